What follows belongs to an exercise in optimizing a design on an open flow for small area and a short achievable clock period; a production flow would make more cautious choices. Only simulation tests tie the RTL to the original design; equivalence was not proved. Order is by start time. A run may have started before the one above it ended, and the first run may already hold edits. The series may have gaps, and a smaller design here may also do less where the tests do not look. The flow treats the clock pin as an ideal source, which a real chip does not have. Power is estimated from default activity; no workload was simulated.

--- flow/config.mk ---
export PLATFORM = sky130hd
export DESIGN_NAME = execStage
export DESIGN_NICKNAME = execStage
export VERILOG_FILES = /design/flow/design.v
export SDC_FILE = /design/flow/constraint.sdc
export NUM_CORES = 4
export LEC_CHECK = 0
export CAP_MARGIN = 20
export CORE_MARGIN = 2
export CORE_UTILIZATION = 25
export PLACE_DENSITY = 0.35
export SLEW_MARGIN = 20
--- flow/constraint.sdc ---
create_clock -name core_clock -period 13.5 [get_ports {clk}]
set_input_delay 2.7000 -clock core_clock [delete_from_list [all_inputs] [get_ports {clk}]]
set_output_delay 2.7000 -clock core_clock [all_outputs]
set_load 0.01 [all_outputs]
--- flow/design.v ---
package rvTypes_pkg;
    typedef enum logic [6:0] {
        OP_R      = 7'b0110011,
        OP_IMM    = 7'b0010011,
        OP_LOAD   = 7'b0000011,
        OP_STORE  = 7'b0100011,
        OP_BRANCH = 7'b1100011,
        OP_JAL    = 7'b1101111,
        OP_JALR   = 7'b1100111,
        OP_LUI    = 7'b0110111
    } opcodeT;
    typedef enum logic [3:0] {
        ALU_ADD = 4'd0,
        ALU_SUB = 4'd1,
        ALU_AND = 4'd2,
        ALU_OR  = 4'd3,
        ALU_XOR = 4'd4,
        ALU_SLT = 4'd5,
        ALU_SLL = 4'd6,
        ALU_SRL = 4'd7
    } aluCtrlT;
    typedef enum logic [1:0] {
        BR_NONE = 2'b00,
        BR_COND = 2'b01,
        BR_JAL  = 2'b10,
        BR_JALR = 2'b11
    } branchT;
    typedef enum logic [1:0] {
        RES_ALU = 2'b00,
        RES_IMM = 2'b01,
        RES_PC4 = 2'b10,
        RES_MEM = 2'b11
    } resultSrcT;
    typedef enum logic [2:0] {
        IMM_I = 3'b000,
        IMM_S = 3'b001,
        IMM_B = 3'b010,
        IMM_J = 3'b011,
        IMM_U = 3'b100
    } immSrcT;
    typedef struct packed {
        logic [6:0] funct7;
        logic [4:0] rs2;
        logic [4:0] rs1;
        logic [2:0] funct3;
        logic [4:0] rd;
        logic [6:0] opcode;
    } rTypeT;
    typedef struct packed {
        logic [11:0] imm11_0;
        logic [4:0]  rs1;
        logic [2:0]  funct3;
        logic [4:0]  rd;
        logic [6:0]  opcode;
    } iTypeT;
    typedef struct packed {
        logic [6:0] imm11_5;
        logic [4:0] rs2;
        logic [4:0] rs1;
        logic [2:0] funct3;
        logic [4:0] imm4_0;
        logic [6:0] opcode;
    } sTypeT;
    typedef struct packed {
        logic       imm12;
        logic [5:0] imm10_5;
        logic [4:0] rs2;
        logic [4:0] rs1;
        logic [2:0] funct3;
        logic [3:0] imm4_1;
        logic       imm11;
        logic [6:0] opcode;
    } bTypeT;
    typedef struct packed {
        logic [19:0] imm31_12;
        logic [4:0]  rd;
        logic [6:0]  opcode;
    } uTypeT;
    typedef struct packed {
        logic       imm20;
        logic [9:0] imm10_1;
        logic       imm11;
        logic [7:0] imm19_12;
        logic [4:0] rd;
        logic [6:0] opcode;
    } jTypeT;
    typedef union packed {
        rTypeT r;
        iTypeT i;
        sTypeT s;
        bTypeT b;
        uTypeT u;
        jTypeT j;
    } instrT;
endpackage
`timescale 1ns/1ps
module mainDecoder (
    input  rvTypes_pkg::opcodeT    op,
    output rvTypes_pkg::branchT    branch,
    output rvTypes_pkg::immSrcT    immSrc,
    output logic                   aluSrc,      
    output rvTypes_pkg::resultSrcT resultSrc,
    output logic                   regWrite,
    output logic                   memWrite,
    output logic [1:0]             aluOp
);
    always_comb begin
        aluOp     = 2'b00;
        aluSrc    = 1'b0;
        resultSrc = rvTypes_pkg::RES_ALU;
        regWrite  = 1'b0;
        memWrite  = 1'b0;
        immSrc    = rvTypes_pkg::IMM_I;
        branch    = rvTypes_pkg::BR_NONE;
        case (op)
            rvTypes_pkg::OP_R: begin
                aluOp    = 2'b10;               
                regWrite = 1'b1;
            end
            rvTypes_pkg::OP_IMM: begin
                aluOp    = 2'b10;
                aluSrc   = 1'b1;
                regWrite = 1'b1;
                immSrc   = rvTypes_pkg::IMM_I;
            end
            rvTypes_pkg::OP_LOAD: begin
                aluSrc    = 1'b1;               
                resultSrc = rvTypes_pkg::RES_MEM;
                regWrite  = 1'b1;
                immSrc    = rvTypes_pkg::IMM_I;
            end
            rvTypes_pkg::OP_STORE: begin
                aluSrc   = 1'b1;
                memWrite = 1'b1;
                immSrc   = rvTypes_pkg::IMM_S;
            end
            rvTypes_pkg::OP_BRANCH: begin
                aluOp  = 2'b01;                 
                immSrc = rvTypes_pkg::IMM_B;
                branch = rvTypes_pkg::BR_COND;
            end
            rvTypes_pkg::OP_JAL: begin
                aluOp     = 2'b01;
                aluSrc    = 1'b1;
                resultSrc = rvTypes_pkg::RES_PC4;            
                regWrite  = 1'b1;
                immSrc    = rvTypes_pkg::IMM_J;
                branch    = rvTypes_pkg::BR_JAL;
            end
            rvTypes_pkg::OP_JALR: begin
                aluSrc    = 1'b1;               
                resultSrc = rvTypes_pkg::RES_PC4;
                regWrite  = 1'b1;
                immSrc    = rvTypes_pkg::IMM_I;
                branch    = rvTypes_pkg::BR_JALR;
            end
            rvTypes_pkg::OP_LUI: begin
                resultSrc = rvTypes_pkg::RES_IMM;            
                regWrite  = 1'b1;
                immSrc    = rvTypes_pkg::IMM_U;
            end
            default: begin
                regWrite = 1'b0;
                memWrite = 1'b0;
            end
        endcase
    end
endmodule
`timescale 1ns/1ps
module aluDecoder (
    input  logic [1:0]           aluOp,
    input  logic [2:0]           funct3,
    input  logic                 funct7b5,
    input  logic                 opb5,       
    output rvTypes_pkg::aluCtrlT aluCtrl
);
    always_comb begin
        case (aluOp)
            2'b00: aluCtrl = rvTypes_pkg::ALU_ADD;       
            2'b01: aluCtrl = rvTypes_pkg::ALU_SUB;       
            default: begin
                case (funct3)
                    3'b000: begin
                        if (funct7b5 && opb5) begin
                            aluCtrl = rvTypes_pkg::ALU_SUB;
                        end else begin
                            aluCtrl = rvTypes_pkg::ALU_ADD;
                        end
                    end
                    3'b001:  aluCtrl = rvTypes_pkg::ALU_SLL;
                    3'b010:  aluCtrl = rvTypes_pkg::ALU_SLT;
                    3'b100:  aluCtrl = rvTypes_pkg::ALU_XOR;
                    3'b101:  aluCtrl = rvTypes_pkg::ALU_SRL;
                    3'b110:  aluCtrl = rvTypes_pkg::ALU_OR;
                    3'b111:  aluCtrl = rvTypes_pkg::ALU_AND;
                    default: aluCtrl = rvTypes_pkg::ALU_ADD;    
                endcase
            end
        endcase
    end
endmodule
`timescale 1ns/1ps
module immExtend (
    input  rvTypes_pkg::instrT  instr,
    input  rvTypes_pkg::immSrcT immSrc,
    output logic [32-1:0]    immExt
);
    always_comb begin
        case (immSrc)
            rvTypes_pkg::IMM_I: begin
                immExt = {{(32-12){instr.i.imm11_0[11]}}, instr.i.imm11_0};
            end
            rvTypes_pkg::IMM_S: begin
                immExt = {{(32-12){instr.s.imm11_5[6]}},
                          instr.s.imm11_5, instr.s.imm4_0};
            end
            rvTypes_pkg::IMM_B: begin
                immExt = {{(32-13){instr.b.imm12}}, instr.b.imm12, instr.b.imm11,
                          instr.b.imm10_5, instr.b.imm4_1, 1'b0};
            end
            rvTypes_pkg::IMM_J: begin
                immExt = {{(32-21){instr.j.imm20}}, instr.j.imm20, instr.j.imm19_12,
                          instr.j.imm11, instr.j.imm10_1, 1'b0};
            end
            rvTypes_pkg::IMM_U: begin
                immExt = {instr.u.imm31_12, 12'b0};    
            end
            default: begin
                immExt = '0;
            end
        endcase
    end
endmodule
`timescale 1ns/1ps
module alu (
    input  logic [32-1:0]     a,
    input  logic [32-1:0]     b,
    input  rvTypes_pkg::aluCtrlT aluCtrl,
    output logic [32-1:0]     result,
    output logic                 zero
);
    logic       lessThan;
    logic [4:0] shamt;
    assign lessThan = $signed(a) < $signed(b);    
    assign shamt    = b[4:0];
    always_comb begin
        case (aluCtrl)
            rvTypes_pkg::ALU_ADD: result = a + b;
            rvTypes_pkg::ALU_SUB: result = a - b;
            rvTypes_pkg::ALU_AND: result = a & b;
            rvTypes_pkg::ALU_OR:  result = a | b;
            rvTypes_pkg::ALU_XOR: result = a ^ b;
            rvTypes_pkg::ALU_SLT: result = {{(32-1){1'b0}}, lessThan};
            rvTypes_pkg::ALU_SLL: result = a << shamt;
            rvTypes_pkg::ALU_SRL: result = a >> shamt;        
            default: result = '0;
        endcase
    end
    assign zero = (result == '0);
endmodule
`timescale 1ns/1ps
module regFile (
    input  logic                   clk,
    input  logic                   rstN,
    input  logic                   we,
    input  logic [5-1:0] ra1,
    input  logic [5-1:0] ra2,
    input  logic [5-1:0] wa,
    input  logic [32-1:0]       wd,
    output logic [32-1:0]       rd1,
    output logic [32-1:0]       rd2
);
    logic [32-1:0] regs [32];
    always_ff @(posedge clk or negedge rstN) begin
        if (!rstN) begin
            for (int i = 0; i < 32; i++) begin
                regs[i] <= '0;
            end
        end else if (we && (wa != '0)) begin
            regs[wa] <= wd;                        
        end
    end
    assign rd1 = (ra1 == '0) ? '0 : regs[ra1];
    assign rd2 = (ra2 == '0) ? '0 : regs[ra2];
endmodule
`timescale 1ns/1ps
module pcSelect (
    input  logic [32-1:0]    pc,
    input  logic [32-1:0]    immExt,
    input  logic [32-1:0]    aluResult,
    input  rvTypes_pkg::branchT branch,
    input  logic                funct3b0,    
    input  logic                zero,
    output logic [32-1:0]    pcNext,
    output logic [32-1:0]    pcPlus4
);
    logic [32-1:0] pcTarget;
    logic             condTaken;
    assign pcPlus4   = pc + 4;
    assign pcTarget  = pc + immExt;
    assign condTaken = zero ^ funct3b0;
    always_comb begin
        case (branch)
            rvTypes_pkg::BR_COND: pcNext = condTaken ? pcTarget : pcPlus4;
            rvTypes_pkg::BR_JAL:  pcNext = pcTarget;
            rvTypes_pkg::BR_JALR: pcNext = {aluResult[32-1:1], 1'b0};    
            default: pcNext = pcPlus4;
        endcase
    end
endmodule
`timescale 1ns/1ps
module execStage (
    input  logic               clk,
    input  logic               rstN,
    input  logic [32-1:0]   instr,
    input  logic [32-1:0]   pc,
    input  logic               instrValid,
    input  logic [32-1:0]   readData,       
    output logic [32-1:0]   memAddr,
    output logic [32-1:0]   memWriteData,
    output logic               memWrite,
    output logic [32-1:0]   pcNext
);
    rvTypes_pkg::instrT            instrU;            
    assign instrU = instr;
    rvTypes_pkg::branchT           branch;
    rvTypes_pkg::immSrcT           immSrc;
    rvTypes_pkg::resultSrcT        resultSrc;
    rvTypes_pkg::aluCtrlT          aluCtrl;
    logic             aluSrc;
    logic             regWrite;
    logic             memWriteDec;
    logic [1:0]       aluOp;
    logic [32-1:0] immExt;
    logic [32-1:0] rs1Data;
    logic [32-1:0] rs2Data;
    logic [32-1:0] srcB;
    logic [32-1:0] aluResult;
    logic             zero;
    logic [32-1:0] pcPlus4;
    logic [32-1:0] result;
    mainDecoder mainDec_i (
        .op        (rvTypes_pkg::opcodeT'(instrU.r.opcode)),
        .branch    (branch),
        .immSrc    (immSrc),
        .aluSrc    (aluSrc),
        .resultSrc (resultSrc),
        .regWrite  (regWrite),
        .memWrite  (memWriteDec),
        .aluOp     (aluOp)
    );
    aluDecoder aluDec_i (
        .aluOp    (aluOp),
        .funct3   (instrU.r.funct3),
        .funct7b5 (instrU.r.funct7[5]),
        .opb5     (instrU.r.opcode[5]),
        .aluCtrl  (aluCtrl)
    );
    immExtend immExt_i (
        .instr  (instrU),
        .immSrc (immSrc),
        .immExt (immExt)
    );
    regFile regFile_i (
        .clk  (clk),
        .rstN (rstN),
        .we   (instrValid & regWrite),    
        .ra1  (instrU.r.rs1),
        .ra2  (instrU.r.rs2),
        .wa   (instrU.r.rd),
        .wd   (result),
        .rd1  (rs1Data),
        .rd2  (rs2Data)
    );
    assign srcB = aluSrc ? immExt : rs2Data;
    alu alu_i (
        .a       (rs1Data),
        .b       (srcB),
        .aluCtrl (aluCtrl),
        .result  (aluResult),
        .zero    (zero)
    );
    pcSelect pcSel_i (
        .pc        (pc),
        .immExt    (immExt),
        .aluResult (aluResult),
        .branch    (branch),
        .funct3b0  (instrU.r.funct3[0]),
        .zero      (zero),
        .pcNext    (pcNext),
        .pcPlus4   (pcPlus4)
    );
    always_comb begin
        case (resultSrc)
            rvTypes_pkg::RES_IMM: result = immExt;
            rvTypes_pkg::RES_PC4: result = pcPlus4;      
            rvTypes_pkg::RES_MEM: result = readData;
            default: result = aluResult;
        endcase
    end
    assign memAddr      = aluResult;
    assign memWriteData = rs2Data;
    assign memWrite     = instrValid & memWriteDec;
endmodule
--- flow/run.sh ---
#!/bin/bash
# synth_recipe.tcl (not shown) runs the flow's synth.tcl, then flattens the netlist and writes it again
# the make line also repeats each setting of config.mk as NAME=value (left out here)
make -C /OpenROAD-flow-scripts/flow DESIGN_CONFIG=/design/flow/config.mk WORK_HOME=/design/flow/orfs CLKGATE_MAP_FILE= SYNTH_SCRIPT=/design/flow/synth_recipe.tcl finish
==> results of run 1 <==
-- cell usage in the layout (no fill, tap or decap), drive strengths merged, types with 150 or more instances in the layout --
cell,count
and3,206
clkbuf,174
o21ai,1194
a21oi,283
dfrtp,992
nand3,511
a22oi,547
nand2,1394
clkdlybuf4s50,150
buf,1188
nor2,246
nand4,161
-- layout make-up --
type,instances,share of cell area [%]
Multi-Input combinational cell,5837,43.8
Sequential cell,992,30.9
Clock buffer,171,4.25
Tap cell,3220,5.01
Timing Repair Buffer,1371,14.7
Antenna cell,10,0.0311
Inverter,131,0.611
Clock inverter,47,0.750
-- power by group --
group | internal [W] | switching, W
Clock | 0.00192 | 0.00148
Sequential | 0.00300 | 0.0000374
Combinational | 0.000416 | 0.000868
Total | 0.00534 | 0.00239
-- what timing repair did --
| item | in CTS | in global routing |
|---|---|---|
| setup endpoints to repair | 32 | 32 |
| gates resized for setup | 174 | 82 |
| gates cloned | 3 | 1 |
| hold endpoints to repair | 0 | 0 |
| pin swaps | 27 | 30 |
| setup buffers | 27 | 8 |
-- cell usage after synthesis, types with 23 or more instances --
| cell type | number |
|---|---|
| a2111oi_0 | 59 |
| a211oi_1 | 34 |
| a21o_1 | 42 |
| a21oi_1 | 283 |
| a221o_1 | 26 |
| a221oi_1 | 27 |
| a222oi_1 | 65 |
| a22o_1 | 23 |
| a22oi_1 | 547 |
| a31oi_1 | 58 |
| and2_1 | 28 |
| and3_1 | 205 |
| and4_1 | 24 |
| buf_1 | 47 |
| buf_2 | 43 |
| clkbuf_1 | 600 |
| dfrtp_1 | 992 |
| ha_1 | 133 |
| inv_1 | 128 |
| mux2i_1 | 102 |
| nand2_1 | 1394 |
| nand3_1 | 511 |
| nand3b_1 | 23 |
| nand4_1 | 161 |
| nor2_1 | 243 |
| nor2b_1 | 27 |
| nor3_1 | 122 |
| nor4_1 | 34 |
| o211ai_1 | 57 |
| o21ai_0 | 1163 |
| o21ai_1 | 28 |
| o221ai_1 | 25 |
| xnor2_1 | 46 |
| xor2_1 | 25 |
-- metrics by stage --
step / cells / utilization, % / total power [W] / instance area (sq um) / setup slack, ns
after CTS: 11760 / 32.6 / 0.00774 / 80000 / -0.0614
after floorplan: 7669 / - / 0.00353 / 61700 / 0.0318
final: 11779 / 32.7 / 0.00773 / 80500 / 0.124
after detailed placement: 11513 / 30.6 / 0.00432 / 75200 / -1.23
after global placement: 11512 / 30.6 / 0.00432 / 75200 / -1.30
after global routing: 11771 / 32.7 / 0.00793 / 80400 / -0.0830
-- path summary, 6_finish.rpt --
| path | startpoint | to | slack, ns | depth (start not counted) |
|---|---|---|---|---|
| hold reg to reg | regFile_i.regs[23][10] | regFile_i.regs[23][10] | 0.51 | 2 |
| hold / removal | regFile_i.regs[23][10] | regFile_i.regs[23][10] | 0.51 | 2 |
| min in group asynchronous | rstN | regFile_i.regs[26][19] | 1.87 | 1 |
| setup reg to reg | regFile_i.regs[30][0] | regFile_i.regs[22][30] | 6.36 | 32 |
| max in group asynchronous | rstN | regFile_i.regs[27][23] | 8.69 | 4 |
| setup / recovery | instr[16] | pcNext[30] | 0.12 | 30 |
-- cells by family (layout without fill, tap and decap cells) --
kind of cell	after synthesis	in the layout
mux	114	114
xor+xnor	71	72
flops	992	992
buf+inv	842	1720
compound gates	2623	2624
fa+ha+maj	136	136
other cells	0	10
simple gates	2891	2891
-- worst min-delay path, delay by kind of cell (launching register included) --
kind            cells  cell delay (ns)
compound gates      1             0.06
flops               1             0.36
simple gates        1             0.05
-- per-layer routing --
| layer | up-vias | GRT usage, % |
|---|---|---|
| li1 | 29699 | - |
| met1 | 35867 | 50.7 |
| met2 | 4174 | 54.8 |
| met3 | 957 | 6.69 |
| met4 | 10 | 16.9 |
| met5 | - | 0 |
==> flow_summary.toml, run 1 <==
[worst_setup_path]
cp_slowest_cell = "a2111oi_0"
crit_arrival_ns = 10.68
path_delay_family = "simple AND/OR/NAND/NOR gates"
required_ns = 10.80
critical_path.max_fanout = 56
crit_path_max_incr_delay_ns = 0.64
critPathBufInv = 7
critPathCaptureType = "primary output"
cpMostUsedCell = "buf_4"
crit_type = "in2out"
startpoint_type = "input port"

[layout]
nNetsFinal = 8686
layout_top_registers = "regFile_i.regs: 992 flops"
drive_above_1_share_pct = 19.7
multiInputGateArea_sq_um = 35200
regMostFlops = "regFile_i.regs"
seq_area_sq_um = 24800
syn_to_final_growth_pct = 30.4
largest_register_ffs = 992
nFillCells = 25972

[synth]
synth_area_sq_um = 61700
yosys.area.top_type_share_pct = 40.2
syn_inst = 7669
yosys_warnings = 8
yosys.area.top_type = "dfrtp_1"
synth.area.top_cells = "dfrtp_1, o21ai_0, nand2_1"
avgSynthCellArea_sq_um = 8.05
synth.mux.area_fraction_pct = 1.90
synth-edff-count = 0
synth_compound_area_share_pct = 26.8
ys_types = 102
synth-xor-area-share_pct = 1.01
synth_comb_area_leader = "compound AO/OA/AOI/OAI gates"
ys_seq_area_share_pct = 40.2
synthSimpleGateAreaFrac_pct = 21.8
synth_fa_ha_area_share_pct = 2.79
async_flop_share_pct = 100
ys_ff_latch = 992
ys.flop_type = "dfrtp_1"

[detailed_routing]
routedWlPerCell_microns = 40.1
wl_met1_microns = 206000
top_layer = "met5"
drt.antenna.violating_nets = 0
finalWirelength_microns = 472000
drt_iter0_markers = 10019
num_vias = 70707
drtPass1Iterations = 10
via_per_inst = 6.00
wl_met3_microns = 38600
met2_wirelength_microns = 202000
drc_errors = 0

[clock_network]
cts-root-buf = "clkbuf_16"
cts_num_sinks = 992
cts_tree = "built"
clk_path_buf_depth = 3
clock_latency_ns = 0.87
clkTransAtPathRegs_ns = 0.06
holdBufCountCts = 0
htreeDepth = 3
cts_made_buffers = 118

[timing]
rsz0062_at_grt = "yes"
fin_hold_ws_ns = 0.509
slew_headroom_pct = 19.2
setup_viol = 0
clock_skew_ns = 0.136
final.setup.tns_ns = 0
slew_viol_final = 0
min_period_over_period_pct = 99.1
hold_viol_final = 0
fmax_mhz = 74.8
worst_pin_slew_ns = 1.21
min_period_ns = 13.38

[floorplan]
core_region_area_sq_um = 246000
rows = 182
io_pins = 196
fp.dieW_microns = 501
die_area_sq_um = 251000
die_h_microns = 501
start_util_pct = 25.1

[global_route]
grt_pass1_vias = 67024
grt_max_degree = 151
grt.total_usage_pct = 36.6
antenna_found_initial = 33
grt_overflow_total = 0
grt_pass1_wl_microns = 630000

[placement]
place.port_buffers = 195
hpwl_microns = 332000
place_congestion = 0.983

[worst_hold_path]
hp-class = "reg2reg"

[power]
vdd_drop_max_mv = 0.119
power_leakage_nw = 34.9
pwr_density_cell_nw_per_um2 = 96.0

[outcome]
status = "timing/DRC/antenna clean"

[flow_run]
cap_violations = 0
==> run 2, diff against run 1 <==
==> flow/design.v (replaced) <==
package rvTypes_pkg;
    typedef enum logic [6:0] {
        OP_R      = 7'b0110011,
        OP_IMM    = 7'b0010011,
        OP_LOAD   = 7'b0000011,
        OP_STORE  = 7'b0100011,
        OP_BRANCH = 7'b1100011,
        OP_JAL    = 7'b1101111,
        OP_JALR   = 7'b1100111,
        OP_LUI    = 7'b0110111
    } opcodeT;
    typedef enum logic [3:0] {
        ALU_ADD = 4'd0,
        ALU_SUB = 4'd1,
        ALU_AND = 4'd2,
        ALU_OR  = 4'd3,
        ALU_XOR = 4'd4,
        ALU_SLT = 4'd5,
        ALU_SLL = 4'd6,
        ALU_SRL = 4'd7
    } aluCtrlT;
    typedef enum logic [1:0] {
        BR_NONE = 2'b00,
        BR_COND = 2'b01,
        BR_JAL  = 2'b10,
        BR_JALR = 2'b11
    } branchT;
    typedef enum logic [1:0] {
        RES_ALU = 2'b00,
        RES_IMM = 2'b01,
        RES_PC4 = 2'b10,
        RES_MEM = 2'b11
    } resultSrcT;
    typedef enum logic [2:0] {
        IMM_I = 3'b000,
        IMM_S = 3'b001,
        IMM_B = 3'b010,
        IMM_J = 3'b011,
        IMM_U = 3'b100
    } immSrcT;
    typedef struct packed {
        logic [6:0] funct7;
        logic [4:0] rs2;
        logic [4:0] rs1;
        logic [2:0] funct3;
        logic [4:0] rd;
        logic [6:0] opcode;
    } rTypeT;
    typedef struct packed {
        logic [11:0] imm11_0;
        logic [4:0]  rs1;
        logic [2:0]  funct3;
        logic [4:0]  rd;
        logic [6:0]  opcode;
    } iTypeT;
    typedef struct packed {
        logic [6:0] imm11_5;
        logic [4:0] rs2;
        logic [4:0] rs1;
        logic [2:0] funct3;
        logic [4:0] imm4_0;
        logic [6:0] opcode;
    } sTypeT;
    typedef struct packed {
        logic       imm12;
        logic [5:0] imm10_5;
        logic [4:0] rs2;
        logic [4:0] rs1;
        logic [2:0] funct3;
        logic [3:0] imm4_1;
        logic       imm11;
        logic [6:0] opcode;
    } bTypeT;
    typedef struct packed {
        logic [19:0] imm31_12;
        logic [4:0]  rd;
        logic [6:0]  opcode;
    } uTypeT;
    typedef struct packed {
        logic       imm20;
        logic [9:0] imm10_1;
        logic       imm11;
        logic [7:0] imm19_12;
        logic [4:0] rd;
        logic [6:0] opcode;
    } jTypeT;
    typedef union packed {
        rTypeT r;
        iTypeT i;
        sTypeT s;
        bTypeT b;
        uTypeT u;
        jTypeT j;
    } instrT;
endpackage
`timescale 1ns/1ps
module alu (
    input  logic [32-1:0] a,
    input  logic [32-1:0] b,
    input  logic [2:0]       f3,
    input  logic             sub,
    output logic [32-1:0] result
);
    logic             doSub;
    logic [32-1:0] bx;
    logic [32-1:0] sum;
    logic             lessThan;
    logic [32-1:0] shIn;
    logic [32-1:0] shOut;
    logic [32-1:0] shRes;
    assign doSub    = (f3 == 3'b010) | ((f3 == 3'b000) & sub);
    assign bx       = b ^ {32{doSub}};
    assign sum      = a + bx + {{(32-1){1'b0}}, doSub};
    assign lessThan = (a[32-1] ^ b[32-1]) ? a[32-1] : sum[32-1];
    always_comb begin
        for (int i = 0; i < 32; i++) begin
            shIn[i] = f3[2] ? a[i] : a[32-1-i];
        end
        shOut = shIn >> b[4:0];
        for (int i = 0; i < 32; i++) begin
            shRes[i] = f3[2] ? shOut[i] : shOut[32-1-i];
        end
    end
    always_comb begin
        case (f3)
            3'b001, 3'b101: result = shRes;
            3'b010:         result = {{(32-1){1'b0}}, lessThan};
            3'b100:         result = a ^ b;
            3'b110:         result = a | b;
            3'b111:         result = a & b;
            default:        result = sum;
        endcase
    end
endmodule
`timescale 1ns/1ps
module regFile (
    input  logic                   clk,
    input  logic                   rstN,
    input  logic                   we,
    input  logic [5-1:0] ra1,
    input  logic [5-1:0] ra2,
    input  logic [5-1:0] wa,
    input  logic [32-1:0]       wd,
    output logic [32-1:0]       rd1,
    output logic [32-1:0]       rd2
);
    logic [32-1:1] vld;
    logic [32-1:0]      rdata [32-1:1];
    logic [32-1:1] sel1, sel2, wsel;
    genvar gi;
    generate
        for (gi = 1; gi < 32; gi++) begin : g_reg
            logic [32-1:0] q;
            assign wsel[gi] = we && (wa == gi);
            assign sel1[gi] = vld[gi] && (ra1 == gi);
            assign sel2[gi] = vld[gi] && (ra2 == gi);
            assign rdata[gi] = q;
            always_ff @(posedge clk) begin
                if (wsel[gi]) q <= wd;
            end
            always_ff @(posedge clk or negedge rstN) begin
                if (!rstN) vld[gi] <= 1'b0;
                else if (wsel[gi]) vld[gi] <= 1'b1;
            end
        end
    endgenerate
    always_comb begin
        rd1 = '0;
        rd2 = '0;
        for (int i = 1; i < 32; i++) begin
            rd1 = rd1 | ({32{sel1[i]}} & rdata[i]);
            rd2 = rd2 | ({32{sel2[i]}} & rdata[i]);
        end
    end
endmodule
`timescale 1ns/1ps
module execStage (
    input  logic               clk,
    input  logic               rstN,
    input  logic [32-1:0]   instr,
    input  logic [32-1:0]   pc,
    input  logic               instrValid,
    input  logic [32-1:0]   readData,       
    output logic [32-1:0]   memAddr,
    output logic [32-1:0]   memWriteData,
    output logic               memWrite,
    output logic [32-1:0]   pcNext
);
    logic [6:0]       op;
    logic [2:0]       f3;
    logic             isOp, isOpImm, isLoad, isStore, isBranch, isJal, isJalr, isLui;
    logic             regWrite;
    logic [32-1:0] rs1Data;
    logic [32-1:0] rs2Data;
    logic [32-1:0] immI, immU, immB, immJ;
    logic [32-1:0] addrImm;
    logic [32-1:0] addrSum;
    logic [32-1:0] brImm;
    logic [32-1:0] pcTarget;
    logic [32-1:0] pcPlus4;
    logic             taken;
    logic [32-1:0] aluResult;
    logic [32-1:0] result;
    assign op = instr[6:0];
    assign f3 = instr[14:12];
    assign isOp     = (op == 7'b0110011);
    assign isOpImm  = (op == 7'b0010011);
    assign isLoad   = (op == 7'b0000011);
    assign isStore  = (op == 7'b0100011);
    assign isBranch = (op == 7'b1100011);
    assign isJal    = (op == 7'b1101111);
    assign isJalr   = (op == 7'b1100111);
    assign isLui    = (op == 7'b0110111);
    assign regWrite = isOp | isOpImm | isLoad | isJal | isJalr | isLui;
    assign immI = {{20{instr[31]}}, instr[31:20]};
    assign immU = {instr[31:12], 12'b0};
    assign immB = {{20{instr[31]}}, instr[7], instr[30:25], instr[11:8], 1'b0};
    assign immJ = {{12{instr[31]}}, instr[19:12], instr[20], instr[30:21], 1'b0};
    regFile regFile_i (
        .clk  (clk),
        .rstN (rstN),
        .we   (instrValid & regWrite),
        .ra1  (instr[19:15]),
        .ra2  (instr[24:20]),
        .wa   (instr[11:7]),
        .wd   (result),
        .rd1  (rs1Data),
        .rd2  (rs2Data)
    );
    assign addrImm = {immI[32-1:5], (op[5] & ~op[6]) ? instr[11:7] : instr[24:20]};
    assign addrSum = rs1Data + addrImm;
    assign brImm    = op[3] ? immJ : immB;
    assign pcTarget = pc + brImm;
    assign pcPlus4  = pc + 4;
    assign taken = isJal | (isBranch & ((rs1Data == rs2Data) ^ f3[0]));
    always_comb begin
        if (isJalr)     pcNext = {addrSum[32-1:1], 1'b0};
        else if (taken) pcNext = pcTarget;
        else            pcNext = pcPlus4;
    end
    alu alu_i (
        .a      (rs1Data),
        .b      (op[5] ? rs2Data : immI),
        .f3     (f3),
        .sub    (op[5] & instr[30]),
        .result (aluResult)
    );
    always_comb begin
        if (op[2])      result = op[6] ? pcPlus4 : immU;      
        else if (op[4]) result = aluResult;                    
        else            result = readData;                     
    end
    assign memAddr      = addrSum;
    assign memWriteData = rs2Data;
    assign memWrite     = instrValid & isStore;
endmodule
==> run 2 against run 1 <==
  * Total power rose by 2.0%
  * Synthesized cell count fell by 32%
  * Setup slack improved by 0.27 ns
  * Combinational power fell by 24%
==> flow_summary.toml, run 2 <==
[global_route]
grt_pass1_wl_microns = 543000
grt.total_usage_pct = 34.6
grt_pass1_vias = 53367
grt_max_degree = 61
grt_overflow_total = 0
antenna_found_initial = 56

[worst_setup_path]
startpoint_type = "input port"
crit_arrival_ns = 10.41
reg2regPathDepth = 23
critPathCaptureType = "primary output"
crit_type = "in2out"
required_ns = 10.80
critical_path.max_fanout = 20

[power]
vdd_drop_max_mv = 0.108
power_leakage_nw = 25.1
pwr_density_cell_nw_per_um2 = 113

[flow_run]
cap_violations = 0

[detailed_routing]
drtPass1Iterations = 9
finalWirelength_microns = 423000
via_per_inst = 6.60
drt_iter0_markers = 11005
drc_errors = 0
drt.antenna.violating_nets = 0
num_vias = 57370
routedWlPerCell_microns = 48.7

[clock_network]
holdBufCountCts = 0
cts-root-buf = "clkbuf_16"
cts-resized-gates = 0
post_cts.repair.setup_buffers = 0
clk_path_buf_depth = 3
cts_tree = "built"
cts_made_buffers = 112
clkTransAtPathRegs_ns = 0.06
cts_num_sinks = 1023
clock_latency_ns = 0.82
htreeDepth = 3

[synth]
async_flop_share_pct = 3.03
yosysMostFrequentCell = "edfxtp_1"
yosys.area.top_type_share_pct = 51.3
synth-edff-count = 992
synth.area.top_cells = "edfxtp_1, nand3_1, a22oi_1"
yosys.area.top_type = "edfxtp_1"
ys.flop_type = "edfxtp_1"
avgSynthCellArea_sq_um = 11.1
yosys_warnings = 4
syn_inst = 5243
ys_ff_latch = 1023
ys_types = 94
synth_area_sq_um = 58100
ys_seq_area_share_pct = 52.6
synth_common_cells = "edfxtp_1, nand3_1, and3_1, a22oi_1, clkbuf_1"

[timing]
fmax_mhz = 76.3
final.setup.tns_ns = 0
min_period_over_period_pct = 97.1
hold_viol_final = 0
slew_headroom_pct = 11.7
worst_pin_slew_ns = 1.32
min_period_ns = 13.11
rsz0062_at_grt = "no"
clock_skew_ns = 0.0879
setup_viol = 0
slew_viol_final = 0
fin_hold_ws_ns = 0.496

[layout]
final_area_sq_um = 69800
largest_register_ffs = 992
final_common_cell = "edfxtp_1"
syn_to_final_growth_pct = 20.1
regMostFlops = "regFile_i.g.q"
final_core_util_pct = 30.3
layout_common_cells = "edfxtp_1, nand3_1, buf_4"
nNetsFinal = 5774
drive_above_1_share_pct = 15.4
layout_top_registers = "regFile_i.g.q: 992 flops, regFile_i.vld: 31 flops"

[floorplan]
rows = 176
start_util_pct = 25.2
core_region_area_sq_um = 231000
io_pins = 196
die_area_sq_um = 236000
fp.dieW_microns = 486
die_h_microns = 486

[outcome]
status = "timing/DRC/antenna clean"

[worst_hold_path]
hp-class = "reg2reg"
hold_depth = 1

[placement]
post_dp_cell_area_sq_um = 65700
place.port_buffers = 195
hpwl_microns = 289000
place_congestion = 0.980
[run 2: cell types whose count changed in the layout (fill, tap and decap cells not counted), sizes merged, moves of 112 or more]
cell    delta
nand2   -1202
edfxtp   +992
a21oi    -112
o21ai   -1035
and3     +150
dfrtp    -961
buf      -764
a22oi    -200
[run 2: where the power goes]
part,switching [W],total [W],internal (W),leakage [nW]
Combinational,0.000693,0.000967,0.000274,14.2
Sequential,0.0000143,0.00356,0.00354,9.04
Clock,0.00144,0.00336,0.00191,1.87
Total,0.00215,0.00788,0.00573,25.1
[run 2: cell type report]
cell class / instances / area [sq um]
diodes: 60 / 150
clock buffers: 143 / 3020
clock inverters: 65 / 865
fillers: 23560 / 161000
inverters: 130 / 488
multi-input cells: 3644 / 25700
flip-flops and latches: 1023 / 30600
well taps: 3026 / 3790
repair buffers: 605 / 5200
[run 2: cells by family after synthesis]
kind of cell             after synthesis  synth area share (%)
AND/OR/NAND/NOR                     1971                  18.8
AO/OA/AOI/OAI                       1188                  14.9
flip-flops                          1023                  52.6
buffers and inverters                576                  4.26
XOR/XNOR                             165                  2.49
multiplexers                         161                  3.46
adder cells (fa/ha/maj)              159                  3.47
[run 2: final timing paths]
check                                       start                         to  slack (ns)
max in group asynchronous                    rstN           regFile_i.vld[5]       10.86
worst min register to register   regFile_i.vld[4]           regFile_i.vld[4]        0.50
worst max register to register  regFile_i.vld[20]  regFile_i.g_reg[12].q[26]        4.41
min in group asynchronous                    rstN          regFile_i.vld[19]        2.05
worst max-delay path                    instr[23]                  pcNext[2]        0.39
worst min-delay path             regFile_i.vld[4]           regFile_i.vld[4]        0.50
[run 2: worst max-delay path, cell delays in order]
cell,delay (ns)
clkdlybuf4s50_1,0.72
nor3b_4,0.94
buf_4,0.36
and2_1,0.74
buf_4,0.54
a22o_1,0.23
nor4_1,0.06
nand4_1,0.66
xor2_1,0.24
nor4_1,0.31
nand4_1,0.15
nor4_2,0.49
buf_4,0.21
mux2i_1,0.27
o21ai_4,0.30
mux2_2,0.37
a21oi_1,0.39
clkdlybuf4s50_1,0.64
[run 2: per-layer routing]
metal | track usage [%] | wire [microns]
met3 | 10.1 | 48800
met4 | 22.7 | 33200
met1 | 42.9 | 160000
met2 | 52.0 | 181000
met5 | 0 | 155
[run 2: metrics by stage]
step / worst slack, ns / total power, W / std cells
3_3_place_gp: 0.426 / 0.00456 / 8419
4_1_cts: 0.509 / 0.00787 / 8635
3_5_place_dp: 0.529 / 0.00456 / 8427
5_1_grt: 0.0740 / 0.00803 / 8644
2_1_floorplan: 2.65 / 0.00406 / 5243
6_report: 0.390 / 0.00788 / 8696
==> run 3, diff against run 2 <==
--- a/flow/design.v
+++ b/flow/design.v
@@ -156,7 +156,7 @@
             assign sel2[gi] = vld[gi] && (ra2 == gi);
             assign rdata[gi] = q;
             always_ff @(posedge clk) begin
-                if (wsel[gi]) q <= wd;
+                q <= q ^ ({32{wsel[gi]}} & (wd ^ q));
             end
             always_ff @(posedge clk or negedge rstN) begin
                 if (!rstN) vld[gi] <= 1'b0;
@@ -164,12 +164,24 @@
             end
         end
     endgenerate
-    always_comb begin
-        rd1 = '0;
-        rd2 = '0;
+    logic [32*(32-1)-1:0] flat;
+    generate
+        for (gi = 1; gi < 32; gi++) begin : g_flat
+            assign flat[32*(gi-1) +: 32] = rdata[gi];
+        end
+    endgenerate
+    rdMux rdMux1_i (.sel(sel1), .d(flat), .q(rd1));
+    rdMux rdMux2_i (.sel(sel2), .d(flat), .q(rd2));
+endmodule
+module rdMux (
+    input  logic [32-1:1]            sel,
+    input  logic [32*(32-1)-1:0]  d,
+    output logic [32-1:0]                 q
+);
+    always_comb begin
+        q = '0;
         for (int i = 1; i < 32; i++) begin
-            rd1 = rd1 | ({32{sel1[i]}} & rdata[i]);
-            rd2 = rd2 | ({32{sel2[i]}} & rdata[i]);
+            q = q | ({32{sel[i]}} & d[32*(i-1) +: 32]);
         end
     end
 endmodule
--- a/flow/config.mk
+++ b/flow/config.mk
@@ -7,6 +7,7 @@
 export LEC_CHECK = 0
 export CAP_MARGIN = 20
 export CORE_MARGIN = 2
-export CORE_UTILIZATION = 25
-export PLACE_DENSITY = 0.35
+export CORE_UTILIZATION = 50
+export PLACE_DENSITY = 0.6
 export SLEW_MARGIN = 20
+export SYNTH_HIERARCHICAL = 1
==> run 3 against run 2 <==
  * Flip-flop and latch count unchanged
  * Non-clock buffer count down 207
  * Cell area down 9.5%
  * Largest cell class unchanged
  * Via count down 19%
  * Utilization is 27 points higher
  * Combinational power is 17% lower
==> flow_summary.toml, run 3 <==
[global_route]
grt.total_usage_pct = 42.0
grt_max_degree = 65
grt_pass1_vias = 43548
antenna_found_initial = 19
grt_overflow_total = 0
grt_pass1_wl_microns = 332000

[timing]
slew_viol_final = 0
min_period_ns = 12.72
worst_pin_slew_ns = 1.21
fmax_mhz = 78.6
hold_viol_final = 0
setup_viol = 0
final.setup.tns_ns = 0
clock_skew_ns = 0.0300
rsz0062_at_grt = "no"
slew_headroom_pct = 19.2
min_period_over_period_pct = 94.2

[detailed_routing]
finalWirelength_microns = 243000
drt.antenna.violating_nets = 0
num_vias = 46502
drtPass1Iterations = 8
via_per_inst = 7.44
drt_iter0_markers = 7553
routedWlPerCell_microns = 38.9
drc_errors = 0

[layout]
layout_common_cells = "edfxtp_1, a22oi_1, nand2_1"
final_area_sq_um = 63100
drive_above_1_share_pct = 13.8
final_cell_count_no_fill = 6253
syn_to_final_growth_pct = 13.8
nNetsFinal = 4944
final_common_cell = "edfxtp_1"

[synth]
yosysMostFrequentCell = "edfxtp_1"
synth_common_cells = "edfxtp_1, a22oi_1, clkbuf_1, nand2_1, nand3_1"
ys_seq_area_share_pct = 55.1
ys_ff_latch = 1023
avgSynthCellArea_sq_um = 12.3
yosys_warnings = 11
yosys.area.top_type_share_pct = 53.7
syn_inst = 4503
synth_area_sq_um = 55400
ys_types = 100
async_flop_share_pct = 3.03
yosys.area.top_type = "edfxtp_1"
ys.flop_type = "edfxtp_1"
synth-edff-count = 992
synth.area.top_cells = "edfxtp_1, a22oi_1, ha_1"

[floorplan]
start_util_pct = 50.2
die_h_microns = 337
rows = 122
fp.dieW_microns = 337
io_pins = 196
die_area_sq_um = 114000
core_region_area_sq_um = 110000

[power]
pwr_density_cell_nw_per_um2 = 114
p_comb_share_pct = 11.1
vdd_drop_max_mv = 0.111
pwr-share-seq_pct = 49.2
clock_power_share_pct = 39.7
p_sw_share_pct = 24.6
switchingPower_w = 0.00177
internal-power_w = 0.00544
power_leakage_nw = 21.6

[worst_hold_path]
hp-class = "reg2reg"

[flow_run]
cap_violations = 0

[clock_network]
htreeDepth = 3
cts-resized-gates = 0
clkTransAtPathRegs_ns = 0.07
post_cts.repair.setup_buffers = 0
cts_tree = "built"
clock_latency_ns = 0.69
holdBufCountCts = 0
clk_path_buf_depth = 3
cts_made_buffers = 99
cts_num_sinks = 1023
cts-root-buf = "clkbuf_16"

[placement]
post_dp_cell_area_sq_um = 59800
hpwl_microns = 166000
place.port_buffers = 195
place_congestion = 1.05
dp.cells = 6071

[worst_setup_path]
critPathCaptureType = "primary output"
crit_arrival_ns = 10.02
critical_path.max_fanout = 34
crit_type = "in2out"
required_ns = 10.80
startpoint_type = "input port"

[outcome]
status = "timing/DRC/antenna clean"
==> run 3: cells by family after synthesis <==
family / after synthesis / share of synthesized area, %
and+or+nand+nor: 988 / 9.24
adders and majority gates: 161 / 3.67
buffers and inverters: 413 / 3.22
muxes: 170 / 4.30
AOI/OAI and AO/OA: 1575 / 21.7
DFF: 1023 / 55.1
xor gates and xnor gates: 173 / 2.73
==> run 3: stage by stage <==
step                hold slack (ns)  util [%]  worst slack (ns)  total power [W]
CTS                           0.512      57.2              1.31          0.00720
global placement              0.499      54.2              1.26          0.00439
detailed placement            0.494      54.2              1.33          0.00439
global route                  0.558      57.2             0.765          0.00736
finish                        0.526      57.2             0.782          0.00721
floorplan                     0.448         -              3.89          0.00403
==> run 3: power by group through the flow <==
stage / logic [W] / registers [W] / clock network (W)
3_5_place_dp: 0.000773 / 0.00361 / 0
6_report: 0.000803 / 0.00355 / 0.00286
5_1_grt: 0.000835 / 0.00355 / 0.00298
3_3_place_gp: 0.000773 / 0.00361 / 0
4_1_cts: 0.000776 / 0.00355 / 0.00287
2_1_floorplan: 0.000414 / 0.00362 / 0
==> run 3: layout make-up <==
class                           count  area (sq um)
Fill cell                        9153         47200
Sequential cell                  1023         30600
Multi-Input combinational cell   3067         23600
Timing Repair Buffer              398          3460
Clock buffer                      113          2550
Tap cell                         1488          1860
Clock inverter                     63           737
Inverter                           95           357
Antenna cell                        6          15.0
==> run 3: Yosys stat by module, one instance, submodules excluded <==
module     copies in the design  flops+latches  cell area [sq um]
rdMux                         2              0               5340
regFile                       1           1023              31700
execStage                     1              0               6110
alu                           1              0               6980
==> run 3: path summary, 6_finish.rpt <==
path / startpoint / end / slack (ns) / cells past startpoint
min in group asynchronous: rstN / regFile_i.vld[2] / 2.47 / 2
setup / recovery: instr[24] / pcNext[18] / 0.78 / 18
hold reg to reg: regFile_i.vld[10] / regFile_i.vld[10] / 0.53 / 1
setup reg to reg: regFile_i.vld[2] / register / 5.46 / 18
max in group asynchronous: rstN / regFile_i.vld[27] / 10.70 / 2
hold / removal: regFile_i.vld[10] / regFile_i.vld[10] / 0.53 / 1
==> run 3: critical path, cell delays in order <==
cell and delay, ns:
clkdlybuf4s50_1 0.91, and3b_1 0.29, and3_2 0.39, buf_4 0.30
a222oi_1 0.53, nand3_1 0.25, or4_1 0.90, xor2_1 0.28
nor4_1 0.89, nand4_1 0.19, nor2_1 0.34, mux2i_1 0.41
a21o_2 0.47, buf_12 0.25, nand2_1 0.07, o211ai_1 0.11
o21a_1 0.15, clkdlybuf4s50_1 0.53
==> run 3: layer usage <==
metal	part of all wire [%]	vias up	track usage (%)
met4	8.8	16	31.0
met2	43	3873	62.2
met5	0.061	-	0
met1	35	22810	52.2
li1	-	18868	-
met3	14	935	12.6
==> run 4, diff against run 3 <==
--- a/flow/config.mk
+++ b/flow/config.mk
@@ -9,5 +9,6 @@
 export CORE_MARGIN = 2
 export CORE_UTILIZATION = 50
 export PLACE_DENSITY = 0.6
+export SETUP_SLACK_MARGIN = 4
 export SLEW_MARGIN = 20
 export SYNTH_HIERARCHICAL = 1
==> run 4 against run 3 <==
  * Still clean
  * Via count up 5.9%
  * Non-clock buffer count up 241
  * Worst hold slack worse by 0.012 ns
  * Setup slack better by 2.5 ns
  * Critical path depth up 2
  * First-iteration DRC count up 19%
  * Global-route usage up 3.7 points
  * Largest cell class unchanged
==> flow_summary.toml, run 4 <==
[timing]
fmax_mhz = 97.5
slew_viol_final = 0
slew_headroom_pct = 20.1
fin_ws_ns = 3.25
final.setup.tns_ns = 0
setup_viol = 0
rsz0062_at_grt = "yes"
clock_skew_ns = 0.0324
worst_pin_slew_ns = 1.19
min_period_over_period_pct = 75.9
hold_viol_final = 0
min_period_ns = 10.25

[detailed_routing]
drtPass1Iterations = 10
via_per_inst = 7.55
routedWlPerCell_microns = 41.0
drc_errors = 0
drt_iter0_markers = 9010
finalWirelength_microns = 267000
num_vias = 49229
drt.antenna.violating_nets = 0

[clock_network]
cts_num_sinks = 1023
clk_path_buf_depth = 3
cts_tree = "built"
cts-root-buf = "clkbuf_16"
cts_made_buffers = 101
htreeDepth = 3
clock_latency_ns = 0.69
clkTransAtPathRegs_ns = 0.07

[floorplan]
die_h_microns = 337
start_util_pct = 50.2
die_area_sq_um = 114000
io_pins = 196
fp.dieW_microns = 337
rows = 122
core_region_area_sq_um = 110000

[synth]
ys_ff_latch = 1023
synth_compound_area_share_pct = 21.7
synth.mux.area_fraction_pct = 4.30
ys.flop_type = "edfxtp_1"
yosys.area.top_type_share_pct = 53.7
synth_comb_area_leader = "compound AO/OA/AOI/OAI gates"
synth_common_cells = "edfxtp_1, a22oi_1, clkbuf_1, nand2_1, nand3_1"
syn_inst = 4503
ys_types = 100
synth_fa_ha_area_share_pct = 3.67
synth.area.top_cells = "edfxtp_1, a22oi_1, ha_1"
synth-xor-area-share_pct = 2.73
yosys_warnings = 11
yosysMostFrequentCell = "edfxtp_1"
async_flop_share_pct = 3.03
synth-edff-count = 992
yosys.area.top_type = "edfxtp_1"
ys_seq_area_share_pct = 55.1
synthSimpleGateAreaFrac_pct = 9.24
synth_area_sq_um = 55400
avgSynthCellArea_sq_um = 12.3

[global_route]
grt_max_degree = 63
grt_overflow_total = 0
grt.total_usage_pct = 45.7
grt_pass1_vias = 44983
antenna_found_initial = 19
grt_pass1_wl_microns = 358000

[worst_setup_path]
startpoint_type = "input port"
crit_chain = "buf_4 > nor2b_4 > and3_4 > buf_4 > a22oi_1 > nand3_1 > or4_4 > xor2_1 > nor4_1 > nand4_1 > nor2_4 > mux2i_4 > a21o_4 > buf_6 > buf_12 > buf_6 > nand4_1 > o31ai_2 > a221o_1 > buf_2"
crit_type = "in2out"
critPathBufInv = 6
required_ns = 10.80
path_delay_family = "simple AND/OR/NAND/NOR gates"
crit_path_max_incr_delay_ns = 0.70
cp_slowest_cell = "and3_4"
critical_path.max_fanout = 20
critPathCaptureType = "primary output"
crit_arrival_ns = 7.55

[outcome]
status = "timing/DRC/antenna clean"

[power]
internal-power_w = 0.00549
pwr-share-seq_pct = 48.4
p_sw_share_pct = 25.1
pwr_density_cell_nw_per_um2 = 108
power_w = 0.00733
power_leakage_nw = 23.5
switchingPower_w = 0.00184
clock_power_share_pct = 39.1
vdd_drop_max_mv = 0.119
p_comb_share_pct = 12.5

[layout]
layout_common_cells = "edfxtp_1, a22oi_1, buf_4"
nNetsFinal = 5200
nFillCells = 8661
drive_above_1_share_pct = 23.6
final_common_cell = "edfxtp_1"
syn_to_final_growth_pct = 22.0

[worst_hold_path]
hp-class = "reg2reg"

[flow_run]
cap_violations = 0

[placement]
place_congestion = 1.00
hpwl_microns = 164000
pre_cts_ws_ns = 0.764
place.port_buffers = 195
==> run 4: per-module statistics from Yosys, one instance, submodules excluded <==
module     flops+latches  times used
regFile             1023           1
alu                    0           1
execStage              0           1
rdMux                  0           2
==> run 4: power by group through the flow <==
stage               combinational [W]  sequential, W  clock, W
floorplan                    0.000414        0.00362         0
global placement             0.000781        0.00361         0
detailed placement           0.000780        0.00361         0
CTS                          0.000850        0.00355   0.00286
global route                 0.000945        0.00355   0.00299
finish                       0.000917        0.00355   0.00287
==> run 4: metrics by stage <==
stage          utilization [%]  instances  instance area, sq um  hold WS [ns]
2_1_floorplan                -       4503                 55500         0.448
3_3_place_gp              54.3       6076                 59900         0.497
3_5_place_dp              54.3       6077                 59900         0.493
4_1_cts                   60.4       6454                 66600         0.515
5_1_grt                   61.3       6512                 67600         0.522
6_report                  61.3       6523                 67700         0.515
==> run 4: final timing paths <==
path                       slack, ns               from                end  cells after the start
min                             0.51  regFile_i.vld[22]  regFile_i.vld[22]                      1
min reg2reg                     0.51  regFile_i.vld[22]  regFile_i.vld[22]                      1
max in group asynchronous      10.71               rstN  regFile_i.vld[11]                      2
min in group asynchronous       2.46               rstN   regFile_i.vld[5]                      2
max reg2reg                     5.86   regFile_i.vld[9]           register                     19
max                             3.25          instr[20]         pcNext[31]                     20
==> run 4: layout make-up <==
type,instances,area (sq um),area share (%)
inverter,95,357,0.527
sequential,1023,30600,45.2
timing repair buffer,639,6140,9.08
tap,1488,1860,2.75
clock inverter,64,618,0.913
clock buffer,123,2700,3.98
antenna,11,27.5,0.0407
multi-input combinational,3080,25400,37.5
==> run 4: logic make-up after synthesis <==
family | after synthesis
and+or+nand+nor | 988
adders and majority gates | 161
AOI/OAI and AO/OA | 1575
xor gates and xnor gates | 173
DFF | 1023
buffers and inverters | 413
muxes | 170
==> run 4: repair_timing <==
| item | 4_1_cts | 5_1_grt |
|---|---|---|
| endpoints found under the setup margin | 701 | 120 |
| resized for setup | 569 | 200 |
| setup buffers | 170 | 51 |
| hold buffers | 0 | 0 |
| hold endpoints to repair | 0 | 0 |
| cloned | 20 | 6 |
| pin swaps | 124 | 118 |
==> run 4: routing by layer <==
metal | share of wire (%) | routed length [microns] | vias to the layer above | global-route usage [%]
met5 | 0.096 | 257 | - | 0.340
met4 | 9.0 | 24000 | 22 | 33.2
met3 | 15 | 41300 | 1087 | 17.7
met2 | 41 | 110000 | 4616 | 65.3
met1 | 34 | 91400 | 24073 | 56.2
li1 | - | - | 19431 | -
==> run 4: worst reg2reg max path, stage by stage (launching register included) <==
cell	delay [ns]
dfrtp_1	0.62
and3_4	0.42
buf_4	0.29
a22oi_1	0.20
nand4_1	0.28
or4_4	0.69
buf_4	0.20
mux2_2	0.31
xnor2_1	0.18
fa_1	0.45
a21o_1	0.23
a221o_1	0.44
a21oi_1	0.32
a21oi_1	0.21
nor4b_1	0.50
o31ai_1	0.32
xnor2_1	0.20
a21oi_1	0.19
mux2i_1	0.22
o21ai_4	0.95
==> run 5, diff against run 4 <==
--- a/flow/design.v
+++ b/flow/design.v
@@ -94,6 +94,37 @@
     } instrT;
 endpackage
 `timescale 1ns/1ps
+module gAoi22 (input logic a, b, c, d, output logic y);
+    assign y = ~((a & b) | (c & d));
+endmodule
+module gNand2 (input logic a, b, output logic y);
+    assign y = ~(a & b);
+endmodule
+module gNand4 (input logic a, b, c, d, output logic y);
+    assign y = ~(a & b & c & d);
+endmodule
+module gNor2 (input logic a, b, output logic y);
+    assign y = ~(a | b);
+endmodule
+module gInv (input logic a, output logic y);
+    assign y = ~a;
+endmodule
+module gAoi21 (input logic a1, a2, b1, output logic y);
+    assign y = ~((a1 & a2) | b1);
+endmodule
+module gOai21 (input logic a1, a2, b1, output logic y);
+    assign y = ~((a1 | a2) & b1);
+endmodule
+module gXor2 (input logic a, b, output logic y);
+    assign y = a ^ b;
+endmodule
+module gXnor2 (input logic a, b, output logic y);
+    assign y = ~(a ^ b);
+endmodule
+module gAo22 (input logic a, b, c, d, output logic y);
+    assign y = (a & b) | (c & d);
+endmodule
+`timescale 1ns/1ps
 module alu (
     input  logic [32-1:0] a,
     input  logic [32-1:0] b,
@@ -103,35 +134,71 @@
 );
     logic             doSub;
     logic [32-1:0] bx;
+    logic [32-1:0] g0, p0;
     logic [32-1:0] sum;
     logic             lessThan;
+    logic             left;
     logic [32-1:0] shIn;
     logic [32-1:0] shOut;
     logic [32-1:0] shRes;
-    assign doSub    = (f3 == 3'b010) | ((f3 == 3'b000) & sub);
-    assign bx       = b ^ {32{doSub}};
-    assign sum      = a + bx + {{(32-1){1'b0}}, doSub};
+    assign doSub = (f3 == 3'b010) | ((f3 == 3'b000) & sub);
+    assign bx    = b ^ {32{doSub}};
+    assign g0    = a & bx;
+    assign p0    = a ^ bx;
+    prefixAdd add_i (.g(g0), .p(p0), .ci(doSub), .s(sum));
     assign lessThan = (a[32-1] ^ b[32-1]) ? a[32-1] : sum[32-1];
-    always_comb begin
-        for (int i = 0; i < 32; i++) begin
-            shIn[i] = f3[2] ? a[i] : a[32-1-i];
-        end
-        shOut = shIn >> b[4:0];
-        for (int i = 0; i < 32; i++) begin
-            shRes[i] = f3[2] ? shOut[i] : shOut[32-1-i];
-        end
-    end
+    assign left = ~f3[2];
+    bitRev  revIn_i  (.rev(left), .d(a), .q(shIn));
+    assign shOut = shIn >> b[4:0];
+    bitRev  revOut_i (.rev(left), .d(shOut), .q(shRes));
     always_comb begin
         case (f3)
             3'b001, 3'b101: result = shRes;
             3'b010:         result = {{(32-1){1'b0}}, lessThan};
-            3'b100:         result = a ^ b;
-            3'b110:         result = a | b;
-            3'b111:         result = a & b;
+            3'b100:         result = p0;           
+            3'b110:         result = p0 | g0;      
+            3'b111:         result = g0;           
             default:        result = sum;
         endcase
     end
 endmodule
+module bitRev (
+    input  logic             rev,
+    input  logic [32-1:0] d,
+    output logic [32-1:0] q
+);
+    always_comb begin
+        for (int i = 0; i < 32; i++) begin
+            q[i] = rev ? d[32-1-i] : d[i];
+        end
+    end
+endmodule
+module prefixAdd (
+    input  logic [32-1:0] g,
+    input  logic [32-1:0] p,
+    input  logic             ci,
+    output logic [32-1:0] s
+);
+    logic [32-1:0] G, P;
+    always_comb begin
+        G = g;
+        P = p;
+        G[0] = g[0] | (p[0] & ci);
+        for (int l = 0; l < 5; l++) begin
+            for (int i = (2 << l) - 1; i < 32; i += (2 << l)) begin
+                G[i] = G[i] | (P[i] & G[i - (1 << l)]);
+                P[i] = P[i] & P[i - (1 << l)];
+            end
+        end
+        for (int l = 3; l >= 0; l--) begin
+            for (int i = (3 << l) - 1; i < 32; i += (2 << l)) begin
+                G[i] = G[i] | (P[i] & G[i - (1 << l)]);
+                P[i] = P[i] & P[i - (1 << l)];
+            end
+        end
+        s = p ^ {G[32-2:0], ci};
+    end
+endmodule
 `timescale 1ns/1ps
 module regFile (
     input  logic                   clk,
@@ -155,8 +222,14 @@
             assign sel1[gi] = vld[gi] && (ra1 == gi);
             assign sel2[gi] = vld[gi] && (ra2 == gi);
             assign rdata[gi] = q;
+            logic [32-1:0] d;
+            logic             wselN;
+            assign wselN = ~wsel[gi];
+            for (genvar b = 0; b < 32; b++) begin : g_bit
+                gAo22 u_hold (.a(wsel[gi]), .b(wd[b]), .c(wselN), .d(q[b]), .y(d[b]));
+            end
             always_ff @(posedge clk) begin
-                q <= q ^ ({32{wsel[gi]}} & (wd ^ q));
+                q <= d;
             end
             always_ff @(posedge clk or negedge rstN) begin
                 if (!rstN) vld[gi] <= 1'b0;
@@ -178,12 +251,422 @@
     input  logic [32*(32-1)-1:0]  d,
     output logic [32-1:0]                 q
 );
-    always_comb begin
-        q = '0;
-        for (int i = 1; i < 32; i++) begin
-            q = q | ({32{sel[i]}} & d[32*(i-1) +: 32]);
+    genvar b, r;
+    generate
+        for (b = 0; b < 32; b++) begin : g_bit
+            logic [32-1:1] col;
+            for (r = 1; r < 32; r++) begin : g_col
+                assign col[r] = d[32*(r-1) + b];
+            end
+            rdBit rdBit_i (.sel(sel), .d(col), .q(q[b]));
         end
-    end
+    endgenerate
+endmodule
+module rdBit (
+    input  logic [32-1:1] sel,
+    input  logic [32-1:1] d,
+    output logic                  q
+);
+    logic [3:0] grp;      
+    rdGrp7 u_g0 (.sel(sel[7:1]),   .d(d[7:1]),   .y(grp[0]));
+    rdGrp8 u_g1 (.sel(sel[15:8]),  .d(d[15:8]),  .y(grp[1]));
+    rdGrp8 u_g2 (.sel(sel[23:16]), .d(d[23:16]), .y(grp[2]));
+    rdGrp8 u_g3 (.sel(sel[31:24]), .d(d[31:24]), .y(grp[3]));
+    rdOr4  u_or (.a(grp), .y(q));
+endmodule
+module rdGrp8 (
+    input  logic [7:0] sel,
+    input  logic [7:0] d,
+    output logic       y
+);
+    assign y = |(sel & d);
+endmodule
+module rdGrp7 (
+    input  logic [6:0] sel,
+    input  logic [6:0] d,
+    output logic       y
+);
+    assign y = |(sel & d);
+endmodule
+module rdOr4 (
+    input  logic [3:0] a,
+    output logic       y
+);
+    logic [1:0] n;
+    gNor2  u_n0 (.a(a[0]), .b(a[1]), .y(n[0]));
+    gNor2  u_n1 (.a(a[2]), .b(a[3]), .y(n[1]));
+    gNand2 u_o  (.a(n[0]), .b(n[1]), .y(y));
+endmodule
+`timescale 1ns/1ps
+module fastAdd (
+    input  logic [31:0] a,
+    input  logic [31:0] b,
+    output logic [31:0] s
+);
+    logic g0_0, p0_0, x_0, g0_1, p0_1, x_1, g0_2, p0_2, x_2, g0_3, p0_3, x_3, g0_4, p0_4, x_4, g0_5, p0_5, x_5, g0_6, p0_6, x_6, g0_7, p0_7, x_7, g0_8, p0_8, x_8, g0_9, p0_9, x_9, g0_10, p0_10, x_10, g0_11, p0_11, x_11, g0_12, p0_12, x_12, g0_13, p0_13, x_13, g0_14, p0_14, x_14, g0_15, p0_15, x_15, g0_16, p0_16, x_16, g0_17, p0_17, x_17, g0_18, p0_18, x_18, g0_19, p0_19, x_19, g0_20, p0_20, x_20, g0_21, p0_21, x_21, g0_22, p0_22, x_22, g0_23, p0_23, x_23, g0_24, p0_24, x_24, g0_25, p0_25, x_25, g0_26, p0_26, x_26, g0_27, p0_27, x_27, g0_28, p0_28, x_28, g0_29, p0_29, x_29, g0_30, p0_30, x_30, g0_31, p0_31, x_31, g1_1, g1_2, p1_2, g1_3, p1_3, g1_4, p1_4, g1_5, p1_5, g1_6, p1_6, g1_7, p1_7, g1_8, p1_8, g1_9, p1_9, g1_10, p1_10, g1_11, p1_11, g1_12, p1_12, g1_13, p1_13, g1_14, p1_14, g1_15, p1_15, g1_16, p1_16, g1_17, p1_17, g1_18, p1_18, g1_19, p1_19, g1_20, p1_20, g1_21, p1_21, g1_22, p1_22, g1_23, p1_23, g1_24, p1_24, g1_25, p1_25, g1_26, p1_26, g1_27, p1_27, g1_28, p1_28, g1_29, p1_29, g1_30, p1_30, g1_31, p1_31, g0_0_n, g2_2, g2_3, g2_4, p2_4, g2_5, p2_5, g2_6, p2_6, g2_7, p2_7, g2_8, p2_8, g2_9, p2_9, g2_10, p2_10, g2_11, p2_11, g2_12, p2_12, g2_13, p2_13, g2_14, p2_14, g2_15, p2_15, g2_16, p2_16, g2_17, p2_17, g2_18, p2_18, g2_19, p2_19, g2_20, p2_20, g2_21, p2_21, g2_22, p2_22, g2_23, p2_23, g2_24, p2_24, g2_25, p2_25, g2_26, p2_26, g2_27, p2_27, g2_28, p2_28, g2_29, p2_29, g2_30, p2_30, g2_31, p2_31, g3_4, g1_1_n, g3_5, g3_6, g3_7, g3_8, p3_8, g3_9, p3_9, g3_10, p3_10, g3_11, p3_11, g3_12, p3_12, g3_13, p3_13, g3_14, p3_14, g3_15, p3_15, g3_16, p3_16, g3_17, p3_17, g3_18, p3_18, g3_19, p3_19, g3_20, p3_20, g3_21, p3_21, g3_22, p3_22, g3_23, p3_23, g3_24, p3_24, g3_25, p3_25, g3_26, p3_26, g3_27, p3_27, g3_28, p3_28, g3_29, p3_29, g3_30, p3_30, g3_31, p3_31, g4_8, g4_9, g2_2_n, g4_10, g2_3_n, g4_11, g4_12, g4_13, g4_14, g4_15, g4_16, p4_16, g4_17, p4_17, g4_18, p4_18, g4_19, p4_19, g4_20, p4_20, g4_21, p4_21, g4_22, p4_22, g4_23, p4_23, g4_24, p4_24, g4_25, p4_25, g4_26, p4_26, g4_27, p4_27, g4_28, p4_28, g4_29, p4_29, g4_30, p4_30, g4_31, p4_31, g5_16, g5_17, g5_18, g5_19, g3_4_n, g5_20, g3_5_n, g5_21, g3_6_n, g5_22, g3_7_n, g5_23, g5_24, g5_25, g5_26, g5_27, g5_28, g5_29, g5_30, g5_31;
+    gNand2 u_g0_0 (.a(a[0]), .b(b[0]), .y(g0_0));
+    gNor2  u_p0_0 (.a(a[0]), .b(b[0]), .y(p0_0));
+    gXor2  u_x_0  (.a(a[0]), .b(b[0]), .y(x_0));
+    gNand2 u_g0_1 (.a(a[1]), .b(b[1]), .y(g0_1));
+    gNor2  u_p0_1 (.a(a[1]), .b(b[1]), .y(p0_1));
+    gXor2  u_x_1  (.a(a[1]), .b(b[1]), .y(x_1));
+    gNand2 u_g0_2 (.a(a[2]), .b(b[2]), .y(g0_2));
+    gNor2  u_p0_2 (.a(a[2]), .b(b[2]), .y(p0_2));
+    gXor2  u_x_2  (.a(a[2]), .b(b[2]), .y(x_2));
+    gNand2 u_g0_3 (.a(a[3]), .b(b[3]), .y(g0_3));
+    gNor2  u_p0_3 (.a(a[3]), .b(b[3]), .y(p0_3));
+    gXor2  u_x_3  (.a(a[3]), .b(b[3]), .y(x_3));
+    gNand2 u_g0_4 (.a(a[4]), .b(b[4]), .y(g0_4));
+    gNor2  u_p0_4 (.a(a[4]), .b(b[4]), .y(p0_4));
+    gXor2  u_x_4  (.a(a[4]), .b(b[4]), .y(x_4));
+    gNand2 u_g0_5 (.a(a[5]), .b(b[5]), .y(g0_5));
+    gNor2  u_p0_5 (.a(a[5]), .b(b[5]), .y(p0_5));
+    gXor2  u_x_5  (.a(a[5]), .b(b[5]), .y(x_5));
+    gNand2 u_g0_6 (.a(a[6]), .b(b[6]), .y(g0_6));
+    gNor2  u_p0_6 (.a(a[6]), .b(b[6]), .y(p0_6));
+    gXor2  u_x_6  (.a(a[6]), .b(b[6]), .y(x_6));
+    gNand2 u_g0_7 (.a(a[7]), .b(b[7]), .y(g0_7));
+    gNor2  u_p0_7 (.a(a[7]), .b(b[7]), .y(p0_7));
+    gXor2  u_x_7  (.a(a[7]), .b(b[7]), .y(x_7));
+    gNand2 u_g0_8 (.a(a[8]), .b(b[8]), .y(g0_8));
+    gNor2  u_p0_8 (.a(a[8]), .b(b[8]), .y(p0_8));
+    gXor2  u_x_8  (.a(a[8]), .b(b[8]), .y(x_8));
+    gNand2 u_g0_9 (.a(a[9]), .b(b[9]), .y(g0_9));
+    gNor2  u_p0_9 (.a(a[9]), .b(b[9]), .y(p0_9));
+    gXor2  u_x_9  (.a(a[9]), .b(b[9]), .y(x_9));
+    gNand2 u_g0_10 (.a(a[10]), .b(b[10]), .y(g0_10));
+    gNor2  u_p0_10 (.a(a[10]), .b(b[10]), .y(p0_10));
+    gXor2  u_x_10  (.a(a[10]), .b(b[10]), .y(x_10));
+    gNand2 u_g0_11 (.a(a[11]), .b(b[11]), .y(g0_11));
+    gNor2  u_p0_11 (.a(a[11]), .b(b[11]), .y(p0_11));
+    gXor2  u_x_11  (.a(a[11]), .b(b[11]), .y(x_11));
+    gNand2 u_g0_12 (.a(a[12]), .b(b[12]), .y(g0_12));
+    gNor2  u_p0_12 (.a(a[12]), .b(b[12]), .y(p0_12));
+    gXor2  u_x_12  (.a(a[12]), .b(b[12]), .y(x_12));
+    gNand2 u_g0_13 (.a(a[13]), .b(b[13]), .y(g0_13));
+    gNor2  u_p0_13 (.a(a[13]), .b(b[13]), .y(p0_13));
+    gXor2  u_x_13  (.a(a[13]), .b(b[13]), .y(x_13));
+    gNand2 u_g0_14 (.a(a[14]), .b(b[14]), .y(g0_14));
+    gNor2  u_p0_14 (.a(a[14]), .b(b[14]), .y(p0_14));
+    gXor2  u_x_14  (.a(a[14]), .b(b[14]), .y(x_14));
+    gNand2 u_g0_15 (.a(a[15]), .b(b[15]), .y(g0_15));
+    gNor2  u_p0_15 (.a(a[15]), .b(b[15]), .y(p0_15));
+    gXor2  u_x_15  (.a(a[15]), .b(b[15]), .y(x_15));
+    gNand2 u_g0_16 (.a(a[16]), .b(b[16]), .y(g0_16));
+    gNor2  u_p0_16 (.a(a[16]), .b(b[16]), .y(p0_16));
+    gXor2  u_x_16  (.a(a[16]), .b(b[16]), .y(x_16));
+    gNand2 u_g0_17 (.a(a[17]), .b(b[17]), .y(g0_17));
+    gNor2  u_p0_17 (.a(a[17]), .b(b[17]), .y(p0_17));
+    gXor2  u_x_17  (.a(a[17]), .b(b[17]), .y(x_17));
+    gNand2 u_g0_18 (.a(a[18]), .b(b[18]), .y(g0_18));
+    gNor2  u_p0_18 (.a(a[18]), .b(b[18]), .y(p0_18));
+    gXor2  u_x_18  (.a(a[18]), .b(b[18]), .y(x_18));
+    gNand2 u_g0_19 (.a(a[19]), .b(b[19]), .y(g0_19));
+    gNor2  u_p0_19 (.a(a[19]), .b(b[19]), .y(p0_19));
+    gXor2  u_x_19  (.a(a[19]), .b(b[19]), .y(x_19));
+    gNand2 u_g0_20 (.a(a[20]), .b(b[20]), .y(g0_20));
+    gNor2  u_p0_20 (.a(a[20]), .b(b[20]), .y(p0_20));
+    gXor2  u_x_20  (.a(a[20]), .b(b[20]), .y(x_20));
+    gNand2 u_g0_21 (.a(a[21]), .b(b[21]), .y(g0_21));
+    gNor2  u_p0_21 (.a(a[21]), .b(b[21]), .y(p0_21));
+    gXor2  u_x_21  (.a(a[21]), .b(b[21]), .y(x_21));
+    gNand2 u_g0_22 (.a(a[22]), .b(b[22]), .y(g0_22));
+    gNor2  u_p0_22 (.a(a[22]), .b(b[22]), .y(p0_22));
+    gXor2  u_x_22  (.a(a[22]), .b(b[22]), .y(x_22));
+    gNand2 u_g0_23 (.a(a[23]), .b(b[23]), .y(g0_23));
+    gNor2  u_p0_23 (.a(a[23]), .b(b[23]), .y(p0_23));
+    gXor2  u_x_23  (.a(a[23]), .b(b[23]), .y(x_23));
+    gNand2 u_g0_24 (.a(a[24]), .b(b[24]), .y(g0_24));
+    gNor2  u_p0_24 (.a(a[24]), .b(b[24]), .y(p0_24));
+    gXor2  u_x_24  (.a(a[24]), .b(b[24]), .y(x_24));
+    gNand2 u_g0_25 (.a(a[25]), .b(b[25]), .y(g0_25));
+    gNor2  u_p0_25 (.a(a[25]), .b(b[25]), .y(p0_25));
+    gXor2  u_x_25  (.a(a[25]), .b(b[25]), .y(x_25));
+    gNand2 u_g0_26 (.a(a[26]), .b(b[26]), .y(g0_26));
+    gNor2  u_p0_26 (.a(a[26]), .b(b[26]), .y(p0_26));
+    gXor2  u_x_26  (.a(a[26]), .b(b[26]), .y(x_26));
+    gNand2 u_g0_27 (.a(a[27]), .b(b[27]), .y(g0_27));
+    gNor2  u_p0_27 (.a(a[27]), .b(b[27]), .y(p0_27));
+    gXor2  u_x_27  (.a(a[27]), .b(b[27]), .y(x_27));
+    gNand2 u_g0_28 (.a(a[28]), .b(b[28]), .y(g0_28));
+    gNor2  u_p0_28 (.a(a[28]), .b(b[28]), .y(p0_28));
+    gXor2  u_x_28  (.a(a[28]), .b(b[28]), .y(x_28));
+    gNand2 u_g0_29 (.a(a[29]), .b(b[29]), .y(g0_29));
+    gNor2  u_p0_29 (.a(a[29]), .b(b[29]), .y(p0_29));
+    gXor2  u_x_29  (.a(a[29]), .b(b[29]), .y(x_29));
+    gNand2 u_g0_30 (.a(a[30]), .b(b[30]), .y(g0_30));
+    gNor2  u_p0_30 (.a(a[30]), .b(b[30]), .y(p0_30));
+    gXor2  u_x_30  (.a(a[30]), .b(b[30]), .y(x_30));
+    gNand2 u_g0_31 (.a(a[31]), .b(b[31]), .y(g0_31));
+    gNor2  u_p0_31 (.a(a[31]), .b(b[31]), .y(p0_31));
+    gXor2  u_x_31  (.a(a[31]), .b(b[31]), .y(x_31));
+    gOai21 u_g1_1 (.a1(p0_1), .a2(g0_0), .b1(g0_1), .y(g1_1));
+    gOai21 u_g1_2 (.a1(p0_2), .a2(g0_1), .b1(g0_2), .y(g1_2));
+    gNor2  u_p1_2 (.a(p0_2), .b(p0_1), .y(p1_2));
+    gOai21 u_g1_3 (.a1(p0_3), .a2(g0_2), .b1(g0_3), .y(g1_3));
+    gNor2  u_p1_3 (.a(p0_3), .b(p0_2), .y(p1_3));
+    gOai21 u_g1_4 (.a1(p0_4), .a2(g0_3), .b1(g0_4), .y(g1_4));
+    gNor2  u_p1_4 (.a(p0_4), .b(p0_3), .y(p1_4));
+    gOai21 u_g1_5 (.a1(p0_5), .a2(g0_4), .b1(g0_5), .y(g1_5));
+    gNor2  u_p1_5 (.a(p0_5), .b(p0_4), .y(p1_5));
+    gOai21 u_g1_6 (.a1(p0_6), .a2(g0_5), .b1(g0_6), .y(g1_6));
+    gNor2  u_p1_6 (.a(p0_6), .b(p0_5), .y(p1_6));
+    gOai21 u_g1_7 (.a1(p0_7), .a2(g0_6), .b1(g0_7), .y(g1_7));
+    gNor2  u_p1_7 (.a(p0_7), .b(p0_6), .y(p1_7));
+    gOai21 u_g1_8 (.a1(p0_8), .a2(g0_7), .b1(g0_8), .y(g1_8));
+    gNor2  u_p1_8 (.a(p0_8), .b(p0_7), .y(p1_8));
+    gOai21 u_g1_9 (.a1(p0_9), .a2(g0_8), .b1(g0_9), .y(g1_9));
+    gNor2  u_p1_9 (.a(p0_9), .b(p0_8), .y(p1_9));
+    gOai21 u_g1_10 (.a1(p0_10), .a2(g0_9), .b1(g0_10), .y(g1_10));
+    gNor2  u_p1_10 (.a(p0_10), .b(p0_9), .y(p1_10));
+    gOai21 u_g1_11 (.a1(p0_11), .a2(g0_10), .b1(g0_11), .y(g1_11));
+    gNor2  u_p1_11 (.a(p0_11), .b(p0_10), .y(p1_11));
+    gOai21 u_g1_12 (.a1(p0_12), .a2(g0_11), .b1(g0_12), .y(g1_12));
+    gNor2  u_p1_12 (.a(p0_12), .b(p0_11), .y(p1_12));
+    gOai21 u_g1_13 (.a1(p0_13), .a2(g0_12), .b1(g0_13), .y(g1_13));
+    gNor2  u_p1_13 (.a(p0_13), .b(p0_12), .y(p1_13));
+    gOai21 u_g1_14 (.a1(p0_14), .a2(g0_13), .b1(g0_14), .y(g1_14));
+    gNor2  u_p1_14 (.a(p0_14), .b(p0_13), .y(p1_14));
+    gOai21 u_g1_15 (.a1(p0_15), .a2(g0_14), .b1(g0_15), .y(g1_15));
+    gNor2  u_p1_15 (.a(p0_15), .b(p0_14), .y(p1_15));
+    gOai21 u_g1_16 (.a1(p0_16), .a2(g0_15), .b1(g0_16), .y(g1_16));
+    gNor2  u_p1_16 (.a(p0_16), .b(p0_15), .y(p1_16));
+    gOai21 u_g1_17 (.a1(p0_17), .a2(g0_16), .b1(g0_17), .y(g1_17));
+    gNor2  u_p1_17 (.a(p0_17), .b(p0_16), .y(p1_17));
+    gOai21 u_g1_18 (.a1(p0_18), .a2(g0_17), .b1(g0_18), .y(g1_18));
+    gNor2  u_p1_18 (.a(p0_18), .b(p0_17), .y(p1_18));
+    gOai21 u_g1_19 (.a1(p0_19), .a2(g0_18), .b1(g0_19), .y(g1_19));
+    gNor2  u_p1_19 (.a(p0_19), .b(p0_18), .y(p1_19));
+    gOai21 u_g1_20 (.a1(p0_20), .a2(g0_19), .b1(g0_20), .y(g1_20));
+    gNor2  u_p1_20 (.a(p0_20), .b(p0_19), .y(p1_20));
+    gOai21 u_g1_21 (.a1(p0_21), .a2(g0_20), .b1(g0_21), .y(g1_21));
+    gNor2  u_p1_21 (.a(p0_21), .b(p0_20), .y(p1_21));
+    gOai21 u_g1_22 (.a1(p0_22), .a2(g0_21), .b1(g0_22), .y(g1_22));
+    gNor2  u_p1_22 (.a(p0_22), .b(p0_21), .y(p1_22));
+    gOai21 u_g1_23 (.a1(p0_23), .a2(g0_22), .b1(g0_23), .y(g1_23));
+    gNor2  u_p1_23 (.a(p0_23), .b(p0_22), .y(p1_23));
+    gOai21 u_g1_24 (.a1(p0_24), .a2(g0_23), .b1(g0_24), .y(g1_24));
+    gNor2  u_p1_24 (.a(p0_24), .b(p0_23), .y(p1_24));
+    gOai21 u_g1_25 (.a1(p0_25), .a2(g0_24), .b1(g0_25), .y(g1_25));
+    gNor2  u_p1_25 (.a(p0_25), .b(p0_24), .y(p1_25));
+    gOai21 u_g1_26 (.a1(p0_26), .a2(g0_25), .b1(g0_26), .y(g1_26));
+    gNor2  u_p1_26 (.a(p0_26), .b(p0_25), .y(p1_26));
+    gOai21 u_g1_27 (.a1(p0_27), .a2(g0_26), .b1(g0_27), .y(g1_27));
+    gNor2  u_p1_27 (.a(p0_27), .b(p0_26), .y(p1_27));
+    gOai21 u_g1_28 (.a1(p0_28), .a2(g0_27), .b1(g0_28), .y(g1_28));
+    gNor2  u_p1_28 (.a(p0_28), .b(p0_27), .y(p1_28));
+    gOai21 u_g1_29 (.a1(p0_29), .a2(g0_28), .b1(g0_29), .y(g1_29));
+    gNor2  u_p1_29 (.a(p0_29), .b(p0_28), .y(p1_29));
+    gOai21 u_g1_30 (.a1(p0_30), .a2(g0_29), .b1(g0_30), .y(g1_30));
+    gNor2  u_p1_30 (.a(p0_30), .b(p0_29), .y(p1_30));
+    gOai21 u_g1_31 (.a1(p0_31), .a2(g0_30), .b1(g0_31), .y(g1_31));
+    gNor2  u_p1_31 (.a(p0_31), .b(p0_30), .y(p1_31));
+    gInv   u_g0_0_n (.a(g0_0), .y(g0_0_n));
+    gAoi21 u_g2_2 (.a1(p1_2), .a2(g0_0_n), .b1(g1_2), .y(g2_2));
+    gAoi21 u_g2_3 (.a1(p1_3), .a2(g1_1), .b1(g1_3), .y(g2_3));
+    gAoi21 u_g2_4 (.a1(p1_4), .a2(g1_2), .b1(g1_4), .y(g2_4));
+    gNand2 u_p2_4 (.a(p1_4), .b(p1_2), .y(p2_4));
+    gAoi21 u_g2_5 (.a1(p1_5), .a2(g1_3), .b1(g1_5), .y(g2_5));
+    gNand2 u_p2_5 (.a(p1_5), .b(p1_3), .y(p2_5));
+    gAoi21 u_g2_6 (.a1(p1_6), .a2(g1_4), .b1(g1_6), .y(g2_6));
+    gNand2 u_p2_6 (.a(p1_6), .b(p1_4), .y(p2_6));
+    gAoi21 u_g2_7 (.a1(p1_7), .a2(g1_5), .b1(g1_7), .y(g2_7));
+    gNand2 u_p2_7 (.a(p1_7), .b(p1_5), .y(p2_7));
+    gAoi21 u_g2_8 (.a1(p1_8), .a2(g1_6), .b1(g1_8), .y(g2_8));
+    gNand2 u_p2_8 (.a(p1_8), .b(p1_6), .y(p2_8));
+    gAoi21 u_g2_9 (.a1(p1_9), .a2(g1_7), .b1(g1_9), .y(g2_9));
+    gNand2 u_p2_9 (.a(p1_9), .b(p1_7), .y(p2_9));
+    gAoi21 u_g2_10 (.a1(p1_10), .a2(g1_8), .b1(g1_10), .y(g2_10));
+    gNand2 u_p2_10 (.a(p1_10), .b(p1_8), .y(p2_10));
+    gAoi21 u_g2_11 (.a1(p1_11), .a2(g1_9), .b1(g1_11), .y(g2_11));
+    gNand2 u_p2_11 (.a(p1_11), .b(p1_9), .y(p2_11));
+    gAoi21 u_g2_12 (.a1(p1_12), .a2(g1_10), .b1(g1_12), .y(g2_12));
+    gNand2 u_p2_12 (.a(p1_12), .b(p1_10), .y(p2_12));
+    gAoi21 u_g2_13 (.a1(p1_13), .a2(g1_11), .b1(g1_13), .y(g2_13));
+    gNand2 u_p2_13 (.a(p1_13), .b(p1_11), .y(p2_13));
+    gAoi21 u_g2_14 (.a1(p1_14), .a2(g1_12), .b1(g1_14), .y(g2_14));
+    gNand2 u_p2_14 (.a(p1_14), .b(p1_12), .y(p2_14));
+    gAoi21 u_g2_15 (.a1(p1_15), .a2(g1_13), .b1(g1_15), .y(g2_15));
+    gNand2 u_p2_15 (.a(p1_15), .b(p1_13), .y(p2_15));
+    gAoi21 u_g2_16 (.a1(p1_16), .a2(g1_14), .b1(g1_16), .y(g2_16));
+    gNand2 u_p2_16 (.a(p1_16), .b(p1_14), .y(p2_16));
+    gAoi21 u_g2_17 (.a1(p1_17), .a2(g1_15), .b1(g1_17), .y(g2_17));
+    gNand2 u_p2_17 (.a(p1_17), .b(p1_15), .y(p2_17));
+    gAoi21 u_g2_18 (.a1(p1_18), .a2(g1_16), .b1(g1_18), .y(g2_18));
+    gNand2 u_p2_18 (.a(p1_18), .b(p1_16), .y(p2_18));
+    gAoi21 u_g2_19 (.a1(p1_19), .a2(g1_17), .b1(g1_19), .y(g2_19));
+    gNand2 u_p2_19 (.a(p1_19), .b(p1_17), .y(p2_19));
+    gAoi21 u_g2_20 (.a1(p1_20), .a2(g1_18), .b1(g1_20), .y(g2_20));
+    gNand2 u_p2_20 (.a(p1_20), .b(p1_18), .y(p2_20));
+    gAoi21 u_g2_21 (.a1(p1_21), .a2(g1_19), .b1(g1_21), .y(g2_21));
+    gNand2 u_p2_21 (.a(p1_21), .b(p1_19), .y(p2_21));
+    gAoi21 u_g2_22 (.a1(p1_22), .a2(g1_20), .b1(g1_22), .y(g2_22));
+    gNand2 u_p2_22 (.a(p1_22), .b(p1_20), .y(p2_22));
+    gAoi21 u_g2_23 (.a1(p1_23), .a2(g1_21), .b1(g1_23), .y(g2_23));
+    gNand2 u_p2_23 (.a(p1_23), .b(p1_21), .y(p2_23));
+    gAoi21 u_g2_24 (.a1(p1_24), .a2(g1_22), .b1(g1_24), .y(g2_24));
+    gNand2 u_p2_24 (.a(p1_24), .b(p1_22), .y(p2_24));
+    gAoi21 u_g2_25 (.a1(p1_25), .a2(g1_23), .b1(g1_25), .y(g2_25));
+    gNand2 u_p2_25 (.a(p1_25), .b(p1_23), .y(p2_25));
+    gAoi21 u_g2_26 (.a1(p1_26), .a2(g1_24), .b1(g1_26), .y(g2_26));
+    gNand2 u_p2_26 (.a(p1_26), .b(p1_24), .y(p2_26));
+    gAoi21 u_g2_27 (.a1(p1_27), .a2(g1_25), .b1(g1_27), .y(g2_27));
+    gNand2 u_p2_27 (.a(p1_27), .b(p1_25), .y(p2_27));
+    gAoi21 u_g2_28 (.a1(p1_28), .a2(g1_26), .b1(g1_28), .y(g2_28));
+    gNand2 u_p2_28 (.a(p1_28), .b(p1_26), .y(p2_28));
+    gAoi21 u_g2_29 (.a1(p1_29), .a2(g1_27), .b1(g1_29), .y(g2_29));
+    gNand2 u_p2_29 (.a(p1_29), .b(p1_27), .y(p2_29));
+    gAoi21 u_g2_30 (.a1(p1_30), .a2(g1_28), .b1(g1_30), .y(g2_30));
+    gNand2 u_p2_30 (.a(p1_30), .b(p1_28), .y(p2_30));
+    gAoi21 u_g2_31 (.a1(p1_31), .a2(g1_29), .b1(g1_31), .y(g2_31));
+    gNand2 u_p2_31 (.a(p1_31), .b(p1_29), .y(p2_31));
+    gOai21 u_g3_4 (.a1(p2_4), .a2(g0_0), .b1(g2_4), .y(g3_4));
+    gInv   u_g1_1_n (.a(g1_1), .y(g1_1_n));
+    gOai21 u_g3_5 (.a1(p2_5), .a2(g1_1_n), .b1(g2_5), .y(g3_5));
+    gOai21 u_g3_6 (.a1(p2_6), .a2(g2_2), .b1(g2_6), .y(g3_6));
+    gOai21 u_g3_7 (.a1(p2_7), .a2(g2_3), .b1(g2_7), .y(g3_7));
+    gOai21 u_g3_8 (.a1(p2_8), .a2(g2_4), .b1(g2_8), .y(g3_8));
+    gNor2  u_p3_8 (.a(p2_8), .b(p2_4), .y(p3_8));
+    gOai21 u_g3_9 (.a1(p2_9), .a2(g2_5), .b1(g2_9), .y(g3_9));
+    gNor2  u_p3_9 (.a(p2_9), .b(p2_5), .y(p3_9));
+    gOai21 u_g3_10 (.a1(p2_10), .a2(g2_6), .b1(g2_10), .y(g3_10));
+    gNor2  u_p3_10 (.a(p2_10), .b(p2_6), .y(p3_10));
+    gOai21 u_g3_11 (.a1(p2_11), .a2(g2_7), .b1(g2_11), .y(g3_11));
+    gNor2  u_p3_11 (.a(p2_11), .b(p2_7), .y(p3_11));
+    gOai21 u_g3_12 (.a1(p2_12), .a2(g2_8), .b1(g2_12), .y(g3_12));
+    gNor2  u_p3_12 (.a(p2_12), .b(p2_8), .y(p3_12));
+    gOai21 u_g3_13 (.a1(p2_13), .a2(g2_9), .b1(g2_13), .y(g3_13));
+    gNor2  u_p3_13 (.a(p2_13), .b(p2_9), .y(p3_13));
+    gOai21 u_g3_14 (.a1(p2_14), .a2(g2_10), .b1(g2_14), .y(g3_14));
+    gNor2  u_p3_14 (.a(p2_14), .b(p2_10), .y(p3_14));
+    gOai21 u_g3_15 (.a1(p2_15), .a2(g2_11), .b1(g2_15), .y(g3_15));
+    gNor2  u_p3_15 (.a(p2_15), .b(p2_11), .y(p3_15));
+    gOai21 u_g3_16 (.a1(p2_16), .a2(g2_12), .b1(g2_16), .y(g3_16));
+    gNor2  u_p3_16 (.a(p2_16), .b(p2_12), .y(p3_16));
+    gOai21 u_g3_17 (.a1(p2_17), .a2(g2_13), .b1(g2_17), .y(g3_17));
+    gNor2  u_p3_17 (.a(p2_17), .b(p2_13), .y(p3_17));
+    gOai21 u_g3_18 (.a1(p2_18), .a2(g2_14), .b1(g2_18), .y(g3_18));
+    gNor2  u_p3_18 (.a(p2_18), .b(p2_14), .y(p3_18));
+    gOai21 u_g3_19 (.a1(p2_19), .a2(g2_15), .b1(g2_19), .y(g3_19));
+    gNor2  u_p3_19 (.a(p2_19), .b(p2_15), .y(p3_19));
+    gOai21 u_g3_20 (.a1(p2_20), .a2(g2_16), .b1(g2_20), .y(g3_20));
+    gNor2  u_p3_20 (.a(p2_20), .b(p2_16), .y(p3_20));
+    gOai21 u_g3_21 (.a1(p2_21), .a2(g2_17), .b1(g2_21), .y(g3_21));
+    gNor2  u_p3_21 (.a(p2_21), .b(p2_17), .y(p3_21));
+    gOai21 u_g3_22 (.a1(p2_22), .a2(g2_18), .b1(g2_22), .y(g3_22));
+    gNor2  u_p3_22 (.a(p2_22), .b(p2_18), .y(p3_22));
+    gOai21 u_g3_23 (.a1(p2_23), .a2(g2_19), .b1(g2_23), .y(g3_23));
+    gNor2  u_p3_23 (.a(p2_23), .b(p2_19), .y(p3_23));
+    gOai21 u_g3_24 (.a1(p2_24), .a2(g2_20), .b1(g2_24), .y(g3_24));
+    gNor2  u_p3_24 (.a(p2_24), .b(p2_20), .y(p3_24));
+    gOai21 u_g3_25 (.a1(p2_25), .a2(g2_21), .b1(g2_25), .y(g3_25));
+    gNor2  u_p3_25 (.a(p2_25), .b(p2_21), .y(p3_25));
+    gOai21 u_g3_26 (.a1(p2_26), .a2(g2_22), .b1(g2_26), .y(g3_26));
+    gNor2  u_p3_26 (.a(p2_26), .b(p2_22), .y(p3_26));
+    gOai21 u_g3_27 (.a1(p2_27), .a2(g2_23), .b1(g2_27), .y(g3_27));
+    gNor2  u_p3_27 (.a(p2_27), .b(p2_23), .y(p3_27));
+    gOai21 u_g3_28 (.a1(p2_28), .a2(g2_24), .b1(g2_28), .y(g3_28));
+    gNor2  u_p3_28 (.a(p2_28), .b(p2_24), .y(p3_28));
+    gOai21 u_g3_29 (.a1(p2_29), .a2(g2_25), .b1(g2_29), .y(g3_29));
+    gNor2  u_p3_29 (.a(p2_29), .b(p2_25), .y(p3_29));
+    gOai21 u_g3_30 (.a1(p2_30), .a2(g2_26), .b1(g2_30), .y(g3_30));
+    gNor2  u_p3_30 (.a(p2_30), .b(p2_26), .y(p3_30));
+    gOai21 u_g3_31 (.a1(p2_31), .a2(g2_27), .b1(g2_31), .y(g3_31));
+    gNor2  u_p3_31 (.a(p2_31), .b(p2_27), .y(p3_31));
+    gAoi21 u_g4_8 (.a1(p3_8), .a2(g0_0_n), .b1(g3_8), .y(g4_8));
+    gAoi21 u_g4_9 (.a1(p3_9), .a2(g1_1), .b1(g3_9), .y(g4_9));
+    gInv   u_g2_2_n (.a(g2_2), .y(g2_2_n));
+    gAoi21 u_g4_10 (.a1(p3_10), .a2(g2_2_n), .b1(g3_10), .y(g4_10));
+    gInv   u_g2_3_n (.a(g2_3), .y(g2_3_n));
+    gAoi21 u_g4_11 (.a1(p3_11), .a2(g2_3_n), .b1(g3_11), .y(g4_11));
+    gAoi21 u_g4_12 (.a1(p3_12), .a2(g3_4), .b1(g3_12), .y(g4_12));
+    gAoi21 u_g4_13 (.a1(p3_13), .a2(g3_5), .b1(g3_13), .y(g4_13));
+    gAoi21 u_g4_14 (.a1(p3_14), .a2(g3_6), .b1(g3_14), .y(g4_14));
+    gAoi21 u_g4_15 (.a1(p3_15), .a2(g3_7), .b1(g3_15), .y(g4_15));
+    gAoi21 u_g4_16 (.a1(p3_16), .a2(g3_8), .b1(g3_16), .y(g4_16));
+    gNand2 u_p4_16 (.a(p3_16), .b(p3_8), .y(p4_16));
+    gAoi21 u_g4_17 (.a1(p3_17), .a2(g3_9), .b1(g3_17), .y(g4_17));
+    gNand2 u_p4_17 (.a(p3_17), .b(p3_9), .y(p4_17));
+    gAoi21 u_g4_18 (.a1(p3_18), .a2(g3_10), .b1(g3_18), .y(g4_18));
+    gNand2 u_p4_18 (.a(p3_18), .b(p3_10), .y(p4_18));
+    gAoi21 u_g4_19 (.a1(p3_19), .a2(g3_11), .b1(g3_19), .y(g4_19));
+    gNand2 u_p4_19 (.a(p3_19), .b(p3_11), .y(p4_19));
+    gAoi21 u_g4_20 (.a1(p3_20), .a2(g3_12), .b1(g3_20), .y(g4_20));
+    gNand2 u_p4_20 (.a(p3_20), .b(p3_12), .y(p4_20));
+    gAoi21 u_g4_21 (.a1(p3_21), .a2(g3_13), .b1(g3_21), .y(g4_21));
+    gNand2 u_p4_21 (.a(p3_21), .b(p3_13), .y(p4_21));
+    gAoi21 u_g4_22 (.a1(p3_22), .a2(g3_14), .b1(g3_22), .y(g4_22));
+    gNand2 u_p4_22 (.a(p3_22), .b(p3_14), .y(p4_22));
+    gAoi21 u_g4_23 (.a1(p3_23), .a2(g3_15), .b1(g3_23), .y(g4_23));
+    gNand2 u_p4_23 (.a(p3_23), .b(p3_15), .y(p4_23));
+    gAoi21 u_g4_24 (.a1(p3_24), .a2(g3_16), .b1(g3_24), .y(g4_24));
+    gNand2 u_p4_24 (.a(p3_24), .b(p3_16), .y(p4_24));
+    gAoi21 u_g4_25 (.a1(p3_25), .a2(g3_17), .b1(g3_25), .y(g4_25));
+    gNand2 u_p4_25 (.a(p3_25), .b(p3_17), .y(p4_25));
+    gAoi21 u_g4_26 (.a1(p3_26), .a2(g3_18), .b1(g3_26), .y(g4_26));
+    gNand2 u_p4_26 (.a(p3_26), .b(p3_18), .y(p4_26));
+    gAoi21 u_g4_27 (.a1(p3_27), .a2(g3_19), .b1(g3_27), .y(g4_27));
+    gNand2 u_p4_27 (.a(p3_27), .b(p3_19), .y(p4_27));
+    gAoi21 u_g4_28 (.a1(p3_28), .a2(g3_20), .b1(g3_28), .y(g4_28));
+    gNand2 u_p4_28 (.a(p3_28), .b(p3_20), .y(p4_28));
+    gAoi21 u_g4_29 (.a1(p3_29), .a2(g3_21), .b1(g3_29), .y(g4_29));
+    gNand2 u_p4_29 (.a(p3_29), .b(p3_21), .y(p4_29));
+    gAoi21 u_g4_30 (.a1(p3_30), .a2(g3_22), .b1(g3_30), .y(g4_30));
+    gNand2 u_p4_30 (.a(p3_30), .b(p3_22), .y(p4_30));
+    gAoi21 u_g4_31 (.a1(p3_31), .a2(g3_23), .b1(g3_31), .y(g4_31));
+    gNand2 u_p4_31 (.a(p3_31), .b(p3_23), .y(p4_31));
+    gOai21 u_g5_16 (.a1(p4_16), .a2(g0_0), .b1(g4_16), .y(g5_16));
+    gOai21 u_g5_17 (.a1(p4_17), .a2(g1_1_n), .b1(g4_17), .y(g5_17));
+    gOai21 u_g5_18 (.a1(p4_18), .a2(g2_2), .b1(g4_18), .y(g5_18));
+    gOai21 u_g5_19 (.a1(p4_19), .a2(g2_3), .b1(g4_19), .y(g5_19));
+    gInv   u_g3_4_n (.a(g3_4), .y(g3_4_n));
+    gOai21 u_g5_20 (.a1(p4_20), .a2(g3_4_n), .b1(g4_20), .y(g5_20));
+    gInv   u_g3_5_n (.a(g3_5), .y(g3_5_n));
+    gOai21 u_g5_21 (.a1(p4_21), .a2(g3_5_n), .b1(g4_21), .y(g5_21));
+    gInv   u_g3_6_n (.a(g3_6), .y(g3_6_n));
+    gOai21 u_g5_22 (.a1(p4_22), .a2(g3_6_n), .b1(g4_22), .y(g5_22));
+    gInv   u_g3_7_n (.a(g3_7), .y(g3_7_n));
+    gOai21 u_g5_23 (.a1(p4_23), .a2(g3_7_n), .b1(g4_23), .y(g5_23));
+    gOai21 u_g5_24 (.a1(p4_24), .a2(g4_8), .b1(g4_24), .y(g5_24));
+    gOai21 u_g5_25 (.a1(p4_25), .a2(g4_9), .b1(g4_25), .y(g5_25));
+    gOai21 u_g5_26 (.a1(p4_26), .a2(g4_10), .b1(g4_26), .y(g5_26));
+    gOai21 u_g5_27 (.a1(p4_27), .a2(g4_11), .b1(g4_27), .y(g5_27));
+    gOai21 u_g5_28 (.a1(p4_28), .a2(g4_12), .b1(g4_28), .y(g5_28));
+    gOai21 u_g5_29 (.a1(p4_29), .a2(g4_13), .b1(g4_29), .y(g5_29));
+    gOai21 u_g5_30 (.a1(p4_30), .a2(g4_14), .b1(g4_30), .y(g5_30));
+    gOai21 u_g5_31 (.a1(p4_31), .a2(g4_15), .b1(g4_31), .y(g5_31));
+    assign s[0] = x_0;
+    gXnor2 u_s_1 (.a(x_1), .b(g0_0), .y(s[1]));
+    gXor2  u_s_2 (.a(x_2), .b(g1_1), .y(s[2]));
+    gXnor2 u_s_3 (.a(x_3), .b(g2_2), .y(s[3]));
+    gXnor2 u_s_4 (.a(x_4), .b(g2_3), .y(s[4]));
+    gXor2  u_s_5 (.a(x_5), .b(g3_4), .y(s[5]));
+    gXor2  u_s_6 (.a(x_6), .b(g3_5), .y(s[6]));
+    gXor2  u_s_7 (.a(x_7), .b(g3_6), .y(s[7]));
+    gXor2  u_s_8 (.a(x_8), .b(g3_7), .y(s[8]));
+    gXnor2 u_s_9 (.a(x_9), .b(g4_8), .y(s[9]));
+    gXnor2 u_s_10 (.a(x_10), .b(g4_9), .y(s[10]));
+    gXnor2 u_s_11 (.a(x_11), .b(g4_10), .y(s[11]));
+    gXnor2 u_s_12 (.a(x_12), .b(g4_11), .y(s[12]));
+    gXnor2 u_s_13 (.a(x_13), .b(g4_12), .y(s[13]));
+    gXnor2 u_s_14 (.a(x_14), .b(g4_13), .y(s[14]));
+    gXnor2 u_s_15 (.a(x_15), .b(g4_14), .y(s[15]));
+    gXnor2 u_s_16 (.a(x_16), .b(g4_15), .y(s[16]));
+    gXor2  u_s_17 (.a(x_17), .b(g5_16), .y(s[17]));
+    gXor2  u_s_18 (.a(x_18), .b(g5_17), .y(s[18]));
+    gXor2  u_s_19 (.a(x_19), .b(g5_18), .y(s[19]));
+    gXor2  u_s_20 (.a(x_20), .b(g5_19), .y(s[20]));
+    gXor2  u_s_21 (.a(x_21), .b(g5_20), .y(s[21]));
+    gXor2  u_s_22 (.a(x_22), .b(g5_21), .y(s[22]));
+    gXor2  u_s_23 (.a(x_23), .b(g5_22), .y(s[23]));
+    gXor2  u_s_24 (.a(x_24), .b(g5_23), .y(s[24]));
+    gXor2  u_s_25 (.a(x_25), .b(g5_24), .y(s[25]));
+    gXor2  u_s_26 (.a(x_26), .b(g5_25), .y(s[26]));
+    gXor2  u_s_27 (.a(x_27), .b(g5_26), .y(s[27]));
+    gXor2  u_s_28 (.a(x_28), .b(g5_27), .y(s[28]));
+    gXor2  u_s_29 (.a(x_29), .b(g5_28), .y(s[29]));
+    gXor2  u_s_30 (.a(x_30), .b(g5_29), .y(s[30]));
+    gXor2  u_s_31 (.a(x_31), .b(g5_30), .y(s[31]));
 endmodule
 `timescale 1ns/1ps
 module execStage (
@@ -240,9 +723,9 @@
         .rd2  (rs2Data)
     );
     assign addrImm = {immI[32-1:5], (op[5] & ~op[6]) ? instr[11:7] : instr[24:20]};
-    assign addrSum = rs1Data + addrImm;
+    fastAdd addrAdd_i (.a(rs1Data), .b(addrImm), .s(addrSum));
     assign brImm    = op[3] ? immJ : immB;
-    assign pcTarget = pc + brImm;
+    prefixAdd tgtAdd_i (.g(pc & brImm), .p(pc ^ brImm), .ci(1'b0), .s(pcTarget));
     assign pcPlus4  = pc + 4;
     assign taken = isJal | (isBranch & ((rs1Data == rs2Data) ^ f3[0]));
     always_comb begin
--- a/flow/config.mk
+++ b/flow/config.mk
@@ -9,6 +9,7 @@
 export CORE_MARGIN = 2
 export CORE_UTILIZATION = 50
 export PLACE_DENSITY = 0.6
-export SETUP_SLACK_MARGIN = 4
+export SETUP_SLACK_MARGIN = 5
 export SLEW_MARGIN = 20
 export SYNTH_HIERARCHICAL = 1
+export TNS_END_PERCENT = 0
==> run 5 against run 4 <==
  * Combinational power decreased by about 10%
  * Via count is 20% higher
  * Largest cell class is now multi-input combinational cells
  * Register-to-register slack got worse by 0.19 ns
  * Critical endpoint is now pcNext[14]
  * Still clean on timing, DRC and antenna
==> flow_summary.toml, run 5 <==
[clock_network]
htreeDepth = 3
cts_made_buffers = 103
clk_path_buf_depth = 3
cts_tree = "built"
cts_num_sinks = 1023
cts-root-buf = "clkbuf_16"
clkTransAtPathRegs_ns = 0.06
clock_latency_ns = 0.74

[layout]
final_common_cell = "a22o_1"
final_cell_count_no_fill = 7471
layout_top_registers = "regFile_i.g.q: 992 flops, regFile_i.vld: 31 flops"
nNetsFinal = 6210
final_area_sq_um = 66900
syn_to_final_growth_pct = 26.5
regMostFlops = "regFile_i.g.q"
layout_common_cells = "a22o_1, dfxtp_1, a22oi_1"
drive_above_1_share_pct = 21.7
largest_register_ffs = 992

[worst_setup_path]
cp_slowest_cell = "or4_4"
crit_arrival_ns = 7.25
crit_type = "in2out"
critPathCaptureType = "primary output"
required_ns = 10.80
startpoint_type = "input port"
crit_path_max_incr_delay_ns = 0.62
cpMostUsedCell = "buf_12"
critical_path.max_fanout = 8
rrSetupSlack_ns = 5.67
crit_chain = "buf_12 > buf_12 > nor3b_4 > buf_6 > and3_4 > buf_12 > a22oi_2 > nand4_1 > nor2_4 > nand2_4 > xor2_4 > nor4_4 > nand4_1 > or4_4 > o211a_4 > buf_4 > o221a_1 > buf_2"

[timing]
fmax_mhz = 100
min_period_over_period_pct = 73.7
worst_pin_slew_ns = 1.27
clock_skew_ns = 0.102
fin_hold_ws_ns = 0.494
hold_viol_final = 0
slew_viol_final = 0
setup_viol = 0
slew_headroom_pct = 15.1
rsz0062_at_grt = "yes"
final.setup.tns_ns = 0
min_period_ns = 9.95

[placement]
hpwl_microns = 176000
post_dp_cell_area_sq_um = 57900
place.port_buffers = 195
dp.cells = 7003
place_congestion = 1.09

[synth]
syn_inst = 5370
synth.area.top_cells = "dfxtp_1, a22o_1, a22oi_1"
ys_seq_area_share_pct = 39.0
avgSynthCellArea_sq_um = 9.85
async_flop_share_pct = 3.03
ys.flop_type = "dfxtp_1"
yosys_warnings = 12
ys_types = 80
synth-edff-count = 0
yosys.area.top_type = "dfxtp_1"
synth_area_sq_um = 52900
ys_ff_latch = 1023
synth_common_cells = "a22o_1, dfxtp_1, a22oi_1, nor2_1, nand2_1"
yosysMostFrequentCell = "a22o_1"
yosys.area.top_type_share_pct = 37.5

[floorplan]
die_h_microns = 329
rows = 119
core_region_area_sq_um = 105000
io_pins = 196
fp.dieW_microns = 329
die_area_sq_um = 108000
start_util_pct = 50.3

[detailed_routing]
via_per_inst = 7.89
drtPass1Iterations = 13
drc_errors = 0
drt.antenna.violating_nets = 0
finalWirelength_microns = 300000
drt_iter0_markers = 11940
routedWlPerCell_microns = 40.1
num_vias = 58921

[global_route]
grt_max_degree = 62
grt_pass1_wl_microns = 408000
grt_pass1_vias = 52445
antenna_found_initial = 15
grt.total_usage_pct = 52.3
grt_overflow_total = 0

[power]
power_leakage_nw = 26.4
vdd_drop_max_mv = 0.139
pwr_density_cell_nw_per_um2 = 106

[worst_hold_path]
hp-class = "reg2reg"

[outcome]
status = "timing/DRC/antenna clean"

[flow_run]
cap_violations = 0
-- run 5: changes by cell type in the layout (fill, tap and decap cells not counted), moves of 47 or more --
cell and delta:
nor2_4 +81, nand4_1 +53, a22oi_1 +113, mux2_4 +57, nor2_1 +47, nor2b_1 +57, a22o_1 +930, nand3_1 -107
dfxtp_1 +992, edfxtp_1 -992, a221oi_2 -59, buf_4 -69, a21oi_1 -74, or4_4 -51
-- run 5: worst max-delay path, delay by kind of cell --
| kind | cells | cell delay, ns |
|---|---|---|
| buffers and inverters | 6 | 0.85 |
| AO/OA/AOI/OAI | 3 | 0.61 |
| XOR/XNOR | 1 | 0.25 |
| AND/OR/NAND/NOR | 8 | 2.79 |
-- run 5: cell type report --
| type | instances | area (sq um) |
|---|---|---|
| timing repair buffer | 580 | 5970 |
| clock inverter | 39 | 588 |
| fill | 8699 | 38200 |
| multi-input combinational | 4169 | 34500 |
| inverter | 104 | 392 |
| clock buffer | 152 | 3020 |
| tap | 1391 | 1740 |
| antenna | 13 | 32.5 |
| sequential | 1023 | 20600 |
-- run 5: per-module statistics from Yosys (local to each module, per instance), excerpt --
module     cells inside  times used
gInv                  1           8
fastAdd               1           1
rdGrp7                4          64
gNor2                 1         210
bitRev               36           2
gAo22                 1         992
gAoi21                1          52
gXor2                 1          52
gNand2                1         137
regFile            1259           1
rdGrp8                5         192
gXnor2                1          11
execStage           483           1
gOai21                1          72
alu                 605           1
-- run 5: logic make-up after synthesis --
kind of cell / synth area share, %
flip-flops: 39.0
AO/OA/AOI/OAI: 36.9
XOR/XNOR: 3.06
AND/OR/NAND/NOR: 11.3
buffers and inverters: 2.00
multiplexers: 4.69
adder cells (fa/ha/maj): 3.09
other: 0.00709
-- run 5: final timing paths --
path,from,endpoint,cells after the start
max,instr[22],pcNext[14],18
min,regFile_i.g_reg[13].q[10],regFile_i.g_reg[13].q[10],1
max reg2reg,regFile_i.vld[26],regFile_i.g_reg[25].q[0],29
min reg2reg,regFile_i.g_reg[13].q[10],regFile_i.g_reg[13].q[10],1
max in group asynchronous,rstN,regFile_i.vld[18],2
min in group asynchronous,rstN,regFile_i.vld[2],2
-- run 5: where the power goes --
group	total [W]	switching, W	internal, W
logic	0.000824	0.000545	0.000279
registers	0.00317	0.0000726	0.00309
clock network	0.00307	0.00132	0.00175
-- run 5: timing repair --
item / in CTS / in global routing
hold buffers: 0 / 0
pin swaps: 232 / 73
setup endpoints to repair: 1088 / 842
gates cloned: 57 / 4
setup buffers: 170 / 30
resized for setup: 795 / 74
-- run 5: per-stage QoR --
step | worst slack, ns | util, % | total power [W]
floorplan | 4.61 | - | 0.00360
global placement | 1.36 | 55.0 | 0.00395
detailed placement | 1.35 | 55.1 | 0.00395
CTS | 3.99 | 62.9 | 0.00697
global route | 3.68 | 63.6 | 0.00717
finish | 3.55 | 63.6 | 0.00706
-- run 5: routing by layer --
layer | wire [microns] | GRT usage (%) | part of all wire [%]
met2 | 113000 | 69.2 | 38
met1 | 105000 | 65.1 | 35
met4 | 28500 | 37.4 | 9.5
met3 | 52700 | 25.8 | 18
met5 | 184 | 1.13 | 0.061
==> run 6, diff against run 5 <==
--- a/flow/design.v
+++ b/flow/design.v
@@ -124,6 +124,18 @@
 module gAo22 (input logic a, b, c, d, output logic y);
     assign y = (a & b) | (c & d);
 endmodule
+module gAnd3 (input logic a, b, c, output logic y);
+    assign y = a & b & c;
+endmodule
+module gNand3 (input logic a, b, c, output logic y);
+    assign y = ~(a & b & c);
+endmodule
+module gNor4 (input logic a, b, c, d, output logic y);
+    assign y = ~(a | b | c | d);
+endmodule
+module gOr2 (input logic a, b, output logic y);
+    assign y = a | b;
+endmodule
 `timescale 1ns/1ps
 module alu (
     input  logic [32-1:0] a,
@@ -213,14 +225,12 @@
 );
     logic [32-1:1] vld;
     logic [32-1:0]      rdata [32-1:1];
-    logic [32-1:1] sel1, sel2, wsel;
+    logic [32-1:1] sel1a, sel1b, sel2a, sel2b, wsel;
     genvar gi;
     generate
         for (gi = 1; gi < 32; gi++) begin : g_reg
             logic [32-1:0] q;
             assign wsel[gi] = we && (wa == gi);
-            assign sel1[gi] = vld[gi] && (ra1 == gi);
-            assign sel2[gi] = vld[gi] && (ra2 == gi);
             assign rdata[gi] = q;
             logic [32-1:0] d;
             logic             wselN;
@@ -243,11 +253,14 @@
             assign flat[32*(gi-1) +: 32] = rdata[gi];
         end
     endgenerate
-    rdMux rdMux1_i (.sel(sel1), .d(flat), .q(rd1));
-    rdMux rdMux2_i (.sel(sel2), .d(flat), .q(rd2));
+    rdDec rdDec1_i (.ra(ra1), .vld(vld), .selA(sel1a), .selB(sel1b));
+    rdDec rdDec2_i (.ra(ra2), .vld(vld), .selA(sel2a), .selB(sel2b));
+    rdMux rdMux1_i (.selA(sel1a), .selB(sel1b), .d(flat), .q(rd1));
+    rdMux rdMux2_i (.selA(sel2a), .selB(sel2b), .d(flat), .q(rd2));
 endmodule
 module rdMux (
-    input  logic [32-1:1]            sel,
+    input  logic [32-1:1]            selA,      
+    input  logic [32-1:1]            selB,      
     input  logic [32*(32-1)-1:0]  d,
     output logic [32-1:0]                 q
 );
@@ -258,10 +271,34 @@
             for (r = 1; r < 32; r++) begin : g_col
                 assign col[r] = d[32*(r-1) + b];
             end
-            rdBit rdBit_i (.sel(sel), .d(col), .q(q[b]));
+            rdBit rdBit_i (.sel(b < 32/2 ? selA : selB), .d(col), .q(q[b]));
+        end
+    endgenerate
+endmodule
+module rdDec (
+    input  logic [5-1:0] ra,
+    input  logic [32-1:1]  vld,
+    output logic [32-1:1]  selA,
+    output logic [32-1:1]  selB
+);
+    logic [3:0] lo;
+    logic [7:0] hi;
+    preDec2 u_lo (.a(ra[1:0]), .y(lo));
+    preDec3 u_hi (.a(ra[4:2]), .y(hi));
+    genvar i;
+    generate
+        for (i = 1; i < 32; i++) begin : g_sel
+            gAnd3 u_a (.a(lo[i % 4]), .b(hi[i / 4]), .c(vld[i]), .y(selA[i]));
+            gAnd3 u_b (.a(lo[i % 4]), .b(hi[i / 4]), .c(vld[i]), .y(selB[i]));
         end
     endgenerate
 endmodule
+module preDec2 (input logic [1:0] a, output logic [3:0] y);
+    always_comb for (int k = 0; k < 4; k++) y[k] = (a == k);
+endmodule
+module preDec3 (input logic [2:0] a, output logic [7:0] y);
+    always_comb for (int k = 0; k < 8; k++) y[k] = (a == k);
+endmodule
 module rdBit (
     input  logic [32-1:1] sel,
     input  logic [32-1:1] d,
@@ -668,6 +705,50 @@
     gXor2  u_s_30 (.a(x_30), .b(g5_29), .y(s[30]));
     gXor2  u_s_31 (.a(x_31), .b(g5_30), .y(s[31]));
 endmodule
+module eqTree (
+    input  logic [31:0] a,
+    input  logic [31:0] b,
+    output logic        eq,
+    output logic        ne
+);
+    logic [31:0] diff;
+    logic [7:0]  grpEq;
+    logic [1:0]  halfNe;
+    genvar i;
+    generate
+        for (i = 0; i < 32; i++) begin : g_x
+            gXor2 u (.a(a[i]), .b(b[i]), .y(diff[i]));
+        end
+        for (i = 0; i < 8; i++) begin : g_l1
+            gNor4 u (.a(diff[4*i]), .b(diff[4*i+1]), .c(diff[4*i+2]), .d(diff[4*i+3]), .y(grpEq[i]));
+        end
+        for (i = 0; i < 2; i++) begin : g_l2
+            gNand4 u (.a(grpEq[4*i]), .b(grpEq[4*i+1]), .c(grpEq[4*i+2]), .d(grpEq[4*i+3]), .y(halfNe[i]));
+        end
+    endgenerate
+    gNor2 u_eq (.a(halfNe[0]), .b(halfNe[1]), .y(eq));
+    gOr2  u_ne (.a(halfNe[0]), .b(halfNe[1]), .y(ne));
+endmodule
+module pcFinal (
+    input  logic        jalr,
+    input  logic        eq,
+    input  logic        ne,
+    input  logic [31:0] jalrPc,
+    input  logic [31:0] nextIfEq,
+    input  logic [31:0] nextIfNe,
+    output logic [31:0] pcNext
+);
+    genvar i;
+    generate
+        for (i = 0; i < 32; i++) begin : g_b
+            logic t0, t1, t2;
+            gNand2 u0 (.a(jalr), .b(jalrPc[i]),   .y(t0));
+            gNand2 u1 (.a(eq),   .b(nextIfEq[i]), .y(t1));
+            gNand2 u2 (.a(ne),   .b(nextIfNe[i]), .y(t2));
+            gNand3 u3 (.a(t0), .b(t1), .c(t2), .y(pcNext[i]));
+        end
+    endgenerate
+endmodule
 `timescale 1ns/1ps
 module execStage (
     input  logic               clk,
@@ -693,7 +774,6 @@
     logic [32-1:0] brImm;
     logic [32-1:0] pcTarget;
     logic [32-1:0] pcPlus4;
-    logic             taken;
     logic [32-1:0] aluResult;
     logic [32-1:0] result;
     assign op = instr[6:0];
@@ -727,12 +807,23 @@
     assign brImm    = op[3] ? immJ : immB;
     prefixAdd tgtAdd_i (.g(pc & brImm), .p(pc ^ brImm), .ci(1'b0), .s(pcTarget));
     assign pcPlus4  = pc + 4;
-    assign taken = isJal | (isBranch & ((rs1Data == rs2Data) ^ f3[0]));
-    always_comb begin
-        if (isJalr)     pcNext = {addrSum[32-1:1], 1'b0};
-        else if (taken) pcNext = pcTarget;
-        else            pcNext = pcPlus4;
-    end
+    logic eq, ne;
+    logic takeIfEq, takeIfNe;
+    logic [32-1:0] nextIfEq, nextIfNe;
+    eqTree eq_i (.a(rs1Data), .b(rs2Data), .eq(eq), .ne(ne));
+    assign takeIfEq = isJal | (isBranch & ~f3[0]);
+    assign takeIfNe = isJal | (isBranch & f3[0]);
+    assign nextIfEq = isJalr ? '0 : (takeIfEq ? pcTarget : pcPlus4);
+    assign nextIfNe = isJalr ? '0 : (takeIfNe ? pcTarget : pcPlus4);
+    pcFinal pcFinal_i (
+        .jalr     (isJalr),
+        .eq       (eq),
+        .ne       (ne),
+        .jalrPc   ({addrSum[32-1:1], 1'b0}),
+        .nextIfEq (nextIfEq),
+        .nextIfNe (nextIfNe),
+        .pcNext   (pcNext)
+    );
     alu alu_i (
         .a      (rs1Data),
         .b      (op[5] ? rs2Data : immI),
==> run 6 against run 5 <==
  * Clock-buffer cell count fell by 3
  * Largest power group unchanged
  * Area after synthesis increased by 2.1%
  * Non-clock buffer count down 91
  * Combinational power rose by 14%
  * Sequential power is essentially flat
  * Still clean on timing, DRC and antenna
  * Worst hold slack gained 0.0048 ns
  * Register-to-register slack better by 0.58 ns
  * Global-route usage is 4.5 points lower
  * Utilization fell by 1.2 points
  * Sequential share of layout area hardly changed
  * Fmax up 6.1%
  * Cell area hardly changed
==> flow_summary.toml, run 6 <==
[outcome]
status = "timing/DRC/antenna clean"

[global_route]
antenna_found_initial = 12
grt.total_usage_pct = 47.8
grt_pass1_vias = 52792
grt_overflow_total = 0
grt_pass1_wl_microns = 388000
grt_max_degree = 74

[worst_setup_path]
startpoint_type = "input port"
critical_path.max_fanout = 16
rrSetupSlack_ns = 6.25
required_ns = 10.80
crit_type = "in2out"
reg2regPathDepth = 28
reg2reg_from = "regFile_i.vld[1]"
crit_arrival_ns = 6.68
critPathCaptureType = "primary output"
worstReg2RegEnd = "regFile_i.g_reg[27].q[0]"

[timing]
min_period_ns = 9.38
hold_viol_final = 0
final.setup.tns_ns = 0
min_period_over_period_pct = 69.5
fmax_mhz = 107
worst_pin_slew_ns = 1.27
slew_viol_final = 0
slew_headroom_pct = 15.6
rsz0062_at_grt = "yes"
clock_skew_ns = 0.0584
setup_viol = 0

[detailed_routing]
drtPass1Iterations = 10
routedWlPerCell_microns = 36.9
met2_wirelength_microns = 112000
drt_iter0_markers = 9828
via_per_inst = 7.62
drc_errors = 0
wl_met3_microns = 42600
finalWirelength_microns = 280000
num_vias = 57970
top_layer = "met5"
wl_met1_microns = 102000
drt.antenna.violating_nets = 0

[synth]
yosys_warnings = 14
yosys.area.top_type = "dfxtp_1"
ys_types = 84
synth.area.top_cells = "dfxtp_1, a22o_1, a22oi_1"
avgSynthCellArea_sq_um = 9.61
synth-edff-count = 0
syn_inst = 5624
ys_ff_latch = 1023
synth_area_sq_um = 54000
async_flop_share_pct = 3.03
yosys.area.top_type_share_pct = 36.8
ys_seq_area_share_pct = 38.2
ys.flop_type = "dfxtp_1"
yosysMostFrequentCell = "a22o_1"
synth_common_cells = "a22o_1, dfxtp_1, a22oi_1, nand2_1, nor2_1"

[layout]
drive_above_1_share_pct = 20.6
layout_top_registers = "regFile_i.g.q: 992 flops, regFile_i.vld: 31 flops"
largest_register_ffs = 992
regMostFlops = "regFile_i.g.q"
nNetsFinal = 6343
layout_common_cells = "a22o_1, dfxtp_1, a22oi_1"
final_common_cell = "a22o_1"
syn_to_final_growth_pct = 23.8

[placement]
place_congestion = 1.04
hpwl_microns = 176000
place.port_buffers = 195

[worst_hold_path]
min_to = "regFile_i.g_reg[25].q[12]"
hold_depth = 1
hp-start = "regFile_i.g_reg[25].q[12]"
hp-class = "reg2reg"

[floorplan]
core_region_area_sq_um = 107000
die_h_microns = 333
rows = 120
io_pins = 196
die_area_sq_um = 111000
fp.dieW_microns = 333
start_util_pct = 50.5

[clock_network]
cts_tree = "built"
clock_latency_ns = 0.75
htreeDepth = 3
cts_num_sinks = 1023
clkTransAtPathRegs_ns = 0.07
holdBufCountCts = 0
cts-root-buf = "clkbuf_16"
cts_made_buffers = 104
clk_path_buf_depth = 3

[power]
vdd_drop_max_mv = 0.114
power_leakage_nw = 26.4
power_w = 0.00705
pwr_density_cell_nw_per_um2 = 105

[flow_run]
cap_violations = 0
run 6: per-stage QoR:
step | std cells | cell area [sq um] | utilization, % | setup slack (ns) | hold WS, ns
floorplan | 5626 | 54200 | - | 4.58 | 0.460
global placement | 7225 | 58700 | 54.8 | 1.89 | 0.474
detailed placement | 7230 | 58800 | 54.9 | 1.91 | 0.479
CTS | 7537 | 65400 | 61.1 | 4.30 | 0.496
global route | 7603 | 66900 | 62.5 | 4.27 | 0.506
finish | 7607 | 66900 | 62.5 | 4.12 | 0.498
run 6: kinds of logic (layout without fill, tap and decap cells):
| kind of cell | count (synthesis) | in the layout | synth area share (%) |
|---|---|---|---|
| AOI/OAI and AO/OA | 2496 | 2500 | 36.5 |
| xor gates and xnor gates | 185 | 185 | 3.00 |
| adders and majority gates | 131 | 131 | 3.03 |
| buffers and inverters | 228 | 784 | 1.97 |
| DFF | 1023 | 1023 | 38.2 |
| muxes | 193 | 194 | 4.75 |
| other | 1 | 9 | 0.00694 |
| and+or+nand+nor | 1367 | 1378 | 12.6 |
run 6: worst max-delay path by stage:
| stage | from | end | slack, ns | depth (start not counted) |
|---|---|---|---|---|
| floorplan | instr[20] | regFile_i.g_reg[12].q[0] | 4.58 | 32 |
| global placement | instr[15] | pcNext[18] | 1.89 | 18 |
| detailed placement | instr[21] | regFile_i.g_reg[15].q[0] | 1.91 | 28 |
| CTS | instr[22] | pcNext[10] | 4.30 | 17 |
| global route | instr[22] | pcNext[7] | 4.27 | 17 |
| finish | instr[22] | pcNext[16] | 4.12 | 17 |
run 6: final cells by class:
class                      instances  area, sq um
inverter                         105          398
multi-input combinational       4391        35600
timing repair buffer             489         4950
clock inverter                    41          415
antenna                            6         15.0
tap                             1403         1760
fill                            9119        40200
sequential                      1023        20600
clock buffer                     149         3080
run 6: layer usage:
layer / global-route usage (%) / up-vias
met5: 1.09 / -
met4: 31.8 / 12
met3: 20.6 / 1168
met2: 67.1 / 4831
met1: 58.9 / 28108
li1: - / 23851
run 6: what timing repair did:
| item | CTS | global route |
|---|---|---|
| setup buffers | 98 | 53 |
| resized for setup | 705 | 253 |
| pin swaps | 118 | 155 |
| setup endpoints to repair | 1088 | 733 |
| gates cloned | 19 | 7 |
run 6: critical path, stage by stage:
cell and delay [ns]:
clkbuf_2 0.10, buf_12 0.16, buf_12 0.16, and3b_2 0.32, and3_4 0.29, a22oi_1 0.21
nand4_1 0.42, nor2_2 0.29, nand2_2 0.26, xor2_1 0.26, nor4_2 0.26, nand4_1 0.24
or2_4 0.39, buf_12 0.18, nand2_1 0.08, nand3_2 0.13, buf_2 0.18
run 6: power by group:
group / internal (W) / switching, W
sequential: 0.00310 / 0.0000669
clock: 0.00164 / 0.00132
combinational: 0.000330 / 0.000606
run 6: modules after synthesis, one instance, submodules excluded, a selection:
module     cells inside  flops+latches  times used  area, sq um
bitRev               36              0           2          544
gNor2                 1              0         211         3.75
gXor2                 1              0          84         8.76
gAoi21                1              0          52         8.76
gNand3                1              0          32         5.00
regFile            1165           1023           1        21500
gAnd3                 1              0         124         6.26
prefixAdd           100              0           2          768
gOai21                1              0          72         5.00
==> run 7, diff against run 6 <==
--- a/flow/design.v
+++ b/flow/design.v
@@ -142,36 +142,42 @@
     input  logic [32-1:0] b,
     input  logic [2:0]       f3,
     input  logic             sub,
+    input  logic             useAlu,
+    input  logic [32-1:0] other,
     output logic [32-1:0] result
 );
     logic             doSub;
     logic [32-1:0] bx;
-    logic [32-1:0] g0, p0;
+    logic [32-1:0] gn, pn, x;
     logic [32-1:0] sum;
     logic             lessThan;
     logic             left;
     logic [32-1:0] shIn;
     logic [32-1:0] shOut;
     logic [32-1:0] shRes;
+    logic             selSum, selSh, selSlt, selXor, selOr, selAnd;
     assign doSub = (f3 == 3'b010) | ((f3 == 3'b000) & sub);
     assign bx    = b ^ {32{doSub}};
-    assign g0    = a & bx;
-    assign p0    = a ^ bx;
-    prefixAdd add_i (.g(g0), .p(p0), .ci(doSub), .s(sum));
+    fastAddC add_i (.a(a), .b(bx), .ci(doSub), .gn(gn), .pn(pn), .x(x), .s(sum));
     assign lessThan = (a[32-1] ^ b[32-1]) ? a[32-1] : sum[32-1];
     assign left = ~f3[2];
     bitRev  revIn_i  (.rev(left), .d(a), .q(shIn));
     assign shOut = shIn >> b[4:0];
     bitRev  revOut_i (.rev(left), .d(shOut), .q(shRes));
+    assign selSum = useAlu & ((f3 == 3'b000) | (f3 == 3'b011));
+    assign selSh  = useAlu & (f3[1:0] == 2'b01);
+    assign selSlt = useAlu & (f3 == 3'b010);
+    assign selXor = useAlu & (f3 == 3'b100);
+    assign selOr  = useAlu & (f3 == 3'b110);
+    assign selAnd = useAlu & (f3 == 3'b111);
     always_comb begin
-        case (f3)
-            3'b001, 3'b101: result = shRes;
-            3'b010:         result = {{(32-1){1'b0}}, lessThan};
-            3'b100:         result = p0;           
-            3'b110:         result = p0 | g0;      
-            3'b111:         result = g0;           
-            default:        result = sum;
-        endcase
+        result = ({32{selSum}} & sum)
+               | ({32{selSh}}  & shRes)
+               | ({32{selXor}} & x)
+               | ({32{selOr}}  & ~pn)
+               | ({32{selAnd}} & ~gn)
+               | ({32{~useAlu}} & other);
+        result[0] = result[0] | (selSlt & lessThan);
     end
 endmodule
 module bitRev (
@@ -340,102 +346,100 @@
     input  logic [31:0] b,
     output logic [31:0] s
 );
-    logic g0_0, p0_0, x_0, g0_1, p0_1, x_1, g0_2, p0_2, x_2, g0_3, p0_3, x_3, g0_4, p0_4, x_4, g0_5, p0_5, x_5, g0_6, p0_6, x_6, g0_7, p0_7, x_7, g0_8, p0_8, x_8, g0_9, p0_9, x_9, g0_10, p0_10, x_10, g0_11, p0_11, x_11, g0_12, p0_12, x_12, g0_13, p0_13, x_13, g0_14, p0_14, x_14, g0_15, p0_15, x_15, g0_16, p0_16, x_16, g0_17, p0_17, x_17, g0_18, p0_18, x_18, g0_19, p0_19, x_19, g0_20, p0_20, x_20, g0_21, p0_21, x_21, g0_22, p0_22, x_22, g0_23, p0_23, x_23, g0_24, p0_24, x_24, g0_25, p0_25, x_25, g0_26, p0_26, x_26, g0_27, p0_27, x_27, g0_28, p0_28, x_28, g0_29, p0_29, x_29, g0_30, p0_30, x_30, g0_31, p0_31, x_31, g1_1, g1_2, p1_2, g1_3, p1_3, g1_4, p1_4, g1_5, p1_5, g1_6, p1_6, g1_7, p1_7, g1_8, p1_8, g1_9, p1_9, g1_10, p1_10, g1_11, p1_11, g1_12, p1_12, g1_13, p1_13, g1_14, p1_14, g1_15, p1_15, g1_16, p1_16, g1_17, p1_17, g1_18, p1_18, g1_19, p1_19, g1_20, p1_20, g1_21, p1_21, g1_22, p1_22, g1_23, p1_23, g1_24, p1_24, g1_25, p1_25, g1_26, p1_26, g1_27, p1_27, g1_28, p1_28, g1_29, p1_29, g1_30, p1_30, g1_31, p1_31, g0_0_n, g2_2, g2_3, g2_4, p2_4, g2_5, p2_5, g2_6, p2_6, g2_7, p2_7, g2_8, p2_8, g2_9, p2_9, g2_10, p2_10, g2_11, p2_11, g2_12, p2_12, g2_13, p2_13, g2_14, p2_14, g2_15, p2_15, g2_16, p2_16, g2_17, p2_17, g2_18, p2_18, g2_19, p2_19, g2_20, p2_20, g2_21, p2_21, g2_22, p2_22, g2_23, p2_23, g2_24, p2_24, g2_25, p2_25, g2_26, p2_26, g2_27, p2_27, g2_28, p2_28, g2_29, p2_29, g2_30, p2_30, g2_31, p2_31, g3_4, g1_1_n, g3_5, g3_6, g3_7, g3_8, p3_8, g3_9, p3_9, g3_10, p3_10, g3_11, p3_11, g3_12, p3_12, g3_13, p3_13, g3_14, p3_14, g3_15, p3_15, g3_16, p3_16, g3_17, p3_17, g3_18, p3_18, g3_19, p3_19, g3_20, p3_20, g3_21, p3_21, g3_22, p3_22, g3_23, p3_23, g3_24, p3_24, g3_25, p3_25, g3_26, p3_26, g3_27, p3_27, g3_28, p3_28, g3_29, p3_29, g3_30, p3_30, g3_31, p3_31, g4_8, g4_9, g2_2_n, g4_10, g2_3_n, g4_11, g4_12, g4_13, g4_14, g4_15, g4_16, p4_16, g4_17, p4_17, g4_18, p4_18, g4_19, p4_19, g4_20, p4_20, g4_21, p4_21, g4_22, p4_22, g4_23, p4_23, g4_24, p4_24, g4_25, p4_25, g4_26, p4_26, g4_27, p4_27, g4_28, p4_28, g4_29, p4_29, g4_30, p4_30, g4_31, p4_31, g5_16, g5_17, g5_18, g5_19, g3_4_n, g5_20, g3_5_n, g5_21, g3_6_n, g5_22, g3_7_n, g5_23, g5_24, g5_25, g5_26, g5_27, g5_28, g5_29, g5_30, g5_31;
+    logic x_0, g0_0, p0_0, x_1, g0_1, p0_1, x_2, g0_2, p0_2, x_3, g0_3, p0_3, x_4, g0_4, p0_4, x_5, g0_5, p0_5, x_6, g0_6, p0_6, x_7, g0_7, p0_7, x_8, g0_8, p0_8, x_9, g0_9, p0_9, x_10, g0_10, p0_10, x_11, g0_11, p0_11, x_12, g0_12, p0_12, x_13, g0_13, p0_13, x_14, g0_14, p0_14, x_15, g0_15, p0_15, x_16, g0_16, p0_16, x_17, g0_17, p0_17, x_18, g0_18, p0_18, x_19, g0_19, p0_19, x_20, g0_20, p0_20, x_21, g0_21, p0_21, x_22, g0_22, p0_22, x_23, g0_23, p0_23, x_24, g0_24, p0_24, x_25, g0_25, p0_25, x_26, g0_26, p0_26, x_27, g0_27, p0_27, x_28, g0_28, p0_28, x_29, g0_29, p0_29, x_30, g0_30, p0_30, x_31, g1_1, g1_2, p1_2, g1_3, p1_3, g1_4, p1_4, g1_5, p1_5, g1_6, p1_6, g1_7, p1_7, g1_8, p1_8, g1_9, p1_9, g1_10, p1_10, g1_11, p1_11, g1_12, p1_12, g1_13, p1_13, g1_14, p1_14, g1_15, p1_15, g1_16, p1_16, g1_17, p1_17, g1_18, p1_18, g1_19, p1_19, g1_20, p1_20, g1_21, p1_21, g1_22, p1_22, g1_23, p1_23, g1_24, p1_24, g1_25, p1_25, g1_26, p1_26, g1_27, p1_27, g1_28, p1_28, g1_29, p1_29, g1_30, p1_30, g0_0_i, g2_2, g2_3, g2_4, p2_4, g2_5, p2_5, g2_6, p2_6, g2_7, p2_7, g2_8, p2_8, g2_9, p2_9, g2_10, p2_10, g2_11, p2_11, g2_12, p2_12, g2_13, p2_13, g2_14, p2_14, g2_15, p2_15, g2_16, p2_16, g2_17, p2_17, g2_18, p2_18, g2_19, p2_19, g2_20, p2_20, g2_21, p2_21, g2_22, p2_22, g2_23, p2_23, g2_24, p2_24, g2_25, p2_25, g2_26, p2_26, g2_27, p2_27, g2_28, p2_28, g2_29, p2_29, g2_30, p2_30, g3_4, g1_1_i, g3_5, g3_6, g3_7, g3_8, p3_8, g3_9, p3_9, g3_10, p3_10, g3_11, p3_11, g3_12, p3_12, g3_13, p3_13, g3_14, p3_14, g3_15, p3_15, g3_16, p3_16, g3_17, p3_17, g3_18, p3_18, g3_19, p3_19, g3_20, p3_20, g3_21, p3_21, g3_22, p3_22, g3_23, p3_23, g3_24, p3_24, g3_25, p3_25, g3_26, p3_26, g3_27, p3_27, g3_28, p3_28, g3_29, p3_29, g3_30, p3_30, g4_8, g4_9, g2_2_i, g4_10, g2_3_i, g4_11, g4_12, g4_13, g4_14, g4_15, g4_16, p4_16, g4_17, p4_17, g4_18, p4_18, g4_19, p4_19, g4_20, p4_20, g4_21, p4_21, g4_22, p4_22, g4_23, p4_23, g4_24, p4_24, g4_25, p4_25, g4_26, p4_26, g4_27, p4_27, g4_28, p4_28, g4_29, p4_29, g4_30, p4_30, g5_16, g5_17, g5_18, g5_19, g3_4_i, g5_20, g3_5_i, g5_21, g3_6_i, g5_22, g3_7_i, g5_23, g5_24, g5_25, g5_26, g5_27, g5_28, g5_29, g5_30;
+    gXor2  u_x_0  (.a(a[0]), .b(b[0]), .y(x_0));
     gNand2 u_g0_0 (.a(a[0]), .b(b[0]), .y(g0_0));
     gNor2  u_p0_0 (.a(a[0]), .b(b[0]), .y(p0_0));
-    gXor2  u_x_0  (.a(a[0]), .b(b[0]), .y(x_0));
+    gXor2  u_x_1  (.a(a[1]), .b(b[1]), .y(x_1));
     gNand2 u_g0_1 (.a(a[1]), .b(b[1]), .y(g0_1));
     gNor2  u_p0_1 (.a(a[1]), .b(b[1]), .y(p0_1));
-    gXor2  u_x_1  (.a(a[1]), .b(b[1]), .y(x_1));
+    gXor2  u_x_2  (.a(a[2]), .b(b[2]), .y(x_2));
     gNand2 u_g0_2 (.a(a[2]), .b(b[2]), .y(g0_2));
     gNor2  u_p0_2 (.a(a[2]), .b(b[2]), .y(p0_2));
-    gXor2  u_x_2  (.a(a[2]), .b(b[2]), .y(x_2));
+    gXor2  u_x_3  (.a(a[3]), .b(b[3]), .y(x_3));
     gNand2 u_g0_3 (.a(a[3]), .b(b[3]), .y(g0_3));
     gNor2  u_p0_3 (.a(a[3]), .b(b[3]), .y(p0_3));
-    gXor2  u_x_3  (.a(a[3]), .b(b[3]), .y(x_3));
+    gXor2  u_x_4  (.a(a[4]), .b(b[4]), .y(x_4));
     gNand2 u_g0_4 (.a(a[4]), .b(b[4]), .y(g0_4));
     gNor2  u_p0_4 (.a(a[4]), .b(b[4]), .y(p0_4));
-    gXor2  u_x_4  (.a(a[4]), .b(b[4]), .y(x_4));
+    gXor2  u_x_5  (.a(a[5]), .b(b[5]), .y(x_5));
     gNand2 u_g0_5 (.a(a[5]), .b(b[5]), .y(g0_5));
     gNor2  u_p0_5 (.a(a[5]), .b(b[5]), .y(p0_5));
-    gXor2  u_x_5  (.a(a[5]), .b(b[5]), .y(x_5));
+    gXor2  u_x_6  (.a(a[6]), .b(b[6]), .y(x_6));
     gNand2 u_g0_6 (.a(a[6]), .b(b[6]), .y(g0_6));
     gNor2  u_p0_6 (.a(a[6]), .b(b[6]), .y(p0_6));
-    gXor2  u_x_6  (.a(a[6]), .b(b[6]), .y(x_6));
+    gXor2  u_x_7  (.a(a[7]), .b(b[7]), .y(x_7));
     gNand2 u_g0_7 (.a(a[7]), .b(b[7]), .y(g0_7));
     gNor2  u_p0_7 (.a(a[7]), .b(b[7]), .y(p0_7));
-    gXor2  u_x_7  (.a(a[7]), .b(b[7]), .y(x_7));
+    gXor2  u_x_8  (.a(a[8]), .b(b[8]), .y(x_8));
     gNand2 u_g0_8 (.a(a[8]), .b(b[8]), .y(g0_8));
     gNor2  u_p0_8 (.a(a[8]), .b(b[8]), .y(p0_8));
-    gXor2  u_x_8  (.a(a[8]), .b(b[8]), .y(x_8));
+    gXor2  u_x_9  (.a(a[9]), .b(b[9]), .y(x_9));
     gNand2 u_g0_9 (.a(a[9]), .b(b[9]), .y(g0_9));
     gNor2  u_p0_9 (.a(a[9]), .b(b[9]), .y(p0_9));
-    gXor2  u_x_9  (.a(a[9]), .b(b[9]), .y(x_9));
+    gXor2  u_x_10  (.a(a[10]), .b(b[10]), .y(x_10));
     gNand2 u_g0_10 (.a(a[10]), .b(b[10]), .y(g0_10));
     gNor2  u_p0_10 (.a(a[10]), .b(b[10]), .y(p0_10));
-    gXor2  u_x_10  (.a(a[10]), .b(b[10]), .y(x_10));
+    gXor2  u_x_11  (.a(a[11]), .b(b[11]), .y(x_11));
     gNand2 u_g0_11 (.a(a[11]), .b(b[11]), .y(g0_11));
     gNor2  u_p0_11 (.a(a[11]), .b(b[11]), .y(p0_11));
-    gXor2  u_x_11  (.a(a[11]), .b(b[11]), .y(x_11));
+    gXor2  u_x_12  (.a(a[12]), .b(b[12]), .y(x_12));
     gNand2 u_g0_12 (.a(a[12]), .b(b[12]), .y(g0_12));
     gNor2  u_p0_12 (.a(a[12]), .b(b[12]), .y(p0_12));
-    gXor2  u_x_12  (.a(a[12]), .b(b[12]), .y(x_12));
+    gXor2  u_x_13  (.a(a[13]), .b(b[13]), .y(x_13));
     gNand2 u_g0_13 (.a(a[13]), .b(b[13]), .y(g0_13));
     gNor2  u_p0_13 (.a(a[13]), .b(b[13]), .y(p0_13));
-    gXor2  u_x_13  (.a(a[13]), .b(b[13]), .y(x_13));
+    gXor2  u_x_14  (.a(a[14]), .b(b[14]), .y(x_14));
     gNand2 u_g0_14 (.a(a[14]), .b(b[14]), .y(g0_14));
     gNor2  u_p0_14 (.a(a[14]), .b(b[14]), .y(p0_14));
-    gXor2  u_x_14  (.a(a[14]), .b(b[14]), .y(x_14));
+    gXor2  u_x_15  (.a(a[15]), .b(b[15]), .y(x_15));
     gNand2 u_g0_15 (.a(a[15]), .b(b[15]), .y(g0_15));
     gNor2  u_p0_15 (.a(a[15]), .b(b[15]), .y(p0_15));
-    gXor2  u_x_15  (.a(a[15]), .b(b[15]), .y(x_15));
+    gXor2  u_x_16  (.a(a[16]), .b(b[16]), .y(x_16));
     gNand2 u_g0_16 (.a(a[16]), .b(b[16]), .y(g0_16));
     gNor2  u_p0_16 (.a(a[16]), .b(b[16]), .y(p0_16));
-    gXor2  u_x_16  (.a(a[16]), .b(b[16]), .y(x_16));
+    gXor2  u_x_17  (.a(a[17]), .b(b[17]), .y(x_17));
     gNand2 u_g0_17 (.a(a[17]), .b(b[17]), .y(g0_17));
     gNor2  u_p0_17 (.a(a[17]), .b(b[17]), .y(p0_17));
-    gXor2  u_x_17  (.a(a[17]), .b(b[17]), .y(x_17));
+    gXor2  u_x_18  (.a(a[18]), .b(b[18]), .y(x_18));
     gNand2 u_g0_18 (.a(a[18]), .b(b[18]), .y(g0_18));
     gNor2  u_p0_18 (.a(a[18]), .b(b[18]), .y(p0_18));
-    gXor2  u_x_18  (.a(a[18]), .b(b[18]), .y(x_18));
+    gXor2  u_x_19  (.a(a[19]), .b(b[19]), .y(x_19));
     gNand2 u_g0_19 (.a(a[19]), .b(b[19]), .y(g0_19));
     gNor2  u_p0_19 (.a(a[19]), .b(b[19]), .y(p0_19));
-    gXor2  u_x_19  (.a(a[19]), .b(b[19]), .y(x_19));
+    gXor2  u_x_20  (.a(a[20]), .b(b[20]), .y(x_20));
     gNand2 u_g0_20 (.a(a[20]), .b(b[20]), .y(g0_20));
     gNor2  u_p0_20 (.a(a[20]), .b(b[20]), .y(p0_20));
-    gXor2  u_x_20  (.a(a[20]), .b(b[20]), .y(x_20));
+    gXor2  u_x_21  (.a(a[21]), .b(b[21]), .y(x_21));
     gNand2 u_g0_21 (.a(a[21]), .b(b[21]), .y(g0_21));
     gNor2  u_p0_21 (.a(a[21]), .b(b[21]), .y(p0_21));
-    gXor2  u_x_21  (.a(a[21]), .b(b[21]), .y(x_21));
+    gXor2  u_x_22  (.a(a[22]), .b(b[22]), .y(x_22));
     gNand2 u_g0_22 (.a(a[22]), .b(b[22]), .y(g0_22));
     gNor2  u_p0_22 (.a(a[22]), .b(b[22]), .y(p0_22));
-    gXor2  u_x_22  (.a(a[22]), .b(b[22]), .y(x_22));
+    gXor2  u_x_23  (.a(a[23]), .b(b[23]), .y(x_23));
     gNand2 u_g0_23 (.a(a[23]), .b(b[23]), .y(g0_23));
     gNor2  u_p0_23 (.a(a[23]), .b(b[23]), .y(p0_23));
-    gXor2  u_x_23  (.a(a[23]), .b(b[23]), .y(x_23));
+    gXor2  u_x_24  (.a(a[24]), .b(b[24]), .y(x_24));
     gNand2 u_g0_24 (.a(a[24]), .b(b[24]), .y(g0_24));
     gNor2  u_p0_24 (.a(a[24]), .b(b[24]), .y(p0_24));
-    gXor2  u_x_24  (.a(a[24]), .b(b[24]), .y(x_24));
+    gXor2  u_x_25  (.a(a[25]), .b(b[25]), .y(x_25));
     gNand2 u_g0_25 (.a(a[25]), .b(b[25]), .y(g0_25));
     gNor2  u_p0_25 (.a(a[25]), .b(b[25]), .y(p0_25));
-    gXor2  u_x_25  (.a(a[25]), .b(b[25]), .y(x_25));
+    gXor2  u_x_26  (.a(a[26]), .b(b[26]), .y(x_26));
     gNand2 u_g0_26 (.a(a[26]), .b(b[26]), .y(g0_26));
     gNor2  u_p0_26 (.a(a[26]), .b(b[26]), .y(p0_26));
-    gXor2  u_x_26  (.a(a[26]), .b(b[26]), .y(x_26));
+    gXor2  u_x_27  (.a(a[27]), .b(b[27]), .y(x_27));
     gNand2 u_g0_27 (.a(a[27]), .b(b[27]), .y(g0_27));
     gNor2  u_p0_27 (.a(a[27]), .b(b[27]), .y(p0_27));
-    gXor2  u_x_27  (.a(a[27]), .b(b[27]), .y(x_27));
+    gXor2  u_x_28  (.a(a[28]), .b(b[28]), .y(x_28));
     gNand2 u_g0_28 (.a(a[28]), .b(b[28]), .y(g0_28));
     gNor2  u_p0_28 (.a(a[28]), .b(b[28]), .y(p0_28));
-    gXor2  u_x_28  (.a(a[28]), .b(b[28]), .y(x_28));
+    gXor2  u_x_29  (.a(a[29]), .b(b[29]), .y(x_29));
     gNand2 u_g0_29 (.a(a[29]), .b(b[29]), .y(g0_29));
     gNor2  u_p0_29 (.a(a[29]), .b(b[29]), .y(p0_29));
-    gXor2  u_x_29  (.a(a[29]), .b(b[29]), .y(x_29));
+    gXor2  u_x_30  (.a(a[30]), .b(b[30]), .y(x_30));
     gNand2 u_g0_30 (.a(a[30]), .b(b[30]), .y(g0_30));
     gNor2  u_p0_30 (.a(a[30]), .b(b[30]), .y(p0_30));
-    gXor2  u_x_30  (.a(a[30]), .b(b[30]), .y(x_30));
-    gNand2 u_g0_31 (.a(a[31]), .b(b[31]), .y(g0_31));
-    gNor2  u_p0_31 (.a(a[31]), .b(b[31]), .y(p0_31));
     gXor2  u_x_31  (.a(a[31]), .b(b[31]), .y(x_31));
     gOai21 u_g1_1 (.a1(p0_1), .a2(g0_0), .b1(g0_1), .y(g1_1));
     gOai21 u_g1_2 (.a1(p0_2), .a2(g0_1), .b1(g0_2), .y(g1_2));
@@ -496,10 +500,8 @@
     gNor2  u_p1_29 (.a(p0_29), .b(p0_28), .y(p1_29));
     gOai21 u_g1_30 (.a1(p0_30), .a2(g0_29), .b1(g0_30), .y(g1_30));
     gNor2  u_p1_30 (.a(p0_30), .b(p0_29), .y(p1_30));
-    gOai21 u_g1_31 (.a1(p0_31), .a2(g0_30), .b1(g0_31), .y(g1_31));
-    gNor2  u_p1_31 (.a(p0_31), .b(p0_30), .y(p1_31));
-    gInv   u_g0_0_n (.a(g0_0), .y(g0_0_n));
-    gAoi21 u_g2_2 (.a1(p1_2), .a2(g0_0_n), .b1(g1_2), .y(g2_2));
+    gInv   u_g0_0_i (.a(g0_0), .y(g0_0_i));
+    gAoi21 u_g2_2 (.a1(p1_2), .a2(g0_0_i), .b1(g1_2), .y(g2_2));
     gAoi21 u_g2_3 (.a1(p1_3), .a2(g1_1), .b1(g1_3), .y(g2_3));
     gAoi21 u_g2_4 (.a1(p1_4), .a2(g1_2), .b1(g1_4), .y(g2_4));
     gNand2 u_p2_4 (.a(p1_4), .b(p1_2), .y(p2_4));
@@ -555,11 +557,9 @@
     gNand2 u_p2_29 (.a(p1_29), .b(p1_27), .y(p2_29));
     gAoi21 u_g2_30 (.a1(p1_30), .a2(g1_28), .b1(g1_30), .y(g2_30));
     gNand2 u_p2_30 (.a(p1_30), .b(p1_28), .y(p2_30));
-    gAoi21 u_g2_31 (.a1(p1_31), .a2(g1_29), .b1(g1_31), .y(g2_31));
-    gNand2 u_p2_31 (.a(p1_31), .b(p1_29), .y(p2_31));
     gOai21 u_g3_4 (.a1(p2_4), .a2(g0_0), .b1(g2_4), .y(g3_4));
-    gInv   u_g1_1_n (.a(g1_1), .y(g1_1_n));
-    gOai21 u_g3_5 (.a1(p2_5), .a2(g1_1_n), .b1(g2_5), .y(g3_5));
+    gInv   u_g1_1_i (.a(g1_1), .y(g1_1_i));
+    gOai21 u_g3_5 (.a1(p2_5), .a2(g1_1_i), .b1(g2_5), .y(g3_5));
     gOai21 u_g3_6 (.a1(p2_6), .a2(g2_2), .b1(g2_6), .y(g3_6));
     gOai21 u_g3_7 (.a1(p2_7), .a2(g2_3), .b1(g2_7), .y(g3_7));
     gOai21 u_g3_8 (.a1(p2_8), .a2(g2_4), .b1(g2_8), .y(g3_8));
@@ -608,14 +608,12 @@
     gNor2  u_p3_29 (.a(p2_29), .b(p2_25), .y(p3_29));
     gOai21 u_g3_30 (.a1(p2_30), .a2(g2_26), .b1(g2_30), .y(g3_30));
     gNor2  u_p3_30 (.a(p2_30), .b(p2_26), .y(p3_30));
-    gOai21 u_g3_31 (.a1(p2_31), .a2(g2_27), .b1(g2_31), .y(g3_31));
-    gNor2  u_p3_31 (.a(p2_31), .b(p2_27), .y(p3_31));
-    gAoi21 u_g4_8 (.a1(p3_8), .a2(g0_0_n), .b1(g3_8), .y(g4_8));
+    gAoi21 u_g4_8 (.a1(p3_8), .a2(g0_0_i), .b1(g3_8), .y(g4_8));
     gAoi21 u_g4_9 (.a1(p3_9), .a2(g1_1), .b1(g3_9), .y(g4_9));
-    gInv   u_g2_2_n (.a(g2_2), .y(g2_2_n));
-    gAoi21 u_g4_10 (.a1(p3_10), .a2(g2_2_n), .b1(g3_10), .y(g4_10));
-    gInv   u_g2_3_n (.a(g2_3), .y(g2_3_n));
-    gAoi21 u_g4_11 (.a1(p3_11), .a2(g2_3_n), .b1(g3_11), .y(g4_11));
+    gInv   u_g2_2_i (.a(g2_2), .y(g2_2_i));
+    gAoi21 u_g4_10 (.a1(p3_10), .a2(g2_2_i), .b1(g3_10), .y(g4_10));
+    gInv   u_g2_3_i (.a(g2_3), .y(g2_3_i));
+    gAoi21 u_g4_11 (.a1(p3_11), .a2(g2_3_i), .b1(g3_11), .y(g4_11));
     gAoi21 u_g4_12 (.a1(p3_12), .a2(g3_4), .b1(g3_12), .y(g4_12));
     gAoi21 u_g4_13 (.a1(p3_13), .a2(g3_5), .b1(g3_13), .y(g4_13));
     gAoi21 u_g4_14 (.a1(p3_14), .a2(g3_6), .b1(g3_14), .y(g4_14));
@@ -650,20 +648,18 @@
     gNand2 u_p4_29 (.a(p3_29), .b(p3_21), .y(p4_29));
     gAoi21 u_g4_30 (.a1(p3_30), .a2(g3_22), .b1(g3_30), .y(g4_30));
     gNand2 u_p4_30 (.a(p3_30), .b(p3_22), .y(p4_30));
-    gAoi21 u_g4_31 (.a1(p3_31), .a2(g3_23), .b1(g3_31), .y(g4_31));
-    gNand2 u_p4_31 (.a(p3_31), .b(p3_23), .y(p4_31));
     gOai21 u_g5_16 (.a1(p4_16), .a2(g0_0), .b1(g4_16), .y(g5_16));
-    gOai21 u_g5_17 (.a1(p4_17), .a2(g1_1_n), .b1(g4_17), .y(g5_17));
+    gOai21 u_g5_17 (.a1(p4_17), .a2(g1_1_i), .b1(g4_17), .y(g5_17));
     gOai21 u_g5_18 (.a1(p4_18), .a2(g2_2), .b1(g4_18), .y(g5_18));
     gOai21 u_g5_19 (.a1(p4_19), .a2(g2_3), .b1(g4_19), .y(g5_19));
-    gInv   u_g3_4_n (.a(g3_4), .y(g3_4_n));
-    gOai21 u_g5_20 (.a1(p4_20), .a2(g3_4_n), .b1(g4_20), .y(g5_20));
-    gInv   u_g3_5_n (.a(g3_5), .y(g3_5_n));
-    gOai21 u_g5_21 (.a1(p4_21), .a2(g3_5_n), .b1(g4_21), .y(g5_21));
-    gInv   u_g3_6_n (.a(g3_6), .y(g3_6_n));
-    gOai21 u_g5_22 (.a1(p4_22), .a2(g3_6_n), .b1(g4_22), .y(g5_22));
-    gInv   u_g3_7_n (.a(g3_7), .y(g3_7_n));
-    gOai21 u_g5_23 (.a1(p4_23), .a2(g3_7_n), .b1(g4_23), .y(g5_23));
+    gInv   u_g3_4_i (.a(g3_4), .y(g3_4_i));
+    gOai21 u_g5_20 (.a1(p4_20), .a2(g3_4_i), .b1(g4_20), .y(g5_20));
+    gInv   u_g3_5_i (.a(g3_5), .y(g3_5_i));
+    gOai21 u_g5_21 (.a1(p4_21), .a2(g3_5_i), .b1(g4_21), .y(g5_21));
+    gInv   u_g3_6_i (.a(g3_6), .y(g3_6_i));
+    gOai21 u_g5_22 (.a1(p4_22), .a2(g3_6_i), .b1(g4_22), .y(g5_22));
+    gInv   u_g3_7_i (.a(g3_7), .y(g3_7_i));
+    gOai21 u_g5_23 (.a1(p4_23), .a2(g3_7_i), .b1(g4_23), .y(g5_23));
     gOai21 u_g5_24 (.a1(p4_24), .a2(g4_8), .b1(g4_24), .y(g5_24));
     gOai21 u_g5_25 (.a1(p4_25), .a2(g4_9), .b1(g4_25), .y(g5_25));
     gOai21 u_g5_26 (.a1(p4_26), .a2(g4_10), .b1(g4_26), .y(g5_26));
@@ -671,7 +667,6 @@
     gOai21 u_g5_28 (.a1(p4_28), .a2(g4_12), .b1(g4_28), .y(g5_28));
     gOai21 u_g5_29 (.a1(p4_29), .a2(g4_13), .b1(g4_29), .y(g5_29));
     gOai21 u_g5_30 (.a1(p4_30), .a2(g4_14), .b1(g4_30), .y(g5_30));
-    gOai21 u_g5_31 (.a1(p4_31), .a2(g4_15), .b1(g4_31), .y(g5_31));
     assign s[0] = x_0;
     gXnor2 u_s_1 (.a(x_1), .b(g0_0), .y(s[1]));
     gXor2  u_s_2 (.a(x_2), .b(g1_1), .y(s[2]));
@@ -705,6 +700,381 @@
     gXor2  u_s_30 (.a(x_30), .b(g5_29), .y(s[30]));
     gXor2  u_s_31 (.a(x_31), .b(g5_30), .y(s[31]));
 endmodule
+module fastAddC (
+    input  logic [31:0] a,
+    input  logic [31:0] b,
+    input  logic        ci,
+    output logic [31:0] gn,
+    output logic [31:0] pn,
+    output logic [31:0] x,
+    output logic [31:0] s
+);
+    logic cin_n, g1_1, g1_2, p1_2, g1_3, p1_3, g1_4, p1_4, g1_5, p1_5, g1_6, p1_6, g1_7, p1_7, g1_8, p1_8, g1_9, p1_9, g1_10, p1_10, g1_11, p1_11, g1_12, p1_12, g1_13, p1_13, g1_14, p1_14, g1_15, p1_15, g1_16, p1_16, g1_17, p1_17, g1_18, p1_18, g1_19, p1_19, g1_20, p1_20, g1_21, p1_21, g1_22, p1_22, g1_23, p1_23, g1_24, p1_24, g1_25, p1_25, g1_26, p1_26, g1_27, p1_27, g1_28, p1_28, g1_29, p1_29, g1_30, p1_30, g1_31, p1_31, cin_n_i, g2_2, g2_3, g2_4, p2_4, g2_5, p2_5, g2_6, p2_6, g2_7, p2_7, g2_8, p2_8, g2_9, p2_9, g2_10, p2_10, g2_11, p2_11, g2_12, p2_12, g2_13, p2_13, g2_14, p2_14, g2_15, p2_15, g2_16, p2_16, g2_17, p2_17, g2_18, p2_18, g2_19, p2_19, g2_20, p2_20, g2_21, p2_21, g2_22, p2_22, g2_23, p2_23, g2_24, p2_24, g2_25, p2_25, g2_26, p2_26, g2_27, p2_27, g2_28, p2_28, g2_29, p2_29, g2_30, p2_30, g2_31, p2_31, g3_4, g1_1_i, g3_5, g3_6, g3_7, g3_8, p3_8, g3_9, p3_9, g3_10, p3_10, g3_11, p3_11, g3_12, p3_12, g3_13, p3_13, g3_14, p3_14, g3_15, p3_15, g3_16, p3_16, g3_17, p3_17, g3_18, p3_18, g3_19, p3_19, g3_20, p3_20, g3_21, p3_21, g3_22, p3_22, g3_23, p3_23, g3_24, p3_24, g3_25, p3_25, g3_26, p3_26, g3_27, p3_27, g3_28, p3_28, g3_29, p3_29, g3_30, p3_30, g3_31, p3_31, g4_8, g4_9, g2_2_i, g4_10, g2_3_i, g4_11, g4_12, g4_13, g4_14, g4_15, g4_16, p4_16, g4_17, p4_17, g4_18, p4_18, g4_19, p4_19, g4_20, p4_20, g4_21, p4_21, g4_22, p4_22, g4_23, p4_23, g4_24, p4_24, g4_25, p4_25, g4_26, p4_26, g4_27, p4_27, g4_28, p4_28, g4_29, p4_29, g4_30, p4_30, g4_31, p4_31, g5_16, g5_17, g5_18, g5_19, g3_4_i, g5_20, g3_5_i, g5_21, g3_6_i, g5_22, g3_7_i, g5_23, g5_24, g5_25, g5_26, g5_27, g5_28, g5_29, g5_30, g5_31;
+    gInv   u_cin (.a(ci), .y(cin_n));
+    gXor2  u_x_0  (.a(a[0]), .b(b[0]), .y(x[0]));
+    gNand2 u_g0_0 (.a(a[0]), .b(b[0]), .y(gn[0]));
+    gNor2  u_p0_0 (.a(a[0]), .b(b[0]), .y(pn[0]));
+    gXor2  u_x_1  (.a(a[1]), .b(b[1]), .y(x[1]));
+    gNand2 u_g0_1 (.a(a[1]), .b(b[1]), .y(gn[1]));
+    gNor2  u_p0_1 (.a(a[1]), .b(b[1]), .y(pn[1]));
+    gXor2  u_x_2  (.a(a[2]), .b(b[2]), .y(x[2]));
+    gNand2 u_g0_2 (.a(a[2]), .b(b[2]), .y(gn[2]));
+    gNor2  u_p0_2 (.a(a[2]), .b(b[2]), .y(pn[2]));
+    gXor2  u_x_3  (.a(a[3]), .b(b[3]), .y(x[3]));
+    gNand2 u_g0_3 (.a(a[3]), .b(b[3]), .y(gn[3]));
+    gNor2  u_p0_3 (.a(a[3]), .b(b[3]), .y(pn[3]));
+    gXor2  u_x_4  (.a(a[4]), .b(b[4]), .y(x[4]));
+    gNand2 u_g0_4 (.a(a[4]), .b(b[4]), .y(gn[4]));
+    gNor2  u_p0_4 (.a(a[4]), .b(b[4]), .y(pn[4]));
+    gXor2  u_x_5  (.a(a[5]), .b(b[5]), .y(x[5]));
+    gNand2 u_g0_5 (.a(a[5]), .b(b[5]), .y(gn[5]));
+    gNor2  u_p0_5 (.a(a[5]), .b(b[5]), .y(pn[5]));
+    gXor2  u_x_6  (.a(a[6]), .b(b[6]), .y(x[6]));
+    gNand2 u_g0_6 (.a(a[6]), .b(b[6]), .y(gn[6]));
+    gNor2  u_p0_6 (.a(a[6]), .b(b[6]), .y(pn[6]));
+    gXor2  u_x_7  (.a(a[7]), .b(b[7]), .y(x[7]));
+    gNand2 u_g0_7 (.a(a[7]), .b(b[7]), .y(gn[7]));
+    gNor2  u_p0_7 (.a(a[7]), .b(b[7]), .y(pn[7]));
+    gXor2  u_x_8  (.a(a[8]), .b(b[8]), .y(x[8]));
+    gNand2 u_g0_8 (.a(a[8]), .b(b[8]), .y(gn[8]));
+    gNor2  u_p0_8 (.a(a[8]), .b(b[8]), .y(pn[8]));
+    gXor2  u_x_9  (.a(a[9]), .b(b[9]), .y(x[9]));
+    gNand2 u_g0_9 (.a(a[9]), .b(b[9]), .y(gn[9]));
+    gNor2  u_p0_9 (.a(a[9]), .b(b[9]), .y(pn[9]));
+    gXor2  u_x_10  (.a(a[10]), .b(b[10]), .y(x[10]));
+    gNand2 u_g0_10 (.a(a[10]), .b(b[10]), .y(gn[10]));
+    gNor2  u_p0_10 (.a(a[10]), .b(b[10]), .y(pn[10]));
+    gXor2  u_x_11  (.a(a[11]), .b(b[11]), .y(x[11]));
+    gNand2 u_g0_11 (.a(a[11]), .b(b[11]), .y(gn[11]));
+    gNor2  u_p0_11 (.a(a[11]), .b(b[11]), .y(pn[11]));
+    gXor2  u_x_12  (.a(a[12]), .b(b[12]), .y(x[12]));
+    gNand2 u_g0_12 (.a(a[12]), .b(b[12]), .y(gn[12]));
+    gNor2  u_p0_12 (.a(a[12]), .b(b[12]), .y(pn[12]));
+    gXor2  u_x_13  (.a(a[13]), .b(b[13]), .y(x[13]));
+    gNand2 u_g0_13 (.a(a[13]), .b(b[13]), .y(gn[13]));
+    gNor2  u_p0_13 (.a(a[13]), .b(b[13]), .y(pn[13]));
+    gXor2  u_x_14  (.a(a[14]), .b(b[14]), .y(x[14]));
+    gNand2 u_g0_14 (.a(a[14]), .b(b[14]), .y(gn[14]));
+    gNor2  u_p0_14 (.a(a[14]), .b(b[14]), .y(pn[14]));
+    gXor2  u_x_15  (.a(a[15]), .b(b[15]), .y(x[15]));
+    gNand2 u_g0_15 (.a(a[15]), .b(b[15]), .y(gn[15]));
+    gNor2  u_p0_15 (.a(a[15]), .b(b[15]), .y(pn[15]));
+    gXor2  u_x_16  (.a(a[16]), .b(b[16]), .y(x[16]));
+    gNand2 u_g0_16 (.a(a[16]), .b(b[16]), .y(gn[16]));
+    gNor2  u_p0_16 (.a(a[16]), .b(b[16]), .y(pn[16]));
+    gXor2  u_x_17  (.a(a[17]), .b(b[17]), .y(x[17]));
+    gNand2 u_g0_17 (.a(a[17]), .b(b[17]), .y(gn[17]));
+    gNor2  u_p0_17 (.a(a[17]), .b(b[17]), .y(pn[17]));
+    gXor2  u_x_18  (.a(a[18]), .b(b[18]), .y(x[18]));
+    gNand2 u_g0_18 (.a(a[18]), .b(b[18]), .y(gn[18]));
+    gNor2  u_p0_18 (.a(a[18]), .b(b[18]), .y(pn[18]));
+    gXor2  u_x_19  (.a(a[19]), .b(b[19]), .y(x[19]));
+    gNand2 u_g0_19 (.a(a[19]), .b(b[19]), .y(gn[19]));
+    gNor2  u_p0_19 (.a(a[19]), .b(b[19]), .y(pn[19]));
+    gXor2  u_x_20  (.a(a[20]), .b(b[20]), .y(x[20]));
+    gNand2 u_g0_20 (.a(a[20]), .b(b[20]), .y(gn[20]));
+    gNor2  u_p0_20 (.a(a[20]), .b(b[20]), .y(pn[20]));
+    gXor2  u_x_21  (.a(a[21]), .b(b[21]), .y(x[21]));
+    gNand2 u_g0_21 (.a(a[21]), .b(b[21]), .y(gn[21]));
+    gNor2  u_p0_21 (.a(a[21]), .b(b[21]), .y(pn[21]));
+    gXor2  u_x_22  (.a(a[22]), .b(b[22]), .y(x[22]));
+    gNand2 u_g0_22 (.a(a[22]), .b(b[22]), .y(gn[22]));
+    gNor2  u_p0_22 (.a(a[22]), .b(b[22]), .y(pn[22]));
+    gXor2  u_x_23  (.a(a[23]), .b(b[23]), .y(x[23]));
+    gNand2 u_g0_23 (.a(a[23]), .b(b[23]), .y(gn[23]));
+    gNor2  u_p0_23 (.a(a[23]), .b(b[23]), .y(pn[23]));
+    gXor2  u_x_24  (.a(a[24]), .b(b[24]), .y(x[24]));
+    gNand2 u_g0_24 (.a(a[24]), .b(b[24]), .y(gn[24]));
+    gNor2  u_p0_24 (.a(a[24]), .b(b[24]), .y(pn[24]));
+    gXor2  u_x_25  (.a(a[25]), .b(b[25]), .y(x[25]));
+    gNand2 u_g0_25 (.a(a[25]), .b(b[25]), .y(gn[25]));
+    gNor2  u_p0_25 (.a(a[25]), .b(b[25]), .y(pn[25]));
+    gXor2  u_x_26  (.a(a[26]), .b(b[26]), .y(x[26]));
+    gNand2 u_g0_26 (.a(a[26]), .b(b[26]), .y(gn[26]));
+    gNor2  u_p0_26 (.a(a[26]), .b(b[26]), .y(pn[26]));
+    gXor2  u_x_27  (.a(a[27]), .b(b[27]), .y(x[27]));
+    gNand2 u_g0_27 (.a(a[27]), .b(b[27]), .y(gn[27]));
+    gNor2  u_p0_27 (.a(a[27]), .b(b[27]), .y(pn[27]));
+    gXor2  u_x_28  (.a(a[28]), .b(b[28]), .y(x[28]));
+    gNand2 u_g0_28 (.a(a[28]), .b(b[28]), .y(gn[28]));
+    gNor2  u_p0_28 (.a(a[28]), .b(b[28]), .y(pn[28]));
+    gXor2  u_x_29  (.a(a[29]), .b(b[29]), .y(x[29]));
+    gNand2 u_g0_29 (.a(a[29]), .b(b[29]), .y(gn[29]));
+    gNor2  u_p0_29 (.a(a[29]), .b(b[29]), .y(pn[29]));
+    gXor2  u_x_30  (.a(a[30]), .b(b[30]), .y(x[30]));
+    gNand2 u_g0_30 (.a(a[30]), .b(b[30]), .y(gn[30]));
+    gNor2  u_p0_30 (.a(a[30]), .b(b[30]), .y(pn[30]));
+    gXor2  u_x_31  (.a(a[31]), .b(b[31]), .y(x[31]));
+    gNand2 u_g0_31 (.a(a[31]), .b(b[31]), .y(gn[31]));
+    gNor2  u_p0_31 (.a(a[31]), .b(b[31]), .y(pn[31]));
+    gOai21 u_g1_1 (.a1(pn[0]), .a2(cin_n), .b1(gn[0]), .y(g1_1));
+    gOai21 u_g1_2 (.a1(pn[1]), .a2(gn[0]), .b1(gn[1]), .y(g1_2));
+    gNor2  u_p1_2 (.a(pn[1]), .b(pn[0]), .y(p1_2));
+    gOai21 u_g1_3 (.a1(pn[2]), .a2(gn[1]), .b1(gn[2]), .y(g1_3));
+    gNor2  u_p1_3 (.a(pn[2]), .b(pn[1]), .y(p1_3));
+    gOai21 u_g1_4 (.a1(pn[3]), .a2(gn[2]), .b1(gn[3]), .y(g1_4));
+    gNor2  u_p1_4 (.a(pn[3]), .b(pn[2]), .y(p1_4));
+    gOai21 u_g1_5 (.a1(pn[4]), .a2(gn[3]), .b1(gn[4]), .y(g1_5));
+    gNor2  u_p1_5 (.a(pn[4]), .b(pn[3]), .y(p1_5));
+    gOai21 u_g1_6 (.a1(pn[5]), .a2(gn[4]), .b1(gn[5]), .y(g1_6));
+    gNor2  u_p1_6 (.a(pn[5]), .b(pn[4]), .y(p1_6));
+    gOai21 u_g1_7 (.a1(pn[6]), .a2(gn[5]), .b1(gn[6]), .y(g1_7));
+    gNor2  u_p1_7 (.a(pn[6]), .b(pn[5]), .y(p1_7));
+    gOai21 u_g1_8 (.a1(pn[7]), .a2(gn[6]), .b1(gn[7]), .y(g1_8));
+    gNor2  u_p1_8 (.a(pn[7]), .b(pn[6]), .y(p1_8));
+    gOai21 u_g1_9 (.a1(pn[8]), .a2(gn[7]), .b1(gn[8]), .y(g1_9));
+    gNor2  u_p1_9 (.a(pn[8]), .b(pn[7]), .y(p1_9));
+    gOai21 u_g1_10 (.a1(pn[9]), .a2(gn[8]), .b1(gn[9]), .y(g1_10));
+    gNor2  u_p1_10 (.a(pn[9]), .b(pn[8]), .y(p1_10));
+    gOai21 u_g1_11 (.a1(pn[10]), .a2(gn[9]), .b1(gn[10]), .y(g1_11));
+    gNor2  u_p1_11 (.a(pn[10]), .b(pn[9]), .y(p1_11));
+    gOai21 u_g1_12 (.a1(pn[11]), .a2(gn[10]), .b1(gn[11]), .y(g1_12));
+    gNor2  u_p1_12 (.a(pn[11]), .b(pn[10]), .y(p1_12));
+    gOai21 u_g1_13 (.a1(pn[12]), .a2(gn[11]), .b1(gn[12]), .y(g1_13));
+    gNor2  u_p1_13 (.a(pn[12]), .b(pn[11]), .y(p1_13));
+    gOai21 u_g1_14 (.a1(pn[13]), .a2(gn[12]), .b1(gn[13]), .y(g1_14));
+    gNor2  u_p1_14 (.a(pn[13]), .b(pn[12]), .y(p1_14));
+    gOai21 u_g1_15 (.a1(pn[14]), .a2(gn[13]), .b1(gn[14]), .y(g1_15));
+    gNor2  u_p1_15 (.a(pn[14]), .b(pn[13]), .y(p1_15));
+    gOai21 u_g1_16 (.a1(pn[15]), .a2(gn[14]), .b1(gn[15]), .y(g1_16));
+    gNor2  u_p1_16 (.a(pn[15]), .b(pn[14]), .y(p1_16));
+    gOai21 u_g1_17 (.a1(pn[16]), .a2(gn[15]), .b1(gn[16]), .y(g1_17));
+    gNor2  u_p1_17 (.a(pn[16]), .b(pn[15]), .y(p1_17));
+    gOai21 u_g1_18 (.a1(pn[17]), .a2(gn[16]), .b1(gn[17]), .y(g1_18));
+    gNor2  u_p1_18 (.a(pn[17]), .b(pn[16]), .y(p1_18));
+    gOai21 u_g1_19 (.a1(pn[18]), .a2(gn[17]), .b1(gn[18]), .y(g1_19));
+    gNor2  u_p1_19 (.a(pn[18]), .b(pn[17]), .y(p1_19));
+    gOai21 u_g1_20 (.a1(pn[19]), .a2(gn[18]), .b1(gn[19]), .y(g1_20));
+    gNor2  u_p1_20 (.a(pn[19]), .b(pn[18]), .y(p1_20));
+    gOai21 u_g1_21 (.a1(pn[20]), .a2(gn[19]), .b1(gn[20]), .y(g1_21));
+    gNor2  u_p1_21 (.a(pn[20]), .b(pn[19]), .y(p1_21));
+    gOai21 u_g1_22 (.a1(pn[21]), .a2(gn[20]), .b1(gn[21]), .y(g1_22));
+    gNor2  u_p1_22 (.a(pn[21]), .b(pn[20]), .y(p1_22));
+    gOai21 u_g1_23 (.a1(pn[22]), .a2(gn[21]), .b1(gn[22]), .y(g1_23));
+    gNor2  u_p1_23 (.a(pn[22]), .b(pn[21]), .y(p1_23));
+    gOai21 u_g1_24 (.a1(pn[23]), .a2(gn[22]), .b1(gn[23]), .y(g1_24));
+    gNor2  u_p1_24 (.a(pn[23]), .b(pn[22]), .y(p1_24));
+    gOai21 u_g1_25 (.a1(pn[24]), .a2(gn[23]), .b1(gn[24]), .y(g1_25));
+    gNor2  u_p1_25 (.a(pn[24]), .b(pn[23]), .y(p1_25));
+    gOai21 u_g1_26 (.a1(pn[25]), .a2(gn[24]), .b1(gn[25]), .y(g1_26));
+    gNor2  u_p1_26 (.a(pn[25]), .b(pn[24]), .y(p1_26));
+    gOai21 u_g1_27 (.a1(pn[26]), .a2(gn[25]), .b1(gn[26]), .y(g1_27));
+    gNor2  u_p1_27 (.a(pn[26]), .b(pn[25]), .y(p1_27));
+    gOai21 u_g1_28 (.a1(pn[27]), .a2(gn[26]), .b1(gn[27]), .y(g1_28));
+    gNor2  u_p1_28 (.a(pn[27]), .b(pn[26]), .y(p1_28));
+    gOai21 u_g1_29 (.a1(pn[28]), .a2(gn[27]), .b1(gn[28]), .y(g1_29));
+    gNor2  u_p1_29 (.a(pn[28]), .b(pn[27]), .y(p1_29));
+    gOai21 u_g1_30 (.a1(pn[29]), .a2(gn[28]), .b1(gn[29]), .y(g1_30));
+    gNor2  u_p1_30 (.a(pn[29]), .b(pn[28]), .y(p1_30));
+    gOai21 u_g1_31 (.a1(pn[30]), .a2(gn[29]), .b1(gn[30]), .y(g1_31));
+    gNor2  u_p1_31 (.a(pn[30]), .b(pn[29]), .y(p1_31));
+    gInv   u_cin_n_i (.a(cin_n), .y(cin_n_i));
+    gAoi21 u_g2_2 (.a1(p1_2), .a2(cin_n_i), .b1(g1_2), .y(g2_2));
+    gAoi21 u_g2_3 (.a1(p1_3), .a2(g1_1), .b1(g1_3), .y(g2_3));
+    gAoi21 u_g2_4 (.a1(p1_4), .a2(g1_2), .b1(g1_4), .y(g2_4));
+    gNand2 u_p2_4 (.a(p1_4), .b(p1_2), .y(p2_4));
+    gAoi21 u_g2_5 (.a1(p1_5), .a2(g1_3), .b1(g1_5), .y(g2_5));
+    gNand2 u_p2_5 (.a(p1_5), .b(p1_3), .y(p2_5));
+    gAoi21 u_g2_6 (.a1(p1_6), .a2(g1_4), .b1(g1_6), .y(g2_6));
+    gNand2 u_p2_6 (.a(p1_6), .b(p1_4), .y(p2_6));
+    gAoi21 u_g2_7 (.a1(p1_7), .a2(g1_5), .b1(g1_7), .y(g2_7));
+    gNand2 u_p2_7 (.a(p1_7), .b(p1_5), .y(p2_7));
+    gAoi21 u_g2_8 (.a1(p1_8), .a2(g1_6), .b1(g1_8), .y(g2_8));
+    gNand2 u_p2_8 (.a(p1_8), .b(p1_6), .y(p2_8));
+    gAoi21 u_g2_9 (.a1(p1_9), .a2(g1_7), .b1(g1_9), .y(g2_9));
+    gNand2 u_p2_9 (.a(p1_9), .b(p1_7), .y(p2_9));
+    gAoi21 u_g2_10 (.a1(p1_10), .a2(g1_8), .b1(g1_10), .y(g2_10));
+    gNand2 u_p2_10 (.a(p1_10), .b(p1_8), .y(p2_10));
+    gAoi21 u_g2_11 (.a1(p1_11), .a2(g1_9), .b1(g1_11), .y(g2_11));
+    gNand2 u_p2_11 (.a(p1_11), .b(p1_9), .y(p2_11));
+    gAoi21 u_g2_12 (.a1(p1_12), .a2(g1_10), .b1(g1_12), .y(g2_12));
+    gNand2 u_p2_12 (.a(p1_12), .b(p1_10), .y(p2_12));
+    gAoi21 u_g2_13 (.a1(p1_13), .a2(g1_11), .b1(g1_13), .y(g2_13));
+    gNand2 u_p2_13 (.a(p1_13), .b(p1_11), .y(p2_13));
+    gAoi21 u_g2_14 (.a1(p1_14), .a2(g1_12), .b1(g1_14), .y(g2_14));
+    gNand2 u_p2_14 (.a(p1_14), .b(p1_12), .y(p2_14));
+    gAoi21 u_g2_15 (.a1(p1_15), .a2(g1_13), .b1(g1_15), .y(g2_15));
+    gNand2 u_p2_15 (.a(p1_15), .b(p1_13), .y(p2_15));
+    gAoi21 u_g2_16 (.a1(p1_16), .a2(g1_14), .b1(g1_16), .y(g2_16));
+    gNand2 u_p2_16 (.a(p1_16), .b(p1_14), .y(p2_16));
+    gAoi21 u_g2_17 (.a1(p1_17), .a2(g1_15), .b1(g1_17), .y(g2_17));
+    gNand2 u_p2_17 (.a(p1_17), .b(p1_15), .y(p2_17));
+    gAoi21 u_g2_18 (.a1(p1_18), .a2(g1_16), .b1(g1_18), .y(g2_18));
+    gNand2 u_p2_18 (.a(p1_18), .b(p1_16), .y(p2_18));
+    gAoi21 u_g2_19 (.a1(p1_19), .a2(g1_17), .b1(g1_19), .y(g2_19));
+    gNand2 u_p2_19 (.a(p1_19), .b(p1_17), .y(p2_19));
+    gAoi21 u_g2_20 (.a1(p1_20), .a2(g1_18), .b1(g1_20), .y(g2_20));
+    gNand2 u_p2_20 (.a(p1_20), .b(p1_18), .y(p2_20));
+    gAoi21 u_g2_21 (.a1(p1_21), .a2(g1_19), .b1(g1_21), .y(g2_21));
+    gNand2 u_p2_21 (.a(p1_21), .b(p1_19), .y(p2_21));
+    gAoi21 u_g2_22 (.a1(p1_22), .a2(g1_20), .b1(g1_22), .y(g2_22));
+    gNand2 u_p2_22 (.a(p1_22), .b(p1_20), .y(p2_22));
+    gAoi21 u_g2_23 (.a1(p1_23), .a2(g1_21), .b1(g1_23), .y(g2_23));
+    gNand2 u_p2_23 (.a(p1_23), .b(p1_21), .y(p2_23));
+    gAoi21 u_g2_24 (.a1(p1_24), .a2(g1_22), .b1(g1_24), .y(g2_24));
+    gNand2 u_p2_24 (.a(p1_24), .b(p1_22), .y(p2_24));
+    gAoi21 u_g2_25 (.a1(p1_25), .a2(g1_23), .b1(g1_25), .y(g2_25));
+    gNand2 u_p2_25 (.a(p1_25), .b(p1_23), .y(p2_25));
+    gAoi21 u_g2_26 (.a1(p1_26), .a2(g1_24), .b1(g1_26), .y(g2_26));
+    gNand2 u_p2_26 (.a(p1_26), .b(p1_24), .y(p2_26));
+    gAoi21 u_g2_27 (.a1(p1_27), .a2(g1_25), .b1(g1_27), .y(g2_27));
+    gNand2 u_p2_27 (.a(p1_27), .b(p1_25), .y(p2_27));
+    gAoi21 u_g2_28 (.a1(p1_28), .a2(g1_26), .b1(g1_28), .y(g2_28));
+    gNand2 u_p2_28 (.a(p1_28), .b(p1_26), .y(p2_28));
+    gAoi21 u_g2_29 (.a1(p1_29), .a2(g1_27), .b1(g1_29), .y(g2_29));
+    gNand2 u_p2_29 (.a(p1_29), .b(p1_27), .y(p2_29));
+    gAoi21 u_g2_30 (.a1(p1_30), .a2(g1_28), .b1(g1_30), .y(g2_30));
+    gNand2 u_p2_30 (.a(p1_30), .b(p1_28), .y(p2_30));
+    gAoi21 u_g2_31 (.a1(p1_31), .a2(g1_29), .b1(g1_31), .y(g2_31));
+    gNand2 u_p2_31 (.a(p1_31), .b(p1_29), .y(p2_31));
+    gOai21 u_g3_4 (.a1(p2_4), .a2(cin_n), .b1(g2_4), .y(g3_4));
+    gInv   u_g1_1_i (.a(g1_1), .y(g1_1_i));
+    gOai21 u_g3_5 (.a1(p2_5), .a2(g1_1_i), .b1(g2_5), .y(g3_5));
+    gOai21 u_g3_6 (.a1(p2_6), .a2(g2_2), .b1(g2_6), .y(g3_6));
+    gOai21 u_g3_7 (.a1(p2_7), .a2(g2_3), .b1(g2_7), .y(g3_7));
+    gOai21 u_g3_8 (.a1(p2_8), .a2(g2_4), .b1(g2_8), .y(g3_8));
+    gNor2  u_p3_8 (.a(p2_8), .b(p2_4), .y(p3_8));
+    gOai21 u_g3_9 (.a1(p2_9), .a2(g2_5), .b1(g2_9), .y(g3_9));
+    gNor2  u_p3_9 (.a(p2_9), .b(p2_5), .y(p3_9));
+    gOai21 u_g3_10 (.a1(p2_10), .a2(g2_6), .b1(g2_10), .y(g3_10));
+    gNor2  u_p3_10 (.a(p2_10), .b(p2_6), .y(p3_10));
+    gOai21 u_g3_11 (.a1(p2_11), .a2(g2_7), .b1(g2_11), .y(g3_11));
+    gNor2  u_p3_11 (.a(p2_11), .b(p2_7), .y(p3_11));
+    gOai21 u_g3_12 (.a1(p2_12), .a2(g2_8), .b1(g2_12), .y(g3_12));
+    gNor2  u_p3_12 (.a(p2_12), .b(p2_8), .y(p3_12));
+    gOai21 u_g3_13 (.a1(p2_13), .a2(g2_9), .b1(g2_13), .y(g3_13));
+    gNor2  u_p3_13 (.a(p2_13), .b(p2_9), .y(p3_13));
+    gOai21 u_g3_14 (.a1(p2_14), .a2(g2_10), .b1(g2_14), .y(g3_14));
+    gNor2  u_p3_14 (.a(p2_14), .b(p2_10), .y(p3_14));
+    gOai21 u_g3_15 (.a1(p2_15), .a2(g2_11), .b1(g2_15), .y(g3_15));
+    gNor2  u_p3_15 (.a(p2_15), .b(p2_11), .y(p3_15));
+    gOai21 u_g3_16 (.a1(p2_16), .a2(g2_12), .b1(g2_16), .y(g3_16));
+    gNor2  u_p3_16 (.a(p2_16), .b(p2_12), .y(p3_16));
+    gOai21 u_g3_17 (.a1(p2_17), .a2(g2_13), .b1(g2_17), .y(g3_17));
+    gNor2  u_p3_17 (.a(p2_17), .b(p2_13), .y(p3_17));
+    gOai21 u_g3_18 (.a1(p2_18), .a2(g2_14), .b1(g2_18), .y(g3_18));
+    gNor2  u_p3_18 (.a(p2_18), .b(p2_14), .y(p3_18));
+    gOai21 u_g3_19 (.a1(p2_19), .a2(g2_15), .b1(g2_19), .y(g3_19));
+    gNor2  u_p3_19 (.a(p2_19), .b(p2_15), .y(p3_19));
+    gOai21 u_g3_20 (.a1(p2_20), .a2(g2_16), .b1(g2_20), .y(g3_20));
+    gNor2  u_p3_20 (.a(p2_20), .b(p2_16), .y(p3_20));
+    gOai21 u_g3_21 (.a1(p2_21), .a2(g2_17), .b1(g2_21), .y(g3_21));
+    gNor2  u_p3_21 (.a(p2_21), .b(p2_17), .y(p3_21));
+    gOai21 u_g3_22 (.a1(p2_22), .a2(g2_18), .b1(g2_22), .y(g3_22));
+    gNor2  u_p3_22 (.a(p2_22), .b(p2_18), .y(p3_22));
+    gOai21 u_g3_23 (.a1(p2_23), .a2(g2_19), .b1(g2_23), .y(g3_23));
+    gNor2  u_p3_23 (.a(p2_23), .b(p2_19), .y(p3_23));
+    gOai21 u_g3_24 (.a1(p2_24), .a2(g2_20), .b1(g2_24), .y(g3_24));
+    gNor2  u_p3_24 (.a(p2_24), .b(p2_20), .y(p3_24));
+    gOai21 u_g3_25 (.a1(p2_25), .a2(g2_21), .b1(g2_25), .y(g3_25));
+    gNor2  u_p3_25 (.a(p2_25), .b(p2_21), .y(p3_25));
+    gOai21 u_g3_26 (.a1(p2_26), .a2(g2_22), .b1(g2_26), .y(g3_26));
+    gNor2  u_p3_26 (.a(p2_26), .b(p2_22), .y(p3_26));
+    gOai21 u_g3_27 (.a1(p2_27), .a2(g2_23), .b1(g2_27), .y(g3_27));
+    gNor2  u_p3_27 (.a(p2_27), .b(p2_23), .y(p3_27));
+    gOai21 u_g3_28 (.a1(p2_28), .a2(g2_24), .b1(g2_28), .y(g3_28));
+    gNor2  u_p3_28 (.a(p2_28), .b(p2_24), .y(p3_28));
+    gOai21 u_g3_29 (.a1(p2_29), .a2(g2_25), .b1(g2_29), .y(g3_29));
+    gNor2  u_p3_29 (.a(p2_29), .b(p2_25), .y(p3_29));
+    gOai21 u_g3_30 (.a1(p2_30), .a2(g2_26), .b1(g2_30), .y(g3_30));
+    gNor2  u_p3_30 (.a(p2_30), .b(p2_26), .y(p3_30));
+    gOai21 u_g3_31 (.a1(p2_31), .a2(g2_27), .b1(g2_31), .y(g3_31));
+    gNor2  u_p3_31 (.a(p2_31), .b(p2_27), .y(p3_31));
+    gAoi21 u_g4_8 (.a1(p3_8), .a2(cin_n_i), .b1(g3_8), .y(g4_8));
+    gAoi21 u_g4_9 (.a1(p3_9), .a2(g1_1), .b1(g3_9), .y(g4_9));
+    gInv   u_g2_2_i (.a(g2_2), .y(g2_2_i));
+    gAoi21 u_g4_10 (.a1(p3_10), .a2(g2_2_i), .b1(g3_10), .y(g4_10));
+    gInv   u_g2_3_i (.a(g2_3), .y(g2_3_i));
+    gAoi21 u_g4_11 (.a1(p3_11), .a2(g2_3_i), .b1(g3_11), .y(g4_11));
+    gAoi21 u_g4_12 (.a1(p3_12), .a2(g3_4), .b1(g3_12), .y(g4_12));
+    gAoi21 u_g4_13 (.a1(p3_13), .a2(g3_5), .b1(g3_13), .y(g4_13));
+    gAoi21 u_g4_14 (.a1(p3_14), .a2(g3_6), .b1(g3_14), .y(g4_14));
+    gAoi21 u_g4_15 (.a1(p3_15), .a2(g3_7), .b1(g3_15), .y(g4_15));
+    gAoi21 u_g4_16 (.a1(p3_16), .a2(g3_8), .b1(g3_16), .y(g4_16));
+    gNand2 u_p4_16 (.a(p3_16), .b(p3_8), .y(p4_16));
+    gAoi21 u_g4_17 (.a1(p3_17), .a2(g3_9), .b1(g3_17), .y(g4_17));
+    gNand2 u_p4_17 (.a(p3_17), .b(p3_9), .y(p4_17));
+    gAoi21 u_g4_18 (.a1(p3_18), .a2(g3_10), .b1(g3_18), .y(g4_18));
+    gNand2 u_p4_18 (.a(p3_18), .b(p3_10), .y(p4_18));
+    gAoi21 u_g4_19 (.a1(p3_19), .a2(g3_11), .b1(g3_19), .y(g4_19));
+    gNand2 u_p4_19 (.a(p3_19), .b(p3_11), .y(p4_19));
+    gAoi21 u_g4_20 (.a1(p3_20), .a2(g3_12), .b1(g3_20), .y(g4_20));
+    gNand2 u_p4_20 (.a(p3_20), .b(p3_12), .y(p4_20));
+    gAoi21 u_g4_21 (.a1(p3_21), .a2(g3_13), .b1(g3_21), .y(g4_21));
+    gNand2 u_p4_21 (.a(p3_21), .b(p3_13), .y(p4_21));
+    gAoi21 u_g4_22 (.a1(p3_22), .a2(g3_14), .b1(g3_22), .y(g4_22));
+    gNand2 u_p4_22 (.a(p3_22), .b(p3_14), .y(p4_22));
+    gAoi21 u_g4_23 (.a1(p3_23), .a2(g3_15), .b1(g3_23), .y(g4_23));
+    gNand2 u_p4_23 (.a(p3_23), .b(p3_15), .y(p4_23));
+    gAoi21 u_g4_24 (.a1(p3_24), .a2(g3_16), .b1(g3_24), .y(g4_24));
+    gNand2 u_p4_24 (.a(p3_24), .b(p3_16), .y(p4_24));
+    gAoi21 u_g4_25 (.a1(p3_25), .a2(g3_17), .b1(g3_25), .y(g4_25));
+    gNand2 u_p4_25 (.a(p3_25), .b(p3_17), .y(p4_25));
+    gAoi21 u_g4_26 (.a1(p3_26), .a2(g3_18), .b1(g3_26), .y(g4_26));
+    gNand2 u_p4_26 (.a(p3_26), .b(p3_18), .y(p4_26));
+    gAoi21 u_g4_27 (.a1(p3_27), .a2(g3_19), .b1(g3_27), .y(g4_27));
+    gNand2 u_p4_27 (.a(p3_27), .b(p3_19), .y(p4_27));
+    gAoi21 u_g4_28 (.a1(p3_28), .a2(g3_20), .b1(g3_28), .y(g4_28));
+    gNand2 u_p4_28 (.a(p3_28), .b(p3_20), .y(p4_28));
+    gAoi21 u_g4_29 (.a1(p3_29), .a2(g3_21), .b1(g3_29), .y(g4_29));
+    gNand2 u_p4_29 (.a(p3_29), .b(p3_21), .y(p4_29));
+    gAoi21 u_g4_30 (.a1(p3_30), .a2(g3_22), .b1(g3_30), .y(g4_30));
+    gNand2 u_p4_30 (.a(p3_30), .b(p3_22), .y(p4_30));
+    gAoi21 u_g4_31 (.a1(p3_31), .a2(g3_23), .b1(g3_31), .y(g4_31));
+    gNand2 u_p4_31 (.a(p3_31), .b(p3_23), .y(p4_31));
+    gOai21 u_g5_16 (.a1(p4_16), .a2(cin_n), .b1(g4_16), .y(g5_16));
+    gOai21 u_g5_17 (.a1(p4_17), .a2(g1_1_i), .b1(g4_17), .y(g5_17));
+    gOai21 u_g5_18 (.a1(p4_18), .a2(g2_2), .b1(g4_18), .y(g5_18));
+    gOai21 u_g5_19 (.a1(p4_19), .a2(g2_3), .b1(g4_19), .y(g5_19));
+    gInv   u_g3_4_i (.a(g3_4), .y(g3_4_i));
+    gOai21 u_g5_20 (.a1(p4_20), .a2(g3_4_i), .b1(g4_20), .y(g5_20));
+    gInv   u_g3_5_i (.a(g3_5), .y(g3_5_i));
+    gOai21 u_g5_21 (.a1(p4_21), .a2(g3_5_i), .b1(g4_21), .y(g5_21));
+    gInv   u_g3_6_i (.a(g3_6), .y(g3_6_i));
+    gOai21 u_g5_22 (.a1(p4_22), .a2(g3_6_i), .b1(g4_22), .y(g5_22));
+    gInv   u_g3_7_i (.a(g3_7), .y(g3_7_i));
+    gOai21 u_g5_23 (.a1(p4_23), .a2(g3_7_i), .b1(g4_23), .y(g5_23));
+    gOai21 u_g5_24 (.a1(p4_24), .a2(g4_8), .b1(g4_24), .y(g5_24));
+    gOai21 u_g5_25 (.a1(p4_25), .a2(g4_9), .b1(g4_25), .y(g5_25));
+    gOai21 u_g5_26 (.a1(p4_26), .a2(g4_10), .b1(g4_26), .y(g5_26));
+    gOai21 u_g5_27 (.a1(p4_27), .a2(g4_11), .b1(g4_27), .y(g5_27));
+    gOai21 u_g5_28 (.a1(p4_28), .a2(g4_12), .b1(g4_28), .y(g5_28));
+    gOai21 u_g5_29 (.a1(p4_29), .a2(g4_13), .b1(g4_29), .y(g5_29));
+    gOai21 u_g5_30 (.a1(p4_30), .a2(g4_14), .b1(g4_30), .y(g5_30));
+    gOai21 u_g5_31 (.a1(p4_31), .a2(g4_15), .b1(g4_31), .y(g5_31));
+    gXnor2 u_s_0 (.a(x[0]), .b(cin_n), .y(s[0]));
+    gXor2  u_s_1 (.a(x[1]), .b(g1_1), .y(s[1]));
+    gXnor2 u_s_2 (.a(x[2]), .b(g2_2), .y(s[2]));
+    gXnor2 u_s_3 (.a(x[3]), .b(g2_3), .y(s[3]));
+    gXor2  u_s_4 (.a(x[4]), .b(g3_4), .y(s[4]));
+    gXor2  u_s_5 (.a(x[5]), .b(g3_5), .y(s[5]));
+    gXor2  u_s_6 (.a(x[6]), .b(g3_6), .y(s[6]));
+    gXor2  u_s_7 (.a(x[7]), .b(g3_7), .y(s[7]));
+    gXnor2 u_s_8 (.a(x[8]), .b(g4_8), .y(s[8]));
+    gXnor2 u_s_9 (.a(x[9]), .b(g4_9), .y(s[9]));
+    gXnor2 u_s_10 (.a(x[10]), .b(g4_10), .y(s[10]));
+    gXnor2 u_s_11 (.a(x[11]), .b(g4_11), .y(s[11]));
+    gXnor2 u_s_12 (.a(x[12]), .b(g4_12), .y(s[12]));
+    gXnor2 u_s_13 (.a(x[13]), .b(g4_13), .y(s[13]));
+    gXnor2 u_s_14 (.a(x[14]), .b(g4_14), .y(s[14]));
+    gXnor2 u_s_15 (.a(x[15]), .b(g4_15), .y(s[15]));
+    gXor2  u_s_16 (.a(x[16]), .b(g5_16), .y(s[16]));
+    gXor2  u_s_17 (.a(x[17]), .b(g5_17), .y(s[17]));
+    gXor2  u_s_18 (.a(x[18]), .b(g5_18), .y(s[18]));
+    gXor2  u_s_19 (.a(x[19]), .b(g5_19), .y(s[19]));
+    gXor2  u_s_20 (.a(x[20]), .b(g5_20), .y(s[20]));
+    gXor2  u_s_21 (.a(x[21]), .b(g5_21), .y(s[21]));
+    gXor2  u_s_22 (.a(x[22]), .b(g5_22), .y(s[22]));
+    gXor2  u_s_23 (.a(x[23]), .b(g5_23), .y(s[23]));
+    gXor2  u_s_24 (.a(x[24]), .b(g5_24), .y(s[24]));
+    gXor2  u_s_25 (.a(x[25]), .b(g5_25), .y(s[25]));
+    gXor2  u_s_26 (.a(x[26]), .b(g5_26), .y(s[26]));
+    gXor2  u_s_27 (.a(x[27]), .b(g5_27), .y(s[27]));
+    gXor2  u_s_28 (.a(x[28]), .b(g5_28), .y(s[28]));
+    gXor2  u_s_29 (.a(x[29]), .b(g5_29), .y(s[29]));
+    gXor2  u_s_30 (.a(x[30]), .b(g5_30), .y(s[30]));
+    gXor2  u_s_31 (.a(x[31]), .b(g5_31), .y(s[31]));
+endmodule
 module eqTree (
     input  logic [31:0] a,
     input  logic [31:0] b,
@@ -774,7 +1144,6 @@
     logic [32-1:0] brImm;
     logic [32-1:0] pcTarget;
     logic [32-1:0] pcPlus4;
-    logic [32-1:0] aluResult;
     logic [32-1:0] result;
     assign op = instr[6:0];
     assign f3 = instr[14:12];
@@ -824,18 +1193,20 @@
         .nextIfNe (nextIfNe),
         .pcNext   (pcNext)
     );
+    logic [32-1:0] other;
+    always_comb begin
+        if (op[2]) other = op[6] ? pcPlus4 : immU;      
+        else       other = readData;                     
+    end
     alu alu_i (
         .a      (rs1Data),
         .b      (op[5] ? rs2Data : immI),
         .f3     (f3),
         .sub    (op[5] & instr[30]),
-        .result (aluResult)
+        .useAlu (~op[2] & op[4]),                        
+        .other  (other),
+        .result (result)
     );
-    always_comb begin
-        if (op[2])      result = op[6] ? pcPlus4 : immU;      
-        else if (op[4]) result = aluResult;                    
-        else            result = readData;                     
-    end
     assign memAddr      = addrSum;
     assign memWriteData = rs2Data;
     assign memWrite     = instrValid & isStore;
==> run 7 against run 6 <==
  * Still clean
  * Utilization down 0.99 points
  * Die area shrank 1.0%
  * Synthesized cell count increased by 0.41%
  * Register-to-register slack gained 0.44 ns
  * Routed wire length decreased by 1.4%
  * Cell area shrank 2.8%
  * Fmax decreased by 0.73%
  * Combinational power shrank 15%
  * Non-clock buffer count shrank 70
  * Highest routed layer unchanged
==> flow_summary.toml, run 7 <==
[synth]
yosysMostFrequentCell = "a22o_1"
synth_common_cells = "a22o_1, dfxtp_1, a22oi_1, nand2_1, nor2_1"
avgSynthCellArea_sq_um = 9.47
async_flop_share_pct = 3.03
ys_ff_latch = 1023
syn_inst = 5647
ys_types = 84
ys_seq_area_share_pct = 38.6
synth_area_sq_um = 53500
yosys_warnings = 14
synth-edff-count = 0
yosys.area.top_type_share_pct = 37.1
yosys.area.top_type = "dfxtp_1"
ys.flop_type = "dfxtp_1"
synth.area.top_cells = "dfxtp_1, a22o_1, a22oi_1"

[placement]
place.port_buffers = 195
pre_cts_ws_ns = 1.76
hpwl_microns = 178000
place_congestion = 1.08

[layout]
nNetsFinal = 6232
seq_area_sq_um = 20600
layout_top_registers = "regFile_i.g.q: 992 flops, regFile_i.vld: 31 flops"
drive_above_1_share_pct = 18.2
largest_register_ffs = 992
syn_to_final_growth_pct = 21.5
multiInputGateArea_sq_um = 34600
layout_common_cells = "a22o_1, dfxtp_1, a22oi_1"
final_common_cell = "a22o_1"
nFillCells = 9127
regMostFlops = "regFile_i.g.q"

[timing]
worst_pin_slew_ns = 1.26
final.setup.tns_ns = 0
slew_viol_final = 0
fin_ws_ns = 4.05
rsz0062_at_grt = "yes"
min_period_over_period_pct = 70.0
min_period_ns = 9.45
setup_viol = 0
slew_headroom_pct = 16.0
fmax_mhz = 106
hold_viol_final = 0
clock_skew_ns = 0.0811

[detailed_routing]
finalWirelength_microns = 277000
drt.antenna.violating_nets = 0
drt_iter0_markers = 10465
drtPass1Iterations = 10
via_per_inst = 7.66
num_vias = 57952
drc_errors = 0
routedWlPerCell_microns = 36.6

[worst_setup_path]
crit_type = "in2out"
critPathCaptureType = "primary output"
crit_arrival_ns = 6.75
reg2regPathDepth = 20
startpoint_type = "input port"
required_ns = 10.80
critical_path.max_fanout = 17

[clock_network]
clk_path_buf_depth = 3
clock_latency_ns = 0.76
cts_tree = "built"
htreeDepth = 3
clkTransAtPathRegs_ns = 0.06
cts-root-buf = "clkbuf_16"
cts_made_buffers = 103
cts_num_sinks = 1023

[floorplan]
io_pins = 196
core_region_area_sq_um = 106000
rows = 119
fp.dieW_microns = 331
die_h_microns = 331
start_util_pct = 50.6
die_area_sq_um = 110000

[outcome]
status = "timing/DRC/antenna clean"

[worst_hold_path]
hp-class = "reg2reg"
hold_depth = 1

[global_route]
antenna_found_initial = 7
grt_pass1_vias = 52014
grt_pass1_wl_microns = 385000
grt_max_degree = 66
grt_overflow_total = 0
grt.total_usage_pct = 48.2

[flow_run]
cap_violations = 0

[power]
power_leakage_nw = 24.8
pwr_density_cell_nw_per_um2 = 107
vdd_drop_max_mv = 0.104
run 7: cell types whose count changed after synthesis, sizes merged, moves of 31 or more:
cell	change
inv	-72
nand2	+111
ha	-81
o21ai	+72
a21oi	+31
a222oi	+33
xor2	+50
nor2	+70
nor2b	-31
run 7: routing by layer:
| layer | global-route usage (%) | vias up | routed length, microns |
|---|---|---|---|
| met5 | 0.130 | - | 103 |
| met4 | 29.0 | 12 | 22000 |
| met3 | 19.1 | 1114 | 43000 |
| met2 | 67.8 | 4969 | 110000 |
| met1 | 61.8 | 27969 | 101000 |
| li1 | - | 23888 | - |
run 7: worst paths after layout:
path	from	endpoint	slack, ns
min	regFile_i.g_reg[20].q[30]	regFile_i.g_reg[20].q[30]	0.50
max in group asynchronous	rstN	regFile_i.vld[14]	10.69
min in group asynchronous	rstN	regFile_i.vld[30]	2.42
min reg2reg	regFile_i.g_reg[20].q[30]	regFile_i.g_reg[20].q[30]	0.50
max reg2reg	regFile_i.vld[27]	regFile_i.g_reg[19].q[0]	6.69
max	instr[20]	pcNext[26]	4.05
run 7: final cells by class:
type                            instances  share of cell area (%)
Antenna cell                            6                  0.0231
Clock buffer                          155                    4.75
Clock inverter                         33                   0.759
Inverter                               34                   0.198
Multi-Input combinational cell       4503                    53.3
Sequential cell                      1023                    31.8
Tap cell                             1391                    2.68
Timing Repair Buffer                  419                    6.54
run 7: cells by family after synthesis:
logic type | Yosys count | share of synthesized area, %
AOI/OAI and AO/OA | 2542 | 37.5
xor gates and xnor gates | 232 | 3.80
adders and majority gates | 50 | 1.17
buffers and inverters | 139 | 1.35
DFF | 1023 | 38.6
muxes | 156 | 4.10
other | 1 | 0.00701
and+or+nand+nor | 1504 | 13.5
run 7: per-stage QoR:
step | instances | cell area (sq um) | power [W] | utilization (%) | hold slack [ns]
4_1_cts | 7538 | 64600 | 0.00691 | 61.1 | 0.496
3_3_place_gp | 7244 | 57700 | 0.00391 | 54.6 | 0.473
2_1_floorplan | 5649 | 53500 | 0.00358 | - | 0.460
5_1_grt | 7561 | 65000 | 0.00710 | 61.5 | 0.510
3_5_place_dp | 7248 | 57800 | 0.00391 | 54.7 | 0.479
6_report | 7564 | 65000 | 0.00696 | 61.5 | 0.496
run 7: worst max-delay path, stage by stage:
cell	delay [ns]
buf_4	0.20
and2b_4	0.35
and3_4	0.34
a22oi_1	0.20
nand4_1	0.49
nor2_2	0.41
nand2_1	0.18
xor2_1	0.20
nor4_2	0.31
nand4_1	0.13
buf_4	0.17
buf_4	0.13
nor2_4	0.20
buf_4	0.23
nand2_1	0.09
nand3_1	0.07
dlygate4sd2_1	0.27
run 7: what timing repair did:
action	in CTS	in global routing
hold endpoints to repair	0	0
resized for setup	769	42
pin swaps	139	28
setup buffers	79	14
endpoints found under the setup margin	1088	159
gates cloned	23	1
hold buffers	0	0
run 7: Yosys stat by module, one instance, submodules excluded, a selection:
| module | cell area, sq um | cells | flops+latches |
|---|---|---|---|
| gNand3 | 5.00 | 1 | 0 |
| gNand4 | 6.26 | 1 | 0 |
| gOai21 | 5.00 | 1 | 0 |
| gNor4 | 12.5 | 1 | 0 |
| gNor2 | 3.75 | 1 | 0 |
| fastAdd | 7.51 | 1 | 0 |
| rdGrp8 | 36.3 | 5 | 0 |
| execStage | 3050 | 499 | 0 |
| gAoi21 | 8.76 | 1 | 0 |
| regFile | 21500 | 1165 | 1023 |
| gNand2 | 3.75 | 1 | 0 |
| preDec2 | 26.3 | 4 | 0 |
run 7: report_power, final:
part | internal, W | switching (W)
Combinational | 0.000263 | 0.000532
Clock | 0.00172 | 0.00130
Sequential | 0.00309 | 0.0000623
Total | 0.00507 | 0.00189
==> run 8, diff against run 7 <==
--- a/flow/design.v
+++ b/flow/design.v
@@ -133,9 +133,6 @@
 module gNor4 (input logic a, b, c, d, output logic y);
     assign y = ~(a | b | c | d);
 endmodule
-module gOr2 (input logic a, b, output logic y);
-    assign y = a | b;
-endmodule
 `timescale 1ns/1ps
 module alu (
     input  logic [32-1:0] a,
@@ -1079,11 +1076,10 @@
     input  logic [31:0] a,
     input  logic [31:0] b,
     output logic        eq,
-    output logic        ne
+    output logic [1:0]  neHalf
 );
     logic [31:0] diff;
     logic [7:0]  grpEq;
-    logic [1:0]  halfNe;
     genvar i;
     generate
         for (i = 0; i < 32; i++) begin : g_x
@@ -1093,16 +1089,15 @@
             gNor4 u (.a(diff[4*i]), .b(diff[4*i+1]), .c(diff[4*i+2]), .d(diff[4*i+3]), .y(grpEq[i]));
         end
         for (i = 0; i < 2; i++) begin : g_l2
-            gNand4 u (.a(grpEq[4*i]), .b(grpEq[4*i+1]), .c(grpEq[4*i+2]), .d(grpEq[4*i+3]), .y(halfNe[i]));
+            gNand4 u (.a(grpEq[4*i]), .b(grpEq[4*i+1]), .c(grpEq[4*i+2]), .d(grpEq[4*i+3]), .y(neHalf[i]));
         end
     endgenerate
-    gNor2 u_eq (.a(halfNe[0]), .b(halfNe[1]), .y(eq));
-    gOr2  u_ne (.a(halfNe[0]), .b(halfNe[1]), .y(ne));
+    gNor2 u_eq (.a(neHalf[0]), .b(neHalf[1]), .y(eq));
 endmodule
 module pcFinal (
     input  logic        jalr,
     input  logic        eq,
-    input  logic        ne,
+    input  logic [1:0]  neHalf,
     input  logic [31:0] jalrPc,
     input  logic [31:0] nextIfEq,
     input  logic [31:0] nextIfNe,
@@ -1111,11 +1106,12 @@
     genvar i;
     generate
         for (i = 0; i < 32; i++) begin : g_b
-            logic t0, t1, t2;
-            gNand2 u0 (.a(jalr), .b(jalrPc[i]),   .y(t0));
-            gNand2 u1 (.a(eq),   .b(nextIfEq[i]), .y(t1));
-            gNand2 u2 (.a(ne),   .b(nextIfNe[i]), .y(t2));
-            gNand3 u3 (.a(t0), .b(t1), .c(t2), .y(pcNext[i]));
+            logic t0, t1, t2, t3;
+            gNand2 u0 (.a(jalr),      .b(jalrPc[i]),   .y(t0));
+            gNand2 u1 (.a(eq),        .b(nextIfEq[i]), .y(t1));
+            gNand2 u2 (.a(neHalf[0]), .b(nextIfNe[i]), .y(t2));
+            gNand2 u3 (.a(neHalf[1]), .b(nextIfNe[i]), .y(t3));
+            gNand4 u4 (.a(t0), .b(t1), .c(t2), .d(t3), .y(pcNext[i]));
         end
     endgenerate
 endmodule
@@ -1176,10 +1172,11 @@
     assign brImm    = op[3] ? immJ : immB;
     prefixAdd tgtAdd_i (.g(pc & brImm), .p(pc ^ brImm), .ci(1'b0), .s(pcTarget));
     assign pcPlus4  = pc + 4;
-    logic eq, ne;
+    logic eq;
+    logic [1:0] neHalf;
     logic takeIfEq, takeIfNe;
     logic [32-1:0] nextIfEq, nextIfNe;
-    eqTree eq_i (.a(rs1Data), .b(rs2Data), .eq(eq), .ne(ne));
+    eqTree eq_i (.a(rs1Data), .b(rs2Data), .eq(eq), .neHalf(neHalf));
     assign takeIfEq = isJal | (isBranch & ~f3[0]);
     assign takeIfNe = isJal | (isBranch & f3[0]);
     assign nextIfEq = isJalr ? '0 : (takeIfEq ? pcTarget : pcPlus4);
@@ -1187,7 +1184,7 @@
     pcFinal pcFinal_i (
         .jalr     (isJalr),
         .eq       (eq),
-        .ne       (ne),
+        .neHalf   (neHalf),
         .jalrPc   ({addrSum[32-1:1], 1'b0}),
         .nextIfEq (nextIfEq),
         .nextIfNe (nextIfNe),
==> run 8 against run 7 <==
  * Largest cell class unchanged
  * Clock power about the same
  * Via count up 4.2%
  * Utilization is 1.9 points higher
  * Global-route usage grew 1.2 points
  * Total power rose by 0.47%
  * Still clean
  * Clock-buffer cell count unchanged
==> flow_summary.toml, run 8 <==
[worst_setup_path]
required_ns = 10.80
crit_path_max_incr_delay_ns = 0.54
critPathCaptureType = "primary output"
critical_path.max_fanout = 17
cp_slowest_cell = "nor3_4"
crit_chain = "buf_8 > buf_12 > buf_12 > nor3_4 > and3_4 > a22oi_1 > nand3_1 > nor2_1 > nand2_2 > xor2_1 > nor4_2 > nand4_1 > buf_6 > buf_4 > bufbuf_16 > nand2_1 > nand4_1 > dlygate4sd2_1"
critPathBufInv = 7
path_delay_family = "simple AND/OR/NAND/NOR gates"
crit_arrival_ns = 6.46
crit_type = "in2out"
startpoint_type = "input port"

[synth]
ys_types = 83
yosys_warnings = 14
yosys.area.top_type_share_pct = 37.0
synth.area.top_cells = "dfxtp_1, a22o_1, a22oi_1"
synth_common_cells = "a22o_1, dfxtp_1, a22oi_1, nand2_1, nor2_1"
async_flop_share_pct = 3.03
avgSynthCellArea_sq_um = 9.45
synth.mux.area_fraction_pct = 4.09
ys.flop_type = "dfxtp_1"
yosys.area.top_type = "dfxtp_1"
synth_fa_ha_area_share_pct = 1.16
ys_ff_latch = 1023
synth_comb_area_leader = "compound AO/OA/AOI/OAI gates"
synth_area_sq_um = 53600
synth_compound_area_share_pct = 37.4
ys_seq_area_share_pct = 38.5
yosysMostFrequentCell = "a22o_1"
synthSimpleGateAreaFrac_pct = 13.7
synth-edff-count = 0
synth-xor-area-share_pct = 3.79
syn_inst = 5678

[global_route]
grt_pass1_vias = 54895
grt_max_degree = 55
antenna_found_initial = 7
grt.total_usage_pct = 49.4
grt_pass1_wl_microns = 401000
grt_overflow_total = 0

[timing]
final.setup.tns_ns = 0
fin_ws_ns = 4.34
slew_viol_final = 0
slew_headroom_pct = 16.0
min_period_over_period_pct = 67.9
clock_skew_ns = 0.103
setup_viol = 0
worst_pin_slew_ns = 1.26
min_period_ns = 9.16
rsz0062_at_grt = "yes"
hold_viol_final = 0
fmax_mhz = 109

[layout]
regMostFlops = "regFile_i.g.q"
largest_register_ffs = 992
nNetsFinal = 6451
syn_to_final_growth_pct = 26.2
drive_above_1_share_pct = 22.8
final_common_cell = "a22o_1"
layout_top_registers = "regFile_i.g.q: 992 flops, regFile_i.vld: 31 flops"
layout_common_cells = "a22o_1, dfxtp_1, a22oi_1"

[floorplan]
io_pins = 196
core_region_area_sq_um = 107000
die_area_sq_um = 110000
die_h_microns = 332
rows = 120
start_util_pct = 50.2
fp.dieW_microns = 332

[placement]
place.port_buffers = 195
hpwl_microns = 177000
place_congestion = 1.05
pre_cts_ws_ns = 2.19

[clock_network]
clk_path_buf_depth = 3
cts_tree = "built"
clkTransAtPathRegs_ns = 0.06
holdBufCountCts = 0
cts_made_buffers = 104
cts-root-buf = "clkbuf_16"
htreeDepth = 3
cts_num_sinks = 1023
clock_latency_ns = 0.77

[power]
power_w = 0.00699
power_leakage_nw = 26.3
pwr_density_cell_nw_per_um2 = 103
vdd_drop_max_mv = 0.117

[detailed_routing]
drc_errors = 0
routedWlPerCell_microns = 37.3
via_per_inst = 7.75
drt.antenna.violating_nets = 0
drt_iter0_markers = 11169
drtPass1Iterations = 10
num_vias = 60371
finalWirelength_microns = 291000

[flow_run]
cap_violations = 0

[worst_hold_path]
hp-class = "reg2reg"

[outcome]
status = "timing/DRC/antenna clean"
==> run 8: cell types whose count changed in the layout (fill, tap and decap cells not counted), moves of 22 or more <==
cell     before  now
nor2_4       88  125
and3_4      114  142
nand3_2      14   42
nand4_1     211  243
nand3_1     114   53
buf_12       30   52
buf_4       178  314
nor2_1      271  242
==> run 8: metrics by stage <==
stage / area, sq um / utilization [%] / instances / hold WS, ns
global route: 67700 / 63.4 / 7790 / 0.509
detailed placement: 58500 / 54.8 / 7294 / 0.478
finish: 67700 / 63.4 / 7793 / 0.499
global placement: 58500 / 54.8 / 7293 / 0.474
floorplan: 54300 / - / 5680 / 0.460
CTS: 65800 / 61.7 / 7664 / 0.497
==> run 8: final timing paths <==
| kind | start | end | slack (ns) | depth (start not counted) |
|---|---|---|---|---|
| setup / recovery | instr[24] | pcNext[6] | 4.34 | 18 |
| min in group asynchronous | rstN | regFile_i.vld[5] | 2.03 | 1 |
| hold reg to reg | regFile_i.g_reg[2].q[29] | regFile_i.g_reg[2].q[29] | 0.50 | 1 |
| setup reg to reg | regFile_i.vld[4] | regFile_i.g_reg[20].q[0] | 7.04 | 22 |
| hold / removal | regFile_i.g_reg[2].q[29] | regFile_i.g_reg[2].q[29] | 0.50 | 1 |
| max in group asynchronous | rstN | regFile_i.vld[24] | 10.87 | 1 |
==> run 8: logic make-up (layout without fill, tap and decap cells) <==
logic type / Yosys count / in the layout
xor+xnor: 232 / 232
compound gates: 2542 / 2542
mux: 156 / 156
fa+ha+maj: 50 / 50
other cells: 1 / 6
simple gates: 1535 / 1574
buf+inv: 139 / 807
flops: 1023 / 1023
==> run 8: cell type report <==
class                           count  area, sq um
Fill cell                        9112        39100
Multi-Input combinational cell   4557        35900
Sequential cell                  1023        20600
Timing Repair Buffer              583         5710
Clock buffer                      155         3080
Tap cell                         1403         1760
Clock inverter                     35          453
Inverter                           34          133
Antenna cell                        3         7.51
==> run 8: repair_timing <==
item,4_1_cts,5_1_grt
setup buffers,146,109
pin swaps,181,187
resized for setup,662,213
cloned,34,15
endpoints found under the setup margin,1039,79
==> run 8: per-layer routing <==
layer / track usage [%] / share of wire, % / wire length (microns)
met1: 61.5 / 35 / 103000
met4: 36.9 / 9.9 / 28700
met2: 69.8 / 39 / 114000
met3: 17.8 / 15 / 44800
met5: 0 / 0.040 / 115
==> run 8: per-module statistics from Yosys, one instance, submodules excluded, a selection <==
| module | flip-flops and latches | times used | cell area (sq um) |
|---|---|---|---|
| gNand4 | 0 | 34 | 6.26 |
| gAoi21 | 0 | 106 | 8.76 |
| preDec3 | 0 | 2 | 65.1 |
| gXor2 | 0 | 137 | 8.76 |
| gInv | 0 | 17 | 3.75 |
| fastAdd | 0 | 1 | 7.51 |
==> run 8: report_power, final <==
part | total, W | switching [W] | internal, W | leakage [nW]
logic | 0.000841 | 0.000554 | 0.000287 | 16.1
clock network | 0.00300 | 0.00132 | 0.00168 | 1.74
registers | 0.00315 | 0.0000656 | 0.00309 | 8.43
total | 0.00699 | 0.00194 | 0.00506 | 26.3
==> run 9, diff against run 8 <==
==> flow/flow/run.sh (new file) <==
#!/bin/bash
# Standard layout with one addition: an area-recovery pass (flow/post_cts.tcl)
# after clock-tree synthesis and its timing repair. Each tool's full output is
# in make.log here, and ORFS's per-step logs are under orfs/logs.
set -euo pipefail
here=$(pwd)
export POST_CTS_TCL="$here/flow/post_cts.tcl"
bash standard.sh > "$here/make.log" 2>&1
==> flow/flow/downsize.tcl (new file) <==
# Area recovery after the clock tree's timing repair: swap each cell to the
# smallest cell of its kind (or a plain buffer for a buffer) that leaves the
# worst setup slack, output slew and capacitance violations no worse.
proc ds_family_sizes {cellname} {
  if {![regexp {^(sky130_fd_sc_hd__[a-z0-9]+?)_([0-9]+)$} $cellname -> base drv]} { return {} }
  set res {}
  set names {}
  foreach lc [get_lib_cells ${base}_*] {
    set n [get_name $lc]
    if {[regexp "^${base}_(\[0-9\]+)\$" $n -> d]} { lappend names $n }
  }
  # Plain buffers of other kinds may become ordinary buffers
  if {[regexp {^sky130_fd_sc_hd__(buf|clkbuf|clkdlybuf4s[0-9]+)_[0-9]+$} $cellname]} {
    foreach n {sky130_fd_sc_hd__buf_1 sky130_fd_sc_hd__buf_2 sky130_fd_sc_hd__buf_4} {
      if {[lsearch $names $n] < 0} { lappend names $n }
    }
  }
  foreach n $names {
    if {[get_property [get_lib_cells $n] dont_use]} continue
    lappend res [list [get_property [get_lib_cells $n] area] $n]
  }
  return [lsort -real -index 0 $res]
}
set ds_max_slew 0.6
proc ds_reest {inst} {
  foreach p [get_pins -of_objects $inst] {
    set n [get_nets -quiet -of_objects $p]
    if {$n ne ""} { est::estimate_parasitic_net $n }
  }
}
proc ds_run {guard} {
  set wns [expr {[sta::worst_slack_cmd max] * 1e9}]
  set n 0; set saved 0.0
  set hold [expr {min([sta::worst_slack_cmd min] * 1e9, 0.1)}]
  set ::ds_cap0 [sta::max_capacitance_violation_count]
  foreach inst [get_cells *] {
    set lc [get_property $inst ref_name]
    set iname [get_full_name $inst]
    if {[string match "clkbuf_*" $iname] || [string match "clkload*" $iname]} continue
    if {[string match "*df*" $lc] || [string match "*tap*" $lc] || [string match "*fill*" $lc] || [string match "*decap*" $lc] || [string match "*conb*" $lc]} continue
    set sizes [ds_family_sizes $lc]
    if {[llength $sizes] < 2} continue
    # worst slack through the instance's output pins
    set s 1e9
    foreach p [get_pins -of_objects $inst -filter "direction==output"] {
      set ps [get_property $p slack_max]
      if {$ps ne "" && $ps ne "INF" && $ps < $s} { set s $ps }
    }
    if {$s < $wns + $guard} continue
    set curArea [get_property [get_lib_cells $lc] area]
    foreach sz $sizes {
      lassign $sz a name
      if {$a >= $curArea || $name eq $lc} break
      replace_cell $inst $name
      ds_reest $inst
      set w [expr {[sta::worst_slack_cmd max] * 1e9}]
      set bad [expr {$w < $wns - 0.0005}]
      if {!$bad && [sta::worst_slack_cmd min] * 1e9 < $hold} { set bad 1 }
      if {!$bad} {
        foreach p [get_pins -of_objects $inst -filter "direction==output"] {
          set sl [get_property $p slew_max]
          if {$sl ne "" && $sl > $::ds_max_slew} { set bad 1 }
        }
      }
      if {!$bad && [sta::max_capacitance_violation_count] > $::ds_cap0} { set bad 1 }
      if {$bad} {
        replace_cell $inst $lc
        ds_reest $inst
      } else {
        set saved [expr {$saved + $curArea - $a}]
        incr n
        break
      }
    }
  }
  puts "downsize: $n cells, [format %.1f $saved] um2, wns [expr {[sta::worst_slack_cmd max]*1e9}]"
}
==> flow/flow/post_cts.tcl (new file) <==
# POST_CTS hook: area recovery, then legalize.
source [file join [file dirname [info script]] downsize.tcl]
utl::info FLW 901 "area before recovery: [format %.1f [expr {[rsz::design_area] * 1e12}]]"
ds_run 0.02
ds_run 0.02
utl::info FLW 902 "area after recovery: [format %.1f [expr {[rsz::design_area] * 1e12}]]"
detailed_placement
check_placement -verbose
estimate_parasitics -placement
report_worst_slack -max
==> flow/standard.sh (new file) <==
#!/bin/bash
# synth_recipe.tcl (not shown) runs the flow's synth.tcl, then flattens the netlist and writes it again
# the make line also repeats each setting of config.mk as NAME=value (left out here)
make -C /OpenROAD-flow-scripts/flow DESIGN_CONFIG=/design/flow/config.mk WORK_HOME=/design/flow/orfs CLKGATE_MAP_FILE= SYNTH_SCRIPT=/design/flow/synth_recipe.tcl "${@:-finish}"
removed: flow/run.sh
==> run 9 against run 8 <==
  * The flow now stops in 4_1_cts
  * Area after synthesis stayed put
  * Synthesized cell count unchanged
==> flow_summary.toml, run 9 <==
[outcome]
status = "stopped before the end"
haltStage = "4_1_cts"
error = "Error: cts.tcl, 90 can't read \"::ds_max_slew\": no such variable"

[synth]
synth_common_cells = "a22o_1, dfxtp_1, a22oi_1, nand2_1, nor2_1"
yosys.area.top_type = "dfxtp_1"
synth-xor-area-share_pct = 3.79
syn_inst = 5678
synth_area_sq_um = 53600
async_flop_share_pct = 3.03
synth_compound_area_share_pct = 37.4
synth.area.top_cells = "dfxtp_1, a22o_1, a22oi_1"
synth-edff-count = 0
ys_ff_latch = 1023
synth_fa_ha_area_share_pct = 1.16
ys_types = 83
ys_seq_area_share_pct = 38.5
avgSynthCellArea_sq_um = 9.45
synth.mux.area_fraction_pct = 4.09
synthSimpleGateAreaFrac_pct = 13.7
yosys_warnings = 14
yosys.area.top_type_share_pct = 37.0
synth_comb_area_leader = "compound AO/OA/AOI/OAI gates"
yosysMostFrequentCell = "a22o_1"
ys.flop_type = "dfxtp_1"

[floorplan]
rows = 120
io_pins = 196
start_util_pct = 50.2
die_h_microns = 332
fp.dieW_microns = 332

[placement]
place_congestion = 1.05
pre_cts_ws_ns = 2.19
post_dp_cell_area_sq_um = 58500
hpwl_microns = 177000
place.port_buffers = 195
dp.cells = 7294

[clock_network]
cts_num_sinks = 1023
[run 9: cell counts after synthesis]
Identical to the previous run, type by type.
[run 9: per-module statistics from Yosys, one instance, submodules excluded, excerpt]
module / cell area, sq um / cells
gAoi21: 8.76 / 1
execStage: 3050 / 499
gXnor2: 8.76 / 1
alu: 2890 / 376
gNor4: 12.5 / 1
bitRev: 544 / 36
preDec2: 26.3 / 4
gNor2: 3.75 / 1
gAo22: 8.76 / 1
regFile: 21500 / 1165
gAnd3: 6.26 / 1
gNand4: 6.26 / 1
gXor2: 8.76 / 1
preDec3: 65.1 / 8
[run 9: kinds of logic after synthesis]
| group | Yosys count |
|---|---|
| xor gates and xnor gates | 232 |
| adders and majority gates | 50 |
| muxes | 156 |
| DFF | 1023 |
| other | 1 |
| buffers and inverters | 139 |
| AOI/OAI and AO/OA | 2542 |
| and+or+nand+nor | 1535 |
[run 9: worst max-delay path by stage]
stage	startpoint	end	slack, ns	cells after the start
2_1_floorplan	instr[15]	pcNext[0]	4.94	12
3_3_place_gp	instr[19]	pcNext[28]	2.18	17
3_5_place_dp	instr[17]	pcNext[28]	2.19	17
[run 9: through the flow]
step           hold slack, ns  util, %
3_5_place_dp            0.478     54.8
2_1_floorplan           0.460        -
3_3_place_gp            0.474     54.8
[run 9: power by group through the flow]
stage	registers, W	logic [W]	clock network, W
after floorplan	0.00319	0.000394	0
after global placement	0.00320	0.000710	0
after detailed placement	0.00321	0.000712	0
==> run 10, diff against run 9 <==
==> flow/flow/run.sh (replaced) <==
#!/bin/bash
# Standard layout with two additions: ports get sky130_fd_sc_hd__buf_2 buffers
# (in place of the default delay-buffer cell), and an area-recovery pass
# (flow/post_cts.tcl) runs after clock-tree synthesis and its timing repair.
# make's full output is in make.log here; ORFS's per-step logs are under orfs/logs.
set -euo pipefail
here=$(pwd)
export POST_CTS_TCL="$here/flow/post_cts.tcl"
export BUFFER_PORTS_ARGS="-buffer_cell sky130_fd_sc_hd__buf_2"
bash standard.sh > "$here/make.log" 2>&1
--- a/flow/flow/downsize.tcl
+++ b/flow/flow/downsize.tcl
@@ -21,7 +21,7 @@
   }
   return [lsort -real -index 0 $res]
 }
-set ds_max_slew 0.6
+set ::ds_max_slew 0.6
 proc ds_reest {inst} {
   foreach p [get_pins -of_objects $inst] {
     set n [get_nets -quiet -of_objects $p]
==> run 10 against run 9 <==
  * Now clean on timing, DRC and antenna
  * Area after synthesis did not move
  * Synthesized cell count stayed put
==> flow_summary.toml, run 10 <==
[outcome]
status = "timing/DRC/antenna clean"

[timing]
setup_viol = 0
final.setup.tns_ns = 0
fmax_mhz = 109
worst_pin_slew_ns = 1.23
min_period_over_period_pct = 67.9
clock_skew_ns = 0.0903
slew_headroom_pct = 17.6
slew_viol_final = 0
min_period_ns = 9.16
hold_viol_final = 0
rsz0062_at_grt = "yes"

[synth]
ys.flop_type = "dfxtp_1"
yosys_warnings = 14
async_flop_share_pct = 3.03
synth_area_sq_um = 53600
synth-edff-count = 0
synth_common_cells = "a22o_1, dfxtp_1, a22oi_1, nand2_1, nor2_1"
ys_seq_area_share_pct = 38.5
avgSynthCellArea_sq_um = 9.45
yosys.area.top_type_share_pct = 37.0
synth.area.top_cells = "dfxtp_1, a22o_1, a22oi_1"
yosys.area.top_type = "dfxtp_1"
ys_types = 83
yosysMostFrequentCell = "a22o_1"
ys_ff_latch = 1023
syn_inst = 5678

[worst_setup_path]
crit_arrival_ns = 6.46
critPathCaptureType = "primary output"
crit_chain = "buf_2 > and2b_4 > buf_12 > and3_2 > a22oi_1 > nand4_1 > nor2_2 > nand2_4 > xor2_1 > nor4_2 > nand4_1 > buf_12 > nor2_4 > buf_12 > nand2_1 > nand4_1 > buf_1"
required_ns = 10.80
startpoint_type = "input port"
crit_type = "in2out"
critical_path.max_fanout = 34
cp_slowest_cell = "nor2_2"
crit_path_max_incr_delay_ns = 0.45

[detailed_routing]
routedWlPerCell_microns = 37.0
via_per_inst = 7.71
finalWirelength_microns = 284000
drc_errors = 0
drtPass1Iterations = 10
drt_iter0_markers = 10740
drt.antenna.violating_nets = 0
num_vias = 59208

[layout]
layout_top_registers = "regFile_i.g.q: 992 flops, regFile_i.vld: 31 flops"
seq_area_sq_um = 20600
drive_above_1_share_pct = 17.1
final_area_sq_um = 63700
multiInputGateArea_sq_um = 34400
syn_to_final_growth_pct = 18.8
largest_register_ffs = 992
final_common_cell = "a22o_1"
final_cell_count_no_fill = 7677
nFillCells = 9588
nNetsFinal = 6329
regMostFlops = "regFile_i.g.q"
layout_common_cells = "a22o_1, dfxtp_1, a22oi_1"

[floorplan]
die_h_microns = 332
core_region_area_sq_um = 107000
start_util_pct = 50.2
rows = 120
fp.dieW_microns = 332
die_area_sq_um = 110000
io_pins = 196

[global_route]
grt.total_usage_pct = 48.6
grt_overflow_total = 0
grt_max_degree = 65
grt_pass1_wl_microns = 396000
grt_pass1_vias = 53990
antenna_found_initial = 11

[power]
power_leakage_nw = 24.6
pwr_density_cell_nw_per_um2 = 112
vdd_drop_max_mv = 0.132

[placement]
place_congestion = 1.06
place.port_buffers = 195
post_dp_cell_area_sq_um = 57500
dp.cells = 7280
hpwl_microns = 178000

[clock_network]
cts_tree = "built"
clkTransAtPathRegs_ns = 0.06
clock_latency_ns = 0.76
cts_num_sinks = 1023

[flow_run]
cap_violations = 0

[worst_hold_path]
hp-class = "reg2reg"
[run 10: worst paths after layout]
kind / from / to / slack (ns) / depth (start not counted)
max: instr[15] / pcNext[7] / 4.34 / 17
max reg2reg: regFile_i.vld[1] / regFile_i.g_reg[20].q[0] / 6.97 / 20
max in group asynchronous: rstN / regFile_i.vld[25] / 10.86 / 1
min in group asynchronous: rstN / regFile_i.vld[5] / 2.04 / 1
min reg2reg: regFile_i.g_reg[25].q[18] / regFile_i.g_reg[25].q[18] / 0.50 / 1
min: regFile_i.g_reg[25].q[18] / regFile_i.g_reg[25].q[18] / 0.50 / 1
[run 10: critical path, delay by kind of cell]
| kind | cells | cell delay, ns |
|---|---|---|
| simple gates | 10 | 2.31 |
| buf+inv | 5 | 0.90 |
| compound gates | 1 | 0.24 |
| xor+xnor | 1 | 0.23 |
[run 10: area by class of cell]
| cell class | count | area share, % |
|---|---|---|
| multi-input cells | 4545 | 54.0 |
| flip-flops and latches | 1023 | 32.4 |
| clock buffers | 148 | 4.79 |
| repair buffers | 471 | 4.69 |
| well taps | 1403 | 2.76 |
| clock inverters | 49 | 1.21 |
| inverters | 34 | 0.202 |
| diodes | 4 | 0.0157 |
[run 10: through the flow]
| stage | power (W) | hold WS (ns) | utilization (%) | worst slack, ns |
|---|---|---|---|---|
| detailed placement | 0.00389 | 0.479 | 53.9 | 3.41 |
| finish | 0.00711 | 0.497 | 59.7 | 4.34 |
| global placement | 0.00388 | 0.473 | 53.8 | 3.44 |
| global route | 0.00724 | 0.511 | 59.7 | 4.45 |
| floorplan | 0.00358 | 0.460 | - | 4.94 |
[run 10: per-module statistics from Yosys (local to each module, per instance), a selection]
module     flip-flops and latches  times used  area (sq um)
alu                             0           1          2890
gAo22                           0         992          8.76
gAoi21                          0         106          8.76
gNand2                          0         341          3.75
preDec2                         0           2          26.3
prefixAdd                       0           1           768
regFile                      1023           1         21500
[run 10: routing by layer]
metal	wire (microns)	global-route usage [%]
met3	42900	16.3
met1	101000	61.6
met4	25400	34.4
met2	114000	69.1
met5	256	1.04
[run 10: report_power, final]
part,internal (W),switching [W]
Combinational,0.000223,0.000523
Clock,0.00187,0.00134
Sequential,0.00309,0.0000641
Total,0.00518,0.00193
[run 10: cell families after synthesis]
group / after synthesis / share of synthesized area [%]
muxes: 156 / 4.09
adders and majority gates: 50 / 1.16
and+or+nand+nor: 1535 / 13.7
DFF: 1023 / 38.5
xor gates and xnor gates: 232 / 3.79
other: 1 / 0.00699
buffers and inverters: 139 / 1.34
AOI/OAI and AO/OA: 2542 / 37.4
==> run 11, diff against run 10 <==
==> flow/flow/post_cts.tcl (replaced) <==
# POST_CTS hook: area recovery, then legalize.
source [file join [file dirname [info script]] downsize.tcl]
utl::info FLW 901 "area before recovery: [format %.1f [expr {[rsz::design_area] * 1e12}]]"
for {set k 0} {$k < 4} {incr k} { ds_run 0.02 }
utl::info FLW 902 "area after recovery: [format %.1f [expr {[rsz::design_area] * 1e12}]]"
detailed_placement
check_placement -verbose
estimate_parasitics -placement
report_worst_slack -max
==> run 11 against run 10 <==
  * Combinational power hardly changed
  * Critical path type unchanged
  * Global-route usage hardly changed
  * Clock skew is 0.0014 ns higher
  * Highest routed layer unchanged
  * Flip-flop and latch count stayed put
  * Clock power hardly changed
  * Synthesized cell count stayed put
  * Critical endpoint unchanged
  * Setup slack better by 0.0077 ns
  * Worst hold slack better by 0.0014 ns
  * Non-clock buffer count is 6 lower
==> flow_summary.toml, run 11 <==
[layout]
regMostFlops = "regFile_i.g.q"
final_common_cell = "a22o_1"
layout_top_registers = "regFile_i.g.q: 992 flops, regFile_i.vld: 31 flops"
largest_register_ffs = 992
layout_common_cells = "a22o_1, dfxtp_1, a22oi_1"
seq_area_sq_um = 20600
final_core_util_pct = 59.7
multiInputGateArea_sq_um = 34400
final_cell_count_no_fill = 7677
syn_to_final_growth_pct = 18.7
drive_above_1_share_pct = 17.1
nNetsFinal = 6325
nFillCells = 9580

[synth]
synth_area_sq_um = 53600
synth_common_cells = "a22o_1, dfxtp_1, a22oi_1, nand2_1, nor2_1"
ys_ff_latch = 1023
async_flop_share_pct = 3.03
synth-xor-area-share_pct = 3.79
synth-edff-count = 0
yosys.area.top_type_share_pct = 37.0
synthSimpleGateAreaFrac_pct = 13.7
synth.mux.area_fraction_pct = 4.09
synth_comb_area_leader = "compound AO/OA/AOI/OAI gates"
yosys_warnings = 14
ys_types = 83
ys_seq_area_share_pct = 38.5
synth_compound_area_share_pct = 37.4
yosys.area.top_type = "dfxtp_1"
avgSynthCellArea_sq_um = 9.45
syn_inst = 5678
yosysMostFrequentCell = "a22o_1"
ys.flop_type = "dfxtp_1"
synth.area.top_cells = "dfxtp_1, a22o_1, a22oi_1"
synth_fa_ha_area_share_pct = 1.16

[worst_setup_path]
crit_type = "in2out"
crit_chain = "buf_2 > and2b_4 > buf_12 > and3_2 > a22oi_1 > nand4_1 > nor2_2 > nand2_4 > xor2_1 > nor4_2 > nand4_1 > buf_12 > nor2_4 > buf_12 > nand2_1 > nand4_1 > buf_1"
required_ns = 10.80
rrSetupSlack_ns = 6.96
reg2regPathDepth = 17
critPathCaptureType = "primary output"
worstReg2RegEnd = "regFile_i.g_reg[22].q[6]"
startpoint_type = "input port"
path_delay_family = "simple AND/OR/NAND/NOR gates"
critical_path.max_fanout = 34
reg2reg_from = "regFile_i.vld[1]"
cp_slowest_cell = "nor2_2"
crit_path_max_incr_delay_ns = 0.45
critPathBufInv = 5
crit_arrival_ns = 6.45

[floorplan]
die_h_microns = 332
rows = 120
core_region_area_sq_um = 107000
start_util_pct = 50.2
fp.dieW_microns = 332
die_area_sq_um = 110000
io_pins = 196

[power]
pwr-share-seq_pct = 44.3
pwr_density_cell_nw_per_um2 = 112
vdd_drop_max_mv = 0.132
p_comb_share_pct = 10.5
internal-power_w = 0.00518
power_leakage_nw = 24.6
p_sw_share_pct = 27.1
clock_power_share_pct = 45.2
switchingPower_w = 0.00192

[global_route]
grt_pass1_wl_microns = 396000
grt.total_usage_pct = 48.6
grt_overflow_total = 0
antenna_found_initial = 13
grt_pass1_vias = 54012
grt_max_degree = 65

[placement]
place_congestion = 1.06
place.port_buffers = 195
dp.cells = 7280
pre_cts_ws_ns = 3.41
hpwl_microns = 178000

[detailed_routing]
via_per_inst = 7.72
drtPass1Iterations = 10
finalWirelength_microns = 284000
drt.antenna.violating_nets = 0
drc_errors = 0
num_vias = 59259
drt_iter0_markers = 10919
routedWlPerCell_microns = 37.0

[timing]
min_period_over_period_pct = 67.8
slew_viol_final = 0
rsz0062_at_grt = "yes"
clock_skew_ns = 0.0917
min_period_ns = 9.15
hold_viol_final = 0
slew_headroom_pct = 16.0
fmax_mhz = 109
worst_pin_slew_ns = 1.26
fin_ws_ns = 4.35
final.setup.tns_ns = 0
setup_viol = 0

[clock_network]
clkTransAtPathRegs_ns = 0.07
clock_latency_ns = 0.76
cts_num_sinks = 1023
cts_tree = "built"

[outcome]
status = "timing/DRC/antenna clean"

[flow_run]
cap_violations = 0

[worst_hold_path]
hp-start = "regFile_i.g_reg[8].q[27]"
min_to = "regFile_i.g_reg[8].q[27]"
hp-class = "reg2reg"
hold_depth = 1
-- run 11: cell counts after synthesis --
No cell type changed its count.
-- run 11: power by group through the flow --
stage	Clock, W	Combinational (W)	Sequential, W
3_3_place_gp	0	0.000677	0.00320
5_1_grt	0.00332	0.000767	0.00315
2_1_floorplan	0	0.000394	0.00319
3_5_place_dp	0	0.000681	0.00321
6_report	0.00321	0.000747	0.00315
-- run 11: kinds of logic after synthesis --
family	Yosys count
AO/OA/AOI/OAI	2542
XOR/XNOR	232
adder cells (fa/ha/maj)	50
buffers and inverters	139
flip-flops	1023
multiplexers	156
other	1
AND/OR/NAND/NOR	1535
-- run 11: final cells by class --
| type | instances | area share (%) |
|---|---|---|
| multi-input cells | 4547 | 54.0 |
| flip-flops and latches | 1023 | 32.4 |
| clock buffers | 148 | 4.79 |
| repair buffers | 465 | 4.60 |
| well taps | 1403 | 2.76 |
| clock inverters | 49 | 1.21 |
| inverters | 34 | 0.202 |
| diodes | 8 | 0.0314 |
-- run 11: how the worst max path moves through the flow --
stage,start,cells past startpoint,slack [ns],endpoint
after floorplan,instr[15],12,4.94,pcNext[0]
after global placement,instr[17],17,3.44,pcNext[30]
after detailed placement,instr[17],16,3.41,pcNext[15]
after global routing,instr[19],20,4.48,pcNext[31]
final,instr[15],17,4.35,pcNext[7]
-- run 11: metal layers --
metal,wire (microns),global-route usage (%),up-vias
met5,267,1.04,-
met4,26000,34.3,12
met3,42100,16.3,1230
met2,113000,69.1,5145
met1,102000,61.6,28678
li1,-,-,24194
-- run 11: Yosys stat by module (local to each module, per instance), excerpt --
module,flip-flops and latches,times used,cells inside,area [sq um]
preDec3,0,2,8,65.1
gAnd3,0,124,1,6.26
gNor4,0,8,1,12.5
regFile,1023,1,1165,21500
gNor2,0,297,1,3.75
gInv,0,17,1,3.75
prefixAdd,0,1,100,768
gAo22,0,992,1,8.76
rdGrp8,0,192,5,36.3
-- run 11: per-stage QoR --
step / hold slack, ns / area, sq um / power, W
after floorplan: 0.460 / 54300 / 0.00358
after global placement: 0.473 / 57400 / 0.00388
after detailed placement: 0.479 / 57500 / 0.00389
after global routing: 0.511 / 63700 / 0.00724
final: 0.498 / 63700 / 0.00711
==> run 12, diff against run 11 <==
==> flow/design.v: back to that of run 7 <==
==> run 12 against run 11 <==
  * Still clean
  * Cell count decreased by 2.4%
  * Via count decreased by 3.9%
  * Register-to-register slack got worse by 0.47 ns
  * Combinational power decreased by 5.2%
  * Synthesized cell count decreased by 0.55%
  * Sequential power about the same
  * Utilization decreased by 1.5 points
  * Critical path depth decreased by 1
  * Non-clock buffer count decreased by 117
  * Routed wire length decreased by 5.5%
  * Sequential share of layout area increased by 1.1 points
  * Clock-buffer cell count increased by 6
  * Critical endpoint is now pcNext[6]
==> flow_summary.toml, run 12 <==
[outcome]
status = "timing/DRC/antenna clean"

[worst_setup_path]
reg2reg_from = "regFile_i.vld[1]"
critPathCaptureType = "primary output"
crit_arrival_ns = 6.72
crit_type = "in2out"
startpoint_type = "input port"
required_ns = 10.80
reg2regPathDepth = 19
cp-startpoint = "instr[15]"
critical_path.max_fanout = 32

[synth]
synth-edff-count = 0
syn_inst = 5647
async_flop_share_pct = 3.03
synth_common_cells = "a22o_1, dfxtp_1, a22oi_1, nand2_1, nor2_1"
yosys.area.top_type = "dfxtp_1"
yosys.area.top_type_share_pct = 37.1
synthSimpleGateAreaFrac_pct = 13.5
ys_seq_area_share_pct = 38.6
avgSynthCellArea_sq_um = 9.47
ys_types = 84
ys_ff_latch = 1023
synth_compound_area_share_pct = 37.5
yosys_warnings = 14
synth_fa_ha_area_share_pct = 1.17
synth_comb_area_leader = "compound AO/OA/AOI/OAI gates"
ys.flop_type = "dfxtp_1"
synth.mux.area_fraction_pct = 4.10
synth.area.top_cells = "dfxtp_1, a22o_1, a22oi_1"
yosysMostFrequentCell = "a22o_1"
synth-xor-area-share_pct = 3.80
synth_area_sq_um = 53500

[global_route]
grt_pass1_wl_microns = 375000
antenna_found_initial = 16
grt_pass1_vias = 51540
grt_max_degree = 65
grt.total_usage_pct = 46.7
grt_overflow_total = 0

[placement]
place_congestion = 1.07
hpwl_microns = 173000
place.port_buffers = 195
pre_cts_ws_ns = 3.14

[worst_hold_path]
hp-class = "reg2reg"
hold_depth = 1
hp-start = "regFile_i.g_reg[5].q[26]"

[timing]
fin_ws_ns = 4.08
fmax_mhz = 106
slew_viol_final = 0
min_period_ns = 9.42
worst_pin_slew_ns = 1.23
rsz0062_at_grt = "yes"
clock_skew_ns = 0.0537
final.setup.tns_ns = 0
min_period_over_period_pct = 69.8
slew_headroom_pct = 17.9
hold_viol_final = 0
setup_viol = 0

[power]
p_sw_share_pct = 27.1
power_leakage_nw = 23.4
p_comb_share_pct = 10.2
power_w = 0.00693
clock_power_share_pct = 44.4
switchingPower_w = 0.00188
pwr-share-seq_pct = 45.4
pwr_density_cell_nw_per_um2 = 113
vdd_drop_max_mv = 0.114
internal-power_w = 0.00505

[layout]
layout_top_registers = "regFile_i.g.q: 992 flops, regFile_i.vld: 31 flops"
syn_to_final_growth_pct = 15.0
nNetsFinal = 6165
regMostFlops = "regFile_i.g.q"
layout_common_cells = "a22o_1, dfxtp_1, a22oi_1"
final_common_cell = "a22o_1"
drive_above_1_share_pct = 13.5
largest_register_ffs = 992

[detailed_routing]
routedWlPerCell_microns = 35.8
drtPass1Iterations = 11
drt_iter0_markers = 9835
num_vias = 56964
via_per_inst = 7.60
finalWirelength_microns = 268000
drc_errors = 0
drt.antenna.violating_nets = 0

[clock_network]
cts_num_sinks = 1023
clock_latency_ns = 0.73
clkTransAtPathRegs_ns = 0.06
cts_tree = "built"

[floorplan]
start_util_pct = 50.6
io_pins = 196
die_area_sq_um = 110000
rows = 119
fp.dieW_microns = 331
core_region_area_sq_um = 106000
die_h_microns = 331

[flow_run]
cap_violations = 0
run 12: changes by cell type after synthesis, sizes merged:
| cell | previous run | this run |
|---|---|---|
| nand4 | 245 | 213 |
| or2 | 6 | 7 |
| nand3 | 96 | 128 |
| nand2 | 510 | 478 |
run 12: worst paths after layout:
check | end | slack [ns]
worst max register to register | regFile_i.g_reg[31].q[29] | 6.49
worst min register to register | regFile_i.g_reg[5].q[26] | 0.50
min in group asynchronous | regFile_i.vld[28] | 2.08
worst min-delay path | regFile_i.g_reg[5].q[26] | 0.50
worst max-delay path | pcNext[6] | 4.08
max in group asynchronous | regFile_i.vld[11] | 10.83
run 12: critical path: stages:
cell and delay, ns:
buf_4 0.21, nor2_1 0.09, buf_6 0.20, and3_4 0.35, a22oi_1 0.20, nand4_1 0.41, nor2_2 0.39, nand2_4 0.22
xor2_1 0.20, nor4_2 0.43, nand4_1 0.28, or2_1 0.32, buf_12 0.18, nand2_1 0.09, nand3_1 0.14, buf_2 0.18
run 12: layout make-up:
cell class                 count  area [sq um]
antenna                        3          7.51
clock buffer                 154          3160
clock inverter                38           472
fill                        9645         44200
inverter                      34           130
multi-input combinational   4504         33300
sequential                  1023         20600
tap                         1391          1740
timing repair buffer         348          2050
run 12: cell families after synthesis:
group	Yosys count
buffers and inverters	139
other	1
AND/OR/NAND/NOR	1504
multiplexers	156
adder cells (fa/ha/maj)	50
AO/OA/AOI/OAI	2542
flip-flops	1023
XOR/XNOR	232
run 12: power by group through the flow:
stage                     Sequential (W)  Clock (W)  Combinational [W]
after floorplan                  0.00319          0           0.000388
after detailed placement         0.00320          0           0.000663
after global routing             0.00315    0.00319           0.000731
after global placement           0.00320          0           0.000658
final                            0.00315    0.00308           0.000708
run 12: modules after synthesis, one instance, submodules excluded, a selection:
module   flops+latches  cells inside  cell area (sq um)
regFile           1023          1165              21500
bitRev               0            36                544
rdGrp8               0             5               36.3
rdGrp7               0             4               30.0
preDec2              0             4               26.3
gXnor2               0             1               8.76
gAoi21               0             1               8.76
gXor2                0             1               8.76
fastAdd              0             1               7.51
gNand4               0             1               6.26
gOr2                 0             1               6.26
gOai21               0             1               5.00
gNor2                0             1               3.75
gInv                 0             1               3.75
run 12: through the flow:
step,hold WS (ns),utilization [%],instances,area (sq um)
after global placement,0.473,53.6,7227,56600
after floorplan,0.460,-,5649,53500
after detailed placement,0.477,53.7,7235,56800
after global routing,0.507,58.2,7492,61500
final,0.497,58.2,7495,61500
run 12: metal layers:
metal | vias to the layer above | wire length, microns | track usage [%]
li1 | 23761 | - | -
met1 | 27427 | 99800 | 59.8
met2 | 4707 | 106000 | 65.3
met3 | 1059 | 40400 | 18.5
met4 | 10 | 21500 | 28.7
met5 | - | 180 | 1.57
==> run 13, diff against run 12 <==
--- a/flow/design.v
+++ b/flow/design.v
@@ -133,9 +133,6 @@
 module gNor4 (input logic a, b, c, d, output logic y);
     assign y = ~(a | b | c | d);
 endmodule
-module gOr2 (input logic a, b, output logic y);
-    assign y = a | b;
-endmodule
 `timescale 1ns/1ps
 module alu (
     input  logic [32-1:0] a,
@@ -1078,12 +1075,11 @@
 module eqTree (
     input  logic [31:0] a,
     input  logic [31:0] b,
-    output logic        eq,
-    output logic        ne
+    output logic [1:0]  eq,
+    output logic [3:0]  neHalf
 );
     logic [31:0] diff;
     logic [7:0]  grpEq;
-    logic [1:0]  halfNe;
     genvar i;
     generate
         for (i = 0; i < 32; i++) begin : g_x
@@ -1092,17 +1088,18 @@
         for (i = 0; i < 8; i++) begin : g_l1
             gNor4 u (.a(diff[4*i]), .b(diff[4*i+1]), .c(diff[4*i+2]), .d(diff[4*i+3]), .y(grpEq[i]));
         end
-        for (i = 0; i < 2; i++) begin : g_l2
-            gNand4 u (.a(grpEq[4*i]), .b(grpEq[4*i+1]), .c(grpEq[4*i+2]), .d(grpEq[4*i+3]), .y(halfNe[i]));
+        for (i = 0; i < 4; i++) begin : g_l2
+            gNand4 u (.a(grpEq[4*(i%2)]), .b(grpEq[4*(i%2)+1]), .c(grpEq[4*(i%2)+2]), .d(grpEq[4*(i%2)+3]), .y(neHalf[i]));
+        end
+        for (i = 0; i < 2; i++) begin : g_eq
+            gNor2 u (.a(neHalf[2*i]), .b(neHalf[2*i+1]), .y(eq[i]));
         end
     endgenerate
-    gNor2 u_eq (.a(halfNe[0]), .b(halfNe[1]), .y(eq));
-    gOr2  u_ne (.a(halfNe[0]), .b(halfNe[1]), .y(ne));
 endmodule
 module pcFinal (
     input  logic        jalr,
-    input  logic        eq,
-    input  logic        ne,
+    input  logic [1:0]  eq,
+    input  logic [3:0]  neHalf,
     input  logic [31:0] jalrPc,
     input  logic [31:0] nextIfEq,
     input  logic [31:0] nextIfNe,
@@ -1111,11 +1108,13 @@
     genvar i;
     generate
         for (i = 0; i < 32; i++) begin : g_b
-            logic t0, t1, t2;
-            gNand2 u0 (.a(jalr), .b(jalrPc[i]),   .y(t0));
-            gNand2 u1 (.a(eq),   .b(nextIfEq[i]), .y(t1));
-            gNand2 u2 (.a(ne),   .b(nextIfNe[i]), .y(t2));
-            gNand3 u3 (.a(t0), .b(t1), .c(t2), .y(pcNext[i]));
+            localparam int H = i / 16;
+            logic t0, t1, t2, t3;
+            gNand2 u0 (.a(jalr),          .b(jalrPc[i]),   .y(t0));
+            gNand2 u1 (.a(eq[H]),         .b(nextIfEq[i]), .y(t1));
+            gNand2 u2 (.a(neHalf[2*H]),   .b(nextIfNe[i]), .y(t2));
+            gNand2 u3 (.a(neHalf[2*H+1]), .b(nextIfNe[i]), .y(t3));
+            gNand4 u4 (.a(t0), .b(t1), .c(t2), .d(t3), .y(pcNext[i]));
         end
     endgenerate
 endmodule
@@ -1176,10 +1175,11 @@
     assign brImm    = op[3] ? immJ : immB;
     prefixAdd tgtAdd_i (.g(pc & brImm), .p(pc ^ brImm), .ci(1'b0), .s(pcTarget));
     assign pcPlus4  = pc + 4;
-    logic eq, ne;
+    logic [1:0] eq;
+    logic [3:0] neHalf;
     logic takeIfEq, takeIfNe;
     logic [32-1:0] nextIfEq, nextIfNe;
-    eqTree eq_i (.a(rs1Data), .b(rs2Data), .eq(eq), .ne(ne));
+    eqTree eq_i (.a(rs1Data), .b(rs2Data), .eq(eq), .neHalf(neHalf));
     assign takeIfEq = isJal | (isBranch & ~f3[0]);
     assign takeIfNe = isJal | (isBranch & f3[0]);
     assign nextIfEq = isJalr ? '0 : (takeIfEq ? pcTarget : pcPlus4);
@@ -1187,7 +1187,7 @@
     pcFinal pcFinal_i (
         .jalr     (isJalr),
         .eq       (eq),
-        .ne       (ne),
+        .neHalf   (neHalf),
         .jalrPc   ({addrSum[32-1:1], 1'b0}),
         .nextIfEq (nextIfEq),
         .nextIfNe (nextIfNe),
==> run 13 against run 12 <==
  * Sequential share of layout area is 0.78 points lower
  * Largest power group unchanged
  * Critical path type unchanged
  * Clock skew down 0.026 ns
  * Critical path depth is the same
  * Cell area up 2.4%
  * Via count grew 3.3%
==> flow_summary.toml, run 13 <==
[floorplan]
start_util_pct = 50.3
die_h_microns = 332
rows = 120
die_area_sq_um = 110000
io_pins = 196
core_region_area_sq_um = 107000
fp.dieW_microns = 332

[power]
pwr_density_cell_nw_per_um2 = 111
power_leakage_nw = 24.1
power_w = 0.00702
vdd_drop_max_mv = 0.115

[synth]
synth_area_sq_um = 53600
ys_ff_latch = 1023
synth.area.top_cells = "dfxtp_1, a22o_1, a22oi_1"
syn_inst = 5681
avgSynthCellArea_sq_um = 9.44
ys_seq_area_share_pct = 38.5
yosys.area.top_type = "dfxtp_1"
yosysMostFrequentCell = "a22o_1"
ys_types = 83
synth_common_cells = "a22o_1, dfxtp_1, a22oi_1, nand2_1, nor2_1"
async_flop_share_pct = 3.03
yosys.area.top_type_share_pct = 37.0
yosys_warnings = 14
ys.flop_type = "dfxtp_1"
synth-edff-count = 0

[layout]
drive_above_1_share_pct = 15.2
final_common_cell = "a22o_1"
layout_common_cells = "a22o_1, dfxtp_1, a22oi_1"
regMostFlops = "regFile_i.g.q"
largest_register_ffs = 992
nNetsFinal = 6285
layout_top_registers = "regFile_i.g.q: 992 flops, regFile_i.vld: 31 flops"
syn_to_final_growth_pct = 17.4
final_cell_count_no_fill = 7636

[placement]
dp.cells = 7311
hpwl_microns = 180000
place.port_buffers = 195
place_congestion = 1.07
pre_cts_ws_ns = 2.76

[global_route]
grt.total_usage_pct = 48.5
grt_overflow_total = 0
grt_max_degree = 65
antenna_found_initial = 14
grt_pass1_vias = 53597
grt_pass1_wl_microns = 394000

[detailed_routing]
drt.antenna.violating_nets = 0
drt_iter0_markers = 10339
drtPass1Iterations = 14
num_vias = 58860
finalWirelength_microns = 282000
drc_errors = 0
routedWlPerCell_microns = 36.9
via_per_inst = 7.71

[worst_setup_path]
startpoint_type = "input port"
path_delay_family = "simple AND/OR/NAND/NOR gates"
worstReg2RegEnd = "regFile_i.g_reg[19].q[0]"
reg2regPathDepth = 21
critPathCaptureType = "primary output"
reg2reg_from = "regFile_i.vld[1]"
crit_chain = "buf_8 > and2b_4 > and3_4 > a22oi_1 > nand4_1 > nor2_4 > nand2_2 > xor2_1 > nor4_2 > nand4_1 > buf_6 > nor2_4 > buf_6 > nand2_1 > nand4_1 > buf_2"
cpMostUsedCell = "nand4_1"
required_ns = 10.80
critPathBufInv = 4
crit_arrival_ns = 6.49
critical_path.max_fanout = 16
rrSetupSlack_ns = 6.38
crit_path_max_incr_delay_ns = 0.56
crit_type = "in2out"
cp_slowest_cell = "nand4_1"

[clock_network]
cts_tree = "built"
cts_num_sinks = 1023
clkTransAtPathRegs_ns = 0.06
clock_latency_ns = 0.73

[timing]
fin_ws_ns = 4.31
worst_pin_slew_ns = 1.25
rsz0062_at_grt = "yes"
min_period_over_period_pct = 68.1
slew_headroom_pct = 16.1
final.setup.tns_ns = 0
slew_viol_final = 0
clock_skew_ns = 0.0281
min_period_ns = 9.19
fin_hold_ws_ns = 0.499
setup_viol = 0
hold_viol_final = 0
fmax_mhz = 109

[worst_hold_path]
hp-start = "regFile_i.g_reg[3].q[27]"
hp-class = "reg2reg"
min_to = "regFile_i.g_reg[3].q[27]"
hold_depth = 1

[outcome]
status = "timing/DRC/antenna clean"

[flow_run]
cap_violations = 0
==> run 13: changes by cell type in the layout (fill, tap and decap cells not counted), sizes merged, moves of 4 or more <==
cell,before,now
nand3,128,96
nand4,213,247
and3,149,154
diode,3,8
nand2,478,510
buf,346,423
bufinv,7,11
==> run 13: how the worst max path moves through the flow <==
stage | start | to | slack, ns | cells past startpoint
after global routing | instr[18] | pcNext[29] | 4.38 | 19
final | instr[20] | pcNext[17] | 4.31 | 16
after detailed placement | instr[17] | pcNext[3] | 2.76 | 15
after floorplan | instr[15] | pcNext[16] | 4.95 | 12
after global placement | instr[20] | regFile_i.g_reg[23].q[18] | 2.38 | 18
==> run 13: cell families (layout without fill, tap and decap cells) <==
logic type      count (synthesis)  in the layout  share of synthesized area (%)
simple gates                 1538           1563                           13.8
other cells                     1             11                        0.00699
buf+inv                       139            656                           1.34
fa+ha+maj                      50             50                           1.16
mux                           156            156                           4.09
flops                        1023           1023                           38.5
compound gates               2542           2542                           37.4
xor+xnor                      232            232                           3.79
==> run 13: area by class of cell <==
cell class	count	area, sq um
clock buffers	152	3100
diodes	8	20.0
flip-flops and latches	1023	20600
inverters	34	129
multi-input cells	4546	34100
well taps	1403	1760
fillers	9568	43800
repair buffers	427	2690
clock inverters	43	597
==> run 13: report_power, final <==
| part | internal [W] | switching, W | total (W) | leakage, nW |
|---|---|---|---|---|
| combinational | 0.000221 | 0.000534 | 0.000754 | 13.8 |
| sequential | 0.00309 | 0.0000610 | 0.00315 | 8.43 |
| clock | 0.00181 | 0.00131 | 0.00312 | 1.82 |
==> run 13: routing by layer <==
metal  vias up  global-route usage [%]  part of all wire (%)
li1      24109                       -                     -
met1     28480                    61.7                    36
met2      5085                    67.9                    39
met3      1182                    18.6                    16
met4         4                    32.2                   8.3
met5         -                       0                0.0096
==> run 13: per-stage QoR <==
stage / util (%) / area [sq um]
after floorplan: - / 53700
after global placement: 53.4 / 57000
after detailed placement: 53.6 / 57200
after global routing: 59.0 / 63000
final: 59.0 / 63000
==> run 13: modules after synthesis, one instance, submodules excluded, a selection <==
module	copies in the design	cell area, sq um
alu	1	2890
bitRev	2	544
gAnd3	124	6.26
gAo22	992	8.76
gInv	17	3.75
gNand2	341	3.75
gNand4	36	6.26
gNor2	298	3.75
gNor4	8	12.5
gOai21	147	5.00
gXor2	137	8.76
preDec2	2	26.3
preDec3	2	65.1
rdGrp7	64	30.0
rdGrp8	192	36.3
regFile	1	21500
==> run 14, diff against run 13 <==
==> flow/design.v: back to that of run 7 <==
--- a/flow/flow/run.sh
+++ b/flow/flow/run.sh
@@ -1,7 +1,8 @@
 #!/bin/bash
 # Standard layout with two additions: ports get sky130_fd_sc_hd__buf_2 buffers
 # (in place of the default delay-buffer cell), and an area-recovery pass
-# (flow/post_cts.tcl) runs after clock-tree synthesis and its timing repair.
+# (flow/post_cts.tcl: downsize.tcl, upsize.tcl) runs after clock-tree synthesis
+# and its timing repair.
 # make's full output is in make.log here; ORFS's per-step logs are under orfs/logs.
 set -euo pipefail
 here=$(pwd)
==> flow/flow/post_cts.tcl (replaced) <==
# POST_CTS hook: area recovery, greedy sizing of the worst paths, a second
# area recovery, then legalize.
source [file join [file dirname [info script]] downsize.tcl]
source [file join [file dirname [info script]] upsize.tcl]
utl::info FLW 901 "area before recovery: [format %.1f [expr {[rsz::design_area] * 1e12}]]"
for {set k 0} {$k < 4} {incr k} { ds_run 0.02 }
set ::ds_cap0 [sta::max_capacitance_violation_count]
us_run 150
ds_run 0.02
utl::info FLW 902 "area after recovery: [format %.1f [expr {[rsz::design_area] * 1e12}]]"
detailed_placement
check_placement -verbose
estimate_parasitics -placement
report_worst_slack -max
==> flow/flow/upsize.tcl (new file) <==
# Greedy sizing on the worst setup path: try larger sizes of each cell on the
# path, keep the single change that most improves the worst slack, repeat.
proc us_larger_sizes {cellname} {
  if {![regexp {^(sky130_fd_sc_hd__[a-z0-9]+?)_([0-9]+)$} $cellname -> base drv]} { return {} }
  set cur [get_property [get_lib_cells $cellname] area]
  set res {}
  foreach lc [get_lib_cells ${base}_*] {
    set n [get_name $lc]
    if {![regexp "^${base}_(\[0-9\]+)\$" $n]} continue
    if {[get_property $lc dont_use]} continue
    set a [get_property $lc area]
    if {$a > $cur} { lappend res [list $a $n] }
  }
  return [lsort -real -index 0 $res]
}
proc us_ep_slack {ep} {
  set s [get_property $ep slack_max]
  if {$s eq "" || $s eq "INF"} { return 1e9 }
  return $s
}
proc us_run {iters} {
  set gain_total 0.0
  set area_total 0.0
  for {set it 0} {$it < $iters} {incr it} {
    set wns [expr {[sta::worst_slack_cmd max] * 1e9}]
    set pe ""; set pes 1e9
    foreach p [find_timing_paths -path_delay max -group_path_count 1 -endpoint_path_count 1] {
      set sl [get_property $p slack]
      if {$sl < $pes} { set pes $sl; set pe $p }
    }
    set ep [get_property $pe endpoint]
    set eps0 [expr {[get_property $pe slack] * 1.0}]
    set insts {}
    foreach pt [get_property $pe points] {
      set pin [get_property $pt pin]
      if {[get_property $pin is_port]} continue
      set inst [get_cells -of_objects $pin]
      set nm [get_full_name $inst]
      if {[lsearch -exact $insts $nm] < 0} { lappend insts $nm }
    }
    set best ""; set bestGain 0.0; set bestCell ""; set bestDa 0.0
    foreach nm $insts {
      set inst [get_cells $nm]
      set lc [get_property $inst ref_name]
      if {[string match "*df*" $lc] || [string match "clkbuf_*" $nm]} continue
      foreach sz [us_larger_sizes $lc] {
        lassign $sz a name
        set da [expr {$a - [get_property [get_lib_cells $lc] area]}]
        replace_cell $inst $name
        ds_reest $inst
        set w [expr {[sta::worst_slack_cmd max] * 1e9}]
        set es [us_ep_slack $ep]
        set g [expr {($es - $eps0) / 9.0 - $da / 60000.0}]
        if {$w < $wns - 0.0005} { set g 0.0 }
        if {$g > $bestGain && [sta::max_capacitance_violation_count] <= $::ds_cap0} {
          set bestGain $g; set best $nm; set bestCell $name; set bestDa $da
        }
        replace_cell $inst $lc
        ds_reest $inst
      }
    }
    if {$best eq ""} break
    set inst [get_cells $best]
    replace_cell $inst $bestCell
    ds_reest $inst
    set area_total [expr {$area_total + $bestDa}]
  }
  puts "upsize: $it moves, +[format %.1f $area_total] um2, wns [expr {[sta::worst_slack_cmd max]*1e9}]"
}
==> run 14 against run 13 <==
  * Global-route usage is 1.8 points lower
  * Still clean on timing, DRC and antenna
  * Clock power shrank 2%
  * First-iteration DRC count decreased by 3.2%
  * Cell area shrank 1.6%
  * Critical endpoint is now pcNext[5]
  * Area after synthesis shrank 0.32%
==> flow_summary.toml, run 14 <==
[worst_hold_path]
hold_depth = 1
hp-class = "reg2reg"
min_to = "regFile_i.g_reg[2].q[26]"
hp-start = "regFile_i.g_reg[2].q[26]"

[clock_network]
cts_tree = "built"
clock_latency_ns = 0.74
cts_num_sinks = 1023
clkTransAtPathRegs_ns = 0.06

[placement]
hpwl_microns = 173000
place_congestion = 1.07
post_dp_cell_area_sq_um = 56800
place.port_buffers = 195

[layout]
nNetsFinal = 6174
nFillCells = 9602
regMostFlops = "regFile_i.g.q"
layout_common_cells = "a22o_1, dfxtp_1, a22oi_1"
drive_above_1_share_pct = 14.4
largest_register_ffs = 992
final_common_cell = "a22o_1"
syn_to_final_growth_pct = 15.8
seq_area_sq_um = 20600
layout_top_registers = "regFile_i.g.q: 992 flops, regFile_i.vld: 31 flops"
multiInputGateArea_sq_um = 33700
final_area_sq_um = 62000

[synth]
async_flop_share_pct = 3.03
synth.area.top_cells = "dfxtp_1, a22o_1, a22oi_1"
synth-edff-count = 0
yosys.area.top_type_share_pct = 37.1
synth_area_sq_um = 53500
yosys.area.top_type = "dfxtp_1"
ys.flop_type = "dfxtp_1"
avgSynthCellArea_sq_um = 9.47
yosys_warnings = 14
ys_ff_latch = 1023
synth_common_cells = "a22o_1, dfxtp_1, a22oi_1, nand2_1, nor2_1"
ys_seq_area_share_pct = 38.6
yosysMostFrequentCell = "a22o_1"
syn_inst = 5647
ys_types = 84

[timing]
worst_pin_slew_ns = 1.22
setup_viol = 0
fmax_mhz = 108
slew_headroom_pct = 18.2
hold_viol_final = 0
min_period_over_period_pct = 68.6
slew_viol_final = 0
min_period_ns = 9.26
rsz0062_at_grt = "yes"
clock_skew_ns = 0.0620
final.setup.tns_ns = 0

[global_route]
grt_overflow_total = 0
grt_pass1_wl_microns = 374000
grt_max_degree = 65
grt.total_usage_pct = 46.7
antenna_found_initial = 21
grt_pass1_vias = 51577

[power]
pwr_density_cell_nw_per_um2 = 112
vdd_drop_max_mv = 0.114
power_w = 0.00694
power_leakage_nw = 23.6

[floorplan]
fp.dieW_microns = 331
core_region_area_sq_um = 106000
start_util_pct = 50.6
die_h_microns = 331
io_pins = 196
rows = 119
die_area_sq_um = 110000

[detailed_routing]
drt.antenna.violating_nets = 0
finalWirelength_microns = 270000
via_per_inst = 7.64
drtPass1Iterations = 12
drc_errors = 0
routedWlPerCell_microns = 35.9
drt_iter0_markers = 10007
num_vias = 57391

[outcome]
status = "timing/DRC/antenna clean"

[worst_setup_path]
critical_path.max_fanout = 32
required_ns = 10.80
crit_chain = "buf_6 > nor2_1 > buf_6 > and3_4 > a22oi_1 > nand4_1 > nor2_4 > nand2_8 > xor2_1 > nor4_2 > nand4_2 > or2_4 > buf_12 > nand2_1 > nand3_2 > buf_2"
reg2reg_from = "regFile_i.vld[1]"
crit_arrival_ns = 6.56
reg2regPathDepth = 19
cpMostUsedCell = "buf_6"
worstReg2RegEnd = "regFile_i.g_reg[30].q[25]"
crit_type = "in2out"
startpoint_type = "input port"
critPathCaptureType = "primary output"
crit_path_max_incr_delay_ns = 0.46
rrSetupSlack_ns = 6.42
cp_slowest_cell = "nand4_1"

[flow_run]
cap_violations = 0
==> run 14: cell type report <==
class / count / share of cell area, %
Sequential cell: 1023 / 33.3
Antenna cell: 8 / 0.0323
Clock buffer: 154 / 5.11
Clock inverter: 38 / 0.761
Inverter: 34 / 0.212
Multi-Input combinational cell: 4512 / 54.3
Tap cell: 1391 / 2.81
Timing Repair Buffer: 349 / 3.42
==> run 14: worst max path at each step <==
stage,slack [ns],cells past startpoint,to,startpoint
floorplan,4.96,19,pcNext[23],instr[3]
global placement,3.06,15,pcNext[5],instr[15]
detailed placement,3.14,15,pcNext[9],instr[15]
global route,4.36,18,pcNext[30],instr[15]
finish,4.24,16,pcNext[5],instr[16]
==> run 14: through the flow <==
step	hold slack, ns	util (%)	instances	worst slack [ns]
after floorplan	0.460	-	5649	4.96
after global placement	0.473	53.6	7227	3.06
after detailed placement	0.477	53.7	7235	3.14
after global routing	0.507	58.6	7502	4.36
final	0.496	58.6	7509	4.24
==> run 14: power breakdown <==
part,switching [W],total [W],internal [W]
clock,0.00131,0.00307,0.00176
combinational,0.000508,0.000719,0.000211
sequential,0.0000614,0.00315,0.00309
==> run 14: cells by family (layout without fill, tap and decap cells) <==
group	after synthesis	count (layout)	synth area share, %
adders and majority gates	50	50	1.17
DFF	1023	1023	38.6
and+or+nand+nor	1504	1529	13.5
other	1	11	0.00701
AOI/OAI and AO/OA	2542	2542	37.5
xor gates and xnor gates	232	232	3.80
muxes	156	156	4.10
buffers and inverters	139	575	1.35
==> run 14: modules after synthesis (local to each module, per instance), a selection <==
module	area (sq um)	flip-flops and latches	times used	cells
preDec3	65.1	0	2	8
gNand3	5.00	0	32	1
gOai21	5.00	0	147	1
execStage	3050	0	1	499
preDec2	26.3	0	2	4
alu	2890	0	1	376
gOr2	6.26	0	1	1
gXnor2	8.76	0	22	1
gInv	3.75	0	17	1
gNor2	3.75	0	297	1
gNor4	12.5	0	8	1
gNand4	6.26	0	2	1
==> run 14: layer usage <==
metal	global-route usage, %	up-vias	wire [microns]	share of wire [%]
met5	1.48	-	152	0.056
met4	29.4	6	22200	8.2
met3	17.9	1152	39700	15
met2	65.4	4734	107000	40
met1	59.7	27696	101000	37
li1	-	23803	-	-
==> run 14: critical path, delay by kind of cell <==
kind,cells,cell delay (ns)
buffers and inverters,4,0.70
AOI/OAI and AO/OA,1,0.23
and+or+nand+nor,10,2.61
xor gates and xnor gates,1,0.19
==> run 15, diff against run 14 <==
==> flow/design.v: back to that of run 13 <==
==> run 15 against run 14 <==
  * Clock power is 2% higher
  * Critical path depth unchanged
  * Global-route usage grew 1.9 points
  * Still clean
  * Clock skew decreased by 0.038 ns
  * Flip-flop and latch count is the same
  * Cell count increased by 1.9%
  * Sequential power hardly changed
==> flow_summary.toml, run 15 <==
[global_route]
grt_overflow_total = 0
grt_pass1_vias = 53626
grt.total_usage_pct = 48.6
grt_pass1_wl_microns = 394000
grt_max_degree = 65
antenna_found_initial = 12

[layout]
final_common_cell = "a22o_1"
layout_top_registers = "regFile_i.g.q: 992 flops, regFile_i.vld: 31 flops"
final_area_sq_um = 63300
nNetsFinal = 6301
layout_common_cells = "a22o_1, dfxtp_1, a22oi_1"
syn_to_final_growth_pct = 18.0
largest_register_ffs = 992
drive_above_1_share_pct = 16.0
final_cell_count_no_fill = 7652
regMostFlops = "regFile_i.g.q"

[timing]
slew_headroom_pct = 15.1
worst_pin_slew_ns = 1.27
fin_hold_ws_ns = 0.499
hold_viol_final = 0
min_period_over_period_pct = 67.8
final.setup.tns_ns = 0
fmax_mhz = 109
rsz0062_at_grt = "yes"
clock_skew_ns = 0.0239
min_period_ns = 9.15
setup_viol = 0
slew_viol_final = 0

[worst_setup_path]
critical_path.max_fanout = 17
required_ns = 10.80
critPathBufInv = 4
cpMostUsedCell = "nand4_1"
crit_type = "in2out"
crit_path_max_incr_delay_ns = 0.57
crit_chain = "buf_8 > and2_4 > and3_4 > a22oi_1 > nand4_1 > nor2_4 > nand2_1 > xor2_1 > nor4_4 > nand4_1 > buf_6 > nor2_4 > buf_6 > nand2_2 > nand4_1 > buf_2"
startpoint_type = "input port"
crit_arrival_ns = 6.45
cp_slowest_cell = "nand4_1"
path_delay_family = "simple AND/OR/NAND/NOR gates"
critPathCaptureType = "primary output"

[detailed_routing]
routedWlPerCell_microns = 36.9
drt.antenna.violating_nets = 0
drc_errors = 0
finalWirelength_microns = 283000
via_per_inst = 7.72
num_vias = 59073
drtPass1Iterations = 14
drt_iter0_markers = 10312

[placement]
place_congestion = 1.07
place.port_buffers = 195
post_dp_cell_area_sq_um = 57200
hpwl_microns = 180000
dp.cells = 7311

[floorplan]
die_area_sq_um = 110000
fp.dieW_microns = 332
rows = 120
io_pins = 196
core_region_area_sq_um = 107000
die_h_microns = 332
start_util_pct = 50.3

[clock_network]
clkTransAtPathRegs_ns = 0.06
cts_num_sinks = 1023
clock_latency_ns = 0.73
cts_tree = "built"

[outcome]
status = "timing/DRC/antenna clean"

[synth]
synth_common_cells = "a22o_1, dfxtp_1, a22oi_1, nand2_1, nor2_1"
yosysMostFrequentCell = "a22o_1"
ys_ff_latch = 1023
ys_seq_area_share_pct = 38.5
ys_types = 83
yosys.area.top_type = "dfxtp_1"
yosys_warnings = 14
avgSynthCellArea_sq_um = 9.44
async_flop_share_pct = 3.03
ys.flop_type = "dfxtp_1"
syn_inst = 5681
synth_area_sq_um = 53600
synth-edff-count = 0
yosys.area.top_type_share_pct = 37.0
synth.area.top_cells = "dfxtp_1, a22o_1, a22oi_1"

[worst_hold_path]
hp-class = "reg2reg"

[power]
pwr_density_cell_nw_per_um2 = 111
power_leakage_nw = 24.2
vdd_drop_max_mv = 0.115

[flow_run]
cap_violations = 0
## run 15: cell types whose count changed in the layout (fill, tap and decap cells not counted), moves of 15 or more
cell	before	now
o21ai_2	11	27
a22oi_1	906	889
nand3_1	111	82
buf_1	170	202
nor2_4	77	107
nand2_1	428	458
o21ai_1	139	124
a22oi_2	3	20
buf_4	80	104
nand4_1	211	247
buf_2	56	72
nor2_1	284	261
## run 15: path summary, 6_finish.rpt
kind                            cells after the start                 startpoint                        end  slack, ns
worst max-delay path                               16                  instr[21]                 pcNext[18]       4.35
min in group asynchronous                           1                       rstN          regFile_i.vld[24]       2.13
max in group asynchronous                           1                       rstN           regFile_i.vld[5]      10.73
worst max register to register                     21           regFile_i.vld[1]    regFile_i.g_reg[5].q[0]       6.49
worst min register to register                      1  regFile_i.g_reg[23].q[27]  regFile_i.g_reg[23].q[27]       0.50
worst min-delay path                                1  regFile_i.g_reg[23].q[27]  regFile_i.g_reg[23].q[27]       0.50
## run 15: metrics by stage
step	setup slack, ns	power (W)	util (%)
finish	4.35	0.00703	59.3
global route	4.42	0.00715	59.3
detailed placement	2.76	0.00389	53.6
global placement	2.38	0.00388	53.4
floorplan	4.95	0.00358	-
## run 15: Yosys stat by module (local to each module, per instance), excerpt
module	cells inside	flip-flops and latches	copies in the design	cell area, sq um
alu	376	0	1	2890
bitRev	36	0	2	544
execStage	499	0	1	3050
fastAdd	1	0	1	7.51
gAoi21	1	0	106	8.76
gInv	1	0	17	3.75
gNand2	1	0	341	3.75
gNand4	1	0	36	6.26
gOai21	1	0	147	5.00
gXnor2	1	0	22	8.76
preDec3	8	0	2	65.1
prefixAdd	100	0	1	768
regFile	1165	1023	1	21500
## run 15: cells by family (layout without fill, tap and decap cells)
logic type / Yosys count / in the layout / share of synthesized area, %
AOI/OAI and AO/OA: 2542 / 2542 / 37.4
and+or+nand+nor: 1538 / 1565 / 13.8
DFF: 1023 / 1023 / 38.5
xor gates and xnor gates: 232 / 232 / 3.79
muxes: 156 / 156 / 4.09
buffers and inverters: 139 / 670 / 1.34
adders and majority gates: 50 / 50 / 1.16
other: 1 / 11 / 0.00699
## run 15: cell type report
| class | count | area, sq um |
|---|---|---|
| Multi-Input combinational cell | 4548 | 34300 |
| Clock inverter | 43 | 597 |
| Antenna cell | 8 | 20.0 |
| Tap cell | 1403 | 1760 |
| Inverter | 34 | 129 |
| Clock buffer | 152 | 3100 |
| Timing Repair Buffer | 441 | 2800 |
| Fill cell | 9524 | 43400 |
| Sequential cell | 1023 | 20600 |
## run 15: power by group
part           leakage (nW)  switching, W  internal, W
Clock                  1.82       0.00131      0.00181
Sequential             8.43     0.0000616      0.00309
Combinational          13.9      0.000536     0.000223
## run 15: layer usage
metal  GRT usage [%]  up-vias  share of wire, %
met5               0        -             0.021
met4            31.6        6               8.2
met3            18.6     1171                15
met2            68.1     5180                40
met1            61.9    28556                37
li1                -    24160                 -
==> run 16, diff against run 15 <==
==> flow/design.v: back to that of run 7 <==
--- a/flow/config.mk
+++ b/flow/config.mk
@@ -8,6 +8,8 @@
 export CAP_MARGIN = 20
 export CORE_MARGIN = 2
 export CORE_UTILIZATION = 50
+export CTS_CLUSTER_DIAMETER = 60
+export CTS_CLUSTER_SIZE = 20
 export PLACE_DENSITY = 0.6
 export SETUP_SLACK_MARGIN = 5
 export SLEW_MARGIN = 20
==> run 16 against run 15 <==
  * Still clean on timing, DRC and antenna
  * Clock power fell by 6.7%
  * Setup slack lost 0.29 ns
  * Total power decreased by 3.9%
  * Fmax is 3.0% lower
  * Non-clock buffer count shrank 98
  * Critical endpoint is now pcNext[5]
  * Largest power group unchanged
  * Highest routed layer unchanged
==> flow_summary.toml, run 16 <==
[worst_hold_path]
hp-class = "reg2reg"

[timing]
slew_viol_final = 0
worst_pin_slew_ns = 1.20
final.setup.tns_ns = 0
slew_headroom_pct = 19.7
min_period_ns = 9.44
setup_viol = 0
hold_viol_final = 0
min_period_over_period_pct = 69.9
rsz0062_at_grt = "yes"
fmax_mhz = 106
clock_skew_ns = 0.0503

[worst_setup_path]
rrSetupSlack_ns = 6.34
crit_arrival_ns = 6.74
crit_path_max_incr_delay_ns = 0.49
critical_path.max_fanout = 32
crit_type = "in2out"
critPathBufInv = 4
critPathCaptureType = "primary output"
path_delay_family = "simple AND/OR/NAND/NOR gates"
cp_slowest_cell = "nor4_2"
required_ns = 10.80
crit_chain = "buf_2 > nor2_1 > buf_6 > and3_4 > a22oi_1 > nand4_1 > nor2_4 > nand2_4 > xor2_1 > nor4_2 > nand4_1 > or2_1 > buf_12 > nand2_1 > nand3_1 > buf_2"
startpoint_type = "input port"

[power]
vdd_drop_max_mv = 0.121
power_w = 0.00675
pwr_density_cell_nw_per_um2 = 111
power_leakage_nw = 23.2

[detailed_routing]
drt_iter0_markers = 9576
via_per_inst = 7.58
drtPass1Iterations = 14
routedWlPerCell_microns = 35.6
num_vias = 56655
finalWirelength_microns = 266000
drt.antenna.violating_nets = 0
drc_errors = 0

[global_route]
grt.total_usage_pct = 46.5
antenna_found_initial = 10
grt_pass1_vias = 51066
grt_pass1_wl_microns = 373000
grt_overflow_total = 0
grt_max_degree = 65

[layout]
nFillCells = 9707
drive_above_1_share_pct = 12.8
layout_top_registers = "regFile_i.g.q: 992 flops, regFile_i.vld: 31 flops"
final_common_cell = "a22o_1"
largest_register_ffs = 992
nNetsFinal = 6143
syn_to_final_growth_pct = 14.1
final_area_sq_um = 61000
regMostFlops = "regFile_i.g.q"
layout_common_cells = "a22o_1, dfxtp_1, a22oi_1"

[synth]
ys_ff_latch = 1023
synth_area_sq_um = 53500
syn_inst = 5647
ys.flop_type = "dfxtp_1"
avgSynthCellArea_sq_um = 9.47
ys_types = 84
ys_seq_area_share_pct = 38.6
synth-edff-count = 0
yosys.area.top_type_share_pct = 37.1
async_flop_share_pct = 3.03
yosysMostFrequentCell = "a22o_1"
synth.area.top_cells = "dfxtp_1, a22o_1, a22oi_1"
yosys.area.top_type = "dfxtp_1"
yosys_warnings = 14
synth_common_cells = "a22o_1, dfxtp_1, a22oi_1, nand2_1, nor2_1"

[floorplan]
fp.dieW_microns = 331
die_h_microns = 331
die_area_sq_um = 110000
rows = 119
io_pins = 196
core_region_area_sq_um = 106000
start_util_pct = 50.6

[clock_network]
clock_latency_ns = 0.74
cts_num_sinks = 1023
cts_tree = "built"
clkTransAtPathRegs_ns = 0.07

[placement]
post_dp_cell_area_sq_um = 56800
place_congestion = 1.07
place.port_buffers = 195
hpwl_microns = 173000

[flow_run]
cap_violations = 0

[outcome]
status = "timing/DRC/antenna clean"
run 16: cell count changes in the layout (fill, tap and decap cells not counted), moves of 22 or more:
cell,previous run,this run
nand3_1,82,117
nand4_1,247,213
nor2_4,107,63
o21ai_2,27,4
nand2_1,458,436
buf_6,33,10
buf_4,104,78
buf_1,202,177
nor2_1,261,317
o21ai_1,124,146
run 16: where the power goes:
group	total (W)	switching (W)	leakage (nW)	internal, W
Combinational	0.000700	0.000497	13.2	0.000203
Clock	0.00291	0.00139	1.61	0.00151
Sequential	0.00314	0.0000605	8.43	0.00308
Total	0.00675	0.00195	23.2	0.00480
run 16: path summary, 6_finish.rpt:
kind,startpoint,end,cells after the start
max in group asynchronous,rstN,regFile_i.vld[2],1
worst max-delay path,instr[16],pcNext[5],16
min in group asynchronous,rstN,regFile_i.vld[5],1
worst min-delay path,regFile_i.g_reg[2].q[29],regFile_i.g_reg[2].q[29],1
worst min register to register,regFile_i.g_reg[2].q[29],regFile_i.g_reg[2].q[29],1
worst max register to register,regFile_i.vld[1],regFile_i.g_reg[30].q[25],19
run 16: cells by family (layout without fill, tap and decap cells):
family | after synthesis | in the layout | synth area share (%)
and+or+nand+nor | 1504 | 1519 | 13.5
muxes | 156 | 156 | 4.10
xor gates and xnor gates | 232 | 232 | 3.80
DFF | 1023 | 1023 | 38.6
AOI/OAI and AO/OA | 2542 | 2542 | 37.5
buffers and inverters | 139 | 549 | 1.35
adders and majority gates | 50 | 50 | 1.17
other | 1 | 10 | 0.00701
run 16: stage by stage:
step	util, %	cells	worst slack [ns]	hold slack (ns)
floorplan	-	5649	4.96	0.460
global placement	53.6	7227	3.06	0.473
detailed placement	53.7	7235	3.14	0.477
global route	57.7	7465	4.19	0.508
finish	57.7	7472	4.06	0.500
run 16: cell type report:
| type | instances | area, sq um | share of cell area, % |
|---|---|---|---|
| Multi-Input combinational cell | 4502 | 33100 | 54.3 |
| Sequential cell | 1023 | 20600 | 33.8 |
| Timing Repair Buffer | 343 | 2050 | 3.36 |
| Inverter | 34 | 130 | 0.213 |
| Tap cell | 1391 | 1740 | 2.85 |
| Clock buffer | 96 | 2340 | 3.83 |
| Clock inverter | 76 | 981 | 1.61 |
| Antenna cell | 7 | 17.5 | 0.0287 |
run 16: per-layer routing:
layer / part of all wire [%] / vias up / global-route usage [%]
li1: - / 23739 / -
met1: 37 / 27184 / 60.1
met2: 40 / 4701 / 65.2
met3: 15 / 1019 / 17.8
met4: 7.8 / 12 / 28.3
met5: 0.12 / - / 0.478
run 16: Yosys stat by module (local to each module, per instance), a selection:
module	times used	cells	flops+latches	cell area (sq um)
gNand4	2	1	0	6.26
preDec3	2	8	0	65.1
gNand3	32	1	0	5.00
gNand2	309	1	0	3.75
gAnd3	124	1	0	6.26
gAoi21	106	1	0	8.76
==> run 17, diff against run 16 <==
--- a/flow/config.mk
+++ b/flow/config.mk
@@ -8,8 +8,8 @@
 export CAP_MARGIN = 20
 export CORE_MARGIN = 2
 export CORE_UTILIZATION = 50
-export CTS_CLUSTER_DIAMETER = 60
-export CTS_CLUSTER_SIZE = 20
+export CTS_CLUSTER_DIAMETER = 70
+export CTS_CLUSTER_SIZE = 24
 export PLACE_DENSITY = 0.6
 export SETUP_SLACK_MARGIN = 5
 export SLEW_MARGIN = 20
==> run 17 against run 16 <==
  * Sequential share of layout area increased by 0.78 points
  * Total power decreased by 12%
  * Largest power group unchanged
  * Fmax increased by 1.1%
  * Via count decreased by 0.10%
  * Cell count decreased by 1.2%
  * Sequential power about the same
  * Setup slack improved by 0.10 ns
  * Worst hold slack improved by 0.0046 ns
  * Clock skew increased by 0.0098 ns
==> flow_summary.toml, run 17 <==
[floorplan]
die_area_sq_um = 110000
core_region_area_sq_um = 106000
rows = 119
start_util_pct = 50.6
die_h_microns = 331
io_pins = 196
fp.dieW_microns = 331

[worst_setup_path]
critical_path.max_fanout = 32
required_ns = 10.80
reg2reg_from = "regFile_i.vld[4]"
crit_arrival_ns = 6.64
cp-startpoint = "instr[22]"
startpoint_type = "input port"
critPathCaptureType = "primary output"
crit_type = "in2out"

[clock_network]
cts_tree = "built"
cts_num_sinks = 1023
clock_latency_ns = 0.75
clkTransAtPathRegs_ns = 0.10

[synth]
synth-edff-count = 0
syn_inst = 5647
synth.area.top_cells = "dfxtp_1, a22o_1, a22oi_1"
synth_compound_area_share_pct = 37.5
yosys_warnings = 14
synth_area_sq_um = 53500
yosysMostFrequentCell = "a22o_1"
synthSimpleGateAreaFrac_pct = 13.5
ys_types = 84
ys_seq_area_share_pct = 38.6
synth_common_cells = "a22o_1, dfxtp_1, a22oi_1, nand2_1, nor2_1"
yosys.area.top_type_share_pct = 37.1
synth-xor-area-share_pct = 3.80
ys.flop_type = "dfxtp_1"
synth.mux.area_fraction_pct = 4.10
avgSynthCellArea_sq_um = 9.47
ys_ff_latch = 1023
async_flop_share_pct = 3.03
synth_fa_ha_area_share_pct = 1.17
yosys.area.top_type = "dfxtp_1"
synth_comb_area_leader = "compound AO/OA/AOI/OAI gates"

[layout]
layout_top_registers = "regFile_i.g.q: 992 flops, regFile_i.vld: 31 flops"
regMostFlops = "regFile_i.g.q"
nNetsFinal = 6098
layout_common_cells = "a22o_1, dfxtp_1, a22oi_1"
largest_register_ffs = 992
syn_to_final_growth_pct = 11.5
multiInputGateArea_sq_um = 33200
final_common_cell = "a22o_1"
drive_above_1_share_pct = 11.9
nFillCells = 9795
seq_area_sq_um = 20600

[power]
pwr_density_cell_nw_per_um2 = 99.2
vdd_drop_max_mv = 0.112
power_w = 0.00591
power_leakage_nw = 22.5

[timing]
rsz0062_at_grt = "yes"
fmax_mhz = 107
setup_viol = 0
fin_ws_ns = 4.16
clock_skew_ns = 0.0601
min_period_ns = 9.34
worst_pin_slew_ns = 1.22
slew_headroom_pct = 18.6
final.setup.tns_ns = 0
min_period_over_period_pct = 69.2
slew_viol_final = 0
hold_viol_final = 0

[global_route]
grt.total_usage_pct = 46.2
grt_overflow_total = 0
grt_pass1_vias = 50924
grt_max_degree = 65
antenna_found_initial = 17
grt_pass1_wl_microns = 371000

[outcome]
status = "timing/DRC/antenna clean"

[detailed_routing]
drt.antenna.violating_nets = 0
drtPass1Iterations = 16
finalWirelength_microns = 265000
drc_errors = 0
num_vias = 56596
routedWlPerCell_microns = 35.8
via_per_inst = 7.66
drt_iter0_markers = 9552

[placement]
place.port_buffers = 195
pre_cts_ws_ns = 3.14
hpwl_microns = 173000
place_congestion = 1.07

[flow_run]
cap_violations = 0

[worst_hold_path]
hp-class = "reg2reg"
hp-start = "regFile_i.g_reg[25].q[16]"
[run 17: cells by family after synthesis]
group | count (synthesis)
flip-flops | 1023
AO/OA/AOI/OAI | 2542
multiplexers | 156
AND/OR/NAND/NOR | 1504
buffers and inverters | 139
other | 1
adder cells (fa/ha/maj) | 50
XOR/XNOR | 232
[run 17: worst paths after layout]
path	depth (start not counted)	slack [ns]	endpoint
max in group asynchronous	1	10.84	regFile_i.vld[15]
worst max register to register	19	6.39	regFile_i.g_reg[16].q[25]
worst min-delay path	1	0.50	regFile_i.g_reg[25].q[16]
worst max-delay path	15	4.16	pcNext[8]
min in group asynchronous	1	2.08	regFile_i.vld[5]
worst min register to register	1	0.50	regFile_i.g_reg[25].q[16]
[run 17: worst max-delay path: stages]
cell and delay, ns:
buf_6 0.23, and3b_4 0.30, and3_4 0.25, a22oi_1 0.27, nand4_1 0.54, nor2_4 0.43, nand2_1 0.22, xor2_1 0.21
nor4_1 0.31, nand4_2 0.23, or2_1 0.32, buf_12 0.17, nand2_1 0.12, nand3_2 0.11, buf_1 0.15
[run 17: stage by stage]
step / instances / utilization [%] / hold WS, ns / area, sq um
final: 7386 / 56.4 / 0.505 / 59600
after detailed placement: 7235 / 53.7 / 0.477 / 56800
after global placement: 7227 / 53.6 / 0.473 / 56600
after floorplan: 5649 / - / 0.460 / 53500
after global routing: 7380 / 56.4 / 0.514 / 59600
[run 17: final cells by class]
| cell class | count | area share [%] |
|---|---|---|
| Clock inverter | 34 | 0.764 |
| Clock buffer | 64 | 2.52 |
| Timing Repair Buffer | 332 | 3.30 |
| Sequential cell | 1023 | 34.6 |
| Tap cell | 1391 | 2.92 |
| Multi-Input combinational cell | 4500 | 55.6 |
| Inverter | 34 | 0.218 |
| Antenna cell | 8 | 0.0336 |
[run 17: report_power, final]
| group | total, W | leakage, nW | internal [W] | switching (W) |
|---|---|---|---|---|
| clock network | 0.00206 | 0.947 | 0.000890 | 0.00117 |
| registers | 0.00314 | 8.43 | 0.00308 | 0.0000604 |
| logic | 0.000708 | 13.1 | 0.000208 | 0.000500 |
[run 17: layer usage]
metal | vias to the layer above | part of all wire [%] | track usage (%)
met5 | - | 0.088 | 0.913
li1 | 23616 | - | -
met4 | 16 | 7.8 | 28.9
met1 | 27265 | 37 | 60.1
met3 | 1008 | 15 | 16.5
met2 | 4691 | 40 | 64.8
[run 17: modules after synthesis, one instance, submodules excluded, a selection]
module / flops+latches / cell area (sq um) / cells inside
gNand4: 0 / 6.26 / 1
regFile: 1023 / 21500 / 1165
gAo22: 0 / 8.76 / 1
gInv: 0 / 3.75 / 1
gXor2: 0 / 8.76 / 1
prefixAdd: 0 / 768 / 100
fastAdd: 0 / 7.51 / 1
gOai21: 0 / 5.00 / 1
==> run 18, diff against run 17 <==
--- a/flow/config.mk
+++ b/flow/config.mk
@@ -8,8 +8,8 @@
 export CAP_MARGIN = 20
 export CORE_MARGIN = 2
 export CORE_UTILIZATION = 50
-export CTS_CLUSTER_DIAMETER = 70
-export CTS_CLUSTER_SIZE = 24
+export CTS_CLUSTER_DIAMETER = 75
+export CTS_CLUSTER_SIZE = 27
 export PLACE_DENSITY = 0.6
 export SETUP_SLACK_MARGIN = 5
 export SLEW_MARGIN = 20
==> run 18 against run 17 <==
  * Clock skew down 0.0085 ns
  * Highest routed layer unchanged
  * Synthesized cell count unchanged
  * Critical path type unchanged
  * Flip-flop and latch count unchanged
  * Clock-buffer cell count down 2
  * Still clean on timing, DRC and antenna
  * Critical path depth up 2
==> flow_summary.toml, run 18 <==
[worst_hold_path]
hp-start = "regFile_i.g_reg[23].q[12]"
hp-class = "reg2reg"

[worst_setup_path]
reg2reg_from = "regFile_i.vld[4]"
crit_chain = "buf_2 > nor2b_1 > buf_12 > and3_4 > buf_12 > a22oi_1 > nand4_1 > nor2_4 > nand2_4 > xor2_1 > nor4_2 > nand4_1 > or2_1 > buf_12 > nand2_1 > nand3_1 > buf_2"
critPathCaptureType = "primary output"
crit_path_max_incr_delay_ns = 0.45
crit_arrival_ns = 6.70
crit_type = "in2out"
cp-startpoint = "instr[15]"
cpMostUsedCell = "buf_12"
cp_slowest_cell = "nor4_2"
critical_path.max_fanout = 32
required_ns = 10.80
startpoint_type = "input port"

[detailed_routing]
via_per_inst = 7.60
drt_iter0_markers = 9661
finalWirelength_microns = 263000
routedWlPerCell_microns = 35.6
drtPass1Iterations = 13
drc_errors = 0
num_vias = 56193
drt.antenna.violating_nets = 0

[layout]
layout_common_cells = "a22o_1, dfxtp_1, a22oi_1"
largest_register_ffs = 992
syn_to_final_growth_pct = 11.4
final_core_util_pct = 56.3
layout_top_registers = "regFile_i.g.q: 992 flops, regFile_i.vld: 31 flops"
regMostFlops = "regFile_i.g.q"
drive_above_1_share_pct = 11.8
nNetsFinal = 6097
final_common_cell = "a22o_1"

[synth]
synth_common_cells = "a22o_1, dfxtp_1, a22oi_1, nand2_1, nor2_1"
yosysMostFrequentCell = "a22o_1"
ys_types = 84
ys.flop_type = "dfxtp_1"
yosys.area.top_type_share_pct = 37.1
synth_area_sq_um = 53500
avgSynthCellArea_sq_um = 9.47
synth.area.top_cells = "dfxtp_1, a22o_1, a22oi_1"
synth-edff-count = 0
ys_seq_area_share_pct = 38.6
async_flop_share_pct = 3.03
ys_ff_latch = 1023
yosys.area.top_type = "dfxtp_1"
syn_inst = 5647
yosys_warnings = 14

[global_route]
grt.total_usage_pct = 46.0
grt_pass1_vias = 50741
grt_overflow_total = 0
grt_max_degree = 65
antenna_found_initial = 13
grt_pass1_wl_microns = 370000

[clock_network]
clkTransAtPathRegs_ns = 0.10
cts_tree = "built"
cts_num_sinks = 1023
clock_latency_ns = 0.73

[timing]
min_period_over_period_pct = 69.6
fmax_mhz = 106
clock_skew_ns = 0.0516
setup_viol = 0
hold_viol_final = 0
slew_headroom_pct = 18.0
min_period_ns = 9.40
final.setup.tns_ns = 0
slew_viol_final = 0
worst_pin_slew_ns = 1.23
rsz0062_at_grt = "yes"

[power]
vdd_drop_max_mv = 0.134
pwr_density_cell_nw_per_um2 = 97.2
power_leakage_nw = 22.4

[floorplan]
die_area_sq_um = 110000
io_pins = 196
rows = 119
die_h_microns = 331
start_util_pct = 50.6
fp.dieW_microns = 331
core_region_area_sq_um = 106000

[placement]
hpwl_microns = 173000
place_congestion = 1.07
place.port_buffers = 195

[flow_run]
cap_violations = 0

[outcome]
status = "timing/DRC/antenna clean"
run 18: power by group:
| part | switching [W] | leakage (nW) | internal [W] |
|---|---|---|---|
| logic | 0.000496 | 13.2 | 0.000205 |
| clock network | 0.00114 | 0.840 | 0.000809 |
| registers | 0.0000602 | 8.43 | 0.00308 |
run 18: Yosys stat by module (local to each module, per instance), a selection:
module     flops+latches  cells
gNor4                  0      1
bitRev                 0     36
gAnd3                  0      1
execStage              0    499
gNor2                  0      1
gAo22                  0      1
gXor2                  0      1
gAoi21                 0      1
gXnor2                 0      1
gOai21                 0      1
gNand2                 0      1
gOr2                   0      1
run 18: layout make-up:
class / instances / area (sq um)
diodes: 10 / 25.0
clock buffers: 62 / 1370
clock inverters: 31 / 383
fillers: 9876 / 46200
well taps: 1391 / 1740
flip-flops and latches: 1023 / 20600
repair buffers: 340 / 1970
inverters: 34 / 130
multi-input cells: 4498 / 33300
run 18: cells by family (layout without fill, tap and decap cells):
group / after synthesis / count (layout) / synth area share [%]
AOI/OAI and AO/OA: 2542 / 2542 / 37.5
xor gates and xnor gates: 232 / 232 / 3.80
adders and majority gates: 50 / 50 / 1.17
buffers and inverters: 139 / 467 / 1.35
DFF: 1023 / 1023 / 38.6
muxes: 156 / 156 / 4.10
other: 1 / 13 / 0.00701
and+or+nand+nor: 1504 / 1515 / 13.5
run 18: worst max-delay path, delay by kind of cell:
kind	cells	cell delay [ns]
AO/OA/AOI/OAI	1	0.16
AND/OR/NAND/NOR	10	2.74
XOR/XNOR	1	0.20
buffers and inverters	5	0.84
run 18: final timing paths:
path                                             end  slack [ns]  cells past startpoint
max                                        pcNext[5]        4.10                     17
max reg2reg                regFile_i.g_reg[25].q[25]        6.51                     19
min in group asynchronous          regFile_i.vld[24]        2.07                      1
min reg2reg                regFile_i.g_reg[23].q[12]        0.51                      1
min                        regFile_i.g_reg[23].q[12]        0.51                      1
max in group asynchronous          regFile_i.vld[15]       10.86                      1
run 18: through the flow:
step	area [sq um]	power (W)	hold slack, ns	std cells	setup slack [ns]
after global routing	59500	0.00592	0.516	7379	4.29
after global placement	56600	0.00386	0.473	7227	3.06
final	59500	0.00579	0.505	7389	4.10
after detailed placement	56800	0.00387	0.477	7235	3.14
after floorplan	53500	0.00358	0.460	5649	4.96
run 18: layer usage:
metal / track usage [%] / part of all wire (%) / vias up
li1: - / - / 23595
met1: 59.6 / 37 / 27192
met2: 64.7 / 40 / 4442
met3: 17.5 / 15 / 956
met4: 27.5 / 7.7 / 8
met5: 0 / 0.018 / -
==> run 19, diff against run 18 <==
==> flow/design.v: back to that of run 13 <==
--- a/flow/config.mk
+++ b/flow/config.mk
@@ -8,8 +8,8 @@
 export CAP_MARGIN = 20
 export CORE_MARGIN = 2
 export CORE_UTILIZATION = 50
-export CTS_CLUSTER_DIAMETER = 75
-export CTS_CLUSTER_SIZE = 27
+export CTS_CLUSTER_DIAMETER = 70
+export CTS_CLUSTER_SIZE = 24
 export PLACE_DENSITY = 0.6
 export SETUP_SLACK_MARGIN = 5
 export SLEW_MARGIN = 20
==> run 19 against run 18 <==
  * Cell count up 2.6%
  * Global-route usage increased by 2.7 points
  * Combinational power rose by 9.3%
  * Die area increased by 0.31%
  * Flip-flop and latch count stayed put
  * Total power is 2.9% higher
  * Synthesized cell count grew 0.60%
  * Critical path type unchanged
  * Largest cell class unchanged
  * First-iteration DRC count grew 8.4%
  * Area after synthesis grew 0.32%
  * Clock power rose by 6%
==> flow_summary.toml, run 19 <==
[outcome]
status = "timing/DRC/antenna clean"

[flow_run]
cap_violations = 0

[power]
power_leakage_nw = 23.4
vdd_drop_max_mv = 0.139
pwr_density_cell_nw_per_um2 = 96.6

[global_route]
grt.total_usage_pct = 48.7
grt_overflow_total = 0
grt_pass1_wl_microns = 394000
grt_max_degree = 65
grt_pass1_vias = 53305
antenna_found_initial = 21

[timing]
clock_skew_ns = 0.0816
fin_hold_ws_ns = 0.507
worst_pin_slew_ns = 1.30
min_period_ns = 9.16
min_period_over_period_pct = 67.9
hold_viol_final = 0
rsz0062_at_grt = "yes"
fmax_mhz = 109
final.setup.tns_ns = 0
setup_viol = 0
slew_headroom_pct = 13.4
slew_viol_final = 0

[clock_network]
cts_num_sinks = 1023
clock_latency_ns = 0.76
clkTransAtPathRegs_ns = 0.08
cts_tree = "built"

[layout]
largest_register_ffs = 992
layout_top_registers = "regFile_i.g.q: 992 flops, regFile_i.vld: 31 flops"
drive_above_1_share_pct = 14.5
nNetsFinal = 6279
regMostFlops = "regFile_i.g.q"
final_common_cell = "a22o_1"
layout_common_cells = "a22o_1, dfxtp_1, a22oi_1"
nFillCells = 9746
syn_to_final_growth_pct = 15.0

[floorplan]
io_pins = 196
start_util_pct = 50.3
rows = 120
die_h_microns = 332
fp.dieW_microns = 332
core_region_area_sq_um = 107000
die_area_sq_um = 110000

[synth]
ys.flop_type = "dfxtp_1"
yosys.area.top_type_share_pct = 37.0
yosys_warnings = 14
ys_ff_latch = 1023
ys_types = 83
avgSynthCellArea_sq_um = 9.44
ys_seq_area_share_pct = 38.5
yosysMostFrequentCell = "a22o_1"
synth_common_cells = "a22o_1, dfxtp_1, a22oi_1, nand2_1, nor2_1"
synth_area_sq_um = 53600
yosys.area.top_type = "dfxtp_1"
syn_inst = 5681
synth.area.top_cells = "dfxtp_1, a22o_1, a22oi_1"
synth-edff-count = 0
async_flop_share_pct = 3.03

[detailed_routing]
finalWirelength_microns = 283000
drtPass1Iterations = 13
drc_errors = 0
via_per_inst = 7.76
num_vias = 58773
routedWlPerCell_microns = 37.3
drt_iter0_markers = 10471
drt.antenna.violating_nets = 0

[worst_setup_path]
path_delay_family = "simple AND/OR/NAND/NOR gates"
critPathCaptureType = "primary output"
cp_slowest_cell = "and3_2"
crit_chain = "buf_8 > and2_4 > and3_2 > a22oi_1 > nand3_1 > nor2_4 > nand2_2 > xor2_1 > nor4_2 > nand4_1 > buf_6 > nor2_4 > buf_12 > nand2_1 > nand4_1 > buf_1"
crit_arrival_ns = 6.46
cp-startpoint = "instr[21]"
startpoint_type = "input port"
crit_path_max_incr_delay_ns = 0.64
required_ns = 10.80
critical_path.max_fanout = 17
critPathBufInv = 4
crit_type = "in2out"
reg2reg_from = "regFile_i.vld[1]"

[worst_hold_path]
hp-start = "regFile_i.g_reg[9].q[13]"
hp-class = "reg2reg"

[placement]
place_congestion = 1.07
place.port_buffers = 195
hpwl_microns = 180000
-- run 19: changes by cell type in the layout (fill, tap and decap cells not counted), moves of 20 or more --
cell / delta
buf_1: +40
nand3_1: -31
buf_4: +32
nor2_4: +27
nand2_1: +22
a21oi_2: +20
nor2_1: -21
a21oi_1: -21
nand4_1: +34
-- run 19: cells by family (layout without fill, tap and decap cells) --
family / Yosys count / count (layout) / synth area share, %
xor+xnor: 232 / 232 / 3.79
other cells: 1 / 13 / 0.00699
simple gates: 1538 / 1568 / 13.8
fa+ha+maj: 50 / 50 / 1.16
buf+inv: 139 / 591 / 1.34
mux: 156 / 156 / 4.09
flops: 1023 / 1023 / 38.5
compound gates: 2542 / 2542 / 37.4
-- run 19: worst paths after layout --
kind | cells after the start | to | slack, ns
setup reg to reg | 21 | regFile_i.g_reg[3].q[0] | 6.36
max in group asynchronous | 1 | regFile_i.vld[27] | 10.74
setup / recovery | 16 | pcNext[0] | 4.34
hold / removal | 1 | regFile_i.g_reg[9].q[13] | 0.51
min in group asynchronous | 1 | regFile_i.vld[1] | 2.13
hold reg to reg | 1 | regFile_i.g_reg[9].q[13] | 0.51
-- run 19: cell type report --
cell class              count  area (sq um)  area share (%)
diodes                     10          25.0          0.0406
clock buffers              65          1530            2.48
clock inverters            29           378           0.613
inverters                  34           129           0.209
multi-input cells        4551         34200            55.4
flip-flops and latches   1023         20600            33.5
well taps                1403          1760            2.85
repair buffers            463          3070            4.98
-- run 19: where the power goes --
group	switching (W)	internal, W	leakage [nW]
registers	0.0000612	0.00308	8.43
clock network	0.00116	0.000892	0.932
logic	0.000539	0.000227	14.0
-- run 19: per-stage QoR --
| stage | power, W | cell area (sq um) | util [%] | instances | setup WS [ns] |
|---|---|---|---|---|---|
| floorplan | 0.00358 | 53700 | - | 5683 | 4.95 |
| global placement | 0.00388 | 57000 | 53.4 | 7304 | 2.38 |
| detailed placement | 0.00389 | 57200 | 53.6 | 7311 | 2.76 |
| global route | 0.00608 | 61700 | 57.8 | 7570 | 4.41 |
| finish | 0.00596 | 61700 | 57.8 | 7578 | 4.34 |
-- run 19: routing by layer --
layer	vias up	routed length, microns	GRT usage, %
li1	24042	-	-
met1	28430	103000	61.8
met5	-	136	0.347
met3	1212	43900	19.0
met4	14	23700	32.4
met2	5075	112000	67.9
-- run 19: Yosys stat by module, one instance, submodules excluded, excerpt --
module / times used / flip-flops and latches / cell area (sq um)
gOai21: 147 / 0 / 5.00
gXor2: 137 / 0 / 8.76
gAo22: 992 / 0 / 8.76
execStage: 1 / 0 / 3050
gNor4: 8 / 0 / 12.5
preDec3: 2 / 0 / 65.1
gNand4: 36 / 0 / 6.26
gNand2: 341 / 0 / 3.75
gXnor2: 22 / 0 / 8.76
prefixAdd: 1 / 0 / 768
gAoi21: 106 / 0 / 8.76
rdGrp8: 192 / 0 / 36.3

separate check: timing with driven ports:
The results above use ideal ports. As a check the final layouts listed here were re-extracted and re-timed, cells and wires unchanged.
Step 1: set_driving_cell puts a clkbuf_16 on clk and a buf_2 on each other input, an assumption about the parent block.
Step 2 also shifts input and output timing later by t, the mid clock arrival at the registers, as if the neighbouring blocks saw the same clock.
Slacks: no drivers / after step 1 / after step 2; pairs: no drivers / after step 1.
run	shift t [ns]	setup slack, ns	worst hold slack (ns)	latest minus earliest clock arrival (ns)
run 1	0.899	0.124 / 0.100 / 0.100	0.509 / 0.509 / 0.509	0.136 / 0.136
run 2	0.856	0.390 / 0.364 / 0.364	0.496 / 0.496 / 0.496	0.088 / 0.088
run 3	0.743	0.782 / 0.724 / 0.724	0.526 / 0.526 / 0.526	0.030 / 0.030
run 4	0.748	3.248 / 3.116 / 3.116	0.515 / 0.515 / 0.515	0.032 / 0.033
run 5	0.770	3.549 / 3.487 / 2.948	0.494 / 0.494 / 0.494	0.102 / 0.102
run 6	0.798	4.124 / 4.088 / 3.526	0.498 / 0.498 / 0.498	0.058 / 0.059
run 7	0.786	4.055 / 4.006 / 3.986	0.496 / 0.496 / 0.496	0.081 / 0.081
run 8	0.802	4.336 / 4.292 / 4.139	0.499 / 0.499 / 0.499	0.102 / 0.103
run 10	0.793	4.339 / 4.318 / 4.182	0.497 / 0.497 / 0.497	0.090 / 0.090
run 11	0.791	4.347 / 4.325 / 4.213	0.498 / 0.498 / 0.498	0.092 / 0.091
run 12	0.781	4.080 / 4.045 / 3.801	0.497 / 0.497 / 0.497	0.053 / 0.054
run 13	0.787	4.306 / 4.249 / 3.562	0.499 / 0.499 / 0.499	0.028 / 0.028
run 14	0.782	4.244 / 4.199 / 3.804	0.496 / 0.496 / 0.496	0.062 / 0.062
run 15	0.788	4.346 / 4.293 / 3.708	0.499 / 0.499 / 0.499	0.024 / 0.024
run 16	0.787	4.059 / 4.011 / 3.688	0.500 / 0.500 / 0.500	0.050 / 0.050
run 17	0.796	4.163 / 4.096 / 3.760	0.505 / 0.505 / 0.505	0.060 / 0.060
run 18	0.781	4.101 / 4.073 / 3.861	0.505 / 0.505 / 0.505	0.052 / 0.052
run 19	0.800	4.337 / 4.282 / 3.594	0.507 / 0.507 / 0.507	0.082 / 0.082
After both steps setup and hold are still met in every run listed. The setup slack of run 13, which loses most, moves by -0.057 ns with the drivers and by -0.744 ns with both steps.
